Source: an optimization exercise on an open RTL-to-GDS flow (aim: small area, a short achievable clock period and few clock cycles). Production flows keep margins and buffers that such runs may drop. The RTL was checked by simulation tests, not by an equivalence proof against the original design. The runs stand in the order in which they began. Some may have run side by side, so a run need not build on the results above it, and the first need not be the original design. The series may have gaps, and a smaller design here may also do less where the tests do not look. Power and IR drop assume default switching activity.

**run.sh**
```bash
#!/bin/bash
# synth_recipe.tcl (not shown) runs the flow's synth.tcl, then flattens the netlist and writes it again
# the make line also repeats each setting of config.mk as NAME=value (left out here)
make -C /OpenROAD-flow-scripts/flow DESIGN_CONFIG=/design/flow/config.mk WORK_HOME=/design/flow/orfs CLKGATE_MAP_FILE= SYNTH_SCRIPT=/design/flow/synth_recipe.tcl finish
```
**config.mk**
```make
export PLATFORM = sky130hd
export DESIGN_NAME = cavlc_residual_top
export DESIGN_NICKNAME = cavlc_residual_top
export VERILOG_FILES = /design/flow/design.v
export SDC_FILE = /design/flow/constraint.sdc
export NUM_CORES = 4
export LEC_CHECK = 0
export CAP_MARGIN = 20
export CORE_MARGIN = 2
export CORE_UTILIZATION = 40
export SLEW_MARGIN = 20
```
**constraint.sdc**
```tcl
create_clock -name core_clock -period 11.0 [get_ports {clk}]
set_input_delay 2.2000 -clock core_clock [delete_from_list [all_inputs] [get_ports {clk}]]
set_output_delay 2.2000 -clock core_clock [all_outputs]
set_load 0.01 [all_outputs]
```
**design.v**
```verilog
package cavlc_coeff_pkg;
	typedef union packed {
		logic signed [16-1:0][16-1:0] coef;
		logic [8-1:0][256/8-1:0] pair;
	} cavlc_block_u;
endpackage
package cavlc_code_pkg;
	function automatic logic [15:0] level_code_of(
		input logic signed [16-1:0] level,
		input logic adj);
		logic [15:0] code;
		if (level > 0)
			code = 16'(2 * level - 2);
		else
			code = 16'(-2 * level - 1);
		if (adj)
			code = code - 16'd2;
		level_code_of = code;
	endfunction
	function automatic logic [5+12+5-1:0] level_prefix_suffix(
		input  logic [15:0] code,
		input  logic [2:0] sfx_len);
		logic [4:0] prefix;
		logic [12-1:0] suffix;
		logic [5-1:0] len;
		logic [15:0] hi;
		hi = code >> sfx_len;
		if (sfx_len == 3'd0) begin
			if (code < 16'd14) begin
				prefix = code[4:0];
				suffix = '0;
				len = 5'(code + 16'd1);
			end else if (code < 16'd30) begin
				prefix = 5'd14;              
				suffix = 12'(code - 16'd14);
				len = 5'd19;
			end else begin
				prefix = 5'(15);
				suffix = 12'(code - 16'd30);
				len = 5'(15 + 1 + 12);
			end
		end else if (hi < 16'(15)) begin
			prefix = hi[4:0];
			suffix = 12'(code & ((16'd1 << sfx_len) - 16'd1));
			len = 5'(hi + 16'd1 + 16'(sfx_len));
		end else begin
			prefix = 5'(15);
			suffix = 12'(code - (16'(15) << sfx_len));
			len = 5'(15 + 1 + 12);
		end
		level_prefix_suffix = {prefix, suffix, len};
	endfunction
	function automatic logic [2:0] next_suffix_len(
		input logic [2:0] sfx_len,
		input logic [15:0] mag);
		logic [2:0] sl;
		sl = (sfx_len == 3'd0) ? 3'd1 : sfx_len;
		if (mag > (16'd3 << (sl - 3'd1)) && sl < 3'(6))
			sl = sl + 3'd1;
		next_suffix_len = sl;
	endfunction
endpackage
module cavlc_block_scan (
	input  logic         clk,
	input  logic         rst_n,
	input  logic         start_i,
	input  cavlc_coeff_pkg::cavlc_block_u block_i,
	input  logic         take_i,
	output logic         busy_o,
	output logic         valid_o,
	output logic [4:0]   total_coeff_o,
	output logic [1:0]   trailing_ones_o,
	output logic [2:0]   t1_signs_o,
	output logic [3:0]   total_zeros_o,
	output cavlc_coeff_pkg::cavlc_block_u levels_o
);
	logic         run_q;
	logic         valid_q;
	logic [2:0]   beat_q;
	logic         accept;
	logic         last_beat;
	logic [256-1:0] blk_q;           
	logic [4:0]   tc_q, tc_d;
	logic [1:0]   t1_q, t1_d;
	logic         t1_done_q, t1_done_d;   
	logic [2:0]   signs_q, signs_d;
	logic [3:0]   tz_q, tz_d;
	logic         seen_q, seen_d;         
	logic [256-1:0] list_q, list_d;  
	logic [256/8-1:0] pair_w;
	logic signed [16-1:0]     coef;
	assign accept    = start_i & ~busy_o;
	assign last_beat = run_q && (beat_q == 3'(8 - 1));
	always_comb begin
		tc_d      = tc_q;
		t1_d      = t1_q;
		t1_done_d = t1_done_q;
		signs_d   = signs_q;
		tz_d      = tz_q;
		seen_d    = seen_q;
		list_d    = list_q;
		pair_w    = blk_q[(3'(8 - 1) - beat_q) * (256/8) +: 256/8];
		for (int k = 1; k >= 0; k--) begin
			coef = $signed(pair_w[k*16 +: 16]);
			if (coef != '0) begin
				list_d[tc_d[3:0] * 16 +: 16] = coef;    
				tc_d   = tc_d + 5'd1;
				seen_d = 1'b1;
				if (!t1_done_d && (coef == 16'sd1 || coef == -16'sd1) &&
						t1_d < 2'(3)) begin
					t1_d    = t1_d + 2'd1;
					signs_d = {signs_d[1:0], coef[16-1]};
				end else begin
					t1_done_d = 1'b1;
				end
			end else if (seen_d) begin
				tz_d = tz_d + 4'd1;
			end
		end
	end
	always_ff @(posedge clk or negedge rst_n) begin
		if (!rst_n) begin
			run_q     <= 1'b0;
			valid_q   <= 1'b0;
			beat_q    <= '0;
			tc_q      <= '0;
			t1_q      <= '0;
			t1_done_q <= 1'b0;
			signs_q   <= '0;
			tz_q      <= '0;
			seen_q    <= 1'b0;
		end else if (accept) begin
			run_q     <= 1'b1;
			beat_q    <= '0;
			tc_q      <= '0;
			t1_q      <= '0;
			t1_done_q <= 1'b0;
			signs_q   <= '0;
			tz_q      <= '0;
			seen_q    <= 1'b0;
		end else if (run_q) begin
			beat_q    <= beat_q + 3'd1;
			tc_q      <= tc_d;
			t1_q      <= t1_d;
			t1_done_q <= t1_done_d;
			signs_q   <= signs_d;
			tz_q      <= tz_d;
			seen_q    <= seen_d;
			if (last_beat) begin
				run_q   <= 1'b0;
				valid_q <= 1'b1;    
			end
		end else if (take_i) begin
			valid_q <= 1'b0;
		end
	end
	always_ff @(posedge clk) begin
		if (accept)
			blk_q <= block_i;
		if (run_q)
			list_q <= list_d;
	end
	assign busy_o          = run_q | valid_q;
	assign valid_o         = valid_q;
	assign total_coeff_o   = tc_q;
	assign trailing_ones_o = t1_q;
	assign t1_signs_o      = signs_q;
	assign total_zeros_o   = tz_q;
	assign levels_o        = list_q;
endmodule
module cavlc_level_coder (
	input  logic                     clk,
	input  logic                     rst_n,
	input  logic                     valid_i,
	output logic                     take_o,
	input  logic [4:0]               total_coeff_i,
	input  logic [1:0]               trailing_ones_i,
	input  logic [2:0]               t1_signs_i,
	input  cavlc_coeff_pkg::cavlc_block_u             levels_i,
	input  logic                     packer_full_i,
	output logic [28-1:0] code_bits_o,
	output logic [5-1:0]  code_len_o,
	output logic                     code_we_o,
	output logic                     code_last_o
);
	logic         active_q;
	logic         sign_q;      
	logic         first_q;     
	logic [3:0]   idx_q;
	logic [2:0]   sfx_q;
	logic [4:0]   tc_q;
	logic [1:0]   t1_q;
	logic [2:0]   signs_q;
	logic [256-1:0] lv_q;
	logic signed [16-1:0] lvl;
	logic [15:0]                      mag;
	logic [15:0]                      lcode;
	logic [4:0]                       pfx;
	logic [12-1:0]   sfx;
	logic [5-1:0]          lvl_len;
	logic [5-1:0]          sw;
	logic [28-1:0]         lvl_bits;
	assign take_o = valid_i & ~active_q;
	always_comb begin
		lvl   = $signed(lv_q[idx_q * 16 +: 16]);
		mag   = lvl[16-1] ? 16'(-lvl) : 16'(lvl);
		lcode = cavlc_code_pkg::level_code_of(lvl, first_q && (t1_q < 2'(3)));
		{pfx, sfx, lvl_len} = cavlc_code_pkg::level_prefix_suffix(lcode, sfx_q);
		sw       = lvl_len - pfx - 5'd1;       
		lvl_bits = (28'(1) << sw) | 28'(sfx);
	end
	always_comb begin
		if (tc_q == 5'd0) begin
			code_bits_o = '0;                  
			code_len_o  = '0;
			code_last_o = 1'b1;
		end else if (sign_q) begin
			code_bits_o = 28'(signs_q);
			code_len_o  = 5'(t1_q);
			code_last_o = (tc_q == 5'(t1_q));
		end else begin
			code_bits_o = lvl_bits;
			code_len_o  = lvl_len;
			code_last_o = (5'(idx_q) == tc_q - 5'd1);
		end
	end
	assign code_we_o = active_q & ~packer_full_i;
	always_ff @(posedge clk or negedge rst_n) begin
		if (!rst_n) begin
			active_q <= 1'b0;
			sign_q   <= 1'b0;
			first_q  <= 1'b0;
			idx_q    <= '0;
			sfx_q    <= '0;
			tc_q     <= '0;
			t1_q     <= '0;
			signs_q  <= '0;
		end else if (take_o) begin
			active_q <= 1'b1;
			sign_q   <= (trailing_ones_i != 2'd0);
			first_q  <= 1'b1;
			idx_q    <= 4'(trailing_ones_i);    
			tc_q     <= total_coeff_i;
			t1_q     <= trailing_ones_i;
			signs_q  <= t1_signs_i;
			if (total_coeff_i > 5'd10 && trailing_ones_i < 2'(3))
				sfx_q <= 3'd1;
			else
				sfx_q <= 3'd0;
		end else if (code_we_o) begin
			if (code_last_o)
				active_q <= 1'b0;
			if (sign_q) begin
				sign_q <= 1'b0;
			end else if (tc_q != 5'd0) begin
				idx_q   <= idx_q + 4'd1;
				first_q <= 1'b0;
				sfx_q   <= cavlc_code_pkg::next_suffix_len(sfx_q, mag);
			end
		end
	end
	always_ff @(posedge clk) begin
		if (take_o)
			lv_q <= levels_i;
	end
endmodule
module cavlc_bit_packer (
	input  logic                       clk,
	input  logic                       rst_n,
	input  logic [28-1:0]   code_bits_i,
	input  logic [5-1:0]    code_len_i,
	input  logic                       code_we_i,
	input  logic                       code_last_i,
	input  logic                       flush_i,
	output logic                       full_o,
	output logic [7:0]                 byte_o,
	output logic                       byte_we_o,
	output logic                       block_done_o,
	output logic [9-1:0] block_bits_o
);
	localparam int ACC_W = 40;
	logic [ACC_W-1:0]           acc_q, acc_d;    
	logic [5:0]                 cnt_q, cnt_d;
	logic                       drain;
	logic [3:0]                 pad_len;
	logic [7:0]                 pad_bits;
	logic [5-1:0]    app_len;
	logic [ACC_W-1:0]           app_bits;
	logic [ACC_W-1:0]           byte_sh;
	logic [9-1:0] bits_q;
	logic [9-1:0] bits_sum;
	logic [9-1:0] block_bits_q;
	logic [7:0]                 byte_q;
	logic                       byte_we_q;
	logic                       done_q;
	assign drain    = cnt_q >= 6'd8;
	assign pad_len  = 4'd8 - {1'b0, cnt_q[2:0]};      
	assign pad_bits = 8'd1 << (pad_len - 4'd1);
	assign bits_sum = bits_q + 9'(code_len_i);
	always_comb begin
		if (code_we_i) begin
			app_len  = code_len_i;
			app_bits = ACC_W'(code_bits_i);
		end else if (flush_i) begin
			app_len  = 5'(pad_len);
			app_bits = ACC_W'(pad_bits);
		end else begin
			app_len  = '0;
			app_bits = '0;
		end
	end
	assign acc_d   = (acc_q << app_len) | app_bits;
	assign cnt_d   = cnt_q - (drain ? 6'd8 : 6'd0) + 6'(app_len);
	assign byte_sh = acc_q >> (cnt_q - 6'd8);    
	always_ff @(posedge clk or negedge rst_n) begin
		if (!rst_n) begin
			cnt_q     <= '0;
			byte_we_q <= 1'b0;
			done_q    <= 1'b0;
			bits_q    <= '0;
		end else begin
			cnt_q     <= cnt_d;
			byte_we_q <= drain;
			done_q    <= code_we_i & code_last_i;    
			if (code_we_i)
				bits_q <= code_last_i ? '0 : bits_sum;
		end
	end
	always_ff @(posedge clk) begin
		acc_q <= acc_d;
		if (drain)
			byte_q <= byte_sh[7:0];
		if (code_we_i && code_last_i)
			block_bits_q <= bits_sum;
	end
	assign full_o       = cnt_q >= 6'd16;
	assign byte_o       = byte_q;
	assign byte_we_o    = byte_we_q;
	assign block_done_o = done_q;
	assign block_bits_o = block_bits_q;
endmodule
module cavlc_residual_top (
	input  logic                       clk,
	input  logic                       rst_n,
	input  logic                       start_i,
	input  logic [256-1:0]    block_i,      
	input  logic                       flush_i,
	output logic                       busy_o,
	output logic [7:0]                 byte_o,
	output logic                       byte_we_o,
	output logic                       block_done_o,
	output logic [9-1:0] block_bits_o
);
	logic                     scan_valid;
	logic                     coder_take;
	logic [4:0]               total_coeff;
	logic [1:0]               trailing_ones;
	logic [2:0]               t1_signs;
	cavlc_coeff_pkg::cavlc_block_u             level_list;
	logic [28-1:0] code_bits;
	logic [5-1:0]  code_len;
	logic                     code_we;
	logic                     code_last;
	logic                     packer_full;
	cavlc_block_scan cavlc_block_scan_inst (
		.clk             (clk),
		.rst_n           (rst_n),
		.start_i         (start_i),
		.block_i         (block_i),
		.take_i          (coder_take),
		.busy_o          (busy_o),
		.valid_o         (scan_valid),
		.total_coeff_o   (total_coeff),
		.trailing_ones_o (trailing_ones),
		.t1_signs_o      (t1_signs),
		.total_zeros_o   (),               
		.levels_o        (level_list)
	);
	cavlc_level_coder cavlc_level_coder_inst (
		.clk             (clk),
		.rst_n           (rst_n),
		.valid_i         (scan_valid),
		.take_o          (coder_take),
		.total_coeff_i   (total_coeff),
		.trailing_ones_i (trailing_ones),
		.t1_signs_i      (t1_signs),
		.levels_i        (level_list),
		.packer_full_i   (packer_full),
		.code_bits_o     (code_bits),
		.code_len_o      (code_len),
		.code_we_o       (code_we),
		.code_last_o     (code_last)
	);
	cavlc_bit_packer cavlc_bit_packer_inst (
		.clk          (clk),
		.rst_n        (rst_n),
		.code_bits_i  (code_bits),
		.code_len_i   (code_len),
		.code_we_i    (code_we),
		.code_last_i  (code_last),
		.flush_i      (flush_i),
		.full_o       (packer_full),
		.byte_o       (byte_o),
		.byte_we_o    (byte_we_o),
		.block_done_o (block_done_o),
		.block_bits_o (block_bits_o)
	);
endmodule
```
==> impl_metrics.toml, run 1 <==
[clock_network]
clock_transition_at_path_regs_ns = 0.06
post_cts_hold_buffer_count = 0
cts_setup_buffers = 0
clk-insertion-delay-late_ns = 0.69
cell_at_the_root_of_the_clock_tree = "clkbuf_16"
resize_count_post_cts = 0
tritoncts_num_sinks = 878
cts_tree = "built"
cts_max_level = 3
tritoncts.num_buffers = 97
clk_path_buf_depth = 3

[pwr]
power.ir.vdd_worst_v = 0.000178
leakage_nw = 18.0
power_per_cell_area_nw_per_um2 = 359

[sta]
setup_repair_after_global_routing_missed_its_margin = "false"
max_slew.worst_pin.slew_ns = 1.11
max_clock_freq_mhz = 98.2
slew_headroom = 0.262
post-route-min-period_ns = 10.18
fin_setup_tns_ns = 0
setup_violations = 0
hold_viol = 0
final-max-slew-violation-count = 0
fin_worst_skew_ns = 0.0474
final.setup.worst_slack_ns = 0.819
finalCritPeriodShare = 0.926

[worst_setup_path]
required_time_of_the_critical_path_ns = 11.57
cp.arrival_ns = 10.76
worst-path-max-fanout = 21
critPathMaxStageDelay_ns = 0.74
critical_path_class = "flop to flop"
cp_num_buf_inv = 2
timing.critical_path.max_delay_family = "simple AND/OR/NAND/NOR gates"
slowest_stage = "dfrtp_2"
cp_common_cell = "ha_1"
startpoint_type = "flop"
setup.worst_path.end_class = "flop"
worst_r2r_startpoint = "cavlc_level_coder_inst.idx_q[1]$_DFFE_PN0P_"
critical_path.startpoint = "cavlc_level_coder_inst.idx_q[1]$_DFFE_PN0P_"

[yosys]
ys_seq_elements = 878
synthesis.nets = 3969
netlist_area_um2 = 45200
synth_top_area_share = 0.523
yosys_most_used_dff = "edfxtp_1"
synth_area_leaders = "edfxtp_1, mux4_2, mux2i_1, o211ai_1, nand2_1"
syn_area_per_cell_um2 = 12.4
async_reset_ff_frac = 0.0604
post_synth_num_cell_types = 102
synth_edf_count = 787
synth_cells = 3631
yosys_warnings = 3
post-synth-top-area-cell = "edfxtp_1"
ys_seq_area_frac = 0.569

[floorplanning]
floorplan.io_pins = 280
die_x_um = 340
fp.dieH_um = 340
fp-row-count = 123
floorplan.core_area_um2 = 112000
dieArea_um2 = 116000
initial_utilization = 0.402

[layout]
finalNetCount = 4191
n_fill_cell = 9981
area_growth_pct = 16.8
layout-drive-gt1-share = 0.130

[worst_hold_path]
hold_path_class = "flop to flop"
startpoint_of_the_lowest_slack_hold_path = "cavlc_block_scan_inst.list_q[52]$_DFFE_PP_"

[placement]
hpwl_detailed_um = 92600
place.gp.congestion = 0.956
detailedPlace.worstSlack_ns = 1.12
buffer_ports.inserted = 279

[detailed_routing]
drc = 0
drtPass1Iterations = 6
post_drt_via_cell_ratio = 5.90
drtIter0Drc = 3875
route.vias.total = 32101
drtAntennaViolNets = 0
wl_per_cell_um = 25.6
drt-total-wl_um = 139000

[global_routing]
vias_in_the_first_global_route = 31096
grt_antenna_before_repair = 5
groute.usage.overall = 0.235
gr-total-overflow = 0
grt_first_pass_wirelength_um = 206000
grt_max_degree = 150

[job]
maxCapViolCount = 0

[outcome]
run_status = "complete, no violations"
[where the power goes]
| part | switching [mW] | internal (mW) |
|---|---|---|
| Clock | 1.39 | 1.74 |
| Combinational | 6.26 | 3.69 |
| Sequential | 0.699 | 5.19 |
[cells in the mapped netlist, types with 50 or more instances]
library cell,count
a22oi_1,50
ha_1,73
inv_1,103
o21ai_0,289
a21oi_1,105
nand3_1,55
dfrtp_1,53
nand2_1,418
nor2_1,164
o211ai_1,226
mux4_2,132
clkbuf_1,194
xnor2_1,67
mux2i_1,247
edfxtp_1,787
[worst register-to-register path, delay by kind of cell, from the launching register on]
family | cells | cell delay, ns
buf+inv | 2 | 0.14
compound gates | 8 | 2.22
simple gates | 13 | 4.44
flops | 1 | 0.74
xor+xnor | 2 | 0.87
fa+ha+maj | 4 | 1.28
mux | 1 | 0.40
[cell families (layout without fill, tap and decap cells)]
logic type | after synthesis | in the layout | share of synthesized area
compound gates | 913 | 913 | 0.134
flops | 878 | 878 | 0.569
simple gates | 878 | 878 | 0.0909
mux | 424 | 424 | 0.132
buf+inv | 367 | 670 | 0.0335
xor+xnor | 93 | 93 | 0.0185
fa+ha+maj | 78 | 78 | 0.0224
other cells | 0 | 4 | 0
[worst paths after layout]
path,endpoint,slack [ns],depth (start not counted)
max,cavlc_bit_packer_inst.acc_q[20]$_DFF_P_,0.82,30
min,cavlc_level_coder_inst.lv_q[52]$_DFFE_PP_,0.44,0
max reg2reg,cavlc_bit_packer_inst.acc_q[20]$_DFF_P_,0.82,30
min reg2reg,cavlc_level_coder_inst.lv_q[52]$_DFFE_PP_,0.44,0
max in group asynchronous,cavlc_level_coder_inst.idx_q[2]$_DFFE_PN0P_,8.70,2
min in group asynchronous,cavlc_bit_packer_inst.done_q$_DFF_PN0_,1.70,2
[routing by layer]
layer	routed length, um	up-vias	part of all wire	global-route usage
met5	0	-	0	0
met1	58100	15992	0.42	0.322
met3	9840	215	0.071	0.0368
li1	-	14492	-	-
met2	67000	1402	0.48	0.387
met4	4020	0	0.029	0.0703
[cell type report]
cell class	count	area [um2]	area share
diodes	4	10.0	0.000190
repair buffers	380	3570	0.0676
multi-input cells	2386	18200	0.344
clock buffers	129	2600	0.0492
well taps	1500	1880	0.0355
flip-flops and latches	878	25700	0.488
clock inverters	51	415	0.00787
inverters	110	420	0.00796
[registers in the layout (all words and copies together), names as in the netlist, 4 cells and up]
register                            cells
cavlc_bit_packer_inst.acc_q            40
cavlc_block_scan_inst.list_q          256
cavlc_bit_packer_inst.cnt_q             6
cavlc_bit_packer_inst.byte_q            8
cavlc_level_coder_inst.tc_q             5
cavlc_block_scan_inst.blk_q           256
cavlc_block_scan_inst.tc_q              5
cavlc_level_coder_inst.idx_q            4
cavlc_level_coder_inst.lv_q           256
cavlc_bit_packer_inst.block_bits_q      9
cavlc_bit_packer_inst.bits_q            9
[per-stage QoR]
step	util	hold WS [ns]	cell area, um2	power, mW	std cells
finish	0.470	0.442	52800	19.0	5438
global route	0.470	0.449	52800	20.1	5438
CTS	0.470	0.441	52800	18.9	5434
detailed placement	0.443	0.433	49800	15.7	5254
global placement	0.443	0.430	49800	15.7	5254
floorplan	-	0.426	45200	12.6	3631
[cell usage in the layout (no fill, tap or decap), types with 55 or more instances in the layout]
master | Yosys | final
edfxtp_1 | 787 | 787
nand2_1 | 418 | 415
o21ai_0 | 289 | 289
clkdlybuf4s50_1 | 0 | 278
o211ai_1 | 226 | 226
mux2i_1 | 247 | 218
nor2_1 | 164 | 151
mux4_2 | 132 | 132
a21oi_1 | 105 | 105
inv_1 | 103 | 102
clkbuf_16 | 0 | 99
buf_4 | 5 | 99
ha_1 | 73 | 73
xnor2_1 | 67 | 67
nand3_1 | 55 | 55
Testbench counts, summed over its fixed seeds: cycles 19,827.
==> run 2, diff against run 1 <==
==> design.v (replaced) <==
package cavlc_coeff_pkg;
	typedef union packed {
		logic signed [16-1:0][16-1:0] coef;
		logic [8-1:0][256/8-1:0] pair;
	} cavlc_block_u;
endpackage
package cavlc_code_pkg;
	function automatic logic [15:0] level_code_of(
		input logic signed [16-1:0] level,
		input logic adj);
		logic [15:0] code;
		if (level > 0)
			code = 16'(2 * level - 2);
		else
			code = 16'(-2 * level - 1);
		if (adj)
			code = code - 16'd2;
		level_code_of = code;
	endfunction
	function automatic logic [5+12+5-1:0] level_prefix_suffix(
		input  logic [15:0] code,
		input  logic [2:0] sfx_len);
		logic [4:0] prefix;
		logic [12-1:0] suffix;
		logic [5-1:0] len;
		logic [15:0] hi;
		hi = code >> sfx_len;
		if (sfx_len == 3'd0) begin
			if (code < 16'd14) begin
				prefix = code[4:0];
				suffix = '0;
				len = 5'(code + 16'd1);
			end else if (code < 16'd30) begin
				prefix = 5'd14;              
				suffix = 12'(code - 16'd14);
				len = 5'd19;
			end else begin
				prefix = 5'(15);
				suffix = 12'(code - 16'd30);
				len = 5'(15 + 1 + 12);
			end
		end else if (hi < 16'(15)) begin
			prefix = hi[4:0];
			suffix = 12'(code & ((16'd1 << sfx_len) - 16'd1));
			len = 5'(hi + 16'd1 + 16'(sfx_len));
		end else begin
			prefix = 5'(15);
			suffix = 12'(code - (16'(15) << sfx_len));
			len = 5'(15 + 1 + 12);
		end
		level_prefix_suffix = {prefix, suffix, len};
	endfunction
	function automatic logic [2:0] next_suffix_len(
		input logic [2:0] sfx_len,
		input logic [15:0] mag);
		logic [2:0] sl;
		sl = (sfx_len == 3'd0) ? 3'd1 : sfx_len;
		if (mag > (16'd3 << (sl - 3'd1)) && sl < 3'(6))
			sl = sl + 3'd1;
		next_suffix_len = sl;
	endfunction
endpackage
module cavlc_block_scan (
	input  logic         clk,
	input  logic         rst_n,
	input  logic         start_i,
	input  logic [256-1:0] block_i,
	input  logic         adv_i,           
	output logic         busy_o,
	output logic         tok_v_o,         
	output logic         tok_t1_o,        
	output logic         tok_last_o,      
	output logic         tok_first_o,     
	output logic         tok_adj_o,       
	output logic         tok_sl1_o,       
	output logic [15:0]  tok_data_o       
);
	logic [256-1:0] blk_q;
	logic [15:0] nz_q;         
	logic [15:0] one_q;        
	logic        have_q;       
	logic        first_q;      
	logic        pend_q;       
	logic        adj_q, sl1_q;
	logic        lastnext_q;   
	function automatic logic [3:0] therm_add(input logic [3:0] a, input logic [3:0] b);
		logic [4:0] ta, tb;
		logic [3:0] t;
		ta = {a, 1'b1};    
		tb = {b, 1'b1};
		for (int i = 1; i <= 4; i++) begin
			t[i-1] = 1'b0;
			for (int j = 0; j <= i; j++)
				t[i-1] = t[i-1] | (ta[j] & tb[i-j]);
		end
		therm_add = t;
	endfunction
	function automatic logic [3:0] therm16(input logic [15:0] x);
		logic [31:0] l1;
		logic [15:0] l2;
		logic [7:0]  l3;
		for (int i = 0; i < 8; i++)
			l1[4*i +: 4] = therm_add({3'd0, x[2*i]}, {3'd0, x[2*i+1]});
		for (int i = 0; i < 4; i++)
			l2[4*i +: 4] = therm_add(l1[8*i +: 4], l1[8*i+4 +: 4]);
		for (int i = 0; i < 2; i++)
			l3[4*i +: 4] = therm_add(l2[8*i +: 4], l2[8*i+4 +: 4]);
		therm16 = therm_add(l3[3:0], l3[7:4]);
	endfunction
	function automatic logic [15:0] or_above(input logic [15:0] x);
		logic [15:0] y;
		for (int k = 0; k < 16; k++)
			y[k] = |(x >> (k + 1));
		or_above = y;
	endfunction
	logic [15:0] nz_in, one_in;
	logic [3:0]  th_in;
	logic        ln_in;
	always_comb begin
		for (int k = 0; k < 16; k++) begin
			nz_in[k]  = |block_i[16*k +: 16];
			one_in[k] = block_i[16*k] &
				((block_i[16*k+1 +: 15] == 15'd0) || (block_i[16*k+1 +: 15] == 15'h7fff));
		end
		th_in = therm16(nz_in);
		ln_in = !th_in[1] || (!th_in[3] && (nz_in & ~one_in) == 16'd0);
	end
	logic [15:0] a1, a2, a3, bad_above;
	logic [15:0] sel1, t1pos, consumed, rem;
	logic [1:0]  t1cnt;
	logic [2:0]  signs;
	logic [2:0]  s;
	logic [4:0]  ncnt;
	logic [23:0] c2;
	logic [15:0] c4;
	logic [9:0]  c8;
	logic        ngt10, is_t1, last, rem_le1;
	logic [15:0] coef;
	always_comb begin
		a1 = or_above(nz_q);                   
		a2 = or_above(nz_q & a1);              
		a3 = or_above(nz_q & a2);              
		bad_above = or_above(nz_q & ~one_q);
		sel1  = nz_q & ~a1;
		t1pos = nz_q & one_q & ~bad_above & ~a3;
		if ((t1pos & a2) != 16'd0)
			t1cnt = 2'd3;
		else if ((t1pos & a1) != 16'd0)
			t1cnt = 2'd2;
		else if (t1pos != 16'd0)
			t1cnt = 2'd1;
		else
			t1cnt = 2'd0;
		s = '0;
		for (int k = 0; k < 16; k++) begin
			s[0] = s[0] | (t1pos[k] & ~a1[k] & blk_q[16*k+15]);
			s[1] = s[1] | (t1pos[k] & a1[k] & ~a2[k] & blk_q[16*k+15]);
			s[2] = s[2] | (t1pos[k] & a2[k] & blk_q[16*k+15]);
		end
		case (t1cnt)
			2'd3:    signs = {s[0], s[1], s[2]};
			2'd2:    signs = {1'b0, s[0], s[1]};
			default: signs = {2'b0, s[0]};
		endcase
		for (int i = 0; i < 8; i++)
			c2[3*i +: 3] = 3'(nz_q[2*i]) + 3'(nz_q[2*i+1]);
		for (int i = 0; i < 4; i++)
			c4[4*i +: 4] = 4'(c2[6*i +: 3]) + 4'(c2[6*i+3 +: 3]);
		for (int i = 0; i < 2; i++)
			c8[5*i +: 5] = 5'(c4[8*i +: 4]) + 5'(c4[8*i+4 +: 4]);
		ncnt  = c8[4:0] + c8[9:5];
		ngt10 = ncnt > 5'd10;
		is_t1 = first_q && (nz_q == 16'd0 || t1pos != 16'd0);
		consumed = is_t1 ? t1pos : sel1;
		rem  = nz_q & ~consumed;
		last = rem == 16'd0;
		rem_le1 = (rem & or_above(rem)) == 16'd0;
		coef = '0;
		for (int k = 0; k < 16; k++)
			coef = coef | (blk_q[16*k +: 16] & {16{sel1[k]}});
	end
	assign busy_o = have_q & ~(adv_i & lastnext_q);
	logic accept, issue;
	assign accept = start_i & ~busy_o;
	assign issue  = adv_i & have_q;
	always_ff @(posedge clk or negedge rst_n) begin
		if (!rst_n) begin
			have_q     <= 1'b0;
			first_q    <= 1'b0;
			pend_q     <= 1'b0;
			lastnext_q <= 1'b0;
			tok_v_o    <= 1'b0;
		end else begin
			if (accept) begin
				have_q     <= 1'b1;
				first_q    <= 1'b1;
				pend_q     <= 1'b0;
				lastnext_q <= ln_in;
			end else if (issue) begin
				have_q     <= ~last;
				first_q    <= 1'b0;
				pend_q     <= is_t1;
				lastnext_q <= rem_le1;
			end
			if (adv_i)
				tok_v_o <= have_q;
		end
	end
	always_ff @(posedge clk) begin
		if (~busy_o) begin
			blk_q <= block_i;
			nz_q  <= nz_in;
			one_q <= one_in;
		end else if (issue) begin
			nz_q  <= rem;
		end
		if (issue && is_t1) begin
			adj_q <= t1cnt != 2'd3;
			sl1_q <= ngt10 && t1cnt != 2'd3;
		end
		if (issue) begin
			tok_t1_o    <= is_t1;
			tok_last_o  <= last;
			tok_first_o <= ~is_t1 & (first_q | pend_q);
			tok_adj_o   <= first_q | adj_q;
			tok_sl1_o   <= first_q ? ngt10 : sl1_q;
			tok_data_o  <= is_t1 ? {11'd0, t1cnt, signs} : coef;
		end
	end
endmodule
module cavlc_level_coder (
	input  logic                     clk,
	input  logic                     rst_n,
	input  logic                     adv_i,
	input  logic                     tok_v_i,
	input  logic                     tok_t1_i,
	input  logic                     tok_last_i,
	input  logic                     tok_first_i,
	input  logic                     tok_adj_i,
	input  logic                     tok_sl1_i,
	input  logic [15:0]              tok_data_i,
	output logic                     code_v_o,
	output logic                     code_last_o,
	output logic [12:0]              code_val_o,
	output logic [5-1:0]  code_len_o
);
	logic [2:0]  sfx_q;
	logic        neg;
	logic [15:0] mag, m, lcode, hi;
	logic [2:0]  sl, sl_n;
	logic [12:0] val;
	logic [4:0]  len;
	always_comb begin
		neg   = tok_data_i[15];
		mag   = neg ? 16'(-tok_data_i) : tok_data_i;
		m     = mag - 16'd1 - 16'(tok_first_i & tok_adj_i);
		lcode = {m[14:0], neg};
		sl    = tok_first_i ? {2'd0, tok_sl1_i} : sfx_q;
		hi    = lcode >> sl;
		if (tok_t1_i) begin
			val = {10'd0, tok_data_i[2:0]};
			len = {3'd0, tok_data_i[4:3]};
		end else if (sl == 3'd0) begin
			if (lcode < 16'd14) begin
				val = 13'd1;
				len = 5'(lcode + 16'd1);
			end else if (lcode < 16'd30) begin
				val = {9'd1, 4'(lcode - 16'd14)};
				len = 5'd19;
			end else begin
				val = {1'b1, 12'(lcode - 16'd30)};
				len = 5'd28;
			end
		end else if (hi < 16'd15) begin
			val = 13'((16'd1 << sl) | (lcode & ((16'd1 << sl) - 16'd1)));
			len = 5'(hi + 16'd1 + 16'(sl));
		end else begin
			val = {1'b1, 12'(lcode - (16'd15 << sl))};
			len = 5'd28;
		end
		sl_n = (sl == 3'd0) ? 3'd1 : sl;
		if (mag > (16'd3 << (sl_n - 3'd1)) && sl_n < 3'd6)
			sl_n = sl_n + 3'd1;
	end
	always_ff @(posedge clk or negedge rst_n) begin
		if (!rst_n)
			code_v_o <= 1'b0;
		else if (adv_i)
			code_v_o <= tok_v_i;
	end
	always_ff @(posedge clk) begin
		if (adv_i && tok_v_i) begin
			code_last_o <= tok_last_i;
			code_val_o  <= val;
			code_len_o  <= len;
			if (!tok_t1_i)
				sfx_q <= sl_n;
		end
	end
endmodule
module cavlc_bit_packer (
	input  logic                       clk,
	input  logic                       rst_n,
	input  logic                       code_v_i,
	input  logic                       code_last_i,
	input  logic [12:0]                code_val_i,
	input  logic [5-1:0]    code_len_i,
	input  logic                       flush_i,
	output logic                       adv_o,
	output logic [7:0]                 byte_o,
	output logic                       byte_we_o,
	output logic                       block_done_o,
	output logic [9-1:0] block_bits_o
);
	localparam int W = 36;
	logic [W-1:0] acc_q, acc_d, placed;
	logic [5:0]   cnt_q, c1, add;
	logic [5:0]   pos;
	logic         drain, consume;
	logic [9-1:0] bsum_q;
	logic [7:0]   byte_q;
	logic         byte_we_q, done_q;
	assign drain   = cnt_q >= 6'd8;
	assign adv_o   = cnt_q <= 6'd16;
	assign consume = code_v_i & adv_o;
	assign c1      = drain ? cnt_q - 6'd8 : cnt_q;
	always_comb begin
		if (consume) begin
			pos    = 6'(W) - c1 - 6'(code_len_i);
			placed = W'(code_val_i) << pos;
			add    = 6'(code_len_i);
		end else if (flush_i) begin
			pos    = 6'(W - 1) - c1;
			placed = W'(1) << pos;
			add    = 6'd8 - {3'd0, c1[2:0]};
		end else begin
			pos    = '0;
			placed = '0;
			add    = '0;
		end
		acc_d = (drain ? acc_q << 8 : acc_q) | placed;
	end
	always_ff @(posedge clk or negedge rst_n) begin
		if (!rst_n) begin
			acc_q     <= '0;
			cnt_q     <= '0;
			byte_we_q <= 1'b0;
			done_q    <= 1'b0;
			bsum_q    <= '0;
		end else begin
			acc_q     <= acc_d;
			cnt_q     <= c1 + add;
			byte_we_q <= drain;
			done_q    <= consume & code_last_i;
			bsum_q    <= (done_q ? '0 : bsum_q) + (consume ? 9'(code_len_i) : '0);
		end
	end
	always_ff @(posedge clk) begin
		if (drain)
			byte_q <= acc_q[W-1 -: 8];
	end
	assign byte_o       = byte_q;
	assign byte_we_o    = byte_we_q;
	assign block_done_o = done_q;
	assign block_bits_o = bsum_q;
endmodule
module cavlc_residual_top (
	input  logic                       clk,
	input  logic                       rst_n,
	input  logic                       start_i,
	input  logic [256-1:0]    block_i,      
	input  logic                       flush_i,
	output logic                       busy_o,
	output logic [7:0]                 byte_o,
	output logic                       byte_we_o,
	output logic                       block_done_o,
	output logic [9-1:0] block_bits_o
);
	logic        adv;
	logic        tok_v, tok_t1, tok_last, tok_first, tok_adj, tok_sl1;
	logic [15:0] tok_data;
	logic        code_v, code_last;
	logic [12:0] code_val;
	logic [5-1:0] code_len;
	cavlc_block_scan cavlc_block_scan_inst (
		.clk         (clk),
		.rst_n       (rst_n),
		.start_i     (start_i),
		.block_i     (block_i),
		.adv_i       (adv),
		.busy_o      (busy_o),
		.tok_v_o     (tok_v),
		.tok_t1_o    (tok_t1),
		.tok_last_o  (tok_last),
		.tok_first_o (tok_first),
		.tok_adj_o   (tok_adj),
		.tok_sl1_o   (tok_sl1),
		.tok_data_o  (tok_data)
	);
	cavlc_level_coder cavlc_level_coder_inst (
		.clk         (clk),
		.rst_n       (rst_n),
		.adv_i       (adv),
		.tok_v_i     (tok_v),
		.tok_t1_i    (tok_t1),
		.tok_last_i  (tok_last),
		.tok_first_i (tok_first),
		.tok_adj_i   (tok_adj),
		.tok_sl1_i   (tok_sl1),
		.tok_data_i  (tok_data),
		.code_v_o    (code_v),
		.code_last_o (code_last),
		.code_val_o  (code_val),
		.code_len_o  (code_len)
	);
	cavlc_bit_packer cavlc_bit_packer_inst (
		.clk          (clk),
		.rst_n        (rst_n),
		.code_v_i     (code_v),
		.code_last_i  (code_last),
		.code_val_i   (code_val),
		.code_len_i   (code_len),
		.flush_i      (flush_i),
		.adv_o        (adv),
		.byte_o       (byte_o),
		.byte_we_o    (byte_we_o),
		.block_done_o (block_done_o),
		.block_bits_o (block_bits_o)
	);
endmodule
==> run 2 against run 1 <==
Compared with the run above:
- critical path depth down 22
- largest power group unchanged
- global-route usage up 1.7 points
- fmax up 65%
- non-clock buffer count down 74
- still clean
- power down 47%
- first-iteration DRC count down 48%
- combinational power down 39%
==> impl_metrics.toml, run 2 <==
[sta]
setup_repair_after_global_routing_missed_its_margin = "false"
setup_violations = 0
slew_headroom = 0.293
post-route-min-period_ns = 6.18
hold_viol = 0
final-max-slew-violation-count = 0
max_slew.worst_pin.slew_ns = 1.06
fin_worst_skew_ns = 0.0403
max_clock_freq_mhz = 162
finalCritPeriodShare = 0.562
hold-worst-slack_ns = 0.442
fin_setup_tns_ns = 0
final.setup.worst_slack_ns = 4.82

[floorplanning]
initial_utilization = 0.403
fp.dieH_um = 247
die_x_um = 247
floorplan.core_area_um2 = 58700
dieArea_um2 = 61100
floorplan.io_pins = 280
fp-row-count = 89

[yosys]
ys_seq_area_frac = 0.495
simple_gate_portion_of_the_synthesized_area = 0.183
synth_top_area_share = 0.433
synth.top_cells.by_count = "edfxtp_1, nand2_1, nor2_1"
combinational_family_with_the_most_area_after_synthesis = "compound AO/OA/AOI/OAI gates"
synth_edf_count = 341
yosys_most_used_dff = "edfxtp_1"
synth_fa_ha_area_frac = 0.0524
synth-xor-area-share = 0.0233
netlist_area_um2 = 23700
synth_area_leaders = "edfxtp_1, dfrtp_1, nand2_1, ha_1, nor2_1"
synth.mux.area_fraction = 0.0277
post-synth-top-area-cell = "edfxtp_1"
yosys_warnings = 3
syn_area_per_cell_um2 = 10.3
ys_seq_elements = 400
post_synth_num_cell_types = 98
synth_cells = 2301
async_reset_ff_frac = 0.148
post-synth-top-count-cell = "edfxtp_1"
synthesis.nets = 2646
synth_compound_gate_area_share = 0.184

[clock_network]
cell_at_the_root_of_the_clock_tree = "clkbuf_16"
tritoncts.num_buffers = 47
clk-insertion-delay-late_ns = 0.61
clk_path_buf_depth = 3
cts_tree = "built"
tritoncts_num_sinks = 400
cts_setup_buffers = 0
post_cts_hold_buffer_count = 0
clock_transition_at_path_regs_ns = 0.06
cts_max_level = 2
resize_count_post_cts = 0

[placement]
hpwl_detailed_um = 60400
buffer_ports.inserted = 279
cell_count_after_placement = 3282
dpl-instance-area_um2 = 27200
detailedPlace.worstSlack_ns = 4.39
place.gp.congestion = 0.907

[global_routing]
vias_in_the_first_global_route = 19882
grt_antenna_before_repair = 5
grt_util_met1 = 0.337
globalRouteMet2Util = 0.426
grt-busiest-layer = "met2"
global_route.usage.met3 = 0.0309
groute.usage.overall = 0.252
grt_first_pass_wirelength_um = 118000
grt_max_degree = 84
gr-total-overflow = 0

[detailed_routing]
drt-total-wl_um = 78000
drtPass1Iterations = 6
post_drt_via_cell_ratio = 6.03
drtIter0Drc = 2034
drtAntennaViolNets = 0
drc = 0
route.vias.total = 20323
wl_per_cell_um = 23.1

[layout]
layout.cells.most_common = "edfxtp_1"
final_cell_mix = "edfxtp_1, clkdlybuf4s50_1, nand2_1"
largest_registers = "cavlc_block_scan_inst.blk_q x256, cavlc_bit_packer_inst.acc_q x36"
final_design_area_no_fill_um2 = 28900
area_growth_pct = 22.0
flip_flop_count_of_the_largest_register_after_layout = 256
finalNonFillerCells = 3373
n_fill_cell = 5375
finalNetCount = 2903
most_flop_heavy_register = "cavlc_block_scan_inst.blk_q"
fin_util = 0.492
layout-drive-gt1-share = 0.0593

[worst_setup_path]
startpoint_type = "flop"
required_time_of_the_critical_path_ns = 8.80
crit_chain = "inv_1, ha_1, nand3_1, a21oi_1, nand2_1, nand2_4, inv_1, clkdlybuf4s50_1"
critPathMaxStageDelay_ns = 0.75
setup.worst_path.end_class = "primary output"
worst-path-max-fanout = 53
cp_common_cell = "inv_1"
slowest_stage = "a21oi_1"
critical_path_class = "flop to primary output"
cp.arrival_ns = 3.98

[worst_hold_path]
hold_path_class = "flop to flop"

[pwr]
leakage_nw = 10.1
p_total_mw = 9.98
power.ir.vdd_worst_v = 0.000288
power_per_cell_area_nw_per_um2 = 346

[job]
maxCapViolCount = 0

[outcome]
run_status = "complete, no violations"
run 2: cell type report:
cell class                 count  area, um2  share of cell area
inverter                     114        428              0.0148
multi-input combinational   1689      11100               0.386
clock inverter                27        349              0.0121
clock buffer                  61       1260              0.0436
timing repair buffer         306       2990               0.104
sequential                   400      11700               0.406
antenna                        3       7.51            0.000260
tap                          773        967              0.0335
run 2: power by group:
group	switching, mW	total, mW	internal (mW)
sequential	0.295	2.30	2.00
combinational	3.77	6.07	2.30
clock	0.654	1.61	0.957
total	4.72	9.98	5.26
run 2: metal layers:
layer	share of wire	wire length, um	up-vias
met4	0.029	2230	4
met2	0.49	38100	789
met5	0.00032	25	-
met1	0.43	33300	9924
li1	-	-	9479
met3	0.056	4340	127
run 2: final timing paths:
path / depth (start not counted) / end / start / slack [ns]
setup reg to reg: 16 / cavlc_level_coder_inst.code_val_o[11]$_SDFFCE_PP0P_ / cavlc_block_scan_inst.tok_data_o[0]$_DFFE_PP_ / 4.89
hold / removal: 0 / cavlc_level_coder_inst.code_last_o$_DFFE_PP_ / cavlc_block_scan_inst.tok_last_o$_DFFE_PP_ / 0.44
hold reg to reg: 0 / cavlc_level_coder_inst.code_last_o$_DFFE_PP_ / cavlc_block_scan_inst.tok_last_o$_DFFE_PP_ / 0.44
setup / recovery: 8 / busy_o / cavlc_bit_packer_inst.cnt_q[1]$_DFF_PN0_ / 4.82
max in group asynchronous: 2 / cavlc_block_scan_inst.pend_q$_DFFE_PN0P_ / rst_n / 8.65
min in group asynchronous: 2 / cavlc_bit_packer_inst.acc_q[27]$_DFF_PN0_ / rst_n / 1.78
run 2: worst max-delay path: cells and delay by family, from the launching register on:
| kind | cells | cell delay (ns) |
|---|---|---|
| simple gates | 3 | 0.87 |
| flops | 1 | 0.48 |
| fa+ha+maj | 1 | 0.22 |
| buf+inv | 3 | 1.02 |
| compound gates | 1 | 0.75 |
run 2: cells by family after synthesis:
group | after synthesis
buffers and inverters | 212
AND/OR/NAND/NOR | 860
XOR/XNOR | 63
AO/OA/AOI/OAI | 619
multiplexers | 56
adder cells (fa/ha/maj) | 91
flip-flops | 400
Testbench counts for the RTL of run 2, summed over its fixed seeds: cycles 7,858.
==> run 3, diff against run 2 <==
--- a/design.v
+++ b/design.v
@@ -66,6 +66,7 @@
 	input  logic         start_i,
 	input  logic [256-1:0] block_i,
 	input  logic         adv_i,           
+	input  logic         adv_safe_i,      
 	output logic         busy_o,
 	output logic         tok_v_o,         
 	output logic         tok_t1_o,        
@@ -179,7 +180,7 @@
 		for (int k = 0; k < 16; k++)
 			coef = coef | (blk_q[16*k +: 16] & {16{sel1[k]}});
 	end
-	assign busy_o = have_q & ~(adv_i & lastnext_q);
+	assign busy_o = have_q & ~(adv_safe_i & lastnext_q);
 	logic accept, issue;
 	assign accept = start_i & ~busy_o;
 	assign issue  = adv_i & have_q;
@@ -245,56 +246,86 @@
 	output logic [5-1:0]  code_len_o
 );
 	logic [2:0]  sfx_q;
-	logic        neg;
-	logic [15:0] mag, m, lcode, hi;
-	logic [2:0]  sl, sl_n;
+	logic        neg, adj, gt;
+	logic [15:0] x, m;
+	logic [1:0]  d;
+	logic [2:0]  sl, sl1, sl_n;
+	logic [6:0]  th;
+	always_comb begin
+		neg = tok_data_i[15];
+		adj = tok_first_i & tok_adj_i;
+		x   = neg ? ~tok_data_i : tok_data_i;
+		d   = neg ? {1'b0, adj} : {adj, ~adj};
+		m   = x - 16'(d);
+		sl  = tok_first_i ? {2'd0, tok_sl1_i} : sfx_q;
+		sl1 = (sl == 3'd0) ? 3'd1 : sl;
+		th  = 7'd3 << (sl1 - 3'd1);
+		gt  = neg ? (x >= 16'(th)) : (x > 16'(th));
+		sl_n = (gt && sl1 != 3'd6) ? sl1 + 3'd1 : sl1;
+	end
+	logic        v1_q, t1_q, last1_q, neg_q;
+	logic [2:0]  sl_q;
+	logic [15:0] m_q;        
+	always_ff @(posedge clk or negedge rst_n) begin
+		if (!rst_n) begin
+			v1_q     <= 1'b0;
+			code_v_o <= 1'b0;
+		end else if (adv_i) begin
+			v1_q     <= tok_v_i;
+			code_v_o <= v1_q;
+		end
+	end
+	always_ff @(posedge clk) begin
+		if (adv_i && tok_v_i) begin
+			t1_q    <= tok_t1_i;
+			last1_q <= tok_last_i;
+			neg_q   <= neg;
+			sl_q    <= sl;
+			m_q     <= tok_t1_i ? tok_data_i : m;
+			if (!tok_t1_i)
+				sfx_q <= sl_n;
+		end
+	end
+	logic [2:0]  j;
+	logic [15:0] hif;
+	logic [10:0] k, e;
+	logic        esc;
 	logic [12:0] val;
 	logic [4:0]  len;
 	always_comb begin
-		neg   = tok_data_i[15];
-		mag   = neg ? 16'(-tok_data_i) : tok_data_i;
-		m     = mag - 16'd1 - 16'(tok_first_i & tok_adj_i);
-		lcode = {m[14:0], neg};
-		sl    = tok_first_i ? {2'd0, tok_sl1_i} : sfx_q;
-		hi    = lcode >> sl;
-		if (tok_t1_i) begin
-			val = {10'd0, tok_data_i[2:0]};
-			len = {3'd0, tok_data_i[4:3]};
-		end else if (sl == 3'd0) begin
-			if (lcode < 16'd14) begin
+		j   = (sl_q == 3'd0) ? 3'd0 : sl_q - 3'd1;
+		hif = m_q >> j;
+		esc = (hif[15:4] != 12'd0) || (hif[3:0] == 4'hf);
+		k   = 11'd15 << j;
+		e   = m_q[10:0] - k;
+		if (t1_q) begin
+			val = {10'd0, m_q[2:0]};
+			len = {3'd0, m_q[4:3]};
+		end else if (esc) begin
+			val = {1'b1, e, neg_q};
+			len = 5'd28;
+		end else if (sl_q == 3'd0) begin
+			if (m_q[3:0] < 4'd7) begin
 				val = 13'd1;
-				len = 5'(lcode + 16'd1);
-			end else if (lcode < 16'd30) begin
-				val = {9'd1, 4'(lcode - 16'd14)};
-				len = 5'd19;
+				len = {m_q[3:0], neg_q} + 5'd1;
 			end else begin
-				val = {1'b1, 12'(lcode - 16'd30)};
-				len = 5'd28;
+				val = {8'd1, m_q[2:0] + 3'd1, neg_q};    
+				len = 5'd19;
 			end
-		end else if (hi < 16'd15) begin
-			val = 13'((16'd1 << sl) | (lcode & ((16'd1 << sl) - 16'd1)));
-			len = 5'(hi + 16'd1 + 16'(sl));
 		end else begin
-			val = {1'b1, 12'(lcode - (16'd15 << sl))};
-			len = 5'd28;
+			val = {m_q[11:0], neg_q};
+			for (int i = 0; i < 13; i++)
+				if (i > sl_q)
+					val[i] = 1'b0;
+			val[sl_q] = 1'b1;
+			len = 5'(hif[3:0]) + 5'd1 + 5'(sl_q);
 		end
-		sl_n = (sl == 3'd0) ? 3'd1 : sl;
-		if (mag > (16'd3 << (sl_n - 3'd1)) && sl_n < 3'd6)
-			sl_n = sl_n + 3'd1;
-	end
-	always_ff @(posedge clk or negedge rst_n) begin
-		if (!rst_n)
-			code_v_o <= 1'b0;
-		else if (adv_i)
-			code_v_o <= tok_v_i;
 	end
 	always_ff @(posedge clk) begin
-		if (adv_i && tok_v_i) begin
-			code_last_o <= tok_last_i;
+		if (adv_i && v1_q) begin
+			code_last_o <= last1_q;
 			code_val_o  <= val;
 			code_len_o  <= len;
-			if (!tok_t1_i)
-				sfx_q <= sl_n;
 		end
 	end
 endmodule
@@ -307,21 +338,23 @@
 	input  logic [5-1:0]    code_len_i,
 	input  logic                       flush_i,
 	output logic                       adv_o,
+	output logic                       adv_safe_o,    
 	output logic [7:0]                 byte_o,
 	output logic                       byte_we_o,
 	output logic                       block_done_o,
 	output logic [9-1:0] block_bits_o
 );
-	localparam int W = 36;
+	localparam int W = 52;
 	logic [W-1:0] acc_q, acc_d, placed;
 	logic [5:0]   cnt_q, c1, add;
 	logic [5:0]   pos;
 	logic         drain, consume;
 	logic [9-1:0] bsum_q;
 	logic [7:0]   byte_q;
-	logic         byte_we_q, done_q;
+	logic         byte_we_q, done_q, safe_q;
+	logic [5:0]   cnt_d;
 	assign drain   = cnt_q >= 6'd8;
-	assign adv_o   = cnt_q <= 6'd16;
+	assign adv_o   = ~code_v_i | (7'(cnt_q) + 7'(code_len_i) <= 7'(W + 8));
 	assign consume = code_v_i & adv_o;
 	assign c1      = drain ? cnt_q - 6'd8 : cnt_q;
 	always_comb begin
@@ -338,6 +371,7 @@
 			placed = '0;
 			add    = '0;
 		end
+		cnt_d = c1 + add;
 		acc_d = (drain ? acc_q << 8 : acc_q) | placed;
 	end
 	always_ff @(posedge clk or negedge rst_n) begin
@@ -346,10 +380,12 @@
 			cnt_q     <= '0;
 			byte_we_q <= 1'b0;
 			done_q    <= 1'b0;
+			safe_q    <= 1'b1;
 			bsum_q    <= '0;
 		end else begin
 			acc_q     <= acc_d;
-			cnt_q     <= c1 + add;
+			cnt_q     <= cnt_d;
+			safe_q    <= cnt_d <= 6'd32;
 			byte_we_q <= drain;
 			done_q    <= consume & code_last_i;
 			bsum_q    <= (done_q ? '0 : bsum_q) + (consume ? 9'(code_len_i) : '0);
@@ -359,6 +395,7 @@
 		if (drain)
 			byte_q <= acc_q[W-1 -: 8];
 	end
+	assign adv_safe_o   = safe_q;
 	assign byte_o       = byte_q;
 	assign byte_we_o    = byte_we_q;
 	assign block_done_o = done_q;
@@ -376,7 +413,7 @@
 	output logic                       block_done_o,
 	output logic [9-1:0] block_bits_o
 );
-	logic        adv;
+	logic        adv, adv_safe;
 	logic        tok_v, tok_t1, tok_last, tok_first, tok_adj, tok_sl1;
 	logic [15:0] tok_data;
 	logic        code_v, code_last;
@@ -388,6 +425,7 @@
 		.start_i     (start_i),
 		.block_i     (block_i),
 		.adv_i       (adv),
+		.adv_safe_i  (adv_safe),
 		.busy_o      (busy_o),
 		.tok_v_o     (tok_v),
 		.tok_t1_o    (tok_t1),
@@ -422,6 +460,7 @@
 		.code_len_i   (code_len),
 		.flush_i      (flush_i),
 		.adv_o        (adv),
+		.adv_safe_o   (adv_safe),
 		.byte_o       (byte_o),
 		.byte_we_o    (byte_we_o),
 		.block_done_o (block_done_o),
==> run 3 against run 2 <==
Compared with the run above:
- still clean
- sequential power rose by 18%
- die area up 4.5%
- register-to-register slack improved by 0.81 ns
- clock power rose by 3%
- sequential cell count rose by 40
- sequential share of layout area rose by 2.2 points
- global-route usage fell by 0.78 points
- non-clock buffer count is the same
- power up 3.9%
- cell count up 1.5%
- critical path type is now flop to flop
- largest cell class unchanged
- largest power group unchanged
==> impl_metrics.toml, run 3 <==
[floorplanning]
dieArea_um2 = 63800
floorplan.io_pins = 280
initial_utilization = 0.403
floorplan.core_area_um2 = 61400
fp-row-count = 91
die_x_um = 253
fp.dieH_um = 253

[detailed_routing]
route.vias.total = 20507
drc = 0
drt-total-wl_um = 78900
wl_per_cell_um = 23.1
drtIter0Drc = 2029
post_drt_via_cell_ratio = 5.99
drtAntennaViolNets = 0
drtPass1Iterations = 6

[layout]
flip_flop_count_of_the_largest_register_after_layout = 256
area_growth_pct = 21.3
seqCellArea_um2 = 12800
multi_input_area_um2 = 11100
largest_registers = "cavlc_block_scan_inst.blk_q x256, cavlc_bit_packer_inst.acc_q x52"
n_fill_cell = 5525
most_flop_heavy_register = "cavlc_block_scan_inst.blk_q"
layout-drive-gt1-share = 0.0559
layout.cells.most_common = "edfxtp_1"
final_cell_mix = "edfxtp_1, clkdlybuf4s50_1, nor2_1"
finalNetCount = 2948

[yosys]
async_reset_ff_frac = 0.175
ys_seq_elements = 440
synth_edf_count = 363
synth_top_area_share = 0.441
post-synth-top-count-cell = "edfxtp_1"
synth_cells = 2327
post-synth-top-area-cell = "edfxtp_1"
synthesis.nets = 2683
ys_seq_area_frac = 0.519
post_synth_num_cell_types = 94
netlist_area_um2 = 24700
yosys_most_used_dff = "edfxtp_1"
yosys_warnings = 3
synth_area_leaders = "edfxtp_1, dfrtp_1, ha_1, nor2_1, a21oi_1"
syn_area_per_cell_um2 = 10.6
synth.top_cells.by_count = "edfxtp_1, nor2_1, nand2_1"

[sta]
post-route-min-period_ns = 5.30
max_slew.worst_pin.slew_ns = 1.08
setup_violations = 0
finalCritPeriodShare = 0.482
hold_viol = 0
final.setup.worst_slack_ns = 5.70
fin_worst_skew_ns = 0.0368
max_clock_freq_mhz = 189
setup_repair_after_global_routing_missed_its_margin = "false"
slew_headroom = 0.277
fin_setup_tns_ns = 0
hold-worst-slack_ns = 0.409
final-max-slew-violation-count = 0

[pwr]
power_per_cell_area_nw_per_um2 = 345
power.ir.vdd_worst_v = 0.000374
leakage_nw = 10.8

[worst_setup_path]
cp.arrival_ns = 5.75
worst-path-max-fanout = 15
critical_path_class = "flop to flop"
critPathMaxStageDelay_ns = 0.69
crit_chain = "inv_1, ha_1, inv_2, a221o_1, o21ai_0, nor2_1, nor2b_1, a21o_1, ha_1, inv_1, fa_1, inv_1, a21o_1, a21oi_1, xnor2_1, or4_1, o21ai_0"
startpoint_type = "flop"
required_time_of_the_critical_path_ns = 11.45
slowest_stage = "o21ai_0"
cp_common_cell = "inv_1"
setup.worst_path.end_class = "flop"

[global_routing]
vias_in_the_first_global_route = 20347
grt_antenna_before_repair = 4
groute.usage.overall = 0.244
grt_max_degree = 172
gr-total-overflow = 0
grt_first_pass_wirelength_um = 120000

[outcome]
run_status = "complete, no violations"

[clock_network]
clk-insertion-delay-late_ns = 0.62
clk_path_buf_depth = 3
cts_setup_buffers = 0
cts_max_level = 2
cell_at_the_root_of_the_clock_tree = "clkbuf_16"
post_cts_hold_buffer_count = 0
cts_tree = "built"
tritoncts.num_buffers = 50
resize_count_post_cts = 0
tritoncts_num_sinks = 440
clock_transition_at_path_regs_ns = 0.06

[placement]
hpwl_detailed_um = 60200
buffer_ports.inserted = 279
detailedPlace.worstSlack_ns = 5.25
place.gp.congestion = 0.953

[worst_hold_path]
hold_path_class = "flop to flop"

[job]
maxCapViolCount = 0
-- run 3: logic make-up after synthesis --
logic type                 Yosys count  share of synthesized area
AOI/OAI and AO/OA                  639                      0.179
xor gates and xnor gates            64                     0.0227
DFF                                440                      0.519
adders and majority gates          106                     0.0579
muxes                               61                     0.0260
and+or+nand+nor                    815                      0.164
buffers and inverters              202                     0.0318
-- run 3: path summary, 6_finish.rpt --
check	endpoint	cells after the start	start	slack, ns
worst max-delay path	cavlc_bit_packer_inst.safe_q$_DFF_PN1_	17	cavlc_bit_packer_inst.cnt_q[0]$_DFF_PN0_	5.70
worst min-delay path	cavlc_level_coder_inst.last1_q$_DFFE_PP_	0	cavlc_block_scan_inst.tok_last_o$_DFFE_PP_	0.41
worst max register to register	cavlc_bit_packer_inst.safe_q$_DFF_PN1_	17	cavlc_bit_packer_inst.cnt_q[0]$_DFF_PN0_	5.70
worst min register to register	cavlc_level_coder_inst.last1_q$_DFFE_PP_	0	cavlc_block_scan_inst.tok_last_o$_DFFE_PP_	0.41
max in group asynchronous	cavlc_block_scan_inst.first_q$_DFFE_PN0P_	2	rst_n	8.43
min in group asynchronous	cavlc_bit_packer_inst.bsum_q[8]$_DFF_PN0_	1	rst_n	1.41
-- run 3: layer usage --
| layer | share of wire | track usage |
|---|---|---|
| met1 | 0.41 | 0.322 |
| met4 | 0.035 | 0.0918 |
| met5 | 0.00032 | 0 |
| met2 | 0.49 | 0.406 |
| met3 | 0.065 | 0.0382 |
-- run 3: where the power goes --
| group | switching, mW | internal (mW) | total, mW |
|---|---|---|---|
| clock | 0.702 | 0.959 | 1.66 |
| sequential | 0.348 | 2.37 | 2.72 |
| combinational | 3.81 | 2.18 | 5.99 |
-- run 3: area by class of cell --
| type | instances | share of cell area |
|---|---|---|
| Clock buffer | 63 | 0.0433 |
| Tap cell | 790 | 0.0329 |
| Clock inverter | 28 | 0.0105 |
| Timing Repair Buffer | 306 | 0.100 |
| Antenna cell | 3 | 0.000250 |
| Multi-Input combinational cell | 1685 | 0.371 |
| Sequential cell | 440 | 0.428 |
| Inverter | 109 | 0.0137 |
-- run 3: critical path, delay by kind of cell (launching register included) --
kind	cells	cell delay, ns
flops	1	0.48
simple gates	3	0.91
fa+ha+maj	3	1.22
buf+inv	4	0.50
xor+xnor	1	0.15
compound gates	6	1.88
-- run 3: through the flow --
stage	area (um2)	power (mW)	std cells	utilization
after floorplan	24700	6.83	2327	-
after global routing	30000	11.1	3423	0.489
after detailed placement	28400	8.65	3329	0.462
final	30000	10.4	3424	0.489
after CTS	30000	10.4	3420	0.489
after global placement	28400	8.52	3329	0.462
Testbench counts for the RTL of run 3, summed over its fixed seeds: cycles 6,765.
==> run 4, diff against run 3 <==
--- a/config.mk
+++ b/config.mk
@@ -8,4 +8,5 @@
 export CAP_MARGIN = 20
 export CORE_MARGIN = 2
 export CORE_UTILIZATION = 40
+export SETUP_SLACK_MARGIN = 5
 export SLEW_MARGIN = 20
==> run 4 against run 3 <==
Compared with the run above:
- sequential power is essentially flat
- fmax grew 2.1%
- worst setup slack gained 0.11 ns
- sequential share of layout area is essentially flat
- count of clock-buffer cells in the layout shrank 6
- hold slack gained 0.019 ns
- area after synthesis is the same
- non-clock buffer count grew 1
- final area grew 0.10%
- clock skew grew 0.0057 ns
- routed wire length shrank 1.2%
- register-to-register slack gained 0.21 ns
- still clean on timing, DRC and antenna
==> impl_metrics.toml, run 4 <==
[sta]
setup_violations = 0
fin_worst_skew_ns = 0.0425
hold_viol = 0
fin_setup_tns_ns = 0
max_slew.worst_pin.slew_ns = 1.08
slew_headroom = 0.278
final.setup.worst_slack_ns = 5.81
hold-worst-slack_ns = 0.428
post-route-min-period_ns = 5.19
setup_repair_after_global_routing_missed_its_margin = "false"
max_clock_freq_mhz = 193
final-max-slew-violation-count = 0
finalCritPeriodShare = 0.472

[detailed_routing]
drtPass1Iterations = 8
drtAntennaViolNets = 0
post_drt_via_cell_ratio = 6.01
drt-total-wl_um = 78000
drtIter0Drc = 1986
wl_per_cell_um = 22.8
drc = 0
route.vias.total = 20572

[yosys]
post_synth_num_cell_types = 94
synthesis.nets = 2683
synth_area_leaders = "edfxtp_1, dfrtp_1, ha_1, nor2_1, a21oi_1"
netlist_area_um2 = 24700
post-synth-top-area-cell = "edfxtp_1"
synth_cells = 2327
ys_seq_area_frac = 0.519
synth_edf_count = 363
async_reset_ff_frac = 0.175
yosys_warnings = 3
synth_top_area_share = 0.441
post-synth-top-count-cell = "edfxtp_1"
ys_seq_elements = 440
yosys_most_used_dff = "edfxtp_1"
syn_area_per_cell_um2 = 10.6
synth.top_cells.by_count = "edfxtp_1, nor2_1, nand2_1"

[clock_network]
cts_max_level = 2
clk-insertion-delay-late_ns = 0.63
clock_transition_at_path_regs_ns = 0.06
tritoncts_num_sinks = 440
resize_count_post_cts = 0
cell_at_the_root_of_the_clock_tree = "clkbuf_16"
post_cts_hold_buffer_count = 0
tritoncts.num_buffers = 49
cts_tree = "built"
clk_path_buf_depth = 3
cts_setup_buffers = 0

[placement]
hpwl_detailed_um = 59400
cell_count_after_placement = 3331
buffer_ports.inserted = 279
detailedPlace.worstSlack_ns = 5.23
place.gp.congestion = 0.954

[floorplanning]
fp.dieH_um = 253
floorplan.io_pins = 280
fp-row-count = 91
dieArea_um2 = 63800
initial_utilization = 0.403
floorplan.core_area_um2 = 61400
die_x_um = 253

[worst_setup_path]
worst-r2r-setup-slack_ns = 5.91
setup.worst_path.end_class = "flop"
crit_chain = "clkdlybuf4s50_1, nor4_1, and4_1, nor2b_1, and3_1, nand2_1, maj3_1, o21ai_0, a2bb2oi_1, or3_1, o31ai_1, a21oi_1, o31ai_1"
cp_common_cell = "o31ai_1"
startpoint_type = "primary input"
slowest_stage = "clkdlybuf4s50_1"
required_time_of_the_critical_path_ns = 11.53
cp.arrival_ns = 5.73
critPathMaxStageDelay_ns = 0.44
worst-path-max-fanout = 5
critical_path_class = "primary input to flop"

[worst_hold_path]
hold_path_class = "flop to flop"

[job]
maxCapViolCount = 0

[layout]
layout.cells.most_common = "edfxtp_1"
most_flop_heavy_register = "cavlc_block_scan_inst.blk_q"
n_fill_cell = 5487
finalNetCount = 2948
flip_flop_count_of_the_largest_register_after_layout = 256
finalNonFillerCells = 3424
layout-drive-gt1-share = 0.0593
final_cell_mix = "edfxtp_1, clkdlybuf4s50_1, nor2_1"
area_growth_pct = 21.4
largest_registers = "cavlc_block_scan_inst.blk_q x256, cavlc_bit_packer_inst.acc_q x52"

[pwr]
power.ir.vdd_worst_v = 0.000402
leakage_nw = 10.8
power_per_cell_area_nw_per_um2 = 345

[global_routing]
grt_antenna_before_repair = 3
vias_in_the_first_global_route = 20105
gr-total-overflow = 0
groute.usage.overall = 0.242
grt_first_pass_wirelength_um = 119000
grt_max_degree = 190

[outcome]
run_status = "complete, no violations"
-- run 4: cell counts after synthesis --
Identical to the previous run, type by type.
-- run 4: cell type report --
type,count,area [um2],area share
antenna,2,5.00,0.000167
clock buffer,57,1290,0.0428
clock inverter,34,350,0.0117
inverter,109,412,0.0137
multi-input combinational,1685,11100,0.371
sequential,440,12800,0.427
tap,790,988,0.0329
timing repair buffer,307,3020,0.101
-- run 4: worst paths after layout --
check,from,endpoint,cells after the start
worst max-delay path,block_i[248],cavlc_block_scan_inst.lastnext_q$_DFFE_PN0P_,13
worst min-delay path,cavlc_level_coder_inst.last1_q$_DFFE_PP_,cavlc_level_coder_inst.code_last_o$_DFFE_PP_,0
worst max register to register,cavlc_block_scan_inst.nz_q[7]$_DFFE_PP_,cavlc_block_scan_inst.tok_sl1_o$_DFFE_PP_,12
worst min register to register,cavlc_level_coder_inst.last1_q$_DFFE_PP_,cavlc_level_coder_inst.code_last_o$_DFFE_PP_,0
max in group asynchronous,rst_n,cavlc_bit_packer_inst.acc_q[9]$_DFF_PN0_,2
min in group asynchronous,rst_n,cavlc_bit_packer_inst.bsum_q[6]$_DFF_PN0_,1
-- run 4: worst max-delay path: cells and delay by family --
| kind | cells | cell delay [ns] |
|---|---|---|
| fa+ha+maj | 1 | 0.42 |
| compound gates | 5 | 0.71 |
| simple gates | 6 | 1.95 |
| buf+inv | 1 | 0.44 |
-- run 4: kinds of logic after synthesis --
family,synth area share
AOI/OAI and AO/OA,0.179
xor gates and xnor gates,0.0227
adders and majority gates,0.0579
buffers and inverters,0.0318
DFF,0.519
muxes,0.0260
and+or+nand+nor,0.164
-- run 4: report_power, final --
| group | internal [mW] | total [mW] | switching (mW) |
|---|---|---|---|
| logic | 2.21 | 5.99 | 3.78 |
| registers | 2.37 | 2.72 | 0.347 |
| clock network | 0.960 | 1.67 | 0.711 |
| total | 5.54 | 10.4 | 4.83 |
-- run 4: routing by layer --
| layer | track usage | part of all wire |
|---|---|---|
| met2 | 0.412 | 0.49 |
| met1 | 0.320 | 0.42 |
| met3 | 0.0351 | 0.065 |
| met5 | 0 | 0.00035 |
| met4 | 0.0686 | 0.024 |
-- run 4: stage by stage --
step	total power, mW	instance area, um2	utilization
3_3_place_gp	8.51	28400	0.462
5_1_grt	11.1	30000	0.489
2_1_floorplan	6.82	24700	-
4_1_cts	10.4	30000	0.489
6_report	10.4	30000	0.489
3_5_place_dp	8.68	28400	0.463
==> run 5, diff against run 4 <==
--- a/design.v
+++ b/design.v
@@ -73,7 +73,7 @@
 	output logic         tok_last_o,      
 	output logic         tok_first_o,     
 	output logic         tok_adj_o,       
-	output logic         tok_sl1_o,       
+	output logic [11:0]  tok_cnt4_o,      
 	output logic [15:0]  tok_data_o       
 );
 	logic [256-1:0] blk_q;
@@ -82,7 +82,7 @@
 	logic        have_q;       
 	logic        first_q;      
 	logic        pend_q;       
-	logic        adj_q, sl1_q;
+	logic        adj_q;
 	logic        lastnext_q;   
 	function automatic logic [3:0] therm_add(input logic [3:0] a, input logic [3:0] b);
 		logic [4:0] ta, tb;
@@ -126,21 +126,25 @@
 		th_in = therm16(nz_in);
 		ln_in = !th_in[1] || (!th_in[3] && (nz_in & ~one_in) == 16'd0);
 	end
-	logic [15:0] a1, a2, a3, bad_above;
-	logic [15:0] sel1, t1pos, consumed, rem;
+	logic [15:0] a1, a2, a3, a4, bad_above;
+	logic        ge2, ge3, ge4, ge5;
+	logic [15:0] sel1, t1pos, rem;
 	logic [1:0]  t1cnt;
 	logic [2:0]  signs;
 	logic [2:0]  s;
-	logic [4:0]  ncnt;
 	logic [23:0] c2;
-	logic [15:0] c4;
-	logic [9:0]  c8;
-	logic        ngt10, is_t1, last, rem_le1;
+	logic [11:0] c4;
+	logic        is_t1, last, rem_le1;
 	logic [15:0] coef;
 	always_comb begin
 		a1 = or_above(nz_q);                   
 		a2 = or_above(nz_q & a1);              
 		a3 = or_above(nz_q & a2);              
+		a4 = or_above(nz_q & a3);              
+		ge2 = |(nz_q & a1);
+		ge3 = |(nz_q & a2);
+		ge4 = |(nz_q & a3);
+		ge5 = |(nz_q & a4);
 		bad_above = or_above(nz_q & ~one_q);
 		sel1  = nz_q & ~a1;
 		t1pos = nz_q & one_q & ~bad_above & ~a3;
@@ -166,65 +170,80 @@
 		for (int i = 0; i < 8; i++)
 			c2[3*i +: 3] = 3'(nz_q[2*i]) + 3'(nz_q[2*i+1]);
 		for (int i = 0; i < 4; i++)
-			c4[4*i +: 4] = 4'(c2[6*i +: 3]) + 4'(c2[6*i+3 +: 3]);
-		for (int i = 0; i < 2; i++)
-			c8[5*i +: 5] = 5'(c4[8*i +: 4]) + 5'(c4[8*i+4 +: 4]);
-		ncnt  = c8[4:0] + c8[9:5];
-		ngt10 = ncnt > 5'd10;
+			c4[3*i +: 3] = c2[6*i +: 3] + c2[6*i+3 +: 3];
 		is_t1 = first_q && (nz_q == 16'd0 || t1pos != 16'd0);
-		consumed = is_t1 ? t1pos : sel1;
-		rem  = nz_q & ~consumed;
-		last = rem == 16'd0;
-		rem_le1 = (rem & or_above(rem)) == 16'd0;
+		rem   = nz_q & ~(is_t1 ? t1pos : sel1);
+		if (is_t1) begin
+			case (t1cnt)
+				2'd3:    begin last = ~ge4; rem_le1 = ~ge5; end
+				2'd2:    begin last = ~ge3; rem_le1 = ~ge4; end
+				default: begin last = ~ge2; rem_le1 = ~ge3; end
+			endcase
+		end else begin
+			last    = ~ge2;
+			rem_le1 = ~ge3;
+		end
 		coef = '0;
 		for (int k = 0; k < 16; k++)
 			coef = coef | (blk_q[16*k +: 16] & {16{sel1[k]}});
 	end
-	assign busy_o = have_q & ~(adv_safe_i & lastnext_q);
-	logic accept, issue;
-	assign accept = start_i & ~busy_o;
+	logic busy_q, accept, issue, have_d, lastnext_d;
+	assign busy_o = busy_q;
+	assign accept = start_i & ~busy_q;
 	assign issue  = adv_i & have_q;
+	always_comb begin
+		if (accept) begin
+			have_d     = 1'b1;
+			lastnext_d = ln_in;
+		end else if (issue) begin
+			have_d     = ~last;
+			lastnext_d = rem_le1;
+		end else begin
+			have_d     = have_q;
+			lastnext_d = lastnext_q;
+		end
+	end
 	always_ff @(posedge clk or negedge rst_n) begin
 		if (!rst_n) begin
 			have_q     <= 1'b0;
 			first_q    <= 1'b0;
 			pend_q     <= 1'b0;
 			lastnext_q <= 1'b0;
+			busy_q     <= 1'b0;
 			tok_v_o    <= 1'b0;
 		end else begin
+			have_q     <= have_d;
+			lastnext_q <= lastnext_d;
+			busy_q     <= have_d & ~(lastnext_d & adv_safe_i);
 			if (accept) begin
-				have_q     <= 1'b1;
 				first_q    <= 1'b1;
 				pend_q     <= 1'b0;
-				lastnext_q <= ln_in;
 			end else if (issue) begin
-				have_q     <= ~last;
 				first_q    <= 1'b0;
 				pend_q     <= is_t1;
-				lastnext_q <= rem_le1;
 			end
 			if (adv_i)
 				tok_v_o <= have_q;
 		end
 	end
 	always_ff @(posedge clk) begin
-		if (~busy_o) begin
+		if (~busy_q) begin
 			blk_q <= block_i;
 			nz_q  <= nz_in;
 			one_q <= one_in;
 		end else if (issue) begin
 			nz_q  <= rem;
 		end
+		if (issue && first_q)
+			tok_cnt4_o <= c4;
 		if (issue && is_t1) begin
 			adj_q <= t1cnt != 2'd3;
-			sl1_q <= ngt10 && t1cnt != 2'd3;
 		end
 		if (issue) begin
 			tok_t1_o    <= is_t1;
 			tok_last_o  <= last;
 			tok_first_o <= ~is_t1 & (first_q | pend_q);
 			tok_adj_o   <= first_q | adj_q;
-			tok_sl1_o   <= first_q ? ngt10 : sl1_q;
 			tok_data_o  <= is_t1 ? {11'd0, t1cnt, signs} : coef;
 		end
 	end
@@ -238,7 +257,7 @@
 	input  logic                     tok_last_i,
 	input  logic                     tok_first_i,
 	input  logic                     tok_adj_i,
-	input  logic                     tok_sl1_i,
+	input  logic [11:0]              tok_cnt4_i,    
 	input  logic [15:0]              tok_data_i,
 	output logic                     code_v_o,
 	output logic                     code_last_o,
@@ -251,20 +270,24 @@
 	logic [1:0]  d;
 	logic [2:0]  sl, sl1, sl_n;
 	logic [6:0]  th;
+	logic [4:0]  ncnt;
+	logic        ngt10;
 	always_comb begin
 		neg = tok_data_i[15];
 		adj = tok_first_i & tok_adj_i;
 		x   = neg ? ~tok_data_i : tok_data_i;
 		d   = neg ? {1'b0, adj} : {adj, ~adj};
 		m   = x - 16'(d);
-		sl  = tok_first_i ? {2'd0, tok_sl1_i} : sfx_q;
-		sl1 = (sl == 3'd0) ? 3'd1 : sl;
+		ncnt  = 5'(tok_cnt4_i[2:0]) + 5'(tok_cnt4_i[5:3]) + 5'(tok_cnt4_i[8:6]) + 5'(tok_cnt4_i[11:9]);
+		ngt10 = ncnt > 5'd10;
+		sl  = tok_first_i ? {2'd0, ngt10 & tok_adj_i} : sfx_q;
+		sl1 = tok_first_i ? 3'd1 : sfx_q;
 		th  = 7'd3 << (sl1 - 3'd1);
 		gt  = neg ? (x >= 16'(th)) : (x > 16'(th));
 		sl_n = (gt && sl1 != 3'd6) ? sl1 + 3'd1 : sl1;
 	end
 	logic        v1_q, t1_q, last1_q, neg_q;
-	logic [2:0]  sl_q;
+	logic [2:0]  sl_q, j_q;      
 	logic [15:0] m_q;        
 	always_ff @(posedge clk or negedge rst_n) begin
 		if (!rst_n) begin
@@ -281,22 +304,21 @@
 			last1_q <= tok_last_i;
 			neg_q   <= neg;
 			sl_q    <= sl;
+			j_q     <= sl1 - 3'd1;
 			m_q     <= tok_t1_i ? tok_data_i : m;
 			if (!tok_t1_i)
 				sfx_q <= sl_n;
 		end
 	end
-	logic [2:0]  j;
 	logic [15:0] hif;
 	logic [10:0] k, e;
 	logic        esc;
 	logic [12:0] val;
 	logic [4:0]  len;
 	always_comb begin
-		j   = (sl_q == 3'd0) ? 3'd0 : sl_q - 3'd1;
-		hif = m_q >> j;
+		hif = m_q >> j_q;
 		esc = (hif[15:4] != 12'd0) || (hif[3:0] == 4'hf);
-		k   = 11'd15 << j;
+		k   = 11'd15 << j_q;
 		e   = m_q[10:0] - k;
 		if (t1_q) begin
 			val = {10'd0, m_q[2:0]};
@@ -351,7 +373,7 @@
 	logic         drain, consume;
 	logic [9-1:0] bsum_q;
 	logic [7:0]   byte_q;
-	logic         byte_we_q, done_q, safe_q;
+	logic         byte_we_q, done_q;
 	logic [5:0]   cnt_d;
 	assign drain   = cnt_q >= 6'd8;
 	assign adv_o   = ~code_v_i | (7'(cnt_q) + 7'(code_len_i) <= 7'(W + 8));
@@ -380,12 +402,10 @@
 			cnt_q     <= '0;
 			byte_we_q <= 1'b0;
 			done_q    <= 1'b0;
-			safe_q    <= 1'b1;
 			bsum_q    <= '0;
 		end else begin
 			acc_q     <= acc_d;
 			cnt_q     <= cnt_d;
-			safe_q    <= cnt_d <= 6'd32;
 			byte_we_q <= drain;
 			done_q    <= consume & code_last_i;
 			bsum_q    <= (done_q ? '0 : bsum_q) + (consume ? 9'(code_len_i) : '0);
@@ -395,7 +415,7 @@
 		if (drain)
 			byte_q <= acc_q[W-1 -: 8];
 	end
-	assign adv_safe_o   = safe_q;
+	assign adv_safe_o   = cnt_d <= 6'd32;
 	assign byte_o       = byte_q;
 	assign byte_we_o    = byte_we_q;
 	assign block_done_o = done_q;
@@ -414,7 +434,8 @@
 	output logic [9-1:0] block_bits_o
 );
 	logic        adv, adv_safe;
-	logic        tok_v, tok_t1, tok_last, tok_first, tok_adj, tok_sl1;
+	logic        tok_v, tok_t1, tok_last, tok_first, tok_adj;
+	logic [11:0] tok_cnt4;
 	logic [15:0] tok_data;
 	logic        code_v, code_last;
 	logic [12:0] code_val;
@@ -432,7 +453,7 @@
 		.tok_last_o  (tok_last),
 		.tok_first_o (tok_first),
 		.tok_adj_o   (tok_adj),
-		.tok_sl1_o   (tok_sl1),
+		.tok_cnt4_o  (tok_cnt4),
 		.tok_data_o  (tok_data)
 	);
 	cavlc_level_coder cavlc_level_coder_inst (
@@ -444,7 +465,7 @@
 		.tok_last_i  (tok_last),
 		.tok_first_i (tok_first),
 		.tok_adj_i   (tok_adj),
-		.tok_sl1_i   (tok_sl1),
+		.tok_cnt4_i  (tok_cnt4),
 		.tok_data_i  (tok_data),
 		.code_v_o    (code_v),
 		.code_last_o (code_last),
==> run 5 against run 4 <==
Compared with the run above:
- routed wire length grew 1.0%
- final area grew 1.3%
- power grew 0.21%
- non-clock buffer count shrank 2
- largest power group unchanged
- area after synthesis grew 1.5%
- register-to-register slack lost 0.57 ns
- synthesized cell count shrank 2.6%
==> impl_metrics.toml, run 5 <==
[worst_setup_path]
worst-path-max-fanout = 47
setup.worst_path.end_class = "flop"
required_time_of_the_critical_path_ns = 11.46
critical_path_class = "flop to flop"
startpoint_type = "flop"
cp.arrival_ns = 6.12
crit_chain = "buf_4, or3_4, nor4_2, nor2_1, nor4b_4, nand2_1, a2111oi_4, o21ai_1, a31oi_4, buf_4, nand2_1, and3b_1, or3_1"
slowest_stage = "edfxtp_1"
critPathMaxStageDelay_ns = 0.64

[yosys]
synth_cells = 2267
synthesis.nets = 2631
synth_fa_ha_area_frac = 0.0578
synth.mux.area_fraction = 0.0367
async_reset_ff_frac = 0.170
post-synth-top-area-cell = "edfxtp_1"
synth.top_cells.by_count = "edfxtp_1, nor2_1, nand2_1"
synth_area_leaders = "edfxtp_1, dfrtp_1, ha_1, nor2_1, mux2i_1"
synth_compound_gate_area_share = 0.172
yosys_warnings = 3
ys_seq_area_frac = 0.526
combinational_family_with_the_most_area_after_synthesis = "compound AO/OA/AOI/OAI gates"
synth_top_area_share = 0.450
synth-xor-area-share = 0.0223
simple_gate_portion_of_the_synthesized_area = 0.152
yosys_most_used_dff = "edfxtp_1"
post-synth-top-count-cell = "edfxtp_1"
netlist_area_um2 = 25100
syn_area_per_cell_um2 = 11.1
post_synth_num_cell_types = 88
synth_edf_count = 376
ys_seq_elements = 453

[outcome]
run_status = "complete, no violations"

[pwr]
p_comb_frac = 0.567
leakage_nw = 10.7
p_int_mw = 5.50
p_clk_frac = 0.154
switching_share = 0.471
power.ir.vdd_worst_v = 0.000478
power_per_cell_area_nw_per_um2 = 342
p_switching_mw = 4.89
power.share.sequential = 0.279

[floorplanning]
floorplan.io_pins = 280
floorplan.core_area_um2 = 61800
dieArea_um2 = 64800
fp-row-count = 91
initial_utilization = 0.406
die_x_um = 255
fp.dieH_um = 255

[detailed_routing]
drtAntennaViolNets = 0
drc = 0
route.vias.total = 20396
drtIter0Drc = 1998
drt-total-wl_um = 78800
post_drt_via_cell_ratio = 5.99
wl_per_cell_um = 23.1
drtPass1Iterations = 9

[global_routing]
vias_in_the_first_global_route = 20234
grt_max_degree = 211
groute.usage.overall = 0.241
grt_first_pass_wirelength_um = 119000
gr-total-overflow = 0
grt_antenna_before_repair = 7

[layout]
largest_registers = "cavlc_block_scan_inst.blk_q x256, cavlc_bit_packer_inst.acc_q x52"
area_growth_pct = 21.1
most_flop_heavy_register = "cavlc_block_scan_inst.blk_q"
final_cell_mix = "edfxtp_1, clkdlybuf4s50_1, nor2_1"
flip_flop_count_of_the_largest_register_after_layout = 256
finalNetCount = 2894
n_fill_cell = 5568
layout-drive-gt1-share = 0.0592
layout.cells.most_common = "edfxtp_1"

[clock_network]
post_cts_hold_buffer_count = 0
tritoncts_num_sinks = 453
clk-insertion-delay-late_ns = 0.60
cell_at_the_root_of_the_clock_tree = "clkbuf_16"
cts_max_level = 2
clock_transition_at_path_regs_ns = 0.07
tritoncts.num_buffers = 49
clk_path_buf_depth = 3
cts_tree = "built"

[sta]
max_slew.worst_pin.slew_ns = 0.952
setup_repair_after_global_routing_missed_its_margin = "false"
setup_violations = 0
finalCritPeriodShare = 0.515
fin_worst_skew_ns = 0.0311
hold_viol = 0
final-max-slew-violation-count = 0
fin_setup_tns_ns = 0
final.setup.worst_slack_ns = 5.34
slew_headroom = 0.363
max_clock_freq_mhz = 177
post-route-min-period_ns = 5.66

[placement]
buffer_ports.inserted = 279
hpwl_detailed_um = 59900
detailedPlace.worstSlack_ns = 4.69
place.gp.congestion = 0.927

[worst_hold_path]
hold_path_class = "flop to flop"

[job]
maxCapViolCount = 0
-- run 5: cell count changes after synthesis, moves of 13 or more --
cell      delta
nand4_1     +16
nand2_1     -52
o221ai_1    +25
edfxtp_1    +13
inv_1       +17
a21oi_1     -21
nor2_1      -26
-- run 5: cells by family (layout without fill, tap and decap cells) --
| group | count (synthesis) | after routing |
|---|---|---|
| xor gates and xnor gates | 64 | 64 |
| muxes | 83 | 83 |
| buffers and inverters | 216 | 516 |
| AOI/OAI and AO/OA | 603 | 603 |
| DFF | 453 | 453 |
| other | 0 | 2 |
| and+or+nand+nor | 742 | 742 |
| adders and majority gates | 106 | 106 |
-- run 5: power groups by stage --
| stage | logic, mW | clock network, mW | registers, mW |
|---|---|---|---|
| 3_5_place_dp | 5.77 | 0 | 2.93 |
| 6_report | 5.89 | 1.60 | 2.90 |
| 2_1_floorplan | 4.11 | 0 | 2.73 |
| 5_1_grt | 6.48 | 1.69 | 2.96 |
| 3_3_place_gp | 5.69 | 0 | 2.92 |
| 4_1_cts | 5.81 | 1.63 | 2.90 |
-- run 5: critical path: cells and delay by family (launching register included) --
kind,cells,cell delay [ns]
simple gates,8,2.89
compound gates,3,1.11
buf+inv,2,0.85
flops,1,0.64
-- run 5: area by class of cell --
cell class	count	area, um2	share of cell area
inverter	123	469	0.0154
timing repair buffer	305	3020	0.0994
multi-input combinational	1598	11100	0.366
tap	837	1050	0.0344
clock inverter	23	188	0.00617
antenna	2	5.00	0.000165
sequential	453	13200	0.435
clock buffer	65	1350	0.0443
-- run 5: path summary, 6_finish.rpt --
check | from | to | slack (ns) | depth (start not counted)
hold / removal | cavlc_level_coder_inst.last1_q$_DFFE_PP_ | cavlc_level_coder_inst.code_last_o$_DFFE_PP_ | 0.44 | 0
setup reg to reg | cavlc_block_scan_inst.nz_q[15]$_DFFE_PP_ | cavlc_block_scan_inst.lastnext_q$_DFF_PN0_ | 5.34 | 13
hold reg to reg | cavlc_level_coder_inst.last1_q$_DFFE_PP_ | cavlc_level_coder_inst.code_last_o$_DFFE_PP_ | 0.44 | 0
min in group asynchronous | rst_n | cavlc_bit_packer_inst.acc_q[2]$_DFF_PN0_ | 1.65 | 1
setup / recovery | cavlc_block_scan_inst.nz_q[15]$_DFFE_PP_ | cavlc_block_scan_inst.lastnext_q$_DFF_PN0_ | 5.34 | 13
max in group asynchronous | rst_n | cavlc_block_scan_inst.busy_q$_DFF_PN0_ | 8.84 | 1
-- run 5: per-stage QoR --
step / hold WS (ns) / util / cells / area, um2 / power [mW]
final: 0.438 / 0.492 / 3406 / 30400 / 10.4
after global routing: 0.457 / 0.492 / 3406 / 30400 / 11.1
after CTS: 0.441 / 0.490 / 3400 / 30300 / 10.3
after detailed placement: 0.422 / 0.465 / 3312 / 28800 / 8.70
after global placement: 0.402 / 0.465 / 3312 / 28800 / 8.61
after floorplan: 0.400 / - / 2267 / 25100 / 6.84
-- run 5: metal layers --
metal  share of wire  wire, um  global-route usage  vias up
met4           0.030      2360              0.0825       10
li1                -         -                   -     9465
met2            0.49     38900               0.411      842
met3           0.067      5280              0.0379      122
met1            0.41     32100               0.311     9957
met5         0.00081        64                   0        -
-- run 5: what timing repair did --
item	CTS	global route
gates resized for setup	0	7
endpoints found under the setup margin	0	19
setup buffers	0	3
Testbench counts for the RTL of run 5, summed over its fixed seeds: cycles 6,765.
==> run 6, diff against run 5 <==
--- a/config.mk
+++ b/config.mk
@@ -5,6 +5,7 @@
 export SDC_FILE = /design/flow/constraint.sdc
 export NUM_CORES = 4
 export LEC_CHECK = 0
+export ABC_AREA = 1
 export CAP_MARGIN = 20
 export CORE_MARGIN = 2
 export CORE_UTILIZATION = 40
==> run 6 against run 5 <==
Compared with the run above:
- still clean on timing, DRC and antenna
- clock skew down 0.0011 ns
- via count is 9.4% higher
- hold slack worse by 0.019 ns
- sequential share of layout area fell by 1.6 points
- synthesized cell count increased by 28%
- final area increased by 3.9%
- routed wire length grew 4.9%
- core utilization fell by 0.19 points
- critical endpoint is now cavlc_block_scan_inst.busy_q$_DFF_PN0_
- largest power group unchanged
- highest routed layer unchanged
==> impl_metrics.toml, run 6 <==
[yosys]
netlist_area_um2 = 26100
synth_area_leaders = "edfxtp_1, nand2_1, dfrtp_1, inv_1, nor2_1"
post-synth-top-count-cell = "nand2_1"
post_synth_num_cell_types = 63
async_reset_ff_frac = 0.170
ys_seq_elements = 453
yosys_warnings = 3
synth_cells = 2906
syn_area_per_cell_um2 = 8.98
yosys_most_used_dff = "edfxtp_1"
synthesis.nets = 3270
synth.top_cells.by_count = "nand2_1, edfxtp_1, inv_1"
synth_edf_count = 376
ys_seq_area_frac = 0.506
post-synth-top-area-cell = "edfxtp_1"
synth_top_area_share = 0.432

[sta]
fin_setup_tns_ns = 0
slew_headroom = 0.280
setup_violations = 0
finalCritPeriodShare = 0.456
max_slew.worst_pin.slew_ns = 1.08
fin_worst_skew_ns = 0.0300
hold_viol = 0
hold-worst-slack_ns = 0.419
final.setup.worst_slack_ns = 5.99
max_clock_freq_mhz = 199
final-max-slew-violation-count = 0
setup_repair_after_global_routing_missed_its_margin = "false"
post-route-min-period_ns = 5.01

[detailed_routing]
drc = 0
post_drt_via_cell_ratio = 5.48
wl_per_cell_um = 20.3
wl_met1_um = 33900
drtAntennaViolNets = 0
met2_length_um = 40700
drt-total-wl_um = 82600
drtPass1Iterations = 6
route.vias.total = 22307
met3RoutedLength_um = 5240
top_layer_used = "met5"
drtIter0Drc = 2304

[clock_network]
tritoncts_num_sinks = 453
cell_at_the_root_of_the_clock_tree = "clkbuf_16"
clock_transition_at_path_regs_ns = 0.06
clk-insertion-delay-late_ns = 0.62
cts_tree = "built"
resize_count_post_cts = 0
tritoncts.num_buffers = 51
cts_setup_buffers = 0
clk_path_buf_depth = 3
cts_max_level = 2
post_cts_hold_buffer_count = 0

[layout]
most_flop_heavy_register = "cavlc_block_scan_inst.blk_q"
area_growth_pct = 21.0
antennaDiodeCount = 0
finalNonFillerCells = 4074
layout-drive-gt1-share = 0.0659
finalNetCount = 3542
largest_registers = "cavlc_block_scan_inst.blk_q x256, cavlc_bit_packer_inst.acc_q x52"
fin_util = 0.490
final_cell_mix = "nand2_1, edfxtp_1, inv_1"
flip_flop_count_of_the_largest_register_after_layout = 256
layout.cells.most_common = "nand2_1"
n_fill_cell = 6064

[outcome]
run_status = "complete, no violations"

[floorplanning]
initial_utilization = 0.405
die_x_um = 259
fp-row-count = 93
floorplan.io_pins = 280
fp.dieH_um = 259
floorplan.core_area_um2 = 64500
dieArea_um2 = 67300

[pwr]
power.ir.vdd_worst_v = 0.000314
leakage_nw = 12.7
power.share.sequential = 0.276
switching_share = 0.488
p_int_mw = 5.65
p_comb_frac = 0.564
p_clk_frac = 0.160
p_switching_mw = 5.39
power_per_cell_area_nw_per_um2 = 350

[global_routing]
gr-total-overflow = 0
grt_first_pass_wirelength_um = 126000
grt_max_degree = 188
grt_antenna_before_repair = 1
vias_in_the_first_global_route = 21928
groute.usage.overall = 0.244

[worst_setup_path]
timing.critical_path.max_delay_family = "adder cells"
worst-path-max-fanout = 22
critPathMaxStageDelay_ns = 0.57
startpoint_type = "flop"
crit_chain = "inv_1, ha_1, clkinv_1, nand2_1, o21ai_0, a221oi_1, o211a_1, o21ai_0, and2_1, nand2_1, buf_4, nand2_1, o22ai_1, ha_1, inv_1, fa_1, inv_1, or4_1, o21ai_0, nand2_1, nand2_1, inv_1"
required_time_of_the_critical_path_ns = 11.49
slowest_stage = "ha_1"
setup.worst_path.end_class = "flop"
cp.arrival_ns = 5.51
critical_path_class = "flop to flop"
cp_common_cell = "nand2_1"
cp_num_buf_inv = 6
worst-r2r-setup-slack_ns = 5.99

[placement]
detailedPlace.worstSlack_ns = 5.55
buffer_ports.inserted = 279
cell_count_after_placement = 3980
place.gp.congestion = 0.948
hpwl_detailed_um = 64400

[job]
maxCapViolCount = 0

[worst_hold_path]
hold_path_class = "flop to flop"
[run 6: changes by cell type in the layout (fill, tap and decap cells not counted), sizes merged, moves of 33 or more]
cell    before  now
inv        124  339
a22oi       70   15
mux2i       65   13
nor2       184  333
o21ai       86  146
a21oi      128   95
nand2      143  702
nand3       57  156
o221ai      52    0
[run 6: kinds of logic after synthesis]
group / after synthesis / share of synthesized area
buf+inv: 432 / 0.0640
simple gates: 1418 / 0.245
flops: 453 / 0.506
compound gates: 441 / 0.110
mux: 13 / 0.00498
xor+xnor: 45 / 0.0151
fa+ha+maj: 104 / 0.0547
[run 6: final cells by class]
class                      count  area [um2]  area share
clock buffer                  70        1450      0.0459
clock inverter                24         307     0.00970
inverter                     346        1300      0.0412
timing repair buffer         305        3000      0.0950
tap                          855        1070      0.0339
sequential                   453       13200       0.418
multi-input combinational   2021       11200       0.356
[run 6: power groups by stage]
stage,sequential [mW],clock [mW],combinational [mW]
2_1_floorplan,2.93,0,4.41
3_5_place_dp,3.08,0,6.19
3_3_place_gp,3.07,0,6.07
5_1_grt,3.10,1.87,6.96
4_1_cts,3.05,1.81,6.22
6_report,3.04,1.77,6.23
[run 6: final timing paths]
| check | startpoint | to | depth (start not counted) |
|---|---|---|---|
| setup / recovery | cavlc_bit_packer_inst.cnt_q[0]$_DFF_PN0_ | cavlc_block_scan_inst.busy_q$_DFF_PN0_ | 22 |
| hold / removal | cavlc_block_scan_inst.tok_last_o$_DFFE_PP_ | cavlc_level_coder_inst.last1_q$_DFFE_PP_ | 0 |
| setup reg to reg | cavlc_bit_packer_inst.cnt_q[0]$_DFF_PN0_ | cavlc_block_scan_inst.busy_q$_DFF_PN0_ | 22 |
| hold reg to reg | cavlc_block_scan_inst.tok_last_o$_DFFE_PP_ | cavlc_level_coder_inst.last1_q$_DFFE_PP_ | 0 |
| max in group asynchronous | rst_n | cavlc_bit_packer_inst.bsum_q[0]$_DFF_PN0_ | 1 |
| min in group asynchronous | rst_n | cavlc_bit_packer_inst.acc_q[41]$_DFF_PN0_ | 1 |
[run 6: per-stage QoR]
stage	area [um2]	total power [mW]
after global placement	29800	9.14
after CTS	31600	11.1
after detailed placement	29800	9.27
after global routing	31600	11.9
final	31600	11.0
after floorplan	26100	7.34
[run 6: per-layer routing]
| metal | global-route usage | vias to the layer above |
|---|---|---|
| li1 | - | 10681 |
| met1 | 0.317 | 10622 |
| met2 | 0.419 | 863 |
| met3 | 0.0310 | 139 |
| met4 | 0.0838 | 2 |
| met5 | 0 | - |
==> run 7, diff against run 6 <==
==> design.v: back to that of run 3 <==
--- a/config.mk
+++ b/config.mk
@@ -5,9 +5,9 @@
 export SDC_FILE = /design/flow/constraint.sdc
 export NUM_CORES = 4
 export LEC_CHECK = 0
-export ABC_AREA = 1
 export CAP_MARGIN = 20
 export CORE_MARGIN = 2
-export CORE_UTILIZATION = 40
+export CORE_UTILIZATION = 65
+export PLACE_DENSITY = 0.75
 export SETUP_SLACK_MARGIN = 5
 export SLEW_MARGIN = 20
==> run 7 against run 6 <==
Compared with the run above:
- clock skew is 0.0085 ns lower
- die area down 41%
- combinational power shrank 3.7%
- non-clock buffer count decreased by 7
- cell count shrank 23%
- routed wire length decreased by 8.6%
- synthesized cell count shrank 20%
- global-route usage rose by 14 points
- largest power group unchanged
==> impl_metrics.toml, run 7 <==
[detailed_routing]
wl_per_cell_um = 24.1
post_drt_via_cell_ratio = 6.90
drc = 0
drtIter0Drc = 2690
drtPass1Iterations = 8
route.vias.total = 21557
drtAntennaViolNets = 0
drt-total-wl_um = 75500

[floorplanning]
initial_utilization = 0.658
floorplan.core_area_um2 = 37600
fp.dieH_um = 199
floorplan.io_pins = 280
dieArea_um2 = 39600
die_x_um = 199
fp-row-count = 71

[placement]
cell_count_after_placement = 3041
dpl-instance-area_um2 = 28000
buffer_ports.inserted = 279
place.gp.congestion = 0.991
hpwl_detailed_um = 55500

[clock_network]
cts_tree = "built"
tritoncts_num_sinks = 440
tritoncts.num_buffers = 44
post_cts_hold_buffer_count = 0
cell_at_the_root_of_the_clock_tree = "clkbuf_16"
clock_transition_at_path_regs_ns = 0.07
resize_count_post_cts = 0
cts_setup_buffers = 0
cts_max_level = 2
clk-insertion-delay-late_ns = 0.59
clk_path_buf_depth = 3

[sta]
hold_viol = 0
setup_violations = 0
finalCritPeriodShare = 0.495
setup_repair_after_global_routing_missed_its_margin = "false"
hold-worst-slack_ns = 0.436
fin_setup_tns_ns = 0
fin_worst_skew_ns = 0.0215
max_clock_freq_mhz = 184
slew_headroom = 0.259
post-route-min-period_ns = 5.45
final-max-slew-violation-count = 0
max_slew.worst_pin.slew_ns = 1.11

[layout]
finalNonFillerCells = 3125
area_growth_pct = 19.1
final_design_area_no_fill_um2 = 29400
layout.cells.most_common = "edfxtp_1"
finalNetCount = 2934
most_flop_heavy_register = "cavlc_block_scan_inst.blk_q"
flip_flop_count_of_the_largest_register_after_layout = 256
largest_registers = "cavlc_block_scan_inst.blk_q x256, cavlc_bit_packer_inst.acc_q x52"
antennaDiodeCount = 0
layout-drive-gt1-share = 0.0543
final_cell_mix = "edfxtp_1, clkdlybuf4s50_1, nor2_1"

[yosys]
synthesis.nets = 2683
post_synth_num_cell_types = 94
synth_top_area_share = 0.441
ys_seq_elements = 440
synth_cells = 2327
syn_area_per_cell_um2 = 10.6
yosys_most_used_dff = "edfxtp_1"
post-synth-top-count-cell = "edfxtp_1"
synth.top_cells.by_count = "edfxtp_1, nor2_1, nand2_1"
post-synth-top-area-cell = "edfxtp_1"
yosys_warnings = 3
ys_seq_area_frac = 0.519
netlist_area_um2 = 24700
synth_area_leaders = "edfxtp_1, dfrtp_1, ha_1, nor2_1, a21oi_1"
async_reset_ff_frac = 0.175
synth_edf_count = 363

[worst_setup_path]
critPathMaxStageDelay_ns = 0.52
startpoint_type = "primary input"
cp_num_buf_inv = 1
worst_r2r_startpoint = "cavlc_block_scan_inst.nz_q[13]$_DFFE_PP_"
critical_path_class = "primary input to flop"
worst-path-max-fanout = 5
required_time_of_the_critical_path_ns = 11.48
worst_r2r_path_depth = 12
cp_common_cell = "o31ai_1"
critical_path.startpoint = "block_i[201]"
cp.arrival_ns = 5.93
setup.worst_path.end_class = "flop"
crit_chain = "clkdlybuf4s50_1, nor4_1, and4_1, nor2b_1, and3_1, nand2_1, maj3_1, o21ai_0, a2bb2oi_1, or3_1, o31ai_1, a21oi_1, o31ai_1"
slowest_stage = "nor4_1"
worst-r2r-setup-slack_ns = 5.82
worstReg2RegEnd = "cavlc_block_scan_inst.lastnext_q$_DFFE_PN0P_"
timing.critical_path.max_delay_family = "simple AND/OR/NAND/NOR gates"

[worst_hold_path]
startpoint_of_the_lowest_slack_hold_path = "cavlc_level_coder_inst.last1_q$_DFFE_PP_"
hold_path_class = "flop to flop"
holdPathStages = 0
end_point_of_the_worst_hold_path = "cavlc_level_coder_inst.code_last_o$_DFFE_PP_"

[global_routing]
grt_first_pass_wirelength_um = 115000
grt_max_degree = 206
vias_in_the_first_global_route = 20499
groute.usage.overall = 0.379
gr-total-overflow = 0
grt_antenna_before_repair = 0

[pwr]
power.ir.vdd_worst_v = 0.000385
leakage_nw = 10.7
power_per_cell_area_nw_per_um2 = 349
p_total_mw = 10.3

[job]
maxCapViolCount = 0

[outcome]
run_status = "complete, no violations"
## run 7: cell types whose count changed after synthesis, sizes merged, moves of 40 or more
| cell | change |
|---|---|
| nand3 | -85 |
| nor2 | -123 |
| nand4 | -42 |
| a22oi | +46 |
| a21oi | +54 |
| o21ai | -50 |
| inv | -233 |
| mux2i | +40 |
| nand2 | -507 |
## run 7: area by class of cell
cell class | instances | area (um2)
timing repair buffer | 298 | 2970
fill | 2305 | 8130
multi-input combinational | 1685 | 11200
clock buffer | 54 | 1170
clock inverter | 28 | 275
sequential | 440 | 12800
inverter | 109 | 412
tap | 511 | 639
## run 7: worst max-delay path by stage
stage / cells after the start / endpoint
after floorplan: 4 / cavlc_block_scan_inst.nz_q[10]$_DFFE_PP_
after global placement: 13 / cavlc_block_scan_inst.lastnext_q$_DFFE_PN0P_
after detailed placement: 13 / cavlc_block_scan_inst.lastnext_q$_DFFE_PN0P_
after CTS: 13 / cavlc_block_scan_inst.lastnext_q$_DFFE_PN0P_
after global routing: 13 / cavlc_block_scan_inst.lastnext_q$_DFFE_PN0P_
final: 13 / cavlc_block_scan_inst.lastnext_q$_DFFE_PN0P_
## run 7: per-stage QoR
stage          utilization  setup slack, ns
6_report             0.784             5.55
5_1_grt              0.784             5.35
4_1_cts              0.782             5.68
3_5_place_dp         0.744             5.19
3_3_place_gp         0.744             5.37
2_1_floorplan            -             6.23
## run 7: kinds of logic after synthesis
logic type	count (synthesis)	synth area share
xor+xnor	64	0.0227
fa+ha+maj	106	0.0579
flops	440	0.519
mux	61	0.0260
buf+inv	202	0.0318
simple gates	815	0.164
compound gates	639	0.179
## run 7: power by group
part	total, mW	switching [mW]	internal [mW]
combinational	6.00	3.81	2.18
sequential	2.75	0.380	2.37
clock	1.53	0.655	0.878
total	10.3	4.85	5.43
## run 7: per-layer routing
layer	GRT usage	up-vias	wire, um
met5	0	-	0
met2	0.626	1478	36400
met1	0.494	10292	27600
met4	0.164	0	3570
met3	0.0694	247	7850
li1	-	9540	-
Testbench counts for the RTL of run 7, summed over its fixed seeds: cycles 6,765.
==> run 8, diff against run 7 <==
==> config.mk (replaced) <==
export PLATFORM = sky130hd
export DESIGN_NAME = cavlc_residual_top
export DESIGN_NICKNAME = cavlc_residual_top
export VERILOG_FILES = /design/flow/design.v
export SDC_FILE = /design/flow/constraint.sdc
export NUM_CORES = 4
export LEC_CHECK = 0
export CAP_MARGIN = 60
export CORE_MARGIN = 2
export CORE_UTILIZATION = 40
export SETUP_SLACK_MARGIN = 5
export SLEW_MARGIN = 60
==> run 8 against run 7 <==
Compared with the run above:
- clock power is 15% higher
- final area is 4.2% higher
- synthesized cell count stayed put
- combinational power is 3% higher
- highest routed layer is now met5
==> impl_metrics.toml, run 8 <==
[sta]
final.setup.worst_slack_ns = 5.82
fin_setup_tns_ns = 0
finalCritPeriodShare = 0.471
post-route-min-period_ns = 5.18
setup_violations = 0
max_clock_freq_mhz = 193
setup_repair_after_global_routing_missed_its_margin = "false"
slew_headroom = 0.608
max_slew.worst_pin.slew_ns = 0.581
hold-worst-slack_ns = 0.429
fin_worst_skew_ns = 0.0267
final-max-slew-violation-count = 0
hold_viol = 0

[floorplanning]
fp.dieH_um = 253
floorplan.io_pins = 280
dieArea_um2 = 63800
floorplan.core_area_um2 = 61400
fp-row-count = 91
die_x_um = 253
initial_utilization = 0.403

[global_routing]
groute.usage.overall = 0.243
grt_antenna_before_repair = 3
gr-total-overflow = 0
vias_in_the_first_global_route = 20424
grt_max_degree = 80
grt_first_pass_wirelength_um = 120000

[clock_network]
clock_transition_at_path_regs_ns = 0.06
tritoncts.num_buffers = 49
cts_max_level = 2
post_cts_hold_buffer_count = 0
clk_path_buf_depth = 3
tritoncts_num_sinks = 440
resize_count_post_cts = 0
cts_setup_buffers = 0
cell_at_the_root_of_the_clock_tree = "clkbuf_16"
cts_tree = "built"
clk-insertion-delay-late_ns = 0.63

[yosys]
synth.top_cells.by_count = "edfxtp_1, nor2_1, nand2_1"
ys_seq_area_frac = 0.519
synthesis.nets = 2683
syn_area_per_cell_um2 = 10.6
yosys_warnings = 3
synth_area_leaders = "edfxtp_1, dfrtp_1, ha_1, nor2_1, a21oi_1"
netlist_area_um2 = 24700
post-synth-top-area-cell = "edfxtp_1"
synth_cells = 2327
synth_edf_count = 363
async_reset_ff_frac = 0.175
post_synth_num_cell_types = 94
ys_seq_elements = 440
yosys_most_used_dff = "edfxtp_1"
post-synth-top-count-cell = "edfxtp_1"
synth_top_area_share = 0.441

[placement]
place.gp.congestion = 0.954
buffer_ports.inserted = 279
cell_count_after_placement = 3345
hpwl_detailed_um = 60300
detailedPlace.worstSlack_ns = 5.24
dpl-instance-area_um2 = 28800

[pwr]
leakage_nw = 11.0
power_per_cell_area_nw_per_um2 = 347
power.ir.vdd_worst_v = 0.000393
p_total_mw = 10.6

[worst_setup_path]
worst-r2r-setup-slack_ns = 5.96
critical_path_class = "primary input to flop"
required_time_of_the_critical_path_ns = 11.52
cp.arrival_ns = 5.71
startpoint_type = "primary input"
worst_r2r_startpoint = "cavlc_block_scan_inst.nz_q[7]$_DFFE_PP_"
worst_r2r_path_depth = 12
setup.worst_path.end_class = "flop"
worst-path-max-fanout = 5
worstReg2RegEnd = "cavlc_block_scan_inst.tok_sl1_o$_DFFE_PP_"
critical_path.startpoint = "block_i[248]"

[outcome]
run_status = "complete, no violations"

[detailed_routing]
drtPass1Iterations = 6
wl_per_cell_um = 22.8
drtAntennaViolNets = 0
drc = 0
drtIter0Drc = 1958
drt-total-wl_um = 78300
post_drt_via_cell_ratio = 6.01
route.vias.total = 20693

[worst_hold_path]
hold_path_class = "flop to flop"
startpoint_of_the_lowest_slack_hold_path = "cavlc_level_coder_inst.last1_q$_DFFE_PP_"
end_point_of_the_worst_hold_path = "cavlc_level_coder_inst.code_last_o$_DFFE_PP_"
holdPathStages = 0

[layout]
layout.cells.most_common = "edfxtp_1"
final_design_area_no_fill_um2 = 30700
most_flop_heavy_register = "cavlc_block_scan_inst.blk_q"
fin_util = 0.500
finalNetCount = 2965
layout-drive-gt1-share = 0.0849
largest_registers = "cavlc_block_scan_inst.blk_q x256, cavlc_bit_packer_inst.acc_q x52"
final_cell_mix = "edfxtp_1, clkdlybuf4s50_1, nor2_1"
flip_flop_count_of_the_largest_register_after_layout = 256
finalNonFillerCells = 3441
area_growth_pct = 24.0

[job]
maxCapViolCount = 0
## run 8: worst max-delay path by stage
| stage | endpoint | slack, ns | cells past startpoint |
|---|---|---|---|
| 2_1_floorplan | cavlc_block_scan_inst.nz_q[10]$_DFFE_PP_ | 6.23 | 4 |
| 3_3_place_gp | cavlc_block_scan_inst.lastnext_q$_DFFE_PN0P_ | 5.32 | 13 |
| 3_5_place_dp | cavlc_block_scan_inst.lastnext_q$_DFFE_PN0P_ | 5.24 | 13 |
| 4_1_cts | cavlc_block_scan_inst.lastnext_q$_DFFE_PN0P_ | 5.85 | 13 |
| 5_1_grt | cavlc_block_scan_inst.lastnext_q$_DFFE_PN0P_ | 5.56 | 13 |
| 6_report | cavlc_block_scan_inst.lastnext_q$_DFFE_PN0P_ | 5.82 | 13 |
## run 8: logic make-up (layout without fill, tap and decap cells)
logic type | after synthesis | in the layout | share of synthesized area
compound gates | 639 | 639 | 0.179
xor+xnor | 64 | 64 | 0.0227
fa+ha+maj | 106 | 106 | 0.0579
buf+inv | 202 | 525 | 0.0318
flops | 440 | 440 | 0.519
mux | 61 | 61 | 0.0260
other cells | 0 | 1 | 0
simple gates | 815 | 815 | 0.164
## run 8: where the power goes
part | switching (mW) | internal, mW | leakage (nW)
combinational | 3.89 | 2.31 | 5.77
clock | 0.718 | 1.04 | 0.828
sequential | 0.317 | 2.37 | 4.38
## run 8: area by class of cell
class	count	area (um2)
inverter	109	413
sequential	440	12800
antenna	1	2.50
fill	5405	30700
multi-input combinational	1685	11500
clock inverter	36	479
clock buffer	56	1250
tap	790	988
timing repair buffer	324	3220
## run 8: per-layer routing
metal,part of all wire,track usage
met5,0.00033,0
met4,0.032,0.0815
met3,0.067,0.0356
met2,0.49,0.411
met1,0.41,0.319
## run 8: worst max-delay path: stages
cell	delay, ns
clkdlybuf4s50_1	0.44
nor4_1	0.38
and4_1	0.34
nor2b_1	0.39
and3_1	0.31
nand2_1	0.14
maj3_1	0.40
o21ai_0	0.22
a2bb2oi_1	0.10
or3_1	0.40
o31ai_1	0.23
a21oi_1	0.08
o31ai_1	0.08
==> run 9, diff against run 8 <==
--- a/design.v
+++ b/design.v
@@ -73,16 +73,19 @@
 	output logic         tok_last_o,      
 	output logic         tok_first_o,     
 	output logic         tok_adj_o,       
-	output logic         tok_sl1_o,       
-	output logic [15:0]  tok_data_o       
+	output logic [11:0]  tok_cnt4_o,      
+	output logic [15:0]  tok_data_o,      
+	output logic [4:0]   tok_sg_o         
 );
 	logic [256-1:0] blk_q;
 	logic [15:0] nz_q;         
 	logic [15:0] one_q;        
+	logic [15:0] sign_q;       
+	logic        run2_q;       
 	logic        have_q;       
 	logic        first_q;      
 	logic        pend_q;       
-	logic        adj_q, sl1_q;
+	logic        adj_q;
 	logic        lastnext_q;   
 	function automatic logic [3:0] therm_add(input logic [3:0] a, input logic [3:0] b);
 		logic [4:0] ta, tb;
@@ -124,108 +127,121 @@
 				((block_i[16*k+1 +: 15] == 15'd0) || (block_i[16*k+1 +: 15] == 15'h7fff));
 		end
 		th_in = therm16(nz_in);
-		ln_in = !th_in[1] || (!th_in[3] && (nz_in & ~one_in) == 16'd0);
+		ln_in = !th_in[1] || (!th_in[2] && (nz_in & ~one_in) == 16'd0);
 	end
-	logic [15:0] a1, a2, a3, bad_above;
-	logic [15:0] sel1, t1pos, consumed, rem;
+	logic [15:0] a1, a2, bad_above;
+	logic [3:0]  th;
+	logic        ge2, ge3, ge4;
+	logic [15:0] sel1, t1pos, rem;
+	logic        top_one, two, is_t1, last, rem_le1;
 	logic [1:0]  t1cnt;
 	logic [2:0]  signs;
-	logic [2:0]  s;
-	logic [4:0]  ncnt;
+	logic        s1, s2;
 	logic [23:0] c2;
-	logic [15:0] c4;
-	logic [9:0]  c8;
-	logic        ngt10, is_t1, last, rem_le1;
+	logic [11:0] c4;
 	logic [15:0] coef;
 	always_comb begin
-		a1 = or_above(nz_q);                   
-		a2 = or_above(nz_q & a1);              
-		a3 = or_above(nz_q & a2);              
+		a1  = or_above(nz_q);                  
+		a2  = or_above(nz_q & a1);             
+		th  = therm16(nz_q);
+		ge2 = th[1];
+		ge3 = th[2];
+		ge4 = th[3];
 		bad_above = or_above(nz_q & ~one_q);
-		sel1  = nz_q & ~a1;
-		t1pos = nz_q & one_q & ~bad_above & ~a3;
-		if ((t1pos & a2) != 16'd0)
-			t1cnt = 2'd3;
-		else if ((t1pos & a1) != 16'd0)
-			t1cnt = 2'd2;
-		else if (t1pos != 16'd0)
+		sel1    = nz_q & ~a1;
+		top_one = (sel1 & one_q) != 16'd0;
+		t1pos   = nz_q & one_q & ~bad_above & ~a2;
+		two     = (t1pos & a1) != 16'd0;
+		s1 = |(sel1 & sign_q);
+		s2 = |(t1pos & a1 & sign_q);
+		if (first_q) begin
+			is_t1 = (nz_q == 16'd0) || top_one;
+			t1cnt = (nz_q == 16'd0) ? 2'd0 : (two ? 2'd2 : 2'd1);
+			signs = two ? {1'b0, s1, s2} : {2'b0, s1};
+		end else begin
+			is_t1 = run2_q && top_one;
 			t1cnt = 2'd1;
-		else
-			t1cnt = 2'd0;
-		s = '0;
-		for (int k = 0; k < 16; k++) begin
-			s[0] = s[0] | (t1pos[k] & ~a1[k] & blk_q[16*k+15]);
-			s[1] = s[1] | (t1pos[k] & a1[k] & ~a2[k] & blk_q[16*k+15]);
-			s[2] = s[2] | (t1pos[k] & a2[k] & blk_q[16*k+15]);
-		end
-		case (t1cnt)
-			2'd3:    signs = {s[0], s[1], s[2]};
-			2'd2:    signs = {1'b0, s[0], s[1]};
-			default: signs = {2'b0, s[0]};
-		endcase
+			signs = {2'b0, s1};
+		end
 		for (int i = 0; i < 8; i++)
 			c2[3*i +: 3] = 3'(nz_q[2*i]) + 3'(nz_q[2*i+1]);
 		for (int i = 0; i < 4; i++)
-			c4[4*i +: 4] = 4'(c2[6*i +: 3]) + 4'(c2[6*i+3 +: 3]);
-		for (int i = 0; i < 2; i++)
-			c8[5*i +: 5] = 5'(c4[8*i +: 4]) + 5'(c4[8*i+4 +: 4]);
-		ncnt  = c8[4:0] + c8[9:5];
-		ngt10 = ncnt > 5'd10;
-		is_t1 = first_q && (nz_q == 16'd0 || t1pos != 16'd0);
-		consumed = is_t1 ? t1pos : sel1;
-		rem  = nz_q & ~consumed;
-		last = rem == 16'd0;
-		rem_le1 = (rem & or_above(rem)) == 16'd0;
+			c4[3*i +: 3] = c2[6*i +: 3] + c2[6*i+3 +: 3];
+		rem = nz_q & ~((first_q && top_one) ? t1pos : sel1);
+		if (first_q && top_one && two) begin
+			last    = ~ge3;
+			rem_le1 = ~ge4;
+		end else begin
+			last    = ~ge2;
+			rem_le1 = ~ge3;
+		end
 		coef = '0;
 		for (int k = 0; k < 16; k++)
 			coef = coef | (blk_q[16*k +: 16] & {16{sel1[k]}});
 	end
-	assign busy_o = have_q & ~(adv_safe_i & lastnext_q);
-	logic accept, issue;
-	assign accept = start_i & ~busy_o;
+	logic busy_q, accept, issue, have_d, lastnext_d;
+	assign busy_o = busy_q;
+	assign accept = start_i & ~busy_q;
 	assign issue  = adv_i & have_q;
+	always_comb begin
+		if (accept) begin
+			have_d     = 1'b1;
+			lastnext_d = ln_in;
+		end else if (issue) begin
+			have_d     = ~last;
+			lastnext_d = rem_le1;
+		end else begin
+			have_d     = have_q;
+			lastnext_d = lastnext_q;
+		end
+	end
 	always_ff @(posedge clk or negedge rst_n) begin
 		if (!rst_n) begin
 			have_q     <= 1'b0;
 			first_q    <= 1'b0;
 			pend_q     <= 1'b0;
 			lastnext_q <= 1'b0;
+			run2_q     <= 1'b0;
+			busy_q     <= 1'b0;
 			tok_v_o    <= 1'b0;
 		end else begin
+			have_q     <= have_d;
+			lastnext_q <= lastnext_d;
+			busy_q     <= have_d & ~(lastnext_d & adv_safe_i);
 			if (accept) begin
-				have_q     <= 1'b1;
 				first_q    <= 1'b1;
 				pend_q     <= 1'b0;
-				lastnext_q <= ln_in;
+				run2_q     <= 1'b0;
 			end else if (issue) begin
-				have_q     <= ~last;
 				first_q    <= 1'b0;
 				pend_q     <= is_t1;
-				lastnext_q <= rem_le1;
+				run2_q     <= first_q && top_one && two;
 			end
 			if (adv_i)
 				tok_v_o <= have_q;
 		end
 	end
 	always_ff @(posedge clk) begin
-		if (~busy_o) begin
+		if (~busy_q) begin
 			blk_q <= block_i;
 			nz_q  <= nz_in;
 			one_q <= one_in;
+			for (int k = 0; k < 16; k++)
+				sign_q[k] <= block_i[16*k+15];
 		end else if (issue) begin
 			nz_q  <= rem;
 		end
-		if (issue && is_t1) begin
-			adj_q <= t1cnt != 2'd3;
-			sl1_q <= ngt10 && t1cnt != 2'd3;
-		end
+		if (issue && first_q)
+			tok_cnt4_o <= c4;
+		if (issue && is_t1)
+			adj_q <= first_q;
 		if (issue) begin
 			tok_t1_o    <= is_t1;
 			tok_last_o  <= last;
-			tok_first_o <= ~is_t1 & (first_q | pend_q);
-			tok_adj_o   <= first_q | adj_q;
-			tok_sl1_o   <= first_q ? ngt10 : sl1_q;
-			tok_data_o  <= is_t1 ? {11'd0, t1cnt, signs} : coef;
+			tok_first_o <= ~is_t1 & (first_q | pend_q | run2_q);
+			tok_adj_o   <= first_q | adj_q | run2_q;
+			tok_data_o  <= coef;
+			tok_sg_o    <= {t1cnt, signs};
 		end
 	end
 endmodule
@@ -238,8 +254,9 @@
 	input  logic                     tok_last_i,
 	input  logic                     tok_first_i,
 	input  logic                     tok_adj_i,
-	input  logic                     tok_sl1_i,
+	input  logic [11:0]              tok_cnt4_i,    
 	input  logic [15:0]              tok_data_i,
+	input  logic [4:0]               tok_sg_i,
 	output logic                     code_v_o,
 	output logic                     code_last_o,
 	output logic [12:0]              code_val_o,
@@ -251,20 +268,24 @@
 	logic [1:0]  d;
 	logic [2:0]  sl, sl1, sl_n;
 	logic [6:0]  th;
+	logic [4:0]  ncnt;
+	logic        ngt10;
 	always_comb begin
 		neg = tok_data_i[15];
 		adj = tok_first_i & tok_adj_i;
 		x   = neg ? ~tok_data_i : tok_data_i;
 		d   = neg ? {1'b0, adj} : {adj, ~adj};
 		m   = x - 16'(d);
-		sl  = tok_first_i ? {2'd0, tok_sl1_i} : sfx_q;
-		sl1 = (sl == 3'd0) ? 3'd1 : sl;
+		ncnt  = 5'(tok_cnt4_i[2:0]) + 5'(tok_cnt4_i[5:3]) + 5'(tok_cnt4_i[8:6]) + 5'(tok_cnt4_i[11:9]);
+		ngt10 = ncnt > 5'd10;
+		sl  = tok_first_i ? {2'd0, ngt10 & tok_adj_i} : sfx_q;
+		sl1 = tok_first_i ? 3'd1 : sfx_q;
 		th  = 7'd3 << (sl1 - 3'd1);
 		gt  = neg ? (x >= 16'(th)) : (x > 16'(th));
 		sl_n = (gt && sl1 != 3'd6) ? sl1 + 3'd1 : sl1;
 	end
 	logic        v1_q, t1_q, last1_q, neg_q;
-	logic [2:0]  sl_q;
+	logic [2:0]  sl_q, j_q;      
 	logic [15:0] m_q;        
 	always_ff @(posedge clk or negedge rst_n) begin
 		if (!rst_n) begin
@@ -281,22 +302,21 @@
 			last1_q <= tok_last_i;
 			neg_q   <= neg;
 			sl_q    <= sl;
-			m_q     <= tok_t1_i ? tok_data_i : m;
+			j_q     <= sl1 - 3'd1;
+			m_q     <= tok_t1_i ? {11'd0, tok_sg_i} : m;
 			if (!tok_t1_i)
 				sfx_q <= sl_n;
 		end
 	end
-	logic [2:0]  j;
 	logic [15:0] hif;
 	logic [10:0] k, e;
 	logic        esc;
 	logic [12:0] val;
 	logic [4:0]  len;
 	always_comb begin
-		j   = (sl_q == 3'd0) ? 3'd0 : sl_q - 3'd1;
-		hif = m_q >> j;
+		hif = m_q >> j_q;
 		esc = (hif[15:4] != 12'd0) || (hif[3:0] == 4'hf);
-		k   = 11'd15 << j;
+		k   = 11'd15 << j_q;
 		e   = m_q[10:0] - k;
 		if (t1_q) begin
 			val = {10'd0, m_q[2:0]};
@@ -351,7 +371,7 @@
 	logic         drain, consume;
 	logic [9-1:0] bsum_q;
 	logic [7:0]   byte_q;
-	logic         byte_we_q, done_q, safe_q;
+	logic         byte_we_q, done_q;
 	logic [5:0]   cnt_d;
 	assign drain   = cnt_q >= 6'd8;
 	assign adv_o   = ~code_v_i | (7'(cnt_q) + 7'(code_len_i) <= 7'(W + 8));
@@ -380,12 +400,10 @@
 			cnt_q     <= '0;
 			byte_we_q <= 1'b0;
 			done_q    <= 1'b0;
-			safe_q    <= 1'b1;
 			bsum_q    <= '0;
 		end else begin
 			acc_q     <= acc_d;
 			cnt_q     <= cnt_d;
-			safe_q    <= cnt_d <= 6'd32;
 			byte_we_q <= drain;
 			done_q    <= consume & code_last_i;
 			bsum_q    <= (done_q ? '0 : bsum_q) + (consume ? 9'(code_len_i) : '0);
@@ -395,7 +413,7 @@
 		if (drain)
 			byte_q <= acc_q[W-1 -: 8];
 	end
-	assign adv_safe_o   = safe_q;
+	assign adv_safe_o   = cnt_d <= 6'd32;
 	assign byte_o       = byte_q;
 	assign byte_we_o    = byte_we_q;
 	assign block_done_o = done_q;
@@ -414,8 +432,10 @@
 	output logic [9-1:0] block_bits_o
 );
 	logic        adv, adv_safe;
-	logic        tok_v, tok_t1, tok_last, tok_first, tok_adj, tok_sl1;
+	logic        tok_v, tok_t1, tok_last, tok_first, tok_adj;
+	logic [11:0] tok_cnt4;
 	logic [15:0] tok_data;
+	logic [4:0]  tok_sg;
 	logic        code_v, code_last;
 	logic [12:0] code_val;
 	logic [5-1:0] code_len;
@@ -432,8 +452,9 @@
 		.tok_last_o  (tok_last),
 		.tok_first_o (tok_first),
 		.tok_adj_o   (tok_adj),
-		.tok_sl1_o   (tok_sl1),
-		.tok_data_o  (tok_data)
+		.tok_cnt4_o  (tok_cnt4),
+		.tok_data_o  (tok_data),
+		.tok_sg_o    (tok_sg)
 	);
 	cavlc_level_coder cavlc_level_coder_inst (
 		.clk         (clk),
@@ -444,8 +465,9 @@
 		.tok_last_i  (tok_last),
 		.tok_first_i (tok_first),
 		.tok_adj_i   (tok_adj),
-		.tok_sl1_i   (tok_sl1),
+		.tok_cnt4_i  (tok_cnt4),
 		.tok_data_i  (tok_data),
+		.tok_sg_i    (tok_sg),
 		.code_v_o    (code_v),
 		.code_last_o (code_last),
 		.code_val_o  (code_val),
--- a/config.mk
+++ b/config.mk
@@ -5,8 +5,8 @@
 export SDC_FILE = /design/flow/constraint.sdc
 export NUM_CORES = 4
 export LEC_CHECK = 0
-export CAP_MARGIN = 60
+export CAP_MARGIN = 20
 export CORE_MARGIN = 2
 export CORE_UTILIZATION = 40
 export SETUP_SLACK_MARGIN = 5
-export SLEW_MARGIN = 60
+export SLEW_MARGIN = 20
==> run 9 against run 8 <==
Compared with the run above:
- sequential power rose by 8.6%
- cell count shrank 1.8%
- area after synthesis up 1.3%
- critical endpoint is now cavlc_block_scan_inst.busy_q$_DFF_PN0_
- highest routed layer unchanged
==> impl_metrics.toml, run 9 <==
[yosys]
synth_cells = 2244
synth.top_cells.by_count = "edfxtp_1, nand2_1, nor2_1"
synth_edf_count = 380
syn_area_per_cell_um2 = 11.2
post_synth_num_cell_types = 98
post-synth-top-count-cell = "edfxtp_1"
ys_seq_area_frac = 0.533
yosys_most_used_dff = "edfxtp_1"
yosys_warnings = 3
synthesis.nets = 2610
synth_area_leaders = "edfxtp_1, dfrtp_1, ha_1, nand2_1, a21oi_1"
synth_top_area_share = 0.455
ys_seq_elements = 458
post-synth-top-area-cell = "edfxtp_1"
async_reset_ff_frac = 0.170
netlist_area_um2 = 25100

[global_routing]
groute.usage.overall = 0.235
grt_max_degree = 187
vias_in_the_first_global_route = 19523
gr-total-overflow = 0
grt_antenna_before_repair = 11
grt_first_pass_wirelength_um = 116000

[clock_network]
cts_max_level = 2
tritoncts_num_sinks = 458
tritoncts.num_buffers = 50
post_cts_hold_buffer_count = 0
clock_transition_at_path_regs_ns = 0.06
clk-insertion-delay-late_ns = 0.61
clk_path_buf_depth = 3
cts_setup_buffers = 0
resize_count_post_cts = 0
cts_tree = "built"
cell_at_the_root_of_the_clock_tree = "clkbuf_16"

[placement]
detailedPlace.worstSlack_ns = 4.98
buffer_ports.inserted = 279
place.gp.congestion = 0.958
hpwl_detailed_um = 60000

[worst_setup_path]
startpoint_type = "primary input"
cp.arrival_ns = 5.90
critPathMaxStageDelay_ns = 0.98
worst-path-max-fanout = 5
slowest_stage = "nor3_1"
required_time_of_the_critical_path_ns = 11.48
cp_common_cell = "o21ai_1"
critical_path_class = "primary input to flop"
worst-r2r-setup-slack_ns = 5.89
setup.worst_path.end_class = "flop"
crit_chain = "clkdlybuf4s50_1, nor4_1, nand2_1, nor3_1, nand4_4, or3_4, o21ai_1, o21ai_1, or4b_4, a21oi_2, a211oi_1"

[pwr]
power_per_cell_area_nw_per_um2 = 336
power.ir.vdd_worst_v = 0.000331
leakage_nw = 10.8
p_total_mw = 10.2

[sta]
setup_violations = 0
finalCritPeriodShare = 0.493
fin_worst_skew_ns = 0.0302
hold_viol = 0
fin_setup_tns_ns = 0
max_clock_freq_mhz = 184
final.setup.worst_slack_ns = 5.58
max_slew.worst_pin.slew_ns = 1.23
setup_repair_after_global_routing_missed_its_margin = "false"
post-route-min-period_ns = 5.42
slew_headroom = 0.176
final-max-slew-violation-count = 0

[floorplanning]
dieArea_um2 = 64700
floorplan.core_area_um2 = 61800
floorplan.io_pins = 280
fp-row-count = 91
fp.dieH_um = 254
die_x_um = 254
initial_utilization = 0.405

[detailed_routing]
drtIter0Drc = 1839
top_layer_used = "met5"
met2_length_um = 39200
drc = 0
met3RoutedLength_um = 3760
wl_met1_um = 30500
post_drt_via_cell_ratio = 5.85
route.vias.total = 19772
wl_per_cell_um = 22.8
drtAntennaViolNets = 0
drtPass1Iterations = 9
drt-total-wl_um = 77200

[layout]
area_growth_pct = 21.2
layout-drive-gt1-share = 0.0623
final_cell_mix = "edfxtp_1, clkdlybuf4s50_1, nand2_1"
most_flop_heavy_register = "cavlc_block_scan_inst.blk_q"
largest_registers = "cavlc_block_scan_inst.blk_q x256, cavlc_bit_packer_inst.acc_q x52"
layout.cells.most_common = "edfxtp_1"
finalNetCount = 2862
flip_flop_count_of_the_largest_register_after_layout = 256

[worst_hold_path]
hold_path_class = "flop to flop"

[job]
maxCapViolCount = 0

[outcome]
run_status = "complete, no violations"
## run 9: cell count changes after synthesis, moves of 14 or more
cell	before	now
nor2_1	209	151
a21oi_1	149	125
or4_1	3	22
nor4_1	75	57
edfxtp_1	363	380
a21o_1	38	22
a22oi_1	61	45
inv_1	102	116
nor2b_1	32	18
## run 9: critical path, delay by kind of cell
family	cells	cell delay, ns
AOI/OAI and AO/OA	4	0.47
buffers and inverters	1	0.45
and+or+nand+nor	6	2.78
## run 9: where the power goes
group	internal, mW	switching (mW)
registers	2.50	0.409
clock network	1.00	0.707
logic	2.05	3.53
total	5.56	4.65
## run 9: final timing paths
check	from	cells after the start	endpoint
worst min-delay path	cavlc_block_scan_inst.tok_last_o$_DFFE_PP_	0	cavlc_level_coder_inst.last1_q$_DFFE_PP_
min in group asynchronous	rst_n	1	cavlc_bit_packer_inst.byte_we_q$_DFF_PN0_
max in group asynchronous	rst_n	1	cavlc_bit_packer_inst.cnt_q[0]$_DFF_PN0_
worst min register to register	cavlc_block_scan_inst.tok_last_o$_DFFE_PP_	0	cavlc_level_coder_inst.last1_q$_DFFE_PP_
worst max register to register	cavlc_bit_packer_inst.cnt_q[0]$_DFF_PN0_	17	cavlc_block_scan_inst.busy_q$_DFF_PN0_
worst max-delay path	block_i[17]	11	cavlc_block_scan_inst.busy_q$_DFF_PN0_
## run 9: routing by layer
layer / GRT usage / vias to the layer above
li1: - / 9245
met3: 0.0329 / 157
met5: 0 / -
met4: 0.108 / 10
met2: 0.415 / 667
met1: 0.285 / 9693
## run 9: cells by family after synthesis
family / count (synthesis) / share of synthesized area
AO/OA/AOI/OAI: 543 / 0.153
multiplexers: 80 / 0.0359
adder cells (fa/ha/maj): 117 / 0.0621
buffers and inverters: 215 / 0.0337
AND/OR/NAND/NOR: 776 / 0.163
XOR/XNOR: 55 / 0.0192
flip-flops: 458 / 0.533
## run 9: cell type report
| type | instances | area (um2) |
|---|---|---|
| Multi-Input combinational cell | 1571 | 10900 |
| Inverter | 118 | 447 |
| Sequential cell | 458 | 13400 |
| Clock inverter | 28 | 330 |
| Tap cell | 837 | 1050 |
| Clock buffer | 65 | 1340 |
| Fill cell | 5536 | 31500 |
| Timing Repair Buffer | 297 | 2950 |
| Antenna cell | 6 | 15.0 |
## run 9: through the flow
stage | area, um2 | std cells | hold slack (ns) | util
after floorplan | 25100 | 2244 | 0.400 | -
after global placement | 28600 | 3280 | 0.402 | 0.463
after detailed placement | 28700 | 3280 | 0.405 | 0.463
after CTS | 30300 | 3373 | 0.415 | 0.490
after global routing | 30400 | 3379 | 0.442 | 0.491
final | 30400 | 3380 | 0.422 | 0.491
Testbench counts for the RTL of run 9, summed over its fixed seeds: cycles 7,043.
==> run 10, diff against run 9 <==
--- a/design.v
+++ b/design.v
@@ -127,9 +127,9 @@
 				((block_i[16*k+1 +: 15] == 15'd0) || (block_i[16*k+1 +: 15] == 15'h7fff));
 		end
 		th_in = therm16(nz_in);
-		ln_in = !th_in[1] || (!th_in[2] && (nz_in & ~one_in) == 16'd0);
+		ln_in = !th_in[1];
 	end
-	logic [15:0] a1, a2, bad_above;
+	logic [15:0] a1, a2, sel2one;
 	logic [3:0]  th;
 	logic        ge2, ge3, ge4;
 	logic [15:0] sel1, t1pos, rem;
@@ -147,13 +147,13 @@
 		ge2 = th[1];
 		ge3 = th[2];
 		ge4 = th[3];
-		bad_above = or_above(nz_q & ~one_q);
 		sel1    = nz_q & ~a1;
 		top_one = (sel1 & one_q) != 16'd0;
-		t1pos   = nz_q & one_q & ~bad_above & ~a2;
-		two     = (t1pos & a1) != 16'd0;
+		sel2one = nz_q & a1 & ~a2 & one_q;
+		t1pos   = sel1 | sel2one;
+		two     = sel2one != 16'd0;
 		s1 = |(sel1 & sign_q);
-		s2 = |(t1pos & a1 & sign_q);
+		s2 = |(sel2one & sign_q);
 		if (first_q) begin
 			is_t1 = (nz_q == 16'd0) || top_one;
 			t1cnt = (nz_q == 16'd0) ? 2'd0 : (two ? 2'd2 : 2'd1);
@@ -260,7 +260,8 @@
 	output logic                     code_v_o,
 	output logic                     code_last_o,
 	output logic [12:0]              code_val_o,
-	output logic [5-1:0]  code_len_o
+	output logic [5-1:0]  code_len_o,
+	output logic [5:0]               code_room_o    
 );
 	logic [2:0]  sfx_q;
 	logic        neg, adj, gt;
@@ -346,6 +347,7 @@
 			code_last_o <= last1_q;
 			code_val_o  <= val;
 			code_len_o  <= len;
+			code_room_o <= 6'd52 - 6'(len);
 		end
 	end
 endmodule
@@ -356,6 +358,7 @@
 	input  logic                       code_last_i,
 	input  logic [12:0]                code_val_i,
 	input  logic [5-1:0]    code_len_i,
+	input  logic [5:0]                 code_room_i,   
 	input  logic                       flush_i,
 	output logic                       adv_o,
 	output logic                       adv_safe_o,    
@@ -366,7 +369,7 @@
 );
 	localparam int W = 52;
 	logic [W-1:0] acc_q, acc_d, placed;
-	logic [5:0]   cnt_q, c1, add;
+	logic [5:0]   cnt_q, c1;
 	logic [5:0]   pos;
 	logic         drain, consume;
 	logic [9-1:0] bsum_q;
@@ -374,25 +377,26 @@
 	logic         byte_we_q, done_q;
 	logic [5:0]   cnt_d;
 	assign drain   = cnt_q >= 6'd8;
-	assign adv_o   = ~code_v_i | (7'(cnt_q) + 7'(code_len_i) <= 7'(W + 8));
-	assign consume = code_v_i & adv_o;
 	assign c1      = drain ? cnt_q - 6'd8 : cnt_q;
+	assign adv_o   = ~code_v_i | (c1 <= code_room_i);
+	assign consume = code_v_i & adv_o;
+	logic [9-1:0] bsum_b;
 	always_comb begin
 		if (consume) begin
-			pos    = 6'(W) - c1 - 6'(code_len_i);
+			pos    = code_room_i - c1;
 			placed = W'(code_val_i) << pos;
-			add    = 6'(code_len_i);
+			cnt_d  = c1 + 6'(code_len_i);
 		end else if (flush_i) begin
 			pos    = 6'(W - 1) - c1;
 			placed = W'(1) << pos;
-			add    = 6'd8 - {3'd0, c1[2:0]};
+			cnt_d  = {c1[5:3] + 3'd1, 3'd0};
 		end else begin
 			pos    = '0;
 			placed = '0;
-			add    = '0;
+			cnt_d  = c1;
 		end
-		cnt_d = c1 + add;
-		acc_d = (drain ? acc_q << 8 : acc_q) | placed;
+		acc_d  = (drain ? acc_q << 8 : acc_q) | placed;
+		bsum_b = done_q ? '0 : bsum_q;
 	end
 	always_ff @(posedge clk or negedge rst_n) begin
 		if (!rst_n) begin
@@ -406,7 +410,7 @@
 			cnt_q     <= cnt_d;
 			byte_we_q <= drain;
 			done_q    <= consume & code_last_i;
-			bsum_q    <= (done_q ? '0 : bsum_q) + (consume ? 9'(code_len_i) : '0);
+			bsum_q    <= consume ? bsum_b + 9'(code_len_i) : bsum_b;
 		end
 	end
 	always_ff @(posedge clk) begin
@@ -439,6 +443,7 @@
 	logic        code_v, code_last;
 	logic [12:0] code_val;
 	logic [5-1:0] code_len;
+	logic [5:0]  code_room;
 	cavlc_block_scan cavlc_block_scan_inst (
 		.clk         (clk),
 		.rst_n       (rst_n),
@@ -471,7 +476,8 @@
 		.code_v_o    (code_v),
 		.code_last_o (code_last),
 		.code_val_o  (code_val),
-		.code_len_o  (code_len)
+		.code_len_o  (code_len),
+		.code_room_o (code_room)
 	);
 	cavlc_bit_packer cavlc_bit_packer_inst (
 		.clk          (clk),
@@ -480,6 +486,7 @@
 		.code_last_i  (code_last),
 		.code_val_i   (code_val),
 		.code_len_i   (code_len),
+		.code_room_i  (code_room),
 		.flush_i      (flush_i),
 		.adv_o        (adv),
 		.adv_safe_o   (adv_safe),
==> run 10 against run 9 <==
Compared with the run above:
- power fell by 2.6%
- final area is 0.93% lower
- routed wire length rose by 2.2%
- register-to-register slack better by 0.32 ns
- via count increased by 0.48%
- die area shrank 1.8%
- combinational power shrank 7.9%
==> impl_metrics.toml, run 10 <==
[yosys]
netlist_area_um2 = 24600
synthesis.nets = 2529
synth_top_area_share = 0.470
ys_seq_elements = 463
async_reset_ff_frac = 0.168
post-synth-top-count-cell = "edfxtp_1"
synth_cells = 2174
synth_edf_count = 385
post-synth-top-area-cell = "edfxtp_1"
yosys_most_used_dff = "edfxtp_1"
synth_area_leaders = "edfxtp_1, dfrtp_1, ha_1, nand4_1, nand2_1"
post_synth_num_cell_types = 88
yosys_warnings = 3
ys_seq_area_frac = 0.549
synth.top_cells.by_count = "edfxtp_1, nand2_1, nor2_1"
syn_area_per_cell_um2 = 11.3

[global_routing]
grt_max_degree = 207
grt_first_pass_wirelength_um = 119000
vias_in_the_first_global_route = 19502
grt_antenna_before_repair = 7
gr-total-overflow = 0
groute.usage.overall = 0.246

[worst_hold_path]
hold_path_class = "flop to flop"

[sta]
max_clock_freq_mhz = 209
setup_repair_after_global_routing_missed_its_margin = "false"
slew_headroom = 0.162
finalCritPeriodShare = 0.436
setup_violations = 0
max_slew.worst_pin.slew_ns = 1.26
post-route-min-period_ns = 4.79
final-max-slew-violation-count = 0
fin_worst_skew_ns = 0.0468
fin_setup_tns_ns = 0
hold_viol = 0

[layout]
flip_flop_count_of_the_largest_register_after_layout = 256
area_growth_pct = 22.3
most_flop_heavy_register = "cavlc_block_scan_inst.blk_q"
largest_registers = "cavlc_block_scan_inst.blk_q x256, cavlc_bit_packer_inst.acc_q x52"
n_fill_cell = 5502
finalNetCount = 2802
final_cell_mix = "edfxtp_1, clkdlybuf4s50_1, nand2_1"
layout-drive-gt1-share = 0.0712
layout.cells.most_common = "edfxtp_1"
finalNonFillerCells = 3274

[clock_network]
clock_transition_at_path_regs_ns = 0.06
cts_tree = "built"
resize_count_post_cts = 0
clk_path_buf_depth = 3
post_cts_hold_buffer_count = 0
cell_at_the_root_of_the_clock_tree = "clkbuf_16"
tritoncts.num_buffers = 50
tritoncts_num_sinks = 463
cts_setup_buffers = 0
clk-insertion-delay-late_ns = 0.63
cts_max_level = 2

[worst_setup_path]
cp_common_cell = "or2_2"
startpoint_type = "flop"
critical_path_class = "flop to flop"
setup.worst_path.end_class = "flop"
cp.arrival_ns = 5.23
critPathMaxStageDelay_ns = 0.84
worst-path-max-fanout = 55
crit_chain = "nor3_2, buf_4, nor2_1, inv_1, ha_1, or2_2, a2111oi_0, or3_1, a21oi_1, or2_2, o41ai_1, a211oi_2"
required_time_of_the_critical_path_ns = 11.43
slowest_stage = "o41ai_1"

[placement]
hpwl_detailed_um = 60700
buffer_ports.inserted = 279
cell_count_after_placement = 3177
place.gp.congestion = 0.982

[outcome]
run_status = "complete, no violations"

[pwr]
leakage_nw = 10.6
power_per_cell_area_nw_per_um2 = 331
p_total_mw = 9.95
power.ir.vdd_worst_v = 0.000296

[floorplanning]
fp.dieH_um = 252
fp-row-count = 90
dieArea_um2 = 63500
initial_utilization = 0.406
floorplan.io_pins = 280
die_x_um = 252
floorplan.core_area_um2 = 60600

[detailed_routing]
wl_per_cell_um = 24.1
route.vias.total = 19867
drtPass1Iterations = 6
drt-total-wl_um = 78900
post_drt_via_cell_ratio = 6.07
drtAntennaViolNets = 0
drtIter0Drc = 1947
drc = 0

[job]
maxCapViolCount = 0
==> run 10: critical path, delay by kind of cell (launching register included) <==
kind	cells	cell delay [ns]
AND/OR/NAND/NOR	5	1.71
flip-flops	1	0.39
buffers and inverters	2	0.46
AO/OA/AOI/OAI	4	1.79
adder cells (fa/ha/maj)	1	0.26
==> run 10: layer usage <==
layer,vias up,share of wire,global-route usage
li1,9110,-,-
met1,9724,0.40,0.316
met2,887,0.49,0.418
met3,146,0.067,0.0337
met4,0,0.042,0.101
met5,-,0,0
==> run 10: report_power, final <==
part           switching (mW)  internal [mW]
combinational            3.26           1.88
sequential              0.397           2.60
clock                   0.736           1.07
total                    4.39           5.56
==> run 10: layout make-up <==
| type | count | area [um2] | area share |
|---|---|---|---|
| Clock buffer | 55 | 1300 | 0.0433 |
| Tap cell | 782 | 978 | 0.0325 |
| Clock inverter | 37 | 479 | 0.0159 |
| Inverter | 105 | 398 | 0.0132 |
| Sequential cell | 463 | 13500 | 0.449 |
| Multi-Input combinational cell | 1521 | 10400 | 0.345 |
| Timing Repair Buffer | 306 | 3010 | 0.100 |
| Antenna cell | 5 | 12.5 | 0.000416 |
==> run 10: per-stage QoR <==
| stage | hold WS [ns] | setup WS, ns | area, um2 | util |
|---|---|---|---|---|
| 2_1_floorplan | 0.400 | 5.44 | 24600 | - |
| 3_3_place_gp | 0.406 | 6.08 | 28300 | 0.467 |
| 3_5_place_dp | 0.422 | 5.98 | 28300 | 0.467 |
| 4_1_cts | 0.438 | 6.31 | 30100 | 0.496 |
| 5_1_grt | 0.457 | 5.88 | 30100 | 0.496 |
| 6_report | 0.435 | 6.21 | 30100 | 0.496 |
==> run 10: worst paths after layout <==
check / from / end / slack (ns) / cells after the start
worst max-delay path: cavlc_bit_packer_inst.cnt_q[5]$_DFF_PN0_ / cavlc_block_scan_inst.busy_q$_DFF_PN0_ / 6.21 / 12
worst min-delay path: cavlc_block_scan_inst.tok_last_o$_DFFE_PP_ / cavlc_level_coder_inst.last1_q$_DFFE_PP_ / 0.43 / 0
worst max register to register: cavlc_bit_packer_inst.cnt_q[5]$_DFF_PN0_ / cavlc_block_scan_inst.busy_q$_DFF_PN0_ / 6.21 / 12
worst min register to register: cavlc_block_scan_inst.tok_last_o$_DFFE_PP_ / cavlc_level_coder_inst.last1_q$_DFFE_PP_ / 0.43 / 0
max in group asynchronous: rst_n / cavlc_block_scan_inst.pend_q$_DFFE_PN0P_ / 8.82 / 1
min in group asynchronous: rst_n / cavlc_bit_packer_inst.acc_q[21]$_DFF_PN0_ / 1.65 / 1
==> run 10: kinds of logic (layout without fill, tap and decap cells) <==
family,count (synthesis),after routing,synth area share
buffers and inverters,190,503,0.0295
xor gates and xnor gates,56,56,0.0199
muxes,76,76,0.0354
other,0,5,0
and+or+nand+nor,767,767,0.160
adders and majority gates,96,96,0.0533
DFF,463,463,0.549
AOI/OAI and AO/OA,526,526,0.153
Testbench counts for the RTL of run 10, summed over its fixed seeds: cycles 7,161.
==> run 11, diff against run 10 <==
--- a/design.v
+++ b/design.v
@@ -66,7 +66,6 @@
 	input  logic         start_i,
 	input  logic [256-1:0] block_i,
 	input  logic         adv_i,           
-	input  logic         adv_safe_i,      
 	output logic         busy_o,
 	output logic         tok_v_o,         
 	output logic         tok_t1_o,        
@@ -127,7 +126,7 @@
 				((block_i[16*k+1 +: 15] == 15'd0) || (block_i[16*k+1 +: 15] == 15'h7fff));
 		end
 		th_in = therm16(nz_in);
-		ln_in = !th_in[1];
+		ln_in = !th_in[1] || (!th_in[2] && (nz_in & ~one_in) == 16'd0);
 	end
 	logic [15:0] a1, a2, sel2one;
 	logic [3:0]  th;
@@ -179,9 +178,9 @@
 		for (int k = 0; k < 16; k++)
 			coef = coef | (blk_q[16*k +: 16] & {16{sel1[k]}});
 	end
-	logic busy_q, accept, issue, have_d, lastnext_d;
-	assign busy_o = busy_q;
-	assign accept = start_i & ~busy_q;
+	logic accept, issue, have_d, lastnext_d;
+	assign busy_o = have_q & ~(lastnext_q & adv_i);
+	assign accept = start_i & ~busy_o;
 	assign issue  = adv_i & have_q;
 	always_comb begin
 		if (accept) begin
@@ -202,12 +201,10 @@
 			pend_q     <= 1'b0;
 			lastnext_q <= 1'b0;
 			run2_q     <= 1'b0;
-			busy_q     <= 1'b0;
 			tok_v_o    <= 1'b0;
 		end else begin
 			have_q     <= have_d;
 			lastnext_q <= lastnext_d;
-			busy_q     <= have_d & ~(lastnext_d & adv_safe_i);
 			if (accept) begin
 				first_q    <= 1'b1;
 				pend_q     <= 1'b0;
@@ -222,7 +219,7 @@
 		end
 	end
 	always_ff @(posedge clk) begin
-		if (~busy_q) begin
+		if (~busy_o) begin
 			blk_q <= block_i;
 			nz_q  <= nz_in;
 			one_q <= one_in;
@@ -261,7 +258,8 @@
 	output logic                     code_last_o,
 	output logic [12:0]              code_val_o,
 	output logic [5-1:0]  code_len_o,
-	output logic [5:0]               code_room_o    
+	output logic [5:0]               code_room_o,   
+	output logic [5:0]               code_fit_o     
 );
 	logic [2:0]  sfx_q;
 	logic        neg, adj, gt;
@@ -347,7 +345,8 @@
 			code_last_o <= last1_q;
 			code_val_o  <= val;
 			code_len_o  <= len;
-			code_room_o <= 6'd52 - 6'(len);
+			code_room_o <= 6'd36 - 6'(len);
+			code_fit_o  <= 6'd44 - 6'(len);
 		end
 	end
 endmodule
@@ -359,15 +358,15 @@
 	input  logic [12:0]                code_val_i,
 	input  logic [5-1:0]    code_len_i,
 	input  logic [5:0]                 code_room_i,   
+	input  logic [5:0]                 code_fit_i,    
 	input  logic                       flush_i,
 	output logic                       adv_o,
-	output logic                       adv_safe_o,    
 	output logic [7:0]                 byte_o,
 	output logic                       byte_we_o,
 	output logic                       block_done_o,
 	output logic [9-1:0] block_bits_o
 );
-	localparam int W = 52;
+	localparam int W = 36;
 	logic [W-1:0] acc_q, acc_d, placed;
 	logic [5:0]   cnt_q, c1;
 	logic [5:0]   pos;
@@ -378,7 +377,7 @@
 	logic [5:0]   cnt_d;
 	assign drain   = cnt_q >= 6'd8;
 	assign c1      = drain ? cnt_q - 6'd8 : cnt_q;
-	assign adv_o   = ~code_v_i | (c1 <= code_room_i);
+	assign adv_o   = ~code_v_i | (cnt_q <= code_fit_i);
 	assign consume = code_v_i & adv_o;
 	logic [9-1:0] bsum_b;
 	always_comb begin
@@ -417,7 +416,6 @@
 		if (drain)
 			byte_q <= acc_q[W-1 -: 8];
 	end
-	assign adv_safe_o   = cnt_d <= 6'd32;
 	assign byte_o       = byte_q;
 	assign byte_we_o    = byte_we_q;
 	assign block_done_o = done_q;
@@ -435,7 +433,7 @@
 	output logic                       block_done_o,
 	output logic [9-1:0] block_bits_o
 );
-	logic        adv, adv_safe;
+	logic        adv;
 	logic        tok_v, tok_t1, tok_last, tok_first, tok_adj;
 	logic [11:0] tok_cnt4;
 	logic [15:0] tok_data;
@@ -443,14 +441,13 @@
 	logic        code_v, code_last;
 	logic [12:0] code_val;
 	logic [5-1:0] code_len;
-	logic [5:0]  code_room;
+	logic [5:0]  code_room, code_fit;
 	cavlc_block_scan cavlc_block_scan_inst (
 		.clk         (clk),
 		.rst_n       (rst_n),
 		.start_i     (start_i),
 		.block_i     (block_i),
 		.adv_i       (adv),
-		.adv_safe_i  (adv_safe),
 		.busy_o      (busy_o),
 		.tok_v_o     (tok_v),
 		.tok_t1_o    (tok_t1),
@@ -477,7 +474,8 @@
 		.code_last_o (code_last),
 		.code_val_o  (code_val),
 		.code_len_o  (code_len),
-		.code_room_o (code_room)
+		.code_room_o (code_room),
+		.code_fit_o  (code_fit)
 	);
 	cavlc_bit_packer cavlc_bit_packer_inst (
 		.clk          (clk),
@@ -487,9 +485,9 @@
 		.code_val_i   (code_val),
 		.code_len_i   (code_len),
 		.code_room_i  (code_room),
+		.code_fit_i   (code_fit),
 		.flush_i      (flush_i),
 		.adv_o        (adv),
-		.adv_safe_o   (adv_safe),
 		.byte_o       (byte_o),
 		.byte_we_o    (byte_we_o),
 		.block_done_o (block_done_o),
==> run 11 against run 10 <==
Compared with the run above:
- count of clock-buffer cells in the layout rose by 5
- via count down 4.9%
- synthesized cell count down 3.8%
- global-route usage down 1.9 points
- routed wire length shrank 9.4%
- die area is 2.4% lower
- power hardly changed
- cell count decreased by 2.8%
- fmax down 16%
- worst setup slack lost 0.92 ns
- clock skew up 0.0047 ns
- largest power group unchanged
==> impl_metrics.toml, run 11 <==
[outcome]
run_status = "complete, no violations"

[worst_setup_path]
timing.critical_path.max_delay_family = "buffers and inverters"
critical_path_class = "flop to primary output"
slowest_stage = "clkdlybuf4s50_1"
cp_num_buf_inv = 4
setup.worst_path.end_class = "primary output"
worst-path-stages = 10
critPathMaxStageDelay_ns = 0.59
worst_r2r_startpoint = "cavlc_block_scan_inst.nz_q[13]$_DFFE_PP_"
worstReg2RegEnd = "cavlc_block_scan_inst.lastnext_q$_DFFE_PN0P_"
cp.arrival_ns = 3.52
cp_common_cell = "a21oi_1"
worst-r2r-setup-slack_ns = 6.76
required_time_of_the_critical_path_ns = 8.80
worst_setup_endpoint = "busy_o"
crit_chain = "inv_1, ha_1, a21oi_1, a21o_1, a21oi_1, and2_2, o21ai_4, clkbuf_16, clkinv_4, clkdlybuf4s50_1"
worst-path-max-fanout = 25
worst_r2r_path_depth = 11
startpoint_type = "flop"
critical_path.startpoint = "cavlc_bit_packer_inst.cnt_q[2]$_DFFE_PN0P_"

[sta]
post-route-min-period_ns = 5.72
setup_repair_after_global_routing_missed_its_margin = "false"
slew_headroom = 0.337
final-max-slew-violation-count = 0
setup_violations = 0
max_slew.worst_pin.slew_ns = 0.991
hold_viol = 0
fin_setup_tns_ns = 0
max_clock_freq_mhz = 175
finalCritPeriodShare = 0.520
fin_worst_skew_ns = 0.0514

[layout]
n_fill_cell = 5218
flip_flop_count_of_the_largest_register_after_layout = 256
multi_input_area_um2 = 10100
area_growth_pct = 22.6
finalNetCount = 2726
layout-drive-gt1-share = 0.0686
final_cell_mix = "edfxtp_1, clkdlybuf4s50_1, nor2_1"
seqCellArea_um2 = 13200
most_flop_heavy_register = "cavlc_block_scan_inst.blk_q"
layout.cells.most_common = "edfxtp_1"
finalNonFillerCells = 3182
largest_registers = "cavlc_block_scan_inst.blk_q x256, cavlc_bit_packer_inst.acc_q x36"

[yosys]
synth_area_leaders = "edfxtp_1, dfrtp_1, ha_1, mux2i_1, nor2_1"
yosys_warnings = 3
synth.top_cells.by_count = "edfxtp_1, nor2_1, nand2_1"
synth_top_area_share = 0.486
ys_seq_elements = 449
ys_seq_area_frac = 0.549
synth_edf_count = 388
async_reset_ff_frac = 0.136
synthesis.nets = 2451
post-synth-top-count-cell = "edfxtp_1"
netlist_area_um2 = 24000
post-synth-top-area-cell = "edfxtp_1"
yosys_most_used_dff = "edfxtp_1"
syn_area_per_cell_um2 = 11.5
post_synth_num_cell_types = 93
synth_cells = 2091

[clock_network]
cts_tree = "built"
clock_transition_at_path_regs_ns = 0.06
tritoncts_num_sinks = 449
tritoncts.num_buffers = 49
cell_at_the_root_of_the_clock_tree = "clkbuf_16"
clk-insertion-delay-late_ns = 0.62
post_cts_hold_buffer_count = 0
clk_path_buf_depth = 3
cts_max_level = 2

[global_routing]
grt_first_pass_wirelength_um = 110000
gr-total-overflow = 0
grt_antenna_before_repair = 5
vias_in_the_first_global_route = 18614
groute.usage.overall = 0.226
grt_max_degree = 99

[worst_hold_path]
hold_path_class = "flop to flop"

[detailed_routing]
drtPass1Iterations = 8
post_drt_via_cell_ratio = 5.94
wl_per_cell_um = 22.5
route.vias.total = 18891
drtIter0Drc = 1953
drt-total-wl_um = 71500
drtAntennaViolNets = 0
drc = 0

[floorplanning]
floorplan.core_area_um2 = 59100
initial_utilization = 0.406
floorplan.io_pins = 280
die_x_um = 249
fp.dieH_um = 249
fp-row-count = 89
dieArea_um2 = 62000

[placement]
place.gp.congestion = 0.924
buffer_ports.inserted = 279
cell_count_after_placement = 3084
hpwl_detailed_um = 54400

[pwr]
leakage_nw = 10.5
p_switching_mw = 4.28
p_comb_frac = 0.498
switching_share = 0.430
power.share.sequential = 0.335
power.ir.vdd_worst_v = 0.000223
p_clk_frac = 0.167
power_per_cell_area_nw_per_um2 = 338
p_int_mw = 5.66

[job]
maxCapViolCount = 0
## run 11: worst register-to-register path, cell delays in order, from the launching register on
cell and delay [ns]:
edfxtp_1 0.71, inv_1 0.27, ha_1 0.36, nor2b_1 0.21
and3_1 0.46, a221oi_1 0.61, nand4_1 0.31, o21ai_2 0.47
a21oi_2 0.13, mux2i_1 0.15, o21ai_1 0.28, o31ai_1 0.13
## run 11: kinds of logic (layout without fill, tap and decap cells)
logic type               Yosys count  after routing  share of synthesized area
buffers and inverters            200            516                     0.0325
adder cells (fa/ha/maj)          110            110                     0.0611
AO/OA/AOI/OAI                    515            515                      0.153
multiplexers                      71             71                     0.0314
flip-flops                       449            449                      0.549
other                              0              2                          0
XOR/XNOR                          61             61                     0.0223
AND/OR/NAND/NOR                  685            685                      0.150
## run 11: stage by stage
| step | hold slack, ns | utilization | power (mW) | setup WS [ns] | area, um2 |
|---|---|---|---|---|---|
| 2_1_floorplan | 0.400 | - | 6.64 | 6.23 | 24000 |
| 3_3_place_gp | 0.406 | 0.467 | 8.10 | 4.46 | 27600 |
| 3_5_place_dp | 0.410 | 0.467 | 8.22 | 4.36 | 27600 |
| 4_1_cts | 0.423 | 0.496 | 9.96 | 5.01 | 29400 |
| 5_1_grt | 0.439 | 0.497 | 10.7 | 5.09 | 29400 |
| 6_report | 0.426 | 0.497 | 9.94 | 5.28 | 29400 |
## run 11: worst min path at each step
stage | cells after the start | slack [ns] | endpoint | from
global route | 0 | 0.44 | cavlc_level_coder_inst.last1_q$_DFFE_PP_ | cavlc_block_scan_inst.tok_last_o$_DFFE_PP_
global placement | 0 | 0.41 | cavlc_level_coder_inst.last1_q$_DFFE_PP_ | cavlc_block_scan_inst.tok_last_o$_DFFE_PP_
detailed placement | 0 | 0.41 | cavlc_level_coder_inst.last1_q$_DFFE_PP_ | cavlc_block_scan_inst.tok_last_o$_DFFE_PP_
finish | 0 | 0.43 | cavlc_level_coder_inst.last1_q$_DFFE_PP_ | cavlc_block_scan_inst.tok_last_o$_DFFE_PP_
CTS | 0 | 0.42 | cavlc_level_coder_inst.last1_q$_DFFE_PP_ | cavlc_block_scan_inst.tok_last_o$_DFFE_PP_
floorplan | 0 | 0.40 | cavlc_level_coder_inst.code_last_o$_DFFE_PP_ | cavlc_level_coder_inst.last1_q$_DFFE_PP_
## run 11: power groups by stage
| stage | Combinational [mW] | Clock [mW] | Sequential (mW) |
|---|---|---|---|
| floorplan | 3.45 | 0 | 3.19 |
| global placement | 4.75 | 0 | 3.35 |
| detailed placement | 4.85 | 0 | 3.37 |
| CTS | 4.94 | 1.68 | 3.33 |
| global route | 5.51 | 1.74 | 3.41 |
| finish | 4.95 | 1.66 | 3.33 |
## run 11: final cells by class
class | count | share of cell area
diodes | 2 | 0.000170
clock buffers | 60 | 0.0445
clock inverters | 32 | 0.0109
inverters | 118 | 0.0152
multi-input cells | 1442 | 0.344
flip-flops and latches | 449 | 0.448
well taps | 773 | 0.0329
repair buffers | 306 | 0.104
## run 11: metal layers
metal	share of wire	up-vias	global-route usage	routed length [um]
met3	0.060	127	0.0282	4310
met2	0.49	745	0.383	34700
li1	-	8791	-	-
met1	0.42	9222	0.302	30300
met4	0.030	6	0.0748	2150
met5	0.00043	-	0	31
## run 11: what timing repair did
action / CTS / global route
setup buffers: 0 / 1
gates cloned: 2 / 1
pin swaps: 0 / 1
gates resized for setup: 5 / 4
endpoints found under the setup margin: 1 / 1
Testbench counts for the RTL of run 11, summed over its fixed seeds: cycles 7,048.
==> run 12, diff against run 11 <==
--- a/design.v
+++ b/design.v
@@ -66,6 +66,7 @@
 	input  logic         start_i,
 	input  logic [256-1:0] block_i,
 	input  logic         adv_i,           
+	input  logic         adv_safe_i,      
 	output logic         busy_o,
 	output logic         tok_v_o,         
 	output logic         tok_t1_o,        
@@ -126,7 +127,7 @@
 				((block_i[16*k+1 +: 15] == 15'd0) || (block_i[16*k+1 +: 15] == 15'h7fff));
 		end
 		th_in = therm16(nz_in);
-		ln_in = !th_in[1] || (!th_in[2] && (nz_in & ~one_in) == 16'd0);
+		ln_in = !th_in[1];
 	end
 	logic [15:0] a1, a2, sel2one;
 	logic [3:0]  th;
@@ -178,9 +179,9 @@
 		for (int k = 0; k < 16; k++)
 			coef = coef | (blk_q[16*k +: 16] & {16{sel1[k]}});
 	end
-	logic accept, issue, have_d, lastnext_d;
-	assign busy_o = have_q & ~(lastnext_q & adv_i);
-	assign accept = start_i & ~busy_o;
+	logic busy_q, accept, issue, have_d, lastnext_d;
+	assign busy_o = busy_q;
+	assign accept = start_i & ~busy_q;
 	assign issue  = adv_i & have_q;
 	always_comb begin
 		if (accept) begin
@@ -201,10 +202,12 @@
 			pend_q     <= 1'b0;
 			lastnext_q <= 1'b0;
 			run2_q     <= 1'b0;
+			busy_q     <= 1'b0;
 			tok_v_o    <= 1'b0;
 		end else begin
 			have_q     <= have_d;
 			lastnext_q <= lastnext_d;
+			busy_q     <= have_d & ~(lastnext_d & adv_safe_i);
 			if (accept) begin
 				first_q    <= 1'b1;
 				pend_q     <= 1'b0;
@@ -219,7 +222,7 @@
 		end
 	end
 	always_ff @(posedge clk) begin
-		if (~busy_o) begin
+		if (~busy_q) begin
 			blk_q <= block_i;
 			nz_q  <= nz_in;
 			one_q <= one_in;
@@ -258,8 +261,7 @@
 	output logic                     code_last_o,
 	output logic [12:0]              code_val_o,
 	output logic [5-1:0]  code_len_o,
-	output logic [5:0]               code_room_o,   
-	output logic [5:0]               code_fit_o     
+	output logic [5:0]               code_room_o    
 );
 	logic [2:0]  sfx_q;
 	logic        neg, adj, gt;
@@ -345,8 +347,7 @@
 			code_last_o <= last1_q;
 			code_val_o  <= val;
 			code_len_o  <= len;
-			code_room_o <= 6'd36 - 6'(len);
-			code_fit_o  <= 6'd44 - 6'(len);
+			code_room_o <= 6'd52 - 6'(len);
 		end
 	end
 endmodule
@@ -358,64 +359,63 @@
 	input  logic [12:0]                code_val_i,
 	input  logic [5-1:0]    code_len_i,
 	input  logic [5:0]                 code_room_i,   
-	input  logic [5:0]                 code_fit_i,    
 	input  logic                       flush_i,
 	output logic                       adv_o,
+	output logic                       adv_safe_o,    
 	output logic [7:0]                 byte_o,
 	output logic                       byte_we_o,
 	output logic                       block_done_o,
 	output logic [9-1:0] block_bits_o
 );
-	localparam int W = 36;
+	localparam int W = 52;
 	logic [W-1:0] acc_q, acc_d, placed;
-	logic [5:0]   cnt_q, c1;
+	logic [5:0]   c1_q, cnt_d;
 	logic [5:0]   pos;
-	logic         drain, consume;
-	logic [9-1:0] bsum_q;
+	logic         drain_q, consume;
+	logic [9-1:0] bsum_q, bsum_b;
 	logic [7:0]   byte_q;
 	logic         byte_we_q, done_q;
-	logic [5:0]   cnt_d;
-	assign drain   = cnt_q >= 6'd8;
-	assign c1      = drain ? cnt_q - 6'd8 : cnt_q;
-	assign adv_o   = ~code_v_i | (cnt_q <= code_fit_i);
+	assign adv_o   = ~code_v_i | (c1_q <= code_room_i);
 	assign consume = code_v_i & adv_o;
-	logic [9-1:0] bsum_b;
 	always_comb begin
 		if (consume) begin
-			pos    = code_room_i - c1;
+			pos    = code_room_i - c1_q;
 			placed = W'(code_val_i) << pos;
-			cnt_d  = c1 + 6'(code_len_i);
+			cnt_d  = c1_q + 6'(code_len_i);
 		end else if (flush_i) begin
-			pos    = 6'(W - 1) - c1;
+			pos    = 6'(W - 1) - c1_q;
 			placed = W'(1) << pos;
-			cnt_d  = {c1[5:3] + 3'd1, 3'd0};
+			cnt_d  = {c1_q[5:3] + 3'd1, 3'd0};
 		end else begin
 			pos    = '0;
 			placed = '0;
-			cnt_d  = c1;
+			cnt_d  = c1_q;
 		end
-		acc_d  = (drain ? acc_q << 8 : acc_q) | placed;
+		acc_d  = (drain_q ? acc_q << 8 : acc_q) | placed;
 		bsum_b = done_q ? '0 : bsum_q;
 	end
 	always_ff @(posedge clk or negedge rst_n) begin
 		if (!rst_n) begin
 			acc_q     <= '0;
-			cnt_q     <= '0;
+			c1_q      <= '0;
+			drain_q   <= 1'b0;
 			byte_we_q <= 1'b0;
 			done_q    <= 1'b0;
 			bsum_q    <= '0;
 		end else begin
 			acc_q     <= acc_d;
-			cnt_q     <= cnt_d;
-			byte_we_q <= drain;
+			drain_q   <= cnt_d >= 6'd8;
+			c1_q      <= (cnt_d >= 6'd8) ? cnt_d - 6'd8 : cnt_d;
+			byte_we_q <= drain_q;
 			done_q    <= consume & code_last_i;
 			bsum_q    <= consume ? bsum_b + 9'(code_len_i) : bsum_b;
 		end
 	end
 	always_ff @(posedge clk) begin
-		if (drain)
+		if (drain_q)
 			byte_q <= acc_q[W-1 -: 8];
 	end
+	assign adv_safe_o   = cnt_d <= 6'd32;
 	assign byte_o       = byte_q;
 	assign byte_we_o    = byte_we_q;
 	assign block_done_o = done_q;
@@ -433,7 +433,7 @@
 	output logic                       block_done_o,
 	output logic [9-1:0] block_bits_o
 );
-	logic        adv;
+	logic        adv, adv_safe;
 	logic        tok_v, tok_t1, tok_last, tok_first, tok_adj;
 	logic [11:0] tok_cnt4;
 	logic [15:0] tok_data;
@@ -441,13 +441,14 @@
 	logic        code_v, code_last;
 	logic [12:0] code_val;
 	logic [5-1:0] code_len;
-	logic [5:0]  code_room, code_fit;
+	logic [5:0]  code_room;
 	cavlc_block_scan cavlc_block_scan_inst (
 		.clk         (clk),
 		.rst_n       (rst_n),
 		.start_i     (start_i),
 		.block_i     (block_i),
 		.adv_i       (adv),
+		.adv_safe_i  (adv_safe),
 		.busy_o      (busy_o),
 		.tok_v_o     (tok_v),
 		.tok_t1_o    (tok_t1),
@@ -474,8 +475,7 @@
 		.code_last_o (code_last),
 		.code_val_o  (code_val),
 		.code_len_o  (code_len),
-		.code_room_o (code_room),
-		.code_fit_o  (code_fit)
+		.code_room_o (code_room)
 	);
 	cavlc_bit_packer cavlc_bit_packer_inst (
 		.clk          (clk),
@@ -485,9 +485,9 @@
 		.code_val_i   (code_val),
 		.code_len_i   (code_len),
 		.code_room_i  (code_room),
-		.code_fit_i   (code_fit),
 		.flush_i      (flush_i),
 		.adv_o        (adv),
+		.adv_safe_o   (adv_safe),
 		.byte_o       (byte_o),
 		.byte_we_o    (byte_we_o),
 		.block_done_o (block_done_o),
==> run 12 against run 11 <==
Compared with the run above:
- critical endpoint is now cavlc_block_scan_inst.busy_q$_DFF_PN0_
- clock power is essentially flat
- first-iteration DRC count is 2.5% higher
- routed wire length rose by 2.1%
- sequential share of layout area increased by 0.67 points
- largest cell class unchanged
- still clean on timing, DRC and antenna
- global-route usage is essentially flat
==> impl_metrics.toml, run 12 <==
[clock_network]
clk-insertion-delay-late_ns = 0.60
cell_at_the_root_of_the_clock_tree = "clkbuf_16"
cts_tree = "built"
cts_setup_buffers = 0
resize_count_post_cts = 0
post_cts_hold_buffer_count = 0
clock_transition_at_path_regs_ns = 0.06
tritoncts.num_buffers = 50
cts_max_level = 2
clk_path_buf_depth = 3
tritoncts_num_sinks = 464

[worst_hold_path]
holdPathStages = 0
hold_path_class = "flop to flop"
startpoint_of_the_lowest_slack_hold_path = "cavlc_block_scan_inst.tok_last_o$_DFFE_PP_"
end_point_of_the_worst_hold_path = "cavlc_level_coder_inst.last1_q$_DFFE_PP_"

[yosys]
synthesis.nets = 2514
post-synth-top-area-cell = "edfxtp_1"
yosys_most_used_dff = "edfxtp_1"
post-synth-top-count-cell = "edfxtp_1"
post_synth_num_cell_types = 82
yosys_warnings = 3
ys_seq_elements = 464
synth_cells = 2158
netlist_area_um2 = 24500
async_reset_ff_frac = 0.170
synth.top_cells.by_count = "edfxtp_1, nand2_1, nor2_1"
syn_area_per_cell_um2 = 11.4
synth_area_leaders = "edfxtp_1, dfrtp_1, ha_1, nand2_1, mux2i_1"
synth_edf_count = 385
synth_top_area_share = 0.471
ys_seq_area_frac = 0.552

[sta]
hold_viol = 0
setup_repair_after_global_routing_missed_its_margin = "false"
max_clock_freq_mhz = 214
setup_violations = 0
fin_setup_tns_ns = 0
max_slew.worst_pin.slew_ns = 1.07
final-max-slew-violation-count = 0
fin_worst_skew_ns = 0.0204
finalCritPeriodShare = 0.424
final.setup.worst_slack_ns = 6.33
slew_headroom = 0.284
post-route-min-period_ns = 4.67

[layout]
area_growth_pct = 21.3
largest_registers = "cavlc_block_scan_inst.blk_q x256, cavlc_bit_packer_inst.acc_q x52"
layout-drive-gt1-share = 0.0581
layout.cells.most_common = "edfxtp_1"
seqCellArea_um2 = 13500
most_flop_heavy_register = "cavlc_block_scan_inst.blk_q"
finalNetCount = 2777
n_fill_cell = 5329
final_cell_mix = "edfxtp_1, clkdlybuf4s50_1, nand2_1"
flip_flop_count_of_the_largest_register_after_layout = 256
multi_input_area_um2 = 10300

[pwr]
power_per_cell_area_nw_per_um2 = 320
power.ir.vdd_worst_v = 0.000179
leakage_nw = 10.6

[floorplanning]
dieArea_um2 = 63300
floorplan.core_area_um2 = 60500
floorplan.io_pins = 280
fp-row-count = 90
initial_utilization = 0.406
fp.dieH_um = 252
die_x_um = 252

[worst_setup_path]
required_time_of_the_critical_path_ns = 11.43
critical_path_class = "primary input to flop"
cp.arrival_ns = 5.09
worst_r2r_path_depth = 11
worstReg2RegEnd = "cavlc_block_scan_inst.busy_q$_DFF_PN0_"
worst-path-max-fanout = 4
startpoint_type = "primary input"
worst-r2r-setup-slack_ns = 6.45
setup.worst_path.end_class = "flop"
worst_r2r_startpoint = "cavlc_block_scan_inst.nz_q[13]$_DFFE_PP_"

[placement]
detailedPlace.worstSlack_ns = 5.77
place.gp.congestion = 0.937
hpwl_detailed_um = 55900
buffer_ports.inserted = 279

[job]
maxCapViolCount = 0

[detailed_routing]
drtAntennaViolNets = 0
wl_per_cell_um = 22.5
drtIter0Drc = 2001
route.vias.total = 19234
drc = 0
drt-total-wl_um = 73000
drtPass1Iterations = 7
post_drt_via_cell_ratio = 5.93

[global_routing]
grt_max_degree = 86
vias_in_the_first_global_route = 18939
groute.usage.overall = 0.227
gr-total-overflow = 0
grt_antenna_before_repair = 3
grt_first_pass_wirelength_um = 112000

[outcome]
run_status = "complete, no violations"
run 12: cell count changes after synthesis, sizes merged, moves of 15 or more:
| cell | previous run | this run |
|---|---|---|
| a21boi | 6 | 21 |
| a221o | 4 | 26 |
| a222oi | 33 | 17 |
| and2 | 26 | 9 |
| dfrtp | 61 | 79 |
| nand2 | 121 | 149 |
| nor2b | 25 | 49 |
| o221ai | 15 | 37 |
run 12: stage by stage:
stage               area, um2  power (mW)  hold slack (ns)  utilization  std cells
CTS                     29700        9.54            0.429        0.491       3242
finish                  29800        9.53            0.425        0.492       3246
global route            29800        10.2            0.428        0.492       3246
detailed placement      28100        7.89            0.416        0.465       3150
global placement        28100        7.78            0.407        0.465       3150
floorplan               24500        6.33            0.400            -       2158
run 12: metal layers:
metal / global-route usage / part of all wire / wire length, um
met5: 0 / 0 / 0
met4: 0.0673 / 0.025 / 1810
met3: 0.0291 / 0.057 / 4140
met2: 0.385 / 0.50 / 36100
met1: 0.303 / 0.42 / 30900
run 12: power breakdown:
group          total (mW)  leakage (nW)  internal, mW  switching, mW
logic                4.76          5.18          1.73           3.03
clock network        1.63         0.757         0.924          0.705
registers            3.14          4.68          2.73          0.415
run 12: how the worst max path moves through the flow:
| stage | depth (start not counted) | to | from | slack, ns |
|---|---|---|---|---|
| finish | 10 | cavlc_block_scan_inst.busy_q$_DFF_PN0_ | block_i[17] | 6.33 |
| CTS | 10 | cavlc_block_scan_inst.busy_q$_DFF_PN0_ | block_i[17] | 6.39 |
| detailed placement | 10 | cavlc_block_scan_inst.busy_q$_DFF_PN0_ | block_i[17] | 5.77 |
| floorplan | 9 | cavlc_block_scan_inst.busy_q$_DFF_PN0_ | cavlc_block_scan_inst.busy_q$_DFF_PN0_ | 5.65 |
| global route | 11 | cavlc_block_scan_inst.busy_q$_DFF_PN0_ | cavlc_block_scan_inst.nz_q[13]$_DFFE_PP_ | 6.10 |
| global placement | 10 | cavlc_block_scan_inst.busy_q$_DFF_PN0_ | block_i[17] | 5.82 |
run 12: worst max-delay path, cell delays in order:
cell and delay [ns]:
clkdlybuf4s50_1 0.44, or4_1 0.54, nor4_1 0.27, and3b_1 0.34, o21ai_0 0.13, a2111oi_0 0.43
o2111a_1 0.34, a2bb2oi_1 0.09, a31oi_1 0.22, a22oi_2 0.08
run 12: cell type report:
type | count | area share
Antenna cell | 3 | 0.000252
Clock buffer | 64 | 0.0445
Clock inverter | 28 | 0.00824
Inverter | 113 | 0.0144
Multi-Input combinational cell | 1491 | 0.345
Sequential cell | 464 | 0.455
Tap cell | 782 | 0.0329
Timing Repair Buffer | 301 | 0.0997
run 12: cell families (layout without fill, tap and decap cells):
group                    after synthesis  in the layout  share of synthesized area
AO/OA/AOI/OAI                        521            521                      0.151
XOR/XNOR                              57             57                     0.0203
AND/OR/NAND/NOR                      742            742                      0.158
multiplexers                          72             72                     0.0333
flip-flops                           464            464                      0.552
other                                  0              3                          0
buffers and inverters                203            506                     0.0314
adder cells (fa/ha/maj)               99             99                     0.0548
Testbench counts for the RTL of run 12, summed over its fixed seeds: cycles 7,161.
==> run 13, diff against run 12 <==
--- a/design.v
+++ b/design.v
@@ -75,7 +75,9 @@
 	output logic         tok_adj_o,       
 	output logic [11:0]  tok_cnt4_o,      
 	output logic [15:0]  tok_data_o,      
-	output logic [4:0]   tok_sg_o         
+	output logic [4:0]   tok_sg_o,        
+	output logic         tok_ab_o,        
+	output logic         tok_s2_o         
 );
 	logic [256-1:0] blk_q;
 	logic [15:0] nz_q;         
@@ -87,29 +89,29 @@
 	logic        pend_q;       
 	logic        adj_q;
 	logic        lastnext_q;   
-	function automatic logic [3:0] therm_add(input logic [3:0] a, input logic [3:0] b);
-		logic [4:0] ta, tb;
-		logic [3:0] t;
+	function automatic logic [4:0] therm_add(input logic [4:0] a, input logic [4:0] b);
+		logic [5:0] ta, tb;
+		logic [4:0] t;
 		ta = {a, 1'b1};    
 		tb = {b, 1'b1};
-		for (int i = 1; i <= 4; i++) begin
+		for (int i = 1; i <= 5; i++) begin
 			t[i-1] = 1'b0;
 			for (int j = 0; j <= i; j++)
 				t[i-1] = t[i-1] | (ta[j] & tb[i-j]);
 		end
 		therm_add = t;
 	endfunction
-	function automatic logic [3:0] therm16(input logic [15:0] x);
-		logic [31:0] l1;
-		logic [15:0] l2;
-		logic [7:0]  l3;
+	function automatic logic [4:0] therm16(input logic [15:0] x);
+		logic [39:0] l1;
+		logic [19:0] l2;
+		logic [9:0]  l3;
 		for (int i = 0; i < 8; i++)
-			l1[4*i +: 4] = therm_add({3'd0, x[2*i]}, {3'd0, x[2*i+1]});
+			l1[5*i +: 5] = therm_add({4'd0, x[2*i]}, {4'd0, x[2*i+1]});
 		for (int i = 0; i < 4; i++)
-			l2[4*i +: 4] = therm_add(l1[8*i +: 4], l1[8*i+4 +: 4]);
+			l2[5*i +: 5] = therm_add(l1[10*i +: 5], l1[10*i+5 +: 5]);
 		for (int i = 0; i < 2; i++)
-			l3[4*i +: 4] = therm_add(l2[8*i +: 4], l2[8*i+4 +: 4]);
-		therm16 = therm_add(l3[3:0], l3[7:4]);
+			l3[5*i +: 5] = therm_add(l2[10*i +: 5], l2[10*i+5 +: 5]);
+		therm16 = therm_add(l3[4:0], l3[9:5]);
 	endfunction
 	function automatic logic [15:0] or_above(input logic [15:0] x);
 		logic [15:0] y;
@@ -117,8 +119,14 @@
 			y[k] = |(x >> (k + 1));
 		or_above = y;
 	endfunction
+	function automatic logic [15:0] or_below(input logic [15:0] x);
+		logic [15:0] y;
+		for (int k = 0; k < 16; k++)
+			y[k] = |(x << (16 - k));
+		or_below = y;
+	endfunction
 	logic [15:0] nz_in, one_in;
-	logic [3:0]  th_in;
+	logic [4:0]  th_in;
 	logic        ln_in;
 	always_comb begin
 		for (int k = 0; k < 16; k++) begin
@@ -127,13 +135,13 @@
 				((block_i[16*k+1 +: 15] == 15'd0) || (block_i[16*k+1 +: 15] == 15'h7fff));
 		end
 		th_in = therm16(nz_in);
-		ln_in = !th_in[1];
+		ln_in = !th_in[1] || (!th_in[2] && (nz_in & ~or_below(nz_in) & one_in) != 16'd0);
 	end
 	logic [15:0] a1, a2, sel2one;
-	logic [3:0]  th;
-	logic        ge2, ge3, ge4;
+	logic [4:0]  th;
+	logic        ge2, ge3, ge4, ge5, botone;
 	logic [15:0] sel1, t1pos, rem;
-	logic        top_one, two, is_t1, last, rem_le1;
+	logic        top_one, two, is_t1, single, last, rem_le1;
 	logic [1:0]  t1cnt;
 	logic [2:0]  signs;
 	logic        s1, s2;
@@ -147,6 +155,8 @@
 		ge2 = th[1];
 		ge3 = th[2];
 		ge4 = th[3];
+		ge5 = th[4];
+		botone = (nz_q & ~or_below(nz_q) & one_q) != 16'd0;
 		sel1    = nz_q & ~a1;
 		top_one = (sel1 & one_q) != 16'd0;
 		sel2one = nz_q & a1 & ~a2 & one_q;
@@ -167,13 +177,14 @@
 			c2[3*i +: 3] = 3'(nz_q[2*i]) + 3'(nz_q[2*i+1]);
 		for (int i = 0; i < 4; i++)
 			c4[3*i +: 3] = c2[6*i +: 3] + c2[6*i+3 +: 3];
-		rem = nz_q & ~((first_q && top_one) ? t1pos : sel1);
-		if (first_q && top_one && two) begin
+		single = !first_q && run2_q && top_one;
+		rem = nz_q & ~(single ? sel1 : t1pos);
+		if (!single && two) begin
 			last    = ~ge3;
-			rem_le1 = ~ge4;
+			rem_le1 = ~ge4 || (!is_t1 && botone && !ge5);
 		end else begin
 			last    = ~ge2;
-			rem_le1 = ~ge3;
+			rem_le1 = ~ge3 || (botone && !ge4);
 		end
 		coef = '0;
 		for (int k = 0; k < 16; k++)
@@ -242,6 +253,8 @@
 			tok_adj_o   <= first_q | adj_q | run2_q;
 			tok_data_o  <= coef;
 			tok_sg_o    <= {t1cnt, signs};
+			tok_ab_o    <= ~is_t1 & two;
+			tok_s2_o    <= s2;
 		end
 	end
 endmodule
@@ -257,10 +270,12 @@
 	input  logic [11:0]              tok_cnt4_i,    
 	input  logic [15:0]              tok_data_i,
 	input  logic [4:0]               tok_sg_i,
+	input  logic                     tok_ab_i,      
+	input  logic                     tok_s2_i,      
 	output logic                     code_v_o,
 	output logic                     code_last_o,
-	output logic [12:0]              code_val_o,
-	output logic [5-1:0]  code_len_o,
+	output logic [19:0]              code_val_o,
+	output logic [5:0]               code_len_o,
 	output logic [5:0]               code_room_o    
 );
 	logic [2:0]  sfx_q;
@@ -285,7 +300,8 @@
 		gt  = neg ? (x >= 16'(th)) : (x > 16'(th));
 		sl_n = (gt && sl1 != 3'd6) ? sl1 + 3'd1 : sl1;
 	end
-	logic        v1_q, t1_q, last1_q, neg_q;
+	logic        v1_q, t1_q, last1_q, neg_q, ab_q, s2_q;
+	logic [2:0]  slb_q;          
 	logic [2:0]  sl_q, j_q;      
 	logic [15:0] m_q;        
 	always_ff @(posedge clk or negedge rst_n) begin
@@ -302,6 +318,9 @@
 			t1_q    <= tok_t1_i;
 			last1_q <= tok_last_i;
 			neg_q   <= neg;
+			ab_q    <= tok_ab_i;
+			s2_q    <= tok_s2_i;
+			slb_q   <= sl_n;
 			sl_q    <= sl;
 			j_q     <= sl1 - 3'd1;
 			m_q     <= tok_t1_i ? {11'd0, tok_sg_i} : m;
@@ -314,6 +333,8 @@
 	logic        esc;
 	logic [12:0] val;
 	logic [4:0]  len;
+	logic [19:0] valt;
+	logic [5:0]  lent;
 	always_comb begin
 		hif = m_q >> j_q;
 		esc = (hif[15:4] != 12'd0) || (hif[3:0] == 4'hf);
@@ -342,12 +363,21 @@
 			len = 5'(hif[3:0]) + 5'd1 + 5'(sl_q);
 		end
 	end
+	always_comb begin
+		if (ab_q) begin
+			valt = ({7'd0, val} << (slb_q + 3'd1)) | (20'd1 << slb_q) | 20'(s2_q);
+			lent = 6'(len) + 6'(slb_q) + 6'd1;
+		end else begin
+			valt = 20'(val);
+			lent = 6'(len);
+		end
+	end
 	always_ff @(posedge clk) begin
 		if (adv_i && v1_q) begin
 			code_last_o <= last1_q;
-			code_val_o  <= val;
-			code_len_o  <= len;
-			code_room_o <= 6'd52 - 6'(len);
+			code_val_o  <= valt;
+			code_len_o  <= lent;
+			code_room_o <= 6'd60 - lent;
 		end
 	end
 endmodule
@@ -356,8 +386,8 @@
 	input  logic                       rst_n,
 	input  logic                       code_v_i,
 	input  logic                       code_last_i,
-	input  logic [12:0]                code_val_i,
-	input  logic [5-1:0]    code_len_i,
+	input  logic [19:0]                code_val_i,
+	input  logic [5:0]                 code_len_i,
 	input  logic [5:0]                 code_room_i,   
 	input  logic                       flush_i,
 	output logic                       adv_o,
@@ -367,7 +397,7 @@
 	output logic                       block_done_o,
 	output logic [9-1:0] block_bits_o
 );
-	localparam int W = 52;
+	localparam int W = 60;
 	logic [W-1:0] acc_q, acc_d, placed;
 	logic [5:0]   c1_q, cnt_d;
 	logic [5:0]   pos;
@@ -415,7 +445,7 @@
 		if (drain_q)
 			byte_q <= acc_q[W-1 -: 8];
 	end
-	assign adv_safe_o   = cnt_d <= 6'd32;
+	assign adv_safe_o   = cnt_d <= 6'd33;
 	assign byte_o       = byte_q;
 	assign byte_we_o    = byte_we_q;
 	assign block_done_o = done_q;
@@ -438,9 +468,10 @@
 	logic [11:0] tok_cnt4;
 	logic [15:0] tok_data;
 	logic [4:0]  tok_sg;
+	logic        tok_ab, tok_s2;
 	logic        code_v, code_last;
-	logic [12:0] code_val;
-	logic [5-1:0] code_len;
+	logic [19:0] code_val;
+	logic [5:0]  code_len;
 	logic [5:0]  code_room;
 	cavlc_block_scan cavlc_block_scan_inst (
 		.clk         (clk),
@@ -457,7 +488,9 @@
 		.tok_adj_o   (tok_adj),
 		.tok_cnt4_o  (tok_cnt4),
 		.tok_data_o  (tok_data),
-		.tok_sg_o    (tok_sg)
+		.tok_sg_o    (tok_sg),
+		.tok_ab_o    (tok_ab),
+		.tok_s2_o    (tok_s2)
 	);
 	cavlc_level_coder cavlc_level_coder_inst (
 		.clk         (clk),
@@ -471,6 +504,8 @@
 		.tok_cnt4_i  (tok_cnt4),
 		.tok_data_i  (tok_data),
 		.tok_sg_i    (tok_sg),
+		.tok_ab_i    (tok_ab),
+		.tok_s2_i    (tok_s2),
 		.code_v_o    (code_v),
 		.code_last_o (code_last),
 		.code_val_o  (code_val),
==> run 13 against run 12 <==
Compared with the run above:
- sequential cell count rose by 23
- area after synthesis rose by 12%
- first-iteration DRC count rose by 4.2%
- core utilization is 0.62 points lower
- routed wire length rose by 16%
- combinational power up 38%
- highest routed layer is now met5
- via count up 16%
==> impl_metrics.toml, run 13 <==
[yosys]
synthesis.nets = 2879
ys_seq_area_frac = 0.519
post_synth_num_cell_types = 89
netlist_area_um2 = 27400
async_reset_ff_frac = 0.179
post-synth-top-area-cell = "edfxtp_1"
yosys_warnings = 3
synth_top_area_share = 0.439
synth.top_cells.by_count = "edfxtp_1, nand2_1, nor2_1"
post-synth-top-count-cell = "edfxtp_1"
synth_cells = 2514
synth_edf_count = 400
syn_area_per_cell_um2 = 10.9
ys_seq_elements = 487
yosys_most_used_dff = "edfxtp_1"
synth_area_leaders = "edfxtp_1, dfrtp_1, ha_1, nand2_1, mux2i_1"

[sta]
setup_violations = 0
final-max-slew-violation-count = 0
max_clock_freq_mhz = 185
setup_repair_after_global_routing_missed_its_margin = "false"
fin_worst_skew_ns = 0.0378
hold_viol = 0
final.setup.worst_slack_ns = 5.58
fin_setup_tns_ns = 0
finalCritPeriodShare = 0.493
max_slew.worst_pin.slew_ns = 1.14
post-route-min-period_ns = 5.42
slew_headroom = 0.238

[outcome]
run_status = "complete, no violations"

[floorplanning]
fp.dieH_um = 266
die_x_um = 266
initial_utilization = 0.406
floorplan.io_pins = 280
fp-row-count = 95
floorplan.core_area_um2 = 67400
dieArea_um2 = 70500

[clock_network]
clk-insertion-delay-late_ns = 0.63
cell_at_the_root_of_the_clock_tree = "clkbuf_16"
tritoncts.num_buffers = 53
resize_count_post_cts = 0
clk_path_buf_depth = 3
cts_setup_buffers = 0
cts_max_level = 2
tritoncts_num_sinks = 487
post_cts_hold_buffer_count = 0
clock_transition_at_path_regs_ns = 0.06
cts_tree = "built"

[worst_setup_path]
startpoint_type = "primary input"
critical_path.startpoint = "block_i[129]"
setup.worst_path.end_class = "flop"
worst_setup_endpoint = "cavlc_block_scan_inst.busy_q$_DFF_PN0_"
slowest_stage = "nor4_1"
critical_path_class = "primary input to flop"
worstReg2RegEnd = "cavlc_block_scan_inst.busy_q$_DFF_PN0_"
worst_r2r_startpoint = "cavlc_block_scan_inst.nz_q[12]$_DFFE_PP_"
cp_common_cell = "nor4_1"
cp.arrival_ns = 5.91
worst-path-max-fanout = 7
critPathMaxStageDelay_ns = 0.77
worst-r2r-setup-slack_ns = 5.96
worst_r2r_path_depth = 12
crit_chain = "clkdlybuf4s50_1, or4_1, nor4_1, nand3_1, nor4_1, a22o_1, a211oi_1, o32ai_1, nand2_1, o221a_2"
required_time_of_the_critical_path_ns = 11.49

[layout]
finalNetCount = 3119
largest_registers = "cavlc_block_scan_inst.blk_q x256, cavlc_bit_packer_inst.acc_q x60, cavlc_level_coder_inst.code_val_o x20"
final_design_area_no_fill_um2 = 32800
layout.cells.most_common = "edfxtp_1"
final_cell_mix = "edfxtp_1, clkdlybuf4s50_1, nand2_1"
flip_flop_count_of_the_largest_register_after_layout = 256
layout-drive-gt1-share = 0.0662
finalNonFillerCells = 3670
area_growth_pct = 19.7
most_flop_heavy_register = "cavlc_block_scan_inst.blk_q"

[detailed_routing]
drtPass1Iterations = 6
drtAntennaViolNets = 0
drt-total-wl_um = 84800
drtIter0Drc = 2086
post_drt_via_cell_ratio = 6.09
wl_per_cell_um = 23.1
route.vias.total = 22341
drc = 0

[placement]
place.gp.congestion = 0.971
cell_count_after_placement = 3570
detailedPlace.worstSlack_ns = 5.03
buffer_ports.inserted = 279
hpwl_detailed_um = 64900
dpl-instance-area_um2 = 31000

[pwr]
leakage_nw = 11.8
power.ir.vdd_worst_v = 0.000260
power_per_cell_area_nw_per_um2 = 360
p_total_mw = 11.8

[global_routing]
vias_in_the_first_global_route = 21884
gr-total-overflow = 0
grt_antenna_before_repair = 4
groute.usage.overall = 0.236
grt_max_degree = 162
grt_first_pass_wirelength_um = 129000

[job]
maxCapViolCount = 0

[worst_hold_path]
hold_path_class = "flop to flop"
run 13: cell count changes after synthesis, moves of 16 or more:
| cell | change |
|---|---|
| nand2_1 | +50 |
| nor2_1 | +41 |
| a21oi_1 | +27 |
| clkbuf_1 | +25 |
| mux2i_1 | +19 |
| a21boi_0 | -17 |
| and3_1 | +16 |
run 13: worst min path at each step:
stage                                                           from                                        to  slack [ns]  depth (start not counted)
final                       cavlc_block_scan_inst.tok_ab_o$_DFFE_PP_     cavlc_level_coder_inst.ab_q$_DFFE_PP_        0.42                          0
after global routing      cavlc_block_scan_inst.tok_last_o$_DFFE_PP_  cavlc_level_coder_inst.last1_q$_DFFE_PP_        0.43                          0
after CTS                   cavlc_block_scan_inst.tok_ab_o$_DFFE_PP_     cavlc_level_coder_inst.ab_q$_DFFE_PP_        0.42                          0
after detailed placement  cavlc_block_scan_inst.tok_last_o$_DFFE_PP_  cavlc_level_coder_inst.last1_q$_DFFE_PP_        0.41                          0
after global placement      cavlc_block_scan_inst.tok_ab_o$_DFFE_PP_     cavlc_level_coder_inst.ab_q$_DFFE_PP_        0.40                          0
after floorplan             cavlc_block_scan_inst.tok_ab_o$_DFFE_PP_     cavlc_level_coder_inst.ab_q$_DFFE_PP_        0.40                          0
run 13: metrics by stage:
step / utilization / hold slack, ns
floorplan: - / 0.400
global route: 0.486 / 0.426
detailed placement: 0.460 / 0.406
global placement: 0.460 / 0.405
CTS: 0.485 / 0.423
finish: 0.486 / 0.418
run 13: kinds of logic after synthesis:
| kind of cell | count (synthesis) | share of synthesized area |
|---|---|---|
| AO/OA/AOI/OAI | 639 | 0.164 |
| XOR/XNOR | 65 | 0.0208 |
| adder cells (fa/ha/maj) | 112 | 0.0550 |
| buffers and inverters | 237 | 0.0337 |
| flip-flops | 487 | 0.519 |
| multiplexers | 105 | 0.0465 |
| AND/OR/NAND/NOR | 869 | 0.162 |
run 13: layout make-up:
cell class                      count  area, um2
Fill cell                        6046      34600
Sequential cell                   487      14200
Multi-Input combinational cell   1790      12300
Timing Repair Buffer              304       3010
Clock buffer                       67       1440
Tap cell                          873       1090
Inverter                          118        450
Clock inverter                     29        262
Antenna cell                        2       5.00
run 13: power breakdown:
| part | switching [mW] | internal, mW |
|---|---|---|
| registers | 0.541 | 2.95 |
| clock network | 0.760 | 0.979 |
| logic | 4.16 | 2.41 |
run 13: critical path, delay by kind of cell:
family,cells,cell delay (ns)
simple gates,5,2.39
compound gates,4,0.87
buf+inv,1,0.44
run 13: layer usage:
layer  track usage  share of wire  vias to the layer above
met5             0        0.00032                        -
li1              -              -                    10310
met3        0.0283          0.060                      176
met2         0.408           0.50                      975
met1         0.304           0.41                    10876
met4        0.0846          0.033                        4
Testbench counts for the RTL of run 13, summed over its fixed seeds: cycles 5,573.
==> run 14, diff against run 13 <==
--- a/design.v
+++ b/design.v
@@ -135,7 +135,7 @@
 				((block_i[16*k+1 +: 15] == 15'd0) || (block_i[16*k+1 +: 15] == 15'h7fff));
 		end
 		th_in = therm16(nz_in);
-		ln_in = !th_in[1] || (!th_in[2] && (nz_in & ~or_below(nz_in) & one_in) != 16'd0);
+		ln_in = !th_in[1];
 	end
 	logic [15:0] a1, a2, sel2one;
 	logic [4:0]  th;
==> run 14 against run 13 <==
Compared with the run above:
- routed wire length is 2.9% lower
- final area is 0.24% lower
- count of clock-buffer cells in the layout stayed put
- first-iteration DRC count is 24% higher
- clock power is 8% higher
- register-to-register slack better by 0.23 ns
- cell count is 1.6% lower
- global-route usage is 0.48 points lower
- synthesized cell count is 2.9% lower
- fmax is 13% higher
- still clean
- area after synthesis is 0.83% lower
==> impl_metrics.toml, run 14 <==
[floorplanning]
initial_utilization = 0.404
dieArea_um2 = 69900
die_x_um = 264
floorplan.io_pins = 280
fp-row-count = 95
floorplan.core_area_um2 = 67200
fp.dieH_um = 264

[pwr]
p_int_mw = 6.42
p_clk_frac = 0.159
p_switching_mw = 5.38
p_total_mw = 11.8
power_per_cell_area_nw_per_um2 = 361
leakage_nw = 11.7
p_comb_frac = 0.545
power.share.sequential = 0.295
power.ir.vdd_worst_v = 0.000321
switching_share = 0.456

[layout]
layout-drive-gt1-share = 0.0713
most_flop_heavy_register = "cavlc_block_scan_inst.blk_q"
multi_input_area_um2 = 12100
final_design_area_no_fill_um2 = 32700
flip_flop_count_of_the_largest_register_after_layout = 256
seqCellArea_um2 = 14200
finalNonFillerCells = 3610
largest_registers = "cavlc_block_scan_inst.blk_q x256, cavlc_bit_packer_inst.acc_q x60, cavlc_level_coder_inst.code_val_o x20"
area_growth_pct = 20.4
n_fill_cell = 5973
finalNetCount = 3057
layout.cells.most_common = "edfxtp_1"
final_cell_mix = "edfxtp_1, clkdlybuf4s50_1, nand2_1"

[detailed_routing]
route.vias.total = 21621
drtAntennaViolNets = 0
post_drt_via_cell_ratio = 5.99
wl_per_cell_um = 22.8
drt-total-wl_um = 82300
drtPass1Iterations = 6
drtIter0Drc = 2588
drc = 0

[worst_setup_path]
setup.worst_path.end_class = "flop"
slowest_stage = "edfxtp_1"
cp_num_buf_inv = 1
cp_common_cell = "o221ai_1"
required_time_of_the_critical_path_ns = 11.37
crit_chain = "mux4_2, a211oi_2, o221ai_1, nor2_4, o221ai_1, o21ai_0, inv_1, ha_1, fa_1, xnor2_1, nand2_1, o21ai_1, o311ai_1, o31a_1"
startpoint_type = "flop"
timing.critical_path.max_delay_family = "compound AO/OA/AOI/OAI gates"
cp.arrival_ns = 5.18
critPathMaxStageDelay_ns = 0.77
worst-path-max-fanout = 19
critical_path_class = "flop to flop"

[global_routing]
vias_in_the_first_global_route = 21289
grt_antenna_before_repair = 3
globalRouteMet2Util = 0.405
grt_max_degree = 119
grt_first_pass_wirelength_um = 126000
grt_util_met1 = 0.297
grt-busiest-layer = "met2"
groute.usage.overall = 0.231
global_route.usage.met3 = 0.0311
gr-total-overflow = 0

[yosys]
async_reset_ff_frac = 0.179
synth_edf_count = 400
netlist_area_um2 = 27100
syn_area_per_cell_um2 = 11.1
yosys_most_used_dff = "edfxtp_1"
synth.top_cells.by_count = "edfxtp_1, nand2_1, nor2_1"
ys_seq_area_frac = 0.523
synth_top_area_share = 0.443
post_synth_num_cell_types = 102
post-synth-top-count-cell = "edfxtp_1"
post-synth-top-area-cell = "edfxtp_1"
yosys_warnings = 3
synth_area_leaders = "edfxtp_1, dfrtp_1, ha_1, nand2_1, mux2i_1"
synthesis.nets = 2807
ys_seq_elements = 487
synth_cells = 2441

[sta]
hold_viol = 0
setup_repair_after_global_routing_missed_its_margin = "false"
max_slew.worst_pin.slew_ns = 1.06
finalCritPeriodShare = 0.437
setup_violations = 0
final-max-slew-violation-count = 0
fin_setup_tns_ns = 0
slew_headroom = 0.287
fin_worst_skew_ns = 0.0208
max_clock_freq_mhz = 208
post-route-min-period_ns = 4.81
final.setup.worst_slack_ns = 6.19

[clock_network]
tritoncts_num_sinks = 487
clk_path_buf_depth = 3
clock_transition_at_path_regs_ns = 0.07
resize_count_post_cts = 0
post_cts_hold_buffer_count = 0
cts_max_level = 2
cell_at_the_root_of_the_clock_tree = "clkbuf_16"
cts_setup_buffers = 0
clk-insertion-delay-late_ns = 0.62
tritoncts.num_buffers = 55
cts_tree = "built"

[job]
maxCapViolCount = 0

[worst_hold_path]
hold_path_class = "flop to flop"

[placement]
hpwl_detailed_um = 62600
detailedPlace.worstSlack_ns = 5.61
dpl-instance-area_um2 = 30800
buffer_ports.inserted = 279
cell_count_after_placement = 3507
place.gp.congestion = 0.954

[outcome]
run_status = "complete, no violations"
==> run 14: power groups by stage <==
stage | logic [mW] | clock network (mW) | registers, mW
4_1_cts | 6.40 | 1.91 | 3.48
3_5_place_dp | 6.38 | 0 | 3.51
2_1_floorplan | 4.65 | 0 | 3.27
6_report | 6.44 | 1.88 | 3.48
3_3_place_gp | 6.24 | 0 | 3.50
5_1_grt | 7.09 | 1.99 | 3.56
==> run 14: layout make-up <==
class / instances / area share
Sequential cell: 487 / 0.434
Multi-Input combinational cell: 1730 / 0.371
Timing Repair Buffer: 305 / 0.0914
Clock buffer: 67 / 0.0445
Tap cell: 873 / 0.0334
Inverter: 112 / 0.0131
Clock inverter: 34 / 0.0122
Antenna cell: 2 / 0.000153
==> run 14: path summary, 6_finish.rpt <==
path,startpoint,endpoint,slack [ns],cells past startpoint
worst max-delay path,cavlc_level_coder_inst.j_q[1]$_DFFE_PP_,cavlc_level_coder_inst.code_room_o[5]$_DFFE_PP_,6.19,14
worst min-delay path,cavlc_block_scan_inst.tok_last_o$_DFFE_PP_,cavlc_level_coder_inst.last1_q$_DFFE_PP_,0.42,0
worst max register to register,cavlc_level_coder_inst.j_q[1]$_DFFE_PP_,cavlc_level_coder_inst.code_room_o[5]$_DFFE_PP_,6.19,14
worst min register to register,cavlc_block_scan_inst.tok_last_o$_DFFE_PP_,cavlc_level_coder_inst.last1_q$_DFFE_PP_,0.42,0
max in group asynchronous,rst_n,cavlc_bit_packer_inst.drain_q$_DFF_PN0_,8.32,2
min in group asynchronous,rst_n,cavlc_bit_packer_inst.acc_q[5]$_DFF_PN0_,1.56,1
==> run 14: metrics by stage <==
step | utilization | hold WS, ns
4_1_cts | 0.486 | 0.420
5_1_grt | 0.487 | 0.431
3_5_place_dp | 0.459 | 0.405
3_3_place_gp | 0.459 | 0.406
6_report | 0.487 | 0.419
2_1_floorplan | - | 0.400
==> run 14: logic make-up after synthesis <==
kind of cell / share of synthesized area
flip-flops: 0.523
XOR/XNOR: 0.0220
multiplexers: 0.0454
AND/OR/NAND/NOR: 0.157
adder cells (fa/ha/maj): 0.0544
buffers and inverters: 0.0327
AO/OA/AOI/OAI: 0.166
==> run 14: layer usage <==
metal | vias up | part of all wire
met2 | 854 | 0.50
met1 | 10558 | 0.41
met4 | 4 | 0.029
li1 | 10060 | -
met5 | - | 0.00027
met3 | 145 | 0.059
Testbench counts for the RTL of run 14, summed over its fixed seeds: cycles 5,736.
==> run 15, diff against run 14 <==
--- a/design.v
+++ b/design.v
@@ -190,9 +190,9 @@
 		for (int k = 0; k < 16; k++)
 			coef = coef | (blk_q[16*k +: 16] & {16{sel1[k]}});
 	end
-	logic busy_q, accept, issue, have_d, lastnext_d;
-	assign busy_o = busy_q;
-	assign accept = start_i & ~busy_q;
+	logic busy_q, safe_q, accept, issue, have_d, lastnext_d;
+	assign busy_o = busy_q & ~(first_q & lastnext_q & safe_q);
+	assign accept = start_i & ~busy_o;
 	assign issue  = adv_i & have_q;
 	always_comb begin
 		if (accept) begin
@@ -214,11 +214,13 @@
 			lastnext_q <= 1'b0;
 			run2_q     <= 1'b0;
 			busy_q     <= 1'b0;
+			safe_q     <= 1'b0;
 			tok_v_o    <= 1'b0;
 		end else begin
 			have_q     <= have_d;
 			lastnext_q <= lastnext_d;
-			busy_q     <= have_d & ~(lastnext_d & adv_safe_i);
+			busy_q     <= have_d & ~(~accept & lastnext_d & adv_safe_i);
+			safe_q     <= adv_safe_i;
 			if (accept) begin
 				first_q    <= 1'b1;
 				pend_q     <= 1'b0;
@@ -233,7 +235,7 @@
 		end
 	end
 	always_ff @(posedge clk) begin
-		if (~busy_q) begin
+		if (~busy_o) begin
 			blk_q <= block_i;
 			nz_q  <= nz_in;
 			one_q <= one_in;
==> run 15 against run 14 <==
Compared with the run above:
- still clean
- clock skew rose by 0.012 ns
- worst setup slack worse by 0.57 ns
- global-route usage fell by 0.055 points
- clock power hardly changed
==> impl_metrics.toml, run 15 <==
[yosys]
netlist_area_um2 = 27100
synth_top_area_share = 0.443
yosys_most_used_dff = "edfxtp_1"
async_reset_ff_frac = 0.180
yosys_warnings = 3
synth_area_leaders = "edfxtp_1, dfrtp_1, ha_1, nand2_1, mux2i_1"
synth_edf_count = 400
syn_area_per_cell_um2 = 10.9
post_synth_num_cell_types = 85
synthesis.nets = 2842
ys_seq_elements = 488
ys_seq_area_frac = 0.525
synth.top_cells.by_count = "edfxtp_1, nand2_1, nor2_1"
synth_cells = 2476
post-synth-top-area-cell = "edfxtp_1"
post-synth-top-count-cell = "edfxtp_1"

[sta]
post-route-min-period_ns = 5.38
final-max-slew-violation-count = 0
setup_violations = 0
max_clock_freq_mhz = 186
hold_viol = 0
final.setup.worst_slack_ns = 5.62
slew_headroom = 0.248
setup_repair_after_global_routing_missed_its_margin = "false"
fin_worst_skew_ns = 0.0330
finalCritPeriodShare = 0.489
fin_setup_tns_ns = 0
max_slew.worst_pin.slew_ns = 1.12

[worst_setup_path]
setup.worst_path.end_class = "primary output"
worst_r2r_startpoint = "cavlc_level_coder_inst.j_q[0]$_DFFE_PP_"
worst-r2r-setup-slack_ns = 6.27
cp.arrival_ns = 3.18
worst_r2r_path_depth = 14
worst-path-max-fanout = 72
critical_path_class = "flop to primary output"
startpoint_type = "flop"
worstReg2RegEnd = "cavlc_level_coder_inst.code_room_o[5]$_DFFE_PP_"
required_time_of_the_critical_path_ns = 8.80

[pwr]
power_per_cell_area_nw_per_um2 = 351
p_int_mw = 6.17
p_comb_frac = 0.558
p_clk_frac = 0.165
leakage_nw = 11.8
power.ir.vdd_worst_v = 0.000255
switching_share = 0.462
power.share.sequential = 0.278
p_total_mw = 11.5
p_switching_mw = 5.29

[layout]
finalNetCount = 3090
layout.cells.most_common = "edfxtp_1"
final_cell_mix = "edfxtp_1, clkdlybuf4s50_1, nand2_1"
most_flop_heavy_register = "cavlc_block_scan_inst.blk_q"
largest_registers = "cavlc_block_scan_inst.blk_q x256, cavlc_bit_packer_inst.acc_q x60, cavlc_level_coder_inst.code_val_o x20"
flip_flop_count_of_the_largest_register_after_layout = 256
area_growth_pct = 20.7
fin_util = 0.487
layout-drive-gt1-share = 0.0629

[clock_network]
clk_path_buf_depth = 3
tritoncts.num_buffers = 53
cts_max_level = 2
tritoncts_num_sinks = 488
cts_tree = "built"
clk-insertion-delay-late_ns = 0.60
clock_transition_at_path_regs_ns = 0.06
resize_count_post_cts = 0
post_cts_hold_buffer_count = 0
cell_at_the_root_of_the_clock_tree = "clkbuf_16"
cts_setup_buffers = 0

[global_routing]
grt_antenna_before_repair = 2
gr-total-overflow = 0
groute.usage.overall = 0.230
grt_first_pass_wirelength_um = 127000
vias_in_the_first_global_route = 21529
grt_max_degree = 89

[floorplanning]
initial_utilization = 0.403
die_x_um = 264
floorplan.core_area_um2 = 67200
floorplan.io_pins = 280
fp-row-count = 95
dieArea_um2 = 69800
fp.dieH_um = 264

[detailed_routing]
post_drt_via_cell_ratio = 6.00
drtAntennaViolNets = 0
drtIter0Drc = 1899
drt-total-wl_um = 81900
route.vias.total = 21842
wl_per_cell_um = 22.5
drc = 0
drtPass1Iterations = 6

[worst_hold_path]
holdPathStages = 0
hold_path_class = "flop to flop"
startpoint_of_the_lowest_slack_hold_path = "cavlc_level_coder_inst.last1_q$_DFFE_PP_"
end_point_of_the_worst_hold_path = "cavlc_level_coder_inst.code_last_o$_DFFE_PP_"

[placement]
detailedPlace.worstSlack_ns = 6.03
buffer_ports.inserted = 279
hpwl_detailed_um = 62400
place.gp.congestion = 0.945

[job]
maxCapViolCount = 0

[outcome]
run_status = "complete, no violations"
-- run 15: cell types whose count changed in the layout (fill, tap and decap cells not counted), moves of 13 or more --
cell	before	now
a221o_1	21	3
a22oi_1	44	30
nand4_1	72	87
a221oi_1	31	68
nand2_1	200	213
a222oi_1	32	19
o21a_1	20	5
a22o_1	2	19
-- run 15: worst max-delay path: stages (launching register included) --
cell and delay [ns]:
dfrtp_1 0.49, nand3_1 0.17, nand2_4 0.68, clkinv_1 0.56, clkdlybuf4s50_1 0.67
-- run 15: cell type report --
type | instances | area (um2)
Clock inverter | 28 | 407
Tap cell | 873 | 1090
Antenna cell | 1 | 2.50
Sequential cell | 488 | 14200
Multi-Input combinational cell | 1753 | 12100
Timing Repair Buffer | 308 | 3010
Clock buffer | 71 | 1460
Fill cell | 6060 | 34500
Inverter | 120 | 450
-- run 15: worst max-delay path by stage --
stage | endpoint | slack [ns] | cells after the start | from
final | busy_o | 5.62 | 4 | cavlc_block_scan_inst.first_q$_DFFE_PN0P_
after global routing | busy_o | 5.37 | 4 | cavlc_block_scan_inst.first_q$_DFFE_PN0P_
after CTS | busy_o | 5.55 | 4 | cavlc_block_scan_inst.first_q$_DFFE_PN0P_
after global placement | cavlc_block_scan_inst.lastnext_q$_DFF_PN0_ | 6.06 | 9 | block_i[57]
after floorplan | cavlc_block_scan_inst.nz_q[11]$_DFFE_PP_ | 5.94 | 6 | cavlc_block_scan_inst.first_q$_DFFE_PN0P_
after detailed placement | cavlc_block_scan_inst.lastnext_q$_DFF_PN0_ | 6.03 | 9 | block_i[88]
-- run 15: cells by family after synthesis --
kind of cell             count (synthesis)  synth area share
AO/OA/AOI/OAI                          626             0.162
flip-flops                             488             0.525
AND/OR/NAND/NOR                        843             0.158
XOR/XNOR                                66            0.0213
buffers and inverters                  235            0.0330
adder cells (fa/ha/maj)                112            0.0556
multiplexers                           106            0.0451
-- run 15: stage by stage --
stage                     hold WS (ns)  std cells  instance area, um2
after global placement           0.405       3540               30800
after floorplan                  0.400       2476               27100
after CTS                        0.421       3640               32700
final                            0.424       3642               32700
after detailed placement         0.406       3541               30800
after global routing             0.429       3642               32700
-- run 15: per-layer routing --
metal,global-route usage,part of all wire,vias up
met1,0.304,0.42,10756
met4,0.0682,0.029,2
met5,0,0.00013,-
li1,-,-,10179
met2,0.398,0.50,769
met3,0.0274,0.050,136
-- run 15: power by group through the flow --
stage	logic (mW)	registers [mW]	clock network [mW]
2_1_floorplan	4.50	2.98	0
3_3_place_gp	6.22	3.20	0
3_5_place_dp	6.33	3.21	0
4_1_cts	6.37	3.18	1.93
5_1_grt	7.02	3.25	2.00
6_report	6.39	3.18	1.89
Testbench counts for the RTL of run 15, summed over its fixed seeds: cycles 5,736.
==> run 16, diff against run 15 <==
--- a/design.v
+++ b/design.v
@@ -73,7 +73,7 @@
 	output logic         tok_last_o,      
 	output logic         tok_first_o,     
 	output logic         tok_adj_o,       
-	output logic [11:0]  tok_cnt4_o,      
+	output logic [15:0]  tok_cnt4_o,      
 	output logic [15:0]  tok_data_o,      
 	output logic [4:0]   tok_sg_o,        
 	output logic         tok_ab_o,        
@@ -101,17 +101,18 @@
 		end
 		therm_add = t;
 	endfunction
-	function automatic logic [4:0] therm16(input logic [15:0] x);
+	function automatic logic [19:0] therm4x4(input logic [15:0] x);
 		logic [39:0] l1;
-		logic [19:0] l2;
-		logic [9:0]  l3;
 		for (int i = 0; i < 8; i++)
 			l1[5*i +: 5] = therm_add({4'd0, x[2*i]}, {4'd0, x[2*i+1]});
 		for (int i = 0; i < 4; i++)
-			l2[5*i +: 5] = therm_add(l1[10*i +: 5], l1[10*i+5 +: 5]);
-		for (int i = 0; i < 2; i++)
-			l3[5*i +: 5] = therm_add(l2[10*i +: 5], l2[10*i+5 +: 5]);
-		therm16 = therm_add(l3[4:0], l3[9:5]);
+			therm4x4[5*i +: 5] = therm_add(l1[10*i +: 5], l1[10*i+5 +: 5]);
+	endfunction
+	function automatic logic [4:0] therm_sum4(input logic [19:0] g);
+		therm_sum4 = therm_add(therm_add(g[4:0], g[9:5]), therm_add(g[14:10], g[19:15]));
+	endfunction
+	function automatic logic [4:0] therm16(input logic [15:0] x);
+		therm16 = therm_sum4(therm4x4(x));
 	endfunction
 	function automatic logic [15:0] or_above(input logic [15:0] x);
 		logic [15:0] y;
@@ -139,19 +140,19 @@
 	end
 	logic [15:0] a1, a2, sel2one;
 	logic [4:0]  th;
+	logic [19:0] g4;
 	logic        ge2, ge3, ge4, ge5, botone;
 	logic [15:0] sel1, t1pos, rem;
 	logic        top_one, two, is_t1, single, last, rem_le1;
 	logic [1:0]  t1cnt;
 	logic [2:0]  signs;
 	logic        s1, s2;
-	logic [23:0] c2;
-	logic [11:0] c4;
 	logic [15:0] coef;
 	always_comb begin
 		a1  = or_above(nz_q);                  
 		a2  = or_above(nz_q & a1);             
-		th  = therm16(nz_q);
+		g4  = therm4x4(nz_q);
+		th  = therm_sum4(g4);
 		ge2 = th[1];
 		ge3 = th[2];
 		ge4 = th[3];
@@ -173,10 +174,6 @@
 			t1cnt = 2'd1;
 			signs = {2'b0, s1};
 		end
-		for (int i = 0; i < 8; i++)
-			c2[3*i +: 3] = 3'(nz_q[2*i]) + 3'(nz_q[2*i+1]);
-		for (int i = 0; i < 4; i++)
-			c4[3*i +: 3] = c2[6*i +: 3] + c2[6*i+3 +: 3];
 		single = !first_q && run2_q && top_one;
 		rem = nz_q & ~(single ? sel1 : t1pos);
 		if (!single && two) begin
@@ -245,7 +242,8 @@
 			nz_q  <= rem;
 		end
 		if (issue && first_q)
-			tok_cnt4_o <= c4;
+			for (int i = 0; i < 4; i++)
+				tok_cnt4_o[4*i +: 4] <= g4[5*i +: 4];
 		if (issue && is_t1)
 			adj_q <= first_q;
 		if (issue) begin
@@ -269,7 +267,7 @@
 	input  logic                     tok_last_i,
 	input  logic                     tok_first_i,
 	input  logic                     tok_adj_i,
-	input  logic [11:0]              tok_cnt4_i,    
+	input  logic [15:0]              tok_cnt4_i,    
 	input  logic [15:0]              tok_data_i,
 	input  logic [4:0]               tok_sg_i,
 	input  logic                     tok_ab_i,      
@@ -287,6 +285,8 @@
 	logic [2:0]  sl, sl1, sl_n;
 	logic [6:0]  th;
 	logic [4:0]  ncnt;
+	logic [3:0]  t4;
+	logic [11:0] gc;
 	logic        ngt10;
 	always_comb begin
 		neg = tok_data_i[15];
@@ -294,7 +294,11 @@
 		x   = neg ? ~tok_data_i : tok_data_i;
 		d   = neg ? {1'b0, adj} : {adj, ~adj};
 		m   = x - 16'(d);
-		ncnt  = 5'(tok_cnt4_i[2:0]) + 5'(tok_cnt4_i[5:3]) + 5'(tok_cnt4_i[8:6]) + 5'(tok_cnt4_i[11:9]);
+		for (int i = 0; i < 4; i++) begin
+			t4 = tok_cnt4_i[4*i +: 4];
+			gc[3*i +: 3] = {t4[3], t4[1] & ~t4[3], (t4[0] & ~t4[1]) | (t4[2] & ~t4[3])};
+		end
+		ncnt  = (5'(gc[2:0]) + 5'(gc[5:3])) + (5'(gc[8:6]) + 5'(gc[11:9]));
 		ngt10 = ncnt > 5'd10;
 		sl  = tok_first_i ? {2'd0, ngt10 & tok_adj_i} : sfx_q;
 		sl1 = tok_first_i ? 3'd1 : sfx_q;
@@ -467,7 +471,7 @@
 );
 	logic        adv, adv_safe;
 	logic        tok_v, tok_t1, tok_last, tok_first, tok_adj;
-	logic [11:0] tok_cnt4;
+	logic [15:0] tok_cnt4;
 	logic [15:0] tok_data;
 	logic [4:0]  tok_sg;
 	logic        tok_ab, tok_s2;
==> run 16 against run 15 <==
Compared with the run above:
- still clean
- area after synthesis decreased by 1.2%
- non-clock buffer count down 5
- power up 2.0%
- worst setup slack better by 0.067 ns
- core utilization is 0.068 points higher
- count of clock-buffer cells in the layout down 10
- die area is 1.2% lower
- cell count decreased by 2.3%
- combinational power about the same
- final area shrank 1.6%
- critical path type unchanged
- critical endpoint unchanged
- largest power group unchanged
==> impl_metrics.toml, run 16 <==
[floorplanning]
fp-row-count = 94
die_x_um = 263
floorplan.io_pins = 280
floorplan.core_area_um2 = 66000
dieArea_um2 = 69000
initial_utilization = 0.406
fp.dieH_um = 263

[layout]
final_design_area_no_fill_um2 = 32200
seqCellArea_um2 = 14300
flip_flop_count_of_the_largest_register_after_layout = 256
area_growth_pct = 20.1
largest_registers = "cavlc_block_scan_inst.blk_q x256, cavlc_bit_packer_inst.acc_q x60, cavlc_level_coder_inst.code_val_o x20"
multi_input_area_um2 = 11500
most_flop_heavy_register = "cavlc_block_scan_inst.blk_q"
layout-drive-gt1-share = 0.0668
finalNetCount = 2997
n_fill_cell = 5893
final_cell_mix = "edfxtp_1, clkdlybuf4s50_1, nand2_1"
layout.cells.most_common = "edfxtp_1"
fin_util = 0.487
finalNonFillerCells = 3558
antennaDiodeCount = 0

[sta]
final-max-slew-violation-count = 0
final.setup.worst_slack_ns = 5.69
slew_headroom = 0.235
max_clock_freq_mhz = 188
max_slew.worst_pin.slew_ns = 1.14
hold_viol = 0
fin_worst_skew_ns = 0.0724
setup_violations = 0
setup_repair_after_global_routing_missed_its_margin = "false"
fin_setup_tns_ns = 0
finalCritPeriodShare = 0.483
hold-worst-slack_ns = 0.420
post-route-min-period_ns = 5.31

[worst_setup_path]
startpoint_type = "flop"
critical_path.startpoint = "cavlc_block_scan_inst.first_q$_DFFE_PN0P_"
critical_path_class = "flop to primary output"
required_time_of_the_critical_path_ns = 8.80
worst-path-max-fanout = 57
worst_r2r_startpoint = "cavlc_level_coder_inst.j_q[1]$_DFFE_PP_"
setup.worst_path.end_class = "primary output"
cp.arrival_ns = 3.11

[pwr]
p_total_mw = 11.7
power.ir.vdd_worst_v = 0.000231
leakage_nw = 11.6
power_per_cell_area_nw_per_um2 = 364

[global_routing]
globalRouteMet2Util = 0.373
global_route.usage.met3 = 0.0319
vias_in_the_first_global_route = 20823
grt_util_met1 = 0.281
grt_max_degree = 180
gr-total-overflow = 0
groute.usage.overall = 0.218
grt_first_pass_wirelength_um = 119000
grt-busiest-layer = "met2"
grt_antenna_before_repair = 1

[placement]
dpl-instance-area_um2 = 30300
place.gp.congestion = 0.926
detailedPlace.worstSlack_ns = 5.81
buffer_ports.inserted = 279
hpwl_detailed_um = 58600
cell_count_after_placement = 3457

[yosys]
synth_edf_count = 404
ys_seq_area_frac = 0.536
yosys_most_used_dff = "edfxtp_1"
post_synth_num_cell_types = 90
synth.top_cells.by_count = "edfxtp_1, nand2_1, nor2_1"
syn_area_per_cell_um2 = 11.1
synth_top_area_share = 0.453
synth_cells = 2412
ys_seq_elements = 492
netlist_area_um2 = 26800
async_reset_ff_frac = 0.179
post-synth-top-count-cell = "edfxtp_1"
post-synth-top-area-cell = "edfxtp_1"
synthesis.nets = 2759
synth_area_leaders = "edfxtp_1, dfrtp_1, ha_1, mux2i_1, nand2_1"
yosys_warnings = 3

[job]
maxCapViolCount = 0

[detailed_routing]
drtPass1Iterations = 6
post_drt_via_cell_ratio = 5.95
drtAntennaViolNets = 0
drc = 0
drt-total-wl_um = 77300
route.vias.total = 21158
wl_per_cell_um = 21.7
drtIter0Drc = 1960

[clock_network]
cts_tree = "built"
clk_path_buf_depth = 3
cts_max_level = 2
resize_count_post_cts = 0
tritoncts.num_buffers = 52
clock_transition_at_path_regs_ns = 0.06
tritoncts_num_sinks = 492
cts_setup_buffers = 0
clk-insertion-delay-late_ns = 0.63
cell_at_the_root_of_the_clock_tree = "clkbuf_16"
post_cts_hold_buffer_count = 0

[worst_hold_path]
hold_path_class = "flop to flop"
startpoint_of_the_lowest_slack_hold_path = "cavlc_level_coder_inst.last1_q$_DFFE_PP_"

[outcome]
run_status = "complete, no violations"
==> run 16: changes by cell type in the layout (fill, tap and decap cells not counted), sizes merged, moves of 11 or more <==
cell / delta
a211oi: -11
a21oi: +11
a22oi: +11
clkinv: +11
ha: -13
nand2: -40
nand3: -13
nand4: -18
nor2: +25
o21ai: -17
o22ai: +16
==> run 16: cells by family after synthesis <==
group                    after synthesis  share of synthesized area
AND/OR/NAND/NOR                      805                      0.153
AO/OA/AOI/OAI                        603                      0.156
flip-flops                           492                      0.536
buffers and inverters                232                     0.0348
multiplexers                         115                     0.0506
adder cells (fa/ha/maj)               95                     0.0465
XOR/XNOR                              70                     0.0229
==> run 16: cell type report <==
class                   count  share of cell area
well taps                 864              0.0336
clock inverters            37              0.0128
clock buffers              61              0.0418
multi-input cells        1688               0.359
inverters                 113              0.0133
repair buffers            303              0.0936
flip-flops and latches    492               0.446
==> run 16: worst paths after layout <==
path                                                                         to  slack (ns)  cells past startpoint
worst max-delay path                                                     busy_o        5.69                      4
worst min-delay path               cavlc_level_coder_inst.code_last_o$_DFFE_PP_        0.42                      0
worst max register to register  cavlc_level_coder_inst.code_room_o[5]$_DFFE_PP_        6.18                     14
worst min register to register     cavlc_level_coder_inst.code_last_o$_DFFE_PP_        0.42                      0
max in group asynchronous           cavlc_level_coder_inst.code_v_o$_DFFE_PN0N_        8.33                      2
min in group asynchronous             cavlc_bit_packer_inst.acc_q[55]$_DFF_PN0_        1.54                      1
==> run 16: power breakdown <==
part | internal, mW | switching, mW
Combinational | 2.32 | 4.06
Sequential | 3.02 | 0.497
Clock | 1.05 | 0.759
Total | 6.38 | 5.31
==> run 16: metal layers <==
layer | vias to the layer above | share of wire
li1 | 9871 | -
met1 | 10246 | 0.41
met2 | 892 | 0.49
met3 | 147 | 0.063
met4 | 2 | 0.034
met5 | - | 0.00021
==> run 16: worst max-delay path: stages, from the launching register on <==
cell and delay [ns]:
dfrtp_1 0.48, nand3_1 0.17, nand2_4 0.59, clkinv_1 0.56, clkdlybuf4s50_1 0.66
Testbench counts for the RTL of run 16, summed over its fixed seeds: cycles 5,736.
==> run 17, diff against run 16 <==
--- a/design.v
+++ b/design.v
@@ -187,9 +187,9 @@
 		for (int k = 0; k < 16; k++)
 			coef = coef | (blk_q[16*k +: 16] & {16{sel1[k]}});
 	end
-	logic busy_q, safe_q, accept, issue, have_d, lastnext_d;
-	assign busy_o = busy_q & ~(first_q & lastnext_q & safe_q);
-	assign accept = start_i & ~busy_o;
+	logic busy_q, accept, issue, have_d, lastnext_d;
+	assign busy_o = busy_q;
+	assign accept = start_i & ~busy_q;
 	assign issue  = adv_i & have_q;
 	always_comb begin
 		if (accept) begin
@@ -211,13 +211,11 @@
 			lastnext_q <= 1'b0;
 			run2_q     <= 1'b0;
 			busy_q     <= 1'b0;
-			safe_q     <= 1'b0;
 			tok_v_o    <= 1'b0;
 		end else begin
 			have_q     <= have_d;
 			lastnext_q <= lastnext_d;
-			busy_q     <= have_d & ~(~accept & lastnext_d & adv_safe_i);
-			safe_q     <= adv_safe_i;
+			busy_q     <= have_d & ~(lastnext_d & adv_safe_i);
 			if (accept) begin
 				first_q    <= 1'b1;
 				pend_q     <= 1'b0;
@@ -232,7 +230,7 @@
 		end
 	end
 	always_ff @(posedge clk) begin
-		if (~busy_o) begin
+		if (accept) begin
 			blk_q <= block_i;
 			nz_q  <= nz_in;
 			one_q <= one_in;
--- a/config.mk
+++ b/config.mk
@@ -8,5 +8,6 @@
 export CAP_MARGIN = 20
 export CORE_MARGIN = 2
 export CORE_UTILIZATION = 40
+export CTS_BUF_LIST = sky130_fd_sc_hd__clkbuf_4 sky130_fd_sc_hd__clkbuf_8
 export SETUP_SLACK_MARGIN = 5
 export SLEW_MARGIN = 20
==> run 17 against run 16 <==
Compared with the run above:
- critical path depth up 7
- highest routed layer unchanged
- still clean on timing, DRC and antenna
- combinational power shrank 0.6%
- count of clock-buffer cells in the layout is 48 higher
- fmax grew 2.4%
- final area rose by 0.25%
- sequential share of layout area fell by 0.19 points
- largest cell class unchanged
- hold slack about the same
==> impl_metrics.toml, run 17 <==
[sta]
setup_violations = 0
fin_worst_skew_ns = 0.0450
final-max-slew-violation-count = 0
post-route-min-period_ns = 5.19
fin_setup_tns_ns = 0
max_clock_freq_mhz = 193
hold-worst-slack_ns = 0.420
setup_repair_after_global_routing_missed_its_margin = "false"
hold_viol = 0
slew_headroom = 0.203
max_slew.worst_pin.slew_ns = 1.18
finalCritPeriodShare = 0.472

[pwr]
power.ir.vdd_worst_v = 0.000285
p_comb_frac = 0.560
p_int_mw = 6.01
p_clk_frac = 0.149
switching_share = 0.468
leakage_nw = 11.6
power_per_cell_area_nw_per_um2 = 351
power.share.sequential = 0.291
p_switching_mw = 5.29

[placement]
hpwl_detailed_um = 60900
place.gp.congestion = 0.942
buffer_ports.inserted = 279
cell_count_after_placement = 3471

[yosys]
post_synth_num_cell_types = 98
post-synth-top-count-cell = "edfxtp_1"
synth-xor-area-share = 0.0222
synth.mux.area_fraction = 0.0419
synth_cells = 2419
ys_seq_elements = 491
synth_top_area_share = 0.451
synth_area_leaders = "edfxtp_1, dfrtp_1, ha_1, mux2i_1, nand2_1"
yosys_warnings = 3
combinational_family_with_the_most_area_after_synthesis = "compound AO/OA/AOI/OAI gates"
yosys_most_used_dff = "edfxtp_1"
async_reset_ff_frac = 0.177
synth_fa_ha_area_frac = 0.0454
simple_gate_portion_of_the_synthesized_area = 0.154
synth_edf_count = 404
post-synth-top-area-cell = "edfxtp_1"
netlist_area_um2 = 26900
ys_seq_area_frac = 0.532
synth.top_cells.by_count = "edfxtp_1, nand2_1, nor2_1"
synthesis.nets = 2765
syn_area_per_cell_um2 = 11.1
synth_compound_gate_area_share = 0.170

[floorplanning]
dieArea_um2 = 69300
initial_utilization = 0.402
fp.dieH_um = 263
die_x_um = 263
floorplan.core_area_um2 = 66800
floorplan.io_pins = 280
fp-row-count = 95

[detailed_routing]
route.vias.total = 21607
drc = 0
drtAntennaViolNets = 0
drt-total-wl_um = 80800
wl_per_cell_um = 22.3
drtPass1Iterations = 8
post_drt_via_cell_ratio = 5.96
drtIter0Drc = 1992

[layout]
final_cell_mix = "edfxtp_1, clkdlybuf4s50_1, nand2_1"
most_flop_heavy_register = "cavlc_block_scan_inst.blk_q"
area_growth_pct = 19.9
largest_registers = "cavlc_block_scan_inst.blk_q x256, cavlc_bit_packer_inst.acc_q x60, cavlc_level_coder_inst.code_val_o x20"
finalNonFillerCells = 3624
layout.cells.most_common = "edfxtp_1"
finalNetCount = 3032
flip_flop_count_of_the_largest_register_after_layout = 256
layout-drive-gt1-share = 0.0891
fin_util = 0.483

[worst_hold_path]
hold_path_class = "flop to flop"

[global_routing]
gr-total-overflow = 0
grt_first_pass_wirelength_um = 123000
grt_max_degree = 211
groute.usage.overall = 0.227
grt_antenna_before_repair = 2
vias_in_the_first_global_route = 21254

[clock_network]
cts_tree = "built"
resize_count_post_cts = 0
cell_at_the_root_of_the_clock_tree = "clkbuf_8"
cts_setup_buffers = 0
tritoncts.num_buffers = 85
clk_path_buf_depth = 3
cts_max_level = 3
clock_transition_at_path_regs_ns = 0.06
clk-insertion-delay-late_ns = 0.69
post_cts_hold_buffer_count = 0
tritoncts_num_sinks = 491

[worst_setup_path]
setup.worst_path.end_class = "flop"
worst-path-max-fanout = 27
cp.arrival_ns = 5.76
required_time_of_the_critical_path_ns = 11.57
critical_path_class = "flop to flop"
startpoint_type = "flop"

[outcome]
run_status = "complete, no violations"

[job]
maxCapViolCount = 0
## run 17: cell types whose count changed in the layout (fill, tap and decap cells not counted), sizes merged, moves of 16 or more
cell    before  now
nand3       95   64
a221oi      73   51
o21ai      114  132
a21oi      122   97
clkbuf      61  109
a21boi      17   33
a22o        16    0
a222oi      16   33
nand4       69   98
## run 17: area by class of cell
class | count | area (um2)
Inverter | 112 | 427
Multi-Input combinational cell | 1692 | 11700
Timing Repair Buffer | 304 | 3010
Clock inverter | 42 | 317
Clock buffer | 109 | 1390
Sequential cell | 491 | 14300
Fill cell | 6056 | 34600
Antenna cell | 1 | 2.50
Tap cell | 873 | 1090
## run 17: metal layers
layer	wire length, um	GRT usage	part of all wire
met1	33300	0.289	0.41
met2	40500	0.396	0.50
met3	4520	0.0346	0.056
met4	2550	0.0757	0.032
met5	27	0	0.00033
## run 17: kinds of logic (layout without fill, tap and decap cells)
family / count (synthesis) / after routing
xor gates and xnor gates: 68 / 68
other: 0 / 1
AOI/OAI and AO/OA: 636 / 636
DFF: 491 / 491
muxes: 100 / 100
adders and majority gates: 93 / 93
and+or+nand+nor: 795 / 795
buffers and inverters: 236 / 567
## run 17: power groups by stage
stage          Clock, mW  Sequential (mW)  Combinational (mW)
2_1_floorplan          0             3.05                4.58
3_5_place_dp           0             3.32                6.25
6_report            1.68             3.29                6.33
3_3_place_gp           0             3.30                6.13
5_1_grt             1.80             3.36                6.94
4_1_cts             1.72             3.29                6.28
## run 17: critical path, stage by stage, from the launching register on
cell,delay [ns]
dfrtp_1,0.54
ha_1,1.02
and4_1,0.32
a211oi_1,0.06
o21ai_1,0.17
nand2_1,0.50
inv_1,0.44
nand3_1,0.65
nor3_1,0.93
buf_4,0.26
a221oi_1,0.07
o21ai_0,0.10
## run 17: worst paths after layout
path                                                          start  depth (start not counted)  slack [ns]                                        end
min in group asynchronous                                     rst_n                          1        1.48  cavlc_bit_packer_inst.acc_q[45]$_DFF_PN0_
setup / recovery            cavlc_bit_packer_inst.c1_q[0]$_DFF_PN0_                         11        5.81  cavlc_bit_packer_inst.acc_q[39]$_DFF_PN0_
setup reg to reg            cavlc_bit_packer_inst.c1_q[0]$_DFF_PN0_                         11        5.81  cavlc_bit_packer_inst.acc_q[39]$_DFF_PN0_
hold / removal             cavlc_block_scan_inst.tok_s2_o$_DFFE_PP_                          0        0.42      cavlc_level_coder_inst.s2_q$_DFFE_PP_
hold reg to reg            cavlc_block_scan_inst.tok_s2_o$_DFFE_PP_                          0        0.42      cavlc_level_coder_inst.s2_q$_DFFE_PP_
max in group asynchronous                                     rst_n                          2        8.43  cavlc_bit_packer_inst.acc_q[25]$_DFF_PN0_
## run 17: stage by stage
stage / area (um2) / worst slack, ns / power (mW)
final: 32200 / 5.81 / 11.3
after global routing: 32200 / 5.34 / 12.1
after CTS: 32200 / 5.95 / 11.3
after detailed placement: 30500 / 5.64 / 9.57
after global placement: 30500 / 5.69 / 9.43
after floorplan: 26900 / 4.10 / 7.62
Testbench counts for the RTL of run 17, summed over its fixed seeds: cycles 5,736.
==> run 18, diff against run 17 <==
==> design.v: back to that of run 14 <==
==> flow/run.sh (new file) <==
#!/bin/bash
# The standard layout (standard.sh, all steps unchanged), with
# the port buffers that global placement inserts made of buf_1 cells
# instead of the delay buffers buffer_ports picks by default. Every
# input and output port still gets its own buffer.
set -o pipefail
export BUFFER_PORTS_ARGS="-buffer_cell sky130_fd_sc_hd__buf_1"
cp standard.sh standard_copy.sh.txt
bash standard.sh > standard.log 2>&1
==> standard.sh (new file) <==
#!/bin/bash
# synth_recipe.tcl (not shown) runs the flow's synth.tcl, then flattens the netlist and writes it again
# the make line also repeats each setting of config.mk as NAME=value (left out here)
make -C /OpenROAD-flow-scripts/flow DESIGN_CONFIG=/design/flow/config.mk WORK_HOME=/design/flow/orfs CLKGATE_MAP_FILE= SYNTH_SCRIPT=/design/flow/synth_recipe.tcl "${@:-finish}"
--- a/config.mk
+++ b/config.mk
@@ -8,6 +8,5 @@
 export CAP_MARGIN = 20
 export CORE_MARGIN = 2
 export CORE_UTILIZATION = 40
-export CTS_BUF_LIST = sky130_fd_sc_hd__clkbuf_4 sky130_fd_sc_hd__clkbuf_8
 export SETUP_SLACK_MARGIN = 5
 export SLEW_MARGIN = 20
removed: run.sh
==> run 18 against run 17 <==
Compared with the run above:
- global-route usage is 0.30 points lower
- count of clock-buffer cells in the layout is 34 lower
- clock power is 8% higher
- cell count is 0.39% lower
- via count is 0.38% higher
- final area is 4.2% lower
- sequential cell count is 4 lower
- register-to-register slack better by 0.45 ns
- hold slack worse by 0.0030 ns
- area after synthesis is 0.95% higher
- critical path type unchanged
==> impl_metrics.toml, run 18 <==
[worst_setup_path]
critPathMaxStageDelay_ns = 0.78
timing.critical_path.max_delay_family = "compound AO/OA/AOI/OAI gates"
slowest_stage = "edfxtp_1"
cp_common_cell = "o221ai_1"
crit_chain = "mux4_2, a211oi_2, o221ai_1, nor2_4, o221ai_1, o21ai_0, inv_1, ha_1, fa_1, xnor2_1, nand2_1, o21ai_1, o311ai_1, o31a_1"
critical_path_class = "flop to flop"
startpoint_type = "flop"
worst-path-max-fanout = 19
setup.worst_path.end_class = "flop"
cp_num_buf_inv = 1
required_time_of_the_critical_path_ns = 11.33
cp.arrival_ns = 5.07

[global_routing]
groute.usage.overall = 0.224
grt_max_degree = 131
vias_in_the_first_global_route = 21130
grt_antenna_before_repair = 7
grt_first_pass_wirelength_um = 123000
gr-total-overflow = 0

[yosys]
post_synth_num_cell_types = 102
post-synth-top-count-cell = "edfxtp_1"
yosys_warnings = 3
netlist_area_um2 = 27100
ys_seq_area_frac = 0.523
synthesis.nets = 2807
syn_area_per_cell_um2 = 11.1
async_reset_ff_frac = 0.179
yosys_most_used_dff = "edfxtp_1"
synth_cells = 2441
post-synth-top-area-cell = "edfxtp_1"
ys_seq_elements = 487
synth_area_leaders = "edfxtp_1, dfrtp_1, ha_1, nand2_1, mux2i_1"
synth.top_cells.by_count = "edfxtp_1, nand2_1, nor2_1"
synth_edf_count = 400
synth_top_area_share = 0.443

[sta]
max_clock_freq_mhz = 211
setup_repair_after_global_routing_missed_its_margin = "false"
setup_violations = 0
hold_viol = 0
post-route-min-period_ns = 4.74
fin_worst_skew_ns = 0.0686
slew_headroom = 0.301
max_slew.worst_pin.slew_ns = 1.05
final-max-slew-violation-count = 0
fin_setup_tns_ns = 0
finalCritPeriodShare = 0.431

[layout]
largest_registers = "cavlc_block_scan_inst.blk_q x256, cavlc_bit_packer_inst.acc_q x60, cavlc_level_coder_inst.code_val_o x20"
finalNonFillerCells = 3610
fin_util = 0.460
layout-drive-gt1-share = 0.0703
most_flop_heavy_register = "cavlc_block_scan_inst.blk_q"
final_cell_mix = "edfxtp_1, buf_1, nand2_1"
flip_flop_count_of_the_largest_register_after_layout = 256
n_fill_cell = 6252
area_growth_pct = 13.8
finalNetCount = 3056
layout.cells.most_common = "edfxtp_1"

[placement]
place.gp.congestion = 0.941
buffer_ports.inserted = 279
hpwl_detailed_um = 61000
cell_count_after_placement = 3508

[outcome]
run_status = "complete, no violations"

[clock_network]
clock_transition_at_path_regs_ns = 0.06
cts_tree = "built"
tritoncts.num_buffers = 53
cts_setup_buffers = 0
post_cts_hold_buffer_count = 0
tritoncts_num_sinks = 487
cell_at_the_root_of_the_clock_tree = "clkbuf_16"
resize_count_post_cts = 0
clk-insertion-delay-late_ns = 0.64
clk_path_buf_depth = 3
cts_max_level = 2

[detailed_routing]
drt-total-wl_um = 80900
drtAntennaViolNets = 0
route.vias.total = 21689
drc = 0
drtPass1Iterations = 6
wl_per_cell_um = 22.4
drtIter0Drc = 2376
post_drt_via_cell_ratio = 6.01

[floorplanning]
die_x_um = 264
fp.dieH_um = 264
fp-row-count = 95
dieArea_um2 = 69900
initial_utilization = 0.404
floorplan.io_pins = 280
floorplan.core_area_um2 = 67200

[job]
maxCapViolCount = 0

[pwr]
leakage_nw = 10.9
power_per_cell_area_nw_per_um2 = 377
power.ir.vdd_worst_v = 0.000254

[worst_hold_path]
hold_path_class = "flop to flop"
[run 18: cell count changes after synthesis, moves of 15 or more]
cell      delta
nand4_1     -26
nor2_1      -29
a221oi_1    -20
nand2_1     +29
nand3_1     +39
a21boi_0    -19
o221ai_1    +15
a211oi_1    +16
[run 18: worst register-to-register path, cell delays in order, from the launching register on]
cell      delay (ns)
edfxtp_1        0.78
mux4_2          0.60
a211oi_2        0.25
o221ai_1        0.28
nor2_4          0.36
o221ai_1        0.18
o21ai_0         0.34
inv_1           0.09
ha_1            0.25
fa_1            0.45
xnor2_1         0.15
nand2_1         0.06
o21ai_1         0.19
o311ai_1        0.20
o31a_1          0.28
[run 18: metrics by stage]
stage               hold slack (ns)  setup slack (ns)  power [mW]  area [um2]
floorplan                     0.400              6.28        7.92       27100
global placement              0.406              5.90        9.63       29100
detailed placement            0.407              5.91        9.75       29100
CTS                           0.420              6.30        11.6       30800
global route                  0.428              5.95        12.4       30900
finish                        0.418              6.26        11.6       30900
[run 18: power by group]
part | switching (mW) | internal (mW) | leakage (nW)
combinational | 4.07 | 2.28 | 5.17
clock | 0.758 | 1.06 | 0.855
sequential | 0.524 | 2.94 | 4.92
total | 5.35 | 6.28 | 10.9
[run 18: cell families (layout without fill, tap and decap cells)]
family	count (synthesis)	count (layout)	share of synthesized area
adders and majority gates	109	109	0.0544
and+or+nand+nor	826	826	0.157
buffers and inverters	224	515	0.0327
DFF	487	487	0.523
muxes	103	103	0.0454
xor gates and xnor gates	68	68	0.0220
other	0	5	0
AOI/OAI and AO/OA	624	624	0.166
[run 18: path summary, 6_finish.rpt]
check | startpoint | endpoint | slack, ns | depth (start not counted)
max | cavlc_level_coder_inst.j_q[1]$_DFFE_PP_ | cavlc_level_coder_inst.code_room_o[5]$_DFFE_PP_ | 6.26 | 14
min | cavlc_level_coder_inst.last1_q$_DFFE_PP_ | cavlc_level_coder_inst.code_last_o$_DFFE_PP_ | 0.42 | 0
min reg2reg | cavlc_level_coder_inst.last1_q$_DFFE_PP_ | cavlc_level_coder_inst.code_last_o$_DFFE_PP_ | 0.42 | 0
max reg2reg | cavlc_level_coder_inst.j_q[1]$_DFFE_PP_ | cavlc_level_coder_inst.code_room_o[5]$_DFFE_PP_ | 6.26 | 14
min in group asynchronous | rst_n | cavlc_bit_packer_inst.acc_q[39]$_DFF_PN0_ | 1.57 | 1
max in group asynchronous | rst_n | cavlc_block_scan_inst.tok_v_o$_DFFE_PN0N_ | 8.23 | 2
[run 18: layout make-up]
type	count	area [um2]	share of cell area
sequential	487	14200	0.460
multi-input combinational	1730	12100	0.393
clock buffer	75	1480	0.0479
timing repair buffer	306	1260	0.0407
tap	873	1090	0.0354
inverter	112	429	0.0139
clock inverter	22	295	0.00956
antenna	5	12.5	0.000405
[run 18: per-layer routing]
layer,track usage,up-vias,routed length (um)
met5,0,-,33
met2,0.378,899,39300
met3,0.0300,194,4900
li1,-,10080,-
met1,0.287,10512,32800
met4,0.107,4,3810
Testbench counts for the RTL of run 18, summed over its fixed seeds: cycles 5,736.
==> run 19, diff against run 18 <==
--- a/design.v
+++ b/design.v
@@ -73,7 +73,7 @@
 	output logic         tok_last_o,      
 	output logic         tok_first_o,     
 	output logic         tok_adj_o,       
-	output logic [11:0]  tok_cnt4_o,      
+	output logic [15:0]  tok_cnt4_o,      
 	output logic [15:0]  tok_data_o,      
 	output logic [4:0]   tok_sg_o,        
 	output logic         tok_ab_o,        
@@ -101,17 +101,18 @@
 		end
 		therm_add = t;
 	endfunction
-	function automatic logic [4:0] therm16(input logic [15:0] x);
+	function automatic logic [19:0] therm4x4(input logic [15:0] x);
 		logic [39:0] l1;
-		logic [19:0] l2;
-		logic [9:0]  l3;
 		for (int i = 0; i < 8; i++)
 			l1[5*i +: 5] = therm_add({4'd0, x[2*i]}, {4'd0, x[2*i+1]});
 		for (int i = 0; i < 4; i++)
-			l2[5*i +: 5] = therm_add(l1[10*i +: 5], l1[10*i+5 +: 5]);
-		for (int i = 0; i < 2; i++)
-			l3[5*i +: 5] = therm_add(l2[10*i +: 5], l2[10*i+5 +: 5]);
-		therm16 = therm_add(l3[4:0], l3[9:5]);
+			therm4x4[5*i +: 5] = therm_add(l1[10*i +: 5], l1[10*i+5 +: 5]);
+	endfunction
+	function automatic logic [4:0] therm_sum4(input logic [19:0] g);
+		therm_sum4 = therm_add(therm_add(g[4:0], g[9:5]), therm_add(g[14:10], g[19:15]));
+	endfunction
+	function automatic logic [4:0] therm16(input logic [15:0] x);
+		therm16 = therm_sum4(therm4x4(x));
 	endfunction
 	function automatic logic [15:0] or_above(input logic [15:0] x);
 		logic [15:0] y;
@@ -135,23 +136,23 @@
 				((block_i[16*k+1 +: 15] == 15'd0) || (block_i[16*k+1 +: 15] == 15'h7fff));
 		end
 		th_in = therm16(nz_in);
-		ln_in = !th_in[1];
+		ln_in = !th_in[1] || (!th_in[2] && (nz_in & ~or_below(nz_in) & one_in) != 16'd0);
 	end
 	logic [15:0] a1, a2, sel2one;
 	logic [4:0]  th;
+	logic [19:0] g4;
 	logic        ge2, ge3, ge4, ge5, botone;
 	logic [15:0] sel1, t1pos, rem;
 	logic        top_one, two, is_t1, single, last, rem_le1;
 	logic [1:0]  t1cnt;
 	logic [2:0]  signs;
 	logic        s1, s2;
-	logic [23:0] c2;
-	logic [11:0] c4;
 	logic [15:0] coef;
 	always_comb begin
 		a1  = or_above(nz_q);                  
 		a2  = or_above(nz_q & a1);             
-		th  = therm16(nz_q);
+		g4  = therm4x4(nz_q);
+		th  = therm_sum4(g4);
 		ge2 = th[1];
 		ge3 = th[2];
 		ge4 = th[3];
@@ -173,10 +174,6 @@
 			t1cnt = 2'd1;
 			signs = {2'b0, s1};
 		end
-		for (int i = 0; i < 8; i++)
-			c2[3*i +: 3] = 3'(nz_q[2*i]) + 3'(nz_q[2*i+1]);
-		for (int i = 0; i < 4; i++)
-			c4[3*i +: 3] = c2[6*i +: 3] + c2[6*i+3 +: 3];
 		single = !first_q && run2_q && top_one;
 		rem = nz_q & ~(single ? sel1 : t1pos);
 		if (!single && two) begin
@@ -233,7 +230,7 @@
 		end
 	end
 	always_ff @(posedge clk) begin
-		if (~busy_q) begin
+		if (accept) begin
 			blk_q <= block_i;
 			nz_q  <= nz_in;
 			one_q <= one_in;
@@ -243,7 +240,8 @@
 			nz_q  <= rem;
 		end
 		if (issue && first_q)
-			tok_cnt4_o <= c4;
+			for (int i = 0; i < 4; i++)
+				tok_cnt4_o[4*i +: 4] <= g4[5*i +: 4];
 		if (issue && is_t1)
 			adj_q <= first_q;
 		if (issue) begin
@@ -267,7 +265,7 @@
 	input  logic                     tok_last_i,
 	input  logic                     tok_first_i,
 	input  logic                     tok_adj_i,
-	input  logic [11:0]              tok_cnt4_i,    
+	input  logic [15:0]              tok_cnt4_i,    
 	input  logic [15:0]              tok_data_i,
 	input  logic [4:0]               tok_sg_i,
 	input  logic                     tok_ab_i,      
@@ -285,6 +283,8 @@
 	logic [2:0]  sl, sl1, sl_n;
 	logic [6:0]  th;
 	logic [4:0]  ncnt;
+	logic [3:0]  t4;
+	logic [11:0] gc;
 	logic        ngt10;
 	always_comb begin
 		neg = tok_data_i[15];
@@ -292,7 +292,11 @@
 		x   = neg ? ~tok_data_i : tok_data_i;
 		d   = neg ? {1'b0, adj} : {adj, ~adj};
 		m   = x - 16'(d);
-		ncnt  = 5'(tok_cnt4_i[2:0]) + 5'(tok_cnt4_i[5:3]) + 5'(tok_cnt4_i[8:6]) + 5'(tok_cnt4_i[11:9]);
+		for (int i = 0; i < 4; i++) begin
+			t4 = tok_cnt4_i[4*i +: 4];
+			gc[3*i +: 3] = {t4[3], t4[1] & ~t4[3], (t4[0] & ~t4[1]) | (t4[2] & ~t4[3])};
+		end
+		ncnt  = (5'(gc[2:0]) + 5'(gc[5:3])) + (5'(gc[8:6]) + 5'(gc[11:9]));
 		ngt10 = ncnt > 5'd10;
 		sl  = tok_first_i ? {2'd0, ngt10 & tok_adj_i} : sfx_q;
 		sl1 = tok_first_i ? 3'd1 : sfx_q;
@@ -302,6 +306,8 @@
 	end
 	logic        v1_q, t1_q, last1_q, neg_q, ab_q, s2_q;
 	logic [2:0]  slb_q;          
+	logic [2:0]  abx_q;          
+	logic [3:0]  k1_q;           
 	logic [2:0]  sl_q, j_q;      
 	logic [15:0] m_q;        
 	always_ff @(posedge clk or negedge rst_n) begin
@@ -321,6 +327,8 @@
 			ab_q    <= tok_ab_i;
 			s2_q    <= tok_s2_i;
 			slb_q   <= sl_n;
+			abx_q   <= tok_ab_i ? sl_n + 3'd1 : 3'd0;
+			k1_q    <= 4'd1 + 4'(sl) + (tok_ab_i ? 4'(sl_n) + 4'd1 : 4'd0);
 			sl_q    <= sl;
 			j_q     <= sl1 - 3'd1;
 			m_q     <= tok_t1_i ? {11'd0, tok_sg_i} : m;
@@ -332,45 +340,38 @@
 	logic [10:0] k, e;
 	logic        esc;
 	logic [12:0] val;
-	logic [4:0]  len;
 	logic [19:0] valt;
 	logic [5:0]  lent;
+	logic [4:0]  op;             
 	always_comb begin
 		hif = m_q >> j_q;
 		esc = (hif[15:4] != 12'd0) || (hif[3:0] == 4'hf);
 		k   = 11'd15 << j_q;
 		e   = m_q[10:0] - k;
+		op  = (sl_q == 3'd0) ? {m_q[3:0], neg_q} : {1'b0, hif[3:0]};
 		if (t1_q) begin
-			val = {10'd0, m_q[2:0]};
-			len = {3'd0, m_q[4:3]};
+			val  = {10'd0, m_q[2:0]};
+			lent = {4'd0, m_q[4:3]};
 		end else if (esc) begin
-			val = {1'b1, e, neg_q};
-			len = 5'd28;
-		end else if (sl_q == 3'd0) begin
-			if (m_q[3:0] < 4'd7) begin
-				val = 13'd1;
-				len = {m_q[3:0], neg_q} + 5'd1;
-			end else begin
-				val = {8'd1, m_q[2:0] + 3'd1, neg_q};    
-				len = 5'd19;
-			end
+			val  = {1'b1, e, neg_q};
+			lent = 6'd28 + 6'(abx_q);
+		end else if (sl_q == 3'd0 && m_q[3:0] >= 4'd7) begin
+			val  = {8'd1, m_q[2:0] + 3'd1, neg_q};    
+			lent = 6'd19 + 6'(abx_q);
 		end else begin
 			val = {m_q[11:0], neg_q};
 			for (int i = 0; i < 13; i++)
 				if (i > sl_q)
 					val[i] = 1'b0;
 			val[sl_q] = 1'b1;
-			len = 5'(hif[3:0]) + 5'd1 + 5'(sl_q);
+			lent = 6'(op) + 6'(k1_q);
 		end
 	end
 	always_comb begin
-		if (ab_q) begin
+		if (ab_q && !t1_q)
 			valt = ({7'd0, val} << (slb_q + 3'd1)) | (20'd1 << slb_q) | 20'(s2_q);
-			lent = 6'(len) + 6'(slb_q) + 6'd1;
-		end else begin
+		else
 			valt = 20'(val);
-			lent = 6'(len);
-		end
 	end
 	always_ff @(posedge clk) begin
 		if (adv_i && v1_q) begin
@@ -465,7 +466,7 @@
 );
 	logic        adv, adv_safe;
 	logic        tok_v, tok_t1, tok_last, tok_first, tok_adj;
-	logic [11:0] tok_cnt4;
+	logic [15:0] tok_cnt4;
 	logic [15:0] tok_data;
 	logic [4:0]  tok_sg;
 	logic        tok_ab, tok_s2;
==> run 19 against run 18 <==
Compared with the run above:
- still clean
- area after synthesis grew 1.9%
- hold slack gained 0.0061 ns
- via count grew 3.9%
- sequential cell count grew 11
- die area grew 1.9%
- first-iteration DRC count shrank 0.93%
- non-clock buffer count shrank 2
- sequential power shrank 2%
- cell count grew 3.1%
- clock skew shrank 0.035 ns
- largest cell class unchanged
==> impl_metrics.toml, run 19 <==
[placement]
hpwl_detailed_um = 64500
place.gp.congestion = 0.921
buffer_ports.inserted = 279
dpl-instance-area_um2 = 29600

[global_routing]
groute.usage.overall = 0.232
vias_in_the_first_global_route = 21933
gr-total-overflow = 0
grt_antenna_before_repair = 1
grt_first_pass_wirelength_um = 128000
grt_max_degree = 92

[yosys]
post-synth-top-area-cell = "edfxtp_1"
synth_edf_count = 411
netlist_area_um2 = 27700
ys_seq_area_frac = 0.525
synthesis.nets = 2895
yosys_most_used_dff = "edfxtp_1"
syn_area_per_cell_um2 = 10.9
synth_cells = 2547
synth.top_cells.by_count = "edfxtp_1, nand2_1, nor2_1"
post_synth_num_cell_types = 94
yosys_warnings = 3
synth_top_area_share = 0.446
ys_seq_elements = 498
async_reset_ff_frac = 0.175
post-synth-top-count-cell = "edfxtp_1"
synth_area_leaders = "edfxtp_1, dfrtp_1, ha_1, nand2_1, mux2i_1"

[detailed_routing]
drtAntennaViolNets = 0
drt-total-wl_um = 84400
drc = 0
drtIter0Drc = 2354
wl_per_cell_um = 22.7
route.vias.total = 22526
post_drt_via_cell_ratio = 6.05
drtPass1Iterations = 7

[floorplanning]
dieArea_um2 = 71300
die_x_um = 267
initial_utilization = 0.404
fp-row-count = 96
floorplan.core_area_um2 = 68500
fp.dieH_um = 267
floorplan.io_pins = 280

[worst_setup_path]
critPathMaxStageDelay_ns = 0.99
critical_path.startpoint = "cavlc_bit_packer_inst.c1_q[0]$_DFF_PN0_"
setup.worst_path.end_class = "flop"
worst_r2r_startpoint = "cavlc_bit_packer_inst.c1_q[0]$_DFF_PN0_"
slowest_stage = "ha_1"
required_time_of_the_critical_path_ns = 11.54
startpoint_type = "flop"
cp_common_cell = "o21ai_0"
cp.arrival_ns = 5.69
crit_chain = "ha_1, a21oi_1, o21ai_0, a21oi_1, o21ai_0, nand2_1, a21o_1, nor3_1, a22oi_1, o21ai_0"
worst-r2r-setup-slack_ns = 5.86
worst_r2r_path_depth = 10
worst-path-max-fanout = 25
worstReg2RegEnd = "cavlc_bit_packer_inst.acc_q[7]$_DFF_PN0_"
critical_path_class = "flop to flop"

[pwr]
p_clk_frac = 0.159
leakage_nw = 11.1
p_int_mw = 6.16
p_switching_mw = 5.31
power.ir.vdd_worst_v = 0.000267
switching_share = 0.463
power_per_cell_area_nw_per_um2 = 365
power.share.sequential = 0.297
p_comb_frac = 0.544

[layout]
largest_registers = "cavlc_block_scan_inst.blk_q x256, cavlc_bit_packer_inst.acc_q x60, cavlc_level_coder_inst.code_val_o x20"
area_growth_pct = 13.5
final_design_area_no_fill_um2 = 31400
layout.cells.most_common = "edfxtp_1"
final_cell_mix = "edfxtp_1, buf_1, nand2_1"
finalNetCount = 3140
layout-drive-gt1-share = 0.0627
most_flop_heavy_register = "cavlc_block_scan_inst.blk_q"
flip_flop_count_of_the_largest_register_after_layout = 256

[sta]
fin_setup_tns_ns = 0
max_slew.worst_pin.slew_ns = 1.10
hold_viol = 0
final-max-slew-violation-count = 0
setup_repair_after_global_routing_missed_its_margin = "false"
max_clock_freq_mhz = 194
slew_headroom = 0.259
fin_worst_skew_ns = 0.0332
post-route-min-period_ns = 5.14
setup_violations = 0
finalCritPeriodShare = 0.468

[clock_network]
tritoncts.num_buffers = 53
cts_tree = "built"
clock_transition_at_path_regs_ns = 0.06
clk-insertion-delay-late_ns = 0.62
cts_setup_buffers = 0
cts_max_level = 2
resize_count_post_cts = 0
clk_path_buf_depth = 3
cell_at_the_root_of_the_clock_tree = "clkbuf_16"
post_cts_hold_buffer_count = 0
tritoncts_num_sinks = 498

[worst_hold_path]
holdPathStages = 0
hold_path_class = "flop to flop"
startpoint_of_the_lowest_slack_hold_path = "cavlc_block_scan_inst.tok_s2_o$_DFFE_PP_"
end_point_of_the_worst_hold_path = "cavlc_level_coder_inst.s2_q$_DFFE_PP_"

[job]
maxCapViolCount = 0

[outcome]
run_status = "complete, no violations"
run 19: changes by cell type after synthesis, moves of 16 or more:
cell     delta
nor4_1     -27
and3_1     +19
nand4_1    +24
nand2_1    +31
or4_1      +44
nor2_1     +30
nand3_1    -35
a21oi_1    +30
nor2b_1    -16
run 19: area by class of cell:
type | count | area (um2)
clock buffer | 60 | 1350
multi-input combinational | 1814 | 12300
inverter | 121 | 460
fill | 6472 | 37100
tap | 882 | 1100
sequential | 498 | 14500
clock inverter | 40 | 410
antenna | 4 | 10.0
timing repair buffer | 304 | 1240
run 19: logic make-up after synthesis:
family          synth area share
simple gates               0.177
fa+ha+maj                 0.0458
xor+xnor                  0.0209
buf+inv                   0.0326
compound gates             0.157
mux                       0.0414
flops                      0.525
run 19: routing by layer:
| metal | global-route usage | wire [um] | part of all wire | vias to the layer above |
|---|---|---|---|---|
| li1 | - | - | - | 10450 |
| met1 | 0.284 | 33300 | 0.39 | 10974 |
| met2 | 0.403 | 41900 | 0.50 | 919 |
| met3 | 0.0413 | 5580 | 0.066 | 183 |
| met4 | 0.0957 | 3630 | 0.043 | 0 |
| met5 | 0 | 0 | 0 | - |
run 19: metrics by stage:
| stage | worst slack (ns) | cells | total power [mW] | hold slack [ns] | util |
|---|---|---|---|---|---|
| after floorplan | 3.95 | 2547 | 7.74 | 0.400 | - |
| after global placement | 5.61 | 3618 | 9.45 | 0.411 | 0.432 |
| after detailed placement | 5.58 | 3619 | 9.58 | 0.407 | 0.432 |
| after CTS | 5.96 | 3719 | 11.4 | 0.425 | 0.458 |
| after global routing | 5.40 | 3720 | 12.3 | 0.441 | 0.458 |
| final | 5.86 | 3723 | 11.5 | 0.424 | 0.458 |
run 19: worst max path at each step:
| stage | end | slack [ns] | cells after the start |
|---|---|---|---|
| 3_5_place_dp | cavlc_block_scan_inst.busy_q$_DFF_PN0_ | 5.58 | 10 |
| 3_3_place_gp | cavlc_block_scan_inst.busy_q$_DFF_PN0_ | 5.61 | 10 |
| 6_report | cavlc_bit_packer_inst.acc_q[7]$_DFF_PN0_ | 5.86 | 10 |
| 5_1_grt | cavlc_bit_packer_inst.acc_q[7]$_DFF_PN0_ | 5.40 | 10 |
| 4_1_cts | cavlc_bit_packer_inst.acc_q[5]$_DFF_PN0_ | 5.96 | 10 |
| 2_1_floorplan | cavlc_block_scan_inst.busy_q$_DFF_PN0_ | 3.95 | 6 |
run 19: power groups by stage:
stage	logic, mW	clock network (mW)	registers, mW
2_1_floorplan	4.59	0	3.15
3_3_place_gp	6.04	0	3.42
3_5_place_dp	6.15	0	3.43
4_1_cts	6.18	1.86	3.40
5_1_grt	6.88	1.93	3.48
6_report	6.24	1.83	3.40
run 19: critical path: cells and delay by family (launching register included):
family	cells	cell delay, ns
fa+ha+maj	1	0.99
simple gates	2	1.54
flops	1	0.50
compound gates	7	2.03
Testbench counts for the RTL of run 19, summed over its fixed seeds: cycles 5,573.
==> run 20, diff against run 19 <==
==> design.v: back to that of run 14 <==
--- a/config.mk
+++ b/config.mk
@@ -9,4 +9,4 @@
 export CORE_MARGIN = 2
 export CORE_UTILIZATION = 40
 export SETUP_SLACK_MARGIN = 5
-export SLEW_MARGIN = 20
+export SLEW_MARGIN = 60
==> run 20 against run 19 <==
Compared with the run above:
- register-to-register slack improved by 0.44 ns
- worst setup slack improved by 0.44 ns
- area after synthesis fell by 1.9%
- critical endpoint is now cavlc_level_coder_inst.code_room_o[5]$_DFFE_PP_
- largest cell class unchanged
==> impl_metrics.toml, run 20 <==
[outcome]
run_status = "complete, no violations"

[job]
maxCapViolCount = 0

[yosys]
synth_cells = 2441
ys_seq_elements = 487
async_reset_ff_frac = 0.179
ys_seq_area_frac = 0.523
post-synth-top-count-cell = "edfxtp_1"
synth.top_cells.by_count = "edfxtp_1, nand2_1, nor2_1"
synth_area_leaders = "edfxtp_1, dfrtp_1, ha_1, nand2_1, mux2i_1"
synth_top_area_share = 0.443
yosys_most_used_dff = "edfxtp_1"
synthesis.nets = 2807
yosys_warnings = 3
synth_edf_count = 400
post-synth-top-area-cell = "edfxtp_1"
netlist_area_um2 = 27100
syn_area_per_cell_um2 = 11.1
post_synth_num_cell_types = 102

[worst_setup_path]
setup.worst_path.end_class = "flop"
startpoint_type = "flop"
worst-path-max-fanout = 10
cp.arrival_ns = 5.04
critical_path_class = "flop to flop"
required_time_of_the_critical_path_ns = 11.34

[clock_network]
clk_path_buf_depth = 3
tritoncts_num_sinks = 487
tritoncts.num_buffers = 54
clock_transition_at_path_regs_ns = 0.06
cts_tree = "built"
cts_max_level = 2
clk-insertion-delay-late_ns = 0.64
post_cts_hold_buffer_count = 0
resize_count_post_cts = 0
cell_at_the_root_of_the_clock_tree = "clkbuf_16"
cts_setup_buffers = 0

[placement]
place.gp.congestion = 0.941
cell_count_after_placement = 3527
buffer_ports.inserted = 279
hpwl_detailed_um = 61700

[sta]
final-max-slew-violation-count = 0
hold_viol = 0
max_clock_freq_mhz = 212
setup_violations = 0
max_slew.worst_pin.slew_ns = 0.671
fin_setup_tns_ns = 0
slew_headroom = 0.553
setup_repair_after_global_routing_missed_its_margin = "false"
post-route-min-period_ns = 4.71
finalCritPeriodShare = 0.428
fin_worst_skew_ns = 0.0651

[pwr]
power_per_cell_area_nw_per_um2 = 376
power.share.sequential = 0.289
switching_share = 0.461
power.ir.vdd_worst_v = 0.000322
p_clk_frac = 0.152
p_switching_mw = 5.44
leakage_nw = 11.1
p_comb_frac = 0.559
p_int_mw = 6.35

[layout]
finalNonFillerCells = 3641
largest_registers = "cavlc_block_scan_inst.blk_q x256, cavlc_bit_packer_inst.acc_q x60, cavlc_level_coder_inst.code_val_o x20"
area_growth_pct = 15.5
layout.cells.most_common = "edfxtp_1"
final_cell_mix = "edfxtp_1, buf_1, nand2_1"
layout-drive-gt1-share = 0.0901
finalNetCount = 3089
most_flop_heavy_register = "cavlc_block_scan_inst.blk_q"
flip_flop_count_of_the_largest_register_after_layout = 256

[detailed_routing]
met3RoutedLength_um = 4760
wl_met1_um = 33300
drt-total-wl_um = 81500
met2_length_um = 39900
wl_per_cell_um = 22.4
route.vias.total = 21920
drtPass1Iterations = 8
drtIter0Drc = 2091
drtAntennaViolNets = 0
drc = 0
top_layer_used = "met5"
post_drt_via_cell_ratio = 6.02

[floorplanning]
fp-row-count = 95
initial_utilization = 0.404
die_x_um = 264
dieArea_um2 = 69900
floorplan.core_area_um2 = 67200
floorplan.io_pins = 280
fp.dieH_um = 264

[global_routing]
vias_in_the_first_global_route = 21403
groute.usage.overall = 0.226
gr-total-overflow = 0
grt_max_degree = 131
grt_antenna_before_repair = 4
grt_first_pass_wirelength_um = 125000

[worst_hold_path]
hold_path_class = "flop to flop"
run 20: cell types whose count changed after synthesis, sizes merged, moves of 14 or more:
cell   change
nand4     -24
a22oi     -14
nor2b     +16
nor2      -31
nand2     -31
nand3     +35
a21oi     -29
and3      -19
or4       -44
nor4      +19
run 20: kinds of logic after synthesis:
logic type,Yosys count,share of synthesized area
simple gates,826,0.157
compound gates,624,0.166
flops,487,0.523
buf+inv,224,0.0327
fa+ha+maj,109,0.0544
mux,103,0.0454
xor+xnor,68,0.0220
run 20: worst max-delay path, cell delays in order, from the launching register on:
cell,delay (ns)
edfxtp_1,0.56
buf_4,0.25
mux4_2,0.52
a211oi_2,0.26
o221ai_1,0.28
nor2_4,0.35
o221ai_1,0.17
o21ai_0,0.34
inv_1,0.09
ha_1,0.25
fa_1,0.44
xnor2_1,0.17
nand2_1,0.07
o21ai_1,0.17
o311ai_1,0.21
o31a_1,0.26
run 20: final cells by class:
| cell class | instances | area (um2) |
|---|---|---|
| Fill cell | 6230 | 35800 |
| Sequential cell | 487 | 14200 |
| Multi-Input combinational cell | 1730 | 12300 |
| Timing Repair Buffer | 338 | 1590 |
| Clock buffer | 60 | 1380 |
| Tap cell | 873 | 1090 |
| Inverter | 112 | 440 |
| Clock inverter | 37 | 355 |
| Antenna cell | 4 | 10.0 |
run 20: final timing paths:
check,cells past startpoint,startpoint,to,slack [ns]
worst max-delay path,15,cavlc_level_coder_inst.j_q[1]$_DFFE_PP_,cavlc_level_coder_inst.code_room_o[5]$_DFFE_PP_,6.29
worst min-delay path,0,cavlc_level_coder_inst.last1_q$_DFFE_PP_,cavlc_level_coder_inst.code_last_o$_DFFE_PP_,0.42
worst max register to register,15,cavlc_level_coder_inst.j_q[1]$_DFFE_PP_,cavlc_level_coder_inst.code_room_o[5]$_DFFE_PP_,6.29
worst min register to register,0,cavlc_level_coder_inst.last1_q$_DFFE_PP_,cavlc_level_coder_inst.code_last_o$_DFFE_PP_,0.42
max in group asynchronous,2,rst_n,cavlc_block_scan_inst.tok_v_o$_DFFE_PN0N_,8.67
min in group asynchronous,1,rst_n,cavlc_bit_packer_inst.acc_q[5]$_DFF_PN0_,1.49
run 20: metrics by stage:
stage	util	area (um2)	power [mW]	hold WS, ns	setup WS, ns
after detailed placement	0.438	29400	9.87	0.407	6.25
final	0.467	31300	11.8	0.418	6.29
after global routing	0.467	31300	12.6	0.427	6.02
after floorplan	-	27100	7.92	0.400	6.28
after CTS	0.464	31200	11.7	0.420	6.22
after global placement	0.433	29100	9.63	0.406	5.90
run 20: metal layers:
| layer | track usage | vias to the layer above |
|---|---|---|
| met4 | 0.100 | 4 |
| met1 | 0.291 | 10650 |
| met2 | 0.382 | 930 |
| met3 | 0.0298 | 194 |
| met5 | 0 | - |
| li1 | - | 10142 |
run 20: power by group through the flow:
stage          Combinational, mW  Clock, mW  Sequential, mW
6_report                    6.59       1.79            3.41
5_1_grt                     7.22       1.88            3.48
4_1_cts                     6.44       1.82            3.43
3_5_place_dp                6.40          0            3.47
3_3_place_gp                6.15          0            3.48
2_1_floorplan               4.65          0            3.27
Testbench counts for the RTL of run 20, summed over its fixed seeds: cycles 5,736.
==> run 21, diff against run 20 <==
--- a/config.mk
+++ b/config.mk
@@ -7,6 +7,7 @@
 export LEC_CHECK = 0
 export CAP_MARGIN = 20
 export CORE_MARGIN = 2
-export CORE_UTILIZATION = 40
+export CORE_UTILIZATION = 55
+export PLACE_DENSITY = 0.68
 export SETUP_SLACK_MARGIN = 5
-export SLEW_MARGIN = 60
+export SLEW_MARGIN = 20
==> run 21 against run 20 <==
Compared with the run above:
- synthesized cell count did not move
- cell count is 7.1% lower
- routed wire length fell by 4.3%
- critical path depth decreased by 1
- register-to-register slack improved by 0.02 ns
- worst setup slack gained 0.021 ns
- die area is 27% lower
- non-clock buffer count fell by 35
- critical endpoint unchanged
- largest cell class unchanged
- highest routed layer unchanged
==> impl_metrics.toml, run 21 <==
[outcome]
run_status = "complete, no violations"

[clock_network]
clk-insertion-delay-late_ns = 0.61
cts_setup_buffers = 0
tritoncts_num_sinks = 487
cell_at_the_root_of_the_clock_tree = "clkbuf_16"
cts_tree = "built"
clock_transition_at_path_regs_ns = 0.07
cts_max_level = 2
clk_path_buf_depth = 3
tritoncts.num_buffers = 51
resize_count_post_cts = 0
post_cts_hold_buffer_count = 0

[yosys]
synth_compound_gate_area_share = 0.166
synth_top_area_share = 0.443
synth_area_leaders = "edfxtp_1, dfrtp_1, ha_1, nand2_1, mux2i_1"
synthesis.nets = 2807
ys_seq_area_frac = 0.523
ys_seq_elements = 487
simple_gate_portion_of_the_synthesized_area = 0.157
post-synth-top-count-cell = "edfxtp_1"
synth-xor-area-share = 0.0220
synth_cells = 2441
post-synth-top-area-cell = "edfxtp_1"
yosys_most_used_dff = "edfxtp_1"
synth.mux.area_fraction = 0.0454
netlist_area_um2 = 27100
async_reset_ff_frac = 0.179
post_synth_num_cell_types = 102
synth_fa_ha_area_frac = 0.0544
synth_edf_count = 400
synth.top_cells.by_count = "edfxtp_1, nand2_1, nor2_1"
syn_area_per_cell_um2 = 11.1
combinational_family_with_the_most_area_after_synthesis = "compound AO/OA/AOI/OAI gates"
yosys_warnings = 3

[layout]
n_fill_cell = 4008
fin_util = 0.621
finalNetCount = 3051
flip_flop_count_of_the_largest_register_after_layout = 256
antennaDiodeCount = 0
finalNonFillerCells = 3383
most_flop_heavy_register = "cavlc_block_scan_inst.blk_q"
final_cell_mix = "edfxtp_1, buf_1, nand2_1"
layout-drive-gt1-share = 0.0684
area_growth_pct = 11.9
largest_registers = "cavlc_block_scan_inst.blk_q x256, cavlc_bit_packer_inst.acc_q x60, cavlc_level_coder_inst.code_val_o x20"
layout.cells.most_common = "edfxtp_1"

[detailed_routing]
drtIter0Drc = 2230
route.vias.total = 21763
drtAntennaViolNets = 0
drc = 0
wl_per_cell_um = 23.1
post_drt_via_cell_ratio = 6.43
drt-total-wl_um = 78000
drtPass1Iterations = 6

[sta]
final-max-slew-violation-count = 0
hold_viol = 0
fin_setup_tns_ns = 0
max_clock_freq_mhz = 213
finalCritPeriodShare = 0.426
setup_violations = 0
max_slew.worst_pin.slew_ns = 1.08
fin_worst_skew_ns = 0.0216
final.setup.worst_slack_ns = 6.31
post-route-min-period_ns = 4.69
slew_headroom = 0.283
setup_repair_after_global_routing_missed_its_margin = "false"

[global_routing]
grt_antenna_before_repair = 1
grt_first_pass_wirelength_um = 120000
grt_max_degree = 124
gr-total-overflow = 0
groute.usage.overall = 0.305
vias_in_the_first_global_route = 21053

[placement]
buffer_ports.inserted = 279
cell_count_after_placement = 3295
hpwl_detailed_um = 58300
detailedPlace.worstSlack_ns = 6.08
place.gp.congestion = 0.953

[worst_hold_path]
hold_path_class = "flop to flop"

[worst_setup_path]
startpoint_type = "flop"
crit_chain = "mux4_2, a211oi_2, o221ai_1, nor2_4, o221ai_1, o21ai_0, inv_1, ha_1, fa_1, xnor2_1, nand2_1, o21ai_1, o311ai_1, o31a_1"
worst-path-max-fanout = 19
required_time_of_the_critical_path_ns = 11.35
setup.worst_path.end_class = "flop"
slowest_stage = "edfxtp_1"
cp.arrival_ns = 5.04
critical_path_class = "flop to flop"
critPathMaxStageDelay_ns = 0.77
cp_common_cell = "o221ai_1"

[floorplanning]
fp-row-count = 81
fp.dieH_um = 226
dieArea_um2 = 51100
floorplan.io_pins = 280
initial_utilization = 0.555
floorplan.core_area_um2 = 48800
die_x_um = 226

[pwr]
leakage_nw = 10.8
power_per_cell_area_nw_per_um2 = 378
power.ir.vdd_worst_v = 0.000197

[job]
maxCapViolCount = 0
## run 21: cell types whose count changed in the layout (fill, tap and decap cells not counted), moves of 5 or more
cell	change
nor4_2	-5
clkinv_2	+5
clkinv_1	-5
buf_4	-16
nor4_1	+5
## run 21: kinds of logic (layout without fill, tap and decap cells)
logic type / after synthesis / in the layout
compound gates: 624 / 624
xor+xnor: 68 / 68
fa+ha+maj: 109 / 109
buf+inv: 224 / 502
flops: 487 / 487
mux: 103 / 103
simple gates: 826 / 826
## run 21: final cells by class
class                      count  area (um2)  area share
clock inverter                30         225     0.00742
clock buffer                  57        1310      0.0431
tap                          664         831      0.0274
timing repair buffer         303        1250      0.0413
inverter                     112         429      0.0141
sequential                   487       14200       0.468
multi-input combinational   1730       12100       0.399
## run 21: routing by layer
metal,up-vias,share of wire,track usage,wire (um)
li1,10050,-,-,-
met1,10525,0.40,0.398,31300
met2,1008,0.49,0.512,37900
met3,178,0.068,0.0428,5330
met4,2,0.044,0.130,3410
met5,-,0.00018,0,14
## run 21: critical path: cells and delay by family, from the launching register on
family | cells | cell delay (ns)
compound gates | 7 | 1.74
simple gates | 2 | 0.42
mux | 1 | 0.60
flops | 1 | 0.77
xor+xnor | 1 | 0.15
buf+inv | 1 | 0.09
fa+ha+maj | 2 | 0.68
## run 21: metrics by stage
stage                     cell area (um2)  total power, mW  hold WS, ns
after floorplan                     27100             7.92        0.400
after global placement              28800             9.59        0.408
after detailed placement            28800             9.76        0.415
after CTS                           30300             11.4        0.430
after global routing                30300             12.3        0.446
final                               30300             11.5        0.429
## run 21: final timing paths
path | startpoint | slack (ns) | cells past startpoint | end
hold / removal | cavlc_block_scan_inst.tok_last_o$_DFFE_PP_ | 0.43 | 0 | cavlc_level_coder_inst.last1_q$_DFFE_PP_
max in group asynchronous | rst_n | 8.24 | 2 | cavlc_bit_packer_inst.drain_q$_DFF_PN0_
min in group asynchronous | rst_n | 1.61 | 1 | cavlc_bit_packer_inst.acc_q[53]$_DFF_PN0_
hold reg to reg | cavlc_block_scan_inst.tok_last_o$_DFFE_PP_ | 0.43 | 0 | cavlc_level_coder_inst.last1_q$_DFFE_PP_
setup / recovery | cavlc_level_coder_inst.j_q[1]$_DFFE_PP_ | 6.31 | 14 | cavlc_level_coder_inst.code_room_o[5]$_DFFE_PP_
setup reg to reg | cavlc_level_coder_inst.j_q[1]$_DFFE_PP_ | 6.31 | 14 | cavlc_level_coder_inst.code_room_o[5]$_DFFE_PP_
## run 21: where the power goes
| part | internal (mW) | switching [mW] | total [mW] | leakage (nW) |
|---|---|---|---|---|
| combinational | 2.28 | 4.05 | 6.33 | 5.16 |
| sequential | 2.94 | 0.573 | 3.51 | 4.92 |
| clock | 0.901 | 0.731 | 1.63 | 0.760 |
==> run 22, diff against run 21 <==
--- a/design.v
+++ b/design.v
@@ -135,7 +135,7 @@
 				((block_i[16*k+1 +: 15] == 15'd0) || (block_i[16*k+1 +: 15] == 15'h7fff));
 		end
 		th_in = therm16(nz_in);
-		ln_in = !th_in[1];
+		ln_in = !th_in[1] || (!th_in[2] && (nz_in & ~or_below(nz_in) & one_in) != 16'd0);
 	end
 	logic [15:0] a1, a2, sel2one;
 	logic [4:0]  th;
@@ -273,6 +273,8 @@
 	input  logic                     tok_ab_i,      
 	input  logic                     tok_s2_i,      
 	output logic                     code_v_o,
+	output logic                     next_v_o,      
+	output logic                     next_short_o,  
 	output logic                     code_last_o,
 	output logic [19:0]              code_val_o,
 	output logic [5:0]               code_len_o,
@@ -301,6 +303,7 @@
 		sl_n = (gt && sl1 != 3'd6) ? sl1 + 3'd1 : sl1;
 	end
 	logic        v1_q, t1_q, last1_q, neg_q, ab_q, s2_q;
+	logic        short_q;        
 	logic [2:0]  slb_q;          
 	logic [2:0]  sl_q, j_q;      
 	logic [15:0] m_q;        
@@ -318,6 +321,7 @@
 			t1_q    <= tok_t1_i;
 			last1_q <= tok_last_i;
 			neg_q   <= neg;
+			short_q <= tok_t1_i || (x >> (sl1 + 3'd1)) == 16'd0;
 			ab_q    <= tok_ab_i;
 			s2_q    <= tok_s2_i;
 			slb_q   <= sl_n;
@@ -372,6 +376,8 @@
 			lent = 6'(len);
 		end
 	end
+	assign next_v_o     = v1_q;
+	assign next_short_o = short_q;
 	always_ff @(posedge clk) begin
 		if (adv_i && v1_q) begin
 			code_last_o <= last1_q;
@@ -389,6 +395,8 @@
 	input  logic [19:0]                code_val_i,
 	input  logic [5:0]                 code_len_i,
 	input  logic [5:0]                 code_room_i,   
+	input  logic                       next_v_i,      
+	input  logic                       next_short_i,  
 	input  logic                       flush_i,
 	output logic                       adv_o,
 	output logic                       adv_safe_o,    
@@ -445,7 +453,7 @@
 		if (drain_q)
 			byte_q <= acc_q[W-1 -: 8];
 	end
-	assign adv_safe_o   = cnt_d <= 6'd33;
+	assign adv_safe_o   = (adv_o && (!next_v_i || next_short_i)) ? cnt_d <= 6'd51 : cnt_d <= 6'd33;
 	assign byte_o       = byte_q;
 	assign byte_we_o    = byte_we_q;
 	assign block_done_o = done_q;
@@ -469,7 +477,7 @@
 	logic [15:0] tok_data;
 	logic [4:0]  tok_sg;
 	logic        tok_ab, tok_s2;
-	logic        code_v, code_last;
+	logic        code_v, code_last, next_v, next_short;
 	logic [19:0] code_val;
 	logic [5:0]  code_len;
 	logic [5:0]  code_room;
@@ -507,6 +515,8 @@
 		.tok_ab_i    (tok_ab),
 		.tok_s2_i    (tok_s2),
 		.code_v_o    (code_v),
+		.next_v_o    (next_v),
+		.next_short_o(next_short),
 		.code_last_o (code_last),
 		.code_val_o  (code_val),
 		.code_len_o  (code_len),
@@ -520,6 +530,8 @@
 		.code_val_i   (code_val),
 		.code_len_i   (code_len),
 		.code_room_i  (code_room),
+		.next_v_i     (next_v),
+		.next_short_i (next_short),
 		.flush_i      (flush_i),
 		.adv_o        (adv),
 		.adv_safe_o   (adv_safe),
==> run 22 against run 21 <==
Compared with the run above:
- sequential share of layout area decreased by 0.59 points
- routed wire length up 2.1%
- count of clock-buffer cells in the layout increased by 6
- area after synthesis rose by 0.88%
- sequential cell count rose by 1
- largest cell class unchanged
- largest power group unchanged
==> impl_metrics.toml, run 22 <==
[outcome]
run_status = "complete, no violations"

[sta]
fin_worst_skew_ns = 0.0158
setup_repair_after_global_routing_missed_its_margin = "false"
max_clock_freq_mhz = 194
setup_violations = 0
hold_viol = 0
max_slew.worst_pin.slew_ns = 1.09
finalCritPeriodShare = 0.468
slew_headroom = 0.271
final-max-slew-violation-count = 0
post-route-min-period_ns = 5.14
fin_setup_tns_ns = 0
hold-worst-slack_ns = 0.422

[clock_network]
tritoncts_num_sinks = 488
resize_count_post_cts = 0
cts_setup_buffers = 0
cts_max_level = 2
cell_at_the_root_of_the_clock_tree = "clkbuf_16"
clock_transition_at_path_regs_ns = 0.06
clk-insertion-delay-late_ns = 0.62
clk_path_buf_depth = 3
cts_tree = "built"
post_cts_hold_buffer_count = 0
tritoncts.num_buffers = 52

[global_routing]
gr-total-overflow = 0
groute.usage.overall = 0.307
vias_in_the_first_global_route = 21164
grt_first_pass_wirelength_um = 121000
grt_max_degree = 120
grt_antenna_before_repair = 0

[layout]
final_design_area_no_fill_um2 = 30800
flip_flop_count_of_the_largest_register_after_layout = 256
area_growth_pct = 12.5
final_cell_mix = "edfxtp_1, buf_1, nand2_1"
layout.cells.most_common = "edfxtp_1"
layout-drive-gt1-share = 0.0691
antennaDiodeCount = 0
largest_registers = "cavlc_block_scan_inst.blk_q x256, cavlc_bit_packer_inst.acc_q x60, cavlc_level_coder_inst.code_val_o x20"
finalNetCount = 3128
most_flop_heavy_register = "cavlc_block_scan_inst.blk_q"

[floorplanning]
floorplan.core_area_um2 = 49100
fp.dieH_um = 227
initial_utilization = 0.558
die_x_um = 227
fp-row-count = 81
floorplan.io_pins = 280
dieArea_um2 = 51600

[detailed_routing]
drtPass1Iterations = 9
drt-total-wl_um = 79600
drc = 0
post_drt_via_cell_ratio = 6.47
drtIter0Drc = 2660
wl_per_cell_um = 22.9
route.vias.total = 22455
drtAntennaViolNets = 0

[yosys]
syn_area_per_cell_um2 = 10.8
post-synth-top-area-cell = "edfxtp_1"
yosys_most_used_dff = "edfxtp_1"
async_reset_ff_frac = 0.178
ys_seq_area_frac = 0.520
synth_edf_count = 401
synth_area_leaders = "edfxtp_1, dfrtp_1, ha_1, nand2_1, mux2i_1"
synth.top_cells.by_count = "edfxtp_1, nand2_1, nor2_1"
post-synth-top-count-cell = "edfxtp_1"
synth_top_area_share = 0.440
ys_seq_elements = 488
synthesis.nets = 2888
post_synth_num_cell_types = 90
yosys_warnings = 3
netlist_area_um2 = 27400
synth_cells = 2524

[worst_setup_path]
critPathMaxStageDelay_ns = 0.87
worst-path-max-fanout = 29
startpoint_type = "flop"
worst-r2r-setup-slack_ns = 5.86
cp.arrival_ns = 5.68
required_time_of_the_critical_path_ns = 11.53
slowest_stage = "clkinv_1"
critical_path_class = "flop to flop"
setup.worst_path.end_class = "flop"
crit_chain = "ha_2, inv_1, fa_1, a21o_1, a2111oi_0, o21ai_1, nand2_1, clkinv_1, o21a_1, nand4_1, nand2b_1, a22o_1, nand3_2, a2bb2oi_1"

[pwr]
power_per_cell_area_nw_per_um2 = 380
leakage_nw = 11.0
power.ir.vdd_worst_v = 0.000223

[placement]
place.gp.congestion = 0.946
dpl-instance-area_um2 = 29000
hpwl_detailed_um = 59900
buffer_ports.inserted = 279

[job]
maxCapViolCount = 0

[worst_hold_path]
hold_path_class = "flop to flop"
-- run 22: changes by cell type in the layout (fill, tap and decap cells not counted), moves of 11 or more --
cell / before / now
a221o_1: 21 / 4
nand3_1: 103 / 74
nor2_1: 130 / 162
nor3_1: 51 / 65
a21oi_1: 100 / 134
nand2_1: 200 / 212
a22oi_1: 44 / 32
a221oi_1: 31 / 54
o21ai_0: 123 / 138
nor2b_1: 55 / 42
or4_1: 14 / 25
-- run 22: layout make-up --
| class | instances | area [um2] |
|---|---|---|
| fillers | 4079 | 18300 |
| flip-flops and latches | 488 | 14200 |
| multi-input cells | 1801 | 12300 |
| clock buffers | 63 | 1390 |
| repair buffers | 307 | 1260 |
| well taps | 664 | 831 |
| inverters | 114 | 435 |
| clock inverters | 35 | 390 |
-- run 22: worst max-delay path, delay by kind of cell (launching register included) --
family / cells / cell delay [ns]
flops: 1 / 0.51
simple gates: 4 / 0.68
buf+inv: 2 / 0.93
fa+ha+maj: 2 / 0.71
compound gates: 6 / 2.21
-- run 22: worst paths after layout --
check                      cells past startpoint                                     start                                         to
setup / recovery                              14   cavlc_bit_packer_inst.c1_q[0]$_DFF_PN0_     cavlc_block_scan_inst.busy_q$_DFF_PN0_
hold / removal                                 0  cavlc_block_scan_inst.tok_ab_o$_DFFE_PP_      cavlc_level_coder_inst.ab_q$_DFFE_PP_
setup reg to reg                              14   cavlc_bit_packer_inst.c1_q[0]$_DFF_PN0_     cavlc_block_scan_inst.busy_q$_DFF_PN0_
hold reg to reg                                0  cavlc_block_scan_inst.tok_ab_o$_DFFE_PP_      cavlc_level_coder_inst.ab_q$_DFFE_PP_
max in group asynchronous                      2                                     rst_n     cavlc_block_scan_inst.have_q$_DFF_PN0_
min in group asynchronous                      1                                     rst_n  cavlc_bit_packer_inst.acc_q[56]$_DFF_PN0_
-- run 22: kinds of logic (layout without fill, tap and decap cells) --
logic type | after synthesis | in the layout | share of synthesized area
AO/OA/AOI/OAI | 643 | 643 | 0.162
XOR/XNOR | 68 | 68 | 0.0218
adder cells (fa/ha/maj) | 112 | 112 | 0.0549
buffers and inverters | 235 | 519 | 0.0334
flip-flops | 488 | 488 | 0.520
multiplexers | 107 | 107 | 0.0455
AND/OR/NAND/NOR | 871 | 871 | 0.163
-- run 22: stage by stage --
| step | utilization | cells | setup slack (ns) | power (mW) |
|---|---|---|---|---|
| 6_report | 0.628 | 3472 | 5.86 | 11.7 |
| 5_1_grt | 0.628 | 3472 | 5.32 | 12.5 |
| 4_1_cts | 0.627 | 3471 | 6.12 | 11.7 |
| 3_5_place_dp | 0.591 | 3373 | 5.72 | 9.81 |
| 3_3_place_gp | 0.591 | 3373 | 5.83 | 9.64 |
| 2_1_floorplan | - | 2524 | 6.13 | 7.87 |
-- run 22: power by group --
group          internal [mW]  switching, mW  total [mW]
clock network           1.07          0.755        1.83
logic                   2.26           4.16        6.41
registers               2.94          0.512        3.46
-- run 22: per-layer routing --
layer  global-route usage  routed length (um)  vias to the layer above
li1                     -                   -                    10328
met1                0.425               33400                    10968
met2                0.513               38700                     1021
met3               0.0307                5310                      138
met4               0.0959                2190                        0
met5                    0                   0                        -
Testbench counts for the RTL of run 22, summed over its fixed seeds: cycles 5,430.
==> run 23, diff against run 22 <==
--- a/design.v
+++ b/design.v
@@ -135,7 +135,7 @@
 				((block_i[16*k+1 +: 15] == 15'd0) || (block_i[16*k+1 +: 15] == 15'h7fff));
 		end
 		th_in = therm16(nz_in);
-		ln_in = !th_in[1] || (!th_in[2] && (nz_in & ~or_below(nz_in) & one_in) != 16'd0);
+		ln_in = !th_in[1];
 	end
 	logic [15:0] a1, a2, sel2one;
 	logic [4:0]  th;
==> run 23 against run 22 <==
Compared with the run above:
- still clean
- power down 2.1%
- count of clock-buffer cells in the layout grew 6
- sequential share of layout area grew 0.84 points
- critical path depth down 3
- area after synthesis shrank 1.5%
- routed wire length up 1.8%
- die area decreased by 1.5%
- combinational power is 2% lower
==> impl_metrics.toml, run 23 <==
[outcome]
run_status = "complete, no violations"

[yosys]
synth_area_leaders = "edfxtp_1, dfrtp_1, ha_1, mux2i_1, nand2_1"
synth_top_area_share = 0.447
ys_seq_area_frac = 0.527
post_synth_num_cell_types = 84
synth_edf_count = 401
synth_cells = 2477
async_reset_ff_frac = 0.178
yosys_warnings = 3
yosys_most_used_dff = "edfxtp_1"
synthesis.nets = 2843
ys_seq_elements = 488
synth.top_cells.by_count = "edfxtp_1, nand2_1, nor2_1"
syn_area_per_cell_um2 = 10.9
netlist_area_um2 = 27000
post-synth-top-count-cell = "edfxtp_1"
post-synth-top-area-cell = "edfxtp_1"

[worst_setup_path]
slowest_stage = "nor3_1"
crit_chain = "buf_1, nor4_1, nand4_1, nor3_1, nand4_1, or4_1, o21a_1, o22ai_1, and4_1, nor2b_1, a211oi_1"
cp.arrival_ns = 5.30
worst-path-max-fanout = 4
startpoint_type = "primary input"
critical_path_class = "primary input to flop"
critPathMaxStageDelay_ns = 0.63
cp_common_cell = "nand4_1"
required_time_of_the_critical_path_ns = 11.46
worst_r2r_path_depth = 9
setup.worst_path.end_class = "flop"

[clock_network]
clk_path_buf_depth = 3
tritoncts.num_buffers = 50
cell_at_the_root_of_the_clock_tree = "clkbuf_16"
post_cts_hold_buffer_count = 0
cts_tree = "built"
clk-insertion-delay-late_ns = 0.61
cts_setup_buffers = 0
clock_transition_at_path_regs_ns = 0.06
resize_count_post_cts = 0
cts_max_level = 2
tritoncts_num_sinks = 488

[sta]
post-route-min-period_ns = 4.83
slew_headroom = 0.238
setup_violations = 0
max_slew.worst_pin.slew_ns = 1.14
max_clock_freq_mhz = 207
hold-worst-slack_ns = 0.424
setup_repair_after_global_routing_missed_its_margin = "false"
hold_viol = 0
finalCritPeriodShare = 0.440
final.setup.worst_slack_ns = 6.17
fin_worst_skew_ns = 0.0340
final-max-slew-violation-count = 0
fin_setup_tns_ns = 0

[pwr]
power.share.sequential = 0.306
p_comb_frac = 0.550
p_switching_mw = 5.33
p_int_mw = 6.12
p_total_mw = 11.5
power.ir.vdd_worst_v = 0.000235
leakage_nw = 11.1
power_per_cell_area_nw_per_um2 = 379
switching_share = 0.466
p_clk_frac = 0.144

[worst_hold_path]
hold_path_class = "flop to flop"
holdPathStages = 0

[global_routing]
groute.usage.overall = 0.317
grt_antenna_before_repair = 3
grt_first_pass_wirelength_um = 123000
gr-total-overflow = 0
grt_max_degree = 121
vias_in_the_first_global_route = 21227

[layout]
layout-drive-gt1-share = 0.0592
final_cell_mix = "edfxtp_1, buf_1, nand2_1"
multi_input_area_um2 = 11900
finalNonFillerCells = 3393
largest_registers = "cavlc_block_scan_inst.blk_q x256, cavlc_bit_packer_inst.acc_q x60, cavlc_level_coder_inst.code_val_o x20"
flip_flop_count_of_the_largest_register_after_layout = 256
most_flop_heavy_register = "cavlc_block_scan_inst.blk_q"
n_fill_cell = 4026
area_growth_pct = 12.2
finalNetCount = 3096
layout.cells.most_common = "edfxtp_1"
seqCellArea_um2 = 14200

[floorplanning]
initial_utilization = 0.554
dieArea_um2 = 50800
floorplan.core_area_um2 = 48600
die_x_um = 225
fp-row-count = 81
fp.dieH_um = 225
floorplan.io_pins = 280

[detailed_routing]
route.vias.total = 22202
wl_per_cell_um = 23.9
drt-total-wl_um = 81100
drc = 0
post_drt_via_cell_ratio = 6.54
drtIter0Drc = 2780
drtPass1Iterations = 9
drtAntennaViolNets = 0

[placement]
detailedPlace.worstSlack_ns = 5.63
place.gp.congestion = 0.996
buffer_ports.inserted = 279
cell_count_after_placement = 3297
hpwl_detailed_um = 61500

[job]
maxCapViolCount = 0
run 23: changes by cell type after synthesis, sizes merged, moves of 9 or more:
cell and change:
a21oi +17, a22oi +12, clkbuf -10, mux2i +13, nand2b -11, nor2 +36
nor2b +9, nor3 -17, o21a -12, o21ai -32, or3 -11, or4 -15
run 23: worst max-delay path, delay by kind of cell:
kind                   cells  cell delay (ns)
buffers and inverters      1             0.10
AND/OR/NAND/NOR            7             2.67
AO/OA/AOI/OAI              3             0.31
run 23: routing by layer:
metal / part of all wire / GRT usage
met1: 0.39 / 0.420
met3: 0.086 / 0.0468
met5: 0.00035 / 0
met2: 0.48 / 0.529
met4: 0.038 / 0.119
run 23: power groups by stage:
stage	Sequential [mW]	Combinational (mW)	Clock [mW]
6_report	3.51	6.31	1.64
3_5_place_dp	3.54	6.16	0
2_1_floorplan	3.28	4.57	0
3_3_place_gp	3.52	6.03	0
5_1_grt	3.57	6.91	1.73
4_1_cts	3.51	6.20	1.66
run 23: worst paths after layout:
| path | from | to | slack (ns) |
|---|---|---|---|
| min in group asynchronous | rst_n | cavlc_bit_packer_inst.acc_q[25]$_DFF_PN0_ | 1.63 |
| setup / recovery | block_i[97] | cavlc_block_scan_inst.busy_q$_DFF_PN0_ | 6.17 |
| hold reg to reg | cavlc_block_scan_inst.tok_last_o$_DFFE_PP_ | cavlc_level_coder_inst.last1_q$_DFFE_PP_ | 0.42 |
| setup reg to reg | cavlc_bit_packer_inst.c1_q[0]$_DFF_PN0_ | cavlc_bit_packer_inst.acc_q[45]$_DFF_PN0_ | 6.23 |
| max in group asynchronous | rst_n | cavlc_bit_packer_inst.drain_q$_DFF_PN0_ | 8.27 |
| hold / removal | cavlc_block_scan_inst.tok_last_o$_DFFE_PP_ | cavlc_level_coder_inst.last1_q$_DFFE_PP_ | 0.42 |
run 23: stage by stage:
stage | instance area, um2 | util
2_1_floorplan | 27000 | -
3_3_place_gp | 28600 | 0.588
3_5_place_dp | 28600 | 0.588
4_1_cts | 30200 | 0.621
5_1_grt | 30200 | 0.622
6_report | 30200 | 0.622
run 23: cell type report:
cell class	instances	share of cell area
antenna	1	0.0000827
sequential	488	0.470
multi-input combinational	1762	0.394
timing repair buffer	307	0.0425
clock inverter	23	0.00620
tap	622	0.0257
inverter	121	0.0153
clock buffer	69	0.0465
run 23: kinds of logic (layout without fill, tap and decap cells):
| logic type | after synthesis | count (layout) | synth area share |
|---|---|---|---|
| flops | 488 | 488 | 0.527 |
| other cells | 0 | 1 | 0 |
| buf+inv | 227 | 520 | 0.0324 |
| simple gates | 849 | 849 | 0.157 |
| compound gates | 613 | 613 | 0.156 |
| mux | 117 | 117 | 0.0487 |
| fa+ha+maj | 109 | 109 | 0.0548 |
| xor+xnor | 74 | 74 | 0.0240 |
Testbench counts for the RTL of run 23, summed over its fixed seeds: cycles 5,598.
==> run 24, diff against run 23 <==
--- a/design.v
+++ b/design.v
@@ -73,7 +73,7 @@
 	output logic         tok_last_o,      
 	output logic         tok_first_o,     
 	output logic         tok_adj_o,       
-	output logic [11:0]  tok_cnt4_o,      
+	output logic [15:0]  tok_cnt4_o,      
 	output logic [15:0]  tok_data_o,      
 	output logic [4:0]   tok_sg_o,        
 	output logic         tok_ab_o,        
@@ -101,17 +101,18 @@
 		end
 		therm_add = t;
 	endfunction
-	function automatic logic [4:0] therm16(input logic [15:0] x);
+	function automatic logic [19:0] therm4x4(input logic [15:0] x);
 		logic [39:0] l1;
-		logic [19:0] l2;
-		logic [9:0]  l3;
 		for (int i = 0; i < 8; i++)
 			l1[5*i +: 5] = therm_add({4'd0, x[2*i]}, {4'd0, x[2*i+1]});
 		for (int i = 0; i < 4; i++)
-			l2[5*i +: 5] = therm_add(l1[10*i +: 5], l1[10*i+5 +: 5]);
-		for (int i = 0; i < 2; i++)
-			l3[5*i +: 5] = therm_add(l2[10*i +: 5], l2[10*i+5 +: 5]);
-		therm16 = therm_add(l3[4:0], l3[9:5]);
+			therm4x4[5*i +: 5] = therm_add(l1[10*i +: 5], l1[10*i+5 +: 5]);
+	endfunction
+	function automatic logic [4:0] therm_sum4(input logic [19:0] g);
+		therm_sum4 = therm_add(therm_add(g[4:0], g[9:5]), therm_add(g[14:10], g[19:15]));
+	endfunction
+	function automatic logic [4:0] therm16(input logic [15:0] x);
+		therm16 = therm_sum4(therm4x4(x));
 	endfunction
 	function automatic logic [15:0] or_above(input logic [15:0] x);
 		logic [15:0] y;
@@ -139,19 +140,19 @@
 	end
 	logic [15:0] a1, a2, sel2one;
 	logic [4:0]  th;
+	logic [19:0] g4;
 	logic        ge2, ge3, ge4, ge5, botone;
 	logic [15:0] sel1, t1pos, rem;
 	logic        top_one, two, is_t1, single, last, rem_le1;
 	logic [1:0]  t1cnt;
 	logic [2:0]  signs;
 	logic        s1, s2;
-	logic [23:0] c2;
-	logic [11:0] c4;
 	logic [15:0] coef;
 	always_comb begin
 		a1  = or_above(nz_q);                  
 		a2  = or_above(nz_q & a1);             
-		th  = therm16(nz_q);
+		g4  = therm4x4(nz_q);
+		th  = therm_sum4(g4);
 		ge2 = th[1];
 		ge3 = th[2];
 		ge4 = th[3];
@@ -173,10 +174,6 @@
 			t1cnt = 2'd1;
 			signs = {2'b0, s1};
 		end
-		for (int i = 0; i < 8; i++)
-			c2[3*i +: 3] = 3'(nz_q[2*i]) + 3'(nz_q[2*i+1]);
-		for (int i = 0; i < 4; i++)
-			c4[3*i +: 3] = c2[6*i +: 3] + c2[6*i+3 +: 3];
 		single = !first_q && run2_q && top_one;
 		rem = nz_q & ~(single ? sel1 : t1pos);
 		if (!single && two) begin
@@ -243,7 +240,8 @@
 			nz_q  <= rem;
 		end
 		if (issue && first_q)
-			tok_cnt4_o <= c4;
+			for (int i = 0; i < 4; i++)
+				tok_cnt4_o[4*i +: 4] <= g4[5*i +: 4];
 		if (issue && is_t1)
 			adj_q <= first_q;
 		if (issue) begin
@@ -267,7 +265,7 @@
 	input  logic                     tok_last_i,
 	input  logic                     tok_first_i,
 	input  logic                     tok_adj_i,
-	input  logic [11:0]              tok_cnt4_i,    
+	input  logic [15:0]              tok_cnt4_i,    
 	input  logic [15:0]              tok_data_i,
 	input  logic [4:0]               tok_sg_i,
 	input  logic                     tok_ab_i,      
@@ -287,6 +285,8 @@
 	logic [2:0]  sl, sl1, sl_n;
 	logic [6:0]  th;
 	logic [4:0]  ncnt;
+	logic [3:0]  t4;
+	logic [11:0] gc;
 	logic        ngt10;
 	always_comb begin
 		neg = tok_data_i[15];
@@ -294,7 +294,11 @@
 		x   = neg ? ~tok_data_i : tok_data_i;
 		d   = neg ? {1'b0, adj} : {adj, ~adj};
 		m   = x - 16'(d);
-		ncnt  = 5'(tok_cnt4_i[2:0]) + 5'(tok_cnt4_i[5:3]) + 5'(tok_cnt4_i[8:6]) + 5'(tok_cnt4_i[11:9]);
+		for (int i = 0; i < 4; i++) begin
+			t4 = tok_cnt4_i[4*i +: 4];
+			gc[3*i +: 3] = {t4[3], t4[1] & ~t4[3], (t4[0] & ~t4[1]) | (t4[2] & ~t4[3])};
+		end
+		ncnt  = (5'(gc[2:0]) + 5'(gc[5:3])) + (5'(gc[8:6]) + 5'(gc[11:9]));
 		ngt10 = ncnt > 5'd10;
 		sl  = tok_first_i ? {2'd0, ngt10 & tok_adj_i} : sfx_q;
 		sl1 = tok_first_i ? 3'd1 : sfx_q;
@@ -473,7 +477,7 @@
 );
 	logic        adv, adv_safe;
 	logic        tok_v, tok_t1, tok_last, tok_first, tok_adj;
-	logic [11:0] tok_cnt4;
+	logic [15:0] tok_cnt4;
 	logic [15:0] tok_data;
 	logic [4:0]  tok_sg;
 	logic        tok_ab, tok_s2;
==> run 24 against run 23 <==
Compared with the run above:
- still clean
- highest routed layer unchanged
- critical endpoint is now cavlc_bit_packer_inst.acc_q[39]$_DFF_PN0_
- critical path depth is 3 lower
- first-iteration DRC count is essentially flat
- count of clock-buffer cells in the layout is 8 lower
- largest power group unchanged
==> impl_metrics.toml, run 24 <==
[global_routing]
groute.usage.overall = 0.296
grt_first_pass_wirelength_um = 117000
gr-total-overflow = 0
grt_antenna_before_repair = 2
vias_in_the_first_global_route = 20538
grt_max_degree = 187

[sta]
fin_worst_skew_ns = 0.0167
final.setup.worst_slack_ns = 5.85
post-route-min-period_ns = 5.15
finalCritPeriodShare = 0.469
hold_viol = 0
fin_setup_tns_ns = 0
hold-worst-slack_ns = 0.416
setup_repair_after_global_routing_missed_its_margin = "false"
slew_headroom = 0.258
setup_violations = 0
max_clock_freq_mhz = 194
final-max-slew-violation-count = 0
max_slew.worst_pin.slew_ns = 1.11

[yosys]
synth_area_leaders = "edfxtp_1, dfrtp_1, ha_1, nand2_1, mux2i_1"
synth_top_area_share = 0.449
ys_seq_area_frac = 0.529
synth.top_cells.by_count = "edfxtp_1, nand2_1, nor2_1"
post_synth_num_cell_types = 99
synth_cells = 2433
yosys_most_used_dff = "edfxtp_1"
post-synth-top-count-cell = "edfxtp_1"
ys_seq_elements = 492
syn_area_per_cell_um2 = 11.1
synth_edf_count = 405
synthesis.nets = 2780
post-synth-top-area-cell = "edfxtp_1"
yosys_warnings = 3
async_reset_ff_frac = 0.177
netlist_area_um2 = 27100

[outcome]
run_status = "complete, no violations"

[worst_setup_path]
worst-path-max-fanout = 26
cp.arrival_ns = 5.65
worst-r2r-setup-slack_ns = 5.85
required_time_of_the_critical_path_ns = 11.49
setup.worst_path.end_class = "flop"
critPathMaxStageDelay_ns = 0.98
startpoint_type = "flop"
slowest_stage = "ha_1"
critical_path_class = "flop to flop"
crit_chain = "ha_1, nand4_1, a311oi_1, and2_1, nand3_1, nor2_1, nand2_1, o221ai_1"

[pwr]
p_switching_mw = 5.20
p_int_mw = 6.13
p_comb_frac = 0.548
p_clk_frac = 0.167
power.ir.vdd_worst_v = 0.000330
power.share.sequential = 0.285
power_per_cell_area_nw_per_um2 = 371
switching_share = 0.459
leakage_nw = 10.8

[floorplanning]
initial_utilization = 0.555
fp.dieH_um = 226
floorplan.io_pins = 280
floorplan.core_area_um2 = 48800
fp-row-count = 81
dieArea_um2 = 51100
die_x_um = 226

[clock_network]
cell_at_the_root_of_the_clock_tree = "clkbuf_16"
cts_tree = "built"
resize_count_post_cts = 0
clk_path_buf_depth = 3
cts_max_level = 2
clock_transition_at_path_regs_ns = 0.06
post_cts_hold_buffer_count = 0
clk-insertion-delay-late_ns = 0.61
tritoncts.num_buffers = 53
cts_setup_buffers = 0
tritoncts_num_sinks = 492

[placement]
hpwl_detailed_um = 56700
dpl-instance-area_um2 = 28700
buffer_ports.inserted = 279
detailedPlace.worstSlack_ns = 6.01
place.gp.congestion = 0.947

[detailed_routing]
wl_per_cell_um = 22.7
drtAntennaViolNets = 0
drt-total-wl_um = 76600
drtIter0Drc = 2779
post_drt_via_cell_ratio = 6.47
drtPass1Iterations = 8
drc = 0
route.vias.total = 21819

[layout]
flip_flop_count_of_the_largest_register_after_layout = 256
layout.cells.most_common = "edfxtp_1"
final_cell_mix = "edfxtp_1, buf_1, nand2_1"
most_flop_heavy_register = "cavlc_block_scan_inst.blk_q"
area_growth_pct = 12.6
final_design_area_no_fill_um2 = 30500
finalNetCount = 3010
layout-drive-gt1-share = 0.0694
largest_registers = "cavlc_block_scan_inst.blk_q x256, cavlc_bit_packer_inst.acc_q x60, cavlc_level_coder_inst.code_val_o x20"

[worst_hold_path]
hold_path_class = "flop to flop"

[job]
maxCapViolCount = 0
-- run 24: changes by cell type in the layout (fill, tap and decap cells not counted), sizes merged, moves of 13 or more --
cell    delta
a21oi     -51
nor2      -35
nor3      +13
a222oi    +15
a221oi    -13
or4       +14
and4      +15
nand2     -26
ha        -13
mux2i     -20
-- run 24: final timing paths --
| kind | startpoint | to | depth (start not counted) |
|---|---|---|---|
| worst max-delay path | cavlc_bit_packer_inst.c1_q[0]$_DFF_PN0_ | cavlc_bit_packer_inst.acc_q[39]$_DFF_PN0_ | 8 |
| worst min-delay path | cavlc_block_scan_inst.tok_ab_o$_DFFE_PP_ | cavlc_level_coder_inst.ab_q$_DFFE_PP_ | 0 |
| worst min register to register | cavlc_block_scan_inst.tok_ab_o$_DFFE_PP_ | cavlc_level_coder_inst.ab_q$_DFFE_PP_ | 0 |
| max in group asynchronous | rst_n | cavlc_block_scan_inst.run2_q$_DFFE_PN0P_ | 2 |
| worst max register to register | cavlc_bit_packer_inst.c1_q[0]$_DFF_PN0_ | cavlc_bit_packer_inst.acc_q[39]$_DFF_PN0_ | 8 |
| min in group asynchronous | rst_n | cavlc_bit_packer_inst.acc_q[13]$_DFF_PN0_ | 1 |
-- run 24: cell type report --
cell class | count | area [um2]
Fill cell | 4039 | 18300
Sequential cell | 492 | 14300
Multi-Input combinational cell | 1704 | 11900
Clock buffer | 61 | 1410
Timing Repair Buffer | 301 | 1220
Tap cell | 664 | 831
Clock inverter | 39 | 439
Inverter | 111 | 429
Antenna cell | 1 | 2.50
-- run 24: metrics by stage --
step	power, mW	std cells	util
floorplan	7.59	2433	-
detailed placement	9.34	3272	0.587
global placement	9.21	3272	0.587
global route	12.1	3372	0.625
finish	11.3	3373	0.625
CTS	11.3	3372	0.625
-- run 24: metal layers --
metal | vias to the layer above | GRT usage | wire, um
li1 | 10029 | - | -
met1 | 10509 | 0.390 | 30500
met2 | 1080 | 0.499 | 37500
met3 | 197 | 0.0467 | 6010
met4 | 4 | 0.102 | 2620
met5 | - | 0 | 28
-- run 24: cells by family (layout without fill, tap and decap cells) --
group                    Yosys count  count (layout)  share of synthesized area
other                              0               1                          0
AND/OR/NAND/NOR                  828             828                      0.159
multiplexers                      94              94                     0.0403
buffers and inverters            237             512                     0.0343
AO/OA/AOI/OAI                    613             613                      0.167
adder cells (fa/ha/maj)           96              96                     0.0463
flip-flops                       492             492                      0.529
XOR/XNOR                          73              73                     0.0236
-- run 24: worst max-delay path, delay by kind of cell (launching register included) --
kind / cells / cell delay, ns
AOI/OAI and AO/OA: 2 / 0.75
adders and majority gates: 1 / 0.98
DFF: 1 / 0.48
and+or+nand+nor: 5 / 2.83
-- run 24: power by group through the flow --
stage	Combinational [mW]	Sequential [mW]	Clock, mW
after floorplan	4.58	3.01	0
after global placement	5.97	3.24	0
after detailed placement	6.08	3.26	0
after CTS	6.12	3.23	1.92
after global routing	6.76	3.29	2.00
final	6.20	3.23	1.89
Testbench counts for the RTL of run 24, summed over its fixed seeds: cycles 5,598.
==> run 25, diff against run 24 <==
--- a/config.mk
+++ b/config.mk
@@ -7,7 +7,7 @@
 export LEC_CHECK = 0
 export CAP_MARGIN = 20
 export CORE_MARGIN = 2
-export CORE_UTILIZATION = 55
-export PLACE_DENSITY = 0.68
+export CORE_UTILIZATION = 65
+export PLACE_DENSITY = 0.78
 export SETUP_SLACK_MARGIN = 5
 export SLEW_MARGIN = 20
==> run 25 against run 24 <==
Compared with the run above:
- still clean
- cell count shrank 4.2%
- combinational power is essentially flat
- final area shrank 1.3%
- routed wire length shrank 1.3%
- sequential power grew 2%
- non-clock buffer count shrank 2
- area after synthesis is the same
- hold slack gained 0.0057 ns
- core utilization grew 11 points
- critical endpoint is now cavlc_bit_packer_inst.acc_q[35]$_DFF_PN0_
- largest cell class unchanged
- highest routed layer unchanged
==> impl_metrics.toml, run 25 <==
[yosys]
syn_area_per_cell_um2 = 11.1
netlist_area_um2 = 27100
synth.top_cells.by_count = "edfxtp_1, nand2_1, nor2_1"
synthesis.nets = 2780
ys_seq_elements = 492
synth_cells = 2433
yosys_most_used_dff = "edfxtp_1"
synth_area_leaders = "edfxtp_1, dfrtp_1, ha_1, nand2_1, mux2i_1"
post_synth_num_cell_types = 99
async_reset_ff_frac = 0.177
synth_top_area_share = 0.449
ys_seq_area_frac = 0.529
post-synth-top-count-cell = "edfxtp_1"
synth_edf_count = 405
yosys_warnings = 3
post-synth-top-area-cell = "edfxtp_1"

[detailed_routing]
met3RoutedLength_um = 6990
wl_per_cell_um = 23.4
top_layer_used = "met5"
drtIter0Drc = 2845
drc = 0
drt-total-wl_um = 75700
post_drt_via_cell_ratio = 6.88
drtAntennaViolNets = 0
drtPass1Iterations = 9
met2_length_um = 37200
wl_met1_um = 28200
route.vias.total = 22232

[worst_setup_path]
cp_num_buf_inv = 0
worst_r2r_path_depth = 8
worst-path-max-fanout = 26
timing.critical_path.max_delay_family = "simple AND/OR/NAND/NOR gates"
slowest_stage = "ha_1"
critical_path_class = "flop to flop"
critPathMaxStageDelay_ns = 0.96
worst-path-stages = 8
required_time_of_the_critical_path_ns = 11.48
cp.arrival_ns = 5.58
startpoint_type = "flop"
setup.worst_path.end_class = "flop"
crit_chain = "ha_1, nand4_1, a311oi_1, and2_1, nand3_1, nor2_1, nand2_1, o221ai_1"

[floorplanning]
fp-row-count = 74
floorplan.core_area_um2 = 41000
fp.dieH_um = 208
floorplan.io_pins = 280
die_x_um = 208
initial_utilization = 0.661
dieArea_um2 = 43400

[sta]
max_slew.worst_pin.slew_ns = 1.14
final.setup.worst_slack_ns = 5.89
max_clock_freq_mhz = 196
setup_repair_after_global_routing_missed_its_margin = "false"
hold_viol = 0
fin_worst_skew_ns = 0.0165
post-route-min-period_ns = 5.11
setup_violations = 0
final-max-slew-violation-count = 0
finalCritPeriodShare = 0.464
slew_headroom = 0.240
fin_setup_tns_ns = 0

[pwr]
power_per_cell_area_nw_per_um2 = 371
power.ir.vdd_worst_v = 0.000271
leakage_nw = 10.6

[clock_network]
tritoncts.num_buffers = 50
cell_at_the_root_of_the_clock_tree = "clkbuf_16"
clock_transition_at_path_regs_ns = 0.07
post_cts_hold_buffer_count = 0
cts_max_level = 2
clk_path_buf_depth = 3
cts_tree = "built"
resize_count_post_cts = 0
tritoncts_num_sinks = 492
clk-insertion-delay-late_ns = 0.59
cts_setup_buffers = 0

[worst_hold_path]
holdPathStages = 0
hold_path_class = "flop to flop"

[global_routing]
grt_antenna_before_repair = 2
groute.usage.overall = 0.341
grt_max_degree = 188
gr-total-overflow = 0
grt_first_pass_wirelength_um = 116000
vias_in_the_first_global_route = 21037

[placement]
hpwl_detailed_um = 55900
detailedPlace.worstSlack_ns = 6.05
place.gp.congestion = 0.948
buffer_ports.inserted = 279

[layout]
final_cell_mix = "edfxtp_1, buf_1, nand2_1"
n_fill_cell = 2913
flip_flop_count_of_the_largest_register_after_layout = 256
finalNetCount = 3005
area_growth_pct = 11.2
layout-drive-gt1-share = 0.0645
largest_registers = "cavlc_block_scan_inst.blk_q x256, cavlc_bit_packer_inst.acc_q x60, cavlc_level_coder_inst.code_val_o x20"
layout.cells.most_common = "edfxtp_1"
most_flop_heavy_register = "cavlc_block_scan_inst.blk_q"

[job]
maxCapViolCount = 0

[outcome]
run_status = "complete, no violations"
[run 25: cell types whose count changed in the layout (fill, tap and decap cells not counted), sizes merged]
cell / delta
inv: -1
clkinvlp: +2
clkinv: -5
diode: +1
bufinv: -4
buf: -2
[run 25: worst paths after layout]
path                       slack (ns)                                      from                                   endpoint
min in group asynchronous        1.63                                     rst_n    cavlc_bit_packer_inst.c1_q[5]$_DFF_PN0_
hold reg to reg                  0.42  cavlc_block_scan_inst.tok_ab_o$_DFFE_PP_      cavlc_level_coder_inst.ab_q$_DFFE_PP_
hold / removal                   0.42  cavlc_block_scan_inst.tok_ab_o$_DFFE_PP_      cavlc_level_coder_inst.ab_q$_DFFE_PP_
max in group asynchronous        8.28                                     rst_n    cavlc_bit_packer_inst.drain_q$_DFF_PN0_
setup reg to reg                 5.89   cavlc_bit_packer_inst.c1_q[0]$_DFF_PN0_  cavlc_bit_packer_inst.acc_q[35]$_DFF_PN0_
setup / recovery                 5.89   cavlc_bit_packer_inst.c1_q[0]$_DFF_PN0_  cavlc_bit_packer_inst.acc_q[35]$_DFF_PN0_
[run 25: kinds of logic after synthesis]
group | Yosys count | share of synthesized area
buf+inv | 237 | 0.0343
xor+xnor | 73 | 0.0236
simple gates | 828 | 0.159
mux | 94 | 0.0403
fa+ha+maj | 96 | 0.0463
compound gates | 613 | 0.167
flops | 492 | 0.529
[run 25: worst register-to-register path, delay by kind of cell (launching register included)]
| kind | cells | cell delay (ns) |
|---|---|---|
| AND/OR/NAND/NOR | 5 | 2.75 |
| AO/OA/AOI/OAI | 2 | 0.80 |
| adder cells (fa/ha/maj) | 1 | 0.96 |
| flip-flops | 1 | 0.49 |
[run 25: per-layer routing]
metal  track usage  vias up
met2         0.577     1410
met3        0.0460      219
li1              -    10022
met4         0.147        2
met1         0.444    10579
met5             0        -
[run 25: final cells by class]
cell class	instances	area, um2	share of cell area
sequential	492	14300	0.476
clock buffer	61	1310	0.0436
multi-input combinational	1704	11900	0.394
clock inverter	31	318	0.0105
antenna	2	5.00	0.000166
timing repair buffer	299	1200	0.0400
inverter	111	429	0.0142
tap	532	666	0.0221
[run 25: per-stage QoR]
step,power [mW],utilization,cell area [um2],instances,hold slack [ns]
detailed placement,9.34,0.695,28500,3138,0.410
floorplan,7.59,-,27100,2433,0.400
CTS,11.1,0.735,30100,3230,0.423
finish,11.2,0.735,30100,3232,0.422
global route,11.8,0.735,30100,3231,0.428
global placement,9.18,0.695,28500,3137,0.402
[run 25: power breakdown]
| part | total [mW] | internal, mW | switching [mW] |
|---|---|---|---|
| sequential | 3.30 | 2.75 | 0.548 |
| combinational | 6.20 | 2.25 | 3.95 |
| clock | 1.70 | 0.973 | 0.723 |
| total | 11.2 | 5.97 | 5.22 |

[afterwards: timing with drivers on the ports]
The results above use ideal ports. As a check the final layouts listed here were re-extracted and re-timed, cells and wires unchanged.
Step 1: set_driving_cell puts a clkbuf_16 on clk and a buf_2 on each other input, an assumption about the parent block.
Step 2, shift: input delay + t, output delay - t, t = (earliest + latest rising clock arrival at the registers) / 2. This alone moves slack from input paths to output paths.
a / b / c = ideal ports / drivers / drivers and shift; a / b = the first two.
run | shift t [ns] | setup WS [ns] | worst slew at a driven data input, ns | pins driven straight from the clock port
run 1 | 0.737 | 0.819 / 0.819 / 0.819 | 0.10 | 1
run 2 | 0.653 | 4.823 / 4.756 / 4.373 | 0.09 | 1
run 3 | 0.669 | 5.700 / 5.700 / 5.120 | 0.09 | 1
run 4 | 0.675 | 5.807 / 5.842 / 5.167 | 0.09 | 1
run 5 | 0.650 | 5.335 / 5.335 / 4.802 | 0.10 | 1
run 6 | 0.665 | 5.987 / 5.987 / 5.378 | 0.07 | 1
run 7 | 0.635 | 5.551 / 5.584 / 4.950 | 0.08 | 1
run 8 | 0.676 | 5.817 / 5.853 / 5.177 | 0.09 | 1
run 9 | 0.659 | 5.578 / 5.620 / 4.961 | 0.12 | 1
run 10 | 0.666 | 6.205 / 6.205 / 5.815 | 0.08 | 1
run 11 | 0.653 | 5.284 / 5.226 / 5.453 | 0.12 | 1
run 12 | 0.651 | 6.333 / 6.372 / 5.720 | 0.10 | 1
run 13 | 0.673 | 5.581 / 5.621 / 4.947 | 0.09 | 1
run 14 | 0.673 | 6.189 / 6.189 / 5.637 | 0.08 | 1
run 15 | 0.649 | 5.621 / 5.558 / 6.100 | 0.09 | 1
run 16 | 0.654 | 5.688 / 5.625 / 5.749 | 0.08 | 1
run 17 | 0.734 | 5.813 / 5.813 / 5.496 | 0.07 | 1
run 18 | 0.670 | 6.261 / 6.261 / 5.973 | 0.08 | 1
run 19 | 0.674 | 5.856 / 5.856 / 5.534 | 0.09 | 1
run 20 | 0.675 | 6.293 / 6.293 / 6.208 | 0.08 | 1
run 21 | 0.657 | 6.313 / 6.313 / 6.064 | 0.07 | 1
run 22 | 0.666 | 5.855 / 5.855 / 5.649 | 0.08 | 1
run 23 | 0.660 | 6.165 / 6.210 / 5.550 | 0.11 | 1
run 24 | 0.663 | 5.845 / 5.845 / 5.845 | 0.10 | 1
run 25 | 0.645 | 5.894 / 5.894 / 5.894 | 0.09 | 1
After both steps every run listed still meets setup and hold.
